What follows belongs to an exercise in optimizing a design on an open flow for small area and a short achievable clock period; a production flow would make more cautious choices.
Where RTL was checked, it was by simulation tests only, not by an equivalence proof against the original.
Runs are listed by start time; runs that overlapped did not see each other's results, and the first one shown may already differ from the original design.
Some runs may be left out. An edit can pass the tests and still lose a function that they never use.
Function not checked in runs 2, 3, 10, 11, 13, 19 and 20: the RTL went through the layout flow alone.

==> design.v <==
`default_nettype none
module chain_mod #(
    parameter int BIT_RES   = 32,
    parameter int FRAC_BITS = 23
) (
    input  logic               clk,
    input  logic               reset,
    input  logic [BIT_RES-1:0] numInSide,
    output logic [BIT_RES-1:0] numOutSide,
    input  logic [BIT_RES-1:0] numInTop,
    output logic [BIT_RES-1:0] numOutTop,
    output logic [BIT_RES-1:0] sum
);
    localparam logic [BIT_RES-1:0] c_MAX = {1'b0, {(BIT_RES-1){1'b1}}};
    localparam logic [BIT_RES-1:0] c_MIN = {1'b1, {(BIT_RES-1){1'b0}}};
    logic [BIT_RES-1:0]          r_side;
    logic [BIT_RES-1:0]          r_top;
    logic [BIT_RES-1:0]          r_sum;
    logic signed [2*BIT_RES-1:0] w_prodFull;
    logic signed [2*BIT_RES-1:0] w_prodShift;
    logic [BIT_RES-1:0]          w_prod;
    logic [BIT_RES:0]            w_sumWide;
    logic [BIT_RES-1:0]          w_sumNext;
    assign w_prodFull  = (2*BIT_RES)'($signed(numInSide)) * (2*BIT_RES)'($signed(numInTop));
    assign w_prodShift = w_prodFull >>> FRAC_BITS;
    assign w_sumWide   = {r_sum[BIT_RES-1], r_sum} + {w_prod[BIT_RES-1], w_prod};
    always_comb begin
        w_prod = w_prodShift[BIT_RES-1:0];
        if (w_prodShift[2*BIT_RES-1:BIT_RES-1] != {(BIT_RES+1){w_prodShift[2*BIT_RES-1]}}) begin
            w_prod = w_prodShift[2*BIT_RES-1] ? c_MIN : c_MAX;
        end
        w_sumNext = w_sumWide[BIT_RES-1:0];
        if (w_sumWide[BIT_RES] != w_sumWide[BIT_RES-1]) begin
            w_sumNext = w_sumWide[BIT_RES] ? c_MIN : c_MAX;
        end
    end
    always_ff @(posedge clk) begin
        if (reset) begin
            r_side <= '0;
            r_top  <= '0;
            r_sum  <= '0;
        end else begin
            r_side <= numInSide;
            r_top  <= numInTop;
            r_sum  <= w_sumNext;
        end
    end
    assign numOutSide = r_side;
    assign numOutTop  = r_top;
    assign sum        = r_sum;
endmodule
`default_nettype wire
==> run.sh <==
#!/bin/bash
# synth_recipe.tcl (not shown) runs the flow's synth.tcl, then flattens the netlist and writes it again
# the make line also repeats each setting of config.mk as NAME=value (left out here)
make -C /OpenROAD-flow-scripts/flow DESIGN_CONFIG=/design/flow/config.mk WORK_HOME=/design/flow/orfs CLKGATE_MAP_FILE= SYNTH_SCRIPT=/design/flow/synth_recipe.tcl finish
==> config.mk <==
export PLATFORM = sky130hd
export DESIGN_NAME = chain_mod
export DESIGN_NICKNAME = chain_mod
export VERILOG_FILES = /design/flow/design.v
export SDC_FILE = /design/flow/constraint.sdc
export NUM_CORES = 4
export LEC_CHECK = 0
export CAP_MARGIN = 20
export CORE_MARGIN = 2
export CORE_UTILIZATION = 55
export SLEW_MARGIN = 20
==> constraint.sdc <==
create_clock -name core_clock -period 13.5 [get_ports {clk}]
set_input_delay 2.7000 -clock core_clock [delete_from_list [all_inputs] [get_ports {clk}]]
set_output_delay 2.7000 -clock core_clock [all_outputs]
set_load 0.01 [all_outputs]
==> summary.md, run 1 <==
| Metric | Value |
|---|---|
| Area after DPL | `44500 µm²` |
| Die ar. | `76200 µm²` |
| Crit Path Max Fanout | `18` |
| Final worst slack | `0.476 ns` |
| Clock Pin Slew Worst Setup and Hold Paths | `0.09 ns` |
| CTS tree | `done` |
| Worst Path Buf+Inv | `7` |
| Final min period | `13.02 ns` |
| Final Routed Wirelength | `108000 µm` |
| Most instantiated cells after synthesis | `1082 x fa_1, 969 x inv_1, 557 x nand2_1` |
| Die Height | `276 µm` |
| Hold EP | `r_sum[0]` |
| CP startpoint kind | `input pin` |
| Slew margin rel. | `57.3%` |
| CTS root buffer | `clkbuf_16` |
| Crit share post-route | `96.5%` |
| HP Start | `r_sum[0]` |
| Slew Viols, Final | `0` |
| DRC | `0` |
| Sequential-to-total area share from yosys stat | `4.72%` |
| Synth unique cells | `89` |
| Initial cell density of the core | `55.7%` |
| Fmax | `76.8 MHz` |
| Primary FF master, synth | `dfxtp_1` |
| Slew of the pin with the lowest slew margin | `0.640 ns` |
| Mapped cell area | `40700 µm²` |
| First-pass GRT wire length | `177000 µm` |
| Share of layout cells above drive strength 1 | `6.71%` |
| Setup violators final | `0` |
| Most area-consuming cells after synthesis | `fa_1 53%, inv_1 8.9%, and2_1 7.8%` |
| IO Pins | `162` |
| Fill count | `6485` |
| Fin nets | `5829` |
| Reg2reg end | `r_sum[26]` |
| All-Layer GR Usage | `29.9%` |
| Largest net degree at the start of global routing | `49` |
| HP Class | `register to register` |
| Most numerous cell on the critical path | `fa_1` |
| Placeable Area | `73100 µm²` |
| Num Clock Sinks | `96` |
| Placed Cells | `5408` |
| Critical path arrival | `13.35 ns` |
| Max Cap Violations | `0` |
| Routed length per instance | `19.9 µm` |
| Multiplexer area fraction after synthesis | `0.0522%` |
| Top-count cell post-synth | `fa_1` |
| Avg Cell Area, Syn | `9.39 µm²` |
| Ys Warns | `1` |
| CP max-delay cell | `fa_1` |
| Skew final | `0.0158 ns` |
| First-pass DRT Iterations | `6` |
| Critical Path End Type | `register` |
| Hold Path Stages | `3` |
| XOR/XNOR share of the synthesized area | `1.70%` |
| Mapped Cells | `4338` |
| Largest stage delay, worst path | `0.61 ns` |
| Post-synthesis compound-gate area fraction | `5.45%` |
| Clock Path Buffers | `2` |
| Num rows | `99` |
| Dpl hpwl | `91100 µm` |
| GPL Wtd Cong | `0.962` |
| CTS Buf Count | `9` |
| Area of the multi-input gates | `34300 µm²` |
| Hold Buf Count CTS | `0` |
| Post-synth top area share | `53.2%` |
| Non-filler instance count after layout | `5433` |
| Number of flops mapped to enable cells by yosys | `0` |
| Final ANT Viol Nets | `0` |
| Die Span X | `276 µm` |
| Antenna violations before repair | `1` |
| Status | `no timing/DRC/antenna violations` |
| Area Growth Syn to Fin | `10.9%` |
| Critical Path RT | `13.83 ns` |
| Largest family of logic cells by synthesized area | `adder cells` |
| Design Area, Final | `45200 µm²` |
| Crit path max-delay family | `adder cells` |
| Hold Vio Cnt, Final | `0` |
| Antenna cells | `0` |
| Largest area contributor in the netlist | `fa_1` |
| Number of global-route vias before repair | `31800` |
| Vias | `29200` |
| Setup slack, reg-to-reg | `10.50 ns` |
| Total grt overflow | `0` |
| Adder-cell share of the synthesized area | `59.7%` |
| Via/cell ratio | `5.37` |
| Simple-gate area share of the yosys netlist | `16.7%` |
| Seq. cell area | `1920 µm²` |
| Pre-CTS setup slack | `-0.0962 ns` |
| H-tree Lvls | `3` |
| IO Port Bufs | `161` |
| Worst Reg-to-Reg Cells | `13` |
| Clock latency on the worst-skew pair | `0.41 ns` |
| Setup CP Type | `input pin to register` |
| FFs w/ async S/R, synth | `0%` |
| R2R Path Start | `r_sum[0]` |
| Synth Register Bits | `96` |
| DR iter-0 viols | `1625` |
## flip-flops by register name (all words and copies together), names as in the netlist
| name | flops |
|---|---|
| r_sum | 32 |
| r_side | 32 |
| r_top | 32 |
## placed cells by master, fill, tap and decap left out, types with 7 or more instances in the layout
cell type,synthesis,routed
buf_12,0,55
fa_1,1082,1077
clkdlybuf4s50_1,0,154
a31oi_1,8,7
dfxtp_1,96,96
a21oi_1,85,76
nand3_1,19,17
o211ai_1,7,7
ha_1,212,201
and3_1,8,7
clkbuf_16,1,10
o21ai_1,11,13
o21a_1,7,7
xor2_1,30,29
o21ai_0,75,71
a21oi_2,1,10
nor2b_1,67,67
inv_1,969,966
o21bai_1,14,13
nor2_1,84,81
nand4_1,19,19
nor3_1,20,19
nand2b_1,14,14
a21o_1,55,55
and2_1,511,511
xnor2_1,47,47
buf_4,6,135
nand2_1,557,556
## worst reg2reg max path, cell delays in order, from the launching register on
cell	delay [ns]
dfxtp_1	0.39
ha_2	0.22
fa_2	0.21
a21oi_1	0.07
o21bai_1	0.22
a211oi_2	0.12
o41ai_2	0.39
nand3_1	0.20
a21oi_2	0.21
o21ai_0	0.10
a21oi_1	0.28
o21bai_2	0.12
buf_6	0.18
o31ai_2	0.23
## cells by family (layout without fill, tap and decap cells)
logic type | after synthesis | count (layout)
multiplexers | 2 | 2
flip-flops | 96 | 96
AND/OR/NAND/NOR | 1334 | 1334
AO/OA/AOI/OAI | 330 | 330
XOR/XNOR | 78 | 78
buffers and inverters | 1204 | 1340
adder cells (fa/ha/maj) | 1294 | 1294
## timing repair
item,4_1_cts,5_1_grt
gates resized for setup,0,78
setup endpoints to repair,0,32
setup buffers,0,8
## metal layers
metal / share of wire, % / GRT usage [%]
met5: 0 / 0
met2: 52 / 52.9
met4: 2.3 / 6.96
met1: 41 / 39.6
met3: 4.8 / 3.14
## through the flow
| step | util [%] | TNS (ns) | hold WS [ns] |
|---|---|---|---|
| after floorplan | - | 0 | 0.681 |
| after global placement | 60.9 | 0 | 0.712 |
| after detailed placement | 60.9 | -0.381 | 0.703 |
| after CTS | 61.3 | 0 | 0.724 |
| after global routing | 61.8 | -0.165 | 0.820 |
| final | 61.8 | 0 | 0.743 |
## cell type report
cell class / instances / share of cell area, %
Clock buffer: 10 / 0.507
Multi-Input combinational cell: 3038 / 75.9
Inverter: 969 / 8.06
Timing Repair Buffer: 355 / 8.40
Tap cell: 959 / 2.66
Clock inverter: 6 / 0.172
Sequential cell: 96 / 4.25
## worst max path at each step
stage | startpoint | depth (start not counted) | endpoint | slack, ns
2_1_floorplan | numInSide[31] | 43 | r_sum[19] | 0.30
3_3_place_gp | numInSide[26] | 40 | r_sum[26] | 0.06
3_5_place_dp | numInSide[26] | 42 | r_sum[26] | -0.1
4_1_cts | numInSide[26] | 42 | r_sum[26] | 0.25
5_1_grt | numInTop[7] | 41 | r_sum[19] | -0.04
6_report | numInTop[9] | 38 | r_sum[26] | 0.48
Power of run 1 is not shown: default switching activity piles up to over one toggle a cycle in this logic, so the estimate is an artifact.
--- run 2: outline of the changes from run 1 ---
design.v: 52 -> 2689 lines; modules unchanged: 0
  chain_mod: edited, 50 -> 2677 lines, shown in part
  chain_mod_fa: new, 10 lines
==> module chain_mod, changes in run 2, first 57 of 2692 lines <==
@@ -12,25 +12,2617 @@
 );
-    localparam logic [BIT_RES-1:0] c_MAX = {1'b0, {(BIT_RES-1){1'b1}}};
-    localparam logic [BIT_RES-1:0] c_MIN = {1'b1, {(BIT_RES-1){1'b0}}};
-    logic [BIT_RES-1:0]          r_side;
-    logic [BIT_RES-1:0]          r_top;
-    logic [BIT_RES-1:0]          r_sum;
-    logic signed [2*BIT_RES-1:0] w_prodFull;
-    logic signed [2*BIT_RES-1:0] w_prodShift;
-    logic [BIT_RES-1:0]          w_prod;
-    logic [BIT_RES:0]            w_sumWide;
-    logic [BIT_RES-1:0]          w_sumNext;
-    assign w_prodFull  = (2*BIT_RES)'($signed(numInSide)) * (2*BIT_RES)'($signed(numInTop));
-    assign w_prodShift = w_prodFull >>> FRAC_BITS;
-    assign w_sumWide   = {r_sum[BIT_RES-1], r_sum} + {w_prod[BIT_RES-1], w_prod};
-    always_comb begin
-        w_prod = w_prodShift[BIT_RES-1:0];
-        if (w_prodShift[2*BIT_RES-1:BIT_RES-1] != {(BIT_RES+1){w_prodShift[2*BIT_RES-1]}}) begin
-            w_prod = w_prodShift[2*BIT_RES-1] ? c_MIN : c_MAX;
-        end
-        w_sumNext = w_sumWide[BIT_RES-1:0];
-        if (w_sumWide[BIT_RES] != w_sumWide[BIT_RES-1]) begin
-            w_sumNext = w_sumWide[BIT_RES] ? c_MIN : c_MAX;
-        end
-    end
+    logic bo0, bt0, bn0;
+    logic pp0_0;
+    logic pp0_1;
+    logic pp0_2;
+    logic pp0_3;
+    logic pp0_4;
+    logic pp0_5;
+    logic pp0_6;
+    logic pp0_7;
+    logic pp0_8;
+    logic pp0_9;
+    logic pp0_10;
+    logic pp0_11;
+    logic pp0_12;
+    logic pp0_13;
+    logic pp0_14;
+    logic pp0_15;
+    logic pp0_16;
+    logic pp0_17;
+    logic pp0_18;
+    logic pp0_19;
+    logic pp0_20;
+    logic pp0_21;
+    logic pp0_22;
+    logic pp0_23;
+    logic pp0_24;
+    logic pp0_25;
+    logic pp0_26;
+    logic pp0_27;
+    logic pp0_28;
+    logic pp0_29;
+    logic pp0_30;
==> module chain_mod_fa as of run 2 <==
module chain_mod_fa (
    input  logic a,
    input  logic b,
    input  logic c,
    output logic s,
    output logic co
);
    assign s  = a ^ b ^ c;
    assign co = (a & b) | (a & c) | (b & c);
endmodule
--- a/config.mk
+++ b/config.mk
@@ -7,2 +7,3 @@
 export LEC_CHECK = 0
+export ABC_AREA = 1
 export CAP_MARGIN = 20
@@ -11 +12,3 @@
 export SLEW_MARGIN = 20
+export SYNTH_HIERARCHICAL = 1
+export SYNTH_MINIMUM_KEEP_SIZE = 0
==> run 2 against run 1 <==
Compared with the run above:
- maximum frequency rose by 52%
- sequential share of layout area up 7.2 points
- cell area decreased by 26%
- non-clock buffer count decreased by 110
- synthesized cell count decreased by 14%
- area after synthesis shrank 24%
- global-route usage increased by 12 points
- register-to-register slack worse by 2.0 ns
- flip-flop and latch count rose by 96
==> summary.md, run 2 <==
| Metric | Value |
|---|---|
| CTS Buf Count | `17` |
| Mapped cell area | `30900 µm²` |
| Avg Cell Area, Syn | `8.24 µm²` |
| First-pass GRT wire length | `182000 µm` |
| Initial cell density of the core | `55.8%` |
| Setup violators final | `0` |
| GPL Wtd Cong | `1.01` |
| All-Layer GR Usage | `42.2%` |
| XOR/XNOR share of the synthesized area | `15.7%` |
| Sequential-to-total area share from yosys stat | `12.4%` |
| Simple-gate area share of the yosys netlist | `14.0%` |
| IO Port Bufs | `161` |
| Critical Path End Type | `output port` |
| Clock latency on the worst-skew pair | `0.53 ns` |
| Number of flops mapped to enable cells by yosys | `0` |
| HP Class | `register to register` |
| Routed length per instance | `27.1 µm` |
| Most instantiated cells after synthesis | `586 x nand2_1, 543 x xor2_1, 494 x o22ai_1` |
| Most numerous cell on the critical path | `nand2_1` |
| Largest stage delay, worst path | `0.58 ns` |
| Synth Register Bits | `192` |
| Top-count cell post-synth | `nand2_1` |
| Status | `no timing/DRC/antenna violations` |
| Num rows | `86` |
| Placeable Area | `55300 µm²` |
| Adder-cell share of the synthesized area | `35.7%` |
| Slew of the pin with the lowest slew margin | `1.11 ns` |
| Number of global-route vias before repair | `30000` |
| Critical Path RT | `10.80 ns` |
| DR iter-0 viols | `3515` |
| Via/cell ratio | `6.52` |
| H-tree Lvls | `4` |
| Final min period | `8.57 ns` |
| Vias | `29300` |
| Design Area, Final | `33600 µm²` |
| Max Cap Violations | `0` |
| Fmax | `117 MHz` |
| Clock Path Buffers | `2` |
| Final TNS setup | `0 ns` |
| RSZ-0062 raised after global routing | `false` |
| Mapped Cells | `3748` |
| Most frequent cells in the layout | `583 x nand2_1, 543 x xor2_1, 494 x o22ai_1` |
| Ys Warns | `7` |
| Die Span X | `241 µm` |
| Final Routed Wirelength | `122000 µm` |
| Critical path arrival | `5.87 ns` |
| Num Clock Sinks | `192` |
| Antenna violations before repair | `1` |
| Skew final | `0.0176 ns` |
| Post-synthesis compound-gate area fraction | `14.8%` |
| Largest family of logic cells by synthesized area | `adder cells` |
| Biggest regs | `r_row0: 47 flops, r_row1: 47 flops` |
| Post-synth top area share | `30.3%` |
| Die ar. | `58100 µm²` |
| Most area-consuming cells after synthesis | `fa_1 30%, xor2_1 15%, dfxtp_1 12%` |
| IO Pins | `162` |
| Crit path max-delay family | `simple AND/OR/NAND/NOR gates` |
| Area Growth Syn to Fin | `8.75%` |
| CP max-delay cell | `nor3b_2` |
| Commonest non-fill, non-tap cell in the layout | `nand2_1` |
| Final worst slack | `4.93 ns` |
| Share of layout cells above drive strength 1 | `5.02%` |
| Clock Pin Slew Worst Setup and Hold Paths | `0.08 ns` |
| Worst-path cell chain | `ha_1, nand2_1, nor2_1, nand2_1, nor3b_2, nand3_1, nand2_1, nand2_1, nand2_1, nand2_1, nor2_2, nand3_4, nand2_2, nor2_1, nor2_1, clkdlybuf4s50_1` |
| Primary FF master, synth | `dfxtp_1` |
| Slew margin rel. | `26.0%` |
| FFs w/ async S/R, synth | `0%` |
| Fin nets | `4397` |
| Area after DPL | `32900 µm²` |
| Crit share post-route | `63.5%` |
| Multiplexer area fraction after synthesis | `0%` |
| PostCTS Resize Cnt | `0` |
| Post-CTS Repair Setup Buffers | `0` |
| Worst Path Buf+Inv | `1` |
| Setup CP Type | `register to output port` |
| CP startpoint kind | `register` |
| First-pass DRT Iterations | `6` |
| Crit Path Max Fanout | `45` |
| Final ANT Viol Nets | `0` |
| Fin util | `60.7%` |
| Synth unique cells | `49` |
| Fill count | `4947` |
| Slew Viols, Final | `0` |
| Largest net degree at the start of global routing | `66` |
| Die Height | `241 µm` |
| Largest area contributor in the netlist | `fa_1` |
| Hold Buf Count CTS | `0` |
| DRC | `0` |
| Hold Vio Cnt, Final | `0` |
| CTS root buffer | `clkbuf_16` |
| CTS tree | `done` |
| Dpl hpwl | `84500 µm` |
| Total grt overflow | `0` |
| Antenna cells | `0` |
| Pre-CTS setup slack | `5.58 ns` |
## run 2: logic make-up after synthesis
kind of cell	count (synthesis)
flip-flops	192
adder cells (fa/ha/maj)	600
buffers and inverters	588
AO/OA/AOI/OAI	766
other	1
XOR/XNOR	555
AND/OR/NAND/NOR	1046
## run 2: worst reg2reg max path: cells and delay by family, from the launching register on
kind,cells,cell delay (ns)
adder cells (fa/ha/maj),1,0.34
flip-flops,1,0.36
AND/OR/NAND/NOR,15,4.18
## run 2: stage by stage
stage / std cells / hold slack [ns]
floorplan: 3757 / 0.727
global placement: 4460 / 0.668
detailed placement: 4460 / 0.671
CTS: 4492 / 0.683
global route: 4492 / 0.726
finish: 4492 / 0.680
## run 2: worst paths after layout
kind,startpoint,slack (ns),cells after the start,endpoint
max,r_row1[18],4.93,16,sum[0]
min,r_rst,0.68,2,r_acc[5]
max reg2reg,r_row1[18],8.51,16,r_acc[14]
min reg2reg,r_rst,0.68,2,r_acc[5]
## run 2: final cells by class
| cell class | count | area (µm²) | share of cell area, % |
|---|---|---|---|
| multi-input cells | 2977 | 24900 | 74.1 |
| flip-flops and latches | 192 | 3840 | 11.4 |
| repair buffers | 245 | 2160 | 6.42 |
| inverters | 298 | 1120 | 3.33 |
| well taps | 748 | 936 | 2.79 |
| clock buffers | 18 | 439 | 1.31 |
| clock inverters | 14 | 203 | 0.603 |
## run 2: layer usage
| metal | GRT usage, % | routed length (µm) |
|---|---|---|
| met1 | 50.7 | 43200 |
| met2 | 64.7 | 53700 |
| met3 | 13.0 | 15300 |
| met4 | 30.0 | 9480 |
| met5 | 0 | 0 |
## run 2: modules after synthesis (local to each module, per instance)
module	cells	times used	flip-flops and latches
chain_mod	3313	1	192
chain_mod_fa	1	435	0
Power of run 2 is not shown: the default activity estimate is doubtful for this run.
==> run 3, diff against run 2 <==
==> flow/run.sh (new file) <==
#!/bin/bash
cp standard.sh standard_sh_copy.txt
export SETUP_SLACK_MARGIN=6.5
bash standard.sh > standard.log 2>&1
==> standard.sh (new file) <==
#!/bin/bash
# synth_recipe.tcl (not shown) runs the flow's synth.tcl, then flattens the netlist and writes it again
# the make line also repeats each setting of config.mk as NAME=value (left out here)
make -C /OpenROAD-flow-scripts/flow DESIGN_CONFIG=/design/flow/config.mk WORK_HOME=/design/flow/orfs CLKGATE_MAP_FILE= SYNTH_SCRIPT=/design/flow/synth_recipe.tcl "${@:-finish}"
removed: run.sh
==> run 3 against run 2 <==
Compared with the run above:
- routed wire length increased by 1.9%
- still clean on timing, DRC and antenna
- cell area increased by 2.7%
- die area unchanged
- cell count increased by 0.93%
- utilization increased by 1.6 points
- synthesized cell count unchanged
- global-route usage increased by 0.55 points
- sequential share of layout area decreased by 0.21 points
- count of clock-buffer cells in the layout unchanged
- worst hold slack improved by 0.0025 ns
- non-clock buffer count increased by 30
- first-iteration DRC count decreased by 1.5%
==> summary.md, run 3 <==
| Metric | Value |
|---|---|
| Status | `no timing/DRC/antenna violations` |
| Number of flops mapped to enable cells by yosys | `0` |
| Avg Cell Area, Syn | `8.24 µm²` |
| CP max-delay cell | `clkdlybuf4s50_1` |
| CTS Buf Count | `17` |
| All-Layer GR Usage | `42.8%` |
| R2R Path Start | `r_row0[25]` |
| Num Clock Sinks | `192` |
| Via/cell ratio | `6.56` |
| Primary FF master, synth | `dfxtp_1` |
| Antenna violations before repair | `2` |
| Adder-cell share of the synthesized area | `35.7%` |
| Setup CP Type | `register to output port` |
| Reg2reg end | `r_acc[8]` |
| Most instantiated cells after synthesis | `586 x nand2_1, 543 x xor2_1, 494 x o22ai_1` |
| Initial cell density of the core | `55.8%` |
| Number of global-route vias before repair | `30200` |
| Total grt overflow | `0` |
| Setup violators final | `0` |
| Clock Path Buffers | `2` |
| Biggest regs | `r_row0: 47 flops, r_row1: 47 flops` |
| Share of layout cells above drive strength 1 | `7.77%` |
| Area after DPL | `32900 µm²` |
| Seq. cell area | `3880 µm²` |
| Slew Viols, Final | `0` |
| First-pass DRT Iterations | `8` |
| Largest net degree at the start of global routing | `66` |
| Routed length per instance | `27.3 µm` |
| DRC | `0` |
| Fill count | `4885` |
| Skew final | `0.0168 ns` |
| Max Cap Violations | `0` |
| HP Class | `register to register` |
| Slew margin rel. | `48.1%` |
| Clock Pin Slew Worst Setup and Hold Paths | `0.10 ns` |
| Worst Reg-to-Reg Cells | `19` |
| FFs w/ async S/R, synth | `0%` |
| Top-count cell post-synth | `nand2_1` |
| H-tree Lvls | `4` |
| Final Routed Wirelength | `124000 µm` |
| Die Height | `241 µm` |
| Hold Vio Cnt, Final | `0` |
| IO Pins | `162` |
| Slew of the pin with the lowest slew margin | `0.778 ns` |
| Die ar. | `58100 µm²` |
| Setup slack, reg-to-reg | `9.92 ns` |
| Clock latency on the worst-skew pair | `0.53 ns` |
| RSZ-0062 raised after global routing | `true` |
| Mapped Cells | `3748` |
| Worst-path cell chain | `fa_1, ha_1, a21oi_1, o21ai_1, a21oi_1, nor2_1, nor2_1, nand3b_1, nand2_4, clkinvlp_4, buf_12, nand2_8, nand2_1, nand2_1, nand2_1, nor2_1, clkdlybuf4s50_1` |
| Placeable Area | `55300 µm²` |
| Largest family of logic cells by synthesized area | `adder cells` |
| Hold EP | `r_acc[5]` |
| Num rows | `86` |
| First-pass GRT wire length | `184000 µm` |
| Vias | `29800` |
| IO Port Bufs | `161` |
| Area Growth Syn to Fin | `11.7%` |
| Final ANT Viol Nets | `0` |
| Hold Buf Count CTS | `0` |
| Critical path arrival | `4.26 ns` |
| Most area-consuming cells after synthesis | `fa_1 30%, xor2_1 15%, dfxtp_1 12%` |
| Design Area, Final | `34500 µm²` |
| Commonest non-fill, non-tap cell in the layout | `nand2_1` |
| Die Span X | `241 µm` |
| Post-synth top area share | `30.3%` |
| Crit share post-route | `51.6%` |
| XOR/XNOR share of the synthesized area | `15.7%` |
| DR iter-0 viols | `3464` |
| Post-synthesis compound-gate area fraction | `14.8%` |
| CTS tree | `done` |
| Largest stage delay, worst path | `0.55 ns` |
| Mapped cell area | `30900 µm²` |
| Fmax | `144 MHz` |
| GPL Wtd Cong | `1.01` |
| Critical Path End Type | `output port` |
| Dpl hpwl | `84500 µm` |
| HP Start | `r_rst` |
| Multiplexer area fraction after synthesis | `0%` |
| Final TNS setup | `0 ns` |
| Largest area contributor in the netlist | `fa_1` |
| Synth unique cells | `49` |
| Area of the multi-input gates | `25300 µm²` |
| Crit Path Max Fanout | `13` |
| Sequential-to-total area share from yosys stat | `12.4%` |
| Hold Path Stages | `2` |
| Ys Warns | `7` |
| Simple-gate area share of the yosys netlist | `14.0%` |
| Antenna cells | `0` |
| Critical Path RT | `10.80 ns` |
| CP startpoint kind | `register` |
| Final min period | `6.96 ns` |
| CTS root buffer | `clkbuf_16` |
| Fin nets | `4439` |
| Synth Register Bits | `192` |
| Most frequent cells in the layout | `574 x nand2_1, 543 x xor2_1, 494 x o22ai_1` |
==> run 3: cell counts after synthesis <==
No cell type changed its count.
==> run 3: final cells by class <==
cell class / count / area share, %
multi-input combinational: 2987 / 73.4
sequential: 192 / 11.2
timing repair buffer: 275 / 7.45
inverter: 298 / 3.28
tap: 748 / 2.71
clock buffer: 18 / 1.27
clock inverter: 14 / 0.588
timing repair inverter: 2 / 0.0435
==> run 3: metrics by stage <==
| stage | std cells | utilization (%) | worst slack [ns] | hold slack (ns) |
|---|---|---|---|---|
| floorplan | 3757 | - | 6.64 | 0.727 |
| global placement | 4460 | 59.6 | 5.55 | 0.668 |
| detailed placement | 4460 | 59.6 | 5.58 | 0.671 |
| CTS | 4506 | 61.4 | 6.50 | 0.676 |
| global route | 4534 | 62.4 | 6.30 | 0.731 |
| finish | 4534 | 62.4 | 6.54 | 0.682 |
==> run 3: metal layers <==
| metal | wire (µm) | up-vias | track usage, % |
|---|---|---|---|
| li1 | - | 12500 | - |
| met1 | 43700 | 14300 | 51.1 |
| met2 | 55500 | 2340 | 65.5 |
| met3 | 15300 | 615 | 13.6 |
| met4 | 9480 | 2 | 30.4 |
| met5 | 11 | - | 0 |
==> run 3: worst max-delay path by stage <==
stage,endpoint,start
global placement,r_cin,numInTop[9]
finish,sum[26],r_row0[25]
detailed placement,sum[0],r_row1[18]
floorplan,r_row1[18],numInTop[5]
CTS,sum[30],r_row0[24]
global route,sum[26],r_row0[2]
==> run 3: per-module statistics from Yosys (local to each module, per instance) <==
module | cells | flip-flops and latches | times used
chain_mod | 3313 | 192 | 1
chain_mod_fa | 1 | 0 | 435
==> run 3: what timing repair did <==
action / in CTS / in global routing
resized for setup: 61 / 77
cloned: 7 / 5
pin swaps: 6 / 10
endpoints found under the setup margin: 33 / 56
setup buffers: 7 / 23
==> run 3: kinds of logic (layout without fill, tap and decap cells) <==
group                      Yosys count  in the layout
DFF                                192            192
other                                1             10
adders and majority gates          600            600
AOI/OAI and AO/OA                  766            766
and+or+nand+nor                   1046           1056
buffers and inverters              588            607
xor gates and xnor gates           555            555
==> run 3: worst max-delay path: cells and delay by family (launching register included) <==
family | cells | cell delay [ns]
adder cells (fa/ha/maj) | 2 | 0.81
flip-flops | 1 | 0.49
AND/OR/NAND/NOR | 9 | 1.03
AO/OA/AOI/OAI | 3 | 0.56
buffers and inverters | 3 | 0.85
Power of run 3 is not shown: the default activity estimate is doubtful for this run.
==> run 4, diff against run 3 <==
--- a/design.v
+++ b/design.v
@@ -2121,3 +2121,4 @@
     assign c40 = pp9_13 & pp10_11;
-    chain_mod_fa u_s41 (.a(1'b1), .b(pp0_32), .c(pp1_30), .s(s41), .co(c42));
+    assign s41 = ~(pp0_32 ^ pp1_30);
+    assign c42 = pp0_32 | pp1_30;
     chain_mod_fa u_s43 (.a(pp2_28), .b(pp3_26), .c(pp4_24), .s(s43), .co(c44));
@@ -2125,3 +2126,4 @@
     chain_mod_fa u_s47 (.a(pp8_16), .b(pp9_14), .c(pp10_12), .s(s47), .co(c48));
-    chain_mod_fa u_s49 (.a(1'b1), .b(pp1_31), .c(pp2_29), .s(s49), .co(c50));
+    assign s49 = ~(pp1_31 ^ pp2_29);
+    assign c50 = pp1_31 | pp2_29;
     chain_mod_fa u_s51 (.a(pp3_27), .b(pp4_25), .c(pp5_23), .s(s51), .co(c52));
@@ -2133,3 +2135,4 @@
     chain_mod_fa u_s61 (.a(pp7_20), .b(pp8_18), .c(pp9_16), .s(s61), .co(c62));
-    chain_mod_fa u_s63 (.a(1'b1), .b(pp2_31), .c(pp3_29), .s(s63), .co(c64));
+    assign s63 = ~(pp2_31 ^ pp3_29);
+    assign c64 = pp2_31 | pp3_29;
     chain_mod_fa u_s65 (.a(pp4_27), .b(pp5_25), .c(pp6_23), .s(s65), .co(c66));
@@ -2139,3 +2142,4 @@
     chain_mod_fa u_s71 (.a(pp5_26), .b(pp6_24), .c(pp7_22), .s(s71), .co(c72));
-    chain_mod_fa u_s73 (.a(1'b1), .b(pp3_31), .c(pp4_29), .s(s73), .co(c74));
+    assign s73 = ~(pp3_31 ^ pp4_29);
+    assign c74 = pp3_31 | pp4_29;
     assign s75 = pp5_27 ^ pp6_25;
@@ -2241,3 +2245,4 @@
     chain_mod_fa u_s255 (.a(pp13_14), .b(pp14_12), .c(pp15_10), .s(s255), .co(c256));
-    chain_mod_fa u_s257 (.a(1'b1), .b(pp5_31), .c(pp6_29), .s(s257), .co(c258));
+    assign s257 = ~(pp5_31 ^ pp6_29);
+    assign c258 = pp5_31 | pp6_29;
     chain_mod_fa u_s259 (.a(pp7_27), .b(pp8_25), .c(pp9_23), .s(s259), .co(c260));
@@ -2249,3 +2254,4 @@
     chain_mod_fa u_s269 (.a(pp11_20), .b(pp12_18), .c(pp13_16), .s(s269), .co(c270));
-    chain_mod_fa u_s271 (.a(1'b1), .b(pp6_31), .c(pp7_29), .s(s271), .co(c272));
+    assign s271 = ~(pp6_31 ^ pp7_29);
+    assign c272 = pp6_31 | pp7_29;
     chain_mod_fa u_s273 (.a(pp8_27), .b(pp9_25), .c(pp10_23), .s(s273), .co(c274));
@@ -2255,3 +2261,4 @@
     chain_mod_fa u_s279 (.a(pp9_26), .b(pp10_24), .c(pp11_22), .s(s279), .co(c280));
-    chain_mod_fa u_s281 (.a(1'b1), .b(pp7_31), .c(pp8_29), .s(s281), .co(c282));
+    assign s281 = ~(pp7_31 ^ pp8_29);
+    assign c282 = pp7_31 | pp8_29;
     assign s283 = pp9_27 ^ pp10_25;
@@ -2378,3 +2385,4 @@
     chain_mod_fa u_s509 (.a(pp14_20), .b(pp15_18), .c(c288), .s(s509), .co(c510));
-    chain_mod_fa u_s511 (.a(1'b1), .b(pp9_31), .c(pp10_29), .s(s511), .co(c512));
+    assign s511 = ~(pp9_31 ^ pp10_29);
+    assign c512 = pp9_31 | pp10_29;
     chain_mod_fa u_s513 (.a(pp11_27), .b(pp12_25), .c(pp13_23), .s(s513), .co(c514));
@@ -2384,3 +2392,4 @@
     chain_mod_fa u_s519 (.a(pp12_26), .b(pp13_24), .c(pp14_22), .s(s519), .co(c520));
-    chain_mod_fa u_s521 (.a(1'b1), .b(pp10_31), .c(pp11_29), .s(s521), .co(c522));
+    assign s521 = ~(pp10_31 ^ pp11_29);
+    assign c522 = pp10_31 | pp11_29;
     assign s523 = pp12_27 ^ pp13_25;
@@ -2490,3 +2499,4 @@
     chain_mod_fa u_s719 (.a(pp14_26), .b(pp15_24), .c(c528), .s(s719), .co(c720));
-    chain_mod_fa u_s721 (.a(1'b1), .b(pp12_31), .c(pp13_29), .s(s721), .co(c722));
+    assign s721 = ~(pp12_31 ^ pp13_29);
+    assign c722 = pp12_31 | pp13_29;
     assign s723 = pp14_27 ^ pp15_25;
@@ -2625,3 +2635,3 @@
     logic [BIT_RES-1:0] r_side, r_top, r_acc;
-    logic               r_rst, r_cin;
+    logic               r_rst, r_cin, r_psgn;
     logic [47:0] r_row0;
@@ -2637,2 +2647,3 @@
         r_rst <= reset;
+        r_psgn <= numInSide[31] ^ numInTop[31];
         r_cin <= w_low[16];
@@ -2644,20 +2655,1007 @@
     assign numOutTop  = r_top;
-    logic [47:0] w_p;
-    assign w_p = r_row0 + r_row1 + 48'(r_cin);
-    logic w_povf;
-    assign w_povf = !((&w_p[47:38]) | ~(|w_p[47:38]));
-    logic [7:0] w_lo23;
-    assign w_lo23 = {1'b0, r_row0[6:0]} + {1'b0, r_row1[6:0]} + 8'(r_cin);
-    logic w_c23;
-    assign w_c23 = w_lo23[7];
-    logic [31:0] w_x, w_y, w_cs, w_cc, w_sum;
-    assign w_x  = r_row0[38:7];
-    assign w_y  = r_row1[38:7];
-    assign w_cs = r_acc ^ w_x ^ w_y;
-    assign w_cc = (r_acc & w_x) | (r_acc & w_y) | (w_x & w_y);
-    assign w_sum = w_cs + {w_cc[30:0], w_c23};
+    logic hg1;
+    logic hp2;
+    logic hg3;
+    logic hp4;
+    logic hg5;
+    logic hp6;
+    logic hg7;
+    logic hp8;
+    logic hg9;
+    logic hp10;
+    logic hg11;
+    logic hp12;
+    logic hg13;
+    logic hp14;
+    logic hg15;
+    logic hp16;
+    logic hg17;
+    logic hp18;
+    logic hg19;
+    logic hp20;
+    logic hg21;
+    logic hp22;
+    logic hg23;
+    logic hp24;
+    logic hg25;
+    logic hp26;
+    logic hg27;
+    logic hp28;
+    logic hg29;
+    logic hp30;
+    logic hg31;
+    logic hp32;
+    logic hg33;
+    logic hp34;
+    logic hg35;
+    logic hp36;
+    logic hg37;
+    logic hp38;
+    logic hg39;
+    logic hp40;
+    logic hg41;
+    logic hp42;
+    logic hg43;
+    logic hp44;
+    logic hg45;
+    logic hp46;
+    logic hg47;
+    logic hp48;
+    logic hg49;
+    logic hp50;
+    logic hg51;
+    logic hp52;
+    logic hg53;
+    logic hp54;
+    logic hg55;
+    logic hp56;
+    logic hg57;
+    logic hp58;
+    logic hg59;
+    logic hp60;
+    logic hg61;
+    logic hp62;
+    logic hg63;
+    logic hp64;
+    logic hg65;
+    logic hp66;
+    logic hg67;
+    logic hp68;
+    logic hg69;
+    logic hp70;
+    logic hg71;
+    logic hp72;
+    logic hg73;
+    logic hp74;
+    logic hg75;
+    logic hp76;
+    logic hg77;
+    logic hp78;
+    logic hg79;
+    logic hp80;
+    logic hg81;
+    logic hp82;
+    logic hg83;
+    logic hp84;
+    logic hg85;
+    logic hp86;
+    logic hg87;
+    logic hp88;
+    logic hg89;
+    logic hp90;
+    logic hg91;
+    logic hp92;
+    logic hg93;
+    logic hp94;
+    logic g95;
+    logic g96;
+    logic p97;
+    logic g98;
+    logic g99;
+    logic p100;
+    logic g101;
+    logic p102;
+    logic g103;
+    logic p104;
+    logic g105;
+    logic g106;
+    logic g107;
+    logic p108;
+    logic g109;
+    logic g110;
+    logic p111;
+    logic g112;
+    logic p113;
+    logic g114;
+    logic p115;
+    logic g116;
+    logic p117;
+    logic g118;
+    logic g119;
+    logic p120;
+    logic g121;
+    logic p122;
+    logic g123;
+    logic p124;
+    logic g125;
+    logic p126;
+    logic g127;
+    logic p128;
+    logic g129;
+    logic p130;
+    logic g131;
+    logic p132;
+    logic g133;
+    logic p134;
+    logic g135;
+    logic p136;
+    logic g137;
+    logic g138;
+    logic p139;
+    logic g140;
+    logic p141;
+    logic g142;
+    logic p143;
+    logic g144;
+    logic p145;
+    logic g146;
+    logic p147;
+    logic g148;
+    logic p149;
+    logic g150;
+    logic p151;
+    logic g152;
+    logic p153;
+    logic g154;
+    logic p155;
+    logic g156;
+    logic p157;
+    logic g158;
+    logic p159;
+    logic g160;
+    logic p161;
+    logic g162;
+    logic p163;
+    logic g164;
+    logic p165;
+    logic g166;
+    logic p167;
+    logic g168;
+    logic p169;
+    logic g170;
+    logic p171;
+    logic g172;
+    logic p173;
+    logic g174;
+    logic p175;
+    logic g176;
+    logic q177;
+    logic q178;
+    logic q179;
+    logic q180;
+    logic cs181;
+    logic cc182;
+    logic cs183;
+    logic cc184;
+    logic cs185;
+    logic cc186;
+    logic cs187;
+    logic cc188;
+    logic cs189;
+    logic cc190;
+    logic cs191;
+    logic cc192;
+    logic cs193;
+    logic cc194;
+    logic cs195;
+    logic cc196;
+    logic cs197;
+    logic cc198;
+    logic cs199;
+    logic cc200;
+    logic cs201;
+    logic cc202;
+    logic cs203;
+    logic cc204;
+    logic cs205;
+    logic cc206;
+    logic cs207;
+    logic cc208;
+    logic cs209;
+    logic cc210;
+    logic cs211;
+    logic cc212;
+    logic cs213;
+    logic cc214;
+    logic cs215;
+    logic cc216;
+    logic cs217;
+    logic cc218;
+    logic cs219;
+    logic cc220;
+    logic cs221;
+    logic cc222;
+    logic cs223;
+    logic cc224;
+    logic cs225;
+    logic cc226;
+    logic cs227;
+    logic cc228;
+    logic cs229;
+    logic cc230;
+    logic cs231;
+    logic cc232;
+    logic cs233;
+    logic cc234;
+    logic cs235;
+    logic cc236;
+    logic cs237;
+    logic cc238;
+    logic cs239;
+    logic cc240;
+    logic cs241;
+    logic cc242;
+    logic cs243;
+    logic cc244;
+    logic ag245;
+    logic ap246;
+    logic ag247;
+    logic ap248;
+    logic ag249;
+    logic ap250;
+    logic ag251;
+    logic ap252;
+    logic ag253;
+    logic ap254;
+    logic ag255;
+    logic ap256;
+    logic ag257;
+    logic ap258;
+    logic ag259;
+    logic ap260;
+    logic ag261;
+    logic ap262;
+    logic ag263;
+    logic ap264;
+    logic ag265;
+    logic ap266;
+    logic ag267;
+    logic ap268;
+    logic ag269;
+    logic ap270;
+    logic ag271;
+    logic ap272;
+    logic ag273;
+    logic ap274;
+    logic ag275;
+    logic ap276;
+    logic ag277;
+    logic ap278;
+    logic ag279;
+    logic ap280;
+    logic ag281;
+    logic ap282;
+    logic ag283;
+    logic ap284;
+    logic ag285;
+    logic ap286;
+    logic ag287;
+    logic ap288;
+    logic ag289;
+    logic ap290;
+    logic ag291;
+    logic ap292;
+    logic ag293;
+    logic ap294;
+    logic ag295;
+    logic ap296;
+    logic ag297;
+    logic ap298;
+    logic ag299;
+    logic ap300;
+    logic ag301;
+    logic ap302;
+    logic ag303;
+    logic ap304;
+    logic ag305;
+    logic ap306;
+    logic ag307;
+    logic ap308;
+    logic g309;
+    logic p310;
+    logic g311;
+    logic p312;
+    logic g313;
+    logic p314;
+    logic g315;
+    logic p316;
+    logic g317;
+    logic p318;
+    logic g319;
+    logic p320;
+    logic g321;
+    logic p322;
+    logic g323;
+    logic p324;
+    logic g325;
+    logic p326;
+    logic g327;
+    logic p328;
+    logic g329;
+    logic p330;
+    logic g331;
+    logic p332;
+    logic g333;
+    logic p334;
+    logic g335;
+    logic p336;
+    logic g337;
+    logic p338;
+    logic g339;
+    logic p340;
+    logic g341;
+    logic p342;
+    logic g343;
+    logic p344;
+    logic g345;
+    logic p346;
+    logic g347;
+    logic p348;
+    logic g349;
+    logic p350;
+    logic g351;
+    logic p352;
+    logic g353;
+    logic p354;
+    logic g355;
+    logic p356;
+    logic g357;
+    logic p358;
+    logic g359;
+    logic p360;
+    logic g361;
+    logic p362;
+    logic g363;
+    logic p364;
+    logic g365;
+    logic p366;
+    logic g367;
+    logic p368;
+    logic g369;
+    logic p370;
+    logic g371;
+    logic p372;
+    logic g373;
+    logic p374;
+    logic g375;
+    logic p376;
+    logic g377;
+    logic p378;
+    logic g379;
+    logic p380;
+    logic g381;
+    logic p382;
+    logic g383;
+    logic p384;
+    logic g385;
+    logic p386;
+    logic g387;
+    logic p388;
+    logic g389;
+    logic p390;
+    logic g391;
+    logic p392;
+    logic g393;
+    logic p394;
+    logic g395;
+    logic p396;
+    logic g397;
+    logic p398;
+    logic g399;
+    logic p400;
+    logic g401;
+    logic p402;
+    logic g403;
+    logic p404;
+    logic g405;
+    logic p406;
+    logic g407;
+    logic p408;
+    logic g409;
+    logic p410;
+    logic g411;
+    logic p412;
+    logic g413;
+    logic p414;
+    logic g415;
+    logic p416;
+    logic g417;
+    logic p418;
+    logic g419;
+    logic p420;
+    logic g421;
+    logic p422;
+    logic g423;
+    logic p424;
+    logic g425;
+    logic p426;
+    logic g427;
+    logic p428;
+    logic g429;
+    logic p430;
+    logic g431;
+    logic p432;
+    logic g433;
+    logic p434;
+    logic g435;
+    logic p436;
+    logic g437;
+    logic p438;
+    logic g439;
+    logic p440;
+    logic g441;
+    logic p442;
+    logic g443;
+    logic p444;
+    logic g445;
+    logic p446;
+    logic g447;
+    logic p448;
+    logic g449;
+    logic p450;
+    logic g451;
+    logic p452;
+    logic g453;
+    logic p454;
+    logic g455;
+    logic p456;
+    logic g457;
+    logic p458;
+    logic g459;
+    logic p460;
+    logic g461;
+    logic p462;
+    logic g463;
+    logic p464;
+    logic g465;
+    logic p466;
+    logic g467;
+    logic p468;
+    logic ws469;
+    logic ws470;
+    logic ws471;
+    logic ws472;
+    logic ws473;
+    logic ws474;
+    logic ws475;
+    logic ws476;
+    logic ws477;
+    logic ws478;
+    logic ws479;
+    logic ws480;
+    logic ws481;
+    logic ws482;
+    logic ws483;
+    logic ws484;
+    logic ws485;
+    logic ws486;
+    logic ws487;
+    logic ws488;
+    logic ws489;
+    logic ws490;
+    logic ws491;
+    logic ws492;
+    logic ws493;
+    logic ws494;
+    logic ws495;
+    logic ws496;
+    logic ws497;
+    logic ws498;
+    logic ws499;
+    assign hg1 = r_row0[0] & r_row1[0];
+    assign hp2 = r_row0[0] ^ r_row1[0];
+    assign hg3 = r_row0[1] & r_row1[1];
+    assign hp4 = r_row0[1] ^ r_row1[1];
+    assign hg5 = r_row0[2] & r_row1[2];
+    assign hp6 = r_row0[2] ^ r_row1[2];
+    assign hg7 = r_row0[3] & r_row1[3];
+    assign hp8 = r_row0[3] ^ r_row1[3];
+    assign hg9 = r_row0[4] & r_row1[4];
+    assign hp10 = r_row0[4] ^ r_row1[4];
+    assign hg11 = r_row0[5] & r_row1[5];
+    assign hp12 = r_row0[5] ^ r_row1[5];
+    assign hg13 = r_row0[6] & r_row1[6];
+    assign hp14 = r_row0[6] ^ r_row1[6];
+    assign hg15 = r_row0[7] & r_row1[7];
+    assign hp16 = r_row0[7] ^ r_row1[7];
+    assign hg17 = r_row0[8] & r_row1[8];
+    assign hp18 = r_row0[8] ^ r_row1[8];
+    assign hg19 = r_row0[9] & r_row1[9];
+    assign hp20 = r_row0[9] ^ r_row1[9];
+    assign hg21 = r_row0[10] & r_row1[10];
+    assign hp22 = r_row0[10] ^ r_row1[10];
+    assign hg23 = r_row0[11] & r_row1[11];
+    assign hp24 = r_row0[11] ^ r_row1[11];
+    assign hg25 = r_row0[12] & r_row1[12];
+    assign hp26 = r_row0[12] ^ r_row1[12];
+    assign hg27 = r_row0[13] & r_row1[13];
+    assign hp28 = r_row0[13] ^ r_row1[13];
+    assign hg29 = r_row0[14] & r_row1[14];
+    assign hp30 = r_row0[14] ^ r_row1[14];
+    assign hg31 = r_row0[15] & r_row1[15];
+    assign hp32 = r_row0[15] ^ r_row1[15];
+    assign hg33 = r_row0[16] & r_row1[16];
+    assign hp34 = r_row0[16] ^ r_row1[16];
+    assign hg35 = r_row0[17] & r_row1[17];
+    assign hp36 = r_row0[17] ^ r_row1[17];
+    assign hg37 = r_row0[18] & r_row1[18];
+    assign hp38 = r_row0[18] ^ r_row1[18];
+    assign hg39 = r_row0[19] & r_row1[19];
+    assign hp40 = r_row0[19] ^ r_row1[19];
+    assign hg41 = r_row0[20] & r_row1[20];
+    assign hp42 = r_row0[20] ^ r_row1[20];
+    assign hg43 = r_row0[21] & r_row1[21];
+    assign hp44 = r_row0[21] ^ r_row1[21];
+    assign hg45 = r_row0[22] & r_row1[22];
+    assign hp46 = r_row0[22] ^ r_row1[22];
+    assign hg47 = r_row0[23] & r_row1[23];
+    assign hp48 = r_row0[23] ^ r_row1[23];
+    assign hg49 = r_row0[24] & r_row1[24];
+    assign hp50 = r_row0[24] ^ r_row1[24];
+    assign hg51 = r_row0[25] & r_row1[25];
+    assign hp52 = r_row0[25] ^ r_row1[25];
+    assign hg53 = r_row0[26] & r_row1[26];
+    assign hp54 = r_row0[26] ^ r_row1[26];
+    assign hg55 = r_row0[27] & r_row1[27];
+    assign hp56 = r_row0[27] ^ r_row1[27];
+    assign hg57 = r_row0[28] & r_row1[28];
+    assign hp58 = r_row0[28] ^ r_row1[28];
+    assign hg59 = r_row0[29] & r_row1[29];
+    assign hp60 = r_row0[29] ^ r_row1[29];
+    assign hg61 = r_row0[30] & r_row1[30];
+    assign hp62 = r_row0[30] ^ r_row1[30];
+    assign hg63 = r_row0[31] & r_row1[31];
+    assign hp64 = r_row0[31] ^ r_row1[31];
+    assign hg65 = r_row0[32] & r_row1[32];
+    assign hp66 = r_row0[32] ^ r_row1[32];
+    assign hg67 = r_row0[33] & r_row1[33];
+    assign hp68 = r_row0[33] ^ r_row1[33];
+    assign hg69 = r_row0[34] & r_row1[34];
+    assign hp70 = r_row0[34] ^ r_row1[34];
+    assign hg71 = r_row0[35] & r_row1[35];
+    assign hp72 = r_row0[35] ^ r_row1[35];
+    assign hg73 = r_row0[36] & r_row1[36];
+    assign hp74 = r_row0[36] ^ r_row1[36];
+    assign hg75 = r_row0[37] & r_row1[37];
+    assign hp76 = r_row0[37] ^ r_row1[37];
+    assign hg77 = r_row0[38] & r_row1[38];
+    assign hp78 = r_row0[38] ^ r_row1[38];
+    assign hg79 = r_row0[39] & r_row1[39];
+    assign hp80 = r_row0[39] ^ r_row1[39];
+    assign hg81 = r_row0[40] & r_row1[40];
+    assign hp82 = r_row0[40] ^ r_row1[40];
+    assign hg83 = r_row0[41] & r_row1[41];
+    assign hp84 = r_row0[41] ^ r_row1[41];
+    assign hg85 = r_row0[42] & r_row1[42];
+    assign hp86 = r_row0[42] ^ r_row1[42];
+    assign hg87 = r_row0[43] & r_row1[43];
+    assign hp88 = r_row0[43] ^ r_row1[43];
+    assign hg89 = r_row0[44] & r_row1[44];
+    assign hp90 = r_row0[44] ^ r_row1[44];
+    assign hg91 = r_row0[45] & r_row1[45];
+    assign hp92 = r_row0[45] ^ r_row1[45];
+    assign hg93 = r_row0[46] & r_row1[46];
+    assign hp94 = r_row0[46] ^ r_row1[46];
+    assign g95 = hg1 | (hp2 & r_cin);
+    assign g96 = hg5 | (hp6 & hg3);
+    assign p97 = hp6 & hp4;
+    assign g98 = g96 | (p97 & g95);
+    assign g99 = hg9 | (hp10 & hg7);
+    assign p100 = hp10 & hp8;
+    assign g101 = hg13 | (hp14 & hg11);
+    assign p102 = hp14 & hp12;
+    assign g103 = g101 | (p102 & g99);
+    assign p104 = p102 & p100;
+    assign g105 = g103 | (p104 & g98);
+    assign g106 = hg1 | (hp2 & r_cin);
+    assign g107 = hg5 | (hp6 & hg3);
+    assign p108 = hp6 & hp4;
+    assign g109 = g107 | (p108 & g106);
+    assign g110 = hg9 | (hp10 & hg7);
+    assign p111 = hp10 & hp8;
+    assign g112 = hg15 | (hp16 & hg13);
+    assign p113 = hp16 & hp14;
+    assign g114 = g112 | (p113 & hg11);
+    assign p115 = p113 & hp12;
+    assign g116 = g114 | (p115 & g110);
+    assign p117 = p115 & p111;
+    assign g118 = g116 | (p117 & g109);
+    assign g119 = hg19 | (hp20 & hg17);
+    assign p120 = hp20 & hp18;
+    assign g121 = hg25 | (hp26 & hg23);
+    assign p122 = hp26 & hp24;
+    assign g123 = g121 | (p122 & hg21);
+    assign p124 = p122 & hp22;
+    assign g125 = g123 | (p124 & g119);
+    assign p126 = p124 & p120;
+    assign g127 = hg29 | (hp30 & hg27);
+    assign p128 = hp30 & hp28;
+    assign g129 = hg35 | (hp36 & hg33);
+    assign p130 = hp36 & hp34;
+    assign g131 = g129 | (p130 & hg31);
+    assign p132 = p130 & hp32;
+    assign g133 = g131 | (p132 & g127);
+    assign p134 = p132 & p128;
+    assign g135 = g133 | (p134 & g125);
+    assign p136 = p134 & p126;
+    assign g137 = g135 | (p136 & g118);
+    assign g138 = hg39 | (hp40 & hg37);
+    assign p139 = hp40 & hp38;
+    assign g140 = hg45 | (hp46 & hg43);
+    assign p141 = hp46 & hp44;
+    assign g142 = g140 | (p141 & hg41);
+    assign p143 = p141 & hp42;
+    assign g144 = g142 | (p143 & g138);
+    assign p145 = p143 & p139;
+    assign g146 = hg49 | (hp50 & hg47);
+    assign p147 = hp50 & hp48;
+    assign g148 = hg55 | (hp56 & hg53);
+    assign p149 = hp56 & hp54;
+    assign g150 = g148 | (p149 & hg51);
+    assign p151 = p149 & hp52;
+    assign g152 = g150 | (p151 & g146);
+    assign p153 = p151 & p147;
+    assign g154 = g152 | (p153 & g144);
+    assign p155 = p153 & p145;
+    assign g156 = hg59 | (hp60 & hg57);
+    assign p157 = hp60 & hp58;
+    assign g158 = hg65 | (hp66 & hg63);
+    assign p159 = hp66 & hp64;
+    assign g160 = g158 | (p159 & hg61);
+    assign p161 = p159 & hp62;
+    assign g162 = g160 | (p161 & g156);
+    assign p163 = p161 & p157;
+    assign g164 = hg69 | (hp70 & hg67);
+    assign p165 = hp70 & hp68;
+    assign g166 = hg75 | (hp76 & hg73);
+    assign p167 = hp76 & hp74;
+    assign g168 = g166 | (p167 & hg71);
+    assign p169 = p167 & hp72;
+    assign g170 = g168 | (p169 & g164);
+    assign p171 = p169 & p165;
+    assign g172 = g170 | (p171 & g162);
+    assign p173 = p171 & p163;
+    assign g174 = g172 | (p173 & g154);
+    assign p175 = p173 & p155;
+    assign g176 = g174 | (p175 & g137);
+    assign q177 = hp78 ^ g176;
+    assign q178 = (hp80 ^ hg77) & (hp82 ^ hg79) & (hp84 ^ hg81) & (hp86 ^ hg83) & (hp88 ^ hg85) & (hp90 ^ hg87) & (hp92 ^ hg89) & (hp94 ^ hg91) & (r_row0[47] ^ hg93);
+    assign q179 = ~(hp80 ^ (hg77 | hp78)) & ~(hp82 ^ (hg79 | hp80)) & ~(hp84 ^ (hg81 | hp82)) & ~(hp86 ^ (hg83 | hp84)) & ~(hp88 ^ (hg85 | hp86)) & ~(hp90 ^ (hg87 | hp88)) & ~(hp92 ^ (hg89 | hp90)) & ~(hp94 ^ (hg91 | hp92)) & ~(r_row0[47] ^ (hg93 | hp94));
+    assign q180 = q177 ? ~q178 : ~q179;
+    assign cs181 = r_acc[0] ^ r_row0[7] ^ r_row1[7];
+    assign cc182 = (r_acc[0] & r_row0[7]) | (r_acc[0] & r_row1[7]) | (r_row0[7] & r_row1[7]);
+    assign cs183 = r_acc[1] ^ r_row0[8] ^ r_row1[8];
+    assign cc184 = (r_acc[1] & r_row0[8]) | (r_acc[1] & r_row1[8]) | (r_row0[8] & r_row1[8]);
+    assign cs185 = r_acc[2] ^ r_row0[9] ^ r_row1[9];
+    assign cc186 = (r_acc[2] & r_row0[9]) | (r_acc[2] & r_row1[9]) | (r_row0[9] & r_row1[9]);
+    assign cs187 = r_acc[3] ^ r_row0[10] ^ r_row1[10];
+    assign cc188 = (r_acc[3] & r_row0[10]) | (r_acc[3] & r_row1[10]) | (r_row0[10] & r_row1[10]);
+    assign cs189 = r_acc[4] ^ r_row0[11] ^ r_row1[11];
+    assign cc190 = (r_acc[4] & r_row0[11]) | (r_acc[4] & r_row1[11]) | (r_row0[11] & r_row1[11]);
+    assign cs191 = r_acc[5] ^ r_row0[12] ^ r_row1[12];
+    assign cc192 = (r_acc[5] & r_row0[12]) | (r_acc[5] & r_row1[12]) | (r_row0[12] & r_row1[12]);
+    assign cs193 = r_acc[6] ^ r_row0[13] ^ r_row1[13];
+    assign cc194 = (r_acc[6] & r_row0[13]) | (r_acc[6] & r_row1[13]) | (r_row0[13] & r_row1[13]);
+    assign cs195 = r_acc[7] ^ r_row0[14] ^ r_row1[14];
+    assign cc196 = (r_acc[7] & r_row0[14]) | (r_acc[7] & r_row1[14]) | (r_row0[14] & r_row1[14]);
+    assign cs197 = r_acc[8] ^ r_row0[15] ^ r_row1[15];
+    assign cc198 = (r_acc[8] & r_row0[15]) | (r_acc[8] & r_row1[15]) | (r_row0[15] & r_row1[15]);
+    assign cs199 = r_acc[9] ^ r_row0[16] ^ r_row1[16];
+    assign cc200 = (r_acc[9] & r_row0[16]) | (r_acc[9] & r_row1[16]) | (r_row0[16] & r_row1[16]);
+    assign cs201 = r_acc[10] ^ r_row0[17] ^ r_row1[17];
+    assign cc202 = (r_acc[10] & r_row0[17]) | (r_acc[10] & r_row1[17]) | (r_row0[17] & r_row1[17]);
+    assign cs203 = r_acc[11] ^ r_row0[18] ^ r_row1[18];
+    assign cc204 = (r_acc[11] & r_row0[18]) | (r_acc[11] & r_row1[18]) | (r_row0[18] & r_row1[18]);
+    assign cs205 = r_acc[12] ^ r_row0[19] ^ r_row1[19];
+    assign cc206 = (r_acc[12] & r_row0[19]) | (r_acc[12] & r_row1[19]) | (r_row0[19] & r_row1[19]);
+    assign cs207 = r_acc[13] ^ r_row0[20] ^ r_row1[20];
+    assign cc208 = (r_acc[13] & r_row0[20]) | (r_acc[13] & r_row1[20]) | (r_row0[20] & r_row1[20]);
+    assign cs209 = r_acc[14] ^ r_row0[21] ^ r_row1[21];
+    assign cc210 = (r_acc[14] & r_row0[21]) | (r_acc[14] & r_row1[21]) | (r_row0[21] & r_row1[21]);
+    assign cs211 = r_acc[15] ^ r_row0[22] ^ r_row1[22];
+    assign cc212 = (r_acc[15] & r_row0[22]) | (r_acc[15] & r_row1[22]) | (r_row0[22] & r_row1[22]);
+    assign cs213 = r_acc[16] ^ r_row0[23] ^ r_row1[23];
+    assign cc214 = (r_acc[16] & r_row0[23]) | (r_acc[16] & r_row1[23]) | (r_row0[23] & r_row1[23]);
+    assign cs215 = r_acc[17] ^ r_row0[24] ^ r_row1[24];
+    assign cc216 = (r_acc[17] & r_row0[24]) | (r_acc[17] & r_row1[24]) | (r_row0[24] & r_row1[24]);
+    assign cs217 = r_acc[18] ^ r_row0[25] ^ r_row1[25];
+    assign cc218 = (r_acc[18] & r_row0[25]) | (r_acc[18] & r_row1[25]) | (r_row0[25] & r_row1[25]);
+    assign cs219 = r_acc[19] ^ r_row0[26] ^ r_row1[26];
+    assign cc220 = (r_acc[19] & r_row0[26]) | (r_acc[19] & r_row1[26]) | (r_row0[26] & r_row1[26]);
+    assign cs221 = r_acc[20] ^ r_row0[27] ^ r_row1[27];
+    assign cc222 = (r_acc[20] & r_row0[27]) | (r_acc[20] & r_row1[27]) | (r_row0[27] & r_row1[27]);
+    assign cs223 = r_acc[21] ^ r_row0[28] ^ r_row1[28];
+    assign cc224 = (r_acc[21] & r_row0[28]) | (r_acc[21] & r_row1[28]) | (r_row0[28] & r_row1[28]);
+    assign cs225 = r_acc[22] ^ r_row0[29] ^ r_row1[29];
+    assign cc226 = (r_acc[22] & r_row0[29]) | (r_acc[22] & r_row1[29]) | (r_row0[29] & r_row1[29]);
+    assign cs227 = r_acc[23] ^ r_row0[30] ^ r_row1[30];
+    assign cc228 = (r_acc[23] & r_row0[30]) | (r_acc[23] & r_row1[30]) | (r_row0[30] & r_row1[30]);
+    assign cs229 = r_acc[24] ^ r_row0[31] ^ r_row1[31];
+    assign cc230 = (r_acc[24] & r_row0[31]) | (r_acc[24] & r_row1[31]) | (r_row0[31] & r_row1[31]);
+    assign cs231 = r_acc[25] ^ r_row0[32] ^ r_row1[32];
+    assign cc232 = (r_acc[25] & r_row0[32]) | (r_acc[25] & r_row1[32]) | (r_row0[32] & r_row1[32]);
+    assign cs233 = r_acc[26] ^ r_row0[33] ^ r_row1[33];
+    assign cc234 = (r_acc[26] & r_row0[33]) | (r_acc[26] & r_row1[33]) | (r_row0[33] & r_row1[33]);
+    assign cs235 = r_acc[27] ^ r_row0[34] ^ r_row1[34];
+    assign cc236 = (r_acc[27] & r_row0[34]) | (r_acc[27] & r_row1[34]) | (r_row0[34] & r_row1[34]);
+    assign cs237 = r_acc[28] ^ r_row0[35] ^ r_row1[35];
+    assign cc238 = (r_acc[28] & r_row0[35]) | (r_acc[28] & r_row1[35]) | (r_row0[35] & r_row1[35]);
+    assign cs239 = r_acc[29] ^ r_row0[36] ^ r_row1[36];
+    assign cc240 = (r_acc[29] & r_row0[36]) | (r_acc[29] & r_row1[36]) | (r_row0[36] & r_row1[36]);
+    assign cs241 = r_acc[30] ^ r_row0[37] ^ r_row1[37];
+    assign cc242 = (r_acc[30] & r_row0[37]) | (r_acc[30] & r_row1[37]) | (r_row0[37] & r_row1[37]);
+    assign cs243 = r_acc[31] ^ r_row0[38] ^ r_row1[38];
+    assign cc244 = (r_acc[31] & r_row0[38]) | (r_acc[31] & r_row1[38]) | (r_row0[38] & r_row1[38]);
+    assign ag245 = cs181 & g105;
+    assign ap246 = cs181 ^ g105;
+    assign ag247 = cs183 & cc182;
+    assign ap248 = cs183 ^ cc182;
+    assign ag249 = cs185 & cc184;
+    assign ap250 = cs185 ^ cc184;
+    assign ag251 = cs187 & cc186;
+    assign ap252 = cs187 ^ cc186;
+    assign ag253 = cs189 & cc188;
+    assign ap254 = cs189 ^ cc188;
+    assign ag255 = cs191 & cc190;
+    assign ap256 = cs191 ^ cc190;
+    assign ag257 = cs193 & cc192;
+    assign ap258 = cs193 ^ cc192;
+    assign ag259 = cs195 & cc194;
+    assign ap260 = cs195 ^ cc194;
+    assign ag261 = cs197 & cc196;
+    assign ap262 = cs197 ^ cc196;
+    assign ag263 = cs199 & cc198;
+    assign ap264 = cs199 ^ cc198;
+    assign ag265 = cs201 & cc200;
+    assign ap266 = cs201 ^ cc200;
+    assign ag267 = cs203 & cc202;
+    assign ap268 = cs203 ^ cc202;
+    assign ag269 = cs205 & cc204;
+    assign ap270 = cs205 ^ cc204;
+    assign ag271 = cs207 & cc206;
+    assign ap272 = cs207 ^ cc206;
+    assign ag273 = cs209 & cc208;
+    assign ap274 = cs209 ^ cc208;
+    assign ag275 = cs211 & cc210;
+    assign ap276 = cs211 ^ cc210;
+    assign ag277 = cs213 & cc212;
+    assign ap278 = cs213 ^ cc212;
+    assign ag279 = cs215 & cc214;
+    assign ap280 = cs215 ^ cc214;
+    assign ag281 = cs217 & cc216;
+    assign ap282 = cs217 ^ cc216;
+    assign ag283 = cs219 & cc218;
+    assign ap284 = cs219 ^ cc218;
+    assign ag285 = cs221 & cc220;
+    assign ap286 = cs221 ^ cc220;
+    assign ag287 = cs223 & cc222;
+    assign ap288 = cs223 ^ cc222;
+    assign ag289 = cs225 & cc224;
+    assign ap290 = cs225 ^ cc224;
+    assign ag291 = cs227 & cc226;
+    assign ap292 = cs227 ^ cc226;
+    assign ag293 = cs229 & cc228;
+    assign ap294 = cs229 ^ cc228;
+    assign ag295 = cs231 & cc230;
+    assign ap296 = cs231 ^ cc230;
+    assign ag297 = cs233 & cc232;
+    assign ap298 = cs233 ^ cc232;
+    assign ag299 = cs235 & cc234;
+    assign ap300 = cs235 ^ cc234;
+    assign ag301 = cs237 & cc236;
+    assign ap302 = cs237 ^ cc236;
+    assign ag303 = cs239 & cc238;
+    assign ap304 = cs239 ^ cc238;
+    assign ag305 = cs241 & cc240;
+    assign ap306 = cs241 ^ cc240;
+    assign ag307 = cs243 & cc242;
+    assign ap308 = cs243 ^ cc242;
+    assign g309 = ag247 | (ap248 & ag245);
+    assign p310 = ap248 & ap246;
+    assign g311 = ag251 | (ap252 & ag249);
+    assign p312 = ap252 & ap250;
+    assign g313 = ag255 | (ap256 & ag253);
+    assign p314 = ap256 & ap254;
+    assign g315 = ag259 | (ap260 & ag257);
+    assign p316 = ap260 & ap258;
+    assign g317 = ag263 | (ap264 & ag261);
+    assign p318 = ap264 & ap262;
+    assign g319 = ag267 | (ap268 & ag265);
+    assign p320 = ap268 & ap266;
+    assign g321 = ag271 | (ap272 & ag269);
+    assign p322 = ap272 & ap270;
+    assign g323 = ag275 | (ap276 & ag273);
+    assign p324 = ap276 & ap274;
+    assign g325 = ag279 | (ap280 & ag277);
+    assign p326 = ap280 & ap278;
+    assign g327 = ag283 | (ap284 & ag281);
+    assign p328 = ap284 & ap282;
+    assign g329 = ag287 | (ap288 & ag285);
+    assign p330 = ap288 & ap286;
+    assign g331 = ag291 | (ap292 & ag289);
+    assign p332 = ap292 & ap290;
+    assign g333 = ag295 | (ap296 & ag293);
+    assign p334 = ap296 & ap294;
+    assign g335 = ag299 | (ap300 & ag297);
+    assign p336 = ap300 & ap298;
+    assign g337 = ag303 | (ap304 & ag301);
+    assign p338 = ap304 & ap302;
+    assign g339 = ag307 | (ap308 & ag305);
+    assign p340 = ap308 & ap306;
+    assign g341 = ag249 | (ap250 & g309);
+    assign p342 = ap250 & p310;
+    assign g343 = g311 | (p312 & g309);
+    assign p344 = p312 & p310;
+    assign g345 = ag257 | (ap258 & g313);
+    assign p346 = ap258 & p314;
+    assign g347 = g315 | (p316 & g313);
+    assign p348 = p316 & p314;
+    assign g349 = ag265 | (ap266 & g317);
+    assign p350 = ap266 & p318;
+    assign g351 = g319 | (p320 & g317);
+    assign p352 = p320 & p318;
+    assign g353 = ag273 | (ap274 & g321);
+    assign p354 = ap274 & p322;
+    assign g355 = g323 | (p324 & g321);
+    assign p356 = p324 & p322;
+    assign g357 = ag281 | (ap282 & g325);
+    assign p358 = ap282 & p326;
+    assign g359 = g327 | (p328 & g325);
+    assign p360 = p328 & p326;
+    assign g361 = ag289 | (ap290 & g329);
+    assign p362 = ap290 & p330;
+    assign g363 = g331 | (p332 & g329);
+    assign p364 = p332 & p330;
+    assign g365 = ag297 | (ap298 & g333);
+    assign p366 = ap298 & p334;
+    assign g367 = g335 | (p336 & g333);
+    assign p368 = p336 & p334;
+    assign g369 = ag305 | (ap306 & g337);
+    assign p370 = ap306 & p338;
+    assign g371 = g339 | (p340 & g337);
+    assign p372 = p340 & p338;
+    assign g373 = ag253 | (ap254 & g343);
+    assign p374 = ap254 & p344;
+    assign g375 = g313 | (p314 & g343);
+    assign p376 = p314 & p344;
+    assign g377 = g345 | (p346 & g343);
+    assign p378 = p346 & p344;
+    assign g379 = g347 | (p348 & g343);
+    assign p380 = p348 & p344;
+    assign g381 = ag269 | (ap270 & g351);
+    assign p382 = ap270 & p352;
+    assign g383 = g321 | (p322 & g351);
+    assign p384 = p322 & p352;
+    assign g385 = g353 | (p354 & g351);
+    assign p386 = p354 & p352;
+    assign g387 = g355 | (p356 & g351);
+    assign p388 = p356 & p352;
+    assign g389 = ag285 | (ap286 & g359);
+    assign p390 = ap286 & p360;
+    assign g391 = g329 | (p330 & g359);
+    assign p392 = p330 & p360;
+    assign g393 = g361 | (p362 & g359);
+    assign p394 = p362 & p360;
+    assign g395 = g363 | (p364 & g359);
+    assign p396 = p364 & p360;
+    assign g397 = ag301 | (ap302 & g367);
+    assign p398 = ap302 & p368;
+    assign g399 = g337 | (p338 & g367);
+    assign p400 = p338 & p368;
+    assign g401 = g369 | (p370 & g367);
+    assign p402 = p370 & p368;
+    assign g403 = g371 | (p372 & g367);
+    assign p404 = p372 & p368;
+    assign g405 = ag261 | (ap262 & g379);
+    assign p406 = ap262 & p380;
+    assign g407 = g317 | (p318 & g379);
+    assign p408 = p318 & p380;
+    assign g409 = g349 | (p350 & g379);
+    assign p410 = p350 & p380;
+    assign g411 = g351 | (p352 & g379);
+    assign p412 = p352 & p380;
+    assign g413 = g381 | (p382 & g379);
+    assign p414 = p382 & p380;
+    assign g415 = g383 | (p384 & g379);
+    assign p416 = p384 & p380;
+    assign g417 = g385 | (p386 & g379);
+    assign p418 = p386 & p380;
+    assign g419 = g387 | (p388 & g379);
+    assign p420 = p388 & p380;
+    assign g421 = ag293 | (ap294 & g395);
+    assign p422 = ap294 & p396;
+    assign g423 = g333 | (p334 & g395);
+    assign p424 = p334 & p396;
+    assign g425 = g365 | (p366 & g395);
+    assign p426 = p366 & p396;
+    assign g427 = g367 | (p368 & g395);
+    assign p428 = p368 & p396;
+    assign g429 = g397 | (p398 & g395);
+    assign p430 = p398 & p396;
+    assign g431 = g399 | (p400 & g395);
+    assign p432 = p400 & p396;
+    assign g433 = g401 | (p402 & g395);
+    assign p434 = p402 & p396;
+    assign g435 = g403 | (p404 & g395);
+    assign p436 = p404 & p396;
+    assign g437 = ag277 | (ap278 & g419);
+    assign p438 = ap278 & p420;
+    assign g439 = g325 | (p326 & g419);
+    assign p440 = p326 & p420;
+    assign g441 = g357 | (p358 & g419);
+    assign p442 = p358 & p420;
+    assign g443 = g359 | (p360 & g419);
+    assign p444 = p360 & p420;
+    assign g445 = g389 | (p390 & g419);
+    assign p446 = p390 & p420;
+    assign g447 = g391 | (p392 & g419);
+    assign p448 = p392 & p420;
+    assign g449 = g393 | (p394 & g419);
+    assign p450 = p394 & p420;
+    assign g451 = g395 | (p396 & g419);
+    assign p452 = p396 & p420;
+    assign g453 = g421 | (p422 & g419);
+    assign p454 = p422 & p420;
+    assign g455 = g423 | (p424 & g419);
+    assign p456 = p424 & p420;
+    assign g457 = g425 | (p426 & g419);
+    assign p458 = p426 & p420;
+    assign g459 = g427 | (p428 & g419);
+    assign p460 = p428 & p420;
+    assign g461 = g429 | (p430 & g419);
+    assign p462 = p430 & p420;
+    assign g463 = g431 | (p432 & g419);
+    assign p464 = p432 & p420;
+    assign g465 = g433 | (p434 & g419);
+    assign p466 = p434 & p420;
+    assign g467 = g435 | (p436 & g419);
+    assign p468 = p436 & p420;
+    assign ws469 = ap248 ^ ag245;
+    assign ws470 = ap250 ^ g309;
+    assign ws471 = ap252 ^ g341;
+    assign ws472 = ap254 ^ g343;
+    assign ws473 = ap256 ^ g373;
+    assign ws474 = ap258 ^ g375;
+    assign ws475 = ap260 ^ g377;
+    assign ws476 = ap262 ^ g379;
+    assign ws477 = ap264 ^ g405;
+    assign ws478 = ap266 ^ g407;
+    assign ws479 = ap268 ^ g409;
+    assign ws480 = ap270 ^ g411;
+    assign ws481 = ap272 ^ g413;
+    assign ws482 = ap274 ^ g415;
+    assign ws483 = ap276 ^ g417;
+    assign ws484 = ap278 ^ g419;
+    assign ws485 = ap280 ^ g437;
+    assign ws486 = ap282 ^ g439;
+    assign ws487 = ap284 ^ g441;
+    assign ws488 = ap286 ^ g443;
+    assign ws489 = ap288 ^ g445;
+    assign ws490 = ap290 ^ g447;
+    assign ws491 = ap292 ^ g449;
+    assign ws492 = ap294 ^ g451;
+    assign ws493 = ap296 ^ g453;
+    assign ws494 = ap298 ^ g455;
+    assign ws495 = ap300 ^ g457;
+    assign ws496 = ap302 ^ g459;
+    assign ws497 = ap304 ^ g461;
+    assign ws498 = ap306 ^ g463;
+    assign ws499 = ap308 ^ g465;
     localparam logic [BIT_RES-1:0] c_MAX = {1'b0, {(BIT_RES-1){1'b1}}};
     localparam logic [BIT_RES-1:0] c_MIN = {1'b1, {(BIT_RES-1){1'b0}}};
-    logic w_psign, w_sovf;
-    assign w_psign = w_p[38];
+    logic [31:0] w_sum;
+    assign w_sum = {ws499, ws498, ws497, ws496, ws495, ws494, ws493, ws492, ws491, ws490, ws489, ws488, ws487, ws486, ws485, ws484, ws483, ws482, ws481, ws480, ws479, ws478, ws477, ws476, ws475, ws474, ws473, ws472, ws471, ws470, ws469, ap246};
+    logic w_povf, w_psign, w_sovf;
+    assign w_povf  = q180;
+    assign w_psign = q177;
     assign w_sovf  = (r_acc[31] == w_psign) && (w_sum[31] != r_acc[31]);
@@ -2667,12 +3665,6 @@
     assign w_satNeg = r_acc[31] ? c_MIN : {1'b1, r_acc[30:0]};
-    always_comb begin
-        if (r_rst)
-            sum = '0;
-        else if (w_povf)
-            sum = w_p[47] ? w_satNeg : w_satPos;
-        else if (w_sovf)
-            sum = r_acc[31] ? c_MIN : c_MAX;
-        else
-            sum = w_sum;
-    end
+    assign sum = r_rst  ? '0 :
+                 w_povf ? (r_psgn ? w_satNeg : w_satPos) :
+                 w_sovf ? (r_acc[31] ? c_MIN : c_MAX) :
+                 w_sum;
 endmodule
==> flow/run.sh (replaced) <==
#!/bin/bash
export SETUP_SLACK_MARGIN=7.0
bash standard.sh > standard.log 2>&1
==> run 4 against run 3 <==
Compared with the run above:
- still clean
- sequential share of layout area grew 0.10 points
- cell count shrank 10%
- area after synthesis shrank 6.1%
==> summary.md, run 4 <==
| Metric | Value |
|---|---|
| Critical path arrival | `3.94 ns` |
| Slew margin rel. | `29.5%` |
| Crit path max-delay family | `simple AND/OR/NAND/NOR gates` |
| Final Routed Wirelength | `115000 µm` |
| Crit share post-route | `49.2%` |
| Status | `no timing/DRC/antenna violations` |
| Placeable Area | `52300 µm²` |
| Critical Path RT | `10.80 ns` |
| Commonest non-fill, non-tap cell in the layout | `xor2_1` |
| Area Growth Syn to Fin | `17.8%` |
| CTS root buffer | `clkbuf_16` |
| IO Pins | `162` |
| Hold Buf Count CTS | `0` |
| Critical Path End Type | `output port` |
| DRC | `0` |
| GPL Wtd Cong | `0.949` |
| Post-synth top area share | `31.8%` |
| All-Layer GR Usage | `41.7%` |
| Setup violators final | `0` |
| Synth unique cells | `45` |
| Avg Cell Area, Syn | `8.84 µm²` |
| RSZ-0062 raised after global routing | `true` |
| Setup slack, reg-to-reg | `10.00 ns` |
| Die Height | `234 µm` |
| Largest stage delay, worst path | `0.34 ns` |
| Final min period | `6.64 ns` |
| Sequential-to-total area share from yosys stat | `13.3%` |
| CTS tree | `done` |
| Max Cap Violations | `0` |
| Num rows | `84` |
| Hold Path Stages | `6` |
| Via/cell ratio | `6.60` |
| Number of flops mapped to enable cells by yosys | `0` |
| H-tree Lvls | `4` |
| Instance count on the critical path | `26` |
| Largest area contributor in the netlist | `fa_1` |
| CP max-delay cell | `dfxtp_2` |
| Antenna violations before repair | `0` |
| CP startpoint kind | `register` |
| Die ar. | `54600 µm²` |
| Setup CP Type | `register to output port` |
| Die Span X | `234 µm` |
| CTS Buf Count | `17` |
| Fin nets | `4056` |
| Slew Viols, Final | `0` |
| Antenna cells | `0` |
| Hold Vio Cnt, Final | `0` |
| Top-count cell post-synth | `xor2_1` |
| Worst Path Buf+Inv | `4` |
| Most numerous cell on the critical path | `nand2_2` |
| Biggest regs | `r_row0: 47 flops, r_row1: 47 flops` |
| Clock Pin Slew Worst Setup and Hold Paths | `0.09 ns` |
| Num Clock Sinks | `193` |
| Vias | `26900` |
| Fmax | `151 MHz` |
| Mapped Cells | `3278` |
| Share of layout cells above drive strength 1 | `14.7%` |
| Most instantiated cells after synthesis | `540 x xor2_1, 494 x o22ai_1, 461 x fa_1` |
| Slew of the pin with the lowest slew margin | `1.06 ns` |
| First-pass GRT wire length | `168000 µm` |
| Synth Register Bits | `193` |
| Most area-consuming cells after synthesis | `fa_1 32%, xor2_1 16%, dfxtp_1 13%` |
| Routed length per instance | `28.2 µm` |
| Most frequent cells in the layout | `539 x xor2_1, 491 x o22ai_1, 456 x fa_1` |
| Clock latency on the worst-skew pair | `0.54 ns` |
| Dpl hpwl | `70500 µm` |
| Number of global-route vias before repair | `27300` |
| Final ANT Viol Nets | `0` |
| Largest net degree at the start of global routing | `66` |
| DR iter-0 viols | `3612` |
| Crit Path Max Fanout | `8` |
| Ys Warns | `7` |
| FFs w/ async S/R, synth | `0%` |
| Clock Path Buffers | `2` |
| First-pass DRT Iterations | `9` |
| Initial cell density of the core | `55.4%` |
| Worst Reg-to-Reg Cells | `26` |
| Total grt overflow | `0` |
| Mapped cell area | `29000 µm²` |
| Skew final | `0.0235 ns` |
| Final TNS setup | `0 ns` |
| HP Class | `register to register` |
| Primary FF master, synth | `dfxtp_1` |
| IO Port Bufs | `161` |
## run 4: cell count changes after synthesis, moves of 20 or more
| cell | previous run | this run |
|---|---|---|
| a21oi_1 | 118 | 71 |
| a21oi_2 | 0 | 20 |
| inv_1 | 293 | 242 |
| nand2_1 | 586 | 365 |
| nand3_1 | 92 | 53 |
| nand4_1 | 37 | 15 |
| nor2_1 | 268 | 200 |
## run 4: through the flow
stage | util [%] | area (µm²) | worst slack (ns) | std cells | hold slack (ns)
2_1_floorplan | - | 29000 | 7.00 | 3278 | 0.544
3_3_place_gp | 59.2 | 31000 | 5.81 | 3922 | 0.756
3_5_place_dp | 59.2 | 31000 | 5.73 | 3922 | 0.757
4_1_cts | 63.0 | 33000 | 6.80 | 4012 | 0.777
5_1_grt | 65.3 | 34200 | 6.72 | 4079 | 0.881
6_report | 65.3 | 34200 | 6.86 | 4079 | 0.789
## run 4: worst paths after layout
kind,end,from
setup / recovery,sum[23],r_row0[0]
hold / removal,r_acc[14],r_acc[14]
setup reg to reg,r_acc[13],r_row0[0]
hold reg to reg,r_acc[14],r_acc[14]
## run 4: area by class of cell
type | count | area, µm²
multi-input cells | 2563 | 24100
repair inverters | 1 | 5.00
clock buffers | 19 | 433
clock inverters | 13 | 170
flip-flops and latches | 193 | 3870
well taps | 688 | 861
repair buffers | 356 | 3790
inverters | 246 | 965
fillers | 4325 | 18200
## run 4: worst register-to-register path, delay by kind of cell, from the launching register on
| kind | cells | cell delay, ns |
|---|---|---|
| AO/OA/AOI/OAI | 2 | 0.22 |
| AND/OR/NAND/NOR | 17 | 1.59 |
| adder cells (fa/ha/maj) | 3 | 0.83 |
| flip-flops | 1 | 0.34 |
| buffers and inverters | 4 | 0.44 |
## run 4: Yosys stat by module (local to each module, per instance)
module	cells	cell area, µm²	copies in the design	flops+latches
chain_mod_fa	1	20.0	425	0
chain_mod	2853	20500	1	193
## run 4: routing by layer
metal | vias up | part of all wire [%] | GRT usage [%]
met5 | - | 0 | 0
met1 | 13100 | 37 | 52.5
met3 | 565 | 13 | 15.4
met4 | 0 | 7.1 | 24.4
li1 | 11100 | - | -
met2 | 2176 | 42 | 61.2
## run 4: what timing repair did
item                                    4_1_cts  5_1_grt
endpoints found under the setup margin       95       80
cloned                                       20       12
pin swaps                                    52       54
endpoints found under the hold margin         0        0
resized for setup                           368      130
setup buffers                                38       55
## run 4: logic make-up after synthesis
group / after synthesis / synth area share (%)
adder cells (fa/ha/maj): 612 / 38.3
XOR/XNOR: 551 / 16.6
AND/OR/NAND/NOR: 678 / 9.54
flip-flops: 193 / 13.3
AO/OA/AOI/OAI: 709 / 15.0
buffers and inverters: 535 / 7.17
Power of run 4 is not shown: the default activity estimate is doubtful for this run.
==> run 5, diff against run 4 <==
==> flow/run.sh (replaced) <==
#!/bin/bash
export SETUP_SLACK_MARGIN=7.0

bash standard.sh > standard.log 2>&1
--- a/config.mk
+++ b/config.mk
@@ -10,3 +10,3 @@
 export CORE_MARGIN = 2
-export CORE_UTILIZATION = 55
+export CORE_UTILIZATION = 65
 export SLEW_MARGIN = 20
==> run 5 against run 4 <==
Compared with the run above:
- via count increased by 1.3%
- flip-flop and latch count unchanged
- sequential share of layout area increased by 0.18 points
- critical path depth unchanged
- non-clock buffer count decreased by 16
- area after synthesis unchanged
- global-route usage increased by 4.6 points
- maximum frequency decreased by 1.1%
- die area decreased by 15%
- worst hold slack got worse by 0.0098 ns
==> summary.md, run 5 <==
| Metric | Value |
|---|---|
| Most instantiated cells after synthesis | `540 x xor2_1, 494 x o22ai_1, 461 x fa_1` |
| Synth unique cells | `45` |
| Slew of the pin with the lowest slew margin | `1.04 ns` |
| DR iter-0 viols | `4105` |
| Clock Path Buffers | `2` |
| Grt peak-use layer | `met2` |
| Met2 usage in global routing | `67.5%` |
| Post-synth top area share | `31.8%` |
| Num Clock Sinks | `193` |
| Num rows | `77` |
| Slew margin rel. | `30.6%` |
| CTS root buffer | `clkbuf_16` |
| Multiplexer area fraction after synthesis | `0%` |
| Adder-cell share of the synthesized area | `38.3%` |
| Number of flops mapped to enable cells by yosys | `0` |
| Synth Register Bits | `193` |
| Area after DPL | `30800 µm²` |
| Routed length per instance | `27.6 µm` |
| Largest area contributor in the netlist | `fa_1` |
| Met1 Usage GRT | `56.4%` |
| Slew Viols, Final | `0` |
| Mapped cell area | `29000 µm²` |
| Critical path arrival | `4.01 ns` |
| Simple-gate area share of the yosys netlist | `9.54%` |
| Crit share post-route | `49.7%` |
| Max Cap Violations | `0` |
| Number of global-route vias before repair | `28200` |
| H-tree Lvls | `4` |
| Hold Vio Cnt, Final | `0` |
| Top-count cell post-synth | `xor2_1` |
| Most frequent cells in the layout | `538 x xor2_1, 489 x o22ai_1, 458 x fa_1` |
| Avg Cell Area, Syn | `8.84 µm²` |
| Dpl hpwl | `67600 µm` |
| Die Span X | `215 µm` |
| Antenna cells | `0` |
| GRT met3 Usage | `19.2%` |
| Status | `no timing/DRC/antenna violations` |
| Commonest non-fill, non-tap cell in the layout | `xor2_1` |
| CTS Buf Count | `17` |
| Ys Warns | `7` |
| Fmax | `149 MHz` |
| Final Routed Wirelength | `109000 µm` |
| HP Class | `register to register` |
| Area Growth Syn to Fin | `15.9%` |
| XOR/XNOR share of the synthesized area | `16.6%` |
| Primary FF master, synth | `dfxtp_1` |
| Share of layout cells above drive strength 1 | `13.0%` |
| Largest net degree at the start of global routing | `66` |
| Clock Pin Slew Worst Setup and Hold Paths | `0.09 ns` |
| Vias | `27300` |
| Setup violators final | `0` |
| Die Height | `215 µm` |
| CP max-delay cell | `fa_2` |
| Skew final | `0.0150 ns` |
| Final min period | `6.71 ns` |
| Largest stage delay, worst path | `0.38 ns` |
| GPL Wtd Cong | `0.935` |
| First-pass DRT Iterations | `7` |
| Setup CP Type | `register to output port` |
| Sequential-to-total area share from yosys stat | `13.3%` |
| Most area-consuming cells after synthesis | `fa_1 32%, xor2_1 16%, dfxtp_1 13%` |
| Worst Path Buf+Inv | `5` |
| FFs w/ async S/R, synth | `0%` |
| IO Port Bufs | `161` |
| RSZ-0062 raised after global routing | `true` |
| Biggest regs | `r_row0: 47 flops, r_row1: 47 flops` |
| Initial cell density of the core | `65.7%` |
| Final ANT Viol Nets | `0` |
| Mapped Cells | `3278` |
| Clock latency on the worst-skew pair | `0.51 ns` |
| Design Area, Final | `33600 µm²` |
| Via/cell ratio | `6.89` |
| IO Pins | `162` |
| DRC | `0` |
| CP startpoint kind | `register` |
| Critical Path End Type | `output port` |
| Crit path max-delay family | `simple AND/OR/NAND/NOR gates` |
| First-pass GRT wire length | `162000 µm` |
| Die ar. | `46300 µm²` |
| Fill count | `3157` |
| All-Layer GR Usage | `46.2%` |
| Placeable Area | `44100 µm²` |
| CTS tree | `done` |
| Largest family of logic cells by synthesized area | `adder cells` |
| Critical Path RT | `10.80 ns` |
| Total grt overflow | `0` |
| Antenna violations before repair | `0` |
| Fin nets | `4033` |
| Crit Path Max Fanout | `7` |
| Post-synthesis compound-gate area fraction | `15.0%` |
| Final TNS setup | `0 ns` |
-- run 5: final timing paths --
path | start | to | slack (ns) | depth (start not counted)
max reg2reg | r_row0[0] | r_acc[4] | 10.03 | 25
max | r_row0[0] | sum[3] | 6.79 | 26
min | r_acc[11] | r_acc[11] | 0.78 | 6
min reg2reg | r_acc[11] | r_acc[11] | 0.78 | 6
-- run 5: Yosys stat by module, one instance, submodules excluded --
module,cells inside,cell area (µm²),flops+latches,times used
chain_mod_fa,1,20.0,0,425
chain_mod,2853,20500,193,1
-- run 5: area by class of cell --
cell class,count,area [µm²],share of cell area [%]
well taps,592,741,2.20
multi-input cells,2557,23800,70.9
repair buffers,340,3640,10.8
flip-flops and latches,193,3870,11.5
clock inverters,13,138,0.410
inverters,246,951,2.83
clock buffers,18,429,1.28
-- run 5: worst min-delay path: stages (launching register included) --
cell and delay [ns]:
dfxtp_1 0.38, nand2_1 0.10, nand2_1 0.04, o21ai_0 0.07
nand2_1 0.05, nand2_1 0.06, a21oi_2 0.04
-- run 5: logic make-up (layout without fill, tap and decap cells) --
logic type,after synthesis,count (layout)
AO/OA/AOI/OAI,709,710
XOR/XNOR,551,551
adder cells (fa/ha/maj),612,612
buffers and inverters,535,617
flip-flops,193,193
AND/OR/NAND/NOR,678,684
-- run 5: per-stage QoR --
step | util [%] | setup WS (ns) | hold WS [ns] | instances
after floorplan | - | 7.00 | 0.544 | 3278
after global placement | 69.8 | 5.71 | 0.743 | 3823
after detailed placement | 69.9 | 5.61 | 0.752 | 3823
after CTS | 73.8 | 6.85 | 0.769 | 3902
after global routing | 76.2 | 6.62 | 0.853 | 3959
final | 76.2 | 6.79 | 0.779 | 3959
-- run 5: repair_timing --
item	4_1_cts	5_1_grt
setup buffers	34	47
cloned	14	10
setup endpoints to repair	97	68
pin swaps	39	34
hold buffers	0	0
resized for setup	322	114
-- run 5: per-layer routing --
layer,vias up,routed length (µm)
met3,728,17300
li1,11100,-
met2,2630,45600
met4,2,8490
met5,-,28
met1,12900,37900
Power of run 5 is not shown: the default activity estimate is doubtful for this run.
==> run 6, diff against run 5 <==
==> flow/run.sh (replaced) <==
#!/bin/bash
export SETUP_SLACK_MARGIN=6.5

bash standard.sh > standard.log 2>&1
==> run 6 against run 5 <==
Compared with the run above:
- critical path type is now input pin to register
- worst hold slack lost 0.0073 ns
- via count fell by 2.5%
- highest routed layer unchanged
- global-route usage down 2.0 points
- first-iteration DRC count down 2.9%
- area after synthesis unchanged
- still clean
- clock skew fell by 0.0035 ns
==> summary.md, run 6 <==
| Metric | Value |
|---|---|
| Status | `no timing/DRC/antenna violations` |
| Total grt overflow | `0` |
| Initial cell density of the core | `65.7%` |
| Final TNS setup | `0 ns` |
| First-pass GRT wire length | `156000 µm` |
| Sequential-to-total area share from yosys stat | `13.3%` |
| Hold Path Stages | `6` |
| Crit Path Max Fanout | `36` |
| Number of flops mapped to enable cells by yosys | `0` |
| Hold Vio Cnt, Final | `0` |
| Skew final | `0.0115 ns` |
| CTS Buf Count | `17` |
| Number of global-route vias before repair | `27100` |
| Commonest non-fill, non-tap cell in the layout | `xor2_1` |
| IO Port Bufs | `161` |
| Final min period | `6.91 ns` |
| Synth unique cells | `45` |
| Top-count cell post-synth | `xor2_1` |
| Slew margin rel. | `25.8%` |
| All-Layer GR Usage | `44.3%` |
| Mapped Cells | `3278` |
| DR iter-0 viols | `3985` |
| Final Routed Wirelength | `104000 µm` |
| Non-filler instance count after layout | `3881` |
| Critical Path RT | `13.88 ns` |
| Via/cell ratio | `6.85` |
| Die Span X | `215 µm` |
| Crit share post-route | `51.2%` |
| Clock Pin Slew Worst Setup and Hold Paths | `0.08 ns` |
| First-pass DRT Iterations | `9` |
| Most area-consuming cells after synthesis | `fa_1 32%, xor2_1 16%, dfxtp_1 13%` |
| Post-synth top area share | `31.8%` |
| Avg Cell Area, Syn | `8.84 µm²` |
| Largest area contributor in the netlist | `fa_1` |
| Setup CP Type | `input pin to register` |
| Final ANT Viol Nets | `0` |
| Die Height | `215 µm` |
| Hold Buf Count CTS | `0` |
| Worst setup path end | `r_row1[24]` |
| Critical path arrival | `7.30 ns` |
| Routed length per instance | `26.8 µm` |
| Clock latency on the worst-skew pair | `0.52 ns` |
| Critical Path End Type | `register` |
| DRC | `0` |
| Fmax | `145 MHz` |
| R2R Path Start | `r_row0[2]` |
| CP startpoint kind | `input pin` |
| Max Cap Violations | `0` |
| Antenna violations before repair | `1` |
| Primary FF master, synth | `dfxtp_1` |
| Area Growth Syn to Fin | `9.74%` |
| Placeable Area | `44100 µm²` |
| Num Clock Sinks | `193` |
| GPL Wtd Cong | `0.966` |
| Mapped cell area | `29000 µm²` |
| Num rows | `77` |
| Slew of the pin with the lowest slew margin | `1.11 ns` |
| CTS tree | `done` |
| RSZ-0062 raised after global routing | `false` |
| Most frequent cells in the layout | `540 x xor2_1, 494 x o22ai_1, 460 x fa_1` |
| Slew Viols, Final | `0` |
| CTS root buffer | `clkbuf_16` |
| HP Class | `register to register` |
| Biggest regs | `r_row0: 47 flops, r_row1: 47 flops` |
| Largest net degree at the start of global routing | `66` |
| Most instantiated cells after synthesis | `540 x xor2_1, 494 x o22ai_1, 461 x fa_1` |
| Worst Reg-to-Reg Cells | `27` |
| Ys Warns | `7` |
| Placed Cells | `3823` |
| FFs w/ async S/R, synth | `0%` |
| IO Pins | `162` |
| CP Launch Point | `numInTop[27]` |
| Setup violators final | `0` |
| Synth Register Bits | `193` |
| Vias | `26600` |
| Reg2reg end | `r_acc[5]` |
| Share of layout cells above drive strength 1 | `8.21%` |
| H-tree Lvls | `4` |
| Fin nets | `3953` |
| Dpl hpwl | `68400 µm` |
| Die ar. | `46300 µm²` |
| Clock Path Buffers | `2` |
| Setup slack, reg-to-reg | `9.94 ns` |
[run 6: cell counts after synthesis]
No cell type changed its count.
[run 6: worst min path at each step]
stage          slack, ns      start   endpoint
3_3_place_gp        0.75  r_acc[11]  r_acc[11]
2_1_floorplan       0.54      r_rst  r_acc[19]
4_1_cts             0.77  r_acc[14]  r_acc[14]
3_5_place_dp        0.76  r_acc[11]  r_acc[11]
6_report            0.77  r_acc[11]  r_acc[11]
5_1_grt             0.86  r_acc[13]  r_acc[13]
[run 6: cells by family after synthesis]
kind of cell / Yosys count / share of synthesized area [%]
xor gates and xnor gates: 551 / 16.6
adders and majority gates: 612 / 38.3
AOI/OAI and AO/OA: 709 / 15.0
and+or+nand+nor: 678 / 9.54
DFF: 193 / 13.3
buffers and inverters: 535 / 7.17
[run 6: modules after synthesis, one instance, submodules excluded]
| module | flip-flops and latches | cell area [µm²] | times used |
|---|---|---|---|
| chain_mod | 193 | 20500 | 1 |
| chain_mod_fa | 0 | 20.0 | 425 |
[run 6: worst max-delay path, stage by stage]
cell	delay (ns)
buf_2	0.07
buf_4	0.56
inv_1	0.30
o21ai_2	0.20
buf_4	0.47
o22ai_1	0.15
xor2_1	0.19
fa_1	0.55
fa_1	0.55
fa_1	0.42
fa_1	0.55
fa_1	0.47
[run 6: repair_timing]
item	4_1_cts	5_1_grt
endpoints found under the setup margin	70	56
pin swaps	2	14
cloned	2	3
resized for setup	43	95
setup buffers	5	15
[run 6: stage by stage]
stage	hold WS, ns	setup slack (ns)	utilization, %	area, µm²
after CTS	0.775	6.25	71.5	31500
after detailed placement	0.755	5.65	69.8	30800
after global placement	0.751	5.79	69.8	30800
after floorplan	0.544	6.79	-	29000
after global routing	0.856	6.48	72.1	31800
final	0.771	6.59	72.1	31800
[run 6: layout make-up]
cell class,instances,area [µm²]
clock buffers,19,443
inverters,246,928
well taps,592,741
fillers,3465,12300
flip-flops and latches,193,3860
multi-input cells,2554,23400
clock inverters,13,136
diodes,1,2.50
repair buffers,263,2320
[run 6: metal layers]
metal	vias up	part of all wire, %	GRT usage (%)
met5	-	0.012	0
met4	2	6.0	23.0
met3	557	14	17.0
met2	2371	43	65.4
met1	12800	37	56.5
li1	10900	-	-
Power of run 6 is not shown: the default activity estimate is doubtful for this run.
==> run 7, diff against run 6 <==
==> flow/run.sh (replaced) <==
#!/bin/bash
export SETUP_SLACK_MARGIN=6.0
export BUFFER_PORTS_ARGS="-buffer_cell sky130_fd_sc_hd__buf_2"
bash standard.sh > standard.log 2>&1
==> run 7 against run 6 <==
Compared with the run above:
- still clean
- area after synthesis unchanged
- via count fell by 1.8%
- count of clock-buffer cells in the layout shrank 2
- sequential share of layout area increased by 0.43 points
- synthesized cell count stayed put
==> summary.md, run 7 <==
| Metric | Value |
|---|---|
| Critical Path RT | `13.87 ns` |
| Synth Register Bits | `193` |
| Slew margin rel. | `27.6%` |
| Fin nets | `3929` |
| Vias | `26100` |
| Initial cell density of the core | `65.7%` |
| Hold Buf Count CTS | `0` |
| Antenna cells | `0` |
| Most frequent cells in the layout | `540 x xor2_1, 494 x o22ai_1, 461 x fa_1` |
| Setup slack, reg-to-reg | `9.58 ns` |
| Commonest non-fill, non-tap cell in the layout | `xor2_1` |
| Number of global-route vias before repair | `27000` |
| CP startpoint kind | `input pin` |
| Worst Reg-to-Reg Cells | `23` |
| HP Start | `r_acc[27]` |
| Mapped cell area | `29000 µm²` |
| Final min period | `7.23 ns` |
| Final TNS setup | `0 ns` |
| IO Pins | `162` |
| Slew Viols, Final | `0` |
| Clock Path Buffers | `2` |
| Placed Cells | `3822` |
| Fin util | `69.7%` |
| Num rows | `77` |
| Avg Cell Area, Syn | `8.84 µm²` |
| Status | `no timing/DRC/antenna violations` |
| Number of flops mapped to enable cells by yosys | `0` |
| FFs w/ async S/R, synth | `0%` |
| Post-CTS Repair Setup Buffers | `0` |
| Clock Pin Slew Worst Setup and Hold Paths | `0.08 ns` |
| DR iter-0 viols | `3488` |
| Hold EP | `r_acc[27]` |
| Fmax | `138 MHz` |
| Skew final | `0.0113 ns` |
| R2R Path Start | `r_row0[0]` |
| CTS root buffer | `clkbuf_16` |
| Reg2reg end | `r_acc[11]` |
| Antenna violations before repair | `2` |
| Mapped Cells | `3278` |
| CTS tree | `done` |
| First-pass GRT wire length | `155000 µm` |
| Share of layout cells above drive strength 1 | `10.5%` |
| Worst hold margin | `0.774 ns` |
| Final Routed Wirelength | `101000 µm` |
| Max Cap Violations | `0` |
| Routed length per instance | `26.1 µm` |
| Final ANT Viol Nets | `0` |
| GPL Wtd Cong | `0.954` |
| Largest net degree at the start of global routing | `66` |
| All-Layer GR Usage | `44.0%` |
| DRC | `0` |
| Hold Path Stages | `6` |
| Die Span X | `215 µm` |
| Critical path arrival | `7.60 ns` |
| Placeable Area | `44100 µm²` |
| Biggest regs | `r_row0: 47 flops, r_row1: 47 flops` |
| First-pass DRT Iterations | `10` |
| Total grt overflow | `0` |
| Fill count | `3626` |
| Dpl hpwl | `68100 µm` |
| Top-count cell post-synth | `xor2_1` |
| Clock latency on the worst-skew pair | `0.51 ns` |
| HP Class | `register to register` |
| Setup CP Type | `input pin to register` |
| Hold Vio Cnt, Final | `0` |
| Post-synth top area share | `31.8%` |
| Area Growth Syn to Fin | `6.02%` |
| Slew of the pin with the lowest slew margin | `1.08 ns` |
| Ys Warns | `7` |
| Sequential-to-total area share from yosys stat | `13.3%` |
| Non-filler instance count after layout | `3854` |
| Seq. cell area | `3860 µm²` |
| Largest area contributor in the netlist | `fa_1` |
| Crit Path Max Fanout | `36` |
| Num Clock Sinks | `193` |
| Via/cell ratio | `6.77` |
| Most area-consuming cells after synthesis | `fa_1 32%, xor2_1 16%, dfxtp_1 13%` |
| Crit share post-route | `53.5%` |
| CTS Buf Count | `17` |
| Die Height | `215 µm` |
| H-tree Lvls | `4` |
| Synth unique cells | `45` |
| Most instantiated cells after synthesis | `540 x xor2_1, 494 x o22ai_1, 461 x fa_1` |
| RSZ-0062 raised after global routing | `true` |
| Die ar. | `46300 µm²` |
| Critical Path End Type | `register` |
| Setup violators final | `0` |
| IO Port Bufs | `161` |
| Area of the multi-input gates | `23200 µm²` |
| Primary FF master, synth | `dfxtp_1` |
[run 7: metal layers]
layer | vias up | routed length (µm) | share of wire [%] | track usage, %
li1 | 10800 | - | - | -
met1 | 12500 | 37100 | 37 | 55.8
met2 | 2238 | 42900 | 43 | 65.5
met3 | 556 | 14200 | 14 | 15.7
met4 | 4 | 6330 | 6.3 | 24.7
met5 | - | 23 | 0.023 | 0
[run 7: worst max path at each step]
stage	start	cells after the start	slack, ns	to
floorplan	numInTop[5]	12	6.79	r_row1[18]
global placement	numInTop[7]	12	5.88	r_row1[15]
detailed placement	numInTop[7]	12	5.72	r_row1[17]
CTS	r_row0[0]	25	6.10	sum[21]
global route	r_row0[0]	24	5.99	sum[11]
finish	numInTop[5]	12	6.27	r_row1[16]
[run 7: logic make-up (layout without fill, tap and decap cells)]
| group | count (synthesis) | count (layout) | share of synthesized area [%] |
|---|---|---|---|
| and+or+nand+nor | 678 | 678 | 9.54 |
| AOI/OAI and AO/OA | 709 | 709 | 15.0 |
| xor gates and xnor gates | 551 | 551 | 16.6 |
| adders and majority gates | 612 | 612 | 38.3 |
| DFF | 193 | 193 | 13.3 |
| buffers and inverters | 535 | 519 | 7.17 |
[run 7: critical path: stages]
cell     delay, ns
buf_2         0.77
inv_1         0.31
o21ai_2       0.20
buf_4         0.35
o22ai_1       0.14
xor2_1        0.20
fa_1          0.50
fa_1          0.50
fa_1          0.50
fa_1          0.40
fa_1          0.54
fa_1          0.44
[run 7: layout make-up]
class	instances	area share [%]
Inverter	246	3.00
Multi-Input combinational cell	2550	75.4
Clock inverter	13	0.472
Tap cell	592	2.41
Timing Repair Buffer	243	4.72
Clock buffer	17	1.38
Sequential cell	193	12.6
[run 7: what timing repair did]
action	in CTS	in global routing
hold endpoints to repair	0	0
gates resized for setup	3	6
endpoints found under the setup margin	31	32
pin swaps	0	0
[run 7: metrics by stage]
stage / setup slack (ns) / area [µm²]
floorplan: 6.79 / 29000
finish: 6.27 / 30700
global placement: 5.88 / 30100
detailed placement: 5.72 / 30100
CTS: 6.10 / 30700
global route: 5.99 / 30700
[run 7: per-module statistics from Yosys, one instance, submodules excluded]
| module | cell area, µm² | cells |
|---|---|---|
| chain_mod | 20500 | 2853 |
| chain_mod_fa | 20.0 | 1 |
Power of run 7 is not shown: the default activity estimate is doubtful for this run.
==> run 8, diff against run 7 <==
==> flow/run.sh (replaced) <==
#!/bin/bash
export SETUP_SLACK_MARGIN=6.5
export BUFFER_PORTS_ARGS="-buffer_cell sky130_fd_sc_hd__buf_2"
bash standard.sh > standard.log 2>&1
==> run 8 against run 7 <==
Compared with the run above:
- setup slack better by 0.21 ns
- still clean
- flip-flop and latch count is the same
- synthesized cell count did not move
- via count grew 0.55%
- maximum frequency increased by 3.1%
- global-route usage increased by 0.39 points
- utilization rose by 0.48 points
==> summary.md, run 8 <==
| Metric | Value |
|---|---|
| Synth unique cells | `45` |
| Ys Warns | `7` |
| Num Clock Sinks | `193` |
| Adder-cell share of the synthesized area | `38.3%` |
| H-tree Lvls | `4` |
| Synth Register Bits | `193` |
| Mapped Cells | `3278` |
| Seq. cell area | `3870 µm²` |
| Crit Path Max Fanout | `33` |
| Slew of the pin with the lowest slew margin | `1.15 ns` |
| Initial cell density of the core | `65.7%` |
| Vias | `26300` |
| DRC | `0` |
| Most frequent cells in the layout | `540 x xor2_1, 494 x o22ai_1, 460 x fa_1` |
| Placeable Area | `44100 µm²` |
| CTS root buffer | `clkbuf_16` |
| Largest family of logic cells by synthesized area | `adder cells` |
| Post-synthesis compound-gate area fraction | `15.0%` |
| Primary FF master, synth | `dfxtp_1` |
| Setup violators final | `0` |
| Non-filler instance count after layout | `3864` |
| Most instantiated cells after synthesis | `540 x xor2_1, 494 x o22ai_1, 461 x fa_1` |
| Biggest regs | `r_row0: 47 flops, r_row1: 47 flops` |
| Sequential-to-total area share from yosys stat | `13.3%` |
| CP startpoint kind | `input pin` |
| Final min period | `7.01 ns` |
| Area after DPL | `30100 µm²` |
| XOR/XNOR share of the synthesized area | `16.6%` |
| Hold Vio Cnt, Final | `0` |
| Clock Pin Slew Worst Setup and Hold Paths | `0.08 ns` |
| RSZ-0062 raised after global routing | `false` |
| CP Launch Point | `numInTop[23]` |
| Dpl hpwl | `68100 µm` |
| Crit share post-route | `51.9%` |
| Simple-gate area share of the yosys netlist | `9.54%` |
| Post-synth top area share | `31.8%` |
| Commonest non-fill, non-tap cell in the layout | `xor2_1` |
| Setup CP Type | `input pin to register` |
| First-pass GRT wire length | `156000 µm` |
| CTS Buf Count | `17` |
| Fin nets | `3938` |
| Number of flops mapped to enable cells by yosys | `0` |
| FFs w/ async S/R, synth | `0%` |
| Hold Buf Count CTS | `0` |
| Largest area contributor in the netlist | `fa_1` |
| R2R Path Start | `r_row0[0]` |
| HP Start | `r_acc[14]` |
| Number of global-route vias before repair | `27200` |
| Largest net degree at the start of global routing | `66` |
| Num rows | `77` |
| Skew final | `0.0115 ns` |
| Total grt overflow | `0` |
| Slew Viols, Final | `0` |
| Mapped cell area | `29000 µm²` |
| GPL Wtd Cong | `0.954` |
| All-Layer GR Usage | `44.4%` |
| IO Pins | `162` |
| Die Span X | `215 µm` |
| DR iter-0 viols | `3598` |
| HP Class | `register to register` |
| Avg Cell Area, Syn | `8.84 µm²` |
| Multiplexer area fraction after synthesis | `0%` |
| Via/cell ratio | `6.79` |
| Area Growth Syn to Fin | `6.75%` |
| IO Port Bufs | `161` |
| Placed Cells | `3822` |
| Clock latency on the worst-skew pair | `0.51 ns` |
| Clock Path Buffers | `2` |
| CTS tree | `done` |
| Critical Path End Type | `register` |
| Slew margin rel. | `23.5%` |
| Final Routed Wirelength | `102000 µm` |
| Antenna violations before repair | `2` |
| Die Height | `215 µm` |
| Max Cap Violations | `0` |
| Top-count cell post-synth | `xor2_1` |
| Final ANT Viol Nets | `0` |
| First-pass DRT Iterations | `8` |
| Fmax | `143 MHz` |
| Status | `no timing/DRC/antenna violations` |
| Fill count | `3595` |
| Design Area, Final | `30900 µm²` |
| Final TNS setup | `0 ns` |
| Most area-consuming cells after synthesis | `fa_1 32%, xor2_1 16%, dfxtp_1 13%` |
| Share of layout cells above drive strength 1 | `11.3%` |
| Critical Path RT | `13.87 ns` |
| Area of the multi-input gates | `23300 µm²` |
| Routed length per instance | `26.3 µm` |
| Worst hold margin | `0.787 ns` |
| Die ar. | `46300 µm²` |
| Critical path arrival | `7.38 ns` |
## run 8: final timing paths
| path | to | slack [ns] | depth (start not counted) |
|---|---|---|---|
| max | r_row1[16] | 6.49 | 12 |
| min reg2reg | r_acc[14] | 0.79 | 6 |
| min | r_acc[14] | 0.79 | 6 |
| max reg2reg | r_acc[18] | 9.90 | 24 |
## run 8: area by class of cell
cell class,instances,share of cell area (%)
clock inverter,13,0.469
antenna,1,0.00809
sequential,193,12.5
multi-input combinational,2553,75.3
inverter,246,3.01
timing repair buffer,249,4.96
clock buffer,17,1.37
tap,592,2.39
## run 8: per-layer routing
| metal | track usage, % | vias to the layer above | wire length, µm |
|---|---|---|---|
| met5 | 0 | - | 9 |
| met4 | 26.2 | 2 | 6240 |
| met3 | 15.6 | 523 | 14400 |
| met2 | 66.0 | 2259 | 43900 |
| met1 | 56.0 | 12600 | 37100 |
| li1 | - | 10900 | - |
## run 8: per-module statistics from Yosys (local to each module, per instance)
module	flip-flops and latches	cells	times used	cell area [µm²]
chain_mod_fa	0	1	425	20.0
chain_mod	193	2853	1	20500
## run 8: per-stage QoR
step	setup WS, ns	util, %
2_1_floorplan	6.79	-
3_3_place_gp	5.88	68.2
3_5_place_dp	5.72	68.2
4_1_cts	6.52	69.8
5_1_grt	6.50	70.1
6_report	6.49	70.1
## run 8: logic make-up (layout without fill, tap and decap cells)
kind of cell / count (synthesis) / after routing
buf+inv: 535 / 525
fa+ha+maj: 612 / 612
xor+xnor: 551 / 551
other cells: 0 / 1
flops: 193 / 193
compound gates: 709 / 709
simple gates: 678 / 681
## run 8: what timing repair did
action,CTS,global route
gates cloned,3,0
endpoints found under the setup margin,59,66
pin swaps,3,12
setup buffers,2,5
resized for setup,20,27
## run 8: critical path: stages
cell and delay (ns):
buf_2 0.26, buf_4 0.59, nor2_1 0.19, o21ai_2 0.16
buf_4 0.45, o22ai_1 0.17, xor2_1 0.25, fa_1 0.47
fa_1 0.57, fa_1 0.45, fa_1 0.56, fa_1 0.44
Power of run 8 is not shown: the default activity estimate is doubtful for this run.
==> run 9, diff against run 8 <==
--- a/design.v
+++ b/design.v
@@ -1519,3 +1519,3 @@
     assign bt0 = (numInTop[1] & ~numInTop[0] & ~1'b0) | (~numInTop[1] & numInTop[0] & 1'b0);
-    assign bn0 = numInTop[1];
+    assign bn0 = numInTop[1] & ~(numInTop[0] & 1'b0);
     assign pp0_0 = (bo0 & numInSide[0]) ^ bn0;
@@ -1555,3 +1555,3 @@
     assign bt1 = (numInTop[3] & ~numInTop[2] & ~numInTop[1]) | (~numInTop[3] & numInTop[2] & numInTop[1]);
-    assign bn1 = numInTop[3];
+    assign bn1 = numInTop[3] & ~(numInTop[2] & numInTop[1]);
     assign pp1_0 = (bo1 & numInSide[0]) ^ bn1;
@@ -1591,3 +1591,3 @@
     assign bt2 = (numInTop[5] & ~numInTop[4] & ~numInTop[3]) | (~numInTop[5] & numInTop[4] & numInTop[3]);
-    assign bn2 = numInTop[5];
+    assign bn2 = numInTop[5] & ~(numInTop[4] & numInTop[3]);
     assign pp2_0 = (bo2 & numInSide[0]) ^ bn2;
@@ -1627,3 +1627,3 @@
     assign bt3 = (numInTop[7] & ~numInTop[6] & ~numInTop[5]) | (~numInTop[7] & numInTop[6] & numInTop[5]);
-    assign bn3 = numInTop[7];
+    assign bn3 = numInTop[7] & ~(numInTop[6] & numInTop[5]);
     assign pp3_0 = (bo3 & numInSide[0]) ^ bn3;
@@ -1663,3 +1663,3 @@
     assign bt4 = (numInTop[9] & ~numInTop[8] & ~numInTop[7]) | (~numInTop[9] & numInTop[8] & numInTop[7]);
-    assign bn4 = numInTop[9];
+    assign bn4 = numInTop[9] & ~(numInTop[8] & numInTop[7]);
     assign pp4_0 = (bo4 & numInSide[0]) ^ bn4;
@@ -1699,3 +1699,3 @@
     assign bt5 = (numInTop[11] & ~numInTop[10] & ~numInTop[9]) | (~numInTop[11] & numInTop[10] & numInTop[9]);
-    assign bn5 = numInTop[11];
+    assign bn5 = numInTop[11] & ~(numInTop[10] & numInTop[9]);
     assign pp5_0 = (bo5 & numInSide[0]) ^ bn5;
@@ -1735,3 +1735,3 @@
     assign bt6 = (numInTop[13] & ~numInTop[12] & ~numInTop[11]) | (~numInTop[13] & numInTop[12] & numInTop[11]);
-    assign bn6 = numInTop[13];
+    assign bn6 = numInTop[13] & ~(numInTop[12] & numInTop[11]);
     assign pp6_0 = (bo6 & numInSide[0]) ^ bn6;
@@ -1771,3 +1771,3 @@
     assign bt7 = (numInTop[15] & ~numInTop[14] & ~numInTop[13]) | (~numInTop[15] & numInTop[14] & numInTop[13]);
-    assign bn7 = numInTop[15];
+    assign bn7 = numInTop[15] & ~(numInTop[14] & numInTop[13]);
     assign pp7_0 = (bo7 & numInSide[0]) ^ bn7;
@@ -1807,3 +1807,3 @@
     assign bt8 = (numInTop[17] & ~numInTop[16] & ~numInTop[15]) | (~numInTop[17] & numInTop[16] & numInTop[15]);
-    assign bn8 = numInTop[17];
+    assign bn8 = numInTop[17] & ~(numInTop[16] & numInTop[15]);
     assign pp8_0 = (bo8 & numInSide[0]) ^ bn8;
@@ -1843,3 +1843,3 @@
     assign bt9 = (numInTop[19] & ~numInTop[18] & ~numInTop[17]) | (~numInTop[19] & numInTop[18] & numInTop[17]);
-    assign bn9 = numInTop[19];
+    assign bn9 = numInTop[19] & ~(numInTop[18] & numInTop[17]);
     assign pp9_0 = (bo9 & numInSide[0]) ^ bn9;
@@ -1879,3 +1879,3 @@
     assign bt10 = (numInTop[21] & ~numInTop[20] & ~numInTop[19]) | (~numInTop[21] & numInTop[20] & numInTop[19]);
-    assign bn10 = numInTop[21];
+    assign bn10 = numInTop[21] & ~(numInTop[20] & numInTop[19]);
     assign pp10_0 = (bo10 & numInSide[0]) ^ bn10;
@@ -1915,3 +1915,3 @@
     assign bt11 = (numInTop[23] & ~numInTop[22] & ~numInTop[21]) | (~numInTop[23] & numInTop[22] & numInTop[21]);
-    assign bn11 = numInTop[23];
+    assign bn11 = numInTop[23] & ~(numInTop[22] & numInTop[21]);
     assign pp11_0 = (bo11 & numInSide[0]) ^ bn11;
@@ -1951,3 +1951,3 @@
     assign bt12 = (numInTop[25] & ~numInTop[24] & ~numInTop[23]) | (~numInTop[25] & numInTop[24] & numInTop[23]);
-    assign bn12 = numInTop[25];
+    assign bn12 = numInTop[25] & ~(numInTop[24] & numInTop[23]);
     assign pp12_0 = (bo12 & numInSide[0]) ^ bn12;
@@ -1987,3 +1987,3 @@
     assign bt13 = (numInTop[27] & ~numInTop[26] & ~numInTop[25]) | (~numInTop[27] & numInTop[26] & numInTop[25]);
-    assign bn13 = numInTop[27];
+    assign bn13 = numInTop[27] & ~(numInTop[26] & numInTop[25]);
     assign pp13_0 = (bo13 & numInSide[0]) ^ bn13;
@@ -2023,3 +2023,3 @@
     assign bt14 = (numInTop[29] & ~numInTop[28] & ~numInTop[27]) | (~numInTop[29] & numInTop[28] & numInTop[27]);
-    assign bn14 = numInTop[29];
+    assign bn14 = numInTop[29] & ~(numInTop[28] & numInTop[27]);
     assign pp14_0 = (bo14 & numInSide[0]) ^ bn14;
@@ -2059,3 +2059,3 @@
     assign bt15 = (numInTop[31] & ~numInTop[30] & ~numInTop[29]) | (~numInTop[31] & numInTop[30] & numInTop[29]);
-    assign bn15 = numInTop[31];
+    assign bn15 = numInTop[31] & ~(numInTop[30] & numInTop[29]);
     assign pp15_0 = (bo15 & numInSide[0]) ^ bn15;
==> run 9 against run 8 <==
Compared with the run above:
- still clean on timing, DRC and antenna
- setup slack better by 0.15 ns
- maximum frequency is 2.1% higher
- first-iteration DRC count is 14% lower
- flip-flop and latch count stayed put
- via count is 2.1% lower
- utilization is 0.25 points lower
- area after synthesis is 0.26% higher
- die area is 0.26% higher
- worst hold slack worse by 0.011 ns
- cell area is 0.14% lower
- count of clock-buffer cells in the layout stayed put
- register-to-register slack better by 0.05 ns
==> summary.md, run 9 <==
| Metric | Value |
|---|---|
| Critical Path RT | `13.91 ns` |
| Routed length per instance | `26.6 µm` |
| Slew Viols, Final | `0` |
| Mapped cell area | `29100 µm²` |
| Crit path max-delay family | `adder cells` |
| Number of flops mapped to enable cells by yosys | `0` |
| CP max-delay cell | `fa_1` |
| Antenna violations before repair | `0` |
| Final TNS setup | `0 ns` |
| Setup CP Type | `input pin to register` |
| Final Routed Wirelength | `101000 µm` |
| Initial cell density of the core | `65.7%` |
| Worst-path cell chain | `buf_2, buf_4, ha_1, nor2_4, buf_4, inv_1, xor2_1, fa_1, fa_1, fa_1, fa_1, fa_1, fa_1` |
| Skew final | `0.0169 ns` |
| HP Class | `register to register` |
| First-pass DRT Iterations | `9` |
| Slew of the pin with the lowest slew margin | `1.05 ns` |
| IO Port Bufs | `161` |
| RSZ-0062 raised after global routing | `true` |
| CTS root buffer | `clkbuf_16` |
| Biggest regs | `r_row0: 47 flops, r_row1: 47 flops` |
| Largest net degree at the start of global routing | `66` |
| Crit share post-route | `50.8%` |
| Largest area contributor in the netlist | `fa_1` |
| Setup violators final | `0` |
| Die Height | `215 µm` |
| CTS Buf Count | `17` |
| Num Clock Sinks | `193` |
| FFs w/ async S/R, synth | `0%` |
| First-pass GRT wire length | `153000 µm` |
| Status | `no timing/DRC/antenna violations` |
| CTS tree | `done` |
| Mapped Cells | `3197` |
| Most instantiated cells after synthesis | `536 x xor2_1, 494 x o22ai_1, 461 x fa_1` |
| Fin nets | `3885` |
| CP startpoint kind | `input pin` |
| Clock Path Buffers | `2` |
| Most area-consuming cells after synthesis | `fa_1 32%, xor2_1 16%, dfxtp_1 13%` |
| Fmax | `146 MHz` |
| Sequential-to-total area share from yosys stat | `13.3%` |
| Critical Path End Type | `register` |
| Number of global-route vias before repair | `26800` |
| Max Cap Violations | `0` |
| Largest stage delay, worst path | `0.52 ns` |
| Share of layout cells above drive strength 1 | `12.4%` |
| Dpl hpwl | `65300 µm` |
| Ys Warns | `7` |
| Num rows | `77` |
| Clock latency on the worst-skew pair | `0.53 ns` |
| Clock Pin Slew Worst Setup and Hold Paths | `0.09 ns` |
| Die Span X | `215 µm` |
| All-Layer GR Usage | `43.6%` |
| Synth Register Bits | `193` |
| Primary FF master, synth | `dfxtp_1` |
| Most numerous cell on the critical path | `fa_1` |
| Most frequent cells in the layout | `536 x xor2_1, 494 x o22ai_1, 460 x fa_1` |
| Critical path arrival | `7.28 ns` |
| H-tree Lvls | `4` |
| Final min period | `6.86 ns` |
| Total grt overflow | `0` |
| Top-count cell post-synth | `xor2_1` |
| DR iter-0 viols | `3080` |
| Via/cell ratio | `6.77` |
| Vias | `25700` |
| Final ANT Viol Nets | `0` |
| Area Growth Syn to Fin | `6.31%` |
| DRC | `0` |
| Synth unique cells | `50` |
| GPL Wtd Cong | `0.968` |
| Avg Cell Area, Syn | `9.09 µm²` |
| Slew margin rel. | `29.6%` |
| Die ar. | `46400 µm²` |
| IO Pins | `162` |
| Crit Path Max Fanout | `35` |
| Placeable Area | `44200 µm²` |
| Hold Vio Cnt, Final | `0` |
| Post-synth top area share | `31.7%` |
| Commonest non-fill, non-tap cell in the layout | `xor2_1` |
| Worst Path Buf+Inv | `4` |
==> run 9: changes by cell type in the layout (fill, tap and decap cells not counted), sizes merged, moves of 5 or more <==
cell	change
nand2	-66
nor2	-23
o21ai	+19
xnor2	+17
a211oi	-15
a21oi	+15
ha	+15
nand4	-7
inv	-6
clkinv	+5
==> run 9: per-layer routing <==
| metal | track usage, % | wire length, µm | vias up | share of wire [%] |
|---|---|---|---|---|
| met5 | 0 | 0 | - | 0 |
| met4 | 21.1 | 6000 | 0 | 5.9 |
| met3 | 16.8 | 14700 | 520 | 15 |
| met2 | 66.2 | 43700 | 2145 | 43 |
| met1 | 54.7 | 36700 | 12400 | 36 |
| li1 | - | - | 10600 | - |
==> run 9: final timing paths <==
check | from | end | slack [ns] | cells past startpoint
setup / recovery | numInTop[1] | r_row1[20] | 6.64 | 13
hold / removal | r_acc[10] | r_acc[10] | 0.78 | 4
hold reg to reg | r_acc[10] | r_acc[10] | 0.78 | 4
setup reg to reg | r_row0[0] | r_acc[17] | 9.95 | 21
==> run 9: repair_timing <==
item | 4_1_cts | 5_1_grt
setup endpoints to repair | 31 | 32
setup buffers | 3 | 4
hold buffers | 0 | 0
pin swaps | 3 | 2
cloned | 1 | 2
gates resized for setup | 4 | 7
==> run 9: stage by stage <==
stage                     hold slack [ns]  util [%]  setup WS, ns  instance area (µm²)  cells
final                               0.777      69.9          6.64                30900   3797
after detailed placement            0.761      68.2          6.15                30200   3755
after global placement              0.750      68.2          6.22                30200   3755
after floorplan                     0.536         -          6.93                29100   3197
after CTS                           0.775      69.7          6.52                30800   3790
after global routing                0.813      69.9          6.41                30900   3796
==> run 9: area by class of cell <==
type                       count  area (µm²)
sequential                   193        3860
multi-input combinational   2492       23300
tap                          592         741
clock inverter                14         165
antenna                        1        2.50
timing repair buffer         246        1460
fill                        3467       13300
inverter                     242         913
clock buffer                  17         425
==> run 9: cells by family (layout without fill, tap and decap cells) <==
logic type	after synthesis	count (layout)	share of synthesized area, %
flip-flops	193	193	13.3
buffers and inverters	515	519	7.15
AND/OR/NAND/NOR	574	577	8.48
XOR/XNOR	564	564	17.0
AO/OA/AOI/OAI	724	724	15.2
other	0	1	0
adder cells (fa/ha/maj)	627	627	38.9
==> run 9: per-module statistics from Yosys (local to each module, per instance) <==
module	copies in the design	flip-flops and latches	cells	area (µm²)
chain_mod	1	193	2772	20600
chain_mod_fa	425	0	1	20.0
==> run 9: worst reg2reg max path: stages (launching register included) <==
cell      delay, ns
dfxtp_1        0.31
ha_1           0.27
nand2_1        0.06
nand2_1        0.07
nand2_1        0.06
nand2_2        0.14
nand2_1        0.07
o211ai_1       0.13
ha_1           0.19
inv_1          0.06
fa_2           0.40
nand3b_1       0.19
nand2_2        0.12
nand2_1        0.10
nand2_4        0.11
nand2_1        0.11
nand2_4        0.11
inv_1          0.07
fa_1           0.47
xnor2_2        0.17
o21ai_2        0.14
a21oi_2        0.08
Power of run 9 is not shown: the default activity estimate is doubtful for this run.
==> run 10, diff against run 9 <==
--- a/design.v
+++ b/design.v
@@ -1517,2 +1517,96 @@
     logic c960;
+    logic rp961;
+    logic rg962;
+    logic rp963;
+    logic rg964;
+    logic rp965;
+    logic rg966;
+    logic rp967;
+    logic rg968;
+    logic rp969;
+    logic rg970;
+    logic rp971;
+    logic rg972;
+    logic rp973;
+    logic rg974;
+    logic rp975;
+    logic rg976;
+    logic rp977;
+    logic rg978;
+    logic rp979;
+    logic rg980;
+    logic rp981;
+    logic rg982;
+    logic rp983;
+    logic rg984;
+    logic rp985;
+    logic rg986;
+    logic rp987;
+    logic rg988;
+    logic rp989;
+    logic rg990;
+    logic rp991;
+    logic rg992;
+    logic rp993;
+    logic rg994;
+    logic rp995;
+    logic rg996;
+    logic rp997;
+    logic rg998;
+    logic rp999;
+    logic rg1000;
+    logic rp1001;
+    logic rg1002;
+    logic rp1003;
+    logic rg1004;
+    logic rp1005;
+    logic rg1006;
+    logic rp1007;
+    logic rg1008;
+    logic rp1009;
+    logic rg1010;
+    logic rp1011;
+    logic rg1012;
+    logic rp1013;
+    logic rg1014;
+    logic rp1015;
+    logic rg1016;
+    logic rp1017;
+    logic rg1018;
+    logic rp1019;
+    logic rg1020;
+    logic rp1021;
+    logic rg1022;
+    logic rp1023;
+    logic rg1024;
+    logic rp1025;
+    logic rg1026;
+    logic rp1027;
+    logic rg1028;
+    logic rp1029;
+    logic rg1030;
+    logic rp1031;
+    logic rg1032;
+    logic rp1033;
+    logic rg1034;
+    logic rp1035;
+    logic rg1036;
+    logic rp1037;
+    logic rg1038;
+    logic rp1039;
+    logic rg1040;
+    logic rp1041;
+    logic rg1042;
+    logic rp1043;
+    logic rg1044;
+    logic rp1045;
+    logic rg1046;
+    logic rp1047;
+    logic rg1048;
+    logic rp1049;
+    logic rg1050;
+    logic rp1051;
+    logic rg1052;
+    logic rp1053;
+    logic rg1054;
     assign bo0 = numInTop[0] ^ 1'b0;
@@ -2628,2 +2722,96 @@
     assign c960 = 1'b1 & pp15_31;
+    assign rp961 = c868 ^ s869;
+    assign rg962 = c868 & s869;
+    assign rp963 = c870 ^ s871;
+    assign rg964 = c870 & s871;
+    assign rp965 = c872 ^ s873;
+    assign rg966 = c872 & s873;
+    assign rp967 = c874 ^ s875;
+    assign rg968 = c874 & s875;
+    assign rp969 = c876 ^ s877;
+    assign rg970 = c876 & s877;
+    assign rp971 = c878 ^ s879;
+    assign rg972 = c878 & s879;
+    assign rp973 = c880 ^ s881;
+    assign rg974 = c880 & s881;
+    assign rp975 = c882 ^ s883;
+    assign rg976 = c882 & s883;
+    assign rp977 = c884 ^ s885;
+    assign rg978 = c884 & s885;
+    assign rp979 = c886 ^ s887;
+    assign rg980 = c886 & s887;
+    assign rp981 = c888 ^ s889;
+    assign rg982 = c888 & s889;
+    assign rp983 = c890 ^ s891;
+    assign rg984 = c890 & s891;
+    assign rp985 = c892 ^ s893;
+    assign rg986 = c892 & s893;
+    assign rp987 = c894 ^ s895;
+    assign rg988 = c894 & s895;
+    assign rp989 = c896 ^ s897;
+    assign rg990 = c896 & s897;
+    assign rp991 = c898 ^ s899;
+    assign rg992 = c898 & s899;
+    assign rp993 = c900 ^ s901;
+    assign rg994 = c900 & s901;
+    assign rp995 = c902 ^ s903;
+    assign rg996 = c902 & s903;
+    assign rp997 = c904 ^ s905;
+    assign rg998 = c904 & s905;
+    assign rp999 = c906 ^ s907;
+    assign rg1000 = c906 & s907;
+    assign rp1001 = c908 ^ s909;
+    assign rg1002 = c908 & s909;
+    assign rp1003 = c910 ^ s911;
+    assign rg1004 = c910 & s911;
+    assign rp1005 = c912 ^ s913;
+    assign rg1006 = c912 & s913;
+    assign rp1007 = c914 ^ s915;
+    assign rg1008 = c914 & s915;
+    assign rp1009 = c916 ^ s917;
+    assign rg1010 = c916 & s917;
+    assign rp1011 = c918 ^ s919;
+    assign rg1012 = c918 & s919;
+    assign rp1013 = c920 ^ s921;
+    assign rg1014 = c920 & s921;
+    assign rp1015 = c922 ^ s923;
+    assign rg1016 = c922 & s923;
+    assign rp1017 = c924 ^ s925;
+    assign rg1018 = c924 & s925;
+    assign rp1019 = c926 ^ s927;
+    assign rg1020 = c926 & s927;
+    assign rp1021 = c928 ^ s929;
+    assign rg1022 = c928 & s929;
+    assign rp1023 = c930 ^ s931;
+    assign rg1024 = c930 & s931;
+    assign rp1025 = c932 ^ s933;
+    assign rg1026 = c932 & s933;
+    assign rp1027 = c934 ^ s935;
+    assign rg1028 = c934 & s935;
+    assign rp1029 = c936 ^ s937;
+    assign rg1030 = c936 & s937;
+    assign rp1031 = c938 ^ s939;
+    assign rg1032 = c938 & s939;
+    assign rp1033 = c940 ^ s941;
+    assign rg1034 = c940 & s941;
+    assign rp1035 = c942 ^ s943;
+    assign rg1036 = c942 & s943;
+    assign rp1037 = c944 ^ s945;
+    assign rg1038 = c944 & s945;
+    assign rp1039 = c946 ^ s947;
+    assign rg1040 = c946 & s947;
+    assign rp1041 = c948 ^ s949;
+    assign rg1042 = c948 & s949;
+    assign rp1043 = c950 ^ s951;
+    assign rg1044 = c950 & s951;
+    assign rp1045 = c952 ^ s953;
+    assign rg1046 = c952 & s953;
+    assign rp1047 = s955 ^ c954;
+    assign rg1048 = s955 & c954;
+    assign rp1049 = c956 ^ s957;
+    assign rg1050 = c956 & s957;
+    assign rp1051 = s959 ^ c958;
+    assign rg1052 = s959 & c958;
+    assign rp1053 = pp15_32 ^ c960;
+    assign rg1054 = pp15_32 & c960;
     logic [16:0] w_low;
@@ -2631,5 +2819,5 @@
     logic [47:0] w_row0;
-    assign w_row0 = {1'b1, pp15_32, s959, c956, s955, c952, c950, c948, c946, c944, c942, c940, c938, c936, c934, c932, c930, c928, c926, c924, c922, c920, c918, c916, c914, c912, c910, c908, c906, c904, c902, c900, c898, c896, c894, c892, c890, c888, c886, c884, c882, c880, c878, c876, c874, c872, c870, c868};
+    assign w_row0 = {1'b1, rp1053, rp1051, rp1049, rp1047, rp1045, rp1043, rp1041, rp1039, rp1037, rp1035, rp1033, rp1031, rp1029, rp1027, rp1025, rp1023, rp1021, rp1019, rp1017, rp1015, rp1013, rp1011, rp1009, rp1007, rp1005, rp1003, rp1001, rp999, rp997, rp995, rp993, rp991, rp989, rp987, rp985, rp983, rp981, rp979, rp977, rp975, rp973, rp971, rp969, rp967, rp965, rp963, rp961};
     logic [47:0] w_row1;
-    assign w_row1 = {1'b0, c960, c958, s957, c954, s953, s951, s949, s947, s945, s943, s941, s939, s937, s935, s933, s931, s929, s927, s925, s923, s921, s919, s917, s915, s913, s911, s909, s907, s905, s903, s901, s899, s897, s895, s893, s891, s889, s887, s885, s883, s881, s879, s877, s875, s873, s871, s869};
+    assign w_row1 = {1'b0, rg1054, rg1052, rg1050, rg1048, rg1046, rg1044, rg1042, rg1040, rg1038, rg1036, rg1034, rg1032, rg1030, rg1028, rg1026, rg1024, rg1022, rg1020, rg1018, rg1016, rg1014, rg1012, rg1010, rg1008, rg1006, rg1004, rg1002, rg1000, rg998, rg996, rg994, rg992, rg990, rg988, rg986, rg984, rg982, rg980, rg978, rg976, rg974, rg972, rg970, rg968, rg966, rg964, rg962};
     logic [BIT_RES-1:0] r_side, r_top, r_acc;
@@ -2655,310 +2843,310 @@
     assign numOutTop  = r_top;
-    logic hg1;
-    logic hp2;
-    logic hg3;
-    logic hp4;
-    logic hg5;
-    logic hp6;
-    logic hg7;
-    logic hp8;
-    logic hg9;
-    logic hp10;
-    logic hg11;
-    logic hp12;
-    logic hg13;
-    logic hp14;
-    logic hg15;
-    logic hp16;
-    logic hg17;
-    logic hp18;
-    logic hg19;
-    logic hp20;
-    logic hg21;
-    logic hp22;
-    logic hg23;
-    logic hp24;
-    logic hg25;
-    logic hp26;
-    logic hg27;
-    logic hp28;
-    logic hg29;
-    logic hp30;
-    logic hg31;
-    logic hp32;
-    logic hg33;
-    logic hp34;
-    logic hg35;
-    logic hp36;
-    logic hg37;
-    logic hp38;
-    logic hg39;
-    logic hp40;
-    logic hg41;
-    logic hp42;
-    logic hg43;
-    logic hp44;
-    logic hg45;
-    logic hp46;
-    logic hg47;
-    logic hp48;
-    logic hg49;
-    logic hp50;
-    logic hg51;
-    logic hp52;
-    logic hg53;
-    logic hp54;
-    logic hg55;
-    logic hp56;
-    logic hg57;
-    logic hp58;
-    logic hg59;
-    logic hp60;
-    logic hg61;
-    logic hp62;
-    logic hg63;
-    logic hp64;
-    logic hg65;
-    logic hp66;
-    logic hg67;
-    logic hp68;
-    logic hg69;
-    logic hp70;
-    logic hg71;
-    logic hp72;
-    logic hg73;
-    logic hp74;
-    logic hg75;
-    logic hp76;
-    logic hg77;
-    logic hp78;
-    logic hg79;
-    logic hp80;
-    logic hg81;
-    logic hp82;
-    logic hg83;
-    logic hp84;
-    logic hg85;
-    logic hp86;
-    logic hg87;
-    logic hp88;
-    logic hg89;
-    logic hp90;
-    logic hg91;
-    logic hp92;
-    logic hg93;
-    logic hp94;
-    logic g95;
-    logic g96;
-    logic p97;
-    logic g98;
-    logic g99;
-    logic p100;
-    logic g101;
-    logic p102;
-    logic g103;
-    logic p104;
-    logic g105;
-    logic g106;
-    logic g107;
-    logic p108;
-    logic g109;
-    logic g110;
-    logic p111;
-    logic g112;
-    logic p113;
-    logic g114;
-    logic p115;
-    logic g116;
-    logic p117;
-    logic g118;
-    logic g119;
-    logic p120;
-    logic g121;
-    logic p122;
-    logic g123;
-    logic p124;
-    logic g125;
-    logic p126;
-    logic g127;
-    logic p128;
-    logic g129;
-    logic p130;
-    logic g131;
-    logic p132;
-    logic g133;
-    logic p134;
-    logic g135;
-    logic p136;
-    logic g137;
-    logic g138;
-    logic p139;
-    logic g140;
-    logic p141;
-    logic g142;
-    logic p143;
-    logic g144;
-    logic p145;
-    logic g146;
-    logic p147;
-    logic g148;
-    logic p149;
-    logic g150;
-    logic p151;
-    logic g152;
-    logic p153;
-    logic g154;
-    logic p155;
-    logic g156;
-    logic p157;
-    logic g158;
-    logic p159;
-    logic g160;
-    logic p161;
-    logic g162;
-    logic p163;
-    logic g164;
-    logic p165;
-    logic g166;
-    logic p167;
-    logic g168;
-    logic p169;
-    logic g170;
-    logic p171;
-    logic g172;
-    logic p173;
-    logic g174;
-    logic p175;
-    logic g176;
-    logic q177;
-    logic q178;
-    logic q179;
-    logic q180;
-    logic cs181;
-    logic cc182;
-    logic cs183;
-    logic cc184;
-    logic cs185;
-    logic cc186;
-    logic cs187;
-    logic cc188;
-    logic cs189;
-    logic cc190;
-    logic cs191;
-    logic cc192;
-    logic cs193;
-    logic cc194;
-    logic cs195;
-    logic cc196;
-    logic cs197;
-    logic cc198;
-    logic cs199;
-    logic cc200;
-    logic cs201;
-    logic cc202;
-    logic cs203;
-    logic cc204;
-    logic cs205;
-    logic cc206;
-    logic cs207;
-    logic cc208;
-    logic cs209;
-    logic cc210;
-    logic cs211;
-    logic cc212;
-    logic cs213;
-    logic cc214;
-    logic cs215;
-    logic cc216;
-    logic cs217;
-    logic cc218;
-    logic cs219;
-    logic cc220;
-    logic cs221;
-    logic cc222;
-    logic cs223;
-    logic cc224;
-    logic cs225;
-    logic cc226;
-    logic cs227;
-    logic cc228;
-    logic cs229;
-    logic cc230;
-    logic cs231;
-    logic cc232;
-    logic cs233;
-    logic cc234;
-    logic cs235;
-    logic cc236;
-    logic cs237;
-    logic cc238;
-    logic cs239;
-    logic cc240;
-    logic cs241;
-    logic cc242;
-    logic cs243;
-    logic cc244;
-    logic ag245;
-    logic ap246;
-    logic ag247;
-    logic ap248;
-    logic ag249;
-    logic ap250;
-    logic ag251;
-    logic ap252;
-    logic ag253;
-    logic ap254;
-    logic ag255;
-    logic ap256;
-    logic ag257;
-    logic ap258;
-    logic ag259;
-    logic ap260;
-    logic ag261;
-    logic ap262;
-    logic ag263;
-    logic ap264;
-    logic ag265;
-    logic ap266;
-    logic ag267;
-    logic ap268;
-    logic ag269;
-    logic ap270;
-    logic ag271;
-    logic ap272;
-    logic ag273;
-    logic ap274;
-    logic ag275;
-    logic ap276;
-    logic ag277;
-    logic ap278;
-    logic ag279;
-    logic ap280;
-    logic ag281;
-    logic ap282;
-    logic ag283;
-    logic ap284;
-    logic ag285;
-    logic ap286;
-    logic ag287;
-    logic ap288;
-    logic ag289;
-    logic ap290;
-    logic ag291;
-    logic ap292;
-    logic ag293;
-    logic ap294;
-    logic ag295;
-    logic ap296;
-    logic ag297;
-    logic ap298;
-    logic ag299;
-    logic ap300;
-    logic ag301;
-    logic ap302;
-    logic ag303;
-    logic ap304;
-    logic ag305;
-    logic ap306;
-    logic ag307;
-    logic ap308;
+    logic g1;
+    logic g2;
+    logic p3;
+    logic g4;
+    logic g5;
+    logic p6;
+    logic g7;
+    logic p8;
+    logic g9;
+    logic p10;
+    logic g11;
+    logic g12;
+    logic g13;
+    logic p14;
+    logic g15;
+    logic g16;
+    logic p17;
+    logic g18;
+    logic p19;
+    logic g20;
+    logic p21;
+    logic g22;
+    logic p23;
+    logic g24;
+    logic g25;
+    logic p26;
+    logic g27;
+    logic p28;
+    logic g29;
+    logic p30;
+    logic g31;
+    logic p32;
+    logic g33;
+    logic p34;
+    logic g35;
+    logic p36;
+    logic g37;
+    logic p38;
+    logic g39;
+    logic p40;
+    logic g41;
+    logic p42;
+    logic g43;
+    logic g44;
+    logic p45;
+    logic g46;
+    logic p47;
+    logic g48;
+    logic p49;
+    logic g50;
+    logic p51;
+    logic g52;
+    logic p53;
+    logic g54;
+    logic p55;
+    logic g56;
+    logic p57;
+    logic g58;
+    logic p59;
+    logic g60;
+    logic p61;
+    logic g62;
+    logic p63;
+    logic g64;
+    logic p65;
+    logic g66;
+    logic p67;
+    logic g68;
+    logic p69;
+    logic g70;
+    logic p71;
+    logic g72;
+    logic p73;
+    logic g74;
+    logic p75;
+    logic g76;
+    logic p77;
+    logic g78;
+    logic p79;
+    logic g80;
+    logic p81;
+    logic g82;
+    logic q83;
+    logic q84;
+    logic q85;
+    logic q86;
+    logic cs87;
+    logic cc88;
+    logic cs89;
+    logic cc90;
+    logic cs91;
+    logic cc92;
+    logic cs93;
+    logic cc94;
+    logic cs95;
+    logic cc96;
+    logic cs97;
+    logic cc98;
+    logic cs99;
+    logic cc100;
+    logic cs101;
+    logic cc102;
+    logic cs103;
+    logic cc104;
+    logic cs105;
+    logic cc106;
+    logic cs107;
+    logic cc108;
+    logic cs109;
+    logic cc110;
+    logic cs111;
+    logic cc112;
+    logic cs113;
+    logic cc114;
+    logic cs115;
+    logic cc116;
+    logic cs117;
+    logic cc118;
+    logic cs119;
+    logic cc120;
+    logic cs121;
+    logic cc122;
+    logic cs123;
+    logic cc124;
+    logic cs125;
+    logic cc126;
+    logic cs127;
+    logic cc128;
+    logic cs129;
+    logic cc130;
+    logic cs131;
+    logic cc132;
+    logic cs133;
+    logic cc134;
+    logic cs135;
+    logic cc136;
+    logic cs137;
+    logic cc138;
+    logic cs139;
+    logic cc140;
+    logic cs141;
+    logic cc142;
+    logic cs143;
+    logic cc144;
+    logic cs145;
+    logic cc146;
+    logic cs147;
+    logic cc148;
+    logic cs149;
+    logic cc150;
+    logic ag151;
+    logic ap152;
+    logic ag153;
+    logic ap154;
+    logic ag155;
+    logic ap156;
+    logic ag157;
+    logic ap158;
+    logic ag159;
+    logic ap160;
+    logic ag161;
+    logic ap162;
+    logic ag163;
+    logic ap164;
+    logic ag165;
+    logic ap166;
+    logic ag167;
+    logic ap168;
+    logic ag169;
+    logic ap170;
+    logic ag171;
+    logic ap172;
+    logic ag173;
+    logic ap174;
+    logic ag175;
+    logic ap176;
+    logic ag177;
+    logic ap178;
+    logic ag179;
+    logic ap180;
+    logic ag181;
+    logic ap182;
+    logic ag183;
+    logic ap184;
+    logic ag185;
+    logic ap186;
+    logic ag187;
+    logic ap188;
+    logic ag189;
+    logic ap190;
+    logic ag191;
+    logic ap192;
+    logic ag193;
+    logic ap194;
+    logic ag195;
+    logic ap196;
+    logic ag197;
+    logic ap198;
+    logic ag199;
+    logic ap200;
+    logic ag201;
+    logic ap202;
+    logic ag203;
+    logic ap204;
+    logic ag205;
+    logic ap206;
+    logic ag207;
+    logic ap208;
+    logic ag209;
+    logic ap210;
+    logic ag211;
+    logic ap212;
+    logic ag213;
+    logic ap214;
+    logic g215;
+    logic p216;
+    logic g217;
+    logic p218;
+    logic g219;
+    logic p220;
+    logic g221;
+    logic p222;
+    logic g223;
+    logic p224;
+    logic g225;
+    logic p226;
+    logic g227;
+    logic p228;
+    logic g229;
+    logic p230;
+    logic g231;
+    logic p232;
+    logic g233;
+    logic p234;
+    logic g235;
+    logic p236;
+    logic g237;
+    logic p238;
+    logic g239;
+    logic p240;
+    logic g241;
+    logic p242;
+    logic g243;
+    logic p244;
+    logic g245;
+    logic p246;
+    logic g247;
+    logic p248;
+    logic g249;
+    logic p250;
+    logic g251;
+    logic p252;
+    logic g253;
+    logic p254;
+    logic g255;
+    logic p256;
+    logic g257;
+    logic p258;
+    logic g259;
+    logic p260;
+    logic g261;
+    logic p262;
+    logic g263;
+    logic p264;
+    logic g265;
+    logic p266;
+    logic g267;
+    logic p268;
+    logic g269;
+    logic p270;
+    logic g271;
+    logic p272;
+    logic g273;
+    logic p274;
+    logic g275;
+    logic p276;
+    logic g277;
+    logic p278;
+    logic g279;
+    logic p280;
+    logic g281;
+    logic p282;
+    logic g283;
+    logic p284;
+    logic g285;
+    logic p286;
+    logic g287;
+    logic p288;
+    logic g289;
+    logic p290;
+    logic g291;
+    logic p292;
+    logic g293;
+    logic p294;
+    logic g295;
+    logic p296;
+    logic g297;
+    logic p298;
+    logic g299;
+    logic p300;
+    logic g301;
+    logic p302;
+    logic g303;
+    logic p304;
+    logic g305;
+    logic p306;
+    logic g307;
+    logic p308;
     logic g309;
@@ -3029,626 +3217,438 @@
     logic p374;
-    logic g375;
-    logic p376;
-    logic g377;
-    logic p378;
-    logic g379;
-    logic p380;
-    logic g381;
-    logic p382;
-    logic g383;
-    logic p384;
-    logic g385;
-    logic p386;
-    logic g387;
-    logic p388;
-    logic g389;
-    logic p390;
-    logic g391;
-    logic p392;
-    logic g393;
-    logic p394;
-    logic g395;
-    logic p396;
-    logic g397;
-    logic p398;
-    logic g399;
-    logic p400;
-    logic g401;
-    logic p402;
-    logic g403;
-    logic p404;
-    logic g405;
-    logic p406;
-    logic g407;
-    logic p408;
-    logic g409;
-    logic p410;
-    logic g411;
-    logic p412;
-    logic g413;
-    logic p414;
-    logic g415;
-    logic p416;
-    logic g417;
-    logic p418;
-    logic g419;
-    logic p420;
-    logic g421;
-    logic p422;
-    logic g423;
-    logic p424;
-    logic g425;
-    logic p426;
-    logic g427;
-    logic p428;
-    logic g429;
-    logic p430;
-    logic g431;
-    logic p432;
-    logic g433;
-    logic p434;
-    logic g435;
-    logic p436;
-    logic g437;
-    logic p438;
-    logic g439;
-    logic p440;
-    logic g441;
-    logic p442;
-    logic g443;
-    logic p444;
-    logic g445;
-    logic p446;
-    logic g447;
-    logic p448;
-    logic g449;
-    logic p450;
-    logic g451;
-    logic p452;
-    logic g453;
-    logic p454;
-    logic g455;
-    logic p456;
-    logic g457;
-    logic p458;
-    logic g459;
-    logic p460;
-    logic g461;
-    logic p462;
-    logic g463;
-    logic p464;
-    logic g465;
-    logic p466;
-    logic g467;
-    logic p468;
-    logic ws469;
-    logic ws470;
-    logic ws471;
-    logic ws472;
-    logic ws473;
-    logic ws474;
-    logic ws475;
-    logic ws476;
-    logic ws477;
-    logic ws478;
-    logic ws479;
-    logic ws480;
-    logic ws481;
-    logic ws482;
-    logic ws483;
-    logic ws484;
-    logic ws485;
-    logic ws486;
-    logic ws487;
-    logic ws488;
-    logic ws489;
-    logic ws490;
-    logic ws491;
-    logic ws492;
-    logic ws493;
-    logic ws494;
-    logic ws495;
-    logic ws496;
-    logic ws497;
-    logic ws498;
-    logic ws499;
-    assign hg1 = r_row0[0] & r_row1[0];
-    assign hp2 = r_row0[0] ^ r_row1[0];
-    assign hg3 = r_row0[1] & r_row1[1];
-    assign hp4 = r_row0[1] ^ r_row1[1];
-    assign hg5 = r_row0[2] & r_row1[2];
-    assign hp6 = r_row0[2] ^ r_row1[2];
-    assign hg7 = r_row0[3] & r_row1[3];
-    assign hp8 = r_row0[3] ^ r_row1[3];
-    assign hg9 = r_row0[4] & r_row1[4];
-    assign hp10 = r_row0[4] ^ r_row1[4];
-    assign hg11 = r_row0[5] & r_row1[5];
-    assign hp12 = r_row0[5] ^ r_row1[5];
-    assign hg13 = r_row0[6] & r_row1[6];
-    assign hp14 = r_row0[6] ^ r_row1[6];
-    assign hg15 = r_row0[7] & r_row1[7];
-    assign hp16 = r_row0[7] ^ r_row1[7];
-    assign hg17 = r_row0[8] & r_row1[8];
-    assign hp18 = r_row0[8] ^ r_row1[8];
-    assign hg19 = r_row0[9] & r_row1[9];
-    assign hp20 = r_row0[9] ^ r_row1[9];
-    assign hg21 = r_row0[10] & r_row1[10];
-    assign hp22 = r_row0[10] ^ r_row1[10];
-    assign hg23 = r_row0[11] & r_row1[11];
-    assign hp24 = r_row0[11] ^ r_row1[11];
-    assign hg25 = r_row0[12] & r_row1[12];
-    assign hp26 = r_row0[12] ^ r_row1[12];
-    assign hg27 = r_row0[13] & r_row1[13];
-    assign hp28 = r_row0[13] ^ r_row1[13];
-    assign hg29 = r_row0[14] & r_row1[14];
-    assign hp30 = r_row0[14] ^ r_row1[14];
-    assign hg31 = r_row0[15] & r_row1[15];
-    assign hp32 = r_row0[15] ^ r_row1[15];
-    assign hg33 = r_row0[16] & r_row1[16];
-    assign hp34 = r_row0[16] ^ r_row1[16];
-    assign hg35 = r_row0[17] & r_row1[17];
-    assign hp36 = r_row0[17] ^ r_row1[17];
-    assign hg37 = r_row0[18] & r_row1[18];
-    assign hp38 = r_row0[18] ^ r_row1[18];
-    assign hg39 = r_row0[19] & r_row1[19];
-    assign hp40 = r_row0[19] ^ r_row1[19];
-    assign hg41 = r_row0[20] & r_row1[20];
-    assign hp42 = r_row0[20] ^ r_row1[20];
-    assign hg43 = r_row0[21] & r_row1[21];
-    assign hp44 = r_row0[21] ^ r_row1[21];
-    assign hg45 = r_row0[22] & r_row1[22];
-    assign hp46 = r_row0[22] ^ r_row1[22];
-    assign hg47 = r_row0[23] & r_row1[23];
-    assign hp48 = r_row0[23] ^ r_row1[23];
-    assign hg49 = r_row0[24] & r_row1[24];
-    assign hp50 = r_row0[24] ^ r_row1[24];
-    assign hg51 = r_row0[25] & r_row1[25];
-    assign hp52 = r_row0[25] ^ r_row1[25];
-    assign hg53 = r_row0[26] & r_row1[26];
-    assign hp54 = r_row0[26] ^ r_row1[26];
-    assign hg55 = r_row0[27] & r_row1[27];
-    assign hp56 = r_row0[27] ^ r_row1[27];
-    assign hg57 = r_row0[28] & r_row1[28];
-    assign hp58 = r_row0[28] ^ r_row1[28];
-    assign hg59 = r_row0[29] & r_row1[29];
-    assign hp60 = r_row0[29] ^ r_row1[29];
-    assign hg61 = r_row0[30] & r_row1[30];
-    assign hp62 = r_row0[30] ^ r_row1[30];
-    assign hg63 = r_row0[31] & r_row1[31];
-    assign hp64 = r_row0[31] ^ r_row1[31];
-    assign hg65 = r_row0[32] & r_row1[32];
-    assign hp66 = r_row0[32] ^ r_row1[32];
-    assign hg67 = r_row0[33] & r_row1[33];
-    assign hp68 = r_row0[33] ^ r_row1[33];
-    assign hg69 = r_row0[34] & r_row1[34];
-    assign hp70 = r_row0[34] ^ r_row1[34];
-    assign hg71 = r_row0[35] & r_row1[35];
-    assign hp72 = r_row0[35] ^ r_row1[35];
-    assign hg73 = r_row0[36] & r_row1[36];
-    assign hp74 = r_row0[36] ^ r_row1[36];
-    assign hg75 = r_row0[37] & r_row1[37];
-    assign hp76 = r_row0[37] ^ r_row1[37];
-    assign hg77 = r_row0[38] & r_row1[38];
-    assign hp78 = r_row0[38] ^ r_row1[38];
-    assign hg79 = r_row0[39] & r_row1[39];
-    assign hp80 = r_row0[39] ^ r_row1[39];
-    assign hg81 = r_row0[40] & r_row1[40];
-    assign hp82 = r_row0[40] ^ r_row1[40];
-    assign hg83 = r_row0[41] & r_row1[41];
-    assign hp84 = r_row0[41] ^ r_row1[41];
-    assign hg85 = r_row0[42] & r_row1[42];
-    assign hp86 = r_row0[42] ^ r_row1[42];
-    assign hg87 = r_row0[43] & r_row1[43];
-    assign hp88 = r_row0[43] ^ r_row1[43];
-    assign hg89 = r_row0[44] & r_row1[44];
-    assign hp90 = r_row0[44] ^ r_row1[44];
-    assign hg91 = r_row0[45] & r_row1[45];
-    assign hp92 = r_row0[45] ^ r_row1[45];
-    assign hg93 = r_row0[46] & r_row1[46];
-    assign hp94 = r_row0[46] ^ r_row1[46];
-    assign g95 = hg1 | (hp2 & r_cin);
-    assign g96 = hg5 | (hp6 & hg3);
-    assign p97 = hp6 & hp4;
-    assign g98 = g96 | (p97 & g95);
-    assign g99 = hg9 | (hp10 & hg7);
-    assign p100 = hp10 & hp8;
-    assign g101 = hg13 | (hp14 & hg11);
-    assign p102 = hp14 & hp12;
-    assign g103 = g101 | (p102 & g99);
-    assign p104 = p102 & p100;
-    assign g105 = g103 | (p104 & g98);
-    assign g106 = hg1 | (hp2 & r_cin);
-    assign g107 = hg5 | (hp6 & hg3);
-    assign p108 = hp6 & hp4;
-    assign g109 = g107 | (p108 & g106);
-    assign g110 = hg9 | (hp10 & hg7);
-    assign p111 = hp10 & hp8;
-    assign g112 = hg15 | (hp16 & hg13);
-    assign p113 = hp16 & hp14;
-    assign g114 = g112 | (p113 & hg11);
-    assign p115 = p113 & hp12;
-    assign g116 = g114 | (p115 & g110);
-    assign p117 = p115 & p111;
-    assign g118 = g116 | (p117 & g109);
-    assign g119 = hg19 | (hp20 & hg17);
-    assign p120 = hp20 & hp18;
-    assign g121 = hg25 | (hp26 & hg23);
-    assign p122 = hp26 & hp24;
-    assign g123 = g121 | (p122 & hg21);
-    assign p124 = p122 & hp22;
-    assign g125 = g123 | (p124 & g119);
-    assign p126 = p124 & p120;
-    assign g127 = hg29 | (hp30 & hg27);
-    assign p128 = hp30 & hp28;
-    assign g129 = hg35 | (hp36 & hg33);
-    assign p130 = hp36 & hp34;
-    assign g131 = g129 | (p130 & hg31);
-    assign p132 = p130 & hp32;
-    assign g133 = g131 | (p132 & g127);
-    assign p134 = p132 & p128;
-    assign g135 = g133 | (p134 & g125);
-    assign p136 = p134 & p126;
-    assign g137 = g135 | (p136 & g118);
-    assign g138 = hg39 | (hp40 & hg37);
-    assign p139 = hp40 & hp38;
-    assign g140 = hg45 | (hp46 & hg43);
-    assign p141 = hp46 & hp44;
-    assign g142 = g140 | (p141 & hg41);
-    assign p143 = p141 & hp42;
-    assign g144 = g142 | (p143 & g138);
-    assign p145 = p143 & p139;
-    assign g146 = hg49 | (hp50 & hg47);
-    assign p147 = hp50 & hp48;
-    assign g148 = hg55 | (hp56 & hg53);
-    assign p149 = hp56 & hp54;
-    assign g150 = g148 | (p149 & hg51);
-    assign p151 = p149 & hp52;
-    assign g152 = g150 | (p151 & g146);
-    assign p153 = p151 & p147;
-    assign g154 = g152 | (p153 & g144);
-    assign p155 = p153 & p145;
-    assign g156 = hg59 | (hp60 & hg57);
-    assign p157 = hp60 & hp58;
-    assign g158 = hg65 | (hp66 & hg63);
-    assign p159 = hp66 & hp64;
-    assign g160 = g158 | (p159 & hg61);
-    assign p161 = p159 & hp62;
-    assign g162 = g160 | (p161 & g156);
-    assign p163 = p161 & p157;
-    assign g164 = hg69 | (hp70 & hg67);
-    assign p165 = hp70 & hp68;
-    assign g166 = hg75 | (hp76 & hg73);
-    assign p167 = hp76 & hp74;
-    assign g168 = g166 | (p167 & hg71);
-    assign p169 = p167 & hp72;
-    assign g170 = g168 | (p169 & g164);
-    assign p171 = p169 & p165;
-    assign g172 = g170 | (p171 & g162);
-    assign p173 = p171 & p163;
-    assign g174 = g172 | (p173 & g154);
-    assign p175 = p173 & p155;
-    assign g176 = g174 | (p175 & g137);
-    assign q177 = hp78 ^ g176;
-    assign q178 = (hp80 ^ hg77) & (hp82 ^ hg79) & (hp84 ^ hg81) & (hp86 ^ hg83) & (hp88 ^ hg85) & (hp90 ^ hg87) & (hp92 ^ hg89) & (hp94 ^ hg91) & (r_row0[47] ^ hg93);
-    assign q179 = ~(hp80 ^ (hg77 | hp78)) & ~(hp82 ^ (hg79 | hp80)) & ~(hp84 ^ (hg81 | hp82)) & ~(hp86 ^ (hg83 | hp84)) & ~(hp88 ^ (hg85 | hp86)) & ~(hp90 ^ (hg87 | hp88)) & ~(hp92 ^ (hg89 | hp90)) & ~(hp94 ^ (hg91 | hp92)) & ~(r_row0[47] ^ (hg93 | hp94));
-    assign q180 = q177 ? ~q178 : ~q179;
-    assign cs181 = r_acc[0] ^ r_row0[7] ^ r_row1[7];
-    assign cc182 = (r_acc[0] & r_row0[7]) | (r_acc[0] & r_row1[7]) | (r_row0[7] & r_row1[7]);
-    assign cs183 = r_acc[1] ^ r_row0[8] ^ r_row1[8];
-    assign cc184 = (r_acc[1] & r_row0[8]) | (r_acc[1] & r_row1[8]) | (r_row0[8] & r_row1[8]);
-    assign cs185 = r_acc[2] ^ r_row0[9] ^ r_row1[9];
-    assign cc186 = (r_acc[2] & r_row0[9]) | (r_acc[2] & r_row1[9]) | (r_row0[9] & r_row1[9]);
-    assign cs187 = r_acc[3] ^ r_row0[10] ^ r_row1[10];
-    assign cc188 = (r_acc[3] & r_row0[10]) | (r_acc[3] & r_row1[10]) | (r_row0[10] & r_row1[10]);
-    assign cs189 = r_acc[4] ^ r_row0[11] ^ r_row1[11];
-    assign cc190 = (r_acc[4] & r_row0[11]) | (r_acc[4] & r_row1[11]) | (r_row0[11] & r_row1[11]);
-    assign cs191 = r_acc[5] ^ r_row0[12] ^ r_row1[12];
-    assign cc192 = (r_acc[5] & r_row0[12]) | (r_acc[5] & r_row1[12]) | (r_row0[12] & r_row1[12]);
-    assign cs193 = r_acc[6] ^ r_row0[13] ^ r_row1[13];
-    assign cc194 = (r_acc[6] & r_row0[13]) | (r_acc[6] & r_row1[13]) | (r_row0[13] & r_row1[13]);
-    assign cs195 = r_acc[7] ^ r_row0[14] ^ r_row1[14];
-    assign cc196 = (r_acc[7] & r_row0[14]) | (r_acc[7] & r_row1[14]) | (r_row0[14] & r_row1[14]);
-    assign cs197 = r_acc[8] ^ r_row0[15] ^ r_row1[15];
-    assign cc198 = (r_acc[8] & r_row0[15]) | (r_acc[8] & r_row1[15]) | (r_row0[15] & r_row1[15]);
-    assign cs199 = r_acc[9] ^ r_row0[16] ^ r_row1[16];
-    assign cc200 = (r_acc[9] & r_row0[16]) | (r_acc[9] & r_row1[16]) | (r_row0[16] & r_row1[16]);
-    assign cs201 = r_acc[10] ^ r_row0[17] ^ r_row1[17];
-    assign cc202 = (r_acc[10] & r_row0[17]) | (r_acc[10] & r_row1[17]) | (r_row0[17] & r_row1[17]);
-    assign cs203 = r_acc[11] ^ r_row0[18] ^ r_row1[18];
-    assign cc204 = (r_acc[11] & r_row0[18]) | (r_acc[11] & r_row1[18]) | (r_row0[18] & r_row1[18]);
-    assign cs205 = r_acc[12] ^ r_row0[19] ^ r_row1[19];
-    assign cc206 = (r_acc[12] & r_row0[19]) | (r_acc[12] & r_row1[19]) | (r_row0[19] & r_row1[19]);
-    assign cs207 = r_acc[13] ^ r_row0[20] ^ r_row1[20];
-    assign cc208 = (r_acc[13] & r_row0[20]) | (r_acc[13] & r_row1[20]) | (r_row0[20] & r_row1[20]);
-    assign cs209 = r_acc[14] ^ r_row0[21] ^ r_row1[21];
-    assign cc210 = (r_acc[14] & r_row0[21]) | (r_acc[14] & r_row1[21]) | (r_row0[21] & r_row1[21]);
-    assign cs211 = r_acc[15] ^ r_row0[22] ^ r_row1[22];
-    assign cc212 = (r_acc[15] & r_row0[22]) | (r_acc[15] & r_row1[22]) | (r_row0[22] & r_row1[22]);
-    assign cs213 = r_acc[16] ^ r_row0[23] ^ r_row1[23];
-    assign cc214 = (r_acc[16] & r_row0[23]) | (r_acc[16] & r_row1[23]) | (r_row0[23] & r_row1[23]);
-    assign cs215 = r_acc[17] ^ r_row0[24] ^ r_row1[24];
-    assign cc216 = (r_acc[17] & r_row0[24]) | (r_acc[17] & r_row1[24]) | (r_row0[24] & r_row1[24]);
-    assign cs217 = r_acc[18] ^ r_row0[25] ^ r_row1[25];
-    assign cc218 = (r_acc[18] & r_row0[25]) | (r_acc[18] & r_row1[25]) | (r_row0[25] & r_row1[25]);
-    assign cs219 = r_acc[19] ^ r_row0[26] ^ r_row1[26];
-    assign cc220 = (r_acc[19] & r_row0[26]) | (r_acc[19] & r_row1[26]) | (r_row0[26] & r_row1[26]);
-    assign cs221 = r_acc[20] ^ r_row0[27] ^ r_row1[27];
-    assign cc222 = (r_acc[20] & r_row0[27]) | (r_acc[20] & r_row1[27]) | (r_row0[27] & r_row1[27]);
-    assign cs223 = r_acc[21] ^ r_row0[28] ^ r_row1[28];
-    assign cc224 = (r_acc[21] & r_row0[28]) | (r_acc[21] & r_row1[28]) | (r_row0[28] & r_row1[28]);
-    assign cs225 = r_acc[22] ^ r_row0[29] ^ r_row1[29];
-    assign cc226 = (r_acc[22] & r_row0[29]) | (r_acc[22] & r_row1[29]) | (r_row0[29] & r_row1[29]);
-    assign cs227 = r_acc[23] ^ r_row0[30] ^ r_row1[30];
-    assign cc228 = (r_acc[23] & r_row0[30]) | (r_acc[23] & r_row1[30]) | (r_row0[30] & r_row1[30]);
-    assign cs229 = r_acc[24] ^ r_row0[31] ^ r_row1[31];
-    assign cc230 = (r_acc[24] & r_row0[31]) | (r_acc[24] & r_row1[31]) | (r_row0[31] & r_row1[31]);
-    assign cs231 = r_acc[25] ^ r_row0[32] ^ r_row1[32];
-    assign cc232 = (r_acc[25] & r_row0[32]) | (r_acc[25] & r_row1[32]) | (r_row0[32] & r_row1[32]);
-    assign cs233 = r_acc[26] ^ r_row0[33] ^ r_row1[33];
-    assign cc234 = (r_acc[26] & r_row0[33]) | (r_acc[26] & r_row1[33]) | (r_row0[33] & r_row1[33]);
-    assign cs235 = r_acc[27] ^ r_row0[34] ^ r_row1[34];
-    assign cc236 = (r_acc[27] & r_row0[34]) | (r_acc[27] & r_row1[34]) | (r_row0[34] & r_row1[34]);
-    assign cs237 = r_acc[28] ^ r_row0[35] ^ r_row1[35];
-    assign cc238 = (r_acc[28] & r_row0[35]) | (r_acc[28] & r_row1[35]) | (r_row0[35] & r_row1[35]);
-    assign cs239 = r_acc[29] ^ r_row0[36] ^ r_row1[36];
-    assign cc240 = (r_acc[29] & r_row0[36]) | (r_acc[29] & r_row1[36]) | (r_row0[36] & r_row1[36]);
-    assign cs241 = r_acc[30] ^ r_row0[37] ^ r_row1[37];
-    assign cc242 = (r_acc[30] & r_row0[37]) | (r_acc[30] & r_row1[37]) | (r_row0[37] & r_row1[37]);
-    assign cs243 = r_acc[31] ^ r_row0[38] ^ r_row1[38];
-    assign cc244 = (r_acc[31] & r_row0[38]) | (r_acc[31] & r_row1[38]) | (r_row0[38] & r_row1[38]);
-    assign ag245 = cs181 & g105;
-    assign ap246 = cs181 ^ g105;
-    assign ag247 = cs183 & cc182;
-    assign ap248 = cs183 ^ cc182;
-    assign ag249 = cs185 & cc184;
-    assign ap250 = cs185 ^ cc184;
-    assign ag251 = cs187 & cc186;
-    assign ap252 = cs187 ^ cc186;
-    assign ag253 = cs189 & cc188;
-    assign ap254 = cs189 ^ cc188;
-    assign ag255 = cs191 & cc190;
-    assign ap256 = cs191 ^ cc190;
-    assign ag257 = cs193 & cc192;
-    assign ap258 = cs193 ^ cc192;
-    assign ag259 = cs195 & cc194;
-    assign ap260 = cs195 ^ cc194;
-    assign ag261 = cs197 & cc196;
-    assign ap262 = cs197 ^ cc196;
-    assign ag263 = cs199 & cc198;
-    assign ap264 = cs199 ^ cc198;
-    assign ag265 = cs201 & cc200;
-    assign ap266 = cs201 ^ cc200;
-    assign ag267 = cs203 & cc202;
-    assign ap268 = cs203 ^ cc202;
-    assign ag269 = cs205 & cc204;
-    assign ap270 = cs205 ^ cc204;
-    assign ag271 = cs207 & cc206;
-    assign ap272 = cs207 ^ cc206;
-    assign ag273 = cs209 & cc208;
-    assign ap274 = cs209 ^ cc208;
-    assign ag275 = cs211 & cc210;
-    assign ap276 = cs211 ^ cc210;
-    assign ag277 = cs213 & cc212;
-    assign ap278 = cs213 ^ cc212;
-    assign ag279 = cs215 & cc214;
-    assign ap280 = cs215 ^ cc214;
-    assign ag281 = cs217 & cc216;
-    assign ap282 = cs217 ^ cc216;
-    assign ag283 = cs219 & cc218;
-    assign ap284 = cs219 ^ cc218;
-    assign ag285 = cs221 & cc220;
-    assign ap286 = cs221 ^ cc220;
-    assign ag287 = cs223 & cc222;
-    assign ap288 = cs223 ^ cc222;
-    assign ag289 = cs225 & cc224;
-    assign ap290 = cs225 ^ cc224;
-    assign ag291 = cs227 & cc226;
-    assign ap292 = cs227 ^ cc226;
-    assign ag293 = cs229 & cc228;
-    assign ap294 = cs229 ^ cc228;
-    assign ag295 = cs231 & cc230;
-    assign ap296 = cs231 ^ cc230;
-    assign ag297 = cs233 & cc232;
-    assign ap298 = cs233 ^ cc232;
-    assign ag299 = cs235 & cc234;
-    assign ap300 = cs235 ^ cc234;
-    assign ag301 = cs237 & cc236;
-    assign ap302 = cs237 ^ cc236;
-    assign ag303 = cs239 & cc238;
-    assign ap304 = cs239 ^ cc238;
-    assign ag305 = cs241 & cc240;
-    assign ap306 = cs241 ^ cc240;
-    assign ag307 = cs243 & cc242;
-    assign ap308 = cs243 ^ cc242;
-    assign g309 = ag247 | (ap248 & ag245);
-    assign p310 = ap248 & ap246;
-    assign g311 = ag251 | (ap252 & ag249);
-    assign p312 = ap252 & ap250;
-    assign g313 = ag255 | (ap256 & ag253);
-    assign p314 = ap256 & ap254;
-    assign g315 = ag259 | (ap260 & ag257);
-    assign p316 = ap260 & ap258;
-    assign g317 = ag263 | (ap264 & ag261);
-    assign p318 = ap264 & ap262;
-    assign g319 = ag267 | (ap268 & ag265);
-    assign p320 = ap268 & ap266;
-    assign g321 = ag271 | (ap272 & ag269);
-    assign p322 = ap272 & ap270;
-    assign g323 = ag275 | (ap276 & ag273);
-    assign p324 = ap276 & ap274;
-    assign g325 = ag279 | (ap280 & ag277);
-    assign p326 = ap280 & ap278;
-    assign g327 = ag283 | (ap284 & ag281);
-    assign p328 = ap284 & ap282;
-    assign g329 = ag287 | (ap288 & ag285);
-    assign p330 = ap288 & ap286;
-    assign g331 = ag291 | (ap292 & ag289);
-    assign p332 = ap292 & ap290;
-    assign g333 = ag295 | (ap296 & ag293);
-    assign p334 = ap296 & ap294;
-    assign g335 = ag299 | (ap300 & ag297);
-    assign p336 = ap300 & ap298;
-    assign g337 = ag303 | (ap304 & ag301);
-    assign p338 = ap304 & ap302;
-    assign g339 = ag307 | (ap308 & ag305);
-    assign p340 = ap308 & ap306;
-    assign g341 = ag249 | (ap250 & g309);
-    assign p342 = ap250 & p310;
-    assign g343 = g311 | (p312 & g309);
-    assign p344 = p312 & p310;
-    assign g345 = ag257 | (ap258 & g313);
-    assign p346 = ap258 & p314;
-    assign g347 = g315 | (p316 & g313);
-    assign p348 = p316 & p314;
-    assign g349 = ag265 | (ap266 & g317);
-    assign p350 = ap266 & p318;
-    assign g351 = g319 | (p320 & g317);
-    assign p352 = p320 & p318;
-    assign g353 = ag273 | (ap274 & g321);
-    assign p354 = ap274 & p322;
-    assign g355 = g323 | (p324 & g321);
-    assign p356 = p324 & p322;
-    assign g357 = ag281 | (ap282 & g325);
-    assign p358 = ap282 & p326;
+    logic ws375;
+    logic ws376;
+    logic ws377;
+    logic ws378;
+    logic ws379;
+    logic ws380;
+    logic ws381;
+    logic ws382;
+    logic ws383;
+    logic ws384;
+    logic ws385;
+    logic ws386;
+    logic ws387;
+    logic ws388;
+    logic ws389;
+    logic ws390;
+    logic ws391;
+    logic ws392;
+    logic ws393;
+    logic ws394;
+    logic ws395;
+    logic ws396;
+    logic ws397;
+    logic ws398;
+    logic ws399;
+    logic ws400;
+    logic ws401;
+    logic ws402;
+    logic ws403;
+    logic ws404;
+    logic ws405;
+    assign g1 = r_row1[0] | (r_row0[0] & r_cin);
+    assign g2 = r_row1[2] | (r_row0[2] & r_row1[1]);
+    assign p3 = r_row0[2] & r_row0[1];
+    assign g4 = g2 | (p3 & g1);
+    assign g5 = r_row1[4] | (r_row0[4] & r_row1[3]);
+    assign p6 = r_row0[4] & r_row0[3];
+    assign g7 = r_row1[6] | (r_row0[6] & r_row1[5]);
+    assign p8 = r_row0[6] & r_row0[5];
+    assign g9 = g7 | (p8 & g5);
+    assign p10 = p8 & p6;
+    assign g11 = g9 | (p10 & g4);
+    assign g12 = r_row1[0] | (r_row0[0] & r_cin);
+    assign g13 = r_row1[2] | (r_row0[2] & r_row1[1]);
+    assign p14 = r_row0[2] & r_row0[1];
+    assign g15 = g13 | (p14 & g12);
+    assign g16 = r_row1[4] | (r_row0[4] & r_row1[3]);
+    assign p17 = r_row0[4] & r_row0[3];
+    assign g18 = r_row1[7] | (r_row0[7] & r_row1[6]);
+    assign p19 = r_row0[7] & r_row0[6];
+    assign g20 = g18 | (p19 & r_row1[5]);
+    assign p21 = p19 & r_row0[5];
+    assign g22 = g20 | (p21 & g16);
+    assign p23 = p21 & p17;
+    assign g24 = g22 | (p23 & g15);
+    assign g25 = r_row1[9] | (r_row0[9] & r_row1[8]);
+    assign p26 = r_row0[9] & r_row0[8];
+    assign g27 = r_row1[12] | (r_row0[12] & r_row1[11]);
+    assign p28 = r_row0[12] & r_row0[11];
+    assign g29 = g27 | (p28 & r_row1[10]);
+    assign p30 = p28 & r_row0[10];
+    assign g31 = g29 | (p30 & g25);
+    assign p32 = p30 & p26;
+    assign g33 = r_row1[14] | (r_row0[14] & r_row1[13]);
+    assign p34 = r_row0[14] & r_row0[13];
+    assign g35 = r_row1[17] | (r_row0[17] & r_row1[16]);
+    assign p36 = r_row0[17] & r_row0[16];
+    assign g37 = g35 | (p36 & r_row1[15]);
+    assign p38 = p36 & r_row0[15];
+    assign g39 = g37 | (p38 & g33);
+    assign p40 = p38 & p34;
+    assign g41 = g39 | (p40 & g31);
+    assign p42 = p40 & p32;
+    assign g43 = g41 | (p42 & g24);
+    assign g44 = r_row1[19] | (r_row0[19] & r_row1[18]);
+    assign p45 = r_row0[19] & r_row0[18];
+    assign g46 = r_row1[22] | (r_row0[22] & r_row1[21]);
+    assign p47 = r_row0[22] & r_row0[21];
+    assign g48 = g46 | (p47 & r_row1[20]);
+    assign p49 = p47 & r_row0[20];
+    assign g50 = g48 | (p49 & g44);
+    assign p51 = p49 & p45;
+    assign g52 = r_row1[24] | (r_row0[24] & r_row1[23]);
+    assign p53 = r_row0[24] & r_row0[23];
+    assign g54 = r_row1[27] | (r_row0[27] & r_row1[26]);
+    assign p55 = r_row0[27] & r_row0[26];
+    assign g56 = g54 | (p55 & r_row1[25]);
+    assign p57 = p55 & r_row0[25];
+    assign g58 = g56 | (p57 & g52);
+    assign p59 = p57 & p53;
+    assign g60 = g58 | (p59 & g50);
+    assign p61 = p59 & p51;
+    assign g62 = r_row1[29] | (r_row0[29] & r_row1[28]);
+    assign p63 = r_row0[29] & r_row0[28];
+    assign g64 = r_row1[32] | (r_row0[32] & r_row1[31]);
+    assign p65 = r_row0[32] & r_row0[31];
+    assign g66 = g64 | (p65 & r_row1[30]);
+    assign p67 = p65 & r_row0[30];
+    assign g68 = g66 | (p67 & g62);
+    assign p69 = p67 & p63;
+    assign g70 = r_row1[34] | (r_row0[34] & r_row1[33]);
+    assign p71 = r_row0[34] & r_row0[33];
+    assign g72 = r_row1[37] | (r_row0[37] & r_row1[36]);
+    assign p73 = r_row0[37] & r_row0[36];
+    assign g74 = g72 | (p73 & r_row1[35]);
+    assign p75 = p73 & r_row0[35];
+    assign g76 = g74 | (p75 & g70);
+    assign p77 = p75 & p71;
+    assign g78 = g76 | (p77 & g68);
+    assign p79 = p77 & p69;
+    assign g80 = g78 | (p79 & g60);
+    assign p81 = p79 & p61;
+    assign g82 = g80 | (p81 & g43);
+    assign q83 = r_row0[38] ^ g82;
+    assign q84 = (r_row0[39] ^ r_row1[38]) & (r_row0[40] ^ r_row1[39]) & (r_row0[41] ^ r_row1[40]) & (r_row0[42] ^ r_row1[41]) & (r_row0[43] ^ r_row1[42]) & (r_row0[44] ^ r_row1[43]) & (r_row0[45] ^ r_row1[44]) & (r_row0[46] ^ r_row1[45]) & (r_row0[47] ^ r_row1[46]);
+    assign q85 = ~(r_row0[39] ^ (r_row1[38] | r_row0[38])) & ~(r_row0[40] ^ (r_row1[39] | r_row0[39])) & ~(r_row0[41] ^ (r_row1[40] | r_row0[40])) & ~(r_row0[42] ^ (r_row1[41] | r_row0[41])) & ~(r_row0[43] ^ (r_row1[42] | r_row0[42])) & ~(r_row0[44] ^ (r_row1[43] | r_row0[43])) & ~(r_row0[45] ^ (r_row1[44] | r_row0[44])) & ~(r_row0[46] ^ (r_row1[45] | r_row0[45])) & ~(r_row0[47] ^ (r_row1[46] | r_row0[46]));
+    assign q86 = q83 ? ~q84 : ~q85;
+    assign cs87 = r_acc[0] ^ r_row0[7];
+    assign cc88 = r_row1[7] | (r_acc[0] & r_row0[7]);
+    assign cs89 = r_acc[1] ^ r_row0[8];
+    assign cc90 = r_row1[8] | (r_acc[1] & r_row0[8]);
+    assign cs91 = r_acc[2] ^ r_row0[9];
+    assign cc92 = r_row1[9] | (r_acc[2] & r_row0[9]);
+    assign cs93 = r_acc[3] ^ r_row0[10];
+    assign cc94 = r_row1[10] | (r_acc[3] & r_row0[10]);
+    assign cs95 = r_acc[4] ^ r_row0[11];
+    assign cc96 = r_row1[11] | (r_acc[4] & r_row0[11]);
+    assign cs97 = r_acc[5] ^ r_row0[12];
+    assign cc98 = r_row1[12] | (r_acc[5] & r_row0[12]);
+    assign cs99 = r_acc[6] ^ r_row0[13];
+    assign cc100 = r_row1[13] | (r_acc[6] & r_row0[13]);
+    assign cs101 = r_acc[7] ^ r_row0[14];
+    assign cc102 = r_row1[14] | (r_acc[7] & r_row0[14]);
+    assign cs103 = r_acc[8] ^ r_row0[15];
+    assign cc104 = r_row1[15] | (r_acc[8] & r_row0[15]);
+    assign cs105 = r_acc[9] ^ r_row0[16];
+    assign cc106 = r_row1[16] | (r_acc[9] & r_row0[16]);
+    assign cs107 = r_acc[10] ^ r_row0[17];
+    assign cc108 = r_row1[17] | (r_acc[10] & r_row0[17]);
+    assign cs109 = r_acc[11] ^ r_row0[18];
+    assign cc110 = r_row1[18] | (r_acc[11] & r_row0[18]);
+    assign cs111 = r_acc[12] ^ r_row0[19];
+    assign cc112 = r_row1[19] | (r_acc[12] & r_row0[19]);
+    assign cs113 = r_acc[13] ^ r_row0[20];
+    assign cc114 = r_row1[20] | (r_acc[13] & r_row0[20]);
+    assign cs115 = r_acc[14] ^ r_row0[21];
+    assign cc116 = r_row1[21] | (r_acc[14] & r_row0[21]);
+    assign cs117 = r_acc[15] ^ r_row0[22];
+    assign cc118 = r_row1[22] | (r_acc[15] & r_row0[22]);
+    assign cs119 = r_acc[16] ^ r_row0[23];
+    assign cc120 = r_row1[23] | (r_acc[16] & r_row0[23]);
+    assign cs121 = r_acc[17] ^ r_row0[24];
+    assign cc122 = r_row1[24] | (r_acc[17] & r_row0[24]);
+    assign cs123 = r_acc[18] ^ r_row0[25];
+    assign cc124 = r_row1[25] | (r_acc[18] & r_row0[25]);
+    assign cs125 = r_acc[19] ^ r_row0[26];
+    assign cc126 = r_row1[26] | (r_acc[19] & r_row0[26]);
+    assign cs127 = r_acc[20] ^ r_row0[27];
+    assign cc128 = r_row1[27] | (r_acc[20] & r_row0[27]);
+    assign cs129 = r_acc[21] ^ r_row0[28];
+    assign cc130 = r_row1[28] | (r_acc[21] & r_row0[28]);
+    assign cs131 = r_acc[22] ^ r_row0[29];
+    assign cc132 = r_row1[29] | (r_acc[22] & r_row0[29]);
+    assign cs133 = r_acc[23] ^ r_row0[30];
+    assign cc134 = r_row1[30] | (r_acc[23] & r_row0[30]);
+    assign cs135 = r_acc[24] ^ r_row0[31];
+    assign cc136 = r_row1[31] | (r_acc[24] & r_row0[31]);
+    assign cs137 = r_acc[25] ^ r_row0[32];
+    assign cc138 = r_row1[32] | (r_acc[25] & r_row0[32]);
+    assign cs139 = r_acc[26] ^ r_row0[33];
+    assign cc140 = r_row1[33] | (r_acc[26] & r_row0[33]);
+    assign cs141 = r_acc[27] ^ r_row0[34];
+    assign cc142 = r_row1[34] | (r_acc[27] & r_row0[34]);
+    assign cs143 = r_acc[28] ^ r_row0[35];
+    assign cc144 = r_row1[35] | (r_acc[28] & r_row0[35]);
+    assign cs145 = r_acc[29] ^ r_row0[36];
+    assign cc146 = r_row1[36] | (r_acc[29] & r_row0[36]);
+    assign cs147 = r_acc[30] ^ r_row0[37];
+    assign cc148 = r_row1[37] | (r_acc[30] & r_row0[37]);
+    assign cs149 = r_acc[31] ^ r_row0[38];
+    assign cc150 = r_row1[38] | (r_acc[31] & r_row0[38]);
+    assign ag151 = cs87 & g11;
+    assign ap152 = cs87 ^ g11;
+    assign ag153 = cs89 & cc88;
+    assign ap154 = cs89 ^ cc88;
+    assign ag155 = cs91 & cc90;
+    assign ap156 = cs91 ^ cc90;
+    assign ag157 = cs93 & cc92;
+    assign ap158 = cs93 ^ cc92;
+    assign ag159 = cs95 & cc94;
+    assign ap160 = cs95 ^ cc94;
+    assign ag161 = cs97 & cc96;
+    assign ap162 = cs97 ^ cc96;
+    assign ag163 = cs99 & cc98;
+    assign ap164 = cs99 ^ cc98;
+    assign ag165 = cs101 & cc100;
+    assign ap166 = cs101 ^ cc100;
+    assign ag167 = cs103 & cc102;
+    assign ap168 = cs103 ^ cc102;
+    assign ag169 = cs105 & cc104;
+    assign ap170 = cs105 ^ cc104;
+    assign ag171 = cs107 & cc106;
+    assign ap172 = cs107 ^ cc106;
+    assign ag173 = cs109 & cc108;
+    assign ap174 = cs109 ^ cc108;
+    assign ag175 = cs111 & cc110;
+    assign ap176 = cs111 ^ cc110;
+    assign ag177 = cs113 & cc112;
+    assign ap178 = cs113 ^ cc112;
+    assign ag179 = cs115 & cc114;
+    assign ap180 = cs115 ^ cc114;
+    assign ag181 = cs117 & cc116;
+    assign ap182 = cs117 ^ cc116;
+    assign ag183 = cs119 & cc118;
+    assign ap184 = cs119 ^ cc118;
+    assign ag185 = cs121 & cc120;
+    assign ap186 = cs121 ^ cc120;
+    assign ag187 = cs123 & cc122;
+    assign ap188 = cs123 ^ cc122;
+    assign ag189 = cs125 & cc124;
+    assign ap190 = cs125 ^ cc124;
+    assign ag191 = cs127 & cc126;
+    assign ap192 = cs127 ^ cc126;
+    assign ag193 = cs129 & cc128;
+    assign ap194 = cs129 ^ cc128;
+    assign ag195 = cs131 & cc130;
+    assign ap196 = cs131 ^ cc130;
+    assign ag197 = cs133 & cc132;
+    assign ap198 = cs133 ^ cc132;
+    assign ag199 = cs135 & cc134;
+    assign ap200 = cs135 ^ cc134;
+    assign ag201 = cs137 & cc136;
+    assign ap202 = cs137 ^ cc136;
+    assign ag203 = cs139 & cc138;
+    assign ap204 = cs139 ^ cc138;
+    assign ag205 = cs141 & cc140;
+    assign ap206 = cs141 ^ cc140;
+    assign ag207 = cs143 & cc142;
+    assign ap208 = cs143 ^ cc142;
+    assign ag209 = cs145 & cc144;
+    assign ap210 = cs145 ^ cc144;
+    assign ag211 = cs147 & cc146;
+    assign ap212 = cs147 ^ cc146;
+    assign ag213 = cs149 & cc148;
+    assign ap214 = cs149 ^ cc148;
+    assign g215 = ag153 | (ap154 & ag151);
+    assign p216 = ap154 & ap152;
+    assign g217 = ag157 | (ap158 & ag155);
+    assign p218 = ap158 & ap156;
+    assign g219 = ag161 | (ap162 & ag159);
+    assign p220 = ap162 & ap160;
+    assign g221 = ag165 | (ap166 & ag163);
+    assign p222 = ap166 & ap164;
+    assign g223 = ag169 | (ap170 & ag167);
+    assign p224 = ap170 & ap168;
+    assign g225 = ag173 | (ap174 & ag171);
+    assign p226 = ap174 & ap172;
+    assign g227 = ag177 | (ap178 & ag175);
+    assign p228 = ap178 & ap176;
+    assign g229 = ag181 | (ap182 & ag179);
+    assign p230 = ap182 & ap180;
+    assign g231 = ag185 | (ap186 & ag183);
+    assign p232 = ap186 & ap184;
+    assign g233 = ag189 | (ap190 & ag187);
+    assign p234 = ap190 & ap188;
+    assign g235 = ag193 | (ap194 & ag191);
+    assign p236 = ap194 & ap192;
+    assign g237 = ag197 | (ap198 & ag195);
+    assign p238 = ap198 & ap196;
+    assign g239 = ag201 | (ap202 & ag199);
+    assign p240 = ap202 & ap200;
+    assign g241 = ag205 | (ap206 & ag203);
+    assign p242 = ap206 & ap204;
+    assign g243 = ag209 | (ap210 & ag207);
+    assign p244 = ap210 & ap208;
+    assign g245 = ag213 | (ap214 & ag211);
+    assign p246 = ap214 & ap212;
+    assign g247 = ag155 | (ap156 & g215);
+    assign p248 = ap156 & p216;
+    assign g249 = g217 | (p218 & g215);
+    assign p250 = p218 & p216;
+    assign g251 = ag163 | (ap164 & g219);
+    assign p252 = ap164 & p220;
+    assign g253 = g221 | (p222 & g219);
+    assign p254 = p222 & p220;
+    assign g255 = ag171 | (ap172 & g223);
+    assign p256 = ap172 & p224;
+    assign g257 = g225 | (p226 & g223);
+    assign p258 = p226 & p224;
+    assign g259 = ag179 | (ap180 & g227);
+    assign p260 = ap180 & p228;
+    assign g261 = g229 | (p230 & g227);
+    assign p262 = p230 & p228;
+    assign g263 = ag187 | (ap188 & g231);
+    assign p264 = ap188 & p232;
+    assign g265 = g233 | (p234 & g231);
+    assign p266 = p234 & p232;
+    assign g267 = ag195 | (ap196 & g235);
+    assign p268 = ap196 & p236;
+    assign g269 = g237 | (p238 & g235);
+    assign p270 = p238 & p236;
+    assign g271 = ag203 | (ap204 & g239);
+    assign p272 = ap204 & p240;
+    assign g273 = g241 | (p242 & g239);
+    assign p274 = p242 & p240;
+    assign g275 = ag211 | (ap212 & g243);
+    assign p276 = ap212 & p244;
+    assign g277 = g245 | (p246 & g243);
+    assign p278 = p246 & p244;
+    assign g279 = ag159 | (ap160 & g249);
+    assign p280 = ap160 & p250;
+    assign g281 = g219 | (p220 & g249);
+    assign p282 = p220 & p250;
+    assign g283 = g251 | (p252 & g249);
+    assign p284 = p252 & p250;
+    assign g285 = g253 | (p254 & g249);
+    assign p286 = p254 & p250;
+    assign g287 = ag175 | (ap176 & g257);
+    assign p288 = ap176 & p258;
+    assign g289 = g227 | (p228 & g257);
+    assign p290 = p228 & p258;
+    assign g291 = g259 | (p260 & g257);
+    assign p292 = p260 & p258;
+    assign g293 = g261 | (p262 & g257);
+    assign p294 = p262 & p258;
+    assign g295 = ag191 | (ap192 & g265);
+    assign p296 = ap192 & p266;
+    assign g297 = g235 | (p236 & g265);
+    assign p298 = p236 & p266;
+    assign g299 = g267 | (p268 & g265);
+    assign p300 = p268 & p266;
+    assign g301 = g269 | (p270 & g265);
+    assign p302 = p270 & p266;
+    assign g303 = ag207 | (ap208 & g273);
+    assign p304 = ap208 & p274;
+    assign g305 = g243 | (p244 & g273);
+    assign p306 = p244 & p274;
+    assign g307 = g275 | (p276 & g273);
+    assign p308 = p276 & p274;
+    assign g309 = g277 | (p278 & g273);
+    assign p310 = p278 & p274;
+    assign g311 = ag167 | (ap168 & g285);
+    assign p312 = ap168 & p286;
+    assign g313 = g223 | (p224 & g285);
+    assign p314 = p224 & p286;
+    assign g315 = g255 | (p256 & g285);
+    assign p316 = p256 & p286;
+    assign g317 = g257 | (p258 & g285);
+    assign p318 = p258 & p286;
+    assign g319 = g287 | (p288 & g285);
+    assign p320 = p288 & p286;
+    assign g321 = g289 | (p290 & g285);
+    assign p322 = p290 & p286;
+    assign g323 = g291 | (p292 & g285);
+    assign p324 = p292 & p286;
+    assign g325 = g293 | (p294 & g285);
+    assign p326 = p294 & p286;
+    assign g327 = ag199 | (ap200 & g301);
+    assign p328 = ap200 & p302;
+    assign g329 = g239 | (p240 & g301);
+    assign p330 = p240 & p302;
+    assign g331 = g271 | (p272 & g301);
+    assign p332 = p272 & p302;
+    assign g333 = g273 | (p274 & g301);
+    assign p334 = p274 & p302;
+    assign g335 = g303 | (p304 & g301);
+    assign p336 = p304 & p302;
+    assign g337 = g305 | (p306 & g301);
+    assign p338 = p306 & p302;
+    assign g339 = g307 | (p308 & g301);
+    assign p340 = p308 & p302;
+    assign g341 = g309 | (p310 & g301);
+    assign p342 = p310 & p302;
+    assign g343 = ag183 | (ap184 & g325);
+    assign p344 = ap184 & p326;
+    assign g345 = g231 | (p232 & g325);
+    assign p346 = p232 & p326;
+    assign g347 = g263 | (p264 & g325);
+    assign p348 = p264 & p326;
+    assign g349 = g265 | (p266 & g325);
+    assign p350 = p266 & p326;
+    assign g351 = g295 | (p296 & g325);
+    assign p352 = p296 & p326;
+    assign g353 = g297 | (p298 & g325);
+    assign p354 = p298 & p326;
+    assign g355 = g299 | (p300 & g325);
+    assign p356 = p300 & p326;
+    assign g357 = g301 | (p302 & g325);
+    assign p358 = p302 & p326;
     assign g359 = g327 | (p328 & g325);
     assign p360 = p328 & p326;
-    assign g361 = ag289 | (ap290 & g329);
-    assign p362 = ap290 & p330;
-    assign g363 = g331 | (p332 & g329);
-    assign p364 = p332 & p330;
-    assign g365 = ag297 | (ap298 & g333);
-    assign p366 = ap298 & p334;
-    assign g367 = g335 | (p336 & g333);
-    assign p368 = p336 & p334;
-    assign g369 = ag305 | (ap306 & g337);
-    assign p370 = ap306 & p338;
-    assign g371 = g339 | (p340 & g337);
-    assign p372 = p340 & p338;
-    assign g373 = ag253 | (ap254 & g343);
-    assign p374 = ap254 & p344;
-    assign g375 = g313 | (p314 & g343);
-    assign p376 = p314 & p344;
-    assign g377 = g345 | (p346 & g343);
-    assign p378 = p346 & p344;
-    assign g379 = g347 | (p348 & g343);
-    assign p380 = p348 & p344;
-    assign g381 = ag269 | (ap270 & g351);
-    assign p382 = ap270 & p352;
-    assign g383 = g321 | (p322 & g351);
-    assign p384 = p322 & p352;
-    assign g385 = g353 | (p354 & g351);
-    assign p386 = p354 & p352;
-    assign g387 = g355 | (p356 & g351);
-    assign p388 = p356 & p352;
-    assign g389 = ag285 | (ap286 & g359);
-    assign p390 = ap286 & p360;
-    assign g391 = g329 | (p330 & g359);
-    assign p392 = p330 & p360;
-    assign g393 = g361 | (p362 & g359);
-    assign p394 = p362 & p360;
-    assign g395 = g363 | (p364 & g359);
-    assign p396 = p364 & p360;
-    assign g397 = ag301 | (ap302 & g367);
-    assign p398 = ap302 & p368;
-    assign g399 = g337 | (p338 & g367);
-    assign p400 = p338 & p368;
-    assign g401 = g369 | (p370 & g367);
-    assign p402 = p370 & p368;
-    assign g403 = g371 | (p372 & g367);
-    assign p404 = p372 & p368;
-    assign g405 = ag261 | (ap262 & g379);
-    assign p406 = ap262 & p380;
-    assign g407 = g317 | (p318 & g379);
-    assign p408 = p318 & p380;
-    assign g409 = g349 | (p350 & g379);
-    assign p410 = p350 & p380;
-    assign g411 = g351 | (p352 & g379);
-    assign p412 = p352 & p380;
-    assign g413 = g381 | (p382 & g379);
-    assign p414 = p382 & p380;
-    assign g415 = g383 | (p384 & g379);
-    assign p416 = p384 & p380;
-    assign g417 = g385 | (p386 & g379);
-    assign p418 = p386 & p380;
-    assign g419 = g387 | (p388 & g379);
-    assign p420 = p388 & p380;
-    assign g421 = ag293 | (ap294 & g395);
-    assign p422 = ap294 & p396;
-    assign g423 = g333 | (p334 & g395);
-    assign p424 = p334 & p396;
-    assign g425 = g365 | (p366 & g395);
-    assign p426 = p366 & p396;
-    assign g427 = g367 | (p368 & g395);
-    assign p428 = p368 & p396;
-    assign g429 = g397 | (p398 & g395);
-    assign p430 = p398 & p396;
-    assign g431 = g399 | (p400 & g395);
-    assign p432 = p400 & p396;
-    assign g433 = g401 | (p402 & g395);
-    assign p434 = p402 & p396;
-    assign g435 = g403 | (p404 & g395);
-    assign p436 = p404 & p396;
-    assign g437 = ag277 | (ap278 & g419);
-    assign p438 = ap278 & p420;
-    assign g439 = g325 | (p326 & g419);
-    assign p440 = p326 & p420;
-    assign g441 = g357 | (p358 & g419);
-    assign p442 = p358 & p420;
-    assign g443 = g359 | (p360 & g419);
-    assign p444 = p360 & p420;
-    assign g445 = g389 | (p390 & g419);
-    assign p446 = p390 & p420;
-    assign g447 = g391 | (p392 & g419);
-    assign p448 = p392 & p420;
-    assign g449 = g393 | (p394 & g419);
-    assign p450 = p394 & p420;
-    assign g451 = g395 | (p396 & g419);
-    assign p452 = p396 & p420;
-    assign g453 = g421 | (p422 & g419);
-    assign p454 = p422 & p420;
-    assign g455 = g423 | (p424 & g419);
-    assign p456 = p424 & p420;
-    assign g457 = g425 | (p426 & g419);
-    assign p458 = p426 & p420;
-    assign g459 = g427 | (p428 & g419);
-    assign p460 = p428 & p420;
-    assign g461 = g429 | (p430 & g419);
-    assign p462 = p430 & p420;
-    assign g463 = g431 | (p432 & g419);
-    assign p464 = p432 & p420;
-    assign g465 = g433 | (p434 & g419);
-    assign p466 = p434 & p420;
-    assign g467 = g435 | (p436 & g419);
-    assign p468 = p436 & p420;
-    assign ws469 = ap248 ^ ag245;
-    assign ws470 = ap250 ^ g309;
-    assign ws471 = ap252 ^ g341;
-    assign ws472 = ap254 ^ g343;
-    assign ws473 = ap256 ^ g373;
-    assign ws474 = ap258 ^ g375;
-    assign ws475 = ap260 ^ g377;
-    assign ws476 = ap262 ^ g379;
-    assign ws477 = ap264 ^ g405;
-    assign ws478 = ap266 ^ g407;
-    assign ws479 = ap268 ^ g409;
-    assign ws480 = ap270 ^ g411;
-    assign ws481 = ap272 ^ g413;
-    assign ws482 = ap274 ^ g415;
-    assign ws483 = ap276 ^ g417;
-    assign ws484 = ap278 ^ g419;
-    assign ws485 = ap280 ^ g437;
-    assign ws486 = ap282 ^ g439;
-    assign ws487 = ap284 ^ g441;
-    assign ws488 = ap286 ^ g443;
-    assign ws489 = ap288 ^ g445;
-    assign ws490 = ap290 ^ g447;
-    assign ws491 = ap292 ^ g449;
-    assign ws492 = ap294 ^ g451;
-    assign ws493 = ap296 ^ g453;
-    assign ws494 = ap298 ^ g455;
-    assign ws495 = ap300 ^ g457;
-    assign ws496 = ap302 ^ g459;
-    assign ws497 = ap304 ^ g461;
-    assign ws498 = ap306 ^ g463;
-    assign ws499 = ap308 ^ g465;
+    assign g361 = g329 | (p330 & g325);
+    assign p362 = p330 & p326;
+    assign g363 = g331 | (p332 & g325);
+    assign p364 = p332 & p326;
+    assign g365 = g333 | (p334 & g325);
+    assign p366 = p334 & p326;
+    assign g367 = g335 | (p336 & g325);
+    assign p368 = p336 & p326;
+    assign g369 = g337 | (p338 & g325);
+    assign p370 = p338 & p326;
+    assign g371 = g339 | (p340 & g325);
+    assign p372 = p340 & p326;
+    assign g373 = g341 | (p342 & g325);
+    assign p374 = p342 & p326;
+    assign ws375 = ap154 ^ ag151;
+    assign ws376 = ap156 ^ g215;
+    assign ws377 = ap158 ^ g247;
+    assign ws378 = ap160 ^ g249;
+    assign ws379 = ap162 ^ g279;
+    assign ws380 = ap164 ^ g281;
+    assign ws381 = ap166 ^ g283;
+    assign ws382 = ap168 ^ g285;
+    assign ws383 = ap170 ^ g311;
+    assign ws384 = ap172 ^ g313;
+    assign ws385 = ap174 ^ g315;
+    assign ws386 = ap176 ^ g317;
+    assign ws387 = ap178 ^ g319;
+    assign ws388 = ap180 ^ g321;
+    assign ws389 = ap182 ^ g323;
+    assign ws390 = ap184 ^ g325;
+    assign ws391 = ap186 ^ g343;
+    assign ws392 = ap188 ^ g345;
+    assign ws393 = ap190 ^ g347;
+    assign ws394 = ap192 ^ g349;
+    assign ws395 = ap194 ^ g351;
+    assign ws396 = ap196 ^ g353;
+    assign ws397 = ap198 ^ g355;
+    assign ws398 = ap200 ^ g357;
+    assign ws399 = ap202 ^ g359;
+    assign ws400 = ap204 ^ g361;
+    assign ws401 = ap206 ^ g363;
+    assign ws402 = ap208 ^ g365;
+    assign ws403 = ap210 ^ g367;
+    assign ws404 = ap212 ^ g369;
+    assign ws405 = ap214 ^ g371;
     localparam logic [BIT_RES-1:0] c_MAX = {1'b0, {(BIT_RES-1){1'b1}}};
@@ -3656,6 +3656,6 @@
     logic [31:0] w_sum;
-    assign w_sum = {ws499, ws498, ws497, ws496, ws495, ws494, ws493, ws492, ws491, ws490, ws489, ws488, ws487, ws486, ws485, ws484, ws483, ws482, ws481, ws480, ws479, ws478, ws477, ws476, ws475, ws474, ws473, ws472, ws471, ws470, ws469, ap246};
+    assign w_sum = {ws405, ws404, ws403, ws402, ws401, ws400, ws399, ws398, ws397, ws396, ws395, ws394, ws393, ws392, ws391, ws390, ws389, ws388, ws387, ws386, ws385, ws384, ws383, ws382, ws381, ws380, ws379, ws378, ws377, ws376, ws375, ap152};
     logic w_povf, w_psign, w_sovf;
-    assign w_povf  = q180;
-    assign w_psign = q177;
+    assign w_povf  = q86;
+    assign w_psign = q83;
     assign w_sovf  = (r_acc[31] == w_psign) && (w_sum[31] != r_acc[31]);
==> run 10 against run 9 <==
Compared with the run above:
- still clean on timing, DRC and antenna
- non-clock buffer count is 4 higher
- register-to-register slack hardly changed
- area after synthesis is 2.0% lower
- worst hold slack worse by 0.027 ns
- setup slack worse by 0.11 ns
- global-route usage is 0.75 points higher
- largest cell class unchanged
- highest routed layer is now met5
==> summary.md, run 10 <==
| Metric | Value |
|---|---|
| Largest stage delay, worst path | `0.59 ns` |
| Placed Cells | `3767` |
| Sequential-to-total area share from yosys stat | `13.6%` |
| GPL Wtd Cong | `0.938` |
| Crit share post-route | `51.7%` |
| Final min period | `6.97 ns` |
| Die Span X | `213 µm` |
| Final ANT Viol Nets | `0` |
| Num rows | `76` |
| Clock latency on the worst-skew pair | `0.52 ns` |
| Initial cell density of the core | `66.0%` |
| Most numerous cell on the critical path | `fa_1` |
| Met2 wire length | `43800 µm` |
| Critical path arrival | `7.39 ns` |
| Setup violators final | `0` |
| Routed length per instance | `26.2 µm` |
| DR iter-0 viols | `3704` |
| Metal-1 WL | `35700 µm` |
| DRC | `0` |
| IO Port Bufs | `161` |
| First-pass GRT wire length | `151000 µm` |
| FFs w/ async S/R, synth | `0%` |
| Dpl hpwl | `65800 µm` |
| Final TNS setup | `0 ns` |
| RSZ-0062 raised after global routing | `false` |
| Primary FF master, synth | `dfxtp_1` |
| Most instantiated cells after synthesis | `530 x xor2_1, 495 x o22ai_1, 430 x fa_1` |
| Status | `no timing/DRC/antenna violations` |
| CP max-delay cell | `fa_1` |
| Highest metal used | `met5` |
| Worst-path cell chain | `buf_2, ha_1, nor2_4, buf_6, xor2_1, fa_1, fa_1, fa_1, fa_1, fa_1, fa_1, ha_1` |
| All-Layer GR Usage | `44.3%` |
| Seq. cell area | `3860 µm²` |
| Clock Path Buffers | `2` |
| Avg Cell Area, Syn | `8.87 µm²` |
| Mapped cell area | `28500 µm²` |
| Hold Buf Count CTS | `0` |
| Area Growth Syn to Fin | `7.33%` |
| Largest net degree at the start of global routing | `66` |
| CTS Buf Count | `17` |
| Top-count cell post-synth | `xor2_1` |
| Wire length on met3 | `14500 µm` |
| Hold Vio Cnt, Final | `0` |
| Synth unique cells | `41` |
| Worst Path Buf+Inv | `2` |
| Setup CP Type | `input pin to register` |
| Non-filler instance count after layout | `3811` |
| Antenna violations before repair | `1` |
| Critical Path RT | `13.92 ns` |
| Number of global-route vias before repair | `26700` |
| Area of the multi-input gates | `23000 µm²` |
| Critical Path End Type | `register` |
| Num Clock Sinks | `193` |
| Die Height | `213 µm` |
| Mapped Cells | `3209` |
| Skew final | `0.0139 ns` |
| CTS root buffer | `clkbuf_16` |
| Total grt overflow | `0` |
| Crit path max-delay family | `adder cells` |
| Placeable Area | `43200 µm²` |
| Final Routed Wirelength | `99900 µm` |
| Vias | `25900` |
| Slew Viols, Final | `0` |
| Max Cap Violations | `0` |
| Most frequent cells in the layout | `530 x xor2_1, 495 x o22ai_1, 429 x fa_1` |
| Share of layout cells above drive strength 1 | `11.3%` |
| Via/cell ratio | `6.80` |
| Fin nets | `3897` |
| H-tree Lvls | `4` |
| CP startpoint kind | `input pin` |
| Clock Pin Slew Worst Setup and Hold Paths | `0.09 ns` |
| IO Pins | `162` |
| Commonest non-fill, non-tap cell in the layout | `xor2_1` |
| Number of flops mapped to enable cells by yosys | `0` |
| HP Class | `register to register` |
| Largest area contributor in the netlist | `fa_1` |
| Die ar. | `45500 µm²` |
| Post-synth top area share | `30.2%` |
| CTS tree | `done` |
| Synth Register Bits | `193` |
| Fill count | `3469` |
| Slew of the pin with the lowest slew margin | `0.955 ns` |
| First-pass DRT Iterations | `7` |
| Most area-consuming cells after synthesis | `fa_1 30%, xor2_1 16%, dfxtp_1 14%` |
| Slew margin rel. | `35.8%` |
| Fmax | `143 MHz` |
| Ys Warns | `7` |
| Crit Path Max Fanout | `21` |
| Biggest regs | `r_row0: 47 flops, r_row1: 47 flops` |
-- run 10: changes by cell type after synthesis, sizes merged, moves of 3 or more --
cell / before / now
buf: 145 / 112
fa: 461 / 430
or2: 0 / 28
inv: 241 / 228
nand3: 54 / 95
o21ai: 111 / 84
clkbuf: 128 / 156
nand4: 8 / 11
ha: 166 / 188
xor2: 536 / 530
o211ai: 1 / 5
a21oi: 107 / 87
nand2: 311 / 327
nor2: 180 / 177
-- run 10: stage by stage --
step           hold WS (ns)  worst slack [ns]  cell area [µm²]  utilization, %
2_1_floorplan         0.546              6.60            28500               -
3_3_place_gp          0.711              5.77            29700            68.8
3_5_place_dp          0.714              5.71            29700            68.8
4_1_cts               0.728              6.53            30400            70.3
5_1_grt               0.772              6.46            30600            70.8
6_report              0.749              6.53            30600            70.8
-- run 10: worst paths after layout --
check              start    endpoint  slack (ns)  cells past startpoint
min reg2reg    r_acc[17]   r_acc[17]        0.75                      6
min            r_acc[17]   r_acc[17]        0.75                      6
max          numInTop[9]  r_row0[25]        6.53                     12
max reg2reg    r_row0[2]    r_acc[8]        9.96                     23
-- run 10: Yosys stat by module (local to each module, per instance) --
module,flip-flops and latches,times used
chain_mod,193,1
chain_mod_fa,0,425
-- run 10: worst min-delay path, delay by kind of cell, from the launching register on --
family	cells	cell delay, ns
AOI/OAI and AO/OA	1	0.05
DFF	1	0.37
and+or+nand+nor	5	0.29
-- run 10: layer usage --
layer	vias to the layer above	GRT usage [%]
met1	12400	55.0
met4	2	23.4
met3	556	15.9
li1	10800	-
met2	2244	68.0
met5	-	0
-- run 10: area by class of cell --
cell class | instances | area share [%]
Multi-Input combinational cell | 2521 | 75.2
Sequential cell | 193 | 12.6
Timing Repair Buffer | 250 | 4.94
Inverter | 230 | 2.85
Tap cell | 585 | 2.39
Clock buffer | 18 | 1.44
Clock inverter | 13 | 0.553
Antenna cell | 1 | 0.00819
-- run 10: repair_timing --
| action | in CTS | in global routing |
|---|---|---|
| pin swaps | 2 | 5 |
| endpoints found under the setup margin | 50 | 55 |
| gates resized for setup | 10 | 32 |
| setup buffers | 2 | 7 |
| cloned | 1 | 2 |
-- run 10: kinds of logic after synthesis --
logic type / after synthesis / synth area share (%)
buf+inv: 498 / 6.73
simple gates: 661 / 9.78
flops: 193 / 13.6
fa+ha+maj: 618 / 38.5
xor+xnor: 557 / 17.1
compound gates: 682 / 14.3
Power of run 10 is not shown: the default activity estimate is doubtful for this run.
==> run 11, diff against run 10 <==
--- a/design.v
+++ b/design.v
@@ -2816,12 +2816,16 @@
     assign rg1054 = pp15_32 & c960;
+    logic w_a1, w_a0;
+    assign w_a1 = (rp1039 ^ rg1038) & (rp1041 ^ rg1040) & (rp1043 ^ rg1042) & (rp1045 ^ rg1044) & (rp1047 ^ rg1046) & (rp1049 ^ rg1048) & (rp1051 ^ rg1050) & (rp1053 ^ rg1052) & (1'b1 ^ rg1054);
+    assign w_a0 = ~(rp1039 ^ (rg1038 | rp1037)) & ~(rp1041 ^ (rg1040 | rp1039)) & ~(rp1043 ^ (rg1042 | rp1041)) & ~(rp1045 ^ (rg1044 | rp1043)) & ~(rp1047 ^ (rg1046 | rp1045)) & ~(rp1049 ^ (rg1048 | rp1047)) & ~(rp1051 ^ (rg1050 | rp1049)) & ~(rp1053 ^ (rg1052 | rp1051)) & ~(1'b1 ^ (rg1054 | rp1053));
     logic [16:0] w_low;
     assign w_low = {1'b0, {c866, c864, c862, c860, c858, c856, c854, c852, c850, c848, c846, c844, c842, pp1_0, pp0_1, bn0}} + {1'b0, {s867, s865, s863, s861, s859, s857, s855, s853, s851, s849, s847, s845, s843, s841, 1'b0, pp0_0}};
-    logic [47:0] w_row0;
-    assign w_row0 = {1'b1, rp1053, rp1051, rp1049, rp1047, rp1045, rp1043, rp1041, rp1039, rp1037, rp1035, rp1033, rp1031, rp1029, rp1027, rp1025, rp1023, rp1021, rp1019, rp1017, rp1015, rp1013, rp1011, rp1009, rp1007, rp1005, rp1003, rp1001, rp999, rp997, rp995, rp993, rp991, rp989, rp987, rp985, rp983, rp981, rp979, rp977, rp975, rp973, rp971, rp969, rp967, rp965, rp963, rp961};
-    logic [47:0] w_row1;
-    assign w_row1 = {1'b0, rg1054, rg1052, rg1050, rg1048, rg1046, rg1044, rg1042, rg1040, rg1038, rg1036, rg1034, rg1032, rg1030, rg1028, rg1026, rg1024, rg1022, rg1020, rg1018, rg1016, rg1014, rg1012, rg1010, rg1008, rg1006, rg1004, rg1002, rg1000, rg998, rg996, rg994, rg992, rg990, rg988, rg986, rg984, rg982, rg980, rg978, rg976, rg974, rg972, rg970, rg968, rg966, rg964, rg962};
+    logic [38:0] w_row0;
+    assign w_row0 = {rp1037, rp1035, rp1033, rp1031, rp1029, rp1027, rp1025, rp1023, rp1021, rp1019, rp1017, rp1015, rp1013, rp1011, rp1009, rp1007, rp1005, rp1003, rp1001, rp999, rp997, rp995, rp993, rp991, rp989, rp987, rp985, rp983, rp981, rp979, rp977, rp975, rp973, rp971, rp969, rp967, rp965, rp963, rp961};
+    logic [38:0] w_row1;
+    assign w_row1 = {rg1038, rg1036, rg1034, rg1032, rg1030, rg1028, rg1026, rg1024, rg1022, rg1020, rg1018, rg1016, rg1014, rg1012, rg1010, rg1008, rg1006, rg1004, rg1002, rg1000, rg998, rg996, rg994, rg992, rg990, rg988, rg986, rg984, rg982, rg980, rg978, rg976, rg974, rg972, rg970, rg968, rg966, rg964, rg962};
     logic [BIT_RES-1:0] r_side, r_top, r_acc;
     logic               r_rst, r_cin, r_psgn;
-    logic [47:0] r_row0;
-    logic [47:0] r_row1;
+    logic               r_a1, r_a0;
+    logic [38:0] r_row0;
+    logic [38:0] r_row1;
     always_ff @(posedge clk) begin
@@ -2837,2 +2841,4 @@
         r_cin <= w_low[16];
+        r_a1 <= w_a1;
+        r_a0 <= w_a0;
         r_row0 <= w_row0;
@@ -2927,4 +2933,4 @@
     logic q84;
-    logic q85;
-    logic q86;
+    logic cs85;
+    logic cc86;
     logic cs87;
@@ -2991,4 +2997,4 @@
     logic cc148;
-    logic cs149;
-    logic cc150;
+    logic ag149;
+    logic ap150;
     logic ag151;
@@ -3055,4 +3061,4 @@
     logic ap212;
-    logic ag213;
-    logic ap214;
+    logic g213;
+    logic p214;
     logic g215;
@@ -3215,4 +3221,4 @@
     logic p372;
-    logic g373;
-    logic p374;
+    logic ws373;
+    logic ws374;
     logic ws375;
@@ -3246,4 +3252,2 @@
     logic ws403;
-    logic ws404;
-    logic ws405;
     assign g1 = r_row1[0] | (r_row0[0] & r_cin);
@@ -3331,71 +3335,71 @@
     assign q83 = r_row0[38] ^ g82;
-    assign q84 = (r_row0[39] ^ r_row1[38]) & (r_row0[40] ^ r_row1[39]) & (r_row0[41] ^ r_row1[40]) & (r_row0[42] ^ r_row1[41]) & (r_row0[43] ^ r_row1[42]) & (r_row0[44] ^ r_row1[43]) & (r_row0[45] ^ r_row1[44]) & (r_row0[46] ^ r_row1[45]) & (r_row0[47] ^ r_row1[46]);
-    assign q85 = ~(r_row0[39] ^ (r_row1[38] | r_row0[38])) & ~(r_row0[40] ^ (r_row1[39] | r_row0[39])) & ~(r_row0[41] ^ (r_row1[40] | r_row0[40])) & ~(r_row0[42] ^ (r_row1[41] | r_row0[41])) & ~(r_row0[43] ^ (r_row1[42] | r_row0[42])) & ~(r_row0[44] ^ (r_row1[43] | r_row0[43])) & ~(r_row0[45] ^ (r_row1[44] | r_row0[44])) & ~(r_row0[46] ^ (r_row1[45] | r_row0[45])) & ~(r_row0[47] ^ (r_row1[46] | r_row0[46]));
-    assign q86 = q83 ? ~q84 : ~q85;
-    assign cs87 = r_acc[0] ^ r_row0[7];
-    assign cc88 = r_row1[7] | (r_acc[0] & r_row0[7]);
-    assign cs89 = r_acc[1] ^ r_row0[8];
-    assign cc90 = r_row1[8] | (r_acc[1] & r_row0[8]);
-    assign cs91 = r_acc[2] ^ r_row0[9];
-    assign cc92 = r_row1[9] | (r_acc[2] & r_row0[9]);
-    assign cs93 = r_acc[3] ^ r_row0[10];
-    assign cc94 = r_row1[10] | (r_acc[3] & r_row0[10]);
-    assign cs95 = r_acc[4] ^ r_row0[11];
-    assign cc96 = r_row1[11] | (r_acc[4] & r_row0[11]);
-    assign cs97 = r_acc[5] ^ r_row0[12];
-    assign cc98 = r_row1[12] | (r_acc[5] & r_row0[12]);
-    assign cs99 = r_acc[6] ^ r_row0[13];
-    assign cc100 = r_row1[13] | (r_acc[6] & r_row0[13]);
-    assign cs101 = r_acc[7] ^ r_row0[14];
-    assign cc102 = r_row1[14] | (r_acc[7] & r_row0[14]);
-    assign cs103 = r_acc[8] ^ r_row0[15];
-    assign cc104 = r_row1[15] | (r_acc[8] & r_row0[15]);
-    assign cs105 = r_acc[9] ^ r_row0[16];
-    assign cc106 = r_row1[16] | (r_acc[9] & r_row0[16]);
-    assign cs107 = r_acc[10] ^ r_row0[17];
-    assign cc108 = r_row1[17] | (r_acc[10] & r_row0[17]);
-    assign cs109 = r_acc[11] ^ r_row0[18];
-    assign cc110 = r_row1[18] | (r_acc[11] & r_row0[18]);
-    assign cs111 = r_acc[12] ^ r_row0[19];
-    assign cc112 = r_row1[19] | (r_acc[12] & r_row0[19]);
-    assign cs113 = r_acc[13] ^ r_row0[20];
-    assign cc114 = r_row1[20] | (r_acc[13] & r_row0[20]);
-    assign cs115 = r_acc[14] ^ r_row0[21];
-    assign cc116 = r_row1[21] | (r_acc[14] & r_row0[21]);
-    assign cs117 = r_acc[15] ^ r_row0[22];
-    assign cc118 = r_row1[22] | (r_acc[15] & r_row0[22]);
-    assign cs119 = r_acc[16] ^ r_row0[23];
-    assign cc120 = r_row1[23] | (r_acc[16] & r_row0[23]);
-    assign cs121 = r_acc[17] ^ r_row0[24];
-    assign cc122 = r_row1[24] | (r_acc[17] & r_row0[24]);
-    assign cs123 = r_acc[18] ^ r_row0[25];
-    assign cc124 = r_row1[25] | (r_acc[18] & r_row0[25]);
-    assign cs125 = r_acc[19] ^ r_row0[26];
-    assign cc126 = r_row1[26] | (r_acc[19] & r_row0[26]);
-    assign cs127 = r_acc[20] ^ r_row0[27];
-    assign cc128 = r_row1[27] | (r_acc[20] & r_row0[27]);
-    assign cs129 = r_acc[21] ^ r_row0[28];
-    assign cc130 = r_row1[28] | (r_acc[21] & r_row0[28]);
-    assign cs131 = r_acc[22] ^ r_row0[29];
-    assign cc132 = r_row1[29] | (r_acc[22] & r_row0[29]);
-    assign cs133 = r_acc[23] ^ r_row0[30];
-    assign cc134 = r_row1[30] | (r_acc[23] & r_row0[30]);
-    assign cs135 = r_acc[24] ^ r_row0[31];
-    assign cc136 = r_row1[31] | (r_acc[24] & r_row0[31]);
-    assign cs137 = r_acc[25] ^ r_row0[32];
-    assign cc138 = r_row1[32] | (r_acc[25] & r_row0[32]);
-    assign cs139 = r_acc[26] ^ r_row0[33];
-    assign cc140 = r_row1[33] | (r_acc[26] & r_row0[33]);
-    assign cs141 = r_acc[27] ^ r_row0[34];
-    assign cc142 = r_row1[34] | (r_acc[27] & r_row0[34]);
-    assign cs143 = r_acc[28] ^ r_row0[35];
-    assign cc144 = r_row1[35] | (r_acc[28] & r_row0[35]);
-    assign cs145 = r_acc[29] ^ r_row0[36];
-    assign cc146 = r_row1[36] | (r_acc[29] & r_row0[36]);
-    assign cs147 = r_acc[30] ^ r_row0[37];
-    assign cc148 = r_row1[37] | (r_acc[30] & r_row0[37]);
-    assign cs149 = r_acc[31] ^ r_row0[38];
-    assign cc150 = r_row1[38] | (r_acc[31] & r_row0[38]);
-    assign ag151 = cs87 & g11;
-    assign ap152 = cs87 ^ g11;
+    assign q84 = q83 ? ~r_a1 : ~r_a0;
+    assign cs85 = r_acc[0] ^ r_row0[7];
+    assign cc86 = r_row1[7] | (r_acc[0] & r_row0[7]);
+    assign cs87 = r_acc[1] ^ r_row0[8];
+    assign cc88 = r_row1[8] | (r_acc[1] & r_row0[8]);
+    assign cs89 = r_acc[2] ^ r_row0[9];
+    assign cc90 = r_row1[9] | (r_acc[2] & r_row0[9]);
+    assign cs91 = r_acc[3] ^ r_row0[10];
+    assign cc92 = r_row1[10] | (r_acc[3] & r_row0[10]);
+    assign cs93 = r_acc[4] ^ r_row0[11];
+    assign cc94 = r_row1[11] | (r_acc[4] & r_row0[11]);
+    assign cs95 = r_acc[5] ^ r_row0[12];
+    assign cc96 = r_row1[12] | (r_acc[5] & r_row0[12]);
+    assign cs97 = r_acc[6] ^ r_row0[13];
+    assign cc98 = r_row1[13] | (r_acc[6] & r_row0[13]);
+    assign cs99 = r_acc[7] ^ r_row0[14];
+    assign cc100 = r_row1[14] | (r_acc[7] & r_row0[14]);
+    assign cs101 = r_acc[8] ^ r_row0[15];
+    assign cc102 = r_row1[15] | (r_acc[8] & r_row0[15]);
+    assign cs103 = r_acc[9] ^ r_row0[16];
+    assign cc104 = r_row1[16] | (r_acc[9] & r_row0[16]);
+    assign cs105 = r_acc[10] ^ r_row0[17];
+    assign cc106 = r_row1[17] | (r_acc[10] & r_row0[17]);
+    assign cs107 = r_acc[11] ^ r_row0[18];
+    assign cc108 = r_row1[18] | (r_acc[11] & r_row0[18]);
+    assign cs109 = r_acc[12] ^ r_row0[19];
+    assign cc110 = r_row1[19] | (r_acc[12] & r_row0[19]);
+    assign cs111 = r_acc[13] ^ r_row0[20];
+    assign cc112 = r_row1[20] | (r_acc[13] & r_row0[20]);
+    assign cs113 = r_acc[14] ^ r_row0[21];
+    assign cc114 = r_row1[21] | (r_acc[14] & r_row0[21]);
+    assign cs115 = r_acc[15] ^ r_row0[22];
+    assign cc116 = r_row1[22] | (r_acc[15] & r_row0[22]);
+    assign cs117 = r_acc[16] ^ r_row0[23];
+    assign cc118 = r_row1[23] | (r_acc[16] & r_row0[23]);
+    assign cs119 = r_acc[17] ^ r_row0[24];
+    assign cc120 = r_row1[24] | (r_acc[17] & r_row0[24]);
+    assign cs121 = r_acc[18] ^ r_row0[25];
+    assign cc122 = r_row1[25] | (r_acc[18] & r_row0[25]);
+    assign cs123 = r_acc[19] ^ r_row0[26];
+    assign cc124 = r_row1[26] | (r_acc[19] & r_row0[26]);
+    assign cs125 = r_acc[20] ^ r_row0[27];
+    assign cc126 = r_row1[27] | (r_acc[20] & r_row0[27]);
+    assign cs127 = r_acc[21] ^ r_row0[28];
+    assign cc128 = r_row1[28] | (r_acc[21] & r_row0[28]);
+    assign cs129 = r_acc[22] ^ r_row0[29];
+    assign cc130 = r_row1[29] | (r_acc[22] & r_row0[29]);
+    assign cs131 = r_acc[23] ^ r_row0[30];
+    assign cc132 = r_row1[30] | (r_acc[23] & r_row0[30]);
+    assign cs133 = r_acc[24] ^ r_row0[31];
+    assign cc134 = r_row1[31] | (r_acc[24] & r_row0[31]);
+    assign cs135 = r_acc[25] ^ r_row0[32];
+    assign cc136 = r_row1[32] | (r_acc[25] & r_row0[32]);
+    assign cs137 = r_acc[26] ^ r_row0[33];
+    assign cc138 = r_row1[33] | (r_acc[26] & r_row0[33]);
+    assign cs139 = r_acc[27] ^ r_row0[34];
+    assign cc140 = r_row1[34] | (r_acc[27] & r_row0[34]);
+    assign cs141 = r_acc[28] ^ r_row0[35];
+    assign cc142 = r_row1[35] | (r_acc[28] & r_row0[35]);
+    assign cs143 = r_acc[29] ^ r_row0[36];
+    assign cc144 = r_row1[36] | (r_acc[29] & r_row0[36]);
+    assign cs145 = r_acc[30] ^ r_row0[37];
+    assign cc146 = r_row1[37] | (r_acc[30] & r_row0[37]);
+    assign cs147 = r_acc[31] ^ r_row0[38];
+    assign cc148 = r_row1[38] | (r_acc[31] & r_row0[38]);
+    assign ag149 = cs85 & g11;
+    assign ap150 = cs85 ^ g11;
+    assign ag151 = cs87 & cc86;
+    assign ap152 = cs87 ^ cc86;
     assign ag153 = cs89 & cc88;
@@ -3460,195 +3464,193 @@
     assign ap212 = cs147 ^ cc146;
-    assign ag213 = cs149 & cc148;
-    assign ap214 = cs149 ^ cc148;
-    assign g215 = ag153 | (ap154 & ag151);
-    assign p216 = ap154 & ap152;
-    assign g217 = ag157 | (ap158 & ag155);
-    assign p218 = ap158 & ap156;
-    assign g219 = ag161 | (ap162 & ag159);
-    assign p220 = ap162 & ap160;
-    assign g221 = ag165 | (ap166 & ag163);
-    assign p222 = ap166 & ap164;
-    assign g223 = ag169 | (ap170 & ag167);
-    assign p224 = ap170 & ap168;
-    assign g225 = ag173 | (ap174 & ag171);
-    assign p226 = ap174 & ap172;
-    assign g227 = ag177 | (ap178 & ag175);
-    assign p228 = ap178 & ap176;
-    assign g229 = ag181 | (ap182 & ag179);
-    assign p230 = ap182 & ap180;
-    assign g231 = ag185 | (ap186 & ag183);
-    assign p232 = ap186 & ap184;
-    assign g233 = ag189 | (ap190 & ag187);
-    assign p234 = ap190 & ap188;
-    assign g235 = ag193 | (ap194 & ag191);
-    assign p236 = ap194 & ap192;
-    assign g237 = ag197 | (ap198 & ag195);
-    assign p238 = ap198 & ap196;
-    assign g239 = ag201 | (ap202 & ag199);
-    assign p240 = ap202 & ap200;
-    assign g241 = ag205 | (ap206 & ag203);
-    assign p242 = ap206 & ap204;
-    assign g243 = ag209 | (ap210 & ag207);
-    assign p244 = ap210 & ap208;
-    assign g245 = ag213 | (ap214 & ag211);
-    assign p246 = ap214 & ap212;
-    assign g247 = ag155 | (ap156 & g215);
-    assign p248 = ap156 & p216;
-    assign g249 = g217 | (p218 & g215);
-    assign p250 = p218 & p216;
-    assign g251 = ag163 | (ap164 & g219);
-    assign p252 = ap164 & p220;
-    assign g253 = g221 | (p222 & g219);
-    assign p254 = p222 & p220;
-    assign g255 = ag171 | (ap172 & g223);
-    assign p256 = ap172 & p224;
-    assign g257 = g225 | (p226 & g223);
-    assign p258 = p226 & p224;
-    assign g259 = ag179 | (ap180 & g227);
-    assign p260 = ap180 & p228;
-    assign g261 = g229 | (p230 & g227);
-    assign p262 = p230 & p228;
-    assign g263 = ag187 | (ap188 & g231);
-    assign p264 = ap188 & p232;
-    assign g265 = g233 | (p234 & g231);
-    assign p266 = p234 & p232;
-    assign g267 = ag195 | (ap196 & g235);
-    assign p268 = ap196 & p236;
-    assign g269 = g237 | (p238 & g235);
-    assign p270 = p238 & p236;
-    assign g271 = ag203 | (ap204 & g239);
-    assign p272 = ap204 & p240;
-    assign g273 = g241 | (p242 & g239);
-    assign p274 = p242 & p240;
-    assign g275 = ag211 | (ap212 & g243);
-    assign p276 = ap212 & p244;
-    assign g277 = g245 | (p246 & g243);
-    assign p278 = p246 & p244;
-    assign g279 = ag159 | (ap160 & g249);
-    assign p280 = ap160 & p250;
-    assign g281 = g219 | (p220 & g249);
-    assign p282 = p220 & p250;
-    assign g283 = g251 | (p252 & g249);
-    assign p284 = p252 & p250;
-    assign g285 = g253 | (p254 & g249);
-    assign p286 = p254 & p250;
-    assign g287 = ag175 | (ap176 & g257);
-    assign p288 = ap176 & p258;
-    assign g289 = g227 | (p228 & g257);
-    assign p290 = p228 & p258;
-    assign g291 = g259 | (p260 & g257);
-    assign p292 = p260 & p258;
-    assign g293 = g261 | (p262 & g257);
-    assign p294 = p262 & p258;
-    assign g295 = ag191 | (ap192 & g265);
-    assign p296 = ap192 & p266;
-    assign g297 = g235 | (p236 & g265);
-    assign p298 = p236 & p266;
-    assign g299 = g267 | (p268 & g265);
-    assign p300 = p268 & p266;
-    assign g301 = g269 | (p270 & g265);
-    assign p302 = p270 & p266;
-    assign g303 = ag207 | (ap208 & g273);
-    assign p304 = ap208 & p274;
-    assign g305 = g243 | (p244 & g273);
-    assign p306 = p244 & p274;
-    assign g307 = g275 | (p276 & g273);
-    assign p308 = p276 & p274;
-    assign g309 = g277 | (p278 & g273);
-    assign p310 = p278 & p274;
-    assign g311 = ag167 | (ap168 & g285);
-    assign p312 = ap168 & p286;
-    assign g313 = g223 | (p224 & g285);
-    assign p314 = p224 & p286;
-    assign g315 = g255 | (p256 & g285);
-    assign p316 = p256 & p286;
-    assign g317 = g257 | (p258 & g285);
-    assign p318 = p258 & p286;
-    assign g319 = g287 | (p288 & g285);
-    assign p320 = p288 & p286;
-    assign g321 = g289 | (p290 & g285);
-    assign p322 = p290 & p286;
-    assign g323 = g291 | (p292 & g285);
-    assign p324 = p292 & p286;
-    assign g325 = g293 | (p294 & g285);
-    assign p326 = p294 & p286;
-    assign g327 = ag199 | (ap200 & g301);
-    assign p328 = ap200 & p302;
-    assign g329 = g239 | (p240 & g301);
-    assign p330 = p240 & p302;
-    assign g331 = g271 | (p272 & g301);
-    assign p332 = p272 & p302;
-    assign g333 = g273 | (p274 & g301);
-    assign p334 = p274 & p302;
-    assign g335 = g303 | (p304 & g301);
-    assign p336 = p304 & p302;
-    assign g337 = g305 | (p306 & g301);
-    assign p338 = p306 & p302;
-    assign g339 = g307 | (p308 & g301);
-    assign p340 = p308 & p302;
-    assign g341 = g309 | (p310 & g301);
-    assign p342 = p310 & p302;
-    assign g343 = ag183 | (ap184 & g325);
-    assign p344 = ap184 & p326;
-    assign g345 = g231 | (p232 & g325);
-    assign p346 = p232 & p326;
-    assign g347 = g263 | (p264 & g325);
-    assign p348 = p264 & p326;
-    assign g349 = g265 | (p266 & g325);
-    assign p350 = p266 & p326;
-    assign g351 = g295 | (p296 & g325);
-    assign p352 = p296 & p326;
-    assign g353 = g297 | (p298 & g325);
-    assign p354 = p298 & p326;
-    assign g355 = g299 | (p300 & g325);
-    assign p356 = p300 & p326;
-    assign g357 = g301 | (p302 & g325);
-    assign p358 = p302 & p326;
-    assign g359 = g327 | (p328 & g325);
-    assign p360 = p328 & p326;
-    assign g361 = g329 | (p330 & g325);
-    assign p362 = p330 & p326;
-    assign g363 = g331 | (p332 & g325);
-    assign p364 = p332 & p326;
-    assign g365 = g333 | (p334 & g325);
-    assign p366 = p334 & p326;
-    assign g367 = g335 | (p336 & g325);
-    assign p368 = p336 & p326;
-    assign g369 = g337 | (p338 & g325);
-    assign p370 = p338 & p326;
-    assign g371 = g339 | (p340 & g325);
-    assign p372 = p340 & p326;
-    assign g373 = g341 | (p342 & g325);
-    assign p374 = p342 & p326;
-    assign ws375 = ap154 ^ ag151;
-    assign ws376 = ap156 ^ g215;
-    assign ws377 = ap158 ^ g247;
-    assign ws378 = ap160 ^ g249;
-    assign ws379 = ap162 ^ g279;
-    assign ws380 = ap164 ^ g281;
-    assign ws381 = ap166 ^ g283;
-    assign ws382 = ap168 ^ g285;
-    assign ws383 = ap170 ^ g311;
-    assign ws384 = ap172 ^ g313;
-    assign ws385 = ap174 ^ g315;
-    assign ws386 = ap176 ^ g317;
-    assign ws387 = ap178 ^ g319;
-    assign ws388 = ap180 ^ g321;
-    assign ws389 = ap182 ^ g323;
-    assign ws390 = ap184 ^ g325;
-    assign ws391 = ap186 ^ g343;
-    assign ws392 = ap188 ^ g345;
-    assign ws393 = ap190 ^ g347;
-    assign ws394 = ap192 ^ g349;
-    assign ws395 = ap194 ^ g351;
-    assign ws396 = ap196 ^ g353;
-    assign ws397 = ap198 ^ g355;
-    assign ws398 = ap200 ^ g357;
-    assign ws399 = ap202 ^ g359;
-    assign ws400 = ap204 ^ g361;
-    assign ws401 = ap206 ^ g363;
-    assign ws402 = ap208 ^ g365;
-    assign ws403 = ap210 ^ g367;
-    assign ws404 = ap212 ^ g369;
-    assign ws405 = ap214 ^ g371;
+    assign g213 = ag151 | (ap152 & ag149);
+    assign p214 = ap152 & ap150;
+    assign g215 = ag155 | (ap156 & ag153);
+    assign p216 = ap156 & ap154;
+    assign g217 = ag159 | (ap160 & ag157);
+    assign p218 = ap160 & ap158;
+    assign g219 = ag163 | (ap164 & ag161);
+    assign p220 = ap164 & ap162;
+    assign g221 = ag167 | (ap168 & ag165);
+    assign p222 = ap168 & ap166;
+    assign g223 = ag171 | (ap172 & ag169);
+    assign p224 = ap172 & ap170;
+    assign g225 = ag175 | (ap176 & ag173);
+    assign p226 = ap176 & ap174;
+    assign g227 = ag179 | (ap180 & ag177);
+    assign p228 = ap180 & ap178;
+    assign g229 = ag183 | (ap184 & ag181);
+    assign p230 = ap184 & ap182;
+    assign g231 = ag187 | (ap188 & ag185);
+    assign p232 = ap188 & ap186;
+    assign g233 = ag191 | (ap192 & ag189);
+    assign p234 = ap192 & ap190;
+    assign g235 = ag195 | (ap196 & ag193);
+    assign p236 = ap196 & ap194;
+    assign g237 = ag199 | (ap200 & ag197);
+    assign p238 = ap200 & ap198;
+    assign g239 = ag203 | (ap204 & ag201);
+    assign p240 = ap204 & ap202;
+    assign g241 = ag207 | (ap208 & ag205);
+    assign p242 = ap208 & ap206;
+    assign g243 = ag211 | (ap212 & ag209);
+    assign p244 = ap212 & ap210;
+    assign g245 = ag153 | (ap154 & g213);
+    assign p246 = ap154 & p214;
+    assign g247 = g215 | (p216 & g213);
+    assign p248 = p216 & p214;
+    assign g249 = ag161 | (ap162 & g217);
+    assign p250 = ap162 & p218;
+    assign g251 = g219 | (p220 & g217);
+    assign p252 = p220 & p218;
+    assign g253 = ag169 | (ap170 & g221);
+    assign p254 = ap170 & p222;
+    assign g255 = g223 | (p224 & g221);
+    assign p256 = p224 & p222;
+    assign g257 = ag177 | (ap178 & g225);
+    assign p258 = ap178 & p226;
+    assign g259 = g227 | (p228 & g225);
+    assign p260 = p228 & p226;
+    assign g261 = ag185 | (ap186 & g229);
+    assign p262 = ap186 & p230;
+    assign g263 = g231 | (p232 & g229);
+    assign p264 = p232 & p230;
+    assign g265 = ag193 | (ap194 & g233);
+    assign p266 = ap194 & p234;
+    assign g267 = g235 | (p236 & g233);
+    assign p268 = p236 & p234;
+    assign g269 = ag201 | (ap202 & g237);
+    assign p270 = ap202 & p238;
+    assign g271 = g239 | (p240 & g237);
+    assign p272 = p240 & p238;
+    assign g273 = ag209 | (ap210 & g241);
+    assign p274 = ap210 & p242;
+    assign g275 = g243 | (p244 & g241);
+    assign p276 = p244 & p242;
+    assign g277 = ag157 | (ap158 & g247);
+    assign p278 = ap158 & p248;
+    assign g279 = g217 | (p218 & g247);
+    assign p280 = p218 & p248;
+    assign g281 = g249 | (p250 & g247);
+    assign p282 = p250 & p248;
+    assign g283 = g251 | (p252 & g247);
+    assign p284 = p252 & p248;
+    assign g285 = ag173 | (ap174 & g255);
+    assign p286 = ap174 & p256;
+    assign g287 = g225 | (p226 & g255);
+    assign p288 = p226 & p256;
+    assign g289 = g257 | (p258 & g255);
+    assign p290 = p258 & p256;
+    assign g291 = g259 | (p260 & g255);
+    assign p292 = p260 & p256;
+    assign g293 = ag189 | (ap190 & g263);
+    assign p294 = ap190 & p264;
+    assign g295 = g233 | (p234 & g263);
+    assign p296 = p234 & p264;
+    assign g297 = g265 | (p266 & g263);
+    assign p298 = p266 & p264;
+    assign g299 = g267 | (p268 & g263);
+    assign p300 = p268 & p264;
+    assign g301 = ag205 | (ap206 & g271);
+    assign p302 = ap206 & p272;
+    assign g303 = g241 | (p242 & g271);
+    assign p304 = p242 & p272;
+    assign g305 = g273 | (p274 & g271);
+    assign p306 = p274 & p272;
+    assign g307 = g275 | (p276 & g271);
+    assign p308 = p276 & p272;
+    assign g309 = ag165 | (ap166 & g283);
+    assign p310 = ap166 & p284;
+    assign g311 = g221 | (p222 & g283);
+    assign p312 = p222 & p284;
+    assign g313 = g253 | (p254 & g283);
+    assign p314 = p254 & p284;
+    assign g315 = g255 | (p256 & g283);
+    assign p316 = p256 & p284;
+    assign g317 = g285 | (p286 & g283);
+    assign p318 = p286 & p284;
+    assign g319 = g287 | (p288 & g283);
+    assign p320 = p288 & p284;
+    assign g321 = g289 | (p290 & g283);
+    assign p322 = p290 & p284;
+    assign g323 = g291 | (p292 & g283);
+    assign p324 = p292 & p284;
+    assign g325 = ag197 | (ap198 & g299);
+    assign p326 = ap198 & p300;
+    assign g327 = g237 | (p238 & g299);
+    assign p328 = p238 & p300;
+    assign g329 = g269 | (p270 & g299);
+    assign p330 = p270 & p300;
+    assign g331 = g271 | (p272 & g299);
+    assign p332 = p272 & p300;
+    assign g333 = g301 | (p302 & g299);
+    assign p334 = p302 & p300;
+    assign g335 = g303 | (p304 & g299);
+    assign p336 = p304 & p300;
+    assign g337 = g305 | (p306 & g299);
+    assign p338 = p306 & p300;
+    assign g339 = g307 | (p308 & g299);
+    assign p340 = p308 & p300;
+    assign g341 = ag181 | (ap182 & g323);
+    assign p342 = ap182 & p324;
+    assign g343 = g229 | (p230 & g323);
+    assign p344 = p230 & p324;
+    assign g345 = g261 | (p262 & g323);
+    assign p346 = p262 & p324;
+    assign g347 = g263 | (p264 & g323);
+    assign p348 = p264 & p324;
+    assign g349 = g293 | (p294 & g323);
+    assign p350 = p294 & p324;
+    assign g351 = g295 | (p296 & g323);
+    assign p352 = p296 & p324;
+    assign g353 = g297 | (p298 & g323);
+    assign p354 = p298 & p324;
+    assign g355 = g299 | (p300 & g323);
+    assign p356 = p300 & p324;
+    assign g357 = g325 | (p326 & g323);
+    assign p358 = p326 & p324;
+    assign g359 = g327 | (p328 & g323);
+    assign p360 = p328 & p324;
+    assign g361 = g329 | (p330 & g323);
+    assign p362 = p330 & p324;
+    assign g363 = g331 | (p332 & g323);
+    assign p364 = p332 & p324;
+    assign g365 = g333 | (p334 & g323);
+    assign p366 = p334 & p324;
+    assign g367 = g335 | (p336 & g323);
+    assign p368 = p336 & p324;
+    assign g369 = g337 | (p338 & g323);
+    assign p370 = p338 & p324;
+    assign g371 = g339 | (p340 & g323);
+    assign p372 = p340 & p324;
+    assign ws373 = ap152 ^ ag149;
+    assign ws374 = ap154 ^ g213;
+    assign ws375 = ap156 ^ g245;
+    assign ws376 = ap158 ^ g247;
+    assign ws377 = ap160 ^ g277;
+    assign ws378 = ap162 ^ g279;
+    assign ws379 = ap164 ^ g281;
+    assign ws380 = ap166 ^ g283;
+    assign ws381 = ap168 ^ g309;
+    assign ws382 = ap170 ^ g311;
+    assign ws383 = ap172 ^ g313;
+    assign ws384 = ap174 ^ g315;
+    assign ws385 = ap176 ^ g317;
+    assign ws386 = ap178 ^ g319;
+    assign ws387 = ap180 ^ g321;
+    assign ws388 = ap182 ^ g323;
+    assign ws389 = ap184 ^ g341;
+    assign ws390 = ap186 ^ g343;
+    assign ws391 = ap188 ^ g345;
+    assign ws392 = ap190 ^ g347;
+    assign ws393 = ap192 ^ g349;
+    assign ws394 = ap194 ^ g351;
+    assign ws395 = ap196 ^ g353;
+    assign ws396 = ap198 ^ g355;
+    assign ws397 = ap200 ^ g357;
+    assign ws398 = ap202 ^ g359;
+    assign ws399 = ap204 ^ g361;
+    assign ws400 = ap206 ^ g363;
+    assign ws401 = ap208 ^ g365;
+    assign ws402 = ap210 ^ g367;
+    assign ws403 = ap212 ^ g369;
     localparam logic [BIT_RES-1:0] c_MAX = {1'b0, {(BIT_RES-1){1'b1}}};
@@ -3656,5 +3658,5 @@
     logic [31:0] w_sum;
-    assign w_sum = {ws405, ws404, ws403, ws402, ws401, ws400, ws399, ws398, ws397, ws396, ws395, ws394, ws393, ws392, ws391, ws390, ws389, ws388, ws387, ws386, ws385, ws384, ws383, ws382, ws381, ws380, ws379, ws378, ws377, ws376, ws375, ap152};
+    assign w_sum = {ws403, ws402, ws401, ws400, ws399, ws398, ws397, ws396, ws395, ws394, ws393, ws392, ws391, ws390, ws389, ws388, ws387, ws386, ws385, ws384, ws383, ws382, ws381, ws380, ws379, ws378, ws377, ws376, ws375, ws374, ws373, ap150};
     logic w_povf, w_psign, w_sovf;
-    assign w_povf  = q86;
+    assign w_povf  = q84;
     assign w_psign = q83;
==> flow/run.sh (replaced) <==
#!/bin/bash
export SETUP_SLACK_MARGIN=6.75
export BUFFER_PORTS_ARGS="-buffer_cell sky130_fd_sc_hd__buf_2"
bash standard.sh > standard.log 2>&1
==> run 11 against run 10 <==
Compared with the run above:
- utilization increased by 1.3 points
- setup slack gained 0.23 ns
- worst hold slack worse by 0.041 ns
- critical path depth did not move
- routed wire length grew 4.1%
- clock skew increased by 0.0015 ns
- flip-flop and latch count is 15 lower
- via count is 2.3% higher
- still clean
- die area shrank 0.20%
- highest routed layer unchanged
==> summary.md, run 11 <==
| Metric | Value |
|---|---|
| Slew Viols, Final | `0` |
| Post-synth top area share | `30.3%` |
| Clock Pin Slew Worst Setup and Hold Paths | `0.08 ns` |
| Max reg flops | `39` |
| Slew margin rel. | `38.3%` |
| Skew final | `0.0154 ns` |
| Fmax | `148 MHz` |
| Critical Path RT | `13.91 ns` |
| All-Layer GR Usage | `45.4%` |
| Critical path arrival | `7.15 ns` |
| Worst-path cell chain | `buf_2, ha_1, inv_1, buf_6, o22ai_1, xor2_1, fa_1, fa_1, fa_1, fa_1, fa_1, ha_1` |
| Largest area contributor in the netlist | `fa_1` |
| FFs w/ async S/R, synth | `0%` |
| First-pass GRT wire length | `153000 µm` |
| Most frequent cells in the layout | `524 x xor2_1, 493 x o22ai_1, 429 x fa_1` |
| Most area-consuming cells after synthesis | `fa_1 30%, xor2_1 16%, dfxtp_1 13%` |
| Die Height | `213 µm` |
| Initial cell density of the core | `66.0%` |
| Setup slack, reg-to-reg | `10.18 ns` |
| Final ANT Viol Nets | `0` |
| Top-count cell post-synth | `xor2_1` |
| Num rows | `76` |
| Crit Path Max Fanout | `23` |
| CTS root buffer | `clkbuf_16` |
| Fin nets | `3947` |
| CP startpoint kind | `input pin` |
| Max Cap Violations | `0` |
| Area Growth Syn to Fin | `9.24%` |
| DR iter-0 viols | `3873` |
| IO Pins | `162` |
| Number of global-route vias before repair | `26800` |
| Placeable Area | `43100 µm²` |
| Mapped Cells | `3223` |
| Critical Path End Type | `register` |
| Most numerous cell on the critical path | `fa_1` |
| Setup violators final | `0` |
| Biggest register | `r_row0` |
| Mapped cell area | `28400 µm²` |
| IO Port Bufs | `161` |
| Routed length per instance | `27.0 µm` |
| Most instantiated cells after synthesis | `525 x xor2_1, 495 x o22ai_1, 430 x fa_1` |
| Vias | `26500` |
| Hold Vio Cnt, Final | `0` |
| DRC | `0` |
| Status | `no timing/DRC/antenna violations` |
| Share of layout cells above drive strength 1 | `12.6%` |
| Number of flops mapped to enable cells by yosys | `0` |
| Dpl hpwl | `65300 µm` |
| Clock latency on the worst-skew pair | `0.52 ns` |
| First-pass DRT Iterations | `9` |
| CTS Buf Count | `17` |
| Final TNS setup | `0 ns` |
| Num Clock Sinks | `178` |
| Die Span X | `213 µm` |
| Setup CP Type | `input pin to register` |
| GPL Wtd Cong | `0.945` |
| Sequential-to-total area share from yosys stat | `12.5%` |
| CTS tree | `done` |
| Biggest regs | `r_row0: 39 flops, r_row1: 38 flops` |
| Ys Warns | `7` |
| Hold Buf Count CTS | `0` |
| Antenna violations before repair | `2` |
| Slew of the pin with the lowest slew margin | `0.924 ns` |
| Pre-CTS setup slack | `5.42 ns` |
| Via/cell ratio | `6.88` |
| Clock Path Buffers | `2` |
| Synth unique cells | `46` |
| Final min period | `6.75 ns` |
| Die ar. | `45400 µm²` |
| RSZ-0062 raised after global routing | `true` |
| Avg Cell Area, Syn | `8.82 µm²` |
| Synth Register Bits | `178` |
| Primary FF master, synth | `dfxtp_1` |
| Commonest non-fill, non-tap cell in the layout | `xor2_1` |
| Final Routed Wirelength | `104000 µm` |
| Largest net degree at the start of global routing | `66` |
| Total grt overflow | `0` |
| CP max-delay cell | `fa_1` |
| HP Class | `register to register` |
| H-tree Lvls | `4` |
| Crit share post-route | `50.0%` |
| Worst Path Buf+Inv | `3` |
| Final worst slack | `6.75 ns` |
| Largest stage delay, worst path | `0.58 ns` |
| Crit path max-delay family | `adder cells` |
## run 11: changes by cell type in the layout (fill, tap and decap cells not counted), moves of 7 or more
| cell | previous run | this run |
|---|---|---|
| buf_12 | 1 | 8 |
| nand2_2 | 6 | 13 |
| o21ai_4 | 0 | 8 |
| a21oi_1 | 79 | 87 |
| ha_1 | 187 | 194 |
| dfxtp_1 | 193 | 178 |
| buf_6 | 6 | 16 |
| nand2_1 | 311 | 301 |
| nand3_1 | 94 | 83 |
| inv_1 | 221 | 233 |
## run 11: worst register-to-register path: cells and delay by family (launching register included)
kind	cells	cell delay (ns)
and+or+nand+nor	17	1.64
adders and majority gates	2	0.58
buffers and inverters	4	0.41
DFF	1	0.35
AOI/OAI and AO/OA	2	0.29
## run 11: worst paths after layout
path | endpoint | start | depth (start not counted)
setup / recovery | r_row0[17] | numInTop[23] | 12
hold / removal | r_acc[9] | r_acc[9] | 4
setup reg to reg | r_acc[15] | r_row0[2] | 25
hold reg to reg | r_acc[9] | r_acc[9] | 4
## run 11: per-stage QoR
step / hold slack [ns] / cell area [µm²] / cells / utilization, %
6_report: 0.709 / 31000 / 3853 / 72.1
3_3_place_gp: 0.666 / 29600 / 3778 / 68.7
4_1_cts: 0.691 / 30500 / 3824 / 70.7
2_1_floorplan: 0.546 / 28400 / 3223 / -
3_5_place_dp: 0.677 / 29600 / 3778 / 68.7
5_1_grt: 0.737 / 31000 / 3852 / 72.1
## run 11: what timing repair did
action / in CTS / in global routing
resized for setup: 27 / 81
endpoints found under the setup margin: 86 / 75
pin swaps: 6 / 12
setup buffers: 11 / 22
gates cloned: 3 / 6
## run 11: Yosys stat by module (local to each module, per instance)
module	cells inside	cell area, µm²	copies in the design	flip-flops and latches
chain_mod_fa	1	20.0	425	0
chain_mod	2798	19900	1	178
## run 11: routing by layer
| layer | wire (µm) | global-route usage, % |
|---|---|---|
| met2 | 44300 | 68.1 |
| met4 | 7340 | 26.8 |
| met1 | 36500 | 56.5 |
| met3 | 15800 | 16.4 |
| met5 | 11 | 0 |
## run 11: final cells by class
type                       count  area, µm²
timing repair inverter         2       10.0
timing repair buffer         274       1860
fill                        3356      12000
clock buffer                  20        437
antenna                        1       2.50
sequential                   178       3560
tap                          585        732
multi-input combinational   2534      23300
clock inverter                12        170
inverter                     247        952
## run 11: kinds of logic after synthesis
| group | after synthesis | synth area share [%] |
|---|---|---|
| flops | 178 | 12.5 |
| compound gates | 697 | 14.7 |
| simple gates | 650 | 9.68 |
| fa+ha+maj | 627 | 39.0 |
| buf+inv | 517 | 7.05 |
| xor+xnor | 554 | 17.1 |
Power of run 11 is not shown: the default activity estimate is doubtful for this run.
==> run 12, diff against run 11 <==
==> design.v: back to that of run 9 <==
==> flow/run.sh (replaced) <==
#!/bin/bash
export SETUP_SLACK_MARGIN=7.0
export BUFFER_PORTS_ARGS="-buffer_cell sky130_fd_sc_hd__buf_2"
bash standard.sh > standard.log 2>&1
==> run 12 against run 11 <==
Compared with the run above:
- sequential share of layout area grew 0.67 points
- count of clock-buffer cells in the layout decreased by 2
- non-clock buffer count up 2
- area after synthesis is 2.3% higher
- largest cell class unchanged
- clock skew rose by 0.0068 ns
==> summary.md, run 12 <==
| Metric | Value |
|---|---|
| Final min period | `6.72 ns` |
| Final TNS setup | `0 ns` |
| Largest net degree at the start of global routing | `66` |
| CP max-delay cell | `dfxtp_2` |
| HP Class | `register to register` |
| Dpl hpwl | `65400 µm` |
| Crit share post-route | `49.8%` |
| Slew margin rel. | `39.7%` |
| Pre-CTS setup slack | `6.19 ns` |
| Worst-path cell chain | `ha_4, nand2_4, nand2_4, nand2_4, nand2_4, nand2_2, o211ai_1, ha_2, inv_2, fa_2, nand3b_1, nand2_2, nand2_2, nand2_4, nand2_4, nand2_4, nand2_4, nand3_4, nand2_8, nor2_4, o21ai_0, a21oi_1, buf_2` |
| Placeable Area | `44200 µm²` |
| Die Span X | `215 µm` |
| Fmax | `149 MHz` |
| Slew of the pin with the lowest slew margin | `0.903 ns` |
| Most instantiated cells after synthesis | `536 x xor2_1, 494 x o22ai_1, 461 x fa_1` |
| Synth Register Bits | `193` |
| Die Height | `215 µm` |
| Final Routed Wirelength | `104000 µm` |
| Mapped cell area | `29100 µm²` |
| Most numerous cell on the critical path | `nand2_4` |
| Total grt overflow | `0` |
| HP Start | `r_acc[10]` |
| Fin util | `72.1%` |
| Non-filler instance count after layout | `3832` |
| Status | `no timing/DRC/antenna violations` |
| CTS tree | `done` |
| Final ANT Viol Nets | `0` |
| Die ar. | `46400 µm²` |
| Clock latency on the worst-skew pair | `0.53 ns` |
| Fill count | `3373` |
| Largest stage delay, worst path | `0.34 ns` |
| Critical Path End Type | `output port` |
| Via/cell ratio | `6.79` |
| Share of layout cells above drive strength 1 | `15.1%` |
| Number of flops mapped to enable cells by yosys | `0` |
| Post-synth top area share | `31.7%` |
| Avg Cell Area, Syn | `9.09 µm²` |
| Num rows | `77` |
| IO Port Bufs | `161` |
| Ys Warns | `7` |
| Biggest regs | `r_row0: 47 flops, r_row1: 47 flops` |
| IO Pins | `162` |
| Num Clock Sinks | `193` |
| Clock Path Buffers | `2` |
| Antenna cells | `0` |
| Clock Pin Slew Worst Setup and Hold Paths | `0.08 ns` |
| CP startpoint kind | `register` |
| Setup violators final | `0` |
| Most area-consuming cells after synthesis | `fa_1 32%, xor2_1 16%, dfxtp_1 13%` |
| Critical path arrival | `4.02 ns` |
| Routed length per instance | `27.0 µm` |
| Top-count cell post-synth | `xor2_1` |
| Hold Vio Cnt, Final | `0` |
| CTS Buf Count | `17` |
| Sequential-to-total area share from yosys stat | `13.3%` |
| GPL Wtd Cong | `0.943` |
| Area Growth Syn to Fin | `9.66%` |
| Number of global-route vias before repair | `27100` |
| All-Layer GR Usage | `44.1%` |
| First-pass GRT wire length | `155000 µm` |
| Most frequent cells in the layout | `533 x xor2_1, 492 x o22ai_1, 459 x fa_1` |
| H-tree Lvls | `4` |
| Mapped Cells | `3197` |
| Antenna violations before repair | `2` |
| RSZ-0062 raised after global routing | `true` |
| First-pass DRT Iterations | `6` |
| Commonest non-fill, non-tap cell in the layout | `xor2_1` |
| Setup slack, reg-to-reg | `9.97 ns` |
| Slew Viols, Final | `0` |
| Hold EP | `r_acc[10]` |
| Vias | `26000` |
| Hold Path Stages | `4` |
| CTS root buffer | `clkbuf_16` |
| DR iter-0 viols | `3714` |
| DRC | `0` |
| Initial cell density of the core | `65.7%` |
| Skew final | `0.0222 ns` |
| Worst Reg-to-Reg Cells | `23` |
| Largest area contributor in the netlist | `fa_1` |
| R2R Path Start | `r_row1[0]` |
| Primary FF master, synth | `dfxtp_1` |
| Crit Path Max Fanout | `6` |
| Max Cap Violations | `0` |
| Reg2reg end | `r_acc[4]` |
| Fin nets | `3920` |
| Final worst slack | `6.78 ns` |
| Setup CP Type | `register to output port` |
| Synth unique cells | `50` |
| Critical Path RT | `10.80 ns` |
| FFs w/ async S/R, synth | `0%` |
| Placed Cells | `3756` |
## run 12: cell types whose count changed after synthesis, sizes merged, moves of 12 or more
cell / delta
nand3: -31
buf: +37
dfxtp: +15
a21oi: +12
fa: +31
o21ai: +27
clkbuf: -34
ha: -31
or2: -27
## run 12: worst max-delay path: cells and delay by family (launching register included)
kind | cells | cell delay [ns]
flip-flops | 1 | 0.34
adder cells (fa/ha/maj) | 3 | 0.86
buffers and inverters | 2 | 0.22
AND/OR/NAND/NOR | 15 | 1.51
AO/OA/AOI/OAI | 3 | 0.57
## run 12: area by class of cell
| class | count | area, µm² | share of cell area [%] |
|---|---|---|---|
| clock buffer | 18 | 439 | 1.38 |
| clock inverter | 14 | 183 | 0.573 |
| inverter | 242 | 947 | 2.97 |
| multi-input combinational | 2497 | 23700 | 74.5 |
| sequential | 193 | 3870 | 12.1 |
| tap | 592 | 741 | 2.32 |
| timing repair buffer | 276 | 1960 | 6.13 |
## run 12: per-module statistics from Yosys, one instance, submodules excluded
module | flip-flops and latches | area (µm²)
chain_mod | 193 | 20600
chain_mod_fa | 0 | 20.0
## run 12: repair_timing
item / 4_1_cts / 5_1_grt
cloned: 4 / 6
hold buffers: 0 / 0
gates resized for setup: 57 / 110
pin swaps: 30 / 28
setup buffers: 13 / 21
endpoints found under the setup margin: 59 / 65
## run 12: routing by layer
layer | global-route usage [%] | up-vias | wire [µm]
li1 | - | 10700 | -
met1 | 54.4 | 12500 | 36800
met3 | 16.0 | 573 | 15000
met2 | 67.5 | 2199 | 45000
met5 | 0 | - | 111
met4 | 24.6 | 6 | 6700
## run 12: logic make-up after synthesis
| group | Yosys count | synth area share [%] |
|---|---|---|
| AND/OR/NAND/NOR | 574 | 8.48 |
| buffers and inverters | 515 | 7.15 |
| flip-flops | 193 | 13.3 |
| AO/OA/AOI/OAI | 724 | 15.2 |
| XOR/XNOR | 564 | 17.0 |
| adder cells (fa/ha/maj) | 627 | 38.9 |
## run 12: per-stage QoR
stage,area (µm²),hold slack (ns)
floorplan,29100,0.536
global placement,30200,0.745
detailed placement,30200,0.763
CTS,31200,0.775
global route,31900,0.832
finish,31900,0.781
## run 12: worst max path at each step
stage | start | to | slack, ns
final | r_row1[0] | sum[4] | 6.78
after floorplan | numInTop[3] | r_row1[22] | 7.01
after detailed placement | numInTop[1] | r_row1[19] | 6.19
after global placement | numInTop[1] | r_row1[19] | 6.21
after global routing | r_row1[0] | sum[4] | 6.70
after CTS | r_row0[0] | sum[6] | 6.88
Power of run 12 is not shown: the default activity estimate is doubtful for this run.
==> run 13, diff against run 12 <==
==> design.v: back to that of run 11 <==
==> flow/run.sh (replaced) <==
#!/bin/bash
export SETUP_SLACK_MARGIN=6.75
export BUFFER_PORTS_ARGS="-buffer_cell sky130_fd_sc_hd__buf_2"
bash standard.sh > standard.log 2>&1
--- a/config.mk
+++ b/config.mk
@@ -10,3 +10,3 @@
 export CORE_MARGIN = 2
-export CORE_UTILIZATION = 65
+export CORE_UTILIZATION = 70
 export SLEW_MARGIN = 20
==> run 13 against run 12 <==
Compared with the run above:
- cell count shrank 1.2%
- global-route usage increased by 4.0 points
- via count grew 3.4%
- register-to-register slack improved by 0.23 ns
- cell area fell by 3.0%
- sequential share of layout area fell by 0.61 points
- utilization is 5.4 points higher
- die area is 9.1% lower
- routed wire length down 1.0%
- worst hold slack worse by 0.087 ns
- count of clock-buffer cells in the layout is 1 higher
- critical path type is now input pin to register
- highest routed layer unchanged
==> summary.md, run 13 <==
| Metric | Value |
|---|---|
| Status | `no timing/DRC/antenna violations` |
| Biggest regs | `r_row0: 39 flops, r_row1: 38 flops` |
| Final min period | `6.76 ns` |
| Most numerous cell on the critical path | `fa_1` |
| Initial cell density of the core | `71.2%` |
| Most frequent cells in the layout | `525 x xor2_1, 495 x o22ai_1, 429 x fa_1` |
| Routed length per instance | `27.1 µm` |
| Worst Reg-to-Reg Cells | `25` |
| Slew margin rel. | `41.4%` |
| FFs w/ async S/R, synth | `0%` |
| Via/cell ratio | `7.11` |
| CTS tree | `done` |
| R2R Path Start | `r_row0[2]` |
| Top-count cell post-synth | `xor2_1` |
| Worst-path cell chain | `buf_2, inv_1, o21ai_2, nand2_2, o22ai_1, xor2_1, fa_1, fa_1, fa_1, fa_1, fa_1, ha_1` |
| Clock latency on the worst-skew pair | `0.51 ns` |
| Total grt overflow | `0` |
| Fmax | `148 MHz` |
| Worst Path Buf+Inv | `2` |
| Slew Viols, Final | `0` |
| Num Clock Sinks | `178` |
| Die Height | `205 µm` |
| Setup slack, reg-to-reg | `10.20 ns` |
| Number of global-route vias before repair | `27500` |
| Dpl hpwl | `65100 µm` |
| GPL Wtd Cong | `0.974` |
| Die Span X | `205 µm` |
| Placeable Area | `39900 µm²` |
| CP max-delay cell | `fa_1` |
| Slew of the pin with the lowest slew margin | `0.878 ns` |
| CTS root buffer | `clkbuf_16` |
| Hold Path Stages | `3` |
| Post-synth top area share | `30.3%` |
| First-pass DRT Iterations | `17` |
| DRC | `0` |
| Final Routed Wirelength | `103000 µm` |
| IO Port Bufs | `161` |
| CTS Buf Count | `17` |
| Crit path max-delay family | `adder cells` |
| Synth unique cells | `46` |
| Commonest non-fill, non-tap cell in the layout | `xor2_1` |
| Crit Path Max Fanout | `16` |
| DR iter-0 viols | `4570` |
| Number of flops mapped to enable cells by yosys | `0` |
| Largest area contributor in the netlist | `fa_1` |
| Clock Path Buffers | `2` |
| Hold EP | `r_acc[0]` |
| Share of layout cells above drive strength 1 | `12.2%` |
| Critical Path RT | `13.90 ns` |
| Sequential-to-total area share from yosys stat | `12.5%` |
| Critical path arrival | `7.16 ns` |
| Crit share post-route | `50.1%` |
| Instance count on the critical path | `12` |
| Area Growth Syn to Fin | `8.77%` |
| Hold Vio Cnt, Final | `0` |
| Max reg flops | `39` |
| Largest net degree at the start of global routing | `66` |
| Setup violators final | `0` |
| Num rows | `73` |
| Skew final | `0.0110 ns` |
| Synth Register Bits | `178` |
| Most area-consuming cells after synthesis | `fa_1 30%, xor2_1 16%, dfxtp_1 13%` |
| Max Cap Violations | `0` |
| Final TNS setup | `0 ns` |
| Fin nets | `3941` |
| HP Start | `r_acc[0]` |
| HP Class | `register to register` |
| Mapped cell area | `28400 µm²` |
| Ys Warns | `7` |
| Die ar. | `42200 µm²` |
| Critical Path End Type | `register` |
| Largest stage delay, worst path | `0.51 ns` |
| Antenna violations before repair | `1` |
| Setup CP Type | `input pin to register` |
| Avg Cell Area, Syn | `8.82 µm²` |
| Reg2reg end | `r_acc[6]` |
| Vias | `26900` |
| Primary FF master, synth | `dfxtp_1` |
| Mapped Cells | `3223` |
| CP startpoint kind | `input pin` |
| RSZ-0062 raised after global routing | `false` |
| Final ANT Viol Nets | `0` |
| IO Pins | `162` |
| First-pass GRT wire length | `152000 µm` |
| Most instantiated cells after synthesis | `525 x xor2_1, 495 x o22ai_1, 430 x fa_1` |
| All-Layer GR Usage | `48.1%` |
| Biggest register | `r_row0` |
| H-tree Lvls | `4` |
| Clock Pin Slew Worst Setup and Hold Paths | `0.07 ns` |
[run 13: worst max-delay path by stage]
stage                  from          to  slack (ns)
2_1_floorplan  numInTop[11]  r_row0[18]        6.76
3_3_place_gp    numInTop[1]  r_row0[15]        5.83
3_5_place_dp    numInTop[1]  r_row0[16]        5.71
4_1_cts         numInTop[0]  r_row0[15]        6.73
5_1_grt        numInTop[19]  r_row0[19]        6.69
6_report       numInTop[19]  r_row0[12]        6.74
[run 13: per-module statistics from Yosys (local to each module, per instance)]
module        times used  area (µm²)  cells  flip-flops and latches
chain_mod_fa         425        20.0      1                       0
chain_mod              1       19900   2798                     178
[run 13: cells by family (layout without fill, tap and decap cells)]
family	after synthesis	after routing	synth area share, %
adders and majority gates	627	627	39.0
and+or+nand+nor	650	656	9.68
other	0	2	0
DFF	178	178	12.5
AOI/OAI and AO/OA	697	697	14.7
buffers and inverters	517	548	7.05
xor gates and xnor gates	554	554	17.1
[run 13: through the flow]
step	area [µm²]	hold WS (ns)	setup WS (ns)	instances	utilization, %
final	30900	0.694	6.74	3787	77.4
after global routing	30900	0.732	6.69	3785	77.4
after CTS	30300	0.685	6.73	3761	75.9
after detailed placement	29500	0.669	5.71	3720	74.0
after global placement	29500	0.662	5.83	3720	74.0
after floorplan	28400	0.546	6.76	3223	-
[run 13: cell type report]
class / instances / area [µm²]
Fill cell: 2781 / 9000
Clock buffer: 19 / 443
Inverter: 247 / 945
Tap cell: 525 / 657
Timing Repair Buffer: 269 / 1910
Sequential cell: 178 / 3560
Multi-Input combinational cell: 2534 / 23200
Antenna cell: 2 / 5.00
Clock inverter: 12 / 138
Timing Repair inverter: 1 / 7.51
[run 13: timing repair]
action	CTS	global route
endpoints found under the hold margin	0	0
gates cloned	2	9
setup buffers	8	15
hold buffers	0	0
pin swaps	4	16
endpoints found under the setup margin	71	68
resized for setup	22	91
[run 13: worst min-delay path, stage by stage, from the launching register on]
cell	delay, ns
dfxtp_1	0.40
nand3_1	0.09
nand3_1	0.08
a21oi_1	0.07
[run 13: metal layers]
metal / vias to the layer above / share of wire [%] / GRT usage [%]
met5: - / 0.017 / 0.357
met2: 2606 / 42 / 71.8
li1: 10900 / - / -
met1: 12700 / 33 / 57.0
met3: 813 / 16 / 20.0
met4: 2 / 8.8 / 31.2
Power of run 13 is not shown: the default activity estimate is doubtful for this run.
==> run 14, diff against run 13 <==
==> design.v: back to that of run 9 <==
--- a/config.mk
+++ b/config.mk
@@ -10,3 +10,3 @@
 export CORE_MARGIN = 2
-export CORE_UTILIZATION = 70
+export CORE_UTILIZATION = 65
 export SLEW_MARGIN = 20
==> run 14 against run 13 <==
Compared with the run above:
- setup slack improved by 0.067 ns
- count of clock-buffer cells in the layout down 2
- largest cell class unchanged
- highest routed layer is now met4
- via count decreased by 4.4%
- first-iteration DRC count decreased by 33%
- synthesized cell count is 0.81% lower
- area after synthesis increased by 2.3%
- global-route usage is 4.0 points lower
- still clean
- cell count grew 0.48%
- non-clock buffer count is 16 lower
- cell area increased by 0.95%
==> summary.md, run 14 <==
| Metric | Value |
|---|---|
| Instance count on the critical path | `24` |
| Hold Vio Cnt, Final | `0` |
| Multiplexer area fraction after synthesis | `0%` |
| Sequential-to-total area share from yosys stat | `13.3%` |
| Biggest regs | `r_row0: 47 flops, r_row1: 47 flops` |
| Max Cap Violations | `0` |
| Hold Path Stages | `4` |
| Top-count cell post-synth | `xor2_1` |
| Most numerous cell on the critical path | `nand2_2` |
| DRC | `0` |
| Largest stage delay, worst path | `0.37 ns` |
| Mapped Cells | `3197` |
| Worst Reg-to-Reg Cells | `23` |
| First-pass GRT wire length | `154000 µm` |
| Placeable Area | `44200 µm²` |
| Total grt overflow | `0` |
| Via/cell ratio | `6.77` |
| IO Pins | `162` |
| Most instantiated cells after synthesis | `536 x xor2_1, 494 x o22ai_1, 461 x fa_1` |
| Number of global-route vias before repair | `26900` |
| IO Port Bufs | `161` |
| Worst-path cell chain | `ha_4, nand2_2, nand2_2, nand2_2, nand2_4, nand2_2, o211ai_1, ha_2, inv_2, fa_2, nand3b_1, nand2_2, nand2_2, nand2_4, nand2_4, nand2_4, nand2_4, nand3_4, nand2_8, buf_12, nor2_4, o21ai_1, a21oi_1, buf_2` |
| Critical Path End Type | `output port` |
| Commonest non-fill, non-tap cell in the layout | `xor2_1` |
| Fill count | `3423` |
| Design Area, Final | `31200 µm²` |
| Metal-1 WL | `37100 µm` |
| Area after DPL | `30200 µm²` |
| Status | `no timing/DRC/antenna violations` |
| Ys Warns | `7` |
| Die ar. | `46400 µm²` |
| DR iter-0 viols | `3068` |
| CP max-delay cell | `fa_2` |
| Worst Path Buf+Inv | `3` |
| Num Clock Sinks | `193` |
| XOR/XNOR share of the synthesized area | `17.0%` |
| Crit share post-route | `49.6%` |
| Final min period | `6.69 ns` |
| Avg Cell Area, Syn | `9.09 µm²` |
| Largest net degree at the start of global routing | `66` |
| Most frequent cells in the layout | `536 x xor2_1, 494 x o22ai_1, 459 x fa_1` |
| Fin nets | `3893` |
| Clock latency on the worst-skew pair | `0.54 ns` |
| Adder-cell share of the synthesized area | `38.9%` |
| CTS root buffer | `clkbuf_16` |
| Hold Buf Count CTS | `0` |
| Crit Path Max Fanout | `6` |
| Primary FF master, synth | `dfxtp_1` |
| Slew of the pin with the lowest slew margin | `1.08 ns` |
| Die Span X | `215 µm` |
| Num rows | `77` |
| Dpl hpwl | `65300 µm` |
| Critical path arrival | `3.99 ns` |
| Number of flops mapped to enable cells by yosys | `0` |
| Final TNS setup | `0 ns` |
| Routed length per instance | `26.7 µm` |
| Crit path max-delay family | `simple AND/OR/NAND/NOR gates` |
| Initial cell density of the core | `65.7%` |
| Fmax | `149 MHz` |
| Clock Path Buffers | `2` |
| Post-synth top area share | `31.7%` |
| Mapped cell area | `29100 µm²` |
| Post-synthesis compound-gate area fraction | `15.2%` |
| RSZ-0062 raised after global routing | `true` |
| First-pass DRT Iterations | `7` |
| FFs w/ async S/R, synth | `0%` |
| H-tree Lvls | `4` |
| Share of layout cells above drive strength 1 | `13.5%` |
| CP startpoint kind | `register` |
| Clock Pin Slew Worst Setup and Hold Paths | `0.08 ns` |
| Wire length on met3 | `14200 µm` |
| Setup CP Type | `register to output port` |
| Slew Viols, Final | `0` |
| Antenna violations before repair | `0` |
| HP Class | `register to register` |
| Largest area contributor in the netlist | `fa_1` |
| Setup violators final | `0` |
| Highest metal used | `met4` |
| Met2 wire length | `44700 µm` |
| GPL Wtd Cong | `0.968` |
| CTS tree | `done` |
| Most area-consuming cells after synthesis | `fa_1 32%, xor2_1 16%, dfxtp_1 13%` |
| Vias | `25700` |
| Synth unique cells | `50` |
| All-Layer GR Usage | `44.0%` |
| Simple-gate area share of the yosys netlist | `8.48%` |
| Largest family of logic cells by synthesized area | `adder cells` |
| Slew margin rel. | `28.2%` |
| Final Routed Wirelength | `102000 µm` |
| Final ANT Viol Nets | `0` |
| Critical Path RT | `10.80 ns` |
| Skew final | `0.0178 ns` |
| CTS Buf Count | `17` |
| Area Growth Syn to Fin | `7.34%` |
| Synth Register Bits | `193` |
| Die Height | `215 µm` |
## run 14: changes by cell type after synthesis, moves of 13 or more
cell / before / now
nand2_2: 5 / 34
a21oi_1: 94 / 81
dfxtp_1: 178 / 193
ha_1: 197 / 166
a21oi_2: 1 / 26
fa_1: 430 / 461
nand2_1: 314 / 276
nand3_1: 83 / 50
or2_2: 27 / 0
clkbuf_1: 162 / 126
buf_2: 20 / 46
## run 14: layout make-up
class,count,area (µm²),share of cell area [%]
Multi-Input combinational cell,2493,23500,75.3
Sequential cell,193,3870,12.4
Timing Repair Buffer,253,1570,5.03
Inverter,242,932,2.99
Tap cell,592,741,2.37
Clock buffer,17,425,1.36
Clock inverter,14,165,0.529
Antenna cell,1,2.50,0.00802
## run 14: metal layers
layer / vias to the layer above / GRT usage, %
met5: - / 0
met4: 0 / 22.1
met3: 466 / 16.9
met2: 2063 / 67.1
met1: 12500 / 54.9
li1: 10700 / -
## run 14: path summary, 6_finish.rpt
| path | end | slack, ns | from |
|---|---|---|---|
| setup / recovery | sum[5] | 6.81 | r_row0[0] |
| hold / removal | r_acc[10] | 0.78 | r_acc[10] |
| setup reg to reg | r_acc[5] | 10.12 | r_row0[0] |
| hold reg to reg | r_acc[10] | 0.78 | r_acc[10] |
## run 14: cell families after synthesis
group           Yosys count
compound gates          724
fa+ha+maj               627
simple gates            574
xor+xnor                564
buf+inv                 515
flops                   193
## run 14: stage by stage
stage	hold slack, ns	instances	setup WS (ns)	util, %
after floorplan	0.536	3197	6.93	-
after global placement	0.750	3755	6.22	68.2
after detailed placement	0.761	3755	6.15	68.2
after CTS	0.775	3798	6.76	70.1
after global routing	0.821	3804	6.68	70.6
final	0.775	3805	6.81	70.6
## run 14: repair_timing
item,4_1_cts,5_1_grt
pin swaps,11,24
resized for setup,19,47
cloned,4,0
endpoints found under the setup margin,35,61
setup buffers,8,6
## run 14: worst min-delay path: cells and delay by family, from the launching register on
family / cells / cell delay (ns)
AO/OA/AOI/OAI: 3 / 0.29
flip-flops: 1 / 0.38
AND/OR/NAND/NOR: 1 / 0.07
## run 14: modules after synthesis, one instance, submodules excluded
| module | flip-flops and latches | times used | cell area, µm² |
|---|---|---|---|
| chain_mod_fa | 0 | 425 | 20.0 |
| chain_mod | 193 | 1 | 20600 |
Power of run 14 is not shown: the default activity estimate is doubtful for this run.
==> run 15, diff against run 14 <==
==> flow/run.sh (replaced) <==
#!/bin/bash
export SETUP_SLACK_MARGIN=7.0
export BUFFER_PORTS_ARGS="-buffer_cell sky130_fd_sc_hd__buf_2"
bash standard.sh > standard.log 2>&1
--- a/config.mk
+++ b/config.mk
@@ -14 +14,2 @@
 export SYNTH_MINIMUM_KEEP_SIZE = 0
+export TNS_END_PERCENT = 30
==> run 15 against run 14 <==
Compared with the run above:
- area after synthesis unchanged
- synthesized cell count stayed put
- routed wire length up 1.8%
- first-iteration DRC count is 11% higher
- largest cell class unchanged
- utilization up 1.7 points
==> summary.md, run 15 <==
| Metric | Value |
|---|---|
| CTS tree | `done` |
| Slew margin rel. | `40.2%` |
| Share of layout cells above drive strength 1 | `15.9%` |
| Sequential-to-total area share from yosys stat | `13.3%` |
| H-tree Lvls | `4` |
| HP Start | `r_rst` |
| GPL Wtd Cong | `0.929` |
| Avg Cell Area, Syn | `9.09 µm²` |
| DR iter-0 viols | `3396` |
| Largest net degree at the start of global routing | `66` |
| Synth Register Bits | `193` |
| R2R Path Start | `r_row1[0]` |
| Clock Path Buffers | `2` |
| Post-synth top area share | `31.7%` |
| Mapped Cells | `3197` |
| Pre-CTS setup slack | `6.17 ns` |
| Total grt overflow | `0` |
| Critical Path RT | `10.80 ns` |
| Crit Path Max Fanout | `6` |
| Most frequent cells in the layout | `535 x xor2_1, 490 x o22ai_1, 459 x fa_1` |
| Critical path arrival | `3.92 ns` |
| Synth unique cells | `50` |
| Ys Warns | `7` |
| Die Height | `215 µm` |
| FFs w/ async S/R, synth | `0%` |
| Biggest regs | `r_row0: 47 flops, r_row1: 47 flops` |
| Primary FF master, synth | `dfxtp_1` |
| Crit share post-route | `49.0%` |
| Slew of the pin with the lowest slew margin | `0.895 ns` |
| Die ar. | `46400 µm²` |
| Fill count | `3400` |
| Max Cap Violations | `0` |
| Skew final | `0.0187 ns` |
| Routed length per instance | `26.9 µm` |
| First-pass DRT Iterations | `6` |
| Initial cell density of the core | `65.7%` |
| Setup violators final | `0` |
| All-Layer GR Usage | `43.4%` |
| IO Pins | `162` |
| Die Span X | `215 µm` |
| Hold Vio Cnt, Final | `0` |
| Num rows | `77` |
| Number of flops mapped to enable cells by yosys | `0` |
| CTS root buffer | `clkbuf_16` |
| Slew Viols, Final | `0` |
| RSZ-0062 raised after global routing | `true` |
| Status | `no timing/DRC/antenna violations` |
| Dpl hpwl | `64800 µm` |
| Via/cell ratio | `6.80` |
| Top-count cell post-synth | `xor2_1` |
| Antenna cells | `0` |
| CP Launch Point | `r_row1[0]` |
| Final worst slack | `6.88 ns` |
| Commonest non-fill, non-tap cell in the layout | `xor2_1` |
| Clock latency on the worst-skew pair | `0.53 ns` |
| Critical Path End Type | `output port` |
| CP startpoint kind | `register` |
| Most area-consuming cells after synthesis | `fa_1 32%, xor2_1 16%, dfxtp_1 13%` |
| Num Clock Sinks | `193` |
| Vias | `26200` |
| First-pass GRT wire length | `153000 µm` |
| HP Class | `register to register` |
| Setup CP Type | `register to output port` |
| IO Port Bufs | `161` |
| Final min period | `6.62 ns` |
| Mapped cell area | `29100 µm²` |
| DRC | `0` |
| Most instantiated cells after synthesis | `536 x xor2_1, 494 x o22ai_1, 461 x fa_1` |
| Area Growth Syn to Fin | `9.96%` |
| Final Routed Wirelength | `103000 µm` |
| Final TNS setup | `0 ns` |
| Fin nets | `3934` |
| Fmax | `151 MHz` |
| Number of global-route vias before repair | `26800` |
| Clock Pin Slew Worst Setup and Hold Paths | `0.08 ns` |
| CTS Buf Count | `17` |
| Largest area contributor in the netlist | `fa_1` |
| Hold Buf Count CTS | `0` |
| Placeable Area | `44200 µm²` |
| Antenna violations before repair | `0` |
| Final ANT Viol Nets | `0` |
-- run 15: changes by cell type in the layout (fill, tap and decap cells not counted), sizes merged --
cell | before | now
clkinvlp | 3 | 9
inv | 243 | 235
clkbuf | 18 | 20
buf | 252 | 286
clkinv | 9 | 12
nand2 | 311 | 316
diode | 1 | 0
-- run 15: worst paths after layout --
path | slack (ns) | depth (start not counted) | endpoint
hold / removal | 0.67 | 3 | r_acc[2]
hold reg to reg | 0.67 | 3 | r_acc[2]
setup reg to reg | 9.98 | 25 | r_acc[9]
setup / recovery | 6.88 | 25 | sum[6]
-- run 15: timing repair --
action,4_1_cts,5_1_grt
pin swaps,19,25
setup buffers,11,38
setup endpoints to repair,60,79
resized for setup,50,111
gates cloned,4,8
hold endpoints to repair,0,0
-- run 15: metrics by stage --
stage          util (%)  hold slack (ns)  std cells  instance area [µm²]
2_1_floorplan         -            0.536       3197                29100
5_1_grt            72.3            0.717       3846                32000
3_5_place_dp       68.2            0.759       3752                30100
4_1_cts            70.3            0.779       3799                31100
6_report           72.3            0.667       3846                32000
3_3_place_gp       68.2            0.749       3752                30100
-- run 15: kinds of logic after synthesis --
group	after synthesis	share of synthesized area, %
AOI/OAI and AO/OA	724	15.2
xor gates and xnor gates	564	17.0
adders and majority gates	627	38.9
buffers and inverters	515	7.15
DFF	193	13.3
and+or+nand+nor	574	8.48
-- run 15: Yosys stat by module (local to each module, per instance) --
module | times used | cells inside | flip-flops and latches
chain_mod_fa | 425 | 1 | 0
chain_mod | 1 | 2772 | 193
-- run 15: worst max-delay path: stages (launching register included) --
cell	delay (ns)
dfxtp_2	0.34
ha_4	0.26
nand2_2	0.05
nand2_2	0.06
nand2_2	0.06
nand2_4	0.10
nand2_2	0.05
o211ai_1	0.16
ha_2	0.24
inv_2	0.04
fa_2	0.35
nand3b_1	0.18
nand2_2	0.09
nand2_2	0.07
nand2_4	0.10
nand2_4	0.06
nand2_4	0.11
nand2_4	0.07
nand3_4	0.09
nand2_8	0.12
inv_8	0.09
nand3_4	0.16
nand2_2	0.13
nand2_2	0.05
a21oi_2	0.19
buf_2	0.16
-- run 15: cell type report --
type / count / area, µm² / share of cell area, %
clock buffers: 18 / 439 / 1.37
clock inverters: 14 / 195 / 0.611
inverters: 242 / 947 / 2.96
multi-input cells: 2498 / 23800 / 74.4
flip-flops and latches: 193 / 3870 / 12.1
well taps: 592 / 741 / 2.32
repair buffers: 288 / 2000 / 6.24
repair inverters: 1 / 5.00 / 0.0157
-- run 15: routing by layer --
metal	GRT usage, %	share of wire (%)
met4	22.6	6.2
met3	16.3	15
met2	66.3	43
met1	53.7	36
met5	0	0.017
Power of run 15 is not shown: the default activity estimate is doubtful for this run.
==> run 16, diff against run 15 <==
==> flow/run.sh (replaced) <==
#!/bin/bash
export SETUP_SLACK_MARGIN=6.75
export BUFFER_PORTS_ARGS="-buffer_cell sky130_fd_sc_hd__buf_2"
bash standard.sh > standard.log 2>&1
--- a/config.mk
+++ b/config.mk
@@ -11,2 +11,3 @@
 export CORE_UTILIZATION = 65
+export CTS_BUF_LIST = sky130_fd_sc_hd__clkbuf_8 sky130_fd_sc_hd__clkbuf_16
 export SLEW_MARGIN = 20
@@ -14,2 +15 @@
 export SYNTH_MINIMUM_KEEP_SIZE = 0
-export TNS_END_PERCENT = 30
==> run 16 against run 15 <==
Compared with the run above:
- still clean
- cell area shrank 2.4%
- sequential share of layout area up 0.29 points
- die area unchanged
- first-iteration DRC count decreased by 9.7%
- area after synthesis unchanged
- flip-flop and latch count unchanged
- non-clock buffer count fell by 35
- critical endpoint is now sum[5]
==> summary.md, run 16 <==
| Metric | Value |
|---|---|
| Status | `no timing/DRC/antenna violations` |
| CP startpoint kind | `register` |
| Worst setup path end | `sum[5]` |
| RSZ-0062 raised after global routing | `true` |
| CP Launch Point | `r_row0[0]` |
| Die Height | `215 µm` |
| Dpl hpwl | `65300 µm` |
| Most frequent cells in the layout | `536 x xor2_1, 494 x o22ai_1, 459 x fa_1` |
| Clock Path Buffers | `2` |
| Via/cell ratio | `6.77` |
| Avg Cell Area, Syn | `9.09 µm²` |
| Fin nets | `3893` |
| Total grt overflow | `0` |
| Top-count cell post-synth | `xor2_1` |
| Area Growth Syn to Fin | `7.34%` |
| Setup violators final | `0` |
| Crit path max-delay family | `simple AND/OR/NAND/NOR gates` |
| FFs w/ async S/R, synth | `0%` |
| CTS root buffer | `clkbuf_16` |
| Crit share post-route | `49.6%` |
| Die ar. | `46400 µm²` |
| Reg2reg end | `r_acc[5]` |
| Num Clock Sinks | `193` |
| Mapped Cells | `3197` |
| Slew of the pin with the lowest slew margin | `1.08 ns` |
| Routed length per instance | `26.7 µm` |
| Slew Viols, Final | `0` |
| Worst Reg-to-Reg Cells | `23` |
| Skew final | `0.0178 ns` |
| Setup CP Type | `register to output port` |
| Post-synth top area share | `31.7%` |
| Critical Path RT | `10.80 ns` |
| IO Pins | `162` |
| CTS tree | `done` |
| Hold Vio Cnt, Final | `0` |
| Vias | `25700` |
| CTS Buf Count | `17` |
| CP max-delay cell | `fa_2` |
| Critical Path End Type | `output port` |
| Setup slack, reg-to-reg | `10.12 ns` |
| Antenna violations before repair | `0` |
| HP Start | `r_acc[10]` |
| Fill count | `3423` |
| Number of flops mapped to enable cells by yosys | `0` |
| Final ANT Viol Nets | `0` |
| Final min period | `6.69 ns` |
| Critical path arrival | `3.99 ns` |
| DR iter-0 viols | `3068` |
| Commonest non-fill, non-tap cell in the layout | `xor2_1` |
| DRC | `0` |
| Biggest regs | `r_row0: 47 flops, r_row1: 47 flops` |
| Ys Warns | `7` |
| Synth unique cells | `50` |
| Fmax | `149 MHz` |
| Final Routed Wirelength | `102000 µm` |
| Initial cell density of the core | `65.7%` |
| Die Span X | `215 µm` |
| Final TNS setup | `0 ns` |
| HP Class | `register to register` |
| Largest net degree at the start of global routing | `66` |
| Synth Register Bits | `193` |
| All-Layer GR Usage | `44.0%` |
| Most numerous cell on the critical path | `nand2_2` |
| Most area-consuming cells after synthesis | `fa_1 32%, xor2_1 16%, dfxtp_1 13%` |
| Num rows | `77` |
| Primary FF master, synth | `dfxtp_1` |
| Largest area contributor in the netlist | `fa_1` |
| IO Port Bufs | `161` |
| Mapped cell area | `29100 µm²` |
| Share of layout cells above drive strength 1 | `13.5%` |
| GPL Wtd Cong | `0.968` |
| Crit Path Max Fanout | `6` |
| Worst Path Buf+Inv | `3` |
| First-pass GRT wire length | `154000 µm` |
| Hold Buf Count CTS | `0` |
| Clock latency on the worst-skew pair | `0.54 ns` |
| H-tree Lvls | `4` |
| Sequential-to-total area share from yosys stat | `13.3%` |
| Slew margin rel. | `28.2%` |
| Placeable Area | `44200 µm²` |
| First-pass DRT Iterations | `7` |
| Number of global-route vias before repair | `26900` |
| Clock Pin Slew Worst Setup and Hold Paths | `0.08 ns` |
| Instance count on the critical path | `24` |
| R2R Path Start | `r_row0[0]` |
| Worst-path cell chain | `ha_4, nand2_2, nand2_2, nand2_2, nand2_4, nand2_2, o211ai_1, ha_2, inv_2, fa_2, nand3b_1, nand2_2, nand2_2, nand2_4, nand2_4, nand2_4, nand2_4, nand3_4, nand2_8, buf_12, nor2_4, o21ai_1, a21oi_1, buf_2` |
| Max Cap Violations | `0` |
| Largest stage delay, worst path | `0.37 ns` |
| Most instantiated cells after synthesis | `536 x xor2_1, 494 x o22ai_1, 461 x fa_1` |
## run 16: worst reg2reg max path, stage by stage (launching register included)
cell and delay, ns:
dfxtp_2 0.33, ha_4 0.26, nand2_2 0.05, nand2_2 0.07
nand2_2 0.07, nand2_4 0.10, nand2_2 0.07, o211ai_1 0.14
ha_2 0.24, inv_2 0.04, fa_2 0.37, nand3b_1 0.17
nand2_2 0.10, nand2_2 0.06, nand2_4 0.09, nand2_4 0.06
nand2_4 0.12, nand2_4 0.07, nand3_4 0.09, nand2_8 0.12
buf_12 0.16, nor2_4 0.21, o21ai_1 0.11, a21oi_1 0.20
## run 16: how the worst min path moves through the flow
stage                      to  depth (start not counted)
floorplan            r_acc[1]                          3
global placement    r_acc[10]                          4
detailed placement  r_acc[10]                          4
CTS                 r_acc[10]                          4
global route        r_acc[21]                          4
finish              r_acc[10]                          4
## run 16: cell families after synthesis
kind of cell             count (synthesis)  share of synthesized area [%]
AND/OR/NAND/NOR                        574                           8.48
XOR/XNOR                               564                           17.0
AO/OA/AOI/OAI                          724                           15.2
buffers and inverters                  515                           7.15
flip-flops                             193                           13.3
adder cells (fa/ha/maj)                627                           38.9
## run 16: through the flow
stage	hold WS (ns)	util (%)	std cells	cell area, µm²	setup slack, ns
floorplan	0.536	-	3197	29100	6.93
global placement	0.750	68.2	3755	30200	6.22
detailed placement	0.761	68.2	3755	30200	6.15
CTS	0.775	70.1	3798	31000	6.76
global route	0.821	70.6	3804	31200	6.68
finish	0.775	70.6	3805	31200	6.81
## run 16: Yosys stat by module, one instance, submodules excluded
module,flops+latches,cells inside,copies in the design
chain_mod,193,2772,1
chain_mod_fa,0,1,425
## run 16: timing repair
item                       in CTS  in global routing
cloned                          4                  0
pin swaps                      11                 24
setup endpoints to repair      35                 61
setup buffers                   8                  6
gates resized for setup        19                 47
## run 16: routing by layer
metal	vias up	share of wire [%]	global-route usage, %
li1	10700	-	-
met1	12500	37	54.9
met2	2063	44	67.1
met3	466	14	16.9
met4	0	5.5	22.1
met5	-	0	0
## run 16: final cells by class
type	instances	area [µm²]	share of cell area (%)
well taps	592	741	2.37
multi-input cells	2493	23500	75.3
flip-flops and latches	193	3870	12.4
repair buffers	253	1570	5.03
diodes	1	2.50	0.00802
clock buffers	17	425	1.36
clock inverters	14	165	0.529
inverters	242	932	2.99
Power of run 16 is not shown: the default activity estimate is doubtful for this run.
==> run 17, diff against run 16 <==
--- a/config.mk
+++ b/config.mk
@@ -10,4 +10,3 @@
 export CORE_MARGIN = 2
-export CORE_UTILIZATION = 65
-export CTS_BUF_LIST = sky130_fd_sc_hd__clkbuf_8 sky130_fd_sc_hd__clkbuf_16
+export CORE_UTILIZATION = 60
 export SLEW_MARGIN = 20
==> run 17 against run 16 <==
Compared with the run above:
- register-to-register slack worse by 0.16 ns
- via count fell by 1.5%
- global-route usage fell by 3.0 points
- routed wire length is 0.23% higher
- setup slack got worse by 0.057 ns
- synthesized cell count is the same
- count of clock-buffer cells in the layout rose by 1
- area after synthesis stayed put
- cell count is 0.84% higher
- maximum frequency fell by 0.85%
- critical path depth shrank 7
- critical path type unchanged
==> summary.md, run 17 <==
| Metric | Value |
|---|---|
| Slew Viols, Final | `0` |
| CTS Buf Count | `17` |
| Most area-consuming cells after synthesis | `fa_1 32%, xor2_1 16%, dfxtp_1 13%` |
| Hold Vio Cnt, Final | `0` |
| Number of global-route vias before repair | `26500` |
| Slew margin rel. | `26.4%` |
| Dpl hpwl | `66400 µm` |
| Clock latency on the worst-skew pair | `0.53 ns` |
| Die ar. | `50200 µm²` |
| First-pass GRT wire length | `154000 µm` |
| CTS tree | `done` |
| Antenna violations before repair | `0` |
| Fin nets | `3902` |
| Post-synth top area share | `31.7%` |
| All-Layer GR Usage | `41.0%` |
| Clock Path Buffers | `2` |
| Largest area contributor in the netlist | `fa_1` |
| DR iter-0 viols | `3070` |
| Final ANT Viol Nets | `0` |
| Placeable Area | `47700 µm²` |
| Ys Warns | `7` |
| Antenna cells | `0` |
| Synth Register Bits | `193` |
| FFs w/ async S/R, synth | `0%` |
| Via/cell ratio | `6.61` |
| Mapped Cells | `3197` |
| Skew final | `0.0213 ns` |
| Routed length per instance | `26.5 µm` |
| Status | `no timing/DRC/antenna violations` |
| Max Cap Violations | `0` |
| Area Growth Syn to Fin | `7.54%` |
| Most instantiated cells after synthesis | `536 x xor2_1, 494 x o22ai_1, 461 x fa_1` |
| CTS root buffer | `clkbuf_16` |
| Share of layout cells above drive strength 1 | `13.9%` |
| Crit share post-route | `50.0%` |
| Vias | `25400` |
| Slew of the pin with the lowest slew margin | `1.10 ns` |
| Hold Buf Count CTS | `0` |
| First-pass DRT Iterations | `8` |
| H-tree Lvls | `4` |
| Primary FF master, synth | `dfxtp_1` |
| Synth unique cells | `50` |
| HP Class | `register to register` |
| GPL Wtd Cong | `0.944` |
| Die Span X | `224 µm` |
| IO Pins | `162` |
| Critical Path End Type | `output port` |
| Final TNS setup | `0 ns` |
| DRC | `0` |
| Most frequent cells in the layout | `536 x xor2_1, 494 x o22ai_1, 459 x fa_1` |
| Setup violators final | `0` |
| IO Port Bufs | `161` |
| Setup CP Type | `register to output port` |
| Commonest non-fill, non-tap cell in the layout | `xor2_1` |
| Avg Cell Area, Syn | `9.09 µm²` |
| Sequential-to-total area share from yosys stat | `13.3%` |
| CP startpoint kind | `register` |
| Top-count cell post-synth | `xor2_1` |
| Die Height | `224 µm` |
| Num rows | `80` |
| Final min period | `6.75 ns` |
| Final Routed Wirelength | `102000 µm` |
| Crit Path Max Fanout | `4` |
| Fmax | `148 MHz` |
| RSZ-0062 raised after global routing | `true` |
| Number of flops mapped to enable cells by yosys | `0` |
| Critical Path RT | `10.80 ns` |
| Biggest regs | `r_row0: 47 flops, r_row1: 47 flops` |
| Total grt overflow | `0` |
| Num Clock Sinks | `193` |
| Initial cell density of the core | `60.9%` |
| Largest net degree at the start of global routing | `66` |
| Fill count | `3989` |
| Clock Pin Slew Worst Setup and Hold Paths | `0.09 ns` |
| Mapped cell area | `29100 µm²` |
| Critical path arrival | `4.05 ns` |
[run 17: cell counts after synthesis]
No cell type changed its count.
[run 17: area by class of cell]
cell class / instances / area [µm²] / area share, %
Inverter: 242 / 933 / 2.99
Clock inverter: 14 / 168 / 0.536
Timing Repair Buffer: 262 / 1610 / 5.16
Sequential cell: 193 / 3860 / 12.4
Clock buffer: 18 / 439 / 1.40
Tap cell: 615 / 769 / 2.46
Multi-Input combinational cell: 2492 / 23500 / 75.1
Timing Repair inverter: 1 / 5.00 / 0.0160
[run 17: worst max-delay path: stages (launching register included)]
cell and delay, ns:
dfxtp_1 0.33, ha_1 0.32, a21oi_1 0.35, o211ai_1 0.24, ha_2 0.24, inv_2 0.06, fa_2 0.22, nand3b_1 0.12
nand2_2 0.08, nand2_2 0.09, nand2_4 0.07, buf_4 0.14, buf_4 0.14, fa_1 0.42, xor2_1 0.19, o21ai_2 0.09
a21oi_2 0.24, buf_2 0.18
[run 17: per-stage QoR]
step	hold WS [ns]	cell area, µm²	instances	utilization [%]	setup WS [ns]
after floorplan	0.536	29100	3197	-	6.93
after global placement	0.746	30200	3780	63.3	6.22
after detailed placement	0.766	30200	3780	63.3	6.16
after CTS	0.780	31000	3825	65.0	6.77
after global routing	0.825	31300	3837	65.5	6.62
final	0.795	31300	3837	65.5	6.75
[run 17: logic make-up after synthesis]
kind of cell,Yosys count,synth area share [%]
flip-flops,193,13.3
AND/OR/NAND/NOR,574,8.48
AO/OA/AOI/OAI,724,15.2
adder cells (fa/ha/maj),627,38.9
buffers and inverters,515,7.15
XOR/XNOR,564,17.0
[run 17: per-module statistics from Yosys (local to each module, per instance)]
module / cells inside / copies in the design / flip-flops and latches / area, µm²
chain_mod_fa: 1 / 425 / 0 / 20.0
chain_mod: 2772 / 1 / 193 / 20600
[run 17: worst paths after layout]
check | startpoint | to | slack (ns) | cells after the start
worst max-delay path | r_row0[4] | sum[9] | 6.75 | 17
worst min-delay path | r_acc[21] | r_acc[21] | 0.79 | 4
worst max register to register | r_row0[4] | r_acc[8] | 9.96 | 20
worst min register to register | r_acc[21] | r_acc[21] | 0.79 | 4
[run 17: timing repair]
action,in CTS,in global routing
setup buffers,10,11
cloned,3,1
endpoints found under the setup margin,33,54
pin swaps,12,21
gates resized for setup,22,45
[run 17: routing by layer]
| metal | wire [µm] | vias up | track usage, % |
|---|---|---|---|
| met5 | 0 | - | 0 |
| met4 | 5100 | 0 | 20.2 |
| met3 | 13300 | 376 | 13.7 |
| met2 | 44800 | 1910 | 62.7 |
| met1 | 38600 | 12400 | 52.3 |
| li1 | - | 10700 | - |
Power of run 17 is not shown: the default activity estimate is doubtful for this run.
==> run 18, diff against run 17 <==
==> flow/run.sh (replaced) <==
#!/bin/bash
export SETUP_SLACK_MARGIN=6.85
export BUFFER_PORTS_ARGS="-buffer_cell sky130_fd_sc_hd__buf_2"
bash standard.sh > standard.log 2>&1
--- a/config.mk
+++ b/config.mk
@@ -10,3 +10,3 @@
 export CORE_MARGIN = 2
-export CORE_UTILIZATION = 60
+export CORE_UTILIZATION = 65
 export SLEW_MARGIN = 20
==> run 18 against run 17 <==
Compared with the run above:
- routed wire length is essentially flat
- via count grew 1.2%
- cell area grew 0.65%
- sequential share of layout area shrank 0.068 points
- area after synthesis is the same
- die area shrank 7.6%
- critical path type unchanged
- non-clock buffer count grew 11
- cell count shrank 0.31%
- still clean on timing, DRC and antenna
==> summary.md, run 18 <==
| Metric | Value |
|---|---|
| Mapped cell area | `29100 µm²` |
| Ys Warns | `7` |
| Multiplexer area fraction after synthesis | `0%` |
| Dpl hpwl | `65300 µm` |
| Via/cell ratio | `6.71` |
| Clock latency on the worst-skew pair | `0.53 ns` |
| Largest stage delay, worst path | `0.38 ns` |
| Critical Path End Type | `output port` |
| Wire length on met3 | `14400 µm` |
| Biggest regs | `r_row0: 47 flops, r_row1: 47 flops` |
| Total grt overflow | `0` |
| Share of layout cells above drive strength 1 | `14.4%` |
| Area after DPL | `30200 µm²` |
| First-pass DRT Iterations | `8` |
| Synth Register Bits | `193` |
| CTS root buffer | `clkbuf_16` |
| Die Span X | `215 µm` |
| Die Height | `215 µm` |
| Crit share post-route | `49.5%` |
| Adder-cell share of the synthesized area | `38.9%` |
| Initial cell density of the core | `65.7%` |
| All-Layer GR Usage | `44.1%` |
| CTS tree | `done` |
| IO Port Bufs | `161` |
| XOR/XNOR share of the synthesized area | `17.0%` |
| Mapped Cells | `3197` |
| Commonest non-fill, non-tap cell in the layout | `xor2_1` |
| Largest area contributor in the netlist | `fa_1` |
| Slew Viols, Final | `0` |
| Slew of the pin with the lowest slew margin | `1.08 ns` |
| RSZ-0062 raised after global routing | `true` |
| Clock Path Buffers | `2` |
| H-tree Lvls | `4` |
| Sequential-to-total area share from yosys stat | `13.3%` |
| IO Pins | `162` |
| Die ar. | `46400 µm²` |
| Most area-consuming cells after synthesis | `fa_1 32%, xor2_1 16%, dfxtp_1 13%` |
| Num rows | `77` |
| CP max-delay cell | `fa_2` |
| Worst-path cell chain | `ha_4, nand2_2, nand2_2, nand2_2, nand2_4, nand2_2, o211ai_1, ha_2, inv_2, fa_2, nand3b_1, nand2_2, nand2_2, nand2_4, nand2_4, nand2_8, nand2_4, nand3_4, nand2_8, buf_12, nor2_4, o21ai_2, a21oi_2, buf_2` |
| Final worst slack | `6.81 ns` |
| Fin nets | `3913` |
| HP Class | `register to register` |
| Fmax | `150 MHz` |
| CP startpoint kind | `register` |
| Skew final | `0.0155 ns` |
| Hold Buf Count CTS | `0` |
| Setup CP Type | `register to output port` |
| FFs w/ async S/R, synth | `0%` |
| Synth unique cells | `50` |
| Num Clock Sinks | `193` |
| GPL Wtd Cong | `0.968` |
| Crit Path Max Fanout | `6` |
| Hold Vio Cnt, Final | `0` |
| Pre-CTS setup slack | `6.15 ns` |
| Critical path arrival | `3.99 ns` |
| Post-synth top area share | `31.7%` |
| Fill count | `3401` |
| Final TNS setup | `0 ns` |
| Most numerous cell on the critical path | `nand2_2` |
| Primary FF master, synth | `dfxtp_1` |
| Hold Path Stages | `4` |
| First-pass GRT wire length | `155000 µm` |
| Largest family of logic cells by synthesized area | `adder cells` |
| Post-synthesis compound-gate area fraction | `15.2%` |
| Max Cap Violations | `0` |
| Highest metal used | `met4` |
| Setup violators final | `0` |
| Area Growth Syn to Fin | `8.24%` |
| Placeable Area | `44200 µm²` |
| DR iter-0 viols | `2977` |
| Status | `no timing/DRC/antenna violations` |
| Worst Reg-to-Reg Cells | `25` |
| Top-count cell post-synth | `xor2_1` |
| Number of global-route vias before repair | `27000` |
| Antenna violations before repair | `0` |
| CTS Buf Count | `17` |
| Routed length per instance | `26.6 µm` |
| Slew margin rel. | `28.2%` |
| Simple-gate area share of the yosys netlist | `8.48%` |
| Most frequent cells in the layout | `536 x xor2_1, 494 x o22ai_1, 459 x fa_1` |
| DRC | `0` |
| Met2 wire length | `44700 µm` |
| Vias | `25700` |
| Most instantiated cells after synthesis | `536 x xor2_1, 494 x o22ai_1, 461 x fa_1` |
| Final min period | `6.69 ns` |
| Metal-1 WL | `36800 µm` |
| Critical Path RT | `10.80 ns` |
| Final Routed Wirelength | `102000 µm` |
| Clock Pin Slew Worst Setup and Hold Paths | `0.08 ns` |
| Design Area, Final | `31500 µm²` |
| Largest net degree at the start of global routing | `66` |
| Final ANT Viol Nets | `0` |
| Avg Cell Area, Syn | `9.09 µm²` |
| Number of flops mapped to enable cells by yosys | `0` |
[run 18: area by class of cell]
type	instances	area, µm²	area share, %
clock buffers	17	425	1.35
multi-input cells	2493	23600	74.9
clock inverters	14	165	0.525
inverters	242	936	2.97
repair buffers	273	1770	5.63
flip-flops and latches	193	3870	12.3
diodes	1	2.50	0.00795
well taps	592	741	2.35
[run 18: worst paths after layout]
check / startpoint / end / slack (ns)
hold / removal: r_acc[10] / r_acc[10] / 0.78
hold reg to reg: r_acc[10] / r_acc[10] / 0.78
setup reg to reg: r_row0[0] / r_acc[11] / 9.91
setup / recovery: r_row0[0] / sum[15] / 6.81
[run 18: critical path: cells and delay by family (launching register included)]
kind	cells	cell delay [ns]
buffers and inverters	3	0.34
AND/OR/NAND/NOR	15	1.44
adder cells (fa/ha/maj)	3	0.90
AO/OA/AOI/OAI	3	0.42
flip-flops	1	0.33
[run 18: logic make-up after synthesis]
group,after synthesis
xor+xnor,564
flops,193
buf+inv,515
compound gates,724
fa+ha+maj,627
simple gates,574
[run 18: layer usage]
metal | GRT usage [%] | vias up
met5 | 0 | -
met3 | 17.0 | 510
li1 | - | 10700
met2 | 67.3 | 2084
met1 | 54.8 | 12400
met4 | 22.2 | 0
[run 18: metrics by stage]
stage          hold slack [ns]  utilization (%)  cells
3_3_place_gp             0.750             68.2   3755
2_1_floorplan            0.536                -   3197
4_1_cts                  0.775             70.2   3801
5_1_grt                  0.821             71.1   3824
3_5_place_dp             0.761             68.2   3755
6_report                 0.784             71.2   3825
[run 18: modules after synthesis (local to each module, per instance)]
module	cells inside	times used	cell area, µm²	flops+latches
chain_mod_fa	1	425	20.0	0
chain_mod	2772	1	20600	193
[run 18: timing repair]
action / CTS / global route
setup endpoints to repair: 47 / 63
cloned: 4 / 0
pin swaps: 16 / 33
setup buffers: 11 / 23
gates resized for setup: 34 / 54
Power of run 18 is not shown: the default activity estimate is doubtful for this run.
==> run 19, diff against run 18 <==
--- a/design.v
+++ b/design.v
@@ -2628,12 +2628,12 @@
     assign c960 = 1'b1 & pp15_31;
-    logic [16:0] w_low;
-    assign w_low = {1'b0, {c866, c864, c862, c860, c858, c856, c854, c852, c850, c848, c846, c844, c842, pp1_0, pp0_1, bn0}} + {1'b0, {s867, s865, s863, s861, s859, s857, s855, s853, s851, s849, s847, s845, s843, s841, 1'b0, pp0_0}};
-    logic [47:0] w_row0;
-    assign w_row0 = {1'b1, pp15_32, s959, c956, s955, c952, c950, c948, c946, c944, c942, c940, c938, c936, c934, c932, c930, c928, c926, c924, c922, c920, c918, c916, c914, c912, c910, c908, c906, c904, c902, c900, c898, c896, c894, c892, c890, c888, c886, c884, c882, c880, c878, c876, c874, c872, c870, c868};
-    logic [47:0] w_row1;
-    assign w_row1 = {1'b0, c960, c958, s957, c954, s953, s951, s949, s947, s945, s943, s941, s939, s937, s935, s933, s931, s929, s927, s925, s923, s921, s919, s917, s915, s913, s911, s909, s907, s905, s903, s901, s899, s897, s895, s893, s891, s889, s887, s885, s883, s881, s879, s877, s875, s873, s871, s869};
+    logic [18:0] w_low;
+    assign w_low = {1'b0, {c870, c868, c866, c864, c862, c860, c858, c856, c854, c852, c850, c848, c846, c844, c842, pp1_0, pp0_1, bn0}} + {1'b0, {s871, s869, s867, s865, s863, s861, s859, s857, s855, s853, s851, s849, s847, s845, s843, s841, 1'b0, pp0_0}};
+    logic [45:0] w_row0;
+    assign w_row0 = {1'b1, pp15_32, s959, c956, s955, c952, c950, c948, c946, c944, c942, c940, c938, c936, c934, c932, c930, c928, c926, c924, c922, c920, c918, c916, c914, c912, c910, c908, c906, c904, c902, c900, c898, c896, c894, c892, c890, c888, c886, c884, c882, c880, c878, c876, c874, c872};
+    logic [45:0] w_row1;
+    assign w_row1 = {1'b0, c960, c958, s957, c954, s953, s951, s949, s947, s945, s943, s941, s939, s937, s935, s933, s931, s929, s927, s925, s923, s921, s919, s917, s915, s913, s911, s909, s907, s905, s903, s901, s899, s897, s895, s893, s891, s889, s887, s885, s883, s881, s879, s877, s875, s873};
     logic [BIT_RES-1:0] r_side, r_top, r_acc;
     logic               r_rst, r_cin, r_psgn;
-    logic [47:0] r_row0;
-    logic [47:0] r_row1;
+    logic [45:0] r_row0;
+    logic [45:0] r_row1;
     always_ff @(posedge clk) begin
@@ -2648,3 +2648,3 @@
         r_psgn <= numInSide[31] ^ numInTop[31];
-        r_cin <= w_low[16];
+        r_cin <= w_low[18];
         r_row0 <= w_row0;
@@ -2745,7 +2745,7 @@
     logic hp90;
-    logic hg91;
-    logic hp92;
-    logic hg93;
-    logic hp94;
-    logic g95;
+    logic g91;
+    logic p92;
+    logic g93;
+    logic g94;
+    logic p95;
     logic g96;
@@ -2754,5 +2754,5 @@
     logic g99;
-    logic p100;
-    logic g101;
-    logic p102;
+    logic g100;
+    logic p101;
+    logic g102;
     logic g103;
@@ -2760,3 +2760,3 @@
     logic g105;
-    logic g106;
+    logic p106;
     logic g107;
@@ -2764,4 +2764,4 @@
     logic g109;
-    logic g110;
-    logic p111;
+    logic p110;
+    logic g111;
     logic g112;
@@ -2773,12 +2773,12 @@
     logic g118;
-    logic g119;
-    logic p120;
-    logic g121;
-    logic p122;
-    logic g123;
-    logic p124;
-    logic g125;
-    logic p126;
-    logic g127;
-    logic p128;
+    logic p119;
+    logic g120;
+    logic p121;
+    logic g122;
+    logic p123;
+    logic g124;
+    logic p125;
+    logic g126;
+    logic p127;
+    logic g128;
     logic g129;
@@ -2792,333 +2792,333 @@
     logic g137;
-    logic g138;
-    logic p139;
-    logic g140;
-    logic p141;
-    logic g142;
-    logic p143;
-    logic g144;
-    logic p145;
-    logic g146;
-    logic p147;
-    logic g148;
-    logic p149;
-    logic g150;
-    logic p151;
-    logic g152;
-    logic p153;
-    logic g154;
-    logic p155;
-    logic g156;
-    logic p157;
-    logic g158;
-    logic p159;
-    logic g160;
-    logic p161;
-    logic g162;
-    logic p163;
-    logic g164;
-    logic p165;
-    logic g166;
-    logic p167;
-    logic g168;
-    logic p169;
-    logic g170;
-    logic p171;
-    logic g172;
-    logic p173;
-    logic g174;
-    logic p175;
-    logic g176;
-    logic q177;
-    logic q178;
-    logic q179;
-    logic q180;
-    logic cs181;
-    logic cc182;
-    logic cs183;
-    logic cc184;
-    logic cs185;
-    logic cc186;
-    logic cs187;
-    logic cc188;
-    logic cs189;
-    logic cc190;
-    logic cs191;
-    logic cc192;
-    logic cs193;
-    logic cc194;
-    logic cs195;
-    logic cc196;
-    logic cs197;
-    logic cc198;
-    logic cs199;
-    logic cc200;
-    logic cs201;
-    logic cc202;
-    logic cs203;
-    logic cc204;
-    logic cs205;
-    logic cc206;
-    logic cs207;
-    logic cc208;
-    logic cs209;
-    logic cc210;
-    logic cs211;
-    logic cc212;
-    logic cs213;
-    logic cc214;
-    logic cs215;
-    logic cc216;
-    logic cs217;
-    logic cc218;
-    logic cs219;
-    logic cc220;
-    logic cs221;
-    logic cc222;
-    logic cs223;
-    logic cc224;
-    logic cs225;
-    logic cc226;
-    logic cs227;
-    logic cc228;
-    logic cs229;
-    logic cc230;
-    logic cs231;
-    logic cc232;
-    logic cs233;
-    logic cc234;
-    logic cs235;
-    logic cc236;
-    logic cs237;
-    logic cc238;
-    logic cs239;
-    logic cc240;
-    logic cs241;
-    logic cc242;
-    logic cs243;
-    logic cc244;
-    logic ag245;
-    logic ap246;
-    logic ag247;
-    logic ap248;
-    logic ag249;
-    logic ap250;
-    logic ag251;
-    logic ap252;
-    logic ag253;
-    logic ap254;
-    logic ag255;
-    logic ap256;
-    logic ag257;
-    logic ap258;
-    logic ag259;
-    logic ap260;
-    logic ag261;
-    logic ap262;
-    logic ag263;
-    logic ap264;
-    logic ag265;
-    logic ap266;
-    logic ag267;
-    logic ap268;
-    logic ag269;
-    logic ap270;
-    logic ag271;
-    logic ap272;
-    logic ag273;
-    logic ap274;
-    logic ag275;
-    logic ap276;
-    logic ag277;
-    logic ap278;
-    logic ag279;
-    logic ap280;
-    logic ag281;
-    logic ap282;
-    logic ag283;
-    logic ap284;
-    logic ag285;
-    logic ap286;
-    logic ag287;
-    logic ap288;
-    logic ag289;
-    logic ap290;
-    logic ag291;
-    logic ap292;
-    logic ag293;
-    logic ap294;
-    logic ag295;
-    logic ap296;
-    logic ag297;
-    logic ap298;
-    logic ag299;
-    logic ap300;
-    logic ag301;
-    logic ap302;
-    logic ag303;
-    logic ap304;
-    logic ag305;
-    logic ap306;
-    logic ag307;
-    logic ap308;
-    logic g309;
-    logic p310;
-    logic g311;
-    logic p312;
-    logic g313;
-    logic p314;
-    logic g315;
-    logic p316;
-    logic g317;
-    logic p318;
-    logic g319;
-    logic p320;
-    logic g321;
-    logic p322;
-    logic g323;
-    logic p324;
-    logic g325;
-    logic p326;
-    logic g327;
-    logic p328;
-    logic g329;
-    logic p330;
-    logic g331;
-    logic p332;
-    logic g333;
-    logic p334;
-    logic g335;
-    logic p336;
-    logic g337;
-    logic p338;
-    logic g339;
-    logic p340;
-    logic g341;
-    logic p342;
-    logic g343;
-    logic p344;
-    logic g345;
-    logic p346;
-    logic g347;
-    logic p348;
-    logic g349;
-    logic p350;
-    logic g351;
-    logic p352;
-    logic g353;
-    logic p354;
-    logic g355;
-    logic p356;
-    logic g357;
-    logic p358;
-    logic g359;
-    logic p360;
-    logic g361;
-    logic p362;
-    logic g363;
-    logic p364;
-    logic g365;
-    logic p366;
-    logic g367;
-    logic p368;
-    logic g369;
-    logic p370;
-    logic g371;
-    logic p372;
-    logic g373;
-    logic p374;
-    logic g375;
-    logic p376;
-    logic g377;
-    logic p378;
-    logic g379;
-    logic p380;
-    logic g381;
-    logic p382;
-    logic g383;
-    logic p384;
-    logic g385;
-    logic p386;
-    logic g387;
-    logic p388;
-    logic g389;
-    logic p390;
-    logic g391;
-    logic p392;
-    logic g393;
-    logic p394;
-    logic g395;
-    logic p396;
-    logic g397;
-    logic p398;
-    logic g399;
-    logic p400;
-    logic g401;
-    logic p402;
-    logic g403;
-    logic p404;
-    logic g405;
-    logic p406;
-    logic g407;
-    logic p408;
-    logic g409;
-    logic p410;
-    logic g411;
-    logic p412;
-    logic g413;
-    logic p414;
-    logic g415;
-    logic p416;
-    logic g417;
-    logic p418;
-    logic g419;
-    logic p420;
-    logic g421;
-    logic p422;
-    logic g423;
-    logic p424;
-    logic g425;
-    logic p426;
-    logic g427;
-    logic p428;
-    logic g429;
-    logic p430;
-    logic g431;
-    logic p432;
-    logic g433;
-    logic p434;
-    logic g435;
-    logic p436;
-    logic g437;
-    logic p438;
-    logic g439;
-    logic p440;
-    logic g441;
-    logic p442;
-    logic g443;
-    logic p444;
-    logic g445;
-    logic p446;
-    logic g447;
-    logic p448;
-    logic g449;
-    logic p450;
-    logic g451;
-    logic p452;
-    logic g453;
-    logic p454;
-    logic g455;
-    logic p456;
-    logic g457;
-    logic p458;
-    logic g459;
-    logic p460;
-    logic g461;
-    logic p462;
-    logic g463;
-    logic p464;
-    logic g465;
-    logic p466;
-    logic g467;
-    logic p468;
+    logic p138;
+    logic g139;
+    logic p140;
+    logic g141;
+    logic p142;
+    logic g143;
+    logic p144;
+    logic g145;
+    logic p146;
+    logic g147;
+    logic p148;
+    logic g149;
+    logic p150;
+    logic g151;
+    logic p152;
+    logic g153;
+    logic p154;
+    logic g155;
+    logic p156;
+    logic g157;
+    logic p158;
+    logic g159;
+    logic p160;
+    logic g161;
+    logic p162;
+    logic g163;
+    logic p164;
+    logic g165;
+    logic q166;
+    logic q167;
+    logic q168;
+    logic q169;
+    logic cs170;
+    logic cc171;
+    logic cs172;
+    logic cc173;
+    logic cs174;
+    logic cc175;
+    logic cs176;
+    logic cc177;
+    logic cs178;
+    logic cc179;
+    logic cs180;
+    logic cc181;
+    logic cs182;
+    logic cc183;
+    logic cs184;
+    logic cc185;
+    logic cs186;
+    logic cc187;
+    logic cs188;
+    logic cc189;
+    logic cs190;
+    logic cc191;
+    logic cs192;
+    logic cc193;
+    logic cs194;
+    logic cc195;
+    logic cs196;
+    logic cc197;
+    logic cs198;
+    logic cc199;
+    logic cs200;
+    logic cc201;
+    logic cs202;
+    logic cc203;
+    logic cs204;
+    logic cc205;
+    logic cs206;
+    logic cc207;
+    logic cs208;
+    logic cc209;
+    logic cs210;
+    logic cc211;
+    logic cs212;
+    logic cc213;
+    logic cs214;
+    logic cc215;
+    logic cs216;
+    logic cc217;
+    logic cs218;
+    logic cc219;
+    logic cs220;
+    logic cc221;
+    logic cs222;
+    logic cc223;
+    logic cs224;
+    logic cc225;
+    logic cs226;
+    logic cc227;
+    logic cs228;
+    logic cc229;
+    logic cs230;
+    logic cc231;
+    logic cs232;
+    logic cc233;
+    logic ag234;
+    logic ap235;
+    logic ag236;
+    logic ap237;
+    logic ag238;
+    logic ap239;
+    logic ag240;
+    logic ap241;
+    logic ag242;
+    logic ap243;
+    logic ag244;
+    logic ap245;
+    logic ag246;
+    logic ap247;
+    logic ag248;
+    logic ap249;
+    logic ag250;
+    logic ap251;
+    logic ag252;
+    logic ap253;
+    logic ag254;
+    logic ap255;
+    logic ag256;
+    logic ap257;
+    logic ag258;
+    logic ap259;
+    logic ag260;
+    logic ap261;
+    logic ag262;
+    logic ap263;
+    logic ag264;
+    logic ap265;
+    logic ag266;
+    logic ap267;
+    logic ag268;
+    logic ap269;
+    logic ag270;
+    logic ap271;
+    logic ag272;
+    logic ap273;
+    logic ag274;
+    logic ap275;
+    logic ag276;
+    logic ap277;
+    logic ag278;
+    logic ap279;
+    logic ag280;
+    logic ap281;
+    logic ag282;
+    logic ap283;
+    logic ag284;
+    logic ap285;
+    logic ag286;
+    logic ap287;
+    logic ag288;
+    logic ap289;
+    logic ag290;
+    logic ap291;
+    logic ag292;
+    logic ap293;
+    logic ag294;
+    logic ap295;
+    logic ag296;
+    logic ap297;
+    logic g298;
+    logic p299;
+    logic g300;
+    logic p301;
+    logic g302;
+    logic p303;
+    logic g304;
+    logic p305;
+    logic g306;
+    logic p307;
+    logic g308;
+    logic p309;
+    logic g310;
+    logic p311;
+    logic g312;
+    logic p313;
+    logic g314;
+    logic p315;
+    logic g316;
+    logic p317;
+    logic g318;
+    logic p319;
+    logic g320;
+    logic p321;
+    logic g322;
+    logic p323;
+    logic g324;
+    logic p325;
+    logic g326;
+    logic p327;
+    logic g328;
+    logic p329;
+    logic g330;
+    logic p331;
+    logic g332;
+    logic p333;
+    logic g334;
+    logic p335;
+    logic g336;
+    logic p337;
+    logic g338;
+    logic p339;
+    logic g340;
+    logic p341;
+    logic g342;
+    logic p343;
+    logic g344;
+    logic p345;
+    logic g346;
+    logic p347;
+    logic g348;
+    logic p349;
+    logic g350;
+    logic p351;
+    logic g352;
+    logic p353;
+    logic g354;
+    logic p355;
+    logic g356;
+    logic p357;
+    logic g358;
+    logic p359;
+    logic g360;
+    logic p361;
+    logic g362;
+    logic p363;
+    logic g364;
+    logic p365;
+    logic g366;
+    logic p367;
+    logic g368;
+    logic p369;
+    logic g370;
+    logic p371;
+    logic g372;
+    logic p373;
+    logic g374;
+    logic p375;
+    logic g376;
+    logic p377;
+    logic g378;
+    logic p379;
+    logic g380;
+    logic p381;
+    logic g382;
+    logic p383;
+    logic g384;
+    logic p385;
+    logic g386;
+    logic p387;
+    logic g388;
+    logic p389;
+    logic g390;
+    logic p391;
+    logic g392;
+    logic p393;
+    logic g394;
+    logic p395;
+    logic g396;
+    logic p397;
+    logic g398;
+    logic p399;
+    logic g400;
+    logic p401;
+    logic g402;
+    logic p403;
+    logic g404;
+    logic p405;
+    logic g406;
+    logic p407;
+    logic g408;
+    logic p409;
+    logic g410;
+    logic p411;
+    logic g412;
+    logic p413;
+    logic g414;
+    logic p415;
+    logic g416;
+    logic p417;
+    logic g418;
+    logic p419;
+    logic g420;
+    logic p421;
+    logic g422;
+    logic p423;
+    logic g424;
+    logic p425;
+    logic g426;
+    logic p427;
+    logic g428;
+    logic p429;
+    logic g430;
+    logic p431;
+    logic g432;
+    logic p433;
+    logic g434;
+    logic p435;
+    logic g436;
+    logic p437;
+    logic g438;
+    logic p439;
+    logic g440;
+    logic p441;
+    logic g442;
+    logic p443;
+    logic g444;
+    logic p445;
+    logic g446;
+    logic p447;
+    logic g448;
+    logic p449;
+    logic g450;
+    logic p451;
+    logic g452;
+    logic p453;
+    logic g454;
+    logic p455;
+    logic g456;
+    logic p457;
+    logic ws458;
+    logic ws459;
+    logic ws460;
+    logic ws461;
+    logic ws462;
+    logic ws463;
+    logic ws464;
+    logic ws465;
+    logic ws466;
+    logic ws467;
+    logic ws468;
     logic ws469;
@@ -3143,13 +3143,2 @@
     logic ws488;
-    logic ws489;
-    logic ws490;
-    logic ws491;
-    logic ws492;
-    logic ws493;
-    logic ws494;
-    logic ws495;
-    logic ws496;
-    logic ws497;
-    logic ws498;
-    logic ws499;
     assign hg1 = r_row0[0] & r_row1[0];
@@ -3244,411 +3233,400 @@
     assign hp90 = r_row0[44] ^ r_row1[44];
-    assign hg91 = r_row0[45] & r_row1[45];
-    assign hp92 = r_row0[45] ^ r_row1[45];
-    assign hg93 = r_row0[46] & r_row1[46];
-    assign hp94 = r_row0[46] ^ r_row1[46];
-    assign g95 = hg1 | (hp2 & r_cin);
-    assign g96 = hg5 | (hp6 & hg3);
-    assign p97 = hp6 & hp4;
-    assign g98 = g96 | (p97 & g95);
-    assign g99 = hg9 | (hp10 & hg7);
-    assign p100 = hp10 & hp8;
-    assign g101 = hg13 | (hp14 & hg11);
-    assign p102 = hp14 & hp12;
-    assign g103 = g101 | (p102 & g99);
-    assign p104 = p102 & p100;
-    assign g105 = g103 | (p104 & g98);
-    assign g106 = hg1 | (hp2 & r_cin);
-    assign g107 = hg5 | (hp6 & hg3);
-    assign p108 = hp6 & hp4;
-    assign g109 = g107 | (p108 & g106);
-    assign g110 = hg9 | (hp10 & hg7);
-    assign p111 = hp10 & hp8;
-    assign g112 = hg15 | (hp16 & hg13);
-    assign p113 = hp16 & hp14;
-    assign g114 = g112 | (p113 & hg11);
-    assign p115 = p113 & hp12;
-    assign g116 = g114 | (p115 & g110);
-    assign p117 = p115 & p111;
-    assign g118 = g116 | (p117 & g109);
-    assign g119 = hg19 | (hp20 & hg17);
-    assign p120 = hp20 & hp18;
-    assign g121 = hg25 | (hp26 & hg23);
-    assign p122 = hp26 & hp24;
-    assign g123 = g121 | (p122 & hg21);
-    assign p124 = p122 & hp22;
-    assign g125 = g123 | (p124 & g119);
-    assign p126 = p124 & p120;
-    assign g127 = hg29 | (hp30 & hg27);
-    assign p128 = hp30 & hp28;
-    assign g129 = hg35 | (hp36 & hg33);
-    assign p130 = hp36 & hp34;
-    assign g131 = g129 | (p130 & hg31);
-    assign p132 = p130 & hp32;
-    assign g133 = g131 | (p132 & g127);
-    assign p134 = p132 & p128;
-    assign g135 = g133 | (p134 & g125);
-    assign p136 = p134 & p126;
-    assign g137 = g135 | (p136 & g118);
-    assign g138 = hg39 | (hp40 & hg37);
-    assign p139 = hp40 & hp38;
-    assign g140 = hg45 | (hp46 & hg43);
-    assign p141 = hp46 & hp44;
-    assign g142 = g140 | (p141 & hg41);
-    assign p143 = p141 & hp42;
-    assign g144 = g142 | (p143 & g138);
-    assign p145 = p143 & p139;
-    assign g146 = hg49 | (hp50 & hg47);
-    assign p147 = hp50 & hp48;
-    assign g148 = hg55 | (hp56 & hg53);
-    assign p149 = hp56 & hp54;
-    assign g150 = g148 | (p149 & hg51);
-    assign p151 = p149 & hp52;
-    assign g152 = g150 | (p151 & g146);
-    assign p153 = p151 & p147;
-    assign g154 = g152 | (p153 & g144);
-    assign p155 = p153 & p145;
-    assign g156 = hg59 | (hp60 & hg57);
-    assign p157 = hp60 & hp58;
-    assign g158 = hg65 | (hp66 & hg63);
-    assign p159 = hp66 & hp64;
-    assign g160 = g158 | (p159 & hg61);
-    assign p161 = p159 & hp62;
-    assign g162 = g160 | (p161 & g156);
-    assign p163 = p161 & p157;
-    assign g164 = hg69 | (hp70 & hg67);
-    assign p165 = hp70 & hp68;
-    assign g166 = hg75 | (hp76 & hg73);
-    assign p167 = hp76 & hp74;
-    assign g168 = g166 | (p167 & hg71);
-    assign p169 = p167 & hp72;
-    assign g170 = g168 | (p169 & g164);
-    assign p171 = p169 & p165;
-    assign g172 = g170 | (p171 & g162);
-    assign p173 = p171 & p163;
-    assign g174 = g172 | (p173 & g154);
-    assign p175 = p173 & p155;
-    assign g176 = g174 | (p175 & g137);
-    assign q177 = hp78 ^ g176;
-    assign q178 = (hp80 ^ hg77) & (hp82 ^ hg79) & (hp84 ^ hg81) & (hp86 ^ hg83) & (hp88 ^ hg85) & (hp90 ^ hg87) & (hp92 ^ hg89) & (hp94 ^ hg91) & (r_row0[47] ^ hg93);
-    assign q179 = ~(hp80 ^ (hg77 | hp78)) & ~(hp82 ^ (hg79 | hp80)) & ~(hp84 ^ (hg81 | hp82)) & ~(hp86 ^ (hg83 | hp84)) & ~(hp88 ^ (hg85 | hp86)) & ~(hp90 ^ (hg87 | hp88)) & ~(hp92 ^ (hg89 | hp90)) & ~(hp94 ^ (hg91 | hp92)) & ~(r_row0[47] ^ (hg93 | hp94));
-    assign q180 = q177 ? ~q178 : ~q179;
-    assign cs181 = r_acc[0] ^ r_row0[7] ^ r_row1[7];
-    assign cc182 = (r_acc[0] & r_row0[7]) | (r_acc[0] & r_row1[7]) | (r_row0[7] & r_row1[7]);
-    assign cs183 = r_acc[1] ^ r_row0[8] ^ r_row1[8];
-    assign cc184 = (r_acc[1] & r_row0[8]) | (r_acc[1] & r_row1[8]) | (r_row0[8] & r_row1[8]);
-    assign cs185 = r_acc[2] ^ r_row0[9] ^ r_row1[9];
-    assign cc186 = (r_acc[2] & r_row0[9]) | (r_acc[2] & r_row1[9]) | (r_row0[9] & r_row1[9]);
-    assign cs187 = r_acc[3] ^ r_row0[10] ^ r_row1[10];
-    assign cc188 = (r_acc[3] & r_row0[10]) | (r_acc[3] & r_row1[10]) | (r_row0[10] & r_row1[10]);
-    assign cs189 = r_acc[4] ^ r_row0[11] ^ r_row1[11];
-    assign cc190 = (r_acc[4] & r_row0[11]) | (r_acc[4] & r_row1[11]) | (r_row0[11] & r_row1[11]);
-    assign cs191 = r_acc[5] ^ r_row0[12] ^ r_row1[12];
-    assign cc192 = (r_acc[5] & r_row0[12]) | (r_acc[5] & r_row1[12]) | (r_row0[12] & r_row1[12]);
-    assign cs193 = r_acc[6] ^ r_row0[13] ^ r_row1[13];
-    assign cc194 = (r_acc[6] & r_row0[13]) | (r_acc[6] & r_row1[13]) | (r_row0[13] & r_row1[13]);
-    assign cs195 = r_acc[7] ^ r_row0[14] ^ r_row1[14];
-    assign cc196 = (r_acc[7] & r_row0[14]) | (r_acc[7] & r_row1[14]) | (r_row0[14] & r_row1[14]);
-    assign cs197 = r_acc[8] ^ r_row0[15] ^ r_row1[15];
-    assign cc198 = (r_acc[8] & r_row0[15]) | (r_acc[8] & r_row1[15]) | (r_row0[15] & r_row1[15]);
-    assign cs199 = r_acc[9] ^ r_row0[16] ^ r_row1[16];
-    assign cc200 = (r_acc[9] & r_row0[16]) | (r_acc[9] & r_row1[16]) | (r_row0[16] & r_row1[16]);
-    assign cs201 = r_acc[10] ^ r_row0[17] ^ r_row1[17];
-    assign cc202 = (r_acc[10] & r_row0[17]) | (r_acc[10] & r_row1[17]) | (r_row0[17] & r_row1[17]);
-    assign cs203 = r_acc[11] ^ r_row0[18] ^ r_row1[18];
-    assign cc204 = (r_acc[11] & r_row0[18]) | (r_acc[11] & r_row1[18]) | (r_row0[18] & r_row1[18]);
-    assign cs205 = r_acc[12] ^ r_row0[19] ^ r_row1[19];
-    assign cc206 = (r_acc[12] & r_row0[19]) | (r_acc[12] & r_row1[19]) | (r_row0[19] & r_row1[19]);
-    assign cs207 = r_acc[13] ^ r_row0[20] ^ r_row1[20];
-    assign cc208 = (r_acc[13] & r_row0[20]) | (r_acc[13] & r_row1[20]) | (r_row0[20] & r_row1[20]);
-    assign cs209 = r_acc[14] ^ r_row0[21] ^ r_row1[21];
-    assign cc210 = (r_acc[14] & r_row0[21]) | (r_acc[14] & r_row1[21]) | (r_row0[21] & r_row1[21]);
-    assign cs211 = r_acc[15] ^ r_row0[22] ^ r_row1[22];
-    assign cc212 = (r_acc[15] & r_row0[22]) | (r_acc[15] & r_row1[22]) | (r_row0[22] & r_row1[22]);
-    assign cs213 = r_acc[16] ^ r_row0[23] ^ r_row1[23];
-    assign cc214 = (r_acc[16] & r_row0[23]) | (r_acc[16] & r_row1[23]) | (r_row0[23] & r_row1[23]);
-    assign cs215 = r_acc[17] ^ r_row0[24] ^ r_row1[24];
-    assign cc216 = (r_acc[17] & r_row0[24]) | (r_acc[17] & r_row1[24]) | (r_row0[24] & r_row1[24]);
-    assign cs217 = r_acc[18] ^ r_row0[25] ^ r_row1[25];
-    assign cc218 = (r_acc[18] & r_row0[25]) | (r_acc[18] & r_row1[25]) | (r_row0[25] & r_row1[25]);
-    assign cs219 = r_acc[19] ^ r_row0[26] ^ r_row1[26];
-    assign cc220 = (r_acc[19] & r_row0[26]) | (r_acc[19] & r_row1[26]) | (r_row0[26] & r_row1[26]);
-    assign cs221 = r_acc[20] ^ r_row0[27] ^ r_row1[27];
-    assign cc222 = (r_acc[20] & r_row0[27]) | (r_acc[20] & r_row1[27]) | (r_row0[27] & r_row1[27]);
-    assign cs223 = r_acc[21] ^ r_row0[28] ^ r_row1[28];
-    assign cc224 = (r_acc[21] & r_row0[28]) | (r_acc[21] & r_row1[28]) | (r_row0[28] & r_row1[28]);
-    assign cs225 = r_acc[22] ^ r_row0[29] ^ r_row1[29];
-    assign cc226 = (r_acc[22] & r_row0[29]) | (r_acc[22] & r_row1[29]) | (r_row0[29] & r_row1[29]);
-    assign cs227 = r_acc[23] ^ r_row0[30] ^ r_row1[30];
-    assign cc228 = (r_acc[23] & r_row0[30]) | (r_acc[23] & r_row1[30]) | (r_row0[30] & r_row1[30]);
-    assign cs229 = r_acc[24] ^ r_row0[31] ^ r_row1[31];
-    assign cc230 = (r_acc[24] & r_row0[31]) | (r_acc[24] & r_row1[31]) | (r_row0[31] & r_row1[31]);
-    assign cs231 = r_acc[25] ^ r_row0[32] ^ r_row1[32];
-    assign cc232 = (r_acc[25] & r_row0[32]) | (r_acc[25] & r_row1[32]) | (r_row0[32] & r_row1[32]);
-    assign cs233 = r_acc[26] ^ r_row0[33] ^ r_row1[33];
-    assign cc234 = (r_acc[26] & r_row0[33]) | (r_acc[26] & r_row1[33]) | (r_row0[33] & r_row1[33]);
-    assign cs235 = r_acc[27] ^ r_row0[34] ^ r_row1[34];
-    assign cc236 = (r_acc[27] & r_row0[34]) | (r_acc[27] & r_row1[34]) | (r_row0[34] & r_row1[34]);
-    assign cs237 = r_acc[28] ^ r_row0[35] ^ r_row1[35];
-    assign cc238 = (r_acc[28] & r_row0[35]) | (r_acc[28] & r_row1[35]) | (r_row0[35] & r_row1[35]);
-    assign cs239 = r_acc[29] ^ r_row0[36] ^ r_row1[36];
-    assign cc240 = (r_acc[29] & r_row0[36]) | (r_acc[29] & r_row1[36]) | (r_row0[36] & r_row1[36]);
-    assign cs241 = r_acc[30] ^ r_row0[37] ^ r_row1[37];
-    assign cc242 = (r_acc[30] & r_row0[37]) | (r_acc[30] & r_row1[37]) | (r_row0[37] & r_row1[37]);
-    assign cs243 = r_acc[31] ^ r_row0[38] ^ r_row1[38];
-    assign cc244 = (r_acc[31] & r_row0[38]) | (r_acc[31] & r_row1[38]) | (r_row0[38] & r_row1[38]);
-    assign ag245 = cs181 & g105;
-    assign ap246 = cs181 ^ g105;
-    assign ag247 = cs183 & cc182;
-    assign ap248 = cs183 ^ cc182;
-    assign ag249 = cs185 & cc184;
-    assign ap250 = cs185 ^ cc184;
-    assign ag251 = cs187 & cc186;
-    assign ap252 = cs187 ^ cc186;
-    assign ag253 = cs189 & cc188;
-    assign ap254 = cs189 ^ cc188;
-    assign ag255 = cs191 & cc190;
-    assign ap256 = cs191 ^ cc190;
-    assign ag257 = cs193 & cc192;
-    assign ap258 = cs193 ^ cc192;
-    assign ag259 = cs195 & cc194;
-    assign ap260 = cs195 ^ cc194;
-    assign ag261 = cs197 & cc196;
-    assign ap262 = cs197 ^ cc196;
-    assign ag263 = cs199 & cc198;
-    assign ap264 = cs199 ^ cc198;
-    assign ag265 = cs201 & cc200;
-    assign ap266 = cs201 ^ cc200;
-    assign ag267 = cs203 & cc202;
-    assign ap268 = cs203 ^ cc202;
-    assign ag269 = cs205 & cc204;
-    assign ap270 = cs205 ^ cc204;
-    assign ag271 = cs207 & cc206;
-    assign ap272 = cs207 ^ cc206;
-    assign ag273 = cs209 & cc208;
-    assign ap274 = cs209 ^ cc208;
-    assign ag275 = cs211 & cc210;
-    assign ap276 = cs211 ^ cc210;
-    assign ag277 = cs213 & cc212;
-    assign ap278 = cs213 ^ cc212;
-    assign ag279 = cs215 & cc214;
-    assign ap280 = cs215 ^ cc214;
-    assign ag281 = cs217 & cc216;
-    assign ap282 = cs217 ^ cc216;
-    assign ag283 = cs219 & cc218;
-    assign ap284 = cs219 ^ cc218;
-    assign ag285 = cs221 & cc220;
-    assign ap286 = cs221 ^ cc220;
-    assign ag287 = cs223 & cc222;
-    assign ap288 = cs223 ^ cc222;
-    assign ag289 = cs225 & cc224;
-    assign ap290 = cs225 ^ cc224;
-    assign ag291 = cs227 & cc226;
-    assign ap292 = cs227 ^ cc226;
-    assign ag293 = cs229 & cc228;
-    assign ap294 = cs229 ^ cc228;
-    assign ag295 = cs231 & cc230;
-    assign ap296 = cs231 ^ cc230;
-    assign ag297 = cs233 & cc232;
-    assign ap298 = cs233 ^ cc232;
-    assign ag299 = cs235 & cc234;
-    assign ap300 = cs235 ^ cc234;
-    assign ag301 = cs237 & cc236;
-    assign ap302 = cs237 ^ cc236;
-    assign ag303 = cs239 & cc238;
-    assign ap304 = cs239 ^ cc238;
-    assign ag305 = cs241 & cc240;
-    assign ap306 = cs241 ^ cc240;
-    assign ag307 = cs243 & cc242;
-    assign ap308 = cs243 ^ cc242;
-    assign g309 = ag247 | (ap248 & ag245);
-    assign p310 = ap248 & ap246;
-    assign g311 = ag251 | (ap252 & ag249);
-    assign p312 = ap252 & ap250;
-    assign g313 = ag255 | (ap256 & ag253);
-    assign p314 = ap256 & ap254;
-    assign g315 = ag259 | (ap260 & ag257);
-    assign p316 = ap260 & ap258;
-    assign g317 = ag263 | (ap264 & ag261);
-    assign p318 = ap264 & ap262;
-    assign g319 = ag267 | (ap268 & ag265);
-    assign p320 = ap268 & ap266;
-    assign g321 = ag271 | (ap272 & ag269);
-    assign p322 = ap272 & ap270;
-    assign g323 = ag275 | (ap276 & ag273);
-    assign p324 = ap276 & ap274;
-    assign g325 = ag279 | (ap280 & ag277);
-    assign p326 = ap280 & ap278;
-    assign g327 = ag283 | (ap284 & ag281);
-    assign p328 = ap284 & ap282;
-    assign g329 = ag287 | (ap288 & ag285);
-    assign p330 = ap288 & ap286;
-    assign g331 = ag291 | (ap292 & ag289);
-    assign p332 = ap292 & ap290;
-    assign g333 = ag295 | (ap296 & ag293);
-    assign p334 = ap296 & ap294;
-    assign g335 = ag299 | (ap300 & ag297);
-    assign p336 = ap300 & ap298;
-    assign g337 = ag303 | (ap304 & ag301);
-    assign p338 = ap304 & ap302;
-    assign g339 = ag307 | (ap308 & ag305);
-    assign p340 = ap308 & ap306;
-    assign g341 = ag249 | (ap250 & g309);
-    assign p342 = ap250 & p310;
-    assign g343 = g311 | (p312 & g309);
-    assign p344 = p312 & p310;
-    assign g345 = ag257 | (ap258 & g313);
-    assign p346 = ap258 & p314;
-    assign g347 = g315 | (p316 & g313);
-    assign p348 = p316 & p314;
-    assign g349 = ag265 | (ap266 & g317);
-    assign p350 = ap266 & p318;
-    assign g351 = g319 | (p320 & g317);
-    assign p352 = p320 & p318;
-    assign g353 = ag273 | (ap274 & g321);
-    assign p354 = ap274 & p322;
-    assign g355 = g323 | (p324 & g321);
-    assign p356 = p324 & p322;
-    assign g357 = ag281 | (ap282 & g325);
-    assign p358 = ap282 & p326;
-    assign g359 = g327 | (p328 & g325);
-    assign p360 = p328 & p326;
-    assign g361 = ag289 | (ap290 & g329);
-    assign p362 = ap290 & p330;
-    assign g363 = g331 | (p332 & g329);
-    assign p364 = p332 & p330;
-    assign g365 = ag297 | (ap298 & g333);
-    assign p366 = ap298 & p334;
-    assign g367 = g335 | (p336 & g333);
-    assign p368 = p336 & p334;
-    assign g369 = ag305 | (ap306 & g337);
-    assign p370 = ap306 & p338;
-    assign g371 = g339 | (p340 & g337);
-    assign p372 = p340 & p338;
-    assign g373 = ag253 | (ap254 & g343);
-    assign p374 = ap254 & p344;
-    assign g375 = g313 | (p314 & g343);
-    assign p376 = p314 & p344;
-    assign g377 = g345 | (p346 & g343);
-    assign p378 = p346 & p344;
-    assign g379 = g347 | (p348 & g343);
-    assign p380 = p348 & p344;
-    assign g381 = ag269 | (ap270 & g351);
-    assign p382 = ap270 & p352;
-    assign g383 = g321 | (p322 & g351);
-    assign p384 = p322 & p352;
-    assign g385 = g353 | (p354 & g351);
-    assign p386 = p354 & p352;
-    assign g387 = g355 | (p356 & g351);
-    assign p388 = p356 & p352;
-    assign g389 = ag285 | (ap286 & g359);
-    assign p390 = ap286 & p360;
-    assign g391 = g329 | (p330 & g359);
-    assign p392 = p330 & p360;
-    assign g393 = g361 | (p362 & g359);
-    assign p394 = p362 & p360;
-    assign g395 = g363 | (p364 & g359);
-    assign p396 = p364 & p360;
-    assign g397 = ag301 | (ap302 & g367);
-    assign p398 = ap302 & p368;
-    assign g399 = g337 | (p338 & g367);
-    assign p400 = p338 & p368;
-    assign g401 = g369 | (p370 & g367);
-    assign p402 = p370 & p368;
-    assign g403 = g371 | (p372 & g367);
-    assign p404 = p372 & p368;
-    assign g405 = ag261 | (ap262 & g379);
-    assign p406 = ap262 & p380;
-    assign g407 = g317 | (p318 & g379);
-    assign p408 = p318 & p380;
-    assign g409 = g349 | (p350 & g379);
-    assign p410 = p350 & p380;
-    assign g411 = g351 | (p352 & g379);
-    assign p412 = p352 & p380;
-    assign g413 = g381 | (p382 & g379);
-    assign p414 = p382 & p380;
-    assign g415 = g383 | (p384 & g379);
-    assign p416 = p384 & p380;
-    assign g417 = g385 | (p386 & g379);
-    assign p418 = p386 & p380;
-    assign g419 = g387 | (p388 & g379);
-    assign p420 = p388 & p380;
-    assign g421 = ag293 | (ap294 & g395);
-    assign p422 = ap294 & p396;
-    assign g423 = g333 | (p334 & g395);
-    assign p424 = p334 & p396;
-    assign g425 = g365 | (p366 & g395);
-    assign p426 = p366 & p396;
-    assign g427 = g367 | (p368 & g395);
-    assign p428 = p368 & p396;
-    assign g429 = g397 | (p398 & g395);
-    assign p430 = p398 & p396;
-    assign g431 = g399 | (p400 & g395);
-    assign p432 = p400 & p396;
-    assign g433 = g401 | (p402 & g395);
-    assign p434 = p402 & p396;
-    assign g435 = g403 | (p404 & g395);
-    assign p436 = p404 & p396;
-    assign g437 = ag277 | (ap278 & g419);
-    assign p438 = ap278 & p420;
-    assign g439 = g325 | (p326 & g419);
-    assign p440 = p326 & p420;
-    assign g441 = g357 | (p358 & g419);
-    assign p442 = p358 & p420;
-    assign g443 = g359 | (p360 & g419);
-    assign p444 = p360 & p420;
-    assign g445 = g389 | (p390 & g419);
-    assign p446 = p390 & p420;
-    assign g447 = g391 | (p392 & g419);
-    assign p448 = p392 & p420;
-    assign g449 = g393 | (p394 & g419);
-    assign p450 = p394 & p420;
-    assign g451 = g395 | (p396 & g419);
-    assign p452 = p396 & p420;
-    assign g453 = g421 | (p422 & g419);
-    assign p454 = p422 & p420;
-    assign g455 = g423 | (p424 & g419);
-    assign p456 = p424 & p420;
-    assign g457 = g425 | (p426 & g419);
-    assign p458 = p426 & p420;
-    assign g459 = g427 | (p428 & g419);
-    assign p460 = p428 & p420;
-    assign g461 = g429 | (p430 & g419);
-    assign p462 = p430 & p420;
-    assign g463 = g431 | (p432 & g419);
-    assign p464 = p432 & p420;
-    assign g465 = g433 | (p434 & g419);
-    assign p466 = p434 & p420;
-    assign g467 = g435 | (p436 & g419);
-    assign p468 = p436 & p420;
-    assign ws469 = ap248 ^ ag245;
-    assign ws470 = ap250 ^ g309;
-    assign ws471 = ap252 ^ g341;
-    assign ws472 = ap254 ^ g343;
-    assign ws473 = ap256 ^ g373;
-    assign ws474 = ap258 ^ g375;
-    assign ws475 = ap260 ^ g377;
-    assign ws476 = ap262 ^ g379;
-    assign ws477 = ap264 ^ g405;
-    assign ws478 = ap266 ^ g407;
-    assign ws479 = ap268 ^ g409;
-    assign ws480 = ap270 ^ g411;
-    assign ws481 = ap272 ^ g413;
-    assign ws482 = ap274 ^ g415;
-    assign ws483 = ap276 ^ g417;
-    assign ws484 = ap278 ^ g419;
-    assign ws485 = ap280 ^ g437;
-    assign ws486 = ap282 ^ g439;
-    assign ws487 = ap284 ^ g441;
-    assign ws488 = ap286 ^ g443;
-    assign ws489 = ap288 ^ g445;
-    assign ws490 = ap290 ^ g447;
-    assign ws491 = ap292 ^ g449;
-    assign ws492 = ap294 ^ g451;
-    assign ws493 = ap296 ^ g453;
-    assign ws494 = ap298 ^ g455;
-    assign ws495 = ap300 ^ g457;
-    assign ws496 = ap302 ^ g459;
-    assign ws497 = ap304 ^ g461;
-    assign ws498 = ap306 ^ g463;
-    assign ws499 = ap308 ^ g465;
+    assign g91 = hg3 | (hp4 & hg1);
+    assign p92 = hp4 & hp2;
+    assign g93 = g91 | (p92 & r_cin);
+    assign g94 = hg9 | (hp10 & hg7);
+    assign p95 = hp10 & hp8;
+    assign g96 = g94 | (p95 & hg5);
+    assign p97 = p95 & hp6;
+    assign g98 = g96 | (p97 & g93);
+    assign g99 = hg1 | (hp2 & r_cin);
+    assign g100 = hg5 | (hp6 & hg3);
+    assign p101 = hp6 & hp4;
+    assign g102 = g100 | (p101 & g99);
+    assign g103 = hg9 | (hp10 & hg7);
+    assign p104 = hp10 & hp8;
+    assign g105 = hg15 | (hp16 & hg13);
+    assign p106 = hp16 & hp14;
+    assign g107 = g105 | (p106 & hg11);
+    assign p108 = p106 & hp12;
+    assign g109 = g107 | (p108 & g103);
+    assign p110 = p108 & p104;
+    assign g111 = g109 | (p110 & g102);
+    assign g112 = hg19 | (hp20 & hg17);
+    assign p113 = hp20 & hp18;
+    assign g114 = hg23 | (hp24 & hg21);
+    assign p115 = hp24 & hp22;
+    assign g116 = g114 | (p115 & g112);
+    assign p117 = p115 & p113;
+    assign g118 = hg27 | (hp28 & hg25);
+    assign p119 = hp28 & hp26;
+    assign g120 = hg33 | (hp34 & hg31);
+    assign p121 = hp34 & hp32;
+    assign g122 = g120 | (p121 & hg29);
+    assign p123 = p121 & hp30;
+    assign g124 = g122 | (p123 & g118);
+    assign p125 = p123 & p119;
+    assign g126 = g124 | (p125 & g116);
+    assign p127 = p125 & p117;
+    assign g128 = g126 | (p127 & g111);
+    assign g129 = hg37 | (hp38 & hg35);
+    assign p130 = hp38 & hp36;
+    assign g131 = hg41 | (hp42 & hg39);
+    assign p132 = hp42 & hp40;
+    assign g133 = g131 | (p132 & g129);
+    assign p134 = p132 & p130;
+    assign g135 = hg45 | (hp46 & hg43);
+    assign p136 = hp46 & hp44;
+    assign g137 = hg51 | (hp52 & hg49);
+    assign p138 = hp52 & hp50;
+    assign g139 = g137 | (p138 & hg47);
+    assign p140 = p138 & hp48;
+    assign g141 = g139 | (p140 & g135);
+    assign p142 = p140 & p136;
+    assign g143 = g141 | (p142 & g133);
+    assign p144 = p142 & p134;
+    assign g145 = hg55 | (hp56 & hg53);
+    assign p146 = hp56 & hp54;
+    assign g147 = hg61 | (hp62 & hg59);
+    assign p148 = hp62 & hp60;
+    assign g149 = g147 | (p148 & hg57);
+    assign p150 = p148 & hp58;
+    assign g151 = g149 | (p150 & g145);
+    assign p152 = p150 & p146;
+    assign g153 = hg65 | (hp66 & hg63);
+    assign p154 = hp66 & hp64;
+    assign g155 = hg71 | (hp72 & hg69);
+    assign p156 = hp72 & hp70;
+    assign g157 = g155 | (p156 & hg67);
+    assign p158 = p156 & hp68;
+    assign g159 = g157 | (p158 & g153);
+    assign p160 = p158 & p154;
+    assign g161 = g159 | (p160 & g151);
+    assign p162 = p160 & p152;
+    assign g163 = g161 | (p162 & g143);
+    assign p164 = p162 & p144;
+    assign g165 = g163 | (p164 & g128);
+    assign q166 = hp74 ^ g165;
+    assign q167 = (hp76 ^ hg73) & (hp78 ^ hg75) & (hp80 ^ hg77) & (hp82 ^ hg79) & (hp84 ^ hg81) & (hp86 ^ hg83) & (hp88 ^ hg85) & (hp90 ^ hg87) & (r_row0[45] ^ hg89);
+    assign q168 = ~(hp76 ^ (hg73 | hp74)) & ~(hp78 ^ (hg75 | hp76)) & ~(hp80 ^ (hg77 | hp78)) & ~(hp82 ^ (hg79 | hp80)) & ~(hp84 ^ (hg81 | hp82)) & ~(hp86 ^ (hg83 | hp84)) & ~(hp88 ^ (hg85 | hp86)) & ~(hp90 ^ (hg87 | hp88)) & ~(r_row0[45] ^ (hg89 | hp90));
+    assign q169 = q166 ? ~q167 : ~q168;
+    assign cs170 = r_acc[0] ^ r_row0[5] ^ r_row1[5];
+    assign cc171 = (r_acc[0] & r_row0[5]) | (r_acc[0] & r_row1[5]) | (r_row0[5] & r_row1[5]);
+    assign cs172 = r_acc[1] ^ r_row0[6] ^ r_row1[6];
+    assign cc173 = (r_acc[1] & r_row0[6]) | (r_acc[1] & r_row1[6]) | (r_row0[6] & r_row1[6]);
+    assign cs174 = r_acc[2] ^ r_row0[7] ^ r_row1[7];
+    assign cc175 = (r_acc[2] & r_row0[7]) | (r_acc[2] & r_row1[7]) | (r_row0[7] & r_row1[7]);
+    assign cs176 = r_acc[3] ^ r_row0[8] ^ r_row1[8];
+    assign cc177 = (r_acc[3] & r_row0[8]) | (r_acc[3] & r_row1[8]) | (r_row0[8] & r_row1[8]);
+    assign cs178 = r_acc[4] ^ r_row0[9] ^ r_row1[9];
+    assign cc179 = (r_acc[4] & r_row0[9]) | (r_acc[4] & r_row1[9]) | (r_row0[9] & r_row1[9]);
+    assign cs180 = r_acc[5] ^ r_row0[10] ^ r_row1[10];
+    assign cc181 = (r_acc[5] & r_row0[10]) | (r_acc[5] & r_row1[10]) | (r_row0[10] & r_row1[10]);
+    assign cs182 = r_acc[6] ^ r_row0[11] ^ r_row1[11];
+    assign cc183 = (r_acc[6] & r_row0[11]) | (r_acc[6] & r_row1[11]) | (r_row0[11] & r_row1[11]);
+    assign cs184 = r_acc[7] ^ r_row0[12] ^ r_row1[12];
+    assign cc185 = (r_acc[7] & r_row0[12]) | (r_acc[7] & r_row1[12]) | (r_row0[12] & r_row1[12]);
+    assign cs186 = r_acc[8] ^ r_row0[13] ^ r_row1[13];
+    assign cc187 = (r_acc[8] & r_row0[13]) | (r_acc[8] & r_row1[13]) | (r_row0[13] & r_row1[13]);
+    assign cs188 = r_acc[9] ^ r_row0[14] ^ r_row1[14];
+    assign cc189 = (r_acc[9] & r_row0[14]) | (r_acc[9] & r_row1[14]) | (r_row0[14] & r_row1[14]);
+    assign cs190 = r_acc[10] ^ r_row0[15] ^ r_row1[15];
+    assign cc191 = (r_acc[10] & r_row0[15]) | (r_acc[10] & r_row1[15]) | (r_row0[15] & r_row1[15]);
+    assign cs192 = r_acc[11] ^ r_row0[16] ^ r_row1[16];
+    assign cc193 = (r_acc[11] & r_row0[16]) | (r_acc[11] & r_row1[16]) | (r_row0[16] & r_row1[16]);
+    assign cs194 = r_acc[12] ^ r_row0[17] ^ r_row1[17];
+    assign cc195 = (r_acc[12] & r_row0[17]) | (r_acc[12] & r_row1[17]) | (r_row0[17] & r_row1[17]);
+    assign cs196 = r_acc[13] ^ r_row0[18] ^ r_row1[18];
+    assign cc197 = (r_acc[13] & r_row0[18]) | (r_acc[13] & r_row1[18]) | (r_row0[18] & r_row1[18]);
+    assign cs198 = r_acc[14] ^ r_row0[19] ^ r_row1[19];
+    assign cc199 = (r_acc[14] & r_row0[19]) | (r_acc[14] & r_row1[19]) | (r_row0[19] & r_row1[19]);
+    assign cs200 = r_acc[15] ^ r_row0[20] ^ r_row1[20];
+    assign cc201 = (r_acc[15] & r_row0[20]) | (r_acc[15] & r_row1[20]) | (r_row0[20] & r_row1[20]);
+    assign cs202 = r_acc[16] ^ r_row0[21] ^ r_row1[21];
+    assign cc203 = (r_acc[16] & r_row0[21]) | (r_acc[16] & r_row1[21]) | (r_row0[21] & r_row1[21]);
+    assign cs204 = r_acc[17] ^ r_row0[22] ^ r_row1[22];
+    assign cc205 = (r_acc[17] & r_row0[22]) | (r_acc[17] & r_row1[22]) | (r_row0[22] & r_row1[22]);
+    assign cs206 = r_acc[18] ^ r_row0[23] ^ r_row1[23];
+    assign cc207 = (r_acc[18] & r_row0[23]) | (r_acc[18] & r_row1[23]) | (r_row0[23] & r_row1[23]);
+    assign cs208 = r_acc[19] ^ r_row0[24] ^ r_row1[24];
+    assign cc209 = (r_acc[19] & r_row0[24]) | (r_acc[19] & r_row1[24]) | (r_row0[24] & r_row1[24]);
+    assign cs210 = r_acc[20] ^ r_row0[25] ^ r_row1[25];
+    assign cc211 = (r_acc[20] & r_row0[25]) | (r_acc[20] & r_row1[25]) | (r_row0[25] & r_row1[25]);
+    assign cs212 = r_acc[21] ^ r_row0[26] ^ r_row1[26];
+    assign cc213 = (r_acc[21] & r_row0[26]) | (r_acc[21] & r_row1[26]) | (r_row0[26] & r_row1[26]);
+    assign cs214 = r_acc[22] ^ r_row0[27] ^ r_row1[27];
+    assign cc215 = (r_acc[22] & r_row0[27]) | (r_acc[22] & r_row1[27]) | (r_row0[27] & r_row1[27]);
+    assign cs216 = r_acc[23] ^ r_row0[28] ^ r_row1[28];
+    assign cc217 = (r_acc[23] & r_row0[28]) | (r_acc[23] & r_row1[28]) | (r_row0[28] & r_row1[28]);
+    assign cs218 = r_acc[24] ^ r_row0[29] ^ r_row1[29];
+    assign cc219 = (r_acc[24] & r_row0[29]) | (r_acc[24] & r_row1[29]) | (r_row0[29] & r_row1[29]);
+    assign cs220 = r_acc[25] ^ r_row0[30] ^ r_row1[30];
+    assign cc221 = (r_acc[25] & r_row0[30]) | (r_acc[25] & r_row1[30]) | (r_row0[30] & r_row1[30]);
+    assign cs222 = r_acc[26] ^ r_row0[31] ^ r_row1[31];
+    assign cc223 = (r_acc[26] & r_row0[31]) | (r_acc[26] & r_row1[31]) | (r_row0[31] & r_row1[31]);
+    assign cs224 = r_acc[27] ^ r_row0[32] ^ r_row1[32];
+    assign cc225 = (r_acc[27] & r_row0[32]) | (r_acc[27] & r_row1[32]) | (r_row0[32] & r_row1[32]);
+    assign cs226 = r_acc[28] ^ r_row0[33] ^ r_row1[33];
+    assign cc227 = (r_acc[28] & r_row0[33]) | (r_acc[28] & r_row1[33]) | (r_row0[33] & r_row1[33]);
+    assign cs228 = r_acc[29] ^ r_row0[34] ^ r_row1[34];
+    assign cc229 = (r_acc[29] & r_row0[34]) | (r_acc[29] & r_row1[34]) | (r_row0[34] & r_row1[34]);
+    assign cs230 = r_acc[30] ^ r_row0[35] ^ r_row1[35];
+    assign cc231 = (r_acc[30] & r_row0[35]) | (r_acc[30] & r_row1[35]) | (r_row0[35] & r_row1[35]);
+    assign cs232 = r_acc[31] ^ r_row0[36] ^ r_row1[36];
+    assign cc233 = (r_acc[31] & r_row0[36]) | (r_acc[31] & r_row1[36]) | (r_row0[36] & r_row1[36]);
+    assign ag234 = cs170 & g98;
+    assign ap235 = cs170 ^ g98;
+    assign ag236 = cs172 & cc171;
+    assign ap237 = cs172 ^ cc171;
+    assign ag238 = cs174 & cc173;
+    assign ap239 = cs174 ^ cc173;
+    assign ag240 = cs176 & cc175;
+    assign ap241 = cs176 ^ cc175;
+    assign ag242 = cs178 & cc177;
+    assign ap243 = cs178 ^ cc177;
+    assign ag244 = cs180 & cc179;
+    assign ap245 = cs180 ^ cc179;
+    assign ag246 = cs182 & cc181;
+    assign ap247 = cs182 ^ cc181;
+    assign ag248 = cs184 & cc183;
+    assign ap249 = cs184 ^ cc183;
+    assign ag250 = cs186 & cc185;
+    assign ap251 = cs186 ^ cc185;
+    assign ag252 = cs188 & cc187;
+    assign ap253 = cs188 ^ cc187;
+    assign ag254 = cs190 & cc189;
+    assign ap255 = cs190 ^ cc189;
+    assign ag256 = cs192 & cc191;
+    assign ap257 = cs192 ^ cc191;
+    assign ag258 = cs194 & cc193;
+    assign ap259 = cs194 ^ cc193;
+    assign ag260 = cs196 & cc195;
+    assign ap261 = cs196 ^ cc195;
+    assign ag262 = cs198 & cc197;
+    assign ap263 = cs198 ^ cc197;
+    assign ag264 = cs200 & cc199;
+    assign ap265 = cs200 ^ cc199;
+    assign ag266 = cs202 & cc201;
+    assign ap267 = cs202 ^ cc201;
+    assign ag268 = cs204 & cc203;
+    assign ap269 = cs204 ^ cc203;
+    assign ag270 = cs206 & cc205;
+    assign ap271 = cs206 ^ cc205;
+    assign ag272 = cs208 & cc207;
+    assign ap273 = cs208 ^ cc207;
+    assign ag274 = cs210 & cc209;
+    assign ap275 = cs210 ^ cc209;
+    assign ag276 = cs212 & cc211;
+    assign ap277 = cs212 ^ cc211;
+    assign ag278 = cs214 & cc213;
+    assign ap279 = cs214 ^ cc213;
+    assign ag280 = cs216 & cc215;
+    assign ap281 = cs216 ^ cc215;
+    assign ag282 = cs218 & cc217;
+    assign ap283 = cs218 ^ cc217;
+    assign ag284 = cs220 & cc219;
+    assign ap285 = cs220 ^ cc219;
+    assign ag286 = cs222 & cc221;
+    assign ap287 = cs222 ^ cc221;
+    assign ag288 = cs224 & cc223;
+    assign ap289 = cs224 ^ cc223;
+    assign ag290 = cs226 & cc225;
+    assign ap291 = cs226 ^ cc225;
+    assign ag292 = cs228 & cc227;
+    assign ap293 = cs228 ^ cc227;
+    assign ag294 = cs230 & cc229;
+    assign ap295 = cs230 ^ cc229;
+    assign ag296 = cs232 & cc231;
+    assign ap297 = cs232 ^ cc231;
+    assign g298 = ag236 | (ap237 & ag234);
+    assign p299 = ap237 & ap235;
+    assign g300 = ag240 | (ap241 & ag238);
+    assign p301 = ap241 & ap239;
+    assign g302 = ag244 | (ap245 & ag242);
+    assign p303 = ap245 & ap243;
+    assign g304 = ag248 | (ap249 & ag246);
+    assign p305 = ap249 & ap247;
+    assign g306 = ag252 | (ap253 & ag250);
+    assign p307 = ap253 & ap251;
+    assign g308 = ag256 | (ap257 & ag254);
+    assign p309 = ap257 & ap255;
+    assign g310 = ag260 | (ap261 & ag258);
+    assign p311 = ap261 & ap259;
+    assign g312 = ag264 | (ap265 & ag262);
+    assign p313 = ap265 & ap263;
+    assign g314 = ag268 | (ap269 & ag266);
+    assign p315 = ap269 & ap267;
+    assign g316 = ag272 | (ap273 & ag270);
+    assign p317 = ap273 & ap271;
+    assign g318 = ag276 | (ap277 & ag274);
+    assign p319 = ap277 & ap275;
+    assign g320 = ag280 | (ap281 & ag278);
+    assign p321 = ap281 & ap279;
+    assign g322 = ag284 | (ap285 & ag282);
+    assign p323 = ap285 & ap283;
+    assign g324 = ag288 | (ap289 & ag286);
+    assign p325 = ap289 & ap287;
+    assign g326 = ag292 | (ap293 & ag290);
+    assign p327 = ap293 & ap291;
+    assign g328 = ag296 | (ap297 & ag294);
+    assign p329 = ap297 & ap295;
+    assign g330 = ag238 | (ap239 & g298);
+    assign p331 = ap239 & p299;
+    assign g332 = g300 | (p301 & g298);
+    assign p333 = p301 & p299;
+    assign g334 = ag246 | (ap247 & g302);
+    assign p335 = ap247 & p303;
+    assign g336 = g304 | (p305 & g302);
+    assign p337 = p305 & p303;
+    assign g338 = ag254 | (ap255 & g306);
+    assign p339 = ap255 & p307;
+    assign g340 = g308 | (p309 & g306);
+    assign p341 = p309 & p307;
+    assign g342 = ag262 | (ap263 & g310);
+    assign p343 = ap263 & p311;
+    assign g344 = g312 | (p313 & g310);
+    assign p345 = p313 & p311;
+    assign g346 = ag270 | (ap271 & g314);
+    assign p347 = ap271 & p315;
+    assign g348 = g316 | (p317 & g314);
+    assign p349 = p317 & p315;
+    assign g350 = ag278 | (ap279 & g318);
+    assign p351 = ap279 & p319;
+    assign g352 = g320 | (p321 & g318);
+    assign p353 = p321 & p319;
+    assign g354 = ag286 | (ap287 & g322);
+    assign p355 = ap287 & p323;
+    assign g356 = g324 | (p325 & g322);
+    assign p357 = p325 & p323;
+    assign g358 = ag294 | (ap295 & g326);
+    assign p359 = ap295 & p327;
+    assign g360 = g328 | (p329 & g326);
+    assign p361 = p329 & p327;
+    assign g362 = ag242 | (ap243 & g332);
+    assign p363 = ap243 & p333;
+    assign g364 = g302 | (p303 & g332);
+    assign p365 = p303 & p333;
+    assign g366 = g334 | (p335 & g332);
+    assign p367 = p335 & p333;
+    assign g368 = g336 | (p337 & g332);
+    assign p369 = p337 & p333;
+    assign g370 = ag258 | (ap259 & g340);
+    assign p371 = ap259 & p341;
+    assign g372 = g310 | (p311 & g340);
+    assign p373 = p311 & p341;
+    assign g374 = g342 | (p343 & g340);
+    assign p375 = p343 & p341;
+    assign g376 = g344 | (p345 & g340);
+    assign p377 = p345 & p341;
+    assign g378 = ag274 | (ap275 & g348);
+    assign p379 = ap275 & p349;
+    assign g380 = g318 | (p319 & g348);
+    assign p381 = p319 & p349;
+    assign g382 = g350 | (p351 & g348);
+    assign p383 = p351 & p349;
+    assign g384 = g352 | (p353 & g348);
+    assign p385 = p353 & p349;
+    assign g386 = ag290 | (ap291 & g356);
+    assign p387 = ap291 & p357;
+    assign g388 = g326 | (p327 & g356);
+    assign p389 = p327 & p357;
+    assign g390 = g358 | (p359 & g356);
+    assign p391 = p359 & p357;
+    assign g392 = g360 | (p361 & g356);
+    assign p393 = p361 & p357;
+    assign g394 = ag250 | (ap251 & g368);
+    assign p395 = ap251 & p369;
+    assign g396 = g306 | (p307 & g368);
+    assign p397 = p307 & p369;
+    assign g398 = g338 | (p339 & g368);
+    assign p399 = p339 & p369;
+    assign g400 = g340 | (p341 & g368);
+    assign p401 = p341 & p369;
+    assign g402 = g370 | (p371 & g368);
+    assign p403 = p371 & p369;
+    assign g404 = g372 | (p373 & g368);
+    assign p405 = p373 & p369;
+    assign g406 = g374 | (p375 & g368);
+    assign p407 = p375 & p369;
+    assign g408 = g376 | (p377 & g368);
+    assign p409 = p377 & p369;
+    assign g410 = ag282 | (ap283 & g384);
+    assign p411 = ap283 & p385;
+    assign g412 = g322 | (p323 & g384);
+    assign p413 = p323 & p385;
+    assign g414 = g354 | (p355 & g384);
+    assign p415 = p355 & p385;
+    assign g416 = g356 | (p357 & g384);
+    assign p417 = p357 & p385;
+    assign g418 = g386 | (p387 & g384);
+    assign p419 = p387 & p385;
+    assign g420 = g388 | (p389 & g384);
+    assign p421 = p389 & p385;
+    assign g422 = g390 | (p391 & g384);
+    assign p423 = p391 & p385;
+    assign g424 = g392 | (p393 & g384);
+    assign p425 = p393 & p385;
+    assign g426 = ag266 | (ap267 & g408);
+    assign p427 = ap267 & p409;
+    assign g428 = g314 | (p315 & g408);
+    assign p429 = p315 & p409;
+    assign g430 = g346 | (p347 & g408);
+    assign p431 = p347 & p409;
+    assign g432 = g348 | (p349 & g408);
+    assign p433 = p349 & p409;
+    assign g434 = g378 | (p379 & g408);
+    assign p435 = p379 & p409;
+    assign g436 = g380 | (p381 & g408);
+    assign p437 = p381 & p409;
+    assign g438 = g382 | (p383 & g408);
+    assign p439 = p383 & p409;
+    assign g440 = g384 | (p385 & g408);
+    assign p441 = p385 & p409;
+    assign g442 = g410 | (p411 & g408);
+    assign p443 = p411 & p409;
+    assign g444 = g412 | (p413 & g408);
+    assign p445 = p413 & p409;
+    assign g446 = g414 | (p415 & g408);
+    assign p447 = p415 & p409;
+    assign g448 = g416 | (p417 & g408);
+    assign p449 = p417 & p409;
+    assign g450 = g418 | (p419 & g408);
+    assign p451 = p419 & p409;
+    assign g452 = g420 | (p421 & g408);
+    assign p453 = p421 & p409;
+    assign g454 = g422 | (p423 & g408);
+    assign p455 = p423 & p409;
+    assign g456 = g424 | (p425 & g408);
+    assign p457 = p425 & p409;
+    assign ws458 = ap237 ^ ag234;
+    assign ws459 = ap239 ^ g298;
+    assign ws460 = ap241 ^ g330;
+    assign ws461 = ap243 ^ g332;
+    assign ws462 = ap245 ^ g362;
+    assign ws463 = ap247 ^ g364;
+    assign ws464 = ap249 ^ g366;
+    assign ws465 = ap251 ^ g368;
+    assign ws466 = ap253 ^ g394;
+    assign ws467 = ap255 ^ g396;
+    assign ws468 = ap257 ^ g398;
+    assign ws469 = ap259 ^ g400;
+    assign ws470 = ap261 ^ g402;
+    assign ws471 = ap263 ^ g404;
+    assign ws472 = ap265 ^ g406;
+    assign ws473 = ap267 ^ g408;
+    assign ws474 = ap269 ^ g426;
+    assign ws475 = ap271 ^ g428;
+    assign ws476 = ap273 ^ g430;
+    assign ws477 = ap275 ^ g432;
+    assign ws478 = ap277 ^ g434;
+    assign ws479 = ap279 ^ g436;
+    assign ws480 = ap281 ^ g438;
+    assign ws481 = ap283 ^ g440;
+    assign ws482 = ap285 ^ g442;
+    assign ws483 = ap287 ^ g444;
+    assign ws484 = ap289 ^ g446;
+    assign ws485 = ap291 ^ g448;
+    assign ws486 = ap293 ^ g450;
+    assign ws487 = ap295 ^ g452;
+    assign ws488 = ap297 ^ g454;
     localparam logic [BIT_RES-1:0] c_MAX = {1'b0, {(BIT_RES-1){1'b1}}};
@@ -3656,6 +3634,6 @@
     logic [31:0] w_sum;
-    assign w_sum = {ws499, ws498, ws497, ws496, ws495, ws494, ws493, ws492, ws491, ws490, ws489, ws488, ws487, ws486, ws485, ws484, ws483, ws482, ws481, ws480, ws479, ws478, ws477, ws476, ws475, ws474, ws473, ws472, ws471, ws470, ws469, ap246};
+    assign w_sum = {ws488, ws487, ws486, ws485, ws484, ws483, ws482, ws481, ws480, ws479, ws478, ws477, ws476, ws475, ws474, ws473, ws472, ws471, ws470, ws469, ws468, ws467, ws466, ws465, ws464, ws463, ws462, ws461, ws460, ws459, ws458, ap235};
     logic w_povf, w_psign, w_sovf;
-    assign w_povf  = q180;
-    assign w_psign = q177;
+    assign w_povf  = q169;
+    assign w_psign = q166;
     assign w_sovf  = (r_acc[31] == w_psign) && (w_sum[31] != r_acc[31]);
==> flow/run.sh (replaced) <==
#!/bin/bash
export SETUP_SLACK_MARGIN=6.75
export BUFFER_PORTS_ARGS="-buffer_cell sky130_fd_sc_hd__buf_2"
bash standard.sh > standard.log 2>&1
==> run 19 against run 18 <==
Compared with the run above:
- via count up 3.9%
- flip-flop and latch count is 4 lower
- highest routed layer is now met5
- area after synthesis decreased by 1.1%
- global-route usage grew 1.9 points
- cell count is 0.13% higher
==> summary.md, run 19 <==
| Metric | Value |
|---|---|
| Synth unique cells | `42` |
| Final Routed Wirelength | `107000 µm` |
| First-pass DRT Iterations | `12` |
| RSZ-0062 raised after global routing | `false` |
| IO Port Bufs | `161` |
| Area of the multi-input gates | `23400 µm²` |
| CP Launch Point | `numInTop[5]` |
| Vias | `26700` |
| Routed length per instance | `27.9 µm` |
| Mapped cell area | `28800 µm²` |
| Worst Reg-to-Reg Cells | `27` |
| Fin nets | `3918` |
| Crit Path Max Fanout | `22` |
| Mapped Cells | `3211` |
| CP max-delay cell | `fa_1` |
| CTS tree | `done` |
| Hold Buf Count CTS | `0` |
| Instance count on the critical path | `12` |
| First-pass GRT wire length | `160000 µm` |
| Final worst slack | `6.78 ns` |
| Design Area, Final | `31200 µm²` |
| Num Clock Sinks | `189` |
| Commonest non-fill, non-tap cell in the layout | `xor2_1` |
| Most area-consuming cells after synthesis | `fa_1 32%, xor2_1 16%, dfxtp_1 13%` |
| Max Cap Violations | `0` |
| Setup slack, reg-to-reg | `10.03 ns` |
| Seq. cell area | `3790 µm²` |
| Critical Path End Type | `register` |
| Clock latency on the worst-skew pair | `0.51 ns` |
| Synth Register Bits | `189` |
| IO Pins | `162` |
| Number of flops mapped to enable cells by yosys | `0` |
| Pre-CTS setup slack | `5.94 ns` |
| CTS Buf Count | `17` |
| H-tree Lvls | `4` |
| Total grt overflow | `0` |
| Antenna cells | `0` |
| Largest stage delay, worst path | `0.63 ns` |
| Final min period | `6.72 ns` |
| Fill count | `3466` |
| Number of global-route vias before repair | `27800` |
| Primary FF master, synth | `dfxtp_1` |
| Skew final | `0.0170 ns` |
| Most frequent cells in the layout | `537 x xor2_1, 496 x o22ai_1, 458 x fa_1` |
| FFs w/ async S/R, synth | `0%` |
| Critical Path RT | `13.87 ns` |
| Num rows | `77` |
| Initial cell density of the core | `65.5%` |
| Avg Cell Area, Syn | `8.96 µm²` |
| Dpl hpwl | `66800 µm` |
| Ys Warns | `7` |
| Final TNS setup | `0 ns` |
| Critical path arrival | `7.10 ns` |
| Largest area contributor in the netlist | `fa_1` |
| Biggest regs | `r_row0: 45 flops, r_row1: 45 flops` |
| GPL Wtd Cong | `0.954` |
| Setup violators final | `0` |
| Crit share post-route | `49.8%` |
| Area after DPL | `30000 µm²` |
| Most numerous cell on the critical path | `fa_1` |
| Setup CP Type | `input pin to register` |
| Antenna violations before repair | `2` |
| Die Height | `214 µm` |
| Top-count cell post-synth | `xor2_1` |
| Post-synth top area share | `32.1%` |
| HP Class | `register to register` |
| Most instantiated cells after synthesis | `538 x xor2_1, 496 x o22ai_1, 461 x fa_1` |
| Reg2reg end | `r_acc[17]` |
| Area Growth Syn to Fin | `8.46%` |
| Placeable Area | `43900 µm²` |
| DR iter-0 viols | `4068` |
| Clock Pin Slew Worst Setup and Hold Paths | `0.08 ns` |
| Worst setup path end | `r_row1[22]` |
| Status | `no timing/DRC/antenna violations` |
| Worst Path Buf+Inv | `3` |
| Final ANT Viol Nets | `0` |
| Largest net degree at the start of global routing | `66` |
| Worst-path cell chain | `buf_2, ha_1, clkinvlp_4, buf_4, a21oi_1, xor2_2, fa_1, fa_1, fa_1, fa_1, fa_1, fa_1` |
| DRC | `0` |
| Hold Vio Cnt, Final | `0` |
| Die ar. | `45900 µm²` |
| Fmax | `149 MHz` |
| CTS root buffer | `clkbuf_16` |
| CP startpoint kind | `input pin` |
| Slew of the pin with the lowest slew margin | `1.02 ns` |
| Clock Path Buffers | `2` |
| Via/cell ratio | `6.96` |
| Share of layout cells above drive strength 1 | `12.3%` |
| Die Span X | `214 µm` |
| All-Layer GR Usage | `46.0%` |
| Slew Viols, Final | `0` |
| Crit path max-delay family | `adder cells` |
| Sequential-to-total area share from yosys stat | `13.2%` |
| Slew margin rel. | `31.9%` |
| R2R Path Start | `r_row1[0]` |
-- run 19: worst min path at each step --
stage	to	slack [ns]	cells past startpoint	from
6_report	r_acc[8]	0.82	6	r_acc[8]
5_1_grt	r_acc[31]	0.86	3	r_psgn
4_1_cts	r_acc[31]	0.81	3	r_psgn
3_5_place_dp	r_acc[14]	0.79	6	r_acc[14]
3_3_place_gp	r_acc[11]	0.75	6	r_acc[11]
2_1_floorplan	r_acc[31]	0.53	3	r_rst
-- run 19: layout make-up --
type                    instances  share of cell area [%]
multi-input cells            2504                    75.0
flip-flops and latches        189                    12.1
repair buffers                259                    5.33
inverters                     253                    3.13
well taps                     592                    2.37
clock buffers                  19                    1.45
clock inverters                13                   0.578
repair inverters                1                  0.0160
-- run 19: repair_timing --
action / CTS / global route
setup endpoints to repair: 56 / 60
setup buffers: 8 / 10
pin swaps: 7 / 15
cloned: 3 / 3
resized for setup: 31 / 53
-- run 19: kinds of logic (layout without fill, tap and decap cells) --
kind of cell,count (synthesis),in the layout,synth area share [%]
buffers and inverters,523,545,6.91
flip-flops,189,189,13.2
XOR/XNOR,562,562,17.1
AND/OR/NAND/NOR,581,586,8.32
adder cells (fa/ha/maj),627,627,39.3
AO/OA/AOI/OAI,729,729,15.2
-- run 19: metrics by stage --
| step | util, % | hold slack [ns] | std cells |
|---|---|---|---|
| 2_1_floorplan | - | 0.533 | 3211 |
| 3_3_place_gp | 68.3 | 0.754 | 3773 |
| 3_5_place_dp | 68.3 | 0.793 | 3773 |
| 4_1_cts | 70.3 | 0.810 | 3816 |
| 5_1_grt | 71.0 | 0.862 | 3830 |
| 6_report | 71.0 | 0.824 | 3830 |
-- run 19: layer usage --
layer / up-vias / track usage, % / part of all wire [%]
met5: - / 0 / 0.065
met4: 6 / 28.5 / 7.3
met3: 650 / 18.6 / 15
met2: 2430 / 68.5 / 42
met1: 12800 / 56.1 / 35
li1: 10700 / - / -
-- run 19: worst register-to-register path, stage by stage (launching register included) --
cell     delay, ns
dfxtp_1       0.31
ha_1          0.27
nand2_1       0.07
nand2_2       0.09
nand2_2       0.07
nand2_4       0.09
nand3_1       0.07
nand2_1       0.09
ha_1          0.16
inv_1         0.07
fa_2          0.34
inv_1         0.07
nand3_1       0.07
nand2_2       0.09
nand2_2       0.06
nand2_2       0.09
nand2_1       0.07
nand2_1       0.09
buf_6         0.13
nand2_4       0.06
nand2_1       0.08
nand2_2       0.09
nand2_8       0.13
buf_4         0.14
nand3_4       0.15
o21ai_1       0.17
a21oi_2       0.09
buf_4         0.15
-- run 19: modules after synthesis, one instance, submodules excluded --
module | cell area, µm² | times used | cells | flops+latches
chain_mod_fa | 20.0 | 425 | 1 | 0
chain_mod | 20200 | 1 | 2786 | 189
Power of run 19 is not shown: the default activity estimate is doubtful for this run.
==> run 20, diff against run 19 <==
--- a/design.v
+++ b/design.v
@@ -2628,12 +2628,12 @@
     assign c960 = 1'b1 & pp15_31;
-    logic [18:0] w_low;
-    assign w_low = {1'b0, {c870, c868, c866, c864, c862, c860, c858, c856, c854, c852, c850, c848, c846, c844, c842, pp1_0, pp0_1, bn0}} + {1'b0, {s871, s869, s867, s865, s863, s861, s859, s857, s855, s853, s851, s849, s847, s845, s843, s841, 1'b0, pp0_0}};
-    logic [45:0] w_row0;
-    assign w_row0 = {1'b1, pp15_32, s959, c956, s955, c952, c950, c948, c946, c944, c942, c940, c938, c936, c934, c932, c930, c928, c926, c924, c922, c920, c918, c916, c914, c912, c910, c908, c906, c904, c902, c900, c898, c896, c894, c892, c890, c888, c886, c884, c882, c880, c878, c876, c874, c872};
-    logic [45:0] w_row1;
-    assign w_row1 = {1'b0, c960, c958, s957, c954, s953, s951, s949, s947, s945, s943, s941, s939, s937, s935, s933, s931, s929, s927, s925, s923, s921, s919, s917, s915, s913, s911, s909, s907, s905, s903, s901, s899, s897, s895, s893, s891, s889, s887, s885, s883, s881, s879, s877, s875, s873};
+    logic [20:0] w_low;
+    assign w_low = {1'b0, {c874, c872, c870, c868, c866, c864, c862, c860, c858, c856, c854, c852, c850, c848, c846, c844, c842, pp1_0, pp0_1, bn0}} + {1'b0, {s875, s873, s871, s869, s867, s865, s863, s861, s859, s857, s855, s853, s851, s849, s847, s845, s843, s841, 1'b0, pp0_0}};
+    logic [43:0] w_row0;
+    assign w_row0 = {1'b1, pp15_32, s959, c956, s955, c952, c950, c948, c946, c944, c942, c940, c938, c936, c934, c932, c930, c928, c926, c924, c922, c920, c918, c916, c914, c912, c910, c908, c906, c904, c902, c900, c898, c896, c894, c892, c890, c888, c886, c884, c882, c880, c878, c876};
+    logic [43:0] w_row1;
+    assign w_row1 = {1'b0, c960, c958, s957, c954, s953, s951, s949, s947, s945, s943, s941, s939, s937, s935, s933, s931, s929, s927, s925, s923, s921, s919, s917, s915, s913, s911, s909, s907, s905, s903, s901, s899, s897, s895, s893, s891, s889, s887, s885, s883, s881, s879, s877};
     logic [BIT_RES-1:0] r_side, r_top, r_acc;
     logic               r_rst, r_cin, r_psgn;
-    logic [45:0] r_row0;
-    logic [45:0] r_row1;
+    logic [43:0] r_row0;
+    logic [43:0] r_row1;
     always_ff @(posedge clk) begin
@@ -2648,3 +2648,3 @@
         r_psgn <= numInSide[31] ^ numInTop[31];
-        r_cin <= w_low[18];
+        r_cin <= w_low[20];
         r_row0 <= w_row0;
@@ -2741,27 +2741,27 @@
     logic hp86;
-    logic hg87;
-    logic hp88;
-    logic hg89;
-    logic hp90;
+    logic g87;
+    logic g88;
+    logic p89;
+    logic g90;
     logic g91;
-    logic p92;
-    logic g93;
+    logic g92;
+    logic p93;
     logic g94;
-    logic p95;
-    logic g96;
-    logic p97;
-    logic g98;
+    logic g95;
+    logic p96;
+    logic g97;
+    logic p98;
     logic g99;
-    logic g100;
-    logic p101;
+    logic p100;
+    logic g101;
     logic g102;
-    logic g103;
-    logic p104;
-    logic g105;
-    logic p106;
-    logic g107;
-    logic p108;
-    logic g109;
-    logic p110;
-    logic g111;
+    logic p103;
+    logic g104;
+    logic p105;
+    logic g106;
+    logic p107;
+    logic g108;
+    logic p109;
+    logic g110;
+    logic p111;
     logic g112;
@@ -2773,12 +2773,12 @@
     logic g118;
-    logic p119;
-    logic g120;
-    logic p121;
-    logic g122;
-    logic p123;
-    logic g124;
-    logic p125;
-    logic g126;
-    logic p127;
-    logic g128;
+    logic g119;
+    logic p120;
+    logic g121;
+    logic p122;
+    logic g123;
+    logic p124;
+    logic g125;
+    logic p126;
+    logic g127;
+    logic p128;
     logic g129;
@@ -2808,18 +2808,18 @@
     logic g153;
-    logic p154;
-    logic g155;
-    logic p156;
-    logic g157;
-    logic p158;
-    logic g159;
-    logic p160;
-    logic g161;
-    logic p162;
-    logic g163;
-    logic p164;
-    logic g165;
-    logic q166;
-    logic q167;
-    logic q168;
-    logic q169;
+    logic q154;
+    logic q155;
+    logic q156;
+    logic q157;
+    logic cs158;
+    logic cc159;
+    logic cs160;
+    logic cc161;
+    logic cs162;
+    logic cc163;
+    logic cs164;
+    logic cc165;
+    logic cs166;
+    logic cc167;
+    logic cs168;
+    logic cc169;
     logic cs170;
@@ -2876,14 +2876,14 @@
     logic cc221;
-    logic cs222;
-    logic cc223;
-    logic cs224;
-    logic cc225;
-    logic cs226;
-    logic cc227;
-    logic cs228;
-    logic cc229;
-    logic cs230;
-    logic cc231;
-    logic cs232;
-    logic cc233;
+    logic ag222;
+    logic ap223;
+    logic ag224;
+    logic ap225;
+    logic ag226;
+    logic ap227;
+    logic ag228;
+    logic ap229;
+    logic ag230;
+    logic ap231;
+    logic ag232;
+    logic ap233;
     logic ag234;
@@ -2940,14 +2940,14 @@
     logic ap285;
-    logic ag286;
-    logic ap287;
-    logic ag288;
-    logic ap289;
-    logic ag290;
-    logic ap291;
-    logic ag292;
-    logic ap293;
-    logic ag294;
-    logic ap295;
-    logic ag296;
-    logic ap297;
+    logic g286;
+    logic p287;
+    logic g288;
+    logic p289;
+    logic g290;
+    logic p291;
+    logic g292;
+    logic p293;
+    logic g294;
+    logic p295;
+    logic g296;
+    logic p297;
     logic g298;
@@ -3100,14 +3100,14 @@
     logic p445;
-    logic g446;
-    logic p447;
-    logic g448;
-    logic p449;
-    logic g450;
-    logic p451;
-    logic g452;
-    logic p453;
-    logic g454;
-    logic p455;
-    logic g456;
-    logic p457;
+    logic ws446;
+    logic ws447;
+    logic ws448;
+    logic ws449;
+    logic ws450;
+    logic ws451;
+    logic ws452;
+    logic ws453;
+    logic ws454;
+    logic ws455;
+    logic ws456;
+    logic ws457;
     logic ws458;
@@ -3131,14 +3131,2 @@
     logic ws476;
-    logic ws477;
-    logic ws478;
-    logic ws479;
-    logic ws480;
-    logic ws481;
-    logic ws482;
-    logic ws483;
-    logic ws484;
-    logic ws485;
-    logic ws486;
-    logic ws487;
-    logic ws488;
     assign hg1 = r_row0[0] & r_row1[0];
@@ -3229,151 +3217,151 @@
     assign hp86 = r_row0[42] ^ r_row1[42];
-    assign hg87 = r_row0[43] & r_row1[43];
-    assign hp88 = r_row0[43] ^ r_row1[43];
-    assign hg89 = r_row0[44] & r_row1[44];
-    assign hp90 = r_row0[44] ^ r_row1[44];
-    assign g91 = hg3 | (hp4 & hg1);
-    assign p92 = hp4 & hp2;
-    assign g93 = g91 | (p92 & r_cin);
-    assign g94 = hg9 | (hp10 & hg7);
-    assign p95 = hp10 & hp8;
-    assign g96 = g94 | (p95 & hg5);
-    assign p97 = p95 & hp6;
-    assign g98 = g96 | (p97 & g93);
-    assign g99 = hg1 | (hp2 & r_cin);
-    assign g100 = hg5 | (hp6 & hg3);
-    assign p101 = hp6 & hp4;
-    assign g102 = g100 | (p101 & g99);
-    assign g103 = hg9 | (hp10 & hg7);
-    assign p104 = hp10 & hp8;
-    assign g105 = hg15 | (hp16 & hg13);
-    assign p106 = hp16 & hp14;
-    assign g107 = g105 | (p106 & hg11);
-    assign p108 = p106 & hp12;
-    assign g109 = g107 | (p108 & g103);
-    assign p110 = p108 & p104;
-    assign g111 = g109 | (p110 & g102);
-    assign g112 = hg19 | (hp20 & hg17);
-    assign p113 = hp20 & hp18;
-    assign g114 = hg23 | (hp24 & hg21);
-    assign p115 = hp24 & hp22;
-    assign g116 = g114 | (p115 & g112);
-    assign p117 = p115 & p113;
-    assign g118 = hg27 | (hp28 & hg25);
-    assign p119 = hp28 & hp26;
-    assign g120 = hg33 | (hp34 & hg31);
-    assign p121 = hp34 & hp32;
-    assign g122 = g120 | (p121 & hg29);
-    assign p123 = p121 & hp30;
-    assign g124 = g122 | (p123 & g118);
-    assign p125 = p123 & p119;
-    assign g126 = g124 | (p125 & g116);
-    assign p127 = p125 & p117;
-    assign g128 = g126 | (p127 & g111);
-    assign g129 = hg37 | (hp38 & hg35);
-    assign p130 = hp38 & hp36;
-    assign g131 = hg41 | (hp42 & hg39);
-    assign p132 = hp42 & hp40;
-    assign g133 = g131 | (p132 & g129);
-    assign p134 = p132 & p130;
-    assign g135 = hg45 | (hp46 & hg43);
-    assign p136 = hp46 & hp44;
-    assign g137 = hg51 | (hp52 & hg49);
-    assign p138 = hp52 & hp50;
-    assign g139 = g137 | (p138 & hg47);
-    assign p140 = p138 & hp48;
-    assign g141 = g139 | (p140 & g135);
-    assign p142 = p140 & p136;
-    assign g143 = g141 | (p142 & g133);
-    assign p144 = p142 & p134;
-    assign g145 = hg55 | (hp56 & hg53);
-    assign p146 = hp56 & hp54;
-    assign g147 = hg61 | (hp62 & hg59);
-    assign p148 = hp62 & hp60;
-    assign g149 = g147 | (p148 & hg57);
-    assign p150 = p148 & hp58;
-    assign g151 = g149 | (p150 & g145);
-    assign p152 = p150 & p146;
-    assign g153 = hg65 | (hp66 & hg63);
-    assign p154 = hp66 & hp64;
-    assign g155 = hg71 | (hp72 & hg69);
-    assign p156 = hp72 & hp70;
-    assign g157 = g155 | (p156 & hg67);
-    assign p158 = p156 & hp68;
-    assign g159 = g157 | (p158 & g153);
-    assign p160 = p158 & p154;
-    assign g161 = g159 | (p160 & g151);
-    assign p162 = p160 & p152;
-    assign g163 = g161 | (p162 & g143);
-    assign p164 = p162 & p144;
-    assign g165 = g163 | (p164 & g128);
-    assign q166 = hp74 ^ g165;
-    assign q167 = (hp76 ^ hg73) & (hp78 ^ hg75) & (hp80 ^ hg77) & (hp82 ^ hg79) & (hp84 ^ hg81) & (hp86 ^ hg83) & (hp88 ^ hg85) & (hp90 ^ hg87) & (r_row0[45] ^ hg89);
-    assign q168 = ~(hp76 ^ (hg73 | hp74)) & ~(hp78 ^ (hg75 | hp76)) & ~(hp80 ^ (hg77 | hp78)) & ~(hp82 ^ (hg79 | hp80)) & ~(hp84 ^ (hg81 | hp82)) & ~(hp86 ^ (hg83 | hp84)) & ~(hp88 ^ (hg85 | hp86)) & ~(hp90 ^ (hg87 | hp88)) & ~(r_row0[45] ^ (hg89 | hp90));
-    assign q169 = q166 ? ~q167 : ~q168;
-    assign cs170 = r_acc[0] ^ r_row0[5] ^ r_row1[5];
-    assign cc171 = (r_acc[0] & r_row0[5]) | (r_acc[0] & r_row1[5]) | (r_row0[5] & r_row1[5]);
-    assign cs172 = r_acc[1] ^ r_row0[6] ^ r_row1[6];
-    assign cc173 = (r_acc[1] & r_row0[6]) | (r_acc[1] & r_row1[6]) | (r_row0[6] & r_row1[6]);
-    assign cs174 = r_acc[2] ^ r_row0[7] ^ r_row1[7];
-    assign cc175 = (r_acc[2] & r_row0[7]) | (r_acc[2] & r_row1[7]) | (r_row0[7] & r_row1[7]);
-    assign cs176 = r_acc[3] ^ r_row0[8] ^ r_row1[8];
-    assign cc177 = (r_acc[3] & r_row0[8]) | (r_acc[3] & r_row1[8]) | (r_row0[8] & r_row1[8]);
-    assign cs178 = r_acc[4] ^ r_row0[9] ^ r_row1[9];
-    assign cc179 = (r_acc[4] & r_row0[9]) | (r_acc[4] & r_row1[9]) | (r_row0[9] & r_row1[9]);
-    assign cs180 = r_acc[5] ^ r_row0[10] ^ r_row1[10];
-    assign cc181 = (r_acc[5] & r_row0[10]) | (r_acc[5] & r_row1[10]) | (r_row0[10] & r_row1[10]);
-    assign cs182 = r_acc[6] ^ r_row0[11] ^ r_row1[11];
-    assign cc183 = (r_acc[6] & r_row0[11]) | (r_acc[6] & r_row1[11]) | (r_row0[11] & r_row1[11]);
-    assign cs184 = r_acc[7] ^ r_row0[12] ^ r_row1[12];
-    assign cc185 = (r_acc[7] & r_row0[12]) | (r_acc[7] & r_row1[12]) | (r_row0[12] & r_row1[12]);
-    assign cs186 = r_acc[8] ^ r_row0[13] ^ r_row1[13];
-    assign cc187 = (r_acc[8] & r_row0[13]) | (r_acc[8] & r_row1[13]) | (r_row0[13] & r_row1[13]);
-    assign cs188 = r_acc[9] ^ r_row0[14] ^ r_row1[14];
-    assign cc189 = (r_acc[9] & r_row0[14]) | (r_acc[9] & r_row1[14]) | (r_row0[14] & r_row1[14]);
-    assign cs190 = r_acc[10] ^ r_row0[15] ^ r_row1[15];
-    assign cc191 = (r_acc[10] & r_row0[15]) | (r_acc[10] & r_row1[15]) | (r_row0[15] & r_row1[15]);
-    assign cs192 = r_acc[11] ^ r_row0[16] ^ r_row1[16];
-    assign cc193 = (r_acc[11] & r_row0[16]) | (r_acc[11] & r_row1[16]) | (r_row0[16] & r_row1[16]);
-    assign cs194 = r_acc[12] ^ r_row0[17] ^ r_row1[17];
-    assign cc195 = (r_acc[12] & r_row0[17]) | (r_acc[12] & r_row1[17]) | (r_row0[17] & r_row1[17]);
-    assign cs196 = r_acc[13] ^ r_row0[18] ^ r_row1[18];
-    assign cc197 = (r_acc[13] & r_row0[18]) | (r_acc[13] & r_row1[18]) | (r_row0[18] & r_row1[18]);
-    assign cs198 = r_acc[14] ^ r_row0[19] ^ r_row1[19];
-    assign cc199 = (r_acc[14] & r_row0[19]) | (r_acc[14] & r_row1[19]) | (r_row0[19] & r_row1[19]);
-    assign cs200 = r_acc[15] ^ r_row0[20] ^ r_row1[20];
-    assign cc201 = (r_acc[15] & r_row0[20]) | (r_acc[15] & r_row1[20]) | (r_row0[20] & r_row1[20]);
-    assign cs202 = r_acc[16] ^ r_row0[21] ^ r_row1[21];
-    assign cc203 = (r_acc[16] & r_row0[21]) | (r_acc[16] & r_row1[21]) | (r_row0[21] & r_row1[21]);
-    assign cs204 = r_acc[17] ^ r_row0[22] ^ r_row1[22];
-    assign cc205 = (r_acc[17] & r_row0[22]) | (r_acc[17] & r_row1[22]) | (r_row0[22] & r_row1[22]);
-    assign cs206 = r_acc[18] ^ r_row0[23] ^ r_row1[23];
-    assign cc207 = (r_acc[18] & r_row0[23]) | (r_acc[18] & r_row1[23]) | (r_row0[23] & r_row1[23]);
-    assign cs208 = r_acc[19] ^ r_row0[24] ^ r_row1[24];
-    assign cc209 = (r_acc[19] & r_row0[24]) | (r_acc[19] & r_row1[24]) | (r_row0[24] & r_row1[24]);
-    assign cs210 = r_acc[20] ^ r_row0[25] ^ r_row1[25];
-    assign cc211 = (r_acc[20] & r_row0[25]) | (r_acc[20] & r_row1[25]) | (r_row0[25] & r_row1[25]);
-    assign cs212 = r_acc[21] ^ r_row0[26] ^ r_row1[26];
-    assign cc213 = (r_acc[21] & r_row0[26]) | (r_acc[21] & r_row1[26]) | (r_row0[26] & r_row1[26]);
-    assign cs214 = r_acc[22] ^ r_row0[27] ^ r_row1[27];
-    assign cc215 = (r_acc[22] & r_row0[27]) | (r_acc[22] & r_row1[27]) | (r_row0[27] & r_row1[27]);
-    assign cs216 = r_acc[23] ^ r_row0[28] ^ r_row1[28];
-    assign cc217 = (r_acc[23] & r_row0[28]) | (r_acc[23] & r_row1[28]) | (r_row0[28] & r_row1[28]);
-    assign cs218 = r_acc[24] ^ r_row0[29] ^ r_row1[29];
-    assign cc219 = (r_acc[24] & r_row0[29]) | (r_acc[24] & r_row1[29]) | (r_row0[29] & r_row1[29]);
-    assign cs220 = r_acc[25] ^ r_row0[30] ^ r_row1[30];
-    assign cc221 = (r_acc[25] & r_row0[30]) | (r_acc[25] & r_row1[30]) | (r_row0[30] & r_row1[30]);
-    assign cs222 = r_acc[26] ^ r_row0[31] ^ r_row1[31];
-    assign cc223 = (r_acc[26] & r_row0[31]) | (r_acc[26] & r_row1[31]) | (r_row0[31] & r_row1[31]);
-    assign cs224 = r_acc[27] ^ r_row0[32] ^ r_row1[32];
-    assign cc225 = (r_acc[27] & r_row0[32]) | (r_acc[27] & r_row1[32]) | (r_row0[32] & r_row1[32]);
-    assign cs226 = r_acc[28] ^ r_row0[33] ^ r_row1[33];
-    assign cc227 = (r_acc[28] & r_row0[33]) | (r_acc[28] & r_row1[33]) | (r_row0[33] & r_row1[33]);
-    assign cs228 = r_acc[29] ^ r_row0[34] ^ r_row1[34];
-    assign cc229 = (r_acc[29] & r_row0[34]) | (r_acc[29] & r_row1[34]) | (r_row0[34] & r_row1[34]);
-    assign cs230 = r_acc[30] ^ r_row0[35] ^ r_row1[35];
-    assign cc231 = (r_acc[30] & r_row0[35]) | (r_acc[30] & r_row1[35]) | (r_row0[35] & r_row1[35]);
-    assign cs232 = r_acc[31] ^ r_row0[36] ^ r_row1[36];
-    assign cc233 = (r_acc[31] & r_row0[36]) | (r_acc[31] & r_row1[36]) | (r_row0[36] & r_row1[36]);
-    assign ag234 = cs170 & g98;
-    assign ap235 = cs170 ^ g98;
+    assign g87 = hg1 | (hp2 & r_cin);
+    assign g88 = hg5 | (hp6 & hg3);
+    assign p89 = hp6 & hp4;
+    assign g90 = g88 | (p89 & g87);
+    assign g91 = hg1 | (hp2 & r_cin);
+    assign g92 = hg5 | (hp6 & hg3);
+    assign p93 = hp6 & hp4;
+    assign g94 = g92 | (p93 & g91);
+    assign g95 = hg9 | (hp10 & hg7);
+    assign p96 = hp10 & hp8;
+    assign g97 = hg13 | (hp14 & hg11);
+    assign p98 = hp14 & hp12;
+    assign g99 = g97 | (p98 & g95);
+    assign p100 = p98 & p96;
+    assign g101 = g99 | (p100 & g94);
+    assign g102 = hg17 | (hp18 & hg15);
+    assign p103 = hp18 & hp16;
+    assign g104 = hg21 | (hp22 & hg19);
+    assign p105 = hp22 & hp20;
+    assign g106 = g104 | (p105 & g102);
+    assign p107 = p105 & p103;
+    assign g108 = hg25 | (hp26 & hg23);
+    assign p109 = hp26 & hp24;
+    assign g110 = hg31 | (hp32 & hg29);
+    assign p111 = hp32 & hp30;
+    assign g112 = g110 | (p111 & hg27);
+    assign p113 = p111 & hp28;
+    assign g114 = g112 | (p113 & g108);
+    assign p115 = p113 & p109;
+    assign g116 = g114 | (p115 & g106);
+    assign p117 = p115 & p107;
+    assign g118 = g116 | (p117 & g101);
+    assign g119 = hg35 | (hp36 & hg33);
+    assign p120 = hp36 & hp34;
+    assign g121 = hg39 | (hp40 & hg37);
+    assign p122 = hp40 & hp38;
+    assign g123 = g121 | (p122 & g119);
+    assign p124 = p122 & p120;
+    assign g125 = hg43 | (hp44 & hg41);
+    assign p126 = hp44 & hp42;
+    assign g127 = hg49 | (hp50 & hg47);
+    assign p128 = hp50 & hp48;
+    assign g129 = g127 | (p128 & hg45);
+    assign p130 = p128 & hp46;
+    assign g131 = g129 | (p130 & g125);
+    assign p132 = p130 & p126;
+    assign g133 = g131 | (p132 & g123);
+    assign p134 = p132 & p124;
+    assign g135 = hg53 | (hp54 & hg51);
+    assign p136 = hp54 & hp52;
+    assign g137 = hg57 | (hp58 & hg55);
+    assign p138 = hp58 & hp56;
+    assign g139 = g137 | (p138 & g135);
+    assign p140 = p138 & p136;
+    assign g141 = hg61 | (hp62 & hg59);
+    assign p142 = hp62 & hp60;
+    assign g143 = hg67 | (hp68 & hg65);
+    assign p144 = hp68 & hp66;
+    assign g145 = g143 | (p144 & hg63);
+    assign p146 = p144 & hp64;
+    assign g147 = g145 | (p146 & g141);
+    assign p148 = p146 & p142;
+    assign g149 = g147 | (p148 & g139);
+    assign p150 = p148 & p140;
+    assign g151 = g149 | (p150 & g133);
+    assign p152 = p150 & p134;
+    assign g153 = g151 | (p152 & g118);
+    assign q154 = hp70 ^ g153;
+    assign q155 = (hp72 ^ hg69) & (hp74 ^ hg71) & (hp76 ^ hg73) & (hp78 ^ hg75) & (hp80 ^ hg77) & (hp82 ^ hg79) & (hp84 ^ hg81) & (hp86 ^ hg83) & (r_row0[43] ^ hg85);
+    assign q156 = ~(hp72 ^ (hg69 | hp70)) & ~(hp74 ^ (hg71 | hp72)) & ~(hp76 ^ (hg73 | hp74)) & ~(hp78 ^ (hg75 | hp76)) & ~(hp80 ^ (hg77 | hp78)) & ~(hp82 ^ (hg79 | hp80)) & ~(hp84 ^ (hg81 | hp82)) & ~(hp86 ^ (hg83 | hp84)) & ~(r_row0[43] ^ (hg85 | hp86));
+    assign q157 = q154 ? ~q155 : ~q156;
+    assign cs158 = r_acc[0] ^ r_row0[3] ^ r_row1[3];
+    assign cc159 = (r_acc[0] & r_row0[3]) | (r_acc[0] & r_row1[3]) | (r_row0[3] & r_row1[3]);
+    assign cs160 = r_acc[1] ^ r_row0[4] ^ r_row1[4];
+    assign cc161 = (r_acc[1] & r_row0[4]) | (r_acc[1] & r_row1[4]) | (r_row0[4] & r_row1[4]);
+    assign cs162 = r_acc[2] ^ r_row0[5] ^ r_row1[5];
+    assign cc163 = (r_acc[2] & r_row0[5]) | (r_acc[2] & r_row1[5]) | (r_row0[5] & r_row1[5]);
+    assign cs164 = r_acc[3] ^ r_row0[6] ^ r_row1[6];
+    assign cc165 = (r_acc[3] & r_row0[6]) | (r_acc[3] & r_row1[6]) | (r_row0[6] & r_row1[6]);
+    assign cs166 = r_acc[4] ^ r_row0[7] ^ r_row1[7];
+    assign cc167 = (r_acc[4] & r_row0[7]) | (r_acc[4] & r_row1[7]) | (r_row0[7] & r_row1[7]);
+    assign cs168 = r_acc[5] ^ r_row0[8] ^ r_row1[8];
+    assign cc169 = (r_acc[5] & r_row0[8]) | (r_acc[5] & r_row1[8]) | (r_row0[8] & r_row1[8]);
+    assign cs170 = r_acc[6] ^ r_row0[9] ^ r_row1[9];
+    assign cc171 = (r_acc[6] & r_row0[9]) | (r_acc[6] & r_row1[9]) | (r_row0[9] & r_row1[9]);
+    assign cs172 = r_acc[7] ^ r_row0[10] ^ r_row1[10];
+    assign cc173 = (r_acc[7] & r_row0[10]) | (r_acc[7] & r_row1[10]) | (r_row0[10] & r_row1[10]);
+    assign cs174 = r_acc[8] ^ r_row0[11] ^ r_row1[11];
+    assign cc175 = (r_acc[8] & r_row0[11]) | (r_acc[8] & r_row1[11]) | (r_row0[11] & r_row1[11]);
+    assign cs176 = r_acc[9] ^ r_row0[12] ^ r_row1[12];
+    assign cc177 = (r_acc[9] & r_row0[12]) | (r_acc[9] & r_row1[12]) | (r_row0[12] & r_row1[12]);
+    assign cs178 = r_acc[10] ^ r_row0[13] ^ r_row1[13];
+    assign cc179 = (r_acc[10] & r_row0[13]) | (r_acc[10] & r_row1[13]) | (r_row0[13] & r_row1[13]);
+    assign cs180 = r_acc[11] ^ r_row0[14] ^ r_row1[14];
+    assign cc181 = (r_acc[11] & r_row0[14]) | (r_acc[11] & r_row1[14]) | (r_row0[14] & r_row1[14]);
+    assign cs182 = r_acc[12] ^ r_row0[15] ^ r_row1[15];
+    assign cc183 = (r_acc[12] & r_row0[15]) | (r_acc[12] & r_row1[15]) | (r_row0[15] & r_row1[15]);
+    assign cs184 = r_acc[13] ^ r_row0[16] ^ r_row1[16];
+    assign cc185 = (r_acc[13] & r_row0[16]) | (r_acc[13] & r_row1[16]) | (r_row0[16] & r_row1[16]);
+    assign cs186 = r_acc[14] ^ r_row0[17] ^ r_row1[17];
+    assign cc187 = (r_acc[14] & r_row0[17]) | (r_acc[14] & r_row1[17]) | (r_row0[17] & r_row1[17]);
+    assign cs188 = r_acc[15] ^ r_row0[18] ^ r_row1[18];
+    assign cc189 = (r_acc[15] & r_row0[18]) | (r_acc[15] & r_row1[18]) | (r_row0[18] & r_row1[18]);
+    assign cs190 = r_acc[16] ^ r_row0[19] ^ r_row1[19];
+    assign cc191 = (r_acc[16] & r_row0[19]) | (r_acc[16] & r_row1[19]) | (r_row0[19] & r_row1[19]);
+    assign cs192 = r_acc[17] ^ r_row0[20] ^ r_row1[20];
+    assign cc193 = (r_acc[17] & r_row0[20]) | (r_acc[17] & r_row1[20]) | (r_row0[20] & r_row1[20]);
+    assign cs194 = r_acc[18] ^ r_row0[21] ^ r_row1[21];
+    assign cc195 = (r_acc[18] & r_row0[21]) | (r_acc[18] & r_row1[21]) | (r_row0[21] & r_row1[21]);
+    assign cs196 = r_acc[19] ^ r_row0[22] ^ r_row1[22];
+    assign cc197 = (r_acc[19] & r_row0[22]) | (r_acc[19] & r_row1[22]) | (r_row0[22] & r_row1[22]);
+    assign cs198 = r_acc[20] ^ r_row0[23] ^ r_row1[23];
+    assign cc199 = (r_acc[20] & r_row0[23]) | (r_acc[20] & r_row1[23]) | (r_row0[23] & r_row1[23]);
+    assign cs200 = r_acc[21] ^ r_row0[24] ^ r_row1[24];
+    assign cc201 = (r_acc[21] & r_row0[24]) | (r_acc[21] & r_row1[24]) | (r_row0[24] & r_row1[24]);
+    assign cs202 = r_acc[22] ^ r_row0[25] ^ r_row1[25];
+    assign cc203 = (r_acc[22] & r_row0[25]) | (r_acc[22] & r_row1[25]) | (r_row0[25] & r_row1[25]);
+    assign cs204 = r_acc[23] ^ r_row0[26] ^ r_row1[26];
+    assign cc205 = (r_acc[23] & r_row0[26]) | (r_acc[23] & r_row1[26]) | (r_row0[26] & r_row1[26]);
+    assign cs206 = r_acc[24] ^ r_row0[27] ^ r_row1[27];
+    assign cc207 = (r_acc[24] & r_row0[27]) | (r_acc[24] & r_row1[27]) | (r_row0[27] & r_row1[27]);
+    assign cs208 = r_acc[25] ^ r_row0[28] ^ r_row1[28];
+    assign cc209 = (r_acc[25] & r_row0[28]) | (r_acc[25] & r_row1[28]) | (r_row0[28] & r_row1[28]);
+    assign cs210 = r_acc[26] ^ r_row0[29] ^ r_row1[29];
+    assign cc211 = (r_acc[26] & r_row0[29]) | (r_acc[26] & r_row1[29]) | (r_row0[29] & r_row1[29]);
+    assign cs212 = r_acc[27] ^ r_row0[30] ^ r_row1[30];
+    assign cc213 = (r_acc[27] & r_row0[30]) | (r_acc[27] & r_row1[30]) | (r_row0[30] & r_row1[30]);
+    assign cs214 = r_acc[28] ^ r_row0[31] ^ r_row1[31];
+    assign cc215 = (r_acc[28] & r_row0[31]) | (r_acc[28] & r_row1[31]) | (r_row0[31] & r_row1[31]);
+    assign cs216 = r_acc[29] ^ r_row0[32] ^ r_row1[32];
+    assign cc217 = (r_acc[29] & r_row0[32]) | (r_acc[29] & r_row1[32]) | (r_row0[32] & r_row1[32]);
+    assign cs218 = r_acc[30] ^ r_row0[33] ^ r_row1[33];
+    assign cc219 = (r_acc[30] & r_row0[33]) | (r_acc[30] & r_row1[33]) | (r_row0[33] & r_row1[33]);
+    assign cs220 = r_acc[31] ^ r_row0[34] ^ r_row1[34];
+    assign cc221 = (r_acc[31] & r_row0[34]) | (r_acc[31] & r_row1[34]) | (r_row0[34] & r_row1[34]);
+    assign ag222 = cs158 & g90;
+    assign ap223 = cs158 ^ g90;
+    assign ag224 = cs160 & cc159;
+    assign ap225 = cs160 ^ cc159;
+    assign ag226 = cs162 & cc161;
+    assign ap227 = cs162 ^ cc161;
+    assign ag228 = cs164 & cc163;
+    assign ap229 = cs164 ^ cc163;
+    assign ag230 = cs166 & cc165;
+    assign ap231 = cs166 ^ cc165;
+    assign ag232 = cs168 & cc167;
+    assign ap233 = cs168 ^ cc167;
+    assign ag234 = cs170 & cc169;
+    assign ap235 = cs170 ^ cc169;
     assign ag236 = cs172 & cc171;
@@ -3428,106 +3416,106 @@
     assign ap285 = cs220 ^ cc219;
-    assign ag286 = cs222 & cc221;
-    assign ap287 = cs222 ^ cc221;
-    assign ag288 = cs224 & cc223;
-    assign ap289 = cs224 ^ cc223;
-    assign ag290 = cs226 & cc225;
-    assign ap291 = cs226 ^ cc225;
-    assign ag292 = cs228 & cc227;
-    assign ap293 = cs228 ^ cc227;
-    assign ag294 = cs230 & cc229;
-    assign ap295 = cs230 ^ cc229;
-    assign ag296 = cs232 & cc231;
-    assign ap297 = cs232 ^ cc231;
-    assign g298 = ag236 | (ap237 & ag234);
-    assign p299 = ap237 & ap235;
-    assign g300 = ag240 | (ap241 & ag238);
-    assign p301 = ap241 & ap239;
-    assign g302 = ag244 | (ap245 & ag242);
-    assign p303 = ap245 & ap243;
-    assign g304 = ag248 | (ap249 & ag246);
-    assign p305 = ap249 & ap247;
-    assign g306 = ag252 | (ap253 & ag250);
-    assign p307 = ap253 & ap251;
-    assign g308 = ag256 | (ap257 & ag254);
-    assign p309 = ap257 & ap255;
-    assign g310 = ag260 | (ap261 & ag258);
-    assign p311 = ap261 & ap259;
-    assign g312 = ag264 | (ap265 & ag262);
-    assign p313 = ap265 & ap263;
-    assign g314 = ag268 | (ap269 & ag266);
-    assign p315 = ap269 & ap267;
-    assign g316 = ag272 | (ap273 & ag270);
-    assign p317 = ap273 & ap271;
-    assign g318 = ag276 | (ap277 & ag274);
-    assign p319 = ap277 & ap275;
-    assign g320 = ag280 | (ap281 & ag278);
-    assign p321 = ap281 & ap279;
-    assign g322 = ag284 | (ap285 & ag282);
-    assign p323 = ap285 & ap283;
-    assign g324 = ag288 | (ap289 & ag286);
-    assign p325 = ap289 & ap287;
-    assign g326 = ag292 | (ap293 & ag290);
-    assign p327 = ap293 & ap291;
-    assign g328 = ag296 | (ap297 & ag294);
-    assign p329 = ap297 & ap295;
-    assign g330 = ag238 | (ap239 & g298);
-    assign p331 = ap239 & p299;
+    assign g286 = ag224 | (ap225 & ag222);
+    assign p287 = ap225 & ap223;
+    assign g288 = ag228 | (ap229 & ag226);
+    assign p289 = ap229 & ap227;
+    assign g290 = ag232 | (ap233 & ag230);
+    assign p291 = ap233 & ap231;
+    assign g292 = ag236 | (ap237 & ag234);
+    assign p293 = ap237 & ap235;
+    assign g294 = ag240 | (ap241 & ag238);
+    assign p295 = ap241 & ap239;
+    assign g296 = ag244 | (ap245 & ag242);
+    assign p297 = ap245 & ap243;
+    assign g298 = ag248 | (ap249 & ag246);
+    assign p299 = ap249 & ap247;
+    assign g300 = ag252 | (ap253 & ag250);
+    assign p301 = ap253 & ap251;
+    assign g302 = ag256 | (ap257 & ag254);
+    assign p303 = ap257 & ap255;
+    assign g304 = ag260 | (ap261 & ag258);
+    assign p305 = ap261 & ap259;
+    assign g306 = ag264 | (ap265 & ag262);
+    assign p307 = ap265 & ap263;
+    assign g308 = ag268 | (ap269 & ag266);
+    assign p309 = ap269 & ap267;
+    assign g310 = ag272 | (ap273 & ag270);
+    assign p311 = ap273 & ap271;
+    assign g312 = ag276 | (ap277 & ag274);
+    assign p313 = ap277 & ap275;
+    assign g314 = ag280 | (ap281 & ag278);
+    assign p315 = ap281 & ap279;
+    assign g316 = ag284 | (ap285 & ag282);
+    assign p317 = ap285 & ap283;
+    assign g318 = ag226 | (ap227 & g286);
+    assign p319 = ap227 & p287;
+    assign g320 = g288 | (p289 & g286);
+    assign p321 = p289 & p287;
+    assign g322 = ag234 | (ap235 & g290);
+    assign p323 = ap235 & p291;
+    assign g324 = g292 | (p293 & g290);
+    assign p325 = p293 & p291;
+    assign g326 = ag242 | (ap243 & g294);
+    assign p327 = ap243 & p295;
+    assign g328 = g296 | (p297 & g294);
+    assign p329 = p297 & p295;
+    assign g330 = ag250 | (ap251 & g298);
+    assign p331 = ap251 & p299;
     assign g332 = g300 | (p301 & g298);
     assign p333 = p301 & p299;
-    assign g334 = ag246 | (ap247 & g302);
-    assign p335 = ap247 & p303;
+    assign g334 = ag258 | (ap259 & g302);
+    assign p335 = ap259 & p303;
     assign g336 = g304 | (p305 & g302);
     assign p337 = p305 & p303;
-    assign g338 = ag254 | (ap255 & g306);
-    assign p339 = ap255 & p307;
+    assign g338 = ag266 | (ap267 & g306);
+    assign p339 = ap267 & p307;
     assign g340 = g308 | (p309 & g306);
     assign p341 = p309 & p307;
-    assign g342 = ag262 | (ap263 & g310);
-    assign p343 = ap263 & p311;
+    assign g342 = ag274 | (ap275 & g310);
+    assign p343 = ap275 & p311;
     assign g344 = g312 | (p313 & g310);
     assign p345 = p313 & p311;
-    assign g346 = ag270 | (ap271 & g314);
-    assign p347 = ap271 & p315;
+    assign g346 = ag282 | (ap283 & g314);
+    assign p347 = ap283 & p315;
     assign g348 = g316 | (p317 & g314);
     assign p349 = p317 & p315;
-    assign g350 = ag278 | (ap279 & g318);
-    assign p351 = ap279 & p319;
-    assign g352 = g320 | (p321 & g318);
-    assign p353 = p321 & p319;
-    assign g354 = ag286 | (ap287 & g322);
-    assign p355 = ap287 & p323;
-    assign g356 = g324 | (p325 & g322);
-    assign p357 = p325 & p323;
-    assign g358 = ag294 | (ap295 & g326);
-    assign p359 = ap295 & p327;
-    assign g360 = g328 | (p329 & g326);
-    assign p361 = p329 & p327;
-    assign g362 = ag242 | (ap243 & g332);
-    assign p363 = ap243 & p333;
-    assign g364 = g302 | (p303 & g332);
-    assign p365 = p303 & p333;
-    assign g366 = g334 | (p335 & g332);
-    assign p367 = p335 & p333;
-    assign g368 = g336 | (p337 & g332);
-    assign p369 = p337 & p333;
-    assign g370 = ag258 | (ap259 & g340);
-    assign p371 = ap259 & p341;
-    assign g372 = g310 | (p311 & g340);
-    assign p373 = p311 & p341;
-    assign g374 = g342 | (p343 & g340);
-    assign p375 = p343 & p341;
-    assign g376 = g344 | (p345 & g340);
-    assign p377 = p345 & p341;
-    assign g378 = ag274 | (ap275 & g348);
-    assign p379 = ap275 & p349;
-    assign g380 = g318 | (p319 & g348);
-    assign p381 = p319 & p349;
-    assign g382 = g350 | (p351 & g348);
-    assign p383 = p351 & p349;
-    assign g384 = g352 | (p353 & g348);
-    assign p385 = p353 & p349;
-    assign g386 = ag290 | (ap291 & g356);
-    assign p387 = ap291 & p357;
-    assign g388 = g326 | (p327 & g356);
-    assign p389 = p327 & p357;
+    assign g350 = ag230 | (ap231 & g320);
+    assign p351 = ap231 & p321;
+    assign g352 = g290 | (p291 & g320);
+    assign p353 = p291 & p321;
+    assign g354 = g322 | (p323 & g320);
+    assign p355 = p323 & p321;
+    assign g356 = g324 | (p325 & g320);
+    assign p357 = p325 & p321;
+    assign g358 = ag246 | (ap247 & g328);
+    assign p359 = ap247 & p329;
+    assign g360 = g298 | (p299 & g328);
+    assign p361 = p299 & p329;
+    assign g362 = g330 | (p331 & g328);
+    assign p363 = p331 & p329;
+    assign g364 = g332 | (p333 & g328);
+    assign p365 = p333 & p329;
+    assign g366 = ag262 | (ap263 & g336);
+    assign p367 = ap263 & p337;
+    assign g368 = g306 | (p307 & g336);
+    assign p369 = p307 & p337;
+    assign g370 = g338 | (p339 & g336);
+    assign p371 = p339 & p337;
+    assign g372 = g340 | (p341 & g336);
+    assign p373 = p341 & p337;
+    assign g374 = ag278 | (ap279 & g344);
+    assign p375 = ap279 & p345;
+    assign g376 = g314 | (p315 & g344);
+    assign p377 = p315 & p345;
+    assign g378 = g346 | (p347 & g344);
+    assign p379 = p347 & p345;
+    assign g380 = g348 | (p349 & g344);
+    assign p381 = p349 & p345;
+    assign g382 = ag238 | (ap239 & g356);
+    assign p383 = ap239 & p357;
+    assign g384 = g294 | (p295 & g356);
+    assign p385 = p295 & p357;
+    assign g386 = g326 | (p327 & g356);
+    assign p387 = p327 & p357;
+    assign g388 = g328 | (p329 & g356);
+    assign p389 = p329 & p357;
     assign g390 = g358 | (p359 & g356);
@@ -3536,97 +3524,85 @@
     assign p393 = p361 & p357;
-    assign g394 = ag250 | (ap251 & g368);
-    assign p395 = ap251 & p369;
-    assign g396 = g306 | (p307 & g368);
-    assign p397 = p307 & p369;
-    assign g398 = g338 | (p339 & g368);
-    assign p399 = p339 & p369;
-    assign g400 = g340 | (p341 & g368);
-    assign p401 = p341 & p369;
-    assign g402 = g370 | (p371 & g368);
-    assign p403 = p371 & p369;
-    assign g404 = g372 | (p373 & g368);
-    assign p405 = p373 & p369;
-    assign g406 = g374 | (p375 & g368);
-    assign p407 = p375 & p369;
-    assign g408 = g376 | (p377 & g368);
-    assign p409 = p377 & p369;
-    assign g410 = ag282 | (ap283 & g384);
-    assign p411 = ap283 & p385;
-    assign g412 = g322 | (p323 & g384);
-    assign p413 = p323 & p385;
-    assign g414 = g354 | (p355 & g384);
-    assign p415 = p355 & p385;
-    assign g416 = g356 | (p357 & g384);
-    assign p417 = p357 & p385;
-    assign g418 = g386 | (p387 & g384);
-    assign p419 = p387 & p385;
-    assign g420 = g388 | (p389 & g384);
-    assign p421 = p389 & p385;
-    assign g422 = g390 | (p391 & g384);
-    assign p423 = p391 & p385;
-    assign g424 = g392 | (p393 & g384);
-    assign p425 = p393 & p385;
-    assign g426 = ag266 | (ap267 & g408);
-    assign p427 = ap267 & p409;
-    assign g428 = g314 | (p315 & g408);
-    assign p429 = p315 & p409;
-    assign g430 = g346 | (p347 & g408);
-    assign p431 = p347 & p409;
-    assign g432 = g348 | (p349 & g408);
-    assign p433 = p349 & p409;
-    assign g434 = g378 | (p379 & g408);
-    assign p435 = p379 & p409;
-    assign g436 = g380 | (p381 & g408);
-    assign p437 = p381 & p409;
-    assign g438 = g382 | (p383 & g408);
-    assign p439 = p383 & p409;
-    assign g440 = g384 | (p385 & g408);
-    assign p441 = p385 & p409;
-    assign g442 = g410 | (p411 & g408);
-    assign p443 = p411 & p409;
-    assign g444 = g412 | (p413 & g408);
-    assign p445 = p413 & p409;
-    assign g446 = g414 | (p415 & g408);
-    assign p447 = p415 & p409;
-    assign g448 = g416 | (p417 & g408);
-    assign p449 = p417 & p409;
-    assign g450 = g418 | (p419 & g408);
-    assign p451 = p419 & p409;
-    assign g452 = g420 | (p421 & g408);
-    assign p453 = p421 & p409;
-    assign g454 = g422 | (p423 & g408);
-    assign p455 = p423 & p409;
-    assign g456 = g424 | (p425 & g408);
-    assign p457 = p425 & p409;
-    assign ws458 = ap237 ^ ag234;
-    assign ws459 = ap239 ^ g298;
-    assign ws460 = ap241 ^ g330;
-    assign ws461 = ap243 ^ g332;
-    assign ws462 = ap245 ^ g362;
-    assign ws463 = ap247 ^ g364;
-    assign ws464 = ap249 ^ g366;
-    assign ws465 = ap251 ^ g368;
-    assign ws466 = ap253 ^ g394;
-    assign ws467 = ap255 ^ g396;
-    assign ws468 = ap257 ^ g398;
-    assign ws469 = ap259 ^ g400;
-    assign ws470 = ap261 ^ g402;
-    assign ws471 = ap263 ^ g404;
-    assign ws472 = ap265 ^ g406;
-    assign ws473 = ap267 ^ g408;
-    assign ws474 = ap269 ^ g426;
-    assign ws475 = ap271 ^ g428;
-    assign ws476 = ap273 ^ g430;
-    assign ws477 = ap275 ^ g432;
-    assign ws478 = ap277 ^ g434;
-    assign ws479 = ap279 ^ g436;
-    assign ws480 = ap281 ^ g438;
-    assign ws481 = ap283 ^ g440;
-    assign ws482 = ap285 ^ g442;
-    assign ws483 = ap287 ^ g444;
-    assign ws484 = ap289 ^ g446;
-    assign ws485 = ap291 ^ g448;
-    assign ws486 = ap293 ^ g450;
-    assign ws487 = ap295 ^ g452;
-    assign ws488 = ap297 ^ g454;
+    assign g394 = g362 | (p363 & g356);
+    assign p395 = p363 & p357;
+    assign g396 = g364 | (p365 & g356);
+    assign p397 = p365 & p357;
+    assign g398 = ag270 | (ap271 & g372);
+    assign p399 = ap271 & p373;
+    assign g400 = g310 | (p311 & g372);
+    assign p401 = p311 & p373;
+    assign g402 = g342 | (p343 & g372);
+    assign p403 = p343 & p373;
+    assign g404 = g344 | (p345 & g372);
+    assign p405 = p345 & p373;
+    assign g406 = g374 | (p375 & g372);
+    assign p407 = p375 & p373;
+    assign g408 = g376 | (p377 & g372);
+    assign p409 = p377 & p373;
+    assign g410 = g378 | (p379 & g372);
+    assign p411 = p379 & p373;
+    assign g412 = g380 | (p381 & g372);
+    assign p413 = p381 & p373;
+    assign g414 = ag254 | (ap255 & g396);
+    assign p415 = ap255 & p397;
+    assign g416 = g302 | (p303 & g396);
+    assign p417 = p303 & p397;
+    assign g418 = g334 | (p335 & g396);
+    assign p419 = p335 & p397;
+    assign g420 = g336 | (p337 & g396);
+    assign p421 = p337 & p397;
+    assign g422 = g366 | (p367 & g396);
+    assign p423 = p367 & p397;
+    assign g424 = g368 | (p369 & g396);
+    assign p425 = p369 & p397;
+    assign g426 = g370 | (p371 & g396);
+    assign p427 = p371 & p397;
+    assign g428 = g372 | (p373 & g396);
+    assign p429 = p373 & p397;
+    assign g430 = g398 | (p399 & g396);
+    assign p431 = p399 & p397;
+    assign g432 = g400 | (p401 & g396);
+    assign p433 = p401 & p397;
+    assign g434 = g402 | (p403 & g396);
+    assign p435 = p403 & p397;
+    assign g436 = g404 | (p405 & g396);
+    assign p437 = p405 & p397;
+    assign g438 = g406 | (p407 & g396);
+    assign p439 = p407 & p397;
+    assign g440 = g408 | (p409 & g396);
+    assign p441 = p409 & p397;
+    assign g442 = g410 | (p411 & g396);
+    assign p443 = p411 & p397;
+    assign g444 = g412 | (p413 & g396);
+    assign p445 = p413 & p397;
+    assign ws446 = ap225 ^ ag222;
+    assign ws447 = ap227 ^ g286;
+    assign ws448 = ap229 ^ g318;
+    assign ws449 = ap231 ^ g320;
+    assign ws450 = ap233 ^ g350;
+    assign ws451 = ap235 ^ g352;
+    assign ws452 = ap237 ^ g354;
+    assign ws453 = ap239 ^ g356;
+    assign ws454 = ap241 ^ g382;
+    assign ws455 = ap243 ^ g384;
+    assign ws456 = ap245 ^ g386;
+    assign ws457 = ap247 ^ g388;
+    assign ws458 = ap249 ^ g390;
+    assign ws459 = ap251 ^ g392;
+    assign ws460 = ap253 ^ g394;
+    assign ws461 = ap255 ^ g396;
+    assign ws462 = ap257 ^ g414;
+    assign ws463 = ap259 ^ g416;
+    assign ws464 = ap261 ^ g418;
+    assign ws465 = ap263 ^ g420;
+    assign ws466 = ap265 ^ g422;
+    assign ws467 = ap267 ^ g424;
+    assign ws468 = ap269 ^ g426;
+    assign ws469 = ap271 ^ g428;
+    assign ws470 = ap273 ^ g430;
+    assign ws471 = ap275 ^ g432;
+    assign ws472 = ap277 ^ g434;
+    assign ws473 = ap279 ^ g436;
+    assign ws474 = ap281 ^ g438;
+    assign ws475 = ap283 ^ g440;
+    assign ws476 = ap285 ^ g442;
     localparam logic [BIT_RES-1:0] c_MAX = {1'b0, {(BIT_RES-1){1'b1}}};
@@ -3634,6 +3610,6 @@
     logic [31:0] w_sum;
-    assign w_sum = {ws488, ws487, ws486, ws485, ws484, ws483, ws482, ws481, ws480, ws479, ws478, ws477, ws476, ws475, ws474, ws473, ws472, ws471, ws470, ws469, ws468, ws467, ws466, ws465, ws464, ws463, ws462, ws461, ws460, ws459, ws458, ap235};
+    assign w_sum = {ws476, ws475, ws474, ws473, ws472, ws471, ws470, ws469, ws468, ws467, ws466, ws465, ws464, ws463, ws462, ws461, ws460, ws459, ws458, ws457, ws456, ws455, ws454, ws453, ws452, ws451, ws450, ws449, ws448, ws447, ws446, ap223};
     logic w_povf, w_psign, w_sovf;
-    assign w_povf  = q169;
-    assign w_psign = q166;
+    assign w_povf  = q157;
+    assign w_psign = q154;
     assign w_sovf  = (r_acc[31] == w_psign) && (w_sum[31] != r_acc[31]);
==> run 20 against run 19 <==
Compared with the run above:
- synthesized cell count is 0.22% lower
- global-route usage down 2.0 points
- first-iteration DRC count fell by 7.4%
- highest routed layer is now met4
- maximum frequency shrank 0.24%
- die area shrank 0.26%
- non-clock buffer count fell by 1
- critical path depth stayed put
- flip-flop and latch count is 4 lower
- area after synthesis decreased by 0.27%
- still clean
==> summary.md, run 20 <==
| Metric | Value |
|---|---|
| Share of layout cells above drive strength 1 | `11.6%` |
| HP Class | `register to register` |
| Total grt overflow | `0` |
| Mapped cell area | `28700 µm²` |
| Die ar. | `45800 µm²` |
| Adder-cell share of the synthesized area | `39.4%` |
| Area Growth Syn to Fin | `7.74%` |
| HP Start | `r_acc[0]` |
| Number of flops mapped to enable cells by yosys | `0` |
| All-Layer GR Usage | `44.1%` |
| Worst-path cell chain | `buf_2, ha_1, inv_1, buf_6, o22ai_1, xor2_1, fa_1, fa_1, fa_1, fa_1, fa_1, fa_1` |
| Final ANT Viol Nets | `0` |
| Dpl hpwl | `65600 µm` |
| R2R Path Start | `r_acc[0]` |
| CTS root buffer | `clkbuf_16` |
| Mapped Cells | `3204` |
| Via/cell ratio | `6.73` |
| Hold Path Stages | `5` |
| Clock Path Buffers | `2` |
| Final min period | `6.74 ns` |
| Num Clock Sinks | `185` |
| DR iter-0 viols | `3769` |
| Placed Cells | `3758` |
| Post-synth top area share | `32.2%` |
| Antenna cells | `0` |
| Multiplexer area fraction after synthesis | `0%` |
| Number of global-route vias before repair | `26900` |
| Slew margin rel. | `32.7%` |
| Final TNS setup | `0 ns` |
| Simple-gate area share of the yosys netlist | `8.35%` |
| Antenna violations before repair | `0` |
| Biggest regs | `r_row0: 43 flops, r_row1: 43 flops` |
| Status | `no timing/DRC/antenna violations` |
| Crit Path Max Fanout | `23` |
| Clock latency on the worst-skew pair | `0.52 ns` |
| Largest stage delay, worst path | `0.57 ns` |
| Primary FF master, synth | `dfxtp_1` |
| Most numerous cell on the critical path | `fa_1` |
| Worst Reg-to-Reg Cells | `23` |
| Fill count | `3381` |
| CP Launch Point | `numInTop[11]` |
| Vias | `25700` |
| Sequential-to-total area share from yosys stat | `12.9%` |
| Crit share post-route | `49.9%` |
| Most area-consuming cells after synthesis | `fa_1 32%, xor2_1 16%, dfxtp_1 13%` |
| Slew Viols, Final | `0` |
| Die Span X | `214 µm` |
| RSZ-0062 raised after global routing | `false` |
| Final Routed Wirelength | `101000 µm` |
| XOR/XNOR share of the synthesized area | `17.3%` |
| Top-count cell post-synth | `xor2_1` |
| Largest family of logic cells by synthesized area | `adder cells` |
| Critical Path RT | `13.90 ns` |
| Synth Register Bits | `185` |
| Num rows | `76` |
| H-tree Lvls | `4` |
| Initial cell density of the core | `66.3%` |
| Most instantiated cells after synthesis | `539 x xor2_1, 494 x o22ai_1, 461 x fa_1` |
| Skew final | `0.0195 ns` |
| Placeable Area | `43300 µm²` |
| Die Height | `214 µm` |
| Clock Pin Slew Worst Setup and Hold Paths | `0.08 ns` |
| Fin nets | `3906` |
| Area of the multi-input gates | `23300 µm²` |
| Largest net degree at the start of global routing | `66` |
| DRC | `0` |
| Fmax | `148 MHz` |
| Max Cap Violations | `0` |
| CTS Buf Count | `17` |
| Routed length per instance | `26.4 µm` |
| Critical Path End Type | `register` |
| Seq. cell area | `3710 µm²` |
| Synth unique cells | `41` |
| FFs w/ async S/R, synth | `0%` |
| Slew of the pin with the lowest slew margin | `1.00 ns` |
| Commonest non-fill, non-tap cell in the layout | `xor2_1` |
| Non-filler instance count after layout | `3811` |
| GPL Wtd Cong | `0.992` |
| IO Port Bufs | `161` |
| CTS tree | `done` |
| Avg Cell Area, Syn | `8.95 µm²` |
| Setup violators final | `0` |
| Most frequent cells in the layout | `539 x xor2_1, 494 x o22ai_1, 460 x fa_1` |
| First-pass GRT wire length | `154000 µm` |
| Fin util | `71.4%` |
| Critical path arrival | `7.13 ns` |
| CP max-delay cell | `fa_1` |
| Setup slack, reg-to-reg | `10.08 ns` |
| Largest area contributor in the netlist | `fa_1` |
| Hold EP | `r_acc[0]` |
| Reg2reg end | `r_acc[10]` |
| First-pass DRT Iterations | `8` |
| IO Pins | `162` |
| Hold Vio Cnt, Final | `0` |
| Ys Warns | `7` |
| CP startpoint kind | `input pin` |
| Post-synthesis compound-gate area fraction | `15.0%` |
| Setup CP Type | `input pin to register` |
-- run 20: changes by cell type after synthesis, sizes merged, moves of 4 or more --
cell,delta
nand3,-10
nand2,+20
clkbuf,-7
o21ai,-6
buf,+9
dfxtp,-4
-- run 20: routing by layer --
layer | up-vias | GRT usage, % | wire [µm]
met5 | - | 0 | 0
met4 | 0 | 25.9 | 6550
met3 | 516 | 15.2 | 14000
met2 | 2125 | 67.5 | 43900
met1 | 12300 | 54.3 | 36100
li1 | 10700 | - | -
-- run 20: worst max-delay path, delay by kind of cell --
family	cells	cell delay, ns
buffers and inverters	3	0.87
XOR/XNOR	1	0.20
AO/OA/AOI/OAI	1	0.16
adder cells (fa/ha/maj)	7	3.20
-- run 20: cells by family (layout without fill, tap and decap cells) --
| logic type | count (synthesis) | in the layout |
|---|---|---|
| flip-flops | 185 | 185 |
| AO/OA/AOI/OAI | 724 | 724 |
| XOR/XNOR | 566 | 566 |
| adder cells (fa/ha/maj) | 627 | 627 |
| AND/OR/NAND/NOR | 582 | 586 |
| buffers and inverters | 520 | 538 |
-- run 20: per-module statistics from Yosys, one instance, submodules excluded --
module / cells / flip-flops and latches / area (µm²)
chain_mod: 2779 / 185 / 20200
chain_mod_fa: 1 / 0 / 20.0
-- run 20: worst max path at each step --
stage                       to  slack (ns)  cells after the start
global route           sum[30]        6.75                     22
CTS                    sum[10]        6.75                     22
floorplan                r_cin        6.84                     15
detailed placement       r_cin        6.16                     18
finish              r_row1[15]        6.76                     12
global placement         r_cin        6.17                     18
-- run 20: final cells by class --
class / instances / share of cell area (%)
clock buffer: 20 / 1.45
tap: 585 / 2.37
multi-input combinational: 2503 / 75.4
clock inverter: 12 / 0.486
inverter: 248 / 3.08
sequential: 185 / 12.0
timing repair buffer: 258 / 5.23
-- run 20: what timing repair did --
item	CTS	global route
hold buffers	0	0
cloned	2	2
pin swaps	3	9
setup endpoints to repair	35	53
setup buffers	4	13
resized for setup	19	38
-- run 20: stage by stage --
| stage | instance area, µm² | hold slack (ns) | worst slack, ns |
|---|---|---|---|
| 2_1_floorplan | 28700 | 0.536 | 6.84 |
| 3_3_place_gp | 29900 | 0.759 | 6.17 |
| 3_5_place_dp | 29900 | 0.768 | 6.16 |
| 4_1_cts | 30600 | 0.780 | 6.75 |
| 5_1_grt | 30900 | 0.852 | 6.75 |
| 6_report | 30900 | 0.786 | 6.76 |
Power of run 20 is not shown: the default activity estimate is doubtful for this run.

==> port drivers added, routing unchanged <==
How much do the figures lean on ideal ports? The routed layouts below were timed once more, with nothing changed but the port constraints. Step 1 (the two cells are an assumption about what drives the block):
set clk [get_ports {clk}]
set_driving_cell -lib_cell sky130_fd_sc_hd__clkbuf_16 $clk
set_driving_cell -lib_cell sky130_fd_sc_hd__buf_2 [delete_from_list [all_inputs] $clk]
Step 2 moves the port delays by t, midway between the first and last clock arrival at a register: inputs arrive t later, outputs are due t later. That takes back most of the time a late clock gives input paths. Three values: no drivers, after step 1, after step 2; two values: the first two.
run	t, ns	setup WS [ns]	latest minus earliest clock arrival (ns)
run 1	0.472	0.476 / 0.507 / 0.035	0.017 / 0.018
run 2	0.579	4.927 / 4.862 / 5.441	0.026 / 0.026
run 3	0.579	6.537 / 6.470 / 6.004	0.024 / 0.024
run 4	0.587	6.864 / 6.799 / 6.429	0.033 / 0.033
run 5	0.562	6.789 / 6.727 / 6.453	0.015 / 0.015
run 6	0.583	6.587 / 6.613 / 6.031	0.017 / 0.017
run 7	0.565	6.273 / 6.268 / 5.739	0.018 / 0.019
run 8	0.562	6.488 / 6.521 / 5.959	0.018 / 0.019
run 9	0.581	6.636 / 6.592 / 6.097	0.023 / 0.023
run 10	0.577	6.527 / 6.571 / 5.994	0.019 / 0.018
run 11	0.571	6.753 / 6.796 / 6.225	0.021 / 0.022
run 12	0.583	6.775 / 6.712 / 6.500	0.025 / 0.025
run 13	0.571	6.741 / 6.774 / 6.203	0.016 / 0.015
run 14	0.586	6.808 / 6.747 / 6.274	0.024 / 0.024
run 15	0.581	6.884 / 6.823 / 6.436	0.019 / 0.019
run 16	0.586	6.808 / 6.747 / 6.274	0.024 / 0.024
run 17	0.580	6.751 / 6.688 / 6.255	0.022 / 0.022
run 18	0.583	6.814 / 6.753 / 6.271	0.021 / 0.022
run 19	0.568	6.778 / 6.772 / 6.252	0.021 / 0.021
run 20	0.575	6.762 / 6.805 / 6.229	0.021 / 0.021
After both steps setup and hold are still met in every run listed. The setup slack of run 6, which loses most, moves by +0.026 ns with the drivers and by -0.556 ns with both steps.
